From an optimization exercise on the open Yosys and OpenROAD flow, aimed at small area, a short achievable clock period and few clock cycles per item; shortcuts taken in it are not production practice.
RTL that was checked went through simulation tests only; none was proved equivalent to the original.
The runs stand in the order in which they began. Some may have run side by side, so a run need not build on the results above it, and the first need not be the original design.
Not every run is shown, and edits may drop behaviour that the tests do not exercise.
For runs 5 to 8, 14 to 17, 20 to 23, 26, 27, 31, 32, 34, 36 and 43, only the layout was checked, not whether the RTL still works.
No activity file was given, so power comes from the tool's default toggle rates.

[design/flow/run.sh]
#!/bin/bash
# synth_recipe.tcl (not shown) runs the flow's synth.tcl, then flattens the netlist and writes it again
# the make line also repeats each setting of config.mk as NAME=value (left out here)
make -C /OpenROAD-flow-scripts/flow DESIGN_CONFIG=/design/flow/config.mk WORK_HOME=/design/flow/orfs CLKGATE_MAP_FILE= SYNTH_SCRIPT=/design/flow/synth_recipe.tcl finish
[design/flow/config.mk]
export PLATFORM = sky130hd
export DESIGN_NAME = iter_multiplier
export DESIGN_NICKNAME = iter_multiplier
export VERILOG_FILES = /design/flow/design.v
export SDC_FILE = /design/flow/constraint.sdc
export NUM_CORES = 4
export LEC_CHECK = 0
export CAP_MARGIN = 20
export CORE_MARGIN = 2
export CORE_UTILIZATION = 40
export SLEW_MARGIN = 20
[design/flow/constraint.sdc]
create_clock -name core_clock -period 7.5 [get_ports {clk}]
set_input_delay 1.5000 -clock core_clock [delete_from_list [all_inputs] [get_ports {clk}]]
set_output_delay 1.5000 -clock core_clock [all_outputs]
set_load 0.01 [all_outputs]
[design/flow/design.v]
module iter_multiplier #(
    parameter int unsigned XLEN           = 64,
    parameter int unsigned BITS_PER_CYCLE = 2
) (
    input  logic            clk,
    input  logic            rst_n,
    input  logic            mul_start,
    input  logic [XLEN-1:0] a,
    input  logic [XLEN-1:0] b,
    input  logic [1:0]      op,
    input  logic            word,
    input  logic            next,
    output logic [XLEN-1:0] mul_result,
    output logic            mul_ok,
    output logic            busy
);
    localparam int unsigned N_FULL = XLEN / BITS_PER_CYCLE;
    localparam int unsigned N_WORD = 32 / BITS_PER_CYCLE;
    localparam int unsigned CW     = $clog2(N_FULL + 1);
    localparam logic [1:0] OP_MUL   = 2'b00;
    localparam logic [1:0] OP_MULH  = 2'b01;
    localparam logic [1:0] OP_MULHU = 2'b11;
    typedef enum logic [1:0] {
        S_IDLE,
        S_CALC,
        S_FIX,
        S_DONE
    } state_t;
    state_t              state_q, state_d;
    logic [1:0]          op_q, op_d;
    logic                word_q, word_d;
    logic                neg_q, neg_d;
    logic [2*XLEN-1:0]   mcand_q, mcand_d;
    logic [XLEN-1:0]     mplier_q, mplier_d;
    logic [2*XLEN-1:0]   acc_q, acc_d;
    logic [CW-1:0]       cnt_q, cnt_d;
    logic [XLEN-1:0]     result_q, result_d;
    logic                ok_q, ok_d;
    logic [XLEN-1:0]     a_ext, b_ext, a_mag, b_mag;
    logic                a_neg, b_neg;
    logic [2*XLEN-1:0]   partial, prod_fix;
    logic [XLEN-1:0]     rest, sel;
    always_comb begin
        a_ext = word ? {{(XLEN-32){a[31]}}, a[31:0]} : a;
        b_ext = word ? {{(XLEN-32){b[31]}}, b[31:0]} : b;
        a_neg = (word || (op != OP_MULHU)) && a_ext[XLEN-1];
        b_neg = (word || (op == OP_MUL) || (op == OP_MULH)) && b_ext[XLEN-1];
        a_mag = a_neg ? ('0 - a_ext) : a_ext;
        b_mag = b_neg ? ('0 - b_ext) : b_ext;
    end
    always_comb begin
        partial = '0;
        for (int unsigned i = 0; i < BITS_PER_CYCLE; i++) begin
            if (mplier_q[i]) begin
                partial = partial + (mcand_q << i);
            end
        end
        rest     = mplier_q >> BITS_PER_CYCLE;
        prod_fix = neg_q ? ('0 - acc_q) : acc_q;
        if (word_q) begin
            sel = {{(XLEN-32){prod_fix[31]}}, prod_fix[31:0]};
        end else if (op_q == OP_MUL) begin
            sel = prod_fix[XLEN-1:0];
        end else begin
            sel = prod_fix[2*XLEN-1:XLEN];
        end
    end
    always_comb begin
        state_d  = state_q;
        op_d     = op_q;
        word_d   = word_q;
        neg_d    = neg_q;
        mcand_d  = mcand_q;
        mplier_d = mplier_q;
        acc_d    = acc_q;
        cnt_d    = cnt_q;
        result_d = result_q;
        ok_d     = ok_q;
        if (next) begin
            state_d = S_IDLE;
            ok_d    = 1'b0;
        end else begin
            unique case (state_q)
                S_IDLE: begin
                    if (mul_start) begin
                        op_d     = op;
                        word_d   = word;
                        neg_d    = a_neg ^ b_neg;
                        mcand_d  = {{XLEN{1'b0}}, a_mag};
                        mplier_d = b_mag;
                        acc_d    = '0;
                        cnt_d    = word ? CW'(N_WORD) : CW'(N_FULL);
                        state_d  = S_CALC;
                    end
                end
                S_CALC: begin
                    acc_d    = acc_q + partial;
                    mcand_d  = mcand_q << BITS_PER_CYCLE;
                    mplier_d = rest;
                    cnt_d    = cnt_q - CW'(1);
                    if (cnt_q == CW'(1)) begin
                        state_d = S_FIX;
                    end
                end
                S_FIX: begin
                    result_d = sel;
                    ok_d     = 1'b1;
                    state_d  = S_DONE;
                end
                S_DONE: begin
                end
                default: state_d = S_IDLE;
            endcase
        end
    end
    always_ff @(posedge clk or negedge rst_n) begin
        if (!rst_n) begin
            state_q  <= S_IDLE;
            op_q     <= '0;
            word_q   <= 1'b0;
            neg_q    <= 1'b0;
            mcand_q  <= '0;
            mplier_q <= '0;
            acc_q    <= '0;
            cnt_q    <= '0;
            result_q <= '0;
            ok_q     <= 1'b0;
        end else begin
            state_q  <= state_d;
            op_q     <= op_d;
            word_q   <= word_d;
            neg_q    <= neg_d;
            mcand_q  <= mcand_d;
            mplier_q <= mplier_d;
            acc_q    <= acc_d;
            cnt_q    <= cnt_d;
            result_q <= result_d;
            ok_q     <= ok_d;
        end
    end
    assign mul_result = result_q;
    assign mul_ok     = ok_q;
    assign busy       = (state_q == S_CALC) || (state_q == S_FIX);
endmodule
==> summary.txt, run 1 <==
Worst R2R Start mplier_q[0]$_DFFE_PN0P_; area inside the core boundary a little over 100000 µm²; post-layout instance count excluding filler cells a little over 7000; upper clock frequency limit ~0.14 GHz; CP endpoint kind flop; clock transition at the register clock pins on the worst setup and hold paths after CTS 0.06 ns; synth-to-layout area growth 13.44%; maximum number of buffers from clock root to sink 3; number of antenna violations at the first check in global routing 7; io pins 201; Worst Tran Pin Value between 1 and 1.5 ns; remaining global-route overflow 0; final routed wire length divided by cell count around 22 µm; number of H-tree levels 2; number of sinks on the clock net about 400; via count of the first global-routing pass 39950; cell count after synthesis between 5000 and 6000; maximum ir drop on the vdd rail between 0.2 and 0.25 mV; highest-count cells in the layout ignoring fill and taps nand2_1 (854), o21ai_0 (617), a21oi_1 (483); power per cell area approximately 360 nW/µm²; ANT nets after route 0; placer congestion estimate 1.008; worst min-delay path endpoint result_q[55]$_DFFE_PN0P_; CTS Buf Count between 50 and 60; most common library cell in the layout ignoring fill and taps nand2_1; CP Data Arrival Time ~7.7 ns; crit path kind flop to flop; count of synthesis-stage warnings from yosys 1; clock latency (worst-skew pair) about 0.67 ns; origin of the worst min-delay path result_q[55]$_DFFE_PN0P_; pin count of the biggest net entering global routing ~210; layout cell share with drive strength beyond 1 7.447%; count of different cell masters after synthesis 88; setup repair after global routing missed its margin true; synthesized cell area between 40000 and 50000 µm²; number of enable flip-flop cells after synthesis 0; most used flip-flop cell after synthesis dfrtp_1; vias per std cell between 5 and 6; max_cap viols 0; starting density of the core between 40% and 50%; Worst Hold Path Cells 2; number of vias in the routed layout about 43000; Clock Skew around 0.031 ns; critical path startpoint category flop; Max-Slew Margin vs Limit approximately a fifth; placed insts 7119; leakage power figure around 20 nW; post-detailed-route DRC marker count 0; final core utilization 45.90%; R2R cell count 30; clock root buffer master clkbuf_16; outcome timing/DRC/antenna clean; portion of the post-synthesis area used by sequential elements 23.66%; Max Transition Viols Final 0; final clock period utilization by the worst path a little over nine tenths; fill cell total of the finished layout approximately 11000; worst-path maximum fanout 65; final setup violation count 0; die area ~110000 µm²; routed wire length approximately 160000 µm; largest incremental delay on the critical path around 0.52 ns; global-route wire length before repair 242000 µm; Tot Pwr 17.19 mW; slowest library cell on the worst path dfrtp_4; final hold slack around 0.47 ns; final-report hold violation count 0; count of nets after finishing 6152; Detail Placement HPWL 123300 µm; number of storage elements in the synthesis netlist 397; height of the chip between 300 and 400 µm; minimum clock period after layout 7.160 ns; initial drt markers around 4100; fraction of synthesis flops using an asynchronous set or reset pin 100.0%; CTS tree done; required time of the critical path ~8 ns; site row count 118; die width 328.0 µm; First-pass DRT Iterations 8; mean post-synth cell area between 7 and 8 µm²; capture instance of the worst register-to-register path acc_q[127]$_DFFE_PN0P_; min-delay worst type flop to flop; FF-to-FF setup slack 0.34 ns; total negative slack 0 ns; number of buffers added on ports 200; Overall Global Routing Usage around 28%
## kinds of logic (layout without fill, tap and decap cells)
family / Yosys count / in the layout / share of synthesized area, %
buf+inv: 554 / 606 / 5.000
compound gates: 1841 / 1841 / 26.77
xor+xnor: 538 / 538 / 11.26
flops: 397 / 397 / 23.66
fa+ha+maj: 219 / 219 / 6.561
other cells: 0 / 2 / 0
simple gates: 2152 / 2152 / 24.57
mux: 88 / 88 / 2.187
## per-layer routing
layer  wire, µm  share of wire, %  vias up  global-route usage, %
met5         57             0.036        -                      0
met4       4906               3.1        8                  8.566
met3      10630               6.8      214                  4.112
met2      67390                43     1486                  42.92
met1      74200                47    20530                  41.61
li1           -                 -    20800                      -
## Yosys cell counts, types with 18 or more instances
| master | count | area (µm²) |
|---|---|---|
| o31ai_1 | 83 | 623.1 |
| nand2_1 | 855 | 3209 |
| a21o_1 | 123 | 923.4 |
| and3_1 | 20 | 125.1 |
| nand3b_1 | 27 | 202.7 |
| nor3_1 | 112 | 560.5 |
| and2_1 | 80 | 500.5 |
| nand2b_1 | 59 | 369.1 |
| or2_2 | 31 | 193.9 |
| nand4_1 | 113 | 706.9 |
| nor2_1 | 410 | 1539 |
| nand3_1 | 131 | 655.6 |
| buf_1 | 26 | 97.59 |
| or3_1 | 59 | 369.1 |
| a21boi_0 | 30 | 225.2 |
| nor4_1 | 69 | 431.7 |
| a21oi_1 | 487 | 2437 |
| dfrtp_1 | 397 | 9935 |
| nor2b_1 | 75 | 469.2 |
| inv_1 | 129 | 484.2 |
| mux2i_1 | 58 | 580.6 |
| mux2_2 | 30 | 337.8 |
| xnor2_1 | 290 | 2540 |
| o22ai_1 | 23 | 143.9 |
| or4_1 | 36 | 270.3 |
| o21ai_0 | 631 | 3158 |
| ha_1 | 217 | 2715 |
| or4b_2 | 18 | 180.2 |
| a221oi_1 | 53 | 464.2 |
| o21a_1 | 58 | 435.4 |
| a31oi_1 | 63 | 394.1 |
| clkbuf_1 | 388 | 1456 |
| o21bai_1 | 61 | 457.9 |
| xor2_1 | 247 | 2163 |
| a211oi_1 | 22 | 165.2 |
| o41ai_1 | 34 | 297.8 |
| o211ai_1 | 28 | 210.2 |
## stage by stage
step / setup slack (ns) / cell area, µm²
after floorplan: -0.04727 / 42230
after global placement: -0.1967 / 45720
after detailed placement: -0.1549 / 45720
after CTS: 0.05840 / 47480
after global routing: -0.03002 / 47640
final: 0.3397 / 47640
## critical path, delay by kind of cell, from the launching register on
| kind | cells | cell delay, ns |
|---|---|---|
| xor gates and xnor gates | 2 | 0.30 |
| and+or+nand+nor | 8 | 1.94 |
| DFF | 1 | 0.52 |
| AOI/OAI and AO/OA | 12 | 2.32 |
| adders and majority gates | 2 | 0.73 |
| muxes | 1 | 0.31 |
| buffers and inverters | 5 | 0.91 |
## registers in the layout, summed over array words and instances (netlist names)
signal,flops
ok_q,1
cnt_q,6
op_q,2
neg_q,1
state_q,2
mplier_q,64
mcand_q,128
result_q,64
word_q,1
acc_q,128
## power by group
part           leakage, nW  internal, mW  switching, mW
registers             5.15          2.82           1.23
logic                 14.3          3.97           6.56
clock network        0.842          1.52           1.11
## layout make-up
cell class | count | area (µm²) | area share, %
Antenna cell | 2 | 5.005 | 0.01051
Clock buffer | 59 | 1356 | 2.847
Clock inverter | 37 | 400.4 | 0.8405
Inverter | 129 | 486.7 | 1.022
Multi-Input combinational cell | 4838 | 30230 | 63.45
Sequential cell | 397 | 9946 | 20.88
Tap cell | 1380 | 1727 | 3.625
Timing Repair Buffer | 381 | 3492 | 7.330
## timing repair
| action | CTS | global route |
|---|---|---|
| hold buffers | 0 | 0 |
| cloned | 0 | 0 |
| setup buffers | 0 | 5 |
| endpoints found under the setup margin | 4 | 18 |
| pin swaps | 0 | 7 |
| gates resized for setup | 2 | 24 |
## worst max-delay path by stage
| stage | startpoint | endpoint | slack, ns | cells past startpoint |
|---|---|---|---|---|
| floorplan | mplier_q[0]$_DFFE_PN0P_ | acc_q[127]$_DFFE_PN0P_ | -0.05 | 42 |
| CTS | mplier_q[0]$_DFFE_PN0P_ | acc_q[126]$_DFFE_PN0P_ | 0.06 | 32 |
| global placement | mplier_q[0]$_DFFE_PN0P_ | acc_q[126]$_DFFE_PN0P_ | -0.20 | 32 |
| detailed placement | mplier_q[0]$_DFFE_PN0P_ | acc_q[126]$_DFFE_PN0P_ | -0.15 | 32 |
| global route | mplier_q[0]$_DFFE_PN0P_ | acc_q[127]$_DFFE_PN0P_ | -0.03 | 28 |
| finish | mplier_q[0]$_DFFE_PN0P_ | acc_q[127]$_DFFE_PN0P_ | 0.34 | 30 |
Testbench counts, summed over its fixed seeds: cycles 72,536, items 2,400.
--- run 2: outline of the changes from run 1 ---
design/flow/design.v: 144 -> 792 lines; modules unchanged: 0
  iter_multiplier: edited, 144 -> 792 lines, shown in part
==> module iter_multiplier, changes in run 2, first 51 of 922 lines <==
@@ -1,115 +1,762 @@
-module iter_multiplier #(
-    parameter int unsigned XLEN           = 64,
-    parameter int unsigned BITS_PER_CYCLE = 2
-) (
-    input  logic            clk,
-    input  logic            rst_n,
-    input  logic            mul_start,
-    input  logic [XLEN-1:0] a,
-    input  logic [XLEN-1:0] b,
-    input  logic [1:0]      op,
-    input  logic            word,
-    input  logic            next,
-    output logic [XLEN-1:0] mul_result,
-    output logic            mul_ok,
-    output logic            busy
+module iter_multiplier (
+    input  logic        clk,
+    input  logic        rst_n,
+    input  logic        mul_start,
+    input  logic [63:0] a,
+    input  logic [63:0] b,
+    input  logic [1:0]  op,
+    input  logic        word,
+    input  logic        next,
+    output logic [63:0] mul_result,
+    output logic        mul_ok,
+    output logic        busy
 );
-    localparam int unsigned N_FULL = XLEN / BITS_PER_CYCLE;
-    localparam int unsigned N_WORD = 32 / BITS_PER_CYCLE;
-    localparam int unsigned CW     = $clog2(N_FULL + 1);
-    localparam logic [1:0] OP_MUL   = 2'b00;
-    localparam logic [1:0] OP_MULH  = 2'b01;
-    localparam logic [1:0] OP_MULHU = 2'b11;
-    typedef enum logic [1:0] {
-        S_IDLE,
-        S_CALC,
-        S_FIX,
-        S_DONE
-    } state_t;
-    state_t              state_q, state_d;
-    logic [1:0]          op_q, op_d;
-    logic                word_q, word_d;
-    logic                neg_q, neg_d;
-    logic [2*XLEN-1:0]   mcand_q, mcand_d;
-    logic [XLEN-1:0]     mplier_q, mplier_d;
-    logic [2*XLEN-1:0]   acc_q, acc_d;
-    logic [CW-1:0]       cnt_q, cnt_d;
-    logic [XLEN-1:0]     result_q, result_d;
-    logic                ok_q, ok_d;
==> run 2 against run 1 <==
  * Register-to-register slack improved by 2.5 ns
  * Largest cell class unchanged
  * Global-route usage is 4.6 points lower
  * Sequential share of layout area increased by 2.8 points
  * Critical path type unchanged
  * Core utilization shrank 0.46 points
  * Synthesized cell count decreased by 53%
  * Non-clock buffer count is 159 lower
  * Fmax grew 55%
  * Wire length decreased by 49%
  * Setup slack better by 2.5 ns
==> summary.txt, run 2 <==
Overall Global Routing Usage roughly a quarter; FF-to-FF setup slack 2.89 ns; maximum number of buffers from clock root to sink 3; die width 260.4 µm; post-CTS setup-driven buffer insertion count 0; synthesized cell area roughly 26000 µm²; Worst R2R Start one_q[0]$_DFF_P_; routed wire length 80930 µm; Max-Slew Margin vs Limit 26.96%; number of enable flip-flop cells after synthesis between 100 and 150; main area contributors after synthesis fa_1 (24%), edfxtp_1 (15%), dfxtp_1 (11%), xnor2_1 (9.3%), a22oi_1 (7.5%); upper clock frequency limit ~0.22 GHz; number of H-tree levels 2; Worst Tran Pin Value approximately 1.1 ns; pin count of the biggest net entering global routing about 100; ranking of synthesized cells by instance count inv_1 (322), fa_1 (319), xnor2_1 (278); CTS Buf Count 36; layout cell share with drive strength beyond 1 under 10%; highest-count cells in the layout ignoring fill and taps inv_1 (321), fa_1 (319), xnor2_1 (278); final routed wire length divided by cell count approximately 22 µm; global-route wire length before repair roughly 120000 µm; final setup violation count 0; fraction of synthesis flops using an asynchronous set or reset pin between 1 and 1.5%; most used flip-flop cell after synthesis dfxtp_1; total of hold buffers inserted after clock tree synthesis 0; ANT nets after route 0; portion of the post-synthesis area used by sequential elements 26.62%; worst min-delay path endpoint cnt_q[0]$_SDFF_PP0_; max FFs per register 67; crit path kind flop to flop; outcome timing/DRC/antenna clean; number of antenna violations at the first check in global routing 7; Clock Skew 0.02338 ns; CTS tree done; total negative slack 0 ns; CP endpoint kind flop; count of nets after finishing about 3300; critical path startpoint category flop; Detail Placement HPWL slightly above 60000 µm; capture instance of the worst register-to-register path b_q[30]$_DFFE_PP_; most common cell in the netlist inv_1; Worst Hold Path Cells 1; clock root buffer master clkbuf_16; clock latency (worst-skew pair) roughly 0.57 ns; Max Transition Viols Final 0; final-report hold violation count 0; count of synthesis-stage warnings from yosys 1; starting density of the core between 40% and 50%; io pins around 200; number of buffers added on ports 200; number of sinks on the clock net between 200 and 300; origin of the worst min-delay path cnt_q[0]$_SDFF_PP0_; final clock period utilization by the worst path about three fifths; height of the chip 260.4 µm; most common library cell in the layout ignoring fill and taps inv_1; area inside the core boundary approximately 65000 µm²; min-delay worst type flop to flop; clock transition at the register clock pins on the worst setup and hold paths after CTS around 0.070 ns; number of inserted diodes 0; R2R cell count 18; site row count 94; die area 67820 µm²; CP Data Arrival Time approximately 5 ns; synth-to-layout area growth 12.98%; First-pass DRT Iterations 6; post-detailed-route DRC marker count 0; Gates resized, CTS repair 0; setup repair after global routing missed its margin false; required time of the critical path about 7.9 ns; vias per std cell between 5 and 6; initial drt markers 1744; dominant cell type by area after synthesis fa_1; placer congestion estimate a little over 0.9; remaining global-route overflow 0; minimum clock period after layout about 4.6 ns; worst-path maximum fanout 35; area share of the largest cell type after synthesis about a quarter; cell count after synthesis roughly 2700; number of vias in the routed layout 19910; top flop regs c_q (67), s_q (65); count of different cell masters after synthesis 66; mean post-synth cell area a little under 10 µm²; number of storage elements in the synthesis netlist approximately 280; max_cap viols 0; Reg with most FFs c_q; via count of the first global-routing pass slightly above 20000
[run 2: cell count changes after synthesis, sizes merged, moves of 135 or more]
cell    previous run  this run
dfxtp              0       148
a22oi              5       264
o21ai            636       116
nand2            855       247
dfrtp            397         3
ha               217        82
inv              129       322
fa                 2       319
nor2             410        98
clkbuf           388       164
a21oi            487        94
xor2             247        58
[run 2: worst max-delay path by stage]
stage / to / slack (ns) / start / cells after the start
2_1_floorplan: b_q[31]$_DFFE_PP_ / 3.52 / neg_q[0]$_DFF_P_ / 18
3_3_place_gp: b_q[30]$_DFFE_PP_ / 3.06 / one_q[0]$_DFF_P_ / 18
3_5_place_dp: b_q[30]$_DFFE_PP_ / 3.01 / one_q[0]$_DFF_P_ / 18
4_1_cts: b_q[30]$_DFFE_PP_ / 3.00 / one_q[0]$_DFF_P_ / 18
5_1_grt: b_q[30]$_DFFE_PP_ / 2.51 / one_q[0]$_DFF_P_ / 18
6_report: b_q[30]$_DFFE_PP_ / 2.89 / one_q[0]$_DFF_P_ / 18
[run 2: metrics by stage]
stage                     area [µm²]  std cells  setup slack, ns  hold slack, ns  util [%]
final                          29710       3629            2.885          0.4471     45.44
after global routing           29710       3629            2.508          0.4891     45.44
after CTS                      29710       3629            2.996          0.4480     45.44
after detailed placement       28440       3563            3.012          0.4352     43.49
after global placement         28440       3563            3.063          0.4289     43.49
after floorplan                26300       2733            3.518          0.4173         -
[run 2: final cells by class]
class                   count  area, µm²
multi-input cells        1871      16950
flip-flops and latches    283       7027
fillers                  6238      35680
repair buffers            222       2162
well taps                 864       1081
clock buffers              51       1062
inverters                 323       1217
clock inverters            15      214.0
[run 2: cells by family (layout without fill, tap and decap cells)]
group	after synthesis	in the layout	synth area share (%)
flops	283	283	26.62
compound gates	575	575	14.64
buf+inv	579	611	8.963
mux	9	9	0.3473
xor+xnor	336	336	11.19
simple gates	550	550	10.05
fa+ha+maj	401	401	28.18
[run 2: routing by layer]
| layer | GRT usage, % | routed length, µm | vias to the layer above |
|---|---|---|---|
| met5 | 0 | 20 | - |
| met4 | 5.333 | 1786 | 4 |
| met2 | 37.95 | 37250 | 889 |
| met3 | 4.225 | 6601 | 118 |
| met1 | 33.70 | 35270 | 9948 |
| li1 | - | - | 8947 |
[run 2: critical path, cell delays in order, from the launching register on]
cell and delay, ns:
dfxtp_2 0.80, buf_4 0.50, a22oi_1 0.18, xnor2_1 0.22, fa_1 0.54, inv_1 0.05
fa_1 0.53, inv_1 0.04, ha_1 0.31, inv_1 0.09, nor2_1 0.05, nor2_1 0.16
o21bai_1 0.08, a21oi_1 0.24, xnor2_1 0.18, nand2_1 0.09, nand3_1 0.10, o21ai_0 0.10
a21oi_1 0.16
Testbench counts for the RTL of run 2, summed over its fixed seeds: cycles 21,979, items 2,400.
Power of run 2 is not shown: the default activity estimate is doubtful for this run.
==> run 3, diff against run 2 <==
--- a/design/flow/config.mk
+++ b/design/flow/config.mk
@@ -10,2 +10,3 @@
 export CORE_UTILIZATION = 40
+export SETUP_SLACK_MARGIN = 5
 export SLEW_MARGIN = 20
==> run 3 against run 2 <==
  * Synthesized area did not move
  * Core utilization rose by 8.3 points
  * Largest cell class unchanged
  * Clock skew fell by 0.0092 ns
  * Via count rose by 9.3%
  * First-iteration DRC count rose by 17%
  * Fmax rose by 30%
  * Register-to-register slack improved by 1.1 ns
==> summary.txt, run 3 <==
crit path kind flop to flop; number of antenna violations at the first check in global routing 1; post-detailed-route DRC marker count 0; worst min-delay path endpoint cnt_q[0]$_SDFF_PP0_; final-report hold violation count 0; routed wire length 95830 µm; capture instance of the worst register-to-register path b_q[31]$_DFFE_PP_; most common library cell in the layout ignoring fill and taps inv_1; Worst Hold Path Cells 1; Max-Slew Margin vs Limit around 24%; number of vias in the routed layout about 22000; global-route wire length before repair about 140000 µm; max_cap viols 0; origin of the worst min-delay path cnt_q[0]$_SDFF_PP0_; via count of the first global-routing pass 22440; clock transition at the register clock pins on the worst setup and hold paths after CTS roughly 0.060 ns; CTS Buf Count 37; most common cell in the netlist inv_1; largest incremental delay on the critical path ~0.54 ns; dominant cell type by area after synthesis fa_1; vias per std cell 5.671; required time of the critical path approximately 8 ns; clock latency (worst-skew pair) 0.57 ns; Worst Tran Pin Value between 1 and 1.5 ns; placer congestion estimate approximately 0.9; number of enable flip-flop cells after synthesis about 130; main area contributors after synthesis fa_1 (24%), edfxtp_1 (15%), dfxtp_1 (11%), xnor2_1 (9.3%), a22oi_1 (7.5%); ranking of synthesized cells by instance count inv_1 (322), fa_1 (319), xnor2_1 (278); slowest library cell on the worst path fa_1; total negative slack 0 ns; io pins 201; area inside the core boundary roughly 65000 µm²; First-pass DRT Iterations 8; worst-path maximum fanout 5; most frequent cell on the critical path fa_1; number of sinks on the clock net roughly 280; clock root buffer master clkbuf_16; initial drt markers between 2000 and 2500; Max Transition Viols Final 0; max FFs per register 67; CP Data Arrival Time between 3 and 4 ns; count of synthesis-stage warnings from yosys 1; outcome timing/DRC/antenna clean; final clock period utilization by the worst path a little under half; number of buffers added on ports 200; ANT nets after route 0; synthesized cell area 26300 µm²; starting density of the core ~40%; layout cell share with drive strength beyond 1 just over 30%; number of H-tree levels 2; final core utilization between 50 and 60%; CP endpoint kind flop; total of hold buffers inserted after clock tree synthesis 0; cell count after synthesis about 2700; FF-to-FF setup slack just under 4 ns; Worst R2R Start a_q[2]$_DFFE_PP_; pin count of the biggest net entering global routing 101; die width between 200 and 300 µm; setup repair after global routing missed its margin true; height of the chip 260.4 µm; highest-count cells in the layout ignoring fill and taps inv_1 (290), xnor2_1 (221), nand2_1 (214); count of different cell masters after synthesis 66; Reg with most FFs c_q; synth-to-layout area growth 33.55%; Detail Placement HPWL ~61000 µm; site row count 94; maximum number of buffers from clock root to sink 3; Overall Global Routing Usage 27.40%; most used flip-flop cell after synthesis dfxtp_1; final routed wire length divided by cell count roughly 25 µm; min-delay worst type flop to flop; area share of the largest cell type after synthesis approximately a quarter; mean post-synth cell area 9.623 µm²; portion of the post-synthesis area used by sequential elements a little over a quarter; list of cells traversed by the critical path buf_4 -> buf_6 -> a22oi_2 -> xnor2_1 -> ha_1 -> inv_2 -> fa_1 -> fa_1 -> inv_1 -> ha_4 -> a21oi_4 -> xnor2_2 -> nand3_1 -> o31a_1 -> a21oi_1; CTS tree done; Clock Skew approximately 0.014 ns; number of storage elements in the synthesis netlist ~280; minimum clock period after layout about 3.6 ns; count of nets after finishing 3477; upper clock frequency limit between 0.2 and 0.3 GHz; remaining global-route overflow 0; final setup violation count 0; fraction of synthesis flops using an asynchronous set or reset pin around 1.1%; die area 67820 µm²; top flop regs c_q (67), s_q (65); R2R cell count 15; critical path startpoint category flop
[run 3: worst max path at each step]
stage	from	end	slack [ns]
floorplan	two_q[0]$_DFF_P_	b_q[31]$_DFFE_PP_	4.22
global placement	two_q[0]$_DFF_P_	b_q[31]$_DFFE_PP_	2.93
detailed placement	two_q[0]$_DFF_P_	b_q[31]$_DFFE_PP_	2.89
CTS	a_q[2]$_DFFE_PP_	b_q[28]$_DFFE_PP_	4.01
global route	s_q[8]$_DFF_P_	b_q[50]$_DFFE_PP_	3.86
finish	a_q[2]$_DFFE_PP_	b_q[31]$_DFFE_PP_	3.94
[run 3: cells by family (layout without fill, tap and decap cells)]
kind of cell / after synthesis / after routing / synth area share (%)
AO/OA/AOI/OAI: 575 / 575 / 14.64
flip-flops: 283 / 283 / 26.62
adder cells (fa/ha/maj): 401 / 401 / 28.18
buffers and inverters: 579 / 811 / 8.963
other: 0 / 1 / 0
AND/OR/NAND/NOR: 550 / 555 / 10.05
XOR/XNOR: 336 / 336 / 11.19
multiplexers: 9 / 9 / 0.3473
[run 3: area by class of cell]
type	count	area [µm²]
Antenna cell	1	2.502
Clock buffer	52	1116
Clock inverter	16	97.59
Fill cell	5668	30270
Inverter	323	1242
Multi-Input combinational cell	1876	19790
Sequential cell	283	7049
Tap cell	864	1081
Timing Repair Buffer	420	4750
[run 3: worst max-delay path: cells and delay by family, from the launching register on]
family	cells	cell delay (ns)
buf+inv	4	0.43
flops	1	0.51
fa+ha+maj	4	1.59
compound gates	4	0.56
xor+xnor	2	0.22
simple gates	1	0.10
[run 3: timing repair]
item | 4_1_cts | 5_1_grt
gates cloned | 26 | 5
setup endpoints to repair | 293 | 255
setup buffers | 121 | 53
gates resized for setup | 692 | 227
pin swaps | 277 | 172
[run 3: per-stage QoR]
step | worst slack (ns) | hold WS, ns | instances | area [µm²]
2_1_floorplan | 4.223 | 0.4173 | 2733 | 27580
3_5_place_dp | 2.893 | 0.4479 | 3561 | 29230
5_1_grt | 3.858 | 0.4894 | 3835 | 35120
3_3_place_gp | 2.930 | 0.4269 | 3561 | 29230
4_1_cts | 4.010 | 0.4580 | 3776 | 33650
6_report | 3.937 | 0.4542 | 3835 | 35120
[run 3: layer usage]
layer | part of all wire [%] | GRT usage, % | routed length [µm]
met1 | 41 | 37.11 | 39250
met2 | 46 | 44.08 | 44520
met3 | 9.0 | 5.206 | 8579
met4 | 3.6 | 9.302 | 3483
met5 | 0 | 0 | 0
Power of run 3 is not shown: the default activity estimate is doubtful for this run.
==> run 4, diff against run 3 <==
--- a/design/flow/config.mk
+++ b/design/flow/config.mk
@@ -10,3 +10,3 @@
 export CORE_UTILIZATION = 40
-export SETUP_SLACK_MARGIN = 5
+export SETUP_SLACK_MARGIN = 4.5
 export SLEW_MARGIN = 20
==> run 4 against run 3 <==
  * Synthesized area did not move
  * First-iteration DRC count rose by 9.5%
  * Synthesized cell count did not move
  * Critical endpoint is now b_q[62]$_DFFE_PP_
  * Highest routed layer unchanged
==> summary.txt, run 4 <==
Max Transition Viols Final 0; Max-Slew Margin vs Limit approximately 30%; most used flip-flop cell after synthesis dfxtp_1; CP Data Arrival Time approximately 3.8 ns; area of the multi-input gates about 18000 µm²; Worst Hold Path Cells 1; total of hold buffers inserted after clock tree synthesis 0; upper clock frequency limit ~0.28 GHz; total negative slack 0 ns; number of storage elements in the synthesis netlist ~280; CTS Buf Count 36; largest incremental delay on the critical path approximately 0.40 ns; cell count after synthesis between 2000 and 3000; critical path startpoint category flop; count of different cell masters after synthesis 66; site row count 94; global-route wire length before repair 135200 µm; layout cell share with drive strength beyond 1 17.46%; max FFs per register between 60 and 70; fill cell total of the finished layout slightly below 6000; Overall Global Routing Usage a little over a quarter; ranking of synthesized cells by instance count inv_1 (322), fa_1 (319), xnor2_1 (278); remaining global-route overflow 0; maximum number of buffers from clock root to sink 3; Detail Placement HPWL between 60000 and 70000 µm; via count of the first global-routing pass around 22000; Worst R2R Start cy_q$_DFF_P_; number of buffers added on ports 200; most common cell in the netlist inv_1; fraction of synthesis flops using an asynchronous set or reset pin 1.060%; number of antenna violations at the first check in global routing 3; final routed wire length divided by cell count ~24 µm; final worst setup slack 3.979 ns; crit-path leading delay family compound AO/OA/AOI/OAI gates; number of H-tree levels 2; pin count of the biggest net entering global routing roughly 100; number of enable flip-flop cells after synthesis about 130; worst min-delay path endpoint cnt_q[0]$_SDFF_PP0_; die width around 260 µm; count of nets after finishing 3414; dominant cell type by area after synthesis fa_1; final clock period utilization by the worst path ~47%; minimum clock period after layout around 3.5 ns; max_cap viols 0; outcome timing/DRC/antenna clean; pre-CTS setup slack 3.215 ns; mean post-synth cell area between 9 and 10 µm²; buffer and inverter count on the worst path 3; placer congestion estimate roughly 0.91; post-detailed-route DRC marker count 0; number of vias in the routed layout between 20000 and 25000; final-report hold violation count 0; Clock Skew ~0.019 ns; vias per std cell 5.636; Reg with most FFs c_q; synthesized cell area roughly 26000 µm²; area share of the largest cell type after synthesis about 24%; clock latency (worst-skew pair) 0.56 ns; Worst Tran Pin Value roughly 1.0 ns; portion of the post-synthesis area used by sequential elements a little over a quarter; capture instance of the worst register-to-register path b_q[62]$_DFFE_PP_; min-delay worst type flop to flop; final setup violation count 0; height of the chip roughly 260 µm; area inside the core boundary ~65000 µm²; crit path kind flop to flop; ANT nets after route 0; initial drt markers approximately 2200; clock root buffer master clkbuf_16; main area contributors after synthesis fa_1 (24%), edfxtp_1 (15%), dfxtp_1 (11%), xnor2_1 (9.3%), a22oi_1 (7.5%); setup repair after global routing missed its margin true; slowest library cell on the worst path o311ai_4; clock transition at the register clock pins on the worst setup and hold paths after CTS 0.06 ns; most common library cell in the layout ignoring fill and taps inv_1; CTS tree done; required time of the critical path around 7.8 ns; origin of the worst min-delay path cnt_q[0]$_SDFF_PP0_; routed wire length roughly 92000 µm; R2R cell count 15; number of sinks on the clock net about 280; count of synthesis-stage warnings from yosys 1; top flop regs c_q (67), s_q (65); First-pass DRT Iterations 8; io pins 201; starting density of the core between 40% and 50%; highest-count cells in the layout ignoring fill and taps inv_1 (314), fa_1 (311), xnor2_1 (251); die area 67820 µm²; synth-to-layout area growth 25.60%; Sequential cell area a little over 7000 µm²; list of cells traversed by the critical path inv_2 -> fa_2 -> inv_2 -> fa_2 -> a211oi_2 -> o21ai_2 -> o31ai_4 -> o311ai_4 -> a31oi_4 -> o311a_4 -> o21a_4 -> buf_4 -> o31ai_4 -> xnor2_1 -> a21oi_1; worst-path maximum fanout 4; FF-to-FF setup slack approximately 4.0 ns; CP endpoint kind flop
[run 4: cell counts after synthesis]
Identical to the previous run, type by type.
[run 4: per-stage QoR]
stage | area [µm²] | instances | util (%) | hold slack [ns]
final | 33030 | 3769 | 50.51 | 0.4515
after floorplan | 26510 | 2733 | - | 0.4173
after detailed placement | 28540 | 3562 | 43.64 | 0.4433
after global routing | 33030 | 3769 | 50.51 | 0.4894
after global placement | 28540 | 3562 | 43.64 | 0.4251
after CTS | 31740 | 3715 | 48.53 | 0.4558
[run 4: logic make-up (layout without fill, tap and decap cells)]
family	count (synthesis)	count (layout)	share of synthesized area (%)
XOR/XNOR	336	336	11.19
AND/OR/NAND/NOR	550	553	10.05
multiplexers	9	9	0.3473
buffers and inverters	579	747	8.963
flip-flops	283	283	26.62
AO/OA/AOI/OAI	575	575	14.64
adder cells (fa/ha/maj)	401	401	28.18
other	0	1	0
[run 4: cell type report]
cell class                 instances  share of cell area, %
antenna                            1               0.007575
timing repair buffer             360                  12.15
clock inverter                     6                0.09848
tap                              864                  3.273
inverter                         323                  3.697
clock buffer                      58                  3.538
sequential                       283                  21.32
multi-input combinational       1874                  55.91
[run 4: repair_timing]
item                       in CTS  in global routing
pin swaps                      81                113
gates cloned                   17                  7
setup endpoints to repair     261                180
setup buffers                  72                 46
resized for setup             352                222
[run 4: worst max-delay path by stage]
stage / cells after the start / slack [ns] / start / end
2_1_floorplan: 18 / 4.22 / two_q[0]$_DFF_P_ / b_q[31]$_DFFE_PP_
6_report: 15 / 3.98 / cy_q$_DFF_P_ / b_q[62]$_DFFE_PP_
5_1_grt: 14 / 3.89 / cy_q$_DFF_P_ / b_q[60]$_DFFE_PP_
3_3_place_gp: 18 / 3.28 / one_q[0]$_DFF_P_ / b_q[30]$_DFFE_PP_
3_5_place_dp: 18 / 3.21 / one_q[0]$_DFF_P_ / b_q[30]$_DFFE_PP_
4_1_cts: 15 / 3.92 / cy_q$_DFF_P_ / b_q[44]$_DFFE_PP_
[run 4: routing by layer]
layer	wire, µm	GRT usage [%]	vias to the layer above
met5	0	0	-
met4	3541	9.000	0
met3	8221	4.934	203
met2	43180	43.20	1086
met1	36940	35.03	10720
li1	-	-	9230
Power of run 4 is not shown: the default activity estimate is doubtful for this run.
==> run 5, diff against run 4 <==
--- a/design/flow/design.v
+++ b/design/flow/design.v
@@ -18,2 +18,3 @@
     logic        cy_q;
+    logic [7:0]  lo_s_q, lo_c_q;
     logic [3:0]  one_q, two_q, neg_q;
@@ -577,152 +578,151 @@
     wire fc258 = 1'b1 & e2[65];
-    wire fs259 = s_q[0] ^ c_q[0];
-    wire fc259 = s_q[0] & c_q[0];
-    wire fs260 = neg_q[0] ^ fs189 ^ e0[0];
-    wire fc260 = (neg_q[0] & fs189) | (neg_q[0] & e0[0]) | (fs189 & e0[0]);
-    wire fs261 = fc189 ^ fs190 ^ e0[1];
-    wire fc261 = (fc189 & fs190) | (fc189 & e0[1]) | (fs190 & e0[1]);
-    wire fs262 = fc190 ^ e1[0] ^ fs191;
-    wire fc262 = (fc190 & e1[0]) | (fc190 & fs191) | (e1[0] & fs191);
-    wire fs263 = e1[1] ^ fc191 ^ fs192;
-    wire fc263 = (e1[1] & fc191) | (e1[1] & fs192) | (fc191 & fs192);
-    wire fs264 = fs63 ^ fc192 ^ fs193;
-    wire fc264 = (fs63 & fc192) | (fs63 & fs193) | (fc192 & fs193);
-    wire fs265 = fc193 ^ fs64 ^ fs194;
-    wire fc265 = (fc193 & fs64) | (fc193 & fs194) | (fs64 & fs194);
-    wire fs266 = fs67 ^ fc194 ^ fs195;
-    wire fc266 = (fs67 & fc194) | (fs67 & fs195) | (fc194 & fs195);
-    wire fs267 = fs69 ^ fc195 ^ fs196;
-    wire fc267 = (fs69 & fc195) | (fs69 & fs196) | (fc195 & fs196);
-    wire fs268 = fs71 ^ fc196 ^ fs197;
-    wire fc268 = (fs71 & fc196) | (fs71 & fs197) | (fc196 & fs197);
-    wire fs269 = fs73 ^ fc197 ^ fs198;
-    wire fc269 = (fs73 & fc197) | (fs73 & fs198) | (fc197 & fs198);
-    wire fs270 = fs75 ^ fc198 ^ fs199;
-    wire fc270 = (fs75 & fc198) | (fs75 & fs199) | (fc198 & fs199);
-    wire fs271 = fs77 ^ fc199 ^ fs200;
-    wire fc271 = (fs77 & fc199) | (fs77 & fs200) | (fc199 & fs200);
-    wire fs272 = fs79 ^ fc200 ^ fs201;
-    wire fc272 = (fs79 & fc200) | (fs79 & fs201) | (fc200 & fs201);
-    wire fs273 = fs81 ^ fc201 ^ fs202;
-    wire fc273 = (fs81 & fc201) | (fs81 & fs202) | (fc201 & fs202);
-    wire fs274 = fs83 ^ fc202 ^ fs203;
-    wire fc274 = (fs83 & fc202) | (fs83 & fs203) | (fc202 & fs203);
-    wire fs275 = fs85 ^ fc203 ^ fs204;
-    wire fc275 = (fs85 & fc203) | (fs85 & fs204) | (fc203 & fs204);
-    wire fs276 = fs87 ^ fc204 ^ fs205;
-    wire fc276 = (fs87 & fc204) | (fs87 & fs205) | (fc204 & fs205);
-    wire fs277 = fs89 ^ fc205 ^ fs206;
-    wire fc277 = (fs89 & fc205) | (fs89 & fs206) | (fc205 & fs206);
-    wire fs278 = fs91 ^ fc206 ^ fs207;
-    wire fc278 = (fs91 & fc206) | (fs91 & fs207) | (fc206 & fs207);
-    wire fs279 = fs93 ^ fc207 ^ fs208;
-    wire fc279 = (fs93 & fc207) | (fs93 & fs208) | (fc207 & fs208);
-    wire fs280 = fs95 ^ fc208 ^ fs209;
-    wire fc280 = (fs95 & fc208) | (fs95 & fs209) | (fc208 & fs209);
-    wire fs281 = fs97 ^ fc209 ^ fs210;
-    wire fc281 = (fs97 & fc209) | (fs97 & fs210) | (fc209 & fs210);
-    wire fs282 = fs99 ^ fc210 ^ fs211;
-    wire fc282 = (fs99 & fc210) | (fs99 & fs211) | (fc210 & fs211);
-    wire fs283 = fs101 ^ fc211 ^ fs212;
-    wire fc283 = (fs101 & fc211) | (fs101 & fs212) | (fc211 & fs212);
-    wire fs284 = fs103 ^ fc212 ^ fs213;
-    wire fc284 = (fs103 & fc212) | (fs103 & fs213) | (fc212 & fs213);
-    wire fs285 = fs105 ^ fc213 ^ fs214;
-    wire fc285 = (fs105 & fc213) | (fs105 & fs214) | (fc213 & fs214);
-    wire fs286 = fs107 ^ fc214 ^ fs215;
-    wire fc286 = (fs107 & fc214) | (fs107 & fs215) | (fc214 & fs215);
-    wire fs287 = fs109 ^ fc215 ^ fs216;
-    wire fc287 = (fs109 & fc215) | (fs109 & fs216) | (fc215 & fs216);
-    wire fs288 = fs111 ^ fc216 ^ fs217;
-    wire fc288 = (fs111 & fc216) | (fs111 & fs217) | (fc216 & fs217);
-    wire fs289 = fs113 ^ fc217 ^ fs218;
-    wire fc289 = (fs113 & fc217) | (fs113 & fs218) | (fc217 & fs218);
-    wire fs290 = fs115 ^ fc218 ^ fs219;
-    wire fc290 = (fs115 & fc218) | (fs115 & fs219) | (fc218 & fs219);
-    wire fs291 = fs117 ^ fc219 ^ fs220;
-    wire fc291 = (fs117 & fc219) | (fs117 & fs220) | (fc219 & fs220);
-    wire fs292 = fs119 ^ fc220 ^ fs221;
-    wire fc292 = (fs119 & fc220) | (fs119 & fs221) | (fc220 & fs221);
-    wire fs293 = fs121 ^ fc221 ^ fs222;
-    wire fc293 = (fs121 & fc221) | (fs121 & fs222) | (fc221 & fs222);
-    wire fs294 = fs123 ^ fc222 ^ fs223;
-    wire fc294 = (fs123 & fc222) | (fs123 & fs223) | (fc222 & fs223);
-    wire fs295 = fs125 ^ fc223 ^ fs224;
-    wire fc295 = (fs125 & fc223) | (fs125 & fs224) | (fc223 & fs224);
-    wire fs296 = fs127 ^ fc224 ^ fs225;
-    wire fc296 = (fs127 & fc224) | (fs127 & fs225) | (fc224 & fs225);
-    wire fs297 = fs129 ^ fc225 ^ fs226;
-    wire fc297 = (fs129 & fc225) | (fs129 & fs226) | (fc225 & fs226);
-    wire fs298 = fs131 ^ fc226 ^ fs227;
-    wire fc298 = (fs131 & fc226) | (fs131 & fs227) | (fc226 & fs227);
-    wire fs299 = fs133 ^ fc227 ^ fs228;
-    wire fc299 = (fs133 & fc227) | (fs133 & fs228) | (fc227 & fs228);
-    wire fs300 = fs135 ^ fc228 ^ fs229;
-    wire fc300 = (fs135 & fc228) | (fs135 & fs229) | (fc228 & fs229);
-    wire fs301 = fs137 ^ fc229 ^ fs230;
-    wire fc301 = (fs137 & fc229) | (fs137 & fs230) | (fc229 & fs230);
-    wire fs302 = fs139 ^ fc230 ^ fs231;
-    wire fc302 = (fs139 & fc230) | (fs139 & fs231) | (fc230 & fs231);
-    wire fs303 = fs141 ^ fc231 ^ fs232;
-    wire fc303 = (fs141 & fc231) | (fs141 & fs232) | (fc231 & fs232);
-    wire fs304 = fs143 ^ fc232 ^ fs233;
-    wire fc304 = (fs143 & fc232) | (fs143 & fs233) | (fc232 & fs233);
-    wire fs305 = fs145 ^ fc233 ^ fs234;
-    wire fc305 = (fs145 & fc233) | (fs145 & fs234) | (fc233 & fs234);
-    wire fs306 = fs147 ^ fc234 ^ fs235;
-    wire fc306 = (fs147 & fc234) | (fs147 & fs235) | (fc234 & fs235);
-    wire fs307 = fs149 ^ fc235 ^ fs236;
-    wire fc307 = (fs149 & fc235) | (fs149 & fs236) | (fc235 & fs236);
-    wire fs308 = fs151 ^ fc236 ^ fs237;
-    wire fc308 = (fs151 & fc236) | (fs151 & fs237) | (fc236 & fs237);
-    wire fs309 = fs153 ^ fc237 ^ fs238;
-    wire fc309 = (fs153 & fc237) | (fs153 & fs238) | (fc237 & fs238);
-    wire fs310 = fs155 ^ fc238 ^ fs239;
-    wire fc310 = (fs155 & fc238) | (fs155 & fs239) | (fc238 & fs239);
-    wire fs311 = fs157 ^ fc239 ^ fs240;
-    wire fc311 = (fs157 & fc239) | (fs157 & fs240) | (fc239 & fs240);
-    wire fs312 = fs159 ^ fc240 ^ fs241;
-    wire fc312 = (fs159 & fc240) | (fs159 & fs241) | (fc240 & fs241);
-    wire fs313 = fs161 ^ fc241 ^ fs242;
-    wire fc313 = (fs161 & fc241) | (fs161 & fs242) | (fc241 & fs242);
-    wire fs314 = fs163 ^ fc242 ^ fs243;
-    wire fc314 = (fs163 & fc242) | (fs163 & fs243) | (fc242 & fs243);
-    wire fs315 = fs165 ^ fc243 ^ fs244;
-    wire fc315 = (fs165 & fc243) | (fs165 & fs244) | (fc243 & fs244);
-    wire fs316 = fs167 ^ fc244 ^ fs245;
-    wire fc316 = (fs167 & fc244) | (fs167 & fs245) | (fc244 & fs245);
-    wire fs317 = fs169 ^ fc245 ^ fs246;
-    wire fc317 = (fs169 & fc245) | (fs169 & fs246) | (fc245 & fs246);
-    wire fs318 = fs171 ^ fc246 ^ fs247;
-    wire fc318 = (fs171 & fc246) | (fs171 & fs247) | (fc246 & fs247);
-    wire fs319 = fs173 ^ fc247 ^ fs248;
-    wire fc319 = (fs173 & fc247) | (fs173 & fs248) | (fc247 & fs248);
-    wire fs320 = fs175 ^ fc248 ^ fs249;
-    wire fc320 = (fs175 & fc248) | (fs175 & fs249) | (fc248 & fs249);
-    wire fs321 = fs177 ^ fc249 ^ fs250;
-    wire fc321 = (fs177 & fc249) | (fs177 & fs250) | (fc249 & fs250);
-    wire fs322 = fs179 ^ fc250 ^ fs251;
-    wire fc322 = (fs179 & fc250) | (fs179 & fs251) | (fc250 & fs251);
-    wire fs323 = fs181 ^ fc251 ^ fs252;
-    wire fc323 = (fs181 & fc251) | (fs181 & fs252) | (fc251 & fs252);
-    wire fs324 = fs183 ^ fc252 ^ fs253;
-    wire fc324 = (fs183 & fc252) | (fs183 & fs253) | (fc252 & fs253);
-    wire fs325 = fs185 ^ fc253 ^ fs254;
-    wire fc325 = (fs185 & fc253) | (fs185 & fs254) | (fc253 & fs254);
-    wire fs326 = fs186 ^ fc254 ^ fs255;
-    wire fc326 = (fs186 & fc254) | (fs186 & fs255) | (fc254 & fs255);
-    wire fs327 = fs188 ^ fc255 ^ fs256;
-    wire fc327 = (fs188 & fc255) | (fs188 & fs256) | (fc255 & fs256);
-    wire fs328 = fc188 ^ fs257 ^ fc256;
-    wire fc328 = (fc188 & fs257) | (fc188 & fc256) | (fs257 & fc256);
-    wire fs329 = e3[63] ^ fs258 ^ fc257;
-    wire fc329 = (e3[63] & fs258) | (e3[63] & fc257) | (fs258 & fc257);
-    wire fs330 = e2[66] ^ e3[64] ^ fc258;
-    wire fc330 = (e2[66] & e3[64]) | (e2[66] & fc258) | (e3[64] & fc258);
-    wire fs331 = 1'b1 ^ e3[65];
-    wire fc331 = 1'b1 & e3[65];
-    assign ts = {1'b0, e3[66], fs331, fs330, fs329, fc327, fc326, fc325, fc324, fc323, fc322, fc321, fc320, fc319, fc318, fc317, fc316, fc315, fc314, fc313, fc312, fc311, fc310, fc309, fc308, fc307, fc306, fc305, fc304, fc303, fc302, fc301, fc300, fc299, fc298, fc297, fc296, fc295, fc294, fc293, fc292, fc291, fc290, fc289, fc288, fc287, fc286, fc285, fc284, fc283, fc282, fc281, fc280, fc279, fc278, fc277, fc276, fc275, fc274, fc273, fc272, fc271, fc270, fc269, fc268, fc267, fc266, fc265, fc264, fc263, fc262, fc261, fc260, fc259, cy_q};
-    assign tc = {1'b0, fc331, fc330, fc329, fc328, fs328, fs327, fs326, fs325, fs324, fs323, fs322, fs321, fs320, fs319, fs318, fs317, fs316, fs315, fs314, fs313, fs312, fs311, fs310, fs309, fs308, fs307, fs306, fs305, fs304, fs303, fs302, fs301, fs300, fs299, fs298, fs297, fs296, fs295, fs294, fs293, fs292, fs291, fs290, fs289, fs288, fs287, fs286, fs285, fs284, fs283, fs282, fs281, fs280, fs279, fs278, fs277, fs276, fs275, fs274, fs273, fs272, fs271, fs270, fs269, fs268, fs267, fs266, fs265, fs264, fs263, fs262, fs261, fs260, fs259};
-    wire [8:0] low9 = {1'b0, ts[7:0]} + {1'b0, tc[7:0]};
-    wire [63:0] hi = s_q[63:0] + c_q[63:0] + {63'b0, cy_q};
+    wire fs259 = neg_q[0] ^ fs189;
+    wire fc259 = neg_q[0] & fs189;
+    wire fs260 = fc189 ^ fs190 ^ e0[1];
+    wire fc260 = (fc189 & fs190) | (fc189 & e0[1]) | (fs190 & e0[1]);
+    wire fs261 = fc190 ^ e1[0] ^ fs191;
+    wire fc261 = (fc190 & e1[0]) | (fc190 & fs191) | (e1[0] & fs191);
+    wire fs262 = e1[1] ^ fc191 ^ fs192;
+    wire fc262 = (e1[1] & fc191) | (e1[1] & fs192) | (fc191 & fs192);
+    wire fs263 = fs63 ^ fc192 ^ fs193;
+    wire fc263 = (fs63 & fc192) | (fs63 & fs193) | (fc192 & fs193);
+    wire fs264 = fc193 ^ fs64 ^ fs194;
+    wire fc264 = (fc193 & fs64) | (fc193 & fs194) | (fs64 & fs194);
+    wire fs265 = fs67 ^ fc194 ^ fs195;
+    wire fc265 = (fs67 & fc194) | (fs67 & fs195) | (fc194 & fs195);
+    wire fs266 = fs69 ^ fc195 ^ fs196;
+    wire fc266 = (fs69 & fc195) | (fs69 & fs196) | (fc195 & fs196);
+    wire fs267 = fs71 ^ fc196 ^ fs197;
+    wire fc267 = (fs71 & fc196) | (fs71 & fs197) | (fc196 & fs197);
+    wire fs268 = fs73 ^ fc197 ^ fs198;
+    wire fc268 = (fs73 & fc197) | (fs73 & fs198) | (fc197 & fs198);
+    wire fs269 = fs75 ^ fc198 ^ fs199;
+    wire fc269 = (fs75 & fc198) | (fs75 & fs199) | (fc198 & fs199);
+    wire fs270 = fs77 ^ fc199 ^ fs200;
+    wire fc270 = (fs77 & fc199) | (fs77 & fs200) | (fc199 & fs200);
+    wire fs271 = fs79 ^ fc200 ^ fs201;
+    wire fc271 = (fs79 & fc200) | (fs79 & fs201) | (fc200 & fs201);
+    wire fs272 = fs81 ^ fc201 ^ fs202;
+    wire fc272 = (fs81 & fc201) | (fs81 & fs202) | (fc201 & fs202);
+    wire fs273 = fs83 ^ fc202 ^ fs203;
+    wire fc273 = (fs83 & fc202) | (fs83 & fs203) | (fc202 & fs203);
+    wire fs274 = fs85 ^ fc203 ^ fs204;
+    wire fc274 = (fs85 & fc203) | (fs85 & fs204) | (fc203 & fs204);
+    wire fs275 = fs87 ^ fc204 ^ fs205;
+    wire fc275 = (fs87 & fc204) | (fs87 & fs205) | (fc204 & fs205);
+    wire fs276 = fs89 ^ fc205 ^ fs206;
+    wire fc276 = (fs89 & fc205) | (fs89 & fs206) | (fc205 & fs206);
+    wire fs277 = fs91 ^ fc206 ^ fs207;
+    wire fc277 = (fs91 & fc206) | (fs91 & fs207) | (fc206 & fs207);
+    wire fs278 = fs93 ^ fc207 ^ fs208;
+    wire fc278 = (fs93 & fc207) | (fs93 & fs208) | (fc207 & fs208);
+    wire fs279 = fs95 ^ fc208 ^ fs209;
+    wire fc279 = (fs95 & fc208) | (fs95 & fs209) | (fc208 & fs209);
+    wire fs280 = fs97 ^ fc209 ^ fs210;
+    wire fc280 = (fs97 & fc209) | (fs97 & fs210) | (fc209 & fs210);
+    wire fs281 = fs99 ^ fc210 ^ fs211;
+    wire fc281 = (fs99 & fc210) | (fs99 & fs211) | (fc210 & fs211);
+    wire fs282 = fs101 ^ fc211 ^ fs212;
+    wire fc282 = (fs101 & fc211) | (fs101 & fs212) | (fc211 & fs212);
+    wire fs283 = fs103 ^ fc212 ^ fs213;
+    wire fc283 = (fs103 & fc212) | (fs103 & fs213) | (fc212 & fs213);
+    wire fs284 = fs105 ^ fc213 ^ fs214;
+    wire fc284 = (fs105 & fc213) | (fs105 & fs214) | (fc213 & fs214);
+    wire fs285 = fs107 ^ fc214 ^ fs215;
+    wire fc285 = (fs107 & fc214) | (fs107 & fs215) | (fc214 & fs215);
+    wire fs286 = fs109 ^ fc215 ^ fs216;
+    wire fc286 = (fs109 & fc215) | (fs109 & fs216) | (fc215 & fs216);
+    wire fs287 = fs111 ^ fc216 ^ fs217;
+    wire fc287 = (fs111 & fc216) | (fs111 & fs217) | (fc216 & fs217);
+    wire fs288 = fs113 ^ fc217 ^ fs218;
+    wire fc288 = (fs113 & fc217) | (fs113 & fs218) | (fc217 & fs218);
+    wire fs289 = fs115 ^ fc218 ^ fs219;
+    wire fc289 = (fs115 & fc218) | (fs115 & fs219) | (fc218 & fs219);
+    wire fs290 = fs117 ^ fc219 ^ fs220;
+    wire fc290 = (fs117 & fc219) | (fs117 & fs220) | (fc219 & fs220);
+    wire fs291 = fs119 ^ fc220 ^ fs221;
+    wire fc291 = (fs119 & fc220) | (fs119 & fs221) | (fc220 & fs221);
+    wire fs292 = fs121 ^ fc221 ^ fs222;
+    wire fc292 = (fs121 & fc221) | (fs121 & fs222) | (fc221 & fs222);
+    wire fs293 = fs123 ^ fc222 ^ fs223;
+    wire fc293 = (fs123 & fc222) | (fs123 & fs223) | (fc222 & fs223);
+    wire fs294 = fs125 ^ fc223 ^ fs224;
+    wire fc294 = (fs125 & fc223) | (fs125 & fs224) | (fc223 & fs224);
+    wire fs295 = fs127 ^ fc224 ^ fs225;
+    wire fc295 = (fs127 & fc224) | (fs127 & fs225) | (fc224 & fs225);
+    wire fs296 = fs129 ^ fc225 ^ fs226;
+    wire fc296 = (fs129 & fc225) | (fs129 & fs226) | (fc225 & fs226);
+    wire fs297 = fs131 ^ fc226 ^ fs227;
+    wire fc297 = (fs131 & fc226) | (fs131 & fs227) | (fc226 & fs227);
+    wire fs298 = fs133 ^ fc227 ^ fs228;
+    wire fc298 = (fs133 & fc227) | (fs133 & fs228) | (fc227 & fs228);
+    wire fs299 = fs135 ^ fc228 ^ fs229;
+    wire fc299 = (fs135 & fc228) | (fs135 & fs229) | (fc228 & fs229);
+    wire fs300 = fs137 ^ fc229 ^ fs230;
+    wire fc300 = (fs137 & fc229) | (fs137 & fs230) | (fc229 & fs230);
+    wire fs301 = fs139 ^ fc230 ^ fs231;
+    wire fc301 = (fs139 & fc230) | (fs139 & fs231) | (fc230 & fs231);
+    wire fs302 = fs141 ^ fc231 ^ fs232;
+    wire fc302 = (fs141 & fc231) | (fs141 & fs232) | (fc231 & fs232);
+    wire fs303 = fs143 ^ fc232 ^ fs233;
+    wire fc303 = (fs143 & fc232) | (fs143 & fs233) | (fc232 & fs233);
+    wire fs304 = fs145 ^ fc233 ^ fs234;
+    wire fc304 = (fs145 & fc233) | (fs145 & fs234) | (fc233 & fs234);
+    wire fs305 = fs147 ^ fc234 ^ fs235;
+    wire fc305 = (fs147 & fc234) | (fs147 & fs235) | (fc234 & fs235);
+    wire fs306 = fs149 ^ fc235 ^ fs236;
+    wire fc306 = (fs149 & fc235) | (fs149 & fs236) | (fc235 & fs236);
+    wire fs307 = fs151 ^ fc236 ^ fs237;
+    wire fc307 = (fs151 & fc236) | (fs151 & fs237) | (fc236 & fs237);
+    wire fs308 = fs153 ^ fc237 ^ fs238;
+    wire fc308 = (fs153 & fc237) | (fs153 & fs238) | (fc237 & fs238);
+    wire fs309 = fs155 ^ fc238 ^ fs239;
+    wire fc309 = (fs155 & fc238) | (fs155 & fs239) | (fc238 & fs239);
+    wire fs310 = fs157 ^ fc239 ^ fs240;
+    wire fc310 = (fs157 & fc239) | (fs157 & fs240) | (fc239 & fs240);
+    wire fs311 = fs159 ^ fc240 ^ fs241;
+    wire fc311 = (fs159 & fc240) | (fs159 & fs241) | (fc240 & fs241);
+    wire fs312 = fs161 ^ fc241 ^ fs242;
+    wire fc312 = (fs161 & fc241) | (fs161 & fs242) | (fc241 & fs242);
+    wire fs313 = fs163 ^ fc242 ^ fs243;
+    wire fc313 = (fs163 & fc242) | (fs163 & fs243) | (fc242 & fs243);
+    wire fs314 = fs165 ^ fc243 ^ fs244;
+    wire fc314 = (fs165 & fc243) | (fs165 & fs244) | (fc243 & fs244);
+    wire fs315 = fs167 ^ fc244 ^ fs245;
+    wire fc315 = (fs167 & fc244) | (fs167 & fs245) | (fc244 & fs245);
+    wire fs316 = fs169 ^ fc245 ^ fs246;
+    wire fc316 = (fs169 & fc245) | (fs169 & fs246) | (fc245 & fs246);
+    wire fs317 = fs171 ^ fc246 ^ fs247;
+    wire fc317 = (fs171 & fc246) | (fs171 & fs247) | (fc246 & fs247);
+    wire fs318 = fs173 ^ fc247 ^ fs248;
+    wire fc318 = (fs173 & fc247) | (fs173 & fs248) | (fc247 & fs248);
+    wire fs319 = fs175 ^ fc248 ^ fs249;
+    wire fc319 = (fs175 & fc248) | (fs175 & fs249) | (fc248 & fs249);
+    wire fs320 = fs177 ^ fc249 ^ fs250;
+    wire fc320 = (fs177 & fc249) | (fs177 & fs250) | (fc249 & fs250);
+    wire fs321 = fs179 ^ fc250 ^ fs251;
+    wire fc321 = (fs179 & fc250) | (fs179 & fs251) | (fc250 & fs251);
+    wire fs322 = fs181 ^ fc251 ^ fs252;
+    wire fc322 = (fs181 & fc251) | (fs181 & fs252) | (fc251 & fs252);
+    wire fs323 = fs183 ^ fc252 ^ fs253;
+    wire fc323 = (fs183 & fc252) | (fs183 & fs253) | (fc252 & fs253);
+    wire fs324 = fs185 ^ fc253 ^ fs254;
+    wire fc324 = (fs185 & fc253) | (fs185 & fs254) | (fc253 & fs254);
+    wire fs325 = fs186 ^ fc254 ^ fs255;
+    wire fc325 = (fs186 & fc254) | (fs186 & fs255) | (fc254 & fs255);
+    wire fs326 = fs188 ^ fc255 ^ fs256;
+    wire fc326 = (fs188 & fc255) | (fs188 & fs256) | (fc255 & fs256);
+    wire fs327 = fc188 ^ fs257 ^ fc256;
+    wire fc327 = (fc188 & fs257) | (fc188 & fc256) | (fs257 & fc256);
+    wire fs328 = e3[63] ^ fs258 ^ fc257;
+    wire fc328 = (e3[63] & fs258) | (e3[63] & fc257) | (fs258 & fc257);
+    wire fs329 = e2[66] ^ e3[64] ^ fc258;
+    wire fc329 = (e2[66] & e3[64]) | (e2[66] & fc258) | (e3[64] & fc258);
+    wire fs330 = 1'b1 ^ e3[65];
+    wire fc330 = 1'b1 & e3[65];
+    assign ts = {1'b0, e3[66], fs330, fs329, fs328, fc326, fc325, fc324, fc323, fc322, fc321, fc320, fc319, fc318, fc317, fc316, fc315, fc314, fc313, fc312, fc311, fc310, fc309, fc308, fc307, fc306, fc305, fc304, fc303, fc302, fc301, fc300, fc299, fc298, fc297, fc296, fc295, fc294, fc293, fc292, fc291, fc290, fc289, fc288, fc287, fc286, fc285, fc284, fc283, fc282, fc281, fc280, fc279, fc278, fc277, fc276, fc275, fc274, fc273, fc272, fc271, fc270, fc269, fc268, fc267, fc266, fc265, fc264, fc263, fc262, fc261, fc260, fc259, fs259, s_q[0]};
+    assign tc = {1'b0, fc330, fc329, fc328, fc327, fs327, fs326, fs325, fs324, fs323, fs322, fs321, fs320, fs319, fs318, fs317, fs316, fs315, fs314, fs313, fs312, fs311, fs310, fs309, fs308, fs307, fs306, fs305, fs304, fs303, fs302, fs301, fs300, fs299, fs298, fs297, fs296, fs295, fs294, fs293, fs292, fs291, fs290, fs289, fs288, fs287, fs286, fs285, fs284, fs283, fs282, fs281, fs280, fs279, fs278, fs277, fs276, fs275, fs274, fs273, fs272, fs271, fs270, fs269, fs268, fs267, fs266, fs265, fs264, fs263, fs262, fs261, fs260, e0[0], c_q[0]};
+    wire [9:0]  low10 = {1'b0, lo_s_q, 1'b1} + {1'b0, lo_c_q, cy_q};
+    wire [8:0]  low9  = low10[9:1];
+    wire [72:0] hi73 = {s_q[63:0], lo_s_q, 1'b1} + {c_q[63:0], lo_c_q, cy_q};
     logic [63:0] b_d;
@@ -732,7 +732,10 @@
             b_d = b;
-        end else if (calc) begin
-            b_d = {low9[7:0], b_q[63:8]};
-            if (word_q) b_d[31:24] = low9[7:0];
-        end else if (fix_q) begin
-            b_d = hi;
+        end else if (busy_q) begin
+            if (fix_q && fixop_q) begin
+                b_d = hi73[72:9];
+            end else begin
+                b_d = {low9[7:0], b_q[63:8]};
+                if (word_q) b_d[31:24] = low9[7:0];
+                if (word_q && fix_q) b_d[63:32] = {32{low9[7]}};
+            end
         end
@@ -753,5 +756,7 @@
         end else begin
-            s_q   <= ts[74:8];
-            c_q   <= tc[74:8];
-            cy_q  <= low9[8];
+            s_q    <= ts[74:8];
+            c_q    <= tc[74:8];
+            lo_s_q <= ts[7:0];
+            lo_c_q <= tc[7:0];
+            if (cnt_q != 3'd0 || fix_q) cy_q <= low9[8];
             cnt_q <= cnt_q + 3'd1;
@@ -774,10 +779,3 @@
         end else if (calc) begin
-            if (last) begin
-                if (fixop_q) begin
-                    fix_q <= 1'b1;
-                end else begin
-                    busy_q <= 1'b0;
-                    ok_q   <= 1'b1;
-                end
-            end
+            if (last) fix_q <= 1'b1;
         end else if (fix_q) begin
@@ -788,3 +786,3 @@
     end
-    assign mul_result = {word_q ? {32{b_q[31]}} : b_q[63:32], b_q[31:0]};
+    assign mul_result = b_q;
     assign mul_ok     = ok_q;
==> run 5 against run 4 <==
  * Synthesized area rose by 3.5%
  * Hold slack got worse by 0.0025 ns
  * Global-route usage fell by 0.27 points
  * Count of clock-buffer cells in the layout fell by 2
  * Wire length rose by 4.0%
  * Non-clock buffer count fell by 40
  * Cell count rose by 3.5%
  * First-iteration DRC count barely moved
  * Die area rose by 3.5%
  * Clock skew fell by 0.00061 ns
==> summary.txt, run 5 <==
number of sinks on the clock net about 300; required time of the critical path between 7 and 8 ns; die width around 260 µm; number of H-tree levels 2; io pins ~200; starting density of the core 40.48%; leakage power figure 13.64 nW; CTS tree done; final clock period utilization by the worst path between 40% and 50%; max FFs per register 67; number of enable flip-flop cells after synthesis roughly 150; vias per std cell ~5.7; CP endpoint kind flop; final-report hold violation count 0; clock share of power about 16%; relative contribution of combinational cells to total power 65.0%; clock transition at the register clock pins on the worst setup and hold paths after CTS approximately 0.060 ns; relative contribution of sequential cells to total power around 19%; most common cell in the netlist inv_1; maximum ir drop on the vdd rail about 0.18 mV; worst-path maximum fanout 3; Reg with most FFs c_q; switching fraction of total power 46.37%; die area between 70000 and 80000 µm²; final core utilization between 40% and 50%; fill cell total of the finished layout 6214; area share of the largest cell type after synthesis a little under a quarter; post-layout instance count excluding filler cells 3902; synth-to-layout area growth 22.31%; initial drt markers between 2000 and 2500; Clock Skew roughly 0.018 ns; number of buffers added on ports 200; max_cap viols 0; First-pass DRT Iterations 6; mean post-synth cell area roughly 9.5 µm²; outcome timing/DRC/antenna clean; clock latency (worst-skew pair) 0.57 ns; number of vias in the routed layout approximately 22000; pin count of the biggest net entering global routing approximately 160; Worst Tran Pin Value 1.045 ns; post-detailed-route DRC marker count 0; upper clock frequency limit 0.2918 GHz; reported net switching power 6.271 mW; internal portion of total power 7.255 mW; highest-count cells in the layout ignoring fill and taps inv_1 (387), fa_1 (315), a22oi_1 (252); power per cell area between 400 and 500 nW/µm²; total of hold buffers inserted after clock tree synthesis 0; height of the chip 264.9 µm; placer congestion estimate 0.9274; count of nets after finishing about 3500; final routed wire length divided by cell count about 24 µm; site row count 95; Max-Slew Margin vs Limit a little under a third; Max Transition Viols Final 0; layout cell share with drive strength beyond 1 between 10% and 20%; cell area after placement a little under 30000 µm²; crit path kind flop to flop; synthesized cell area ~27000 µm²; minimum clock period after layout 3.427 ns; top flop regs c_q (67), s_q (65); maximum number of buffers from clock root to sink 3; count of different cell masters after synthesis just under 70; Overall Global Routing Usage 26.08%; clock root buffer master clkbuf_16; CP Data Arrival Time between 3 and 4 ns; via count of the first global-routing pass ~23000; most common library cell in the layout ignoring fill and taps inv_1; cell count after synthesis about 2900; CTS Buf Count 40; main area contributors after synthesis fa_1 (23%), edfxtp_1 (16%), dfxtp_1 (11%), xor2_1 (7.7%), a22oi_1 (7.2%); final setup violation count 0; design area about 33000 µm²; placed insts roughly 3700; ANT nets after route 0; global-route wire length before repair between 100000 and 150000 µm; portion of the post-synthesis area used by sequential elements roughly 28%; dominant cell type by area after synthesis fa_1; number of storage elements in the synthesis netlist about 300; total negative slack 0 ns; setup repair after global routing missed its margin true; critical path startpoint category flop; count of synthesis-stage warnings from yosys 1; number of antenna violations at the first check in global routing 7; area inside the core boundary just under 70000 µm²; fraction of synthesis flops using an asynchronous set or reset pin roughly 1%; routed wire length about 96000 µm; min-delay worst type flop to flop; most used flip-flop cell after synthesis edfxtp_1; remaining global-route overflow 0; ranking of synthesized cells by instance count inv_1 (387), fa_1 (317), a22oi_1 (260); Detail Placement HPWL 65190 µm
## run 5: power groups by stage
stage          Sequential, mW  Combinational, mW  Clock [mW]
6_report                 2.61               8.79        2.13
2_1_floorplan            2.42               5.69           0
3_5_place_dp             2.67               7.96           0
5_1_grt                  2.64               9.97        2.21
3_3_place_gp             2.67               7.91           0
4_1_cts                  2.60               8.47        2.16
## run 5: kinds of logic (layout without fill, tap and decap cells)
group | Yosys count | count (layout) | share of synthesized area (%)
AOI/OAI and AO/OA | 608 | 608 | 15.06
buffers and inverters | 607 | 780 | 8.559
and+or+nand+nor | 587 | 589 | 10.41
adders and majority gates | 401 | 401 | 27.16
xor gates and xnor gates | 339 | 339 | 10.90
DFF | 299 | 299 | 27.51
muxes | 11 | 11 | 0.4043
other | 0 | 2 | 0
## run 5: area by class of cell
type	instances	area, µm²	area share [%]
Tap cell	873	1092	3.279
Inverter	388	1469	4.410
Clock buffer	56	1195	3.587
Antenna cell	2	5.005	0.01503
Multi-Input combinational cell	1948	18420	55.31
Sequential cell	299	7527	22.60
Clock inverter	16	237.7	0.7137
Timing Repair Buffer	320	3359	10.09
## run 5: routing by layer
layer / global-route usage (%) / share of wire (%) / up-vias
li1: - / - / 9677
met1: 36.97 / 42 / 11160
met2: 41.05 / 46 / 1064
met3: 3.874 / 8.3 / 184
met4: 8.398 / 3.7 / 0
met5: 0 / 0 / -
## run 5: final timing paths
kind / startpoint / endpoint / slack, ns / cells past startpoint
max in group asynchronous: rst_n / busy_q$_DFFE_PN0P_ / 6.22 / 1
worst max-delay path: lo_c_q[0]$_DFFE_PN_ / b_q[51]$_DFFE_PP_ / 4.07 / 13
worst max register to register: lo_c_q[0]$_DFFE_PN_ / b_q[51]$_DFFE_PP_ / 4.07 / 13
worst min register to register: cnt_q[0]$_SDFF_PP0_ / cnt_q[0]$_SDFF_PP0_ / 0.45 / 1
min in group asynchronous: rst_n / fix_q$_DFFE_PN0P_ / 1.12 / 1
worst min-delay path: cnt_q[0]$_SDFF_PP0_ / cnt_q[0]$_SDFF_PP0_ / 0.45 / 1
## run 5: per-stage QoR
stage / total power, mW / hold slack, ns / setup slack [ns]
after global placement: 10.57 / 0.4259 / 3.908
after detailed placement: 10.63 / 0.4389 / 3.833
final: 13.53 / 0.4490 / 4.073
after global routing: 14.83 / 0.4626 / 3.915
after CTS: 13.24 / 0.4503 / 4.064
after floorplan: 8.102 / 0.4123 / 4.288
## run 5: what timing repair did
item	4_1_cts	5_1_grt
cloned	0	12
setup endpoints to repair	243	128
pin swaps	54	44
setup buffers	63	28
resized for setup	206	93
## run 5: critical path: stages, from the launching register on
cell and delay (ns):
edfxtp_1 0.42, fa_2 0.41, a21o_1 0.19, a221o_1 0.37
a31o_4 0.26, a31o_4 0.23, o31ai_4 0.27, o41ai_4 0.13
or2_1 0.27, a21o_1 0.19, buf_4 0.14, xor2_2 0.14
nor2_1 0.11, nor3_1 0.05
==> run 6, diff against run 5 <==
--- a/design/flow/config.mk
+++ b/design/flow/config.mk
@@ -10,3 +10,3 @@
 export CORE_UTILIZATION = 40
-export SETUP_SLACK_MARGIN = 4.5
+export SETUP_SLACK_MARGIN = 4
 export SLEW_MARGIN = 20
==> run 6 against run 5 <==
  * Still clean
  * Sequential cell count stayed put
  * Non-clock buffer count is 83 lower
  * Clock skew is 0.015 ns higher
  * Wire length is 7.6% lower
  * Fmax is 1.6% lower
  * Synthesized area stayed put
  * First-iteration DRC count is 11% lower
  * Sequential share of layout area is 1.3 points higher
  * Power is 4.4% lower
  * Combinational power is 5.3% lower
  * Via count is 3.0% lower
  * Cell area is 5.7% lower
  * Highest routed layer unchanged
==> summary.txt, run 6 <==
outcome timing/DRC/antenna clean; global-route wire length before repair ~140000 µm; max_cap viols 0; total negative slack 0 ns; ANT nets after route 0; final clock period utilization by the worst path 46.43%; layout cell share with drive strength beyond 1 ~5.7%; final setup violation count 0; mean post-synth cell area between 9 and 10 µm²; maximum ir drop on the vdd rail 0.1732 mV; Overall Global Routing Usage around a quarter; Worst Hold Path Cells 1; die width approximately 260 µm; highest-count cells in the layout ignoring fill and taps inv_1 (387), fa_1 (316), a22oi_1 (260); number of antenna violations at the first check in global routing 1; routed wire length roughly 90000 µm; number of stages on the worst setup path 13; highest routed metal layer met4; count of nets after finishing 3447; dominant cell type by area after synthesis fa_1; final hold slack around 0.45 ns; length of routed met3 wiring around 7200 µm; required time of the critical path between 7 and 8 ns; placed insts 3727; number of storage elements in the synthesis netlist approximately 300; pin count of the biggest net entering global routing between 70 and 80; synthesized cell area around 27000 µm²; upper clock frequency limit approximately 0.29 GHz; critical path startpoint category flop; post-detailed-route DRC marker count 0; worst-path maximum fanout 3; M1 wire length ~38000 µm; main area contributors after synthesis fa_1 (23%), edfxtp_1 (16%), dfxtp_1 (11%), xor2_1 (7.7%), a22oi_1 (7.2%); cell count after synthesis roughly 2900; Reg with most FFs c_q; CTS Buf Count 39; fraction of synthesis flops using an asynchronous set or reset pin under 10%; maximum number of buffers from clock root to sink 3; list of cells traversed by the critical path fa_2 -> a21o_1 -> a221o_1 -> a31o_4 -> a31o_4 -> o31ai_4 -> buf_4 -> buf_6 -> buf_4 -> xnor2_1 -> nor2_1 -> a21oi_1 -> o21ai_0; number of H-tree levels 2; number of buffers added on ports 200; initial drt markers around 2000; final-report hold violation count 0; total of hold buffers inserted after clock tree synthesis 0; slowest library cell on the worst path edfxtp_1; pre-CTS setup slack between 3 and 4 ns; min-delay worst type flop to flop; post-layout instance count excluding filler cells 3813; Worst Tran Pin Value roughly 1.0 ns; final worst setup slack between 4 and 5 ns; synth-to-layout area growth 15.35%; largest incremental delay on the critical path ~0.42 ns; max FFs per register 67; remaining global-route overflow 0; DR WL met2 a little over 40000 µm; top flop regs c_q (67), s_q (65); crit path kind flop to flop; area inside the core boundary roughly 67000 µm²; portion of the post-synthesis area used by sequential elements ~28%; vias per std cell 5.619; ranking of synthesized cells by instance count inv_1 (387), fa_1 (317), a22oi_1 (260); setup repair after global routing missed its margin true; R2R cell count 13; First-pass DRT Iterations 5; via count of the first global-routing pass roughly 22000; site row count 95; height of the chip 264.9 µm; placer congestion estimate about 0.94; crit-path leading delay family compound AO/OA/AOI/OAI gates; Max Transition Viols Final 0; area share of the largest cell type after synthesis between 20% and 30%; most common library cell in the layout ignoring fill and taps inv_1; minimum clock period after layout 3.482 ns; Detail Placement HPWL about 66000 µm; clock latency (worst-skew pair) between 0.5 and 0.6 ns; starting density of the core about two fifths; final core utilization 46.69%; number of sinks on the clock net approximately 300; Clock Skew approximately 0.033 ns; count of different cell masters after synthesis between 60 and 70; number of enable flip-flop cells after synthesis 149; final routed wire length divided by cell count roughly 23 µm; clock root buffer master clkbuf_16; power per cell area between 400 and 500 nW/µm²; CTS tree done; number of inserted diodes 0; Max-Slew Margin vs Limit 30.54%; leakage power figure ~13 nW; most used flip-flop cell after synthesis edfxtp_1; die area approximately 70000 µm²; io pins ~200; count of synthesis-stage warnings from yosys 1; CP endpoint kind flop; buffer and inverter count on the worst path 3; number of vias in the routed layout ~21000; clock transition at the register clock pins on the worst setup and hold paths after CTS 0.06 ns; CP Data Arrival Time 3.78 ns; most common cell in the netlist inv_1
## run 6: metrics by stage
stage	total power, mW	area [µm²]
global placement	10.66	29650
detailed placement	10.78	29650
finish	12.93	31410
floorplan	8.095	27230
CTS	12.92	31140
global route	14.22	31410
## run 6: where the power goes
group	leakage, nW	total [mW]	internal, mW	switching [mW]
clock	0.662	1.96	1.18	0.786
sequential	2.79	2.65	2.21	0.447
combinational	9.33	8.32	3.48	4.84
## run 6: cell families after synthesis
| family | share of synthesized area [%] |
|---|---|
| multiplexers | 0.4043 |
| AND/OR/NAND/NOR | 10.41 |
| AO/OA/AOI/OAI | 15.06 |
| buffers and inverters | 8.559 |
| adder cells (fa/ha/maj) | 27.16 |
| flip-flops | 27.51 |
| XOR/XNOR | 10.90 |
## run 6: path summary, 6_finish.rpt
check | start | endpoint | slack (ns)
max in group asynchronous | rst_n | ok_q$_DFFE_PN0P_ | 6.25
setup reg to reg | lo_c_q[0]$_DFFE_PN_ | b_q[15]$_DFFE_PP_ | 4.02
min in group asynchronous | rst_n | busy_q$_DFFE_PN0P_ | 1.10
hold / removal | cnt_q[0]$_SDFF_PP0_ | cnt_q[0]$_SDFF_PP0_ | 0.45
hold reg to reg | cnt_q[0]$_SDFF_PP0_ | cnt_q[0]$_SDFF_PP0_ | 0.45
setup / recovery | lo_c_q[0]$_DFFE_PN_ | b_q[15]$_DFFE_PP_ | 4.02
## run 6: cell type report
class | instances | area, µm²
Clock buffer | 59 | 1239
Clock inverter | 11 | 90.09
Fill cell | 6334 | 35860
Inverter | 388 | 1461
Multi-Input combinational cell | 1946 | 17710
Sequential cell | 299 | 7520
Tap cell | 873 | 1092
Timing Repair Buffer | 237 | 2305
## run 6: repair_timing
| item | CTS | global route |
|---|---|---|
| resized for setup | 22 | 42 |
| endpoints found under the hold margin | 0 | 0 |
| endpoints found under the setup margin | 37 | 81 |
| cloned | 0 | 0 |
| pin swaps | 8 | 20 |
| setup buffers | 5 | 11 |
## run 6: metal layers
layer	up-vias	track usage (%)
li1	9490	-
met1	10800	35.31
met2	1006	40.31
met3	132	4.245
met4	0	7.528
met5	-	0
==> run 7, diff against run 6 <==
--- a/design/flow/design.v
+++ b/design/flow/design.v
@@ -726,3 +726,456 @@
     wire [8:0]  low9  = low10[9:1];
-    wire [72:0] hi73 = {s_q[63:0], lo_s_q, 1'b1} + {c_q[63:0], lo_c_q, cy_q};
+    wire        c8 = low9[8];
+    wire [63:0] hi;
+    wire [63:0] ap = s_q[63:0] ^ c_q[63:0];
+    wire [63:0] ag = s_q[63:0] & c_q[63:0];
+    wire sg0_1 = ag[1] | (ap[1] & ag[0]);
+    wire sp0_1 = ap[1] & ap[0];
+    wire sg0_3 = ag[3] | (ap[3] & ag[2]);
+    wire sp0_3 = ap[3] & ap[2];
+    wire sg0_5 = ag[5] | (ap[5] & ag[4]);
+    wire sp0_5 = ap[5] & ap[4];
+    wire sg0_7 = ag[7] | (ap[7] & ag[6]);
+    wire sp0_7 = ap[7] & ap[6];
+    wire sg0_9 = ag[9] | (ap[9] & ag[8]);
+    wire sp0_9 = ap[9] & ap[8];
+    wire sg0_11 = ag[11] | (ap[11] & ag[10]);
+    wire sp0_11 = ap[11] & ap[10];
+    wire sg0_13 = ag[13] | (ap[13] & ag[12]);
+    wire sp0_13 = ap[13] & ap[12];
+    wire sg0_15 = ag[15] | (ap[15] & ag[14]);
+    wire sp0_15 = ap[15] & ap[14];
+    wire sg0_17 = ag[17] | (ap[17] & ag[16]);
+    wire sp0_17 = ap[17] & ap[16];
+    wire sg0_19 = ag[19] | (ap[19] & ag[18]);
+    wire sp0_19 = ap[19] & ap[18];
+    wire sg0_21 = ag[21] | (ap[21] & ag[20]);
+    wire sp0_21 = ap[21] & ap[20];
+    wire sg0_23 = ag[23] | (ap[23] & ag[22]);
+    wire sp0_23 = ap[23] & ap[22];
+    wire sg0_25 = ag[25] | (ap[25] & ag[24]);
+    wire sp0_25 = ap[25] & ap[24];
+    wire sg0_27 = ag[27] | (ap[27] & ag[26]);
+    wire sp0_27 = ap[27] & ap[26];
+    wire sg0_29 = ag[29] | (ap[29] & ag[28]);
+    wire sp0_29 = ap[29] & ap[28];
+    wire sg0_31 = ag[31] | (ap[31] & ag[30]);
+    wire sp0_31 = ap[31] & ap[30];
+    wire sg0_33 = ag[33] | (ap[33] & ag[32]);
+    wire sp0_33 = ap[33] & ap[32];
+    wire sg0_35 = ag[35] | (ap[35] & ag[34]);
+    wire sp0_35 = ap[35] & ap[34];
+    wire sg0_37 = ag[37] | (ap[37] & ag[36]);
+    wire sp0_37 = ap[37] & ap[36];
+    wire sg0_39 = ag[39] | (ap[39] & ag[38]);
+    wire sp0_39 = ap[39] & ap[38];
+    wire sg0_41 = ag[41] | (ap[41] & ag[40]);
+    wire sp0_41 = ap[41] & ap[40];
+    wire sg0_43 = ag[43] | (ap[43] & ag[42]);
+    wire sp0_43 = ap[43] & ap[42];
+    wire sg0_45 = ag[45] | (ap[45] & ag[44]);
+    wire sp0_45 = ap[45] & ap[44];
+    wire sg0_47 = ag[47] | (ap[47] & ag[46]);
+    wire sp0_47 = ap[47] & ap[46];
+    wire sg0_49 = ag[49] | (ap[49] & ag[48]);
+    wire sp0_49 = ap[49] & ap[48];
+    wire sg0_51 = ag[51] | (ap[51] & ag[50]);
+    wire sp0_51 = ap[51] & ap[50];
+    wire sg0_53 = ag[53] | (ap[53] & ag[52]);
+    wire sp0_53 = ap[53] & ap[52];
+    wire sg0_55 = ag[55] | (ap[55] & ag[54]);
+    wire sp0_55 = ap[55] & ap[54];
+    wire sg0_57 = ag[57] | (ap[57] & ag[56]);
+    wire sp0_57 = ap[57] & ap[56];
+    wire sg0_59 = ag[59] | (ap[59] & ag[58]);
+    wire sp0_59 = ap[59] & ap[58];
+    wire sg0_61 = ag[61] | (ap[61] & ag[60]);
+    wire sp0_61 = ap[61] & ap[60];
+    wire sg0_63 = ag[63] | (ap[63] & ag[62]);
+    wire sp0_63 = ap[63] & ap[62];
+    wire sg1_2 = ag[2] | (ap[2] & sg0_1);
+    wire sp1_2 = ap[2] & sp0_1;
+    wire sg1_3 = sg0_3 | (sp0_3 & sg0_1);
+    wire sp1_3 = sp0_3 & sp0_1;
+    wire sg1_6 = ag[6] | (ap[6] & sg0_5);
+    wire sp1_6 = ap[6] & sp0_5;
+    wire sg1_7 = sg0_7 | (sp0_7 & sg0_5);
+    wire sp1_7 = sp0_7 & sp0_5;
+    wire sg1_10 = ag[10] | (ap[10] & sg0_9);
+    wire sp1_10 = ap[10] & sp0_9;
+    wire sg1_11 = sg0_11 | (sp0_11 & sg0_9);
+    wire sp1_11 = sp0_11 & sp0_9;
+    wire sg1_14 = ag[14] | (ap[14] & sg0_13);
+    wire sp1_14 = ap[14] & sp0_13;
+    wire sg1_15 = sg0_15 | (sp0_15 & sg0_13);
+    wire sp1_15 = sp0_15 & sp0_13;
+    wire sg1_18 = ag[18] | (ap[18] & sg0_17);
+    wire sp1_18 = ap[18] & sp0_17;
+    wire sg1_19 = sg0_19 | (sp0_19 & sg0_17);
+    wire sp1_19 = sp0_19 & sp0_17;
+    wire sg1_22 = ag[22] | (ap[22] & sg0_21);
+    wire sp1_22 = ap[22] & sp0_21;
+    wire sg1_23 = sg0_23 | (sp0_23 & sg0_21);
+    wire sp1_23 = sp0_23 & sp0_21;
+    wire sg1_26 = ag[26] | (ap[26] & sg0_25);
+    wire sp1_26 = ap[26] & sp0_25;
+    wire sg1_27 = sg0_27 | (sp0_27 & sg0_25);
+    wire sp1_27 = sp0_27 & sp0_25;
+    wire sg1_30 = ag[30] | (ap[30] & sg0_29);
+    wire sp1_30 = ap[30] & sp0_29;
+    wire sg1_31 = sg0_31 | (sp0_31 & sg0_29);
+    wire sp1_31 = sp0_31 & sp0_29;
+    wire sg1_34 = ag[34] | (ap[34] & sg0_33);
+    wire sp1_34 = ap[34] & sp0_33;
+    wire sg1_35 = sg0_35 | (sp0_35 & sg0_33);
+    wire sp1_35 = sp0_35 & sp0_33;
+    wire sg1_38 = ag[38] | (ap[38] & sg0_37);
+    wire sp1_38 = ap[38] & sp0_37;
+    wire sg1_39 = sg0_39 | (sp0_39 & sg0_37);
+    wire sp1_39 = sp0_39 & sp0_37;
+    wire sg1_42 = ag[42] | (ap[42] & sg0_41);
+    wire sp1_42 = ap[42] & sp0_41;
+    wire sg1_43 = sg0_43 | (sp0_43 & sg0_41);
+    wire sp1_43 = sp0_43 & sp0_41;
+    wire sg1_46 = ag[46] | (ap[46] & sg0_45);
+    wire sp1_46 = ap[46] & sp0_45;
+    wire sg1_47 = sg0_47 | (sp0_47 & sg0_45);
+    wire sp1_47 = sp0_47 & sp0_45;
+    wire sg1_50 = ag[50] | (ap[50] & sg0_49);
+    wire sp1_50 = ap[50] & sp0_49;
+    wire sg1_51 = sg0_51 | (sp0_51 & sg0_49);
+    wire sp1_51 = sp0_51 & sp0_49;
+    wire sg1_54 = ag[54] | (ap[54] & sg0_53);
+    wire sp1_54 = ap[54] & sp0_53;
+    wire sg1_55 = sg0_55 | (sp0_55 & sg0_53);
+    wire sp1_55 = sp0_55 & sp0_53;
+    wire sg1_58 = ag[58] | (ap[58] & sg0_57);
+    wire sp1_58 = ap[58] & sp0_57;
+    wire sg1_59 = sg0_59 | (sp0_59 & sg0_57);
+    wire sp1_59 = sp0_59 & sp0_57;
+    wire sg1_62 = ag[62] | (ap[62] & sg0_61);
+    wire sp1_62 = ap[62] & sp0_61;
+    wire sg1_63 = sg0_63 | (sp0_63 & sg0_61);
+    wire sp1_63 = sp0_63 & sp0_61;
+    wire sg2_4 = ag[4] | (ap[4] & sg1_3);
+    wire sp2_4 = ap[4] & sp1_3;
+    wire sg2_5 = sg0_5 | (sp0_5 & sg1_3);
+    wire sp2_5 = sp0_5 & sp1_3;
+    wire sg2_6 = sg1_6 | (sp1_6 & sg1_3);
+    wire sp2_6 = sp1_6 & sp1_3;
+    wire sg2_7 = sg1_7 | (sp1_7 & sg1_3);
+    wire sp2_7 = sp1_7 & sp1_3;
+    wire sg2_12 = ag[12] | (ap[12] & sg1_11);
+    wire sp2_12 = ap[12] & sp1_11;
+    wire sg2_13 = sg0_13 | (sp0_13 & sg1_11);
+    wire sp2_13 = sp0_13 & sp1_11;
+    wire sg2_14 = sg1_14 | (sp1_14 & sg1_11);
+    wire sp2_14 = sp1_14 & sp1_11;
+    wire sg2_15 = sg1_15 | (sp1_15 & sg1_11);
+    wire sp2_15 = sp1_15 & sp1_11;
+    wire sg2_20 = ag[20] | (ap[20] & sg1_19);
+    wire sp2_20 = ap[20] & sp1_19;
+    wire sg2_21 = sg0_21 | (sp0_21 & sg1_19);
+    wire sp2_21 = sp0_21 & sp1_19;
+    wire sg2_22 = sg1_22 | (sp1_22 & sg1_19);
+    wire sp2_22 = sp1_22 & sp1_19;
+    wire sg2_23 = sg1_23 | (sp1_23 & sg1_19);
+    wire sp2_23 = sp1_23 & sp1_19;
+    wire sg2_28 = ag[28] | (ap[28] & sg1_27);
+    wire sp2_28 = ap[28] & sp1_27;
+    wire sg2_29 = sg0_29 | (sp0_29 & sg1_27);
+    wire sp2_29 = sp0_29 & sp1_27;
+    wire sg2_30 = sg1_30 | (sp1_30 & sg1_27);
+    wire sp2_30 = sp1_30 & sp1_27;
+    wire sg2_31 = sg1_31 | (sp1_31 & sg1_27);
+    wire sp2_31 = sp1_31 & sp1_27;
+    wire sg2_36 = ag[36] | (ap[36] & sg1_35);
+    wire sp2_36 = ap[36] & sp1_35;
+    wire sg2_37 = sg0_37 | (sp0_37 & sg1_35);
+    wire sp2_37 = sp0_37 & sp1_35;
+    wire sg2_38 = sg1_38 | (sp1_38 & sg1_35);
+    wire sp2_38 = sp1_38 & sp1_35;
+    wire sg2_39 = sg1_39 | (sp1_39 & sg1_35);
+    wire sp2_39 = sp1_39 & sp1_35;
+    wire sg2_44 = ag[44] | (ap[44] & sg1_43);
+    wire sp2_44 = ap[44] & sp1_43;
+    wire sg2_45 = sg0_45 | (sp0_45 & sg1_43);
+    wire sp2_45 = sp0_45 & sp1_43;
+    wire sg2_46 = sg1_46 | (sp1_46 & sg1_43);
+    wire sp2_46 = sp1_46 & sp1_43;
+    wire sg2_47 = sg1_47 | (sp1_47 & sg1_43);
+    wire sp2_47 = sp1_47 & sp1_43;
+    wire sg2_52 = ag[52] | (ap[52] & sg1_51);
+    wire sp2_52 = ap[52] & sp1_51;
+    wire sg2_53 = sg0_53 | (sp0_53 & sg1_51);
+    wire sp2_53 = sp0_53 & sp1_51;
+    wire sg2_54 = sg1_54 | (sp1_54 & sg1_51);
+    wire sp2_54 = sp1_54 & sp1_51;
+    wire sg2_55 = sg1_55 | (sp1_55 & sg1_51);
+    wire sp2_55 = sp1_55 & sp1_51;
+    wire sg2_60 = ag[60] | (ap[60] & sg1_59);
+    wire sp2_60 = ap[60] & sp1_59;
+    wire sg2_61 = sg0_61 | (sp0_61 & sg1_59);
+    wire sp2_61 = sp0_61 & sp1_59;
+    wire sg2_62 = sg1_62 | (sp1_62 & sg1_59);
+    wire sp2_62 = sp1_62 & sp1_59;
+    wire sg2_63 = sg1_63 | (sp1_63 & sg1_59);
+    wire sp2_63 = sp1_63 & sp1_59;
+    wire sg3_8 = ag[8] | (ap[8] & sg2_7);
+    wire sp3_8 = ap[8] & sp2_7;
+    wire sg3_9 = sg0_9 | (sp0_9 & sg2_7);
+    wire sp3_9 = sp0_9 & sp2_7;
+    wire sg3_10 = sg1_10 | (sp1_10 & sg2_7);
+    wire sp3_10 = sp1_10 & sp2_7;
+    wire sg3_11 = sg1_11 | (sp1_11 & sg2_7);
+    wire sp3_11 = sp1_11 & sp2_7;
+    wire sg3_12 = sg2_12 | (sp2_12 & sg2_7);
+    wire sp3_12 = sp2_12 & sp2_7;
+    wire sg3_13 = sg2_13 | (sp2_13 & sg2_7);
+    wire sp3_13 = sp2_13 & sp2_7;
+    wire sg3_14 = sg2_14 | (sp2_14 & sg2_7);
+    wire sp3_14 = sp2_14 & sp2_7;
+    wire sg3_15 = sg2_15 | (sp2_15 & sg2_7);
+    wire sp3_15 = sp2_15 & sp2_7;
+    wire sg3_24 = ag[24] | (ap[24] & sg2_23);
+    wire sp3_24 = ap[24] & sp2_23;
+    wire sg3_25 = sg0_25 | (sp0_25 & sg2_23);
+    wire sp3_25 = sp0_25 & sp2_23;
+    wire sg3_26 = sg1_26 | (sp1_26 & sg2_23);
+    wire sp3_26 = sp1_26 & sp2_23;
+    wire sg3_27 = sg1_27 | (sp1_27 & sg2_23);
+    wire sp3_27 = sp1_27 & sp2_23;
+    wire sg3_28 = sg2_28 | (sp2_28 & sg2_23);
+    wire sp3_28 = sp2_28 & sp2_23;
+    wire sg3_29 = sg2_29 | (sp2_29 & sg2_23);
+    wire sp3_29 = sp2_29 & sp2_23;
+    wire sg3_30 = sg2_30 | (sp2_30 & sg2_23);
+    wire sp3_30 = sp2_30 & sp2_23;
+    wire sg3_31 = sg2_31 | (sp2_31 & sg2_23);
+    wire sp3_31 = sp2_31 & sp2_23;
+    wire sg3_40 = ag[40] | (ap[40] & sg2_39);
+    wire sp3_40 = ap[40] & sp2_39;
+    wire sg3_41 = sg0_41 | (sp0_41 & sg2_39);
+    wire sp3_41 = sp0_41 & sp2_39;
+    wire sg3_42 = sg1_42 | (sp1_42 & sg2_39);
+    wire sp3_42 = sp1_42 & sp2_39;
+    wire sg3_43 = sg1_43 | (sp1_43 & sg2_39);
+    wire sp3_43 = sp1_43 & sp2_39;
+    wire sg3_44 = sg2_44 | (sp2_44 & sg2_39);
+    wire sp3_44 = sp2_44 & sp2_39;
+    wire sg3_45 = sg2_45 | (sp2_45 & sg2_39);
+    wire sp3_45 = sp2_45 & sp2_39;
+    wire sg3_46 = sg2_46 | (sp2_46 & sg2_39);
+    wire sp3_46 = sp2_46 & sp2_39;
+    wire sg3_47 = sg2_47 | (sp2_47 & sg2_39);
+    wire sp3_47 = sp2_47 & sp2_39;
+    wire sg3_56 = ag[56] | (ap[56] & sg2_55);
+    wire sp3_56 = ap[56] & sp2_55;
+    wire sg3_57 = sg0_57 | (sp0_57 & sg2_55);
+    wire sp3_57 = sp0_57 & sp2_55;
+    wire sg3_58 = sg1_58 | (sp1_58 & sg2_55);
+    wire sp3_58 = sp1_58 & sp2_55;
+    wire sg3_59 = sg1_59 | (sp1_59 & sg2_55);
+    wire sp3_59 = sp1_59 & sp2_55;
+    wire sg3_60 = sg2_60 | (sp2_60 & sg2_55);
+    wire sp3_60 = sp2_60 & sp2_55;
+    wire sg3_61 = sg2_61 | (sp2_61 & sg2_55);
+    wire sp3_61 = sp2_61 & sp2_55;
+    wire sg3_62 = sg2_62 | (sp2_62 & sg2_55);
+    wire sp3_62 = sp2_62 & sp2_55;
+    wire sg3_63 = sg2_63 | (sp2_63 & sg2_55);
+    wire sp3_63 = sp2_63 & sp2_55;
+    wire sg4_16 = ag[16] | (ap[16] & sg3_15);
+    wire sp4_16 = ap[16] & sp3_15;
+    wire sg4_17 = sg0_17 | (sp0_17 & sg3_15);
+    wire sp4_17 = sp0_17 & sp3_15;
+    wire sg4_18 = sg1_18 | (sp1_18 & sg3_15);
+    wire sp4_18 = sp1_18 & sp3_15;
+    wire sg4_19 = sg1_19 | (sp1_19 & sg3_15);
+    wire sp4_19 = sp1_19 & sp3_15;
+    wire sg4_20 = sg2_20 | (sp2_20 & sg3_15);
+    wire sp4_20 = sp2_20 & sp3_15;
+    wire sg4_21 = sg2_21 | (sp2_21 & sg3_15);
+    wire sp4_21 = sp2_21 & sp3_15;
+    wire sg4_22 = sg2_22 | (sp2_22 & sg3_15);
+    wire sp4_22 = sp2_22 & sp3_15;
+    wire sg4_23 = sg2_23 | (sp2_23 & sg3_15);
+    wire sp4_23 = sp2_23 & sp3_15;
+    wire sg4_24 = sg3_24 | (sp3_24 & sg3_15);
+    wire sp4_24 = sp3_24 & sp3_15;
+    wire sg4_25 = sg3_25 | (sp3_25 & sg3_15);
+    wire sp4_25 = sp3_25 & sp3_15;
+    wire sg4_26 = sg3_26 | (sp3_26 & sg3_15);
+    wire sp4_26 = sp3_26 & sp3_15;
+    wire sg4_27 = sg3_27 | (sp3_27 & sg3_15);
+    wire sp4_27 = sp3_27 & sp3_15;
+    wire sg4_28 = sg3_28 | (sp3_28 & sg3_15);
+    wire sp4_28 = sp3_28 & sp3_15;
+    wire sg4_29 = sg3_29 | (sp3_29 & sg3_15);
+    wire sp4_29 = sp3_29 & sp3_15;
+    wire sg4_30 = sg3_30 | (sp3_30 & sg3_15);
+    wire sp4_30 = sp3_30 & sp3_15;
+    wire sg4_31 = sg3_31 | (sp3_31 & sg3_15);
+    wire sp4_31 = sp3_31 & sp3_15;
+    wire sg4_48 = ag[48] | (ap[48] & sg3_47);
+    wire sp4_48 = ap[48] & sp3_47;
+    wire sg4_49 = sg0_49 | (sp0_49 & sg3_47);
+    wire sp4_49 = sp0_49 & sp3_47;
+    wire sg4_50 = sg1_50 | (sp1_50 & sg3_47);
+    wire sp4_50 = sp1_50 & sp3_47;
+    wire sg4_51 = sg1_51 | (sp1_51 & sg3_47);
+    wire sp4_51 = sp1_51 & sp3_47;
+    wire sg4_52 = sg2_52 | (sp2_52 & sg3_47);
+    wire sp4_52 = sp2_52 & sp3_47;
+    wire sg4_53 = sg2_53 | (sp2_53 & sg3_47);
+    wire sp4_53 = sp2_53 & sp3_47;
+    wire sg4_54 = sg2_54 | (sp2_54 & sg3_47);
+    wire sp4_54 = sp2_54 & sp3_47;
+    wire sg4_55 = sg2_55 | (sp2_55 & sg3_47);
+    wire sp4_55 = sp2_55 & sp3_47;
+    wire sg4_56 = sg3_56 | (sp3_56 & sg3_47);
+    wire sp4_56 = sp3_56 & sp3_47;
+    wire sg4_57 = sg3_57 | (sp3_57 & sg3_47);
+    wire sp4_57 = sp3_57 & sp3_47;
+    wire sg4_58 = sg3_58 | (sp3_58 & sg3_47);
+    wire sp4_58 = sp3_58 & sp3_47;
+    wire sg4_59 = sg3_59 | (sp3_59 & sg3_47);
+    wire sp4_59 = sp3_59 & sp3_47;
+    wire sg4_60 = sg3_60 | (sp3_60 & sg3_47);
+    wire sp4_60 = sp3_60 & sp3_47;
+    wire sg4_61 = sg3_61 | (sp3_61 & sg3_47);
+    wire sp4_61 = sp3_61 & sp3_47;
+    wire sg4_62 = sg3_62 | (sp3_62 & sg3_47);
+    wire sp4_62 = sp3_62 & sp3_47;
+    wire sg4_63 = sg3_63 | (sp3_63 & sg3_47);
+    wire sp4_63 = sp3_63 & sp3_47;
+    wire sg5_32 = ag[32] | (ap[32] & sg4_31);
+    wire sp5_32 = ap[32] & sp4_31;
+    wire sg5_33 = sg0_33 | (sp0_33 & sg4_31);
+    wire sp5_33 = sp0_33 & sp4_31;
+    wire sg5_34 = sg1_34 | (sp1_34 & sg4_31);
+    wire sp5_34 = sp1_34 & sp4_31;
+    wire sg5_35 = sg1_35 | (sp1_35 & sg4_31);
+    wire sp5_35 = sp1_35 & sp4_31;
+    wire sg5_36 = sg2_36 | (sp2_36 & sg4_31);
+    wire sp5_36 = sp2_36 & sp4_31;
+    wire sg5_37 = sg2_37 | (sp2_37 & sg4_31);
+    wire sp5_37 = sp2_37 & sp4_31;
+    wire sg5_38 = sg2_38 | (sp2_38 & sg4_31);
+    wire sp5_38 = sp2_38 & sp4_31;
+    wire sg5_39 = sg2_39 | (sp2_39 & sg4_31);
+    wire sp5_39 = sp2_39 & sp4_31;
+    wire sg5_40 = sg3_40 | (sp3_40 & sg4_31);
+    wire sp5_40 = sp3_40 & sp4_31;
+    wire sg5_41 = sg3_41 | (sp3_41 & sg4_31);
+    wire sp5_41 = sp3_41 & sp4_31;
+    wire sg5_42 = sg3_42 | (sp3_42 & sg4_31);
+    wire sp5_42 = sp3_42 & sp4_31;
+    wire sg5_43 = sg3_43 | (sp3_43 & sg4_31);
+    wire sp5_43 = sp3_43 & sp4_31;
+    wire sg5_44 = sg3_44 | (sp3_44 & sg4_31);
+    wire sp5_44 = sp3_44 & sp4_31;
+    wire sg5_45 = sg3_45 | (sp3_45 & sg4_31);
+    wire sp5_45 = sp3_45 & sp4_31;
+    wire sg5_46 = sg3_46 | (sp3_46 & sg4_31);
+    wire sp5_46 = sp3_46 & sp4_31;
+    wire sg5_47 = sg3_47 | (sp3_47 & sg4_31);
+    wire sp5_47 = sp3_47 & sp4_31;
+    wire sg5_48 = sg4_48 | (sp4_48 & sg4_31);
+    wire sp5_48 = sp4_48 & sp4_31;
+    wire sg5_49 = sg4_49 | (sp4_49 & sg4_31);
+    wire sp5_49 = sp4_49 & sp4_31;
+    wire sg5_50 = sg4_50 | (sp4_50 & sg4_31);
+    wire sp5_50 = sp4_50 & sp4_31;
+    wire sg5_51 = sg4_51 | (sp4_51 & sg4_31);
+    wire sp5_51 = sp4_51 & sp4_31;
+    wire sg5_52 = sg4_52 | (sp4_52 & sg4_31);
+    wire sp5_52 = sp4_52 & sp4_31;
+    wire sg5_53 = sg4_53 | (sp4_53 & sg4_31);
+    wire sp5_53 = sp4_53 & sp4_31;
+    wire sg5_54 = sg4_54 | (sp4_54 & sg4_31);
+    wire sp5_54 = sp4_54 & sp4_31;
+    wire sg5_55 = sg4_55 | (sp4_55 & sg4_31);
+    wire sp5_55 = sp4_55 & sp4_31;
+    wire sg5_56 = sg4_56 | (sp4_56 & sg4_31);
+    wire sp5_56 = sp4_56 & sp4_31;
+    wire sg5_57 = sg4_57 | (sp4_57 & sg4_31);
+    wire sp5_57 = sp4_57 & sp4_31;
+    wire sg5_58 = sg4_58 | (sp4_58 & sg4_31);
+    wire sp5_58 = sp4_58 & sp4_31;
+    wire sg5_59 = sg4_59 | (sp4_59 & sg4_31);
+    wire sp5_59 = sp4_59 & sp4_31;
+    wire sg5_60 = sg4_60 | (sp4_60 & sg4_31);
+    wire sp5_60 = sp4_60 & sp4_31;
+    wire sg5_61 = sg4_61 | (sp4_61 & sg4_31);
+    wire sp5_61 = sp4_61 & sp4_31;
+    wire sg5_62 = sg4_62 | (sp4_62 & sg4_31);
+    wire sp5_62 = sp4_62 & sp4_31;
+    wire sg5_63 = sg4_63 | (sp4_63 & sg4_31);
+    wire sp5_63 = sp4_63 & sp4_31;
+    wire [63:0] acy;
+    assign acy[0] = c8;
+    assign acy[1] = ag[0] | (ap[0] & c8);
+    assign acy[2] = sg0_1 | (sp0_1 & c8);
+    assign acy[3] = sg1_2 | (sp1_2 & c8);
+    assign acy[4] = sg1_3 | (sp1_3 & c8);
+    assign acy[5] = sg2_4 | (sp2_4 & c8);
+    assign acy[6] = sg2_5 | (sp2_5 & c8);
+    assign acy[7] = sg2_6 | (sp2_6 & c8);
+    assign acy[8] = sg2_7 | (sp2_7 & c8);
+    assign acy[9] = sg3_8 | (sp3_8 & c8);
+    assign acy[10] = sg3_9 | (sp3_9 & c8);
+    assign acy[11] = sg3_10 | (sp3_10 & c8);
+    assign acy[12] = sg3_11 | (sp3_11 & c8);
+    assign acy[13] = sg3_12 | (sp3_12 & c8);
+    assign acy[14] = sg3_13 | (sp3_13 & c8);
+    assign acy[15] = sg3_14 | (sp3_14 & c8);
+    assign acy[16] = sg3_15 | (sp3_15 & c8);
+    assign acy[17] = sg4_16 | (sp4_16 & c8);
+    assign acy[18] = sg4_17 | (sp4_17 & c8);
+    assign acy[19] = sg4_18 | (sp4_18 & c8);
+    assign acy[20] = sg4_19 | (sp4_19 & c8);
+    assign acy[21] = sg4_20 | (sp4_20 & c8);
+    assign acy[22] = sg4_21 | (sp4_21 & c8);
+    assign acy[23] = sg4_22 | (sp4_22 & c8);
+    assign acy[24] = sg4_23 | (sp4_23 & c8);
+    assign acy[25] = sg4_24 | (sp4_24 & c8);
+    assign acy[26] = sg4_25 | (sp4_25 & c8);
+    assign acy[27] = sg4_26 | (sp4_26 & c8);
+    assign acy[28] = sg4_27 | (sp4_27 & c8);
+    assign acy[29] = sg4_28 | (sp4_28 & c8);
+    assign acy[30] = sg4_29 | (sp4_29 & c8);
+    assign acy[31] = sg4_30 | (sp4_30 & c8);
+    assign acy[32] = sg4_31 | (sp4_31 & c8);
+    assign acy[33] = sg5_32 | (sp5_32 & c8);
+    assign acy[34] = sg5_33 | (sp5_33 & c8);
+    assign acy[35] = sg5_34 | (sp5_34 & c8);
+    assign acy[36] = sg5_35 | (sp5_35 & c8);
+    assign acy[37] = sg5_36 | (sp5_36 & c8);
+    assign acy[38] = sg5_37 | (sp5_37 & c8);
+    assign acy[39] = sg5_38 | (sp5_38 & c8);
+    assign acy[40] = sg5_39 | (sp5_39 & c8);
+    assign acy[41] = sg5_40 | (sp5_40 & c8);
+    assign acy[42] = sg5_41 | (sp5_41 & c8);
+    assign acy[43] = sg5_42 | (sp5_42 & c8);
+    assign acy[44] = sg5_43 | (sp5_43 & c8);
+    assign acy[45] = sg5_44 | (sp5_44 & c8);
+    assign acy[46] = sg5_45 | (sp5_45 & c8);
+    assign acy[47] = sg5_46 | (sp5_46 & c8);
+    assign acy[48] = sg5_47 | (sp5_47 & c8);
+    assign acy[49] = sg5_48 | (sp5_48 & c8);
+    assign acy[50] = sg5_49 | (sp5_49 & c8);
+    assign acy[51] = sg5_50 | (sp5_50 & c8);
+    assign acy[52] = sg5_51 | (sp5_51 & c8);
+    assign acy[53] = sg5_52 | (sp5_52 & c8);
+    assign acy[54] = sg5_53 | (sp5_53 & c8);
+    assign acy[55] = sg5_54 | (sp5_54 & c8);
+    assign acy[56] = sg5_55 | (sp5_55 & c8);
+    assign acy[57] = sg5_56 | (sp5_56 & c8);
+    assign acy[58] = sg5_57 | (sp5_57 & c8);
+    assign acy[59] = sg5_58 | (sp5_58 & c8);
+    assign acy[60] = sg5_59 | (sp5_59 & c8);
+    assign acy[61] = sg5_60 | (sp5_60 & c8);
+    assign acy[62] = sg5_61 | (sp5_61 & c8);
+    assign acy[63] = sg5_62 | (sp5_62 & c8);
+    assign hi = ap ^ acy;
     logic [63:0] b_d;
@@ -734,3 +1187,3 @@
             if (fix_q && fixop_q) begin
-                b_d = hi73[72:9];
+                b_d = hi;
             end else begin
--- a/design/flow/config.mk
+++ b/design/flow/config.mk
@@ -10,3 +10,3 @@
 export CORE_UTILIZATION = 40
-export SETUP_SLACK_MARGIN = 4
+export SETUP_SLACK_MARGIN = 4.5
 export SLEW_MARGIN = 20
==> run 7 against run 6 <==
  * Count of clock-buffer cells in the layout fell by 5
  * Synthesized area decreased by 4.7%
  * Register-to-register slack better by 0.14 ns
  * Sequential cell count unchanged
  * Die area shrank 4.6%
  * Via count is 2.6% lower
==> summary.txt, run 7 <==
clock transition at the register clock pins on the worst setup and hold paths after CTS about 0.060 ns; dominant cell type by area after synthesis fa_1; starting density of the core roughly 40%; main area contributors after synthesis fa_1 (22%), edfxtp_1 (17%), dfxtp_1 (11%), a22oi_1 (7.6%), xor2_1 (6.0%); mean post-synth cell area slightly below 10 µm²; maximum ir drop on the vdd rail 0.1750 mV; highest-count cells in the layout ignoring fill and taps inv_1 (347), fa_1 (280), a22oi_1 (230); pin count of the biggest net entering global routing 94; io pins 201; remaining global-route overflow 0; leakage power figure roughly 14 nW; die area around 67000 µm²; cell count after synthesis between 2000 and 3000; placer congestion estimate 0.9213; placed insts approximately 3500; crit path kind flop to flop; final core utilization between 50% and 60%; clock root buffer master clkbuf_16; total negative slack 0 ns; post-detailed-route DRC marker count 0; outcome timing/DRC/antenna clean; area of the multi-input gates 17600 µm²; die width roughly 260 µm; ANT nets after route 0; power per cell area just over 400 nW/µm²; global-route wire length before repair 133600 µm; final-report hold violation count 0; CP Data Arrival Time between 3 and 4 ns; portion of the post-synthesis area used by sequential elements 28.86%; fraction of synthesis flops using an asynchronous set or reset pin 1.003%; top flop regs c_q (67), s_q (65); post-layout instance count excluding filler cells 3688; count of synthesis-stage warnings from yosys 1; setup repair after global routing missed its margin true; count of different cell masters after synthesis 77; routed wire length 93040 µm; Clock Skew ~0.013 ns; CP endpoint kind flop; Max Transition Viols Final 0; final setup violation count 0; critical path startpoint category flop; minimum clock period after layout ~3.3 ns; number of antenna violations at the first check in global routing 0; synthesized cell area 25960 µm²; synth-to-layout area growth 24.37%; area share of the largest cell type after synthesis between 20% and 30%; final clock period utilization by the worst path between 40% and 50%; CTS Buf Count 38; initial drt markers 2095; number of buffers added on ports 200; required time of the critical path 7.81 ns; number of vias in the routed layout about 21000; fill cell total of the finished layout ~5800; maximum number of buffers from clock root to sink 3; height of the chip ~260 µm; Tot Pwr between 10 and 15 mW; ranking of synthesized cells by instance count inv_1 (350), fa_1 (288), a22oi_1 (264); cell area after placement 28380 µm²; max_cap viols 0; min-delay worst type flop to flop; upper clock frequency limit 0.2990 GHz; total of hold buffers inserted after clock tree synthesis 0; count of nets after finishing ~3300; design area 32290 µm²; max FFs per register 67; number of sinks on the clock net 299; via count of the first global-routing pass around 21000; Detail Placement HPWL 59830 µm; First-pass DRT Iterations 5; Reg with most FFs c_q; most used flip-flop cell after synthesis edfxtp_1; most common cell in the netlist inv_1; Sequential cell area around 7500 µm²; CTS tree done; final worst setup slack between 4 and 5 ns; pre-CTS setup slack about 3.4 ns; number of storage elements in the synthesis netlist approximately 300; Worst Tran Pin Value 1.059 ns; vias per std cell about 5.7; final hold slack about 0.45 ns; Overall Global Routing Usage between 20% and 30%; most common library cell in the layout ignoring fill and taps inv_1; number of inserted diodes 0; site row count between 90 and 100; layout cell share with drive strength beyond 1 around 15%; final routed wire length divided by cell count 25.23 µm; number of enable flip-flop cells after synthesis ~150; worst-path maximum fanout 7; area inside the core boundary approximately 64000 µm²; number of H-tree levels 2; clock latency (worst-skew pair) 0.57 ns; Max-Slew Margin vs Limit roughly 29%
-- run 7: repair_timing --
item | CTS | global route
resized for setup | 161 | 189
pin swaps | 32 | 91
setup buffers | 41 | 47
cloned | 3 | 12
endpoints found under the setup margin | 248 | 170
-- run 7: cells by family after synthesis --
group	after synthesis	share of synthesized area, %
buffers and inverters	566	8.467
adders and majority gates	372	26.26
and+or+nand+nor	539	10.34
muxes	18	0.7036
DFF	299	28.86
xor gates and xnor gates	317	10.69
AOI/OAI and AO/OA	544	14.68
-- run 7: path summary, 6_finish.rpt --
| path | startpoint | end | slack, ns | cells past startpoint |
|---|---|---|---|---|
| setup / recovery | c_q[8]$_SDFF_PP0_ | b_q[58]$_DFFE_PP_ | 4.16 | 11 |
| hold / removal | cnt_q[0]$_SDFF_PP0_ | cnt_q[0]$_SDFF_PP0_ | 0.45 | 1 |
| setup reg to reg | c_q[8]$_SDFF_PP0_ | b_q[58]$_DFFE_PP_ | 4.16 | 11 |
| hold reg to reg | cnt_q[0]$_SDFF_PP0_ | cnt_q[0]$_SDFF_PP0_ | 0.45 | 1 |
| max in group asynchronous | rst_n | ok_q$_DFFE_PN0P_ | 6.23 | 1 |
| min in group asynchronous | rst_n | fix_q$_DFFE_PN0P_ | 1.11 | 1 |
-- run 7: per-layer routing --
layer  vias to the layer above  wire [µm]  part of all wire, %  global-route usage [%]
met5                         -          0                    0                       0
met3                       204       8368                  9.0                   6.495
li1                       9120          -                    -                       -
met4                         0       3705                  4.0                   9.168
met1                     10530      38580                   41                   35.41
met2                      1010      42390                   46                   41.14
-- run 7: cell type report --
class / count / area share, %
inverters: 352 / 4.154
repair buffers: 321 / 10.62
multi-input cells: 1790 / 54.52
clock inverters: 16 / 0.4534
flip-flops and latches: 299 / 23.33
repair inverters: 1 / 0.02712
well taps: 855 / 3.313
clock buffers: 54 / 3.584
-- run 7: critical path, cell delays in order (launching register included) --
cell	delay, ns
dfxtp_1	0.32
ha_4	0.17
fa_2	0.39
a311oi_4	0.36
o31ai_4	0.13
a211oi_4	0.35
o31ai_4	0.13
o2111ai_2	0.28
a21oi_4	0.15
or3_4	0.38
a311oi_4	0.29
o22ai_1	0.11
-- run 7: report_power, final --
group | total (mW) | internal, mW | switching (mW)
sequential | 2.56 | 2.20 | 0.359
combinational | 8.69 | 3.71 | 4.98
clock | 1.94 | 1.15 | 0.790
==> run 8, diff against run 7 <==
--- a/design/flow/config.mk
+++ b/design/flow/config.mk
@@ -10,3 +10,3 @@
 export CORE_UTILIZATION = 40
-export SETUP_SLACK_MARGIN = 4.5
+export SETUP_SLACK_MARGIN = 4.8
 export SLEW_MARGIN = 20
==> run 8 against run 7 <==
  * Count of clock-buffer cells in the layout down 5
  * Wire length up 23%
  * Cell count up 5.4%
  * Power up 14%
  * Core utilization up 6.3 points
  * First-iteration DRC count up 40%
==> summary.txt, run 8 <==
most used flip-flop cell after synthesis edfxtp_1; number of storage elements in the synthesis netlist ~300; start point of the critical path s_q[36]$_DFF_P_; Reg with most FFs c_q; switching fraction of total power between 40% and 50%; final setup violation count 0; Sequential cell area 7557 µm²; list of cells traversed by the critical path ha_1 -> fa_1 -> a31oi_1 -> o21ai_1 -> a211oi_2 -> o31ai_1 -> nand2_1 -> a21oi_4 -> or3_4 -> a311oi_2 -> o22ai_1; most common cell in the netlist inv_1; highest-count cells in the layout ignoring fill and taps inv_1 (286), nand2_1 (188), a22oi_1 (168); clock latency (worst-skew pair) 0.59 ns; final routed wire length divided by cell count between 20 and 30 µm; number of antenna violations at the first check in global routing 4; crit-path leading delay family compound AO/OA/AOI/OAI gates; reported net switching power around 7.0 mW; Tot Pwr 15.10 mW; layout cell share with drive strength beyond 1 34.62%; cell count after synthesis about 2700; mean post-synth cell area roughly 9.8 µm²; max FFs per register 67; post-detailed-route DRC marker count 0; number of sinks on the clock net approximately 300; CTS tree done; number of buffers added on ports 200; Max-Slew Margin vs Limit between 30% and 40%; Max Transition Viols Final 0; slowest library cell on the worst path fa_1; count of synthesis-stage warnings from yosys 1; Detail Placement HPWL between 50000 and 60000 µm; Worst Tran Pin Value about 1.0 ns; Worst R2R Start s_q[36]$_DFF_P_; FF-to-FF setup slack between 4 and 5 ns; internal portion of total power around 8 mW; final-report hold violation count 0; fraction of synthesis flops using an asynchronous set or reset pin around 1.0%; ANT nets after route 0; final core utilization between 50% and 60%; main area contributors after synthesis fa_1 (22%), edfxtp_1 (17%), dfxtp_1 (11%), a22oi_1 (7.6%), xor2_1 (6.0%); clock share of power 13.6%; routed wire length roughly 110000 µm; maximum number of buffers from clock root to sink 3; remaining global-route overflow 0; top flop regs c_q (67), s_q (65); die width approximately 260 µm; min-delay worst type flop to flop; clock root buffer master clkbuf_16; placer congestion estimate 0.9202; global-route wire length before repair about 160000 µm; number of H-tree levels 2; total of hold buffers inserted after clock tree synthesis 0; site row count between 90 and 100; relative contribution of combinational cells to total power between 60% and 70%; CP Data Arrival Time approximately 3.8 ns; capture instance of the worst register-to-register path b_q[58]$_DFFE_PP_; io pins 201; ranking of synthesized cells by instance count inv_1 (350), fa_1 (288), a22oi_1 (264); number of vias in the routed layout approximately 23000; number of enable flip-flop cells after synthesis 149; fill cell total of the finished layout approximately 5100; dominant cell type by area after synthesis fa_1; count of nets after finishing about 3500; critical path startpoint category flop; buffer and inverter count on the worst path 0; initial drt markers between 2000 and 3000; upper clock frequency limit between 0.2 and 0.3 GHz; Overall Global Routing Usage between 30 and 40%; crit path kind flop to flop; setup repair after global routing missed its margin true; end point of the critical path b_q[58]$_DFFE_PP_; power per cell area between 400 and 500 nW/µm²; pin count of the biggest net entering global routing between 150 and 200; most common library cell in the layout ignoring fill and taps inv_1; maximum ir drop on the vdd rail roughly 0.17 mV; count of different cell masters after synthesis 77; required time of the critical path around 7.8 ns; CTS Buf Count 38; area inside the core boundary approximately 64000 µm²; starting density of the core between 40% and 50%; CP endpoint kind flop; number of stages on the worst setup path 11; area of the multi-input gates 19050 µm²; via count of the first global-routing pass roughly 24000; vias per std cell between 6 and 7; total negative slack 0 ns; portion of the post-synthesis area used by sequential elements 28.86%; worst-path maximum fanout 7; height of the chip between 200 and 300 µm; relative contribution of sequential cells to total power 17.4%; final clock period utilization by the worst path a little under half; max_cap viols 0; outcome timing/DRC/antenna clean; leakage power figure 14.92 nW; largest incremental delay on the critical path 0.48 ns; First-pass DRT Iterations 6; clock transition at the register clock pins on the worst setup and hold paths after CTS roughly 0.06 ns; Clock Skew 0.03218 ns; synthesized cell area about 26000 µm²; die area about 67000 µm²; area share of the largest cell type after synthesis 22.21%; minimum clock period after layout ~3.5 ns; synth-to-layout area growth 39.88%; R2R cell count 11
run 8: changes by cell type in the layout (fill, tap and decap cells not counted), sizes merged, moves of 2 or more:
cell           previous run  this run
buf                     113       371
bufinv                    2         6
inv                     356       350
dlymetal6s2s              6         0
clkinv                   10        15
clkdlybuf4s50           147       133
dlygate4sd2              46         0
clkbuf                   62        60
run 8: layer usage:
metal	share of wire (%)	track usage, %
met1	36	40.43
met2	43	48.58
met3	14	11.68
met4	7.9	18.75
met5	0.011	0
run 8: worst min-delay path by stage:
stage | from | end | slack (ns) | cells after the start
6_report | cnt_q[0]$_SDFF_PP0_ | cnt_q[0]$_SDFF_PP0_ | 0.45 | 1
5_1_grt | cnt_q[0]$_SDFF_PP0_ | cnt_q[0]$_SDFF_PP0_ | 0.49 | 1
4_1_cts | cnt_q[0]$_SDFF_PP0_ | cnt_q[0]$_SDFF_PP0_ | 0.46 | 1
3_5_place_dp | cnt_q[0]$_SDFF_PP0_ | cnt_q[0]$_SDFF_PP0_ | 0.45 | 1
3_3_place_gp | cnt_q[0]$_SDFF_PP0_ | cnt_q[0]$_SDFF_PP0_ | 0.43 | 1
2_1_floorplan | cnt_q[0]$_SDFF_PP0_ | cnt_q[0]$_SDFF_PP0_ | 0.42 | 1
run 8: repair_timing:
item	4_1_cts	5_1_grt
setup buffers	196	70
gates resized for setup	807	255
cloned	38	3
endpoints found under the setup margin	305	229
pin swaps	397	175
endpoints found under the hold margin	0	0
run 8: kinds of logic (layout without fill, tap and decap cells):
logic type / after synthesis / after routing / synth area share [%]
DFF: 299 / 299 / 28.86
AOI/OAI and AO/OA: 544 / 544 / 14.68
adders and majority gates: 372 / 372 / 26.26
xor gates and xnor gates: 317 / 317 / 10.69
buffers and inverters: 566 / 940 / 8.467
and+or+nand+nor: 539 / 540 / 10.34
muxes: 18 / 18 / 0.7036
other: 0 / 1 / 0
run 8: power by group through the flow:
stage	combinational, mW	clock [mW]	sequential, mW
2_1_floorplan	5.59	0	2.41
3_3_place_gp	7.56	0	2.68
3_5_place_dp	7.64	0	2.70
4_1_cts	9.41	2.05	2.58
5_1_grt	11.3	2.12	2.65
6_report	10.4	2.06	2.63
run 8: area by class of cell:
class,instances,share of cell area (%)
multi-input cells,1791,52.46
well taps,855,2.946
diodes,1,0.006890
inverters,352,3.762
clock buffers,49,3.015
clock inverters,20,0.7269
flip-flops and latches,299,20.81
repair inverters,1,0.01378
repair buffers,518,16.26
run 8: per-stage QoR:
step | instance area, µm² | std cells | worst slack, ns | hold slack [ns]
final | 36320 | 3886 | 4.001 | 0.4537
after global routing | 36310 | 3885 | 3.971 | 0.4880
after CTS | 34720 | 3812 | 4.149 | 0.4613
after detailed placement | 28410 | 3509 | 3.446 | 0.4503
after global placement | 28410 | 3509 | 3.490 | 0.4318
after floorplan | 26260 | 2655 | 4.493 | 0.4173
run 8: worst reg2reg max path: stages (launching register included):
cell      delay, ns
dfxtp_1        0.30
ha_1           0.28
fa_1           0.48
a31oi_1        0.36
o21ai_1        0.26
a211oi_2       0.33
o31ai_1        0.15
nand2_1        0.15
a21oi_4        0.12
or3_4          0.37
a311oi_2       0.33
o22ai_1        0.11
--- run 9: outline of the changes from run 8 ---
design/flow/design.v: 1243 -> 1197 lines; modules unchanged: 0
  iter_multiplier: edited, 1243 -> 1197 lines, shown in part
==> module iter_multiplier, changes in run 9, first 47 of 891 lines <==
@@ -13,3 +13,3 @@
 );
-    logic        busy_q, fix_q, ok_q;
+    logic        busy_q, fix_q, inc_q, ok_q;
     logic [63:0] a_q, b_q;
@@ -23,3 +23,3 @@
     wire idle = !busy_q && !ok_q;
-    wire calc = busy_q && !fix_q;
+    wire calc = busy_q && !fix_q && !inc_q;
     wire a_sgn_in = (op != 2'b11);
@@ -727,455 +727,397 @@
     wire        c8 = low9[8];
-    wire [63:0] hi;
-    wire [63:0] ap = s_q[63:0] ^ c_q[63:0];
-    wire [63:0] ag = s_q[63:0] & c_q[63:0];
-    wire sg0_1 = ag[1] | (ap[1] & ag[0]);
-    wire sp0_1 = ap[1] & ap[0];
-    wire sg0_3 = ag[3] | (ap[3] & ag[2]);
-    wire sp0_3 = ap[3] & ap[2];
-    wire sg0_5 = ag[5] | (ap[5] & ag[4]);
-    wire sp0_5 = ap[5] & ap[4];
-    wire sg0_7 = ag[7] | (ap[7] & ag[6]);
-    wire sp0_7 = ap[7] & ap[6];
-    wire sg0_9 = ag[9] | (ap[9] & ag[8]);
-    wire sp0_9 = ap[9] & ap[8];
-    wire sg0_11 = ag[11] | (ap[11] & ag[10]);
-    wire sp0_11 = ap[11] & ap[10];
-    wire sg0_13 = ag[13] | (ap[13] & ag[12]);
-    wire sp0_13 = ap[13] & ap[12];
-    wire sg0_15 = ag[15] | (ap[15] & ag[14]);
-    wire sp0_15 = ap[15] & ap[14];
-    wire sg0_17 = ag[17] | (ap[17] & ag[16]);
-    wire sp0_17 = ap[17] & ap[16];
-    wire sg0_19 = ag[19] | (ap[19] & ag[18]);
-    wire sp0_19 = ap[19] & ap[18];
-    wire sg0_21 = ag[21] | (ap[21] & ag[20]);
-    wire sp0_21 = ap[21] & ap[20];
-    wire sg0_23 = ag[23] | (ap[23] & ag[22]);
-    wire sp0_23 = ap[23] & ap[22];
-    wire sg0_25 = ag[25] | (ap[25] & ag[24]);
-    wire sp0_25 = ap[25] & ap[24];
-    wire sg0_27 = ag[27] | (ap[27] & ag[26]);
-    wire sp0_27 = ap[27] & ap[26];
-    wire sg0_29 = ag[29] | (ap[29] & ag[28]);
-    wire sp0_29 = ap[29] & ap[28];
-    wire sg0_31 = ag[31] | (ap[31] & ag[30]);
-    wire sp0_31 = ap[31] & ap[30];
--- a/design/flow/config.mk
+++ b/design/flow/config.mk
@@ -10,3 +10,3 @@
 export CORE_UTILIZATION = 40
-export SETUP_SLACK_MARGIN = 4.8
+export SETUP_SLACK_MARGIN = 4.5
 export SLEW_MARGIN = 20
==> run 9 against run 8 <==
  * Synthesized area up 2.3%
  * Wire length down 18%
  * Sequential power about the same
  * Critical endpoint is now c_q[47]$_SDFF_PP0_
  * Largest cell class unchanged
  * Largest power group unchanged
==> summary.txt, run 9 <==
outcome timing/DRC/antenna clean; fraction of synthesis flops using an asynchronous set or reset pin under 10%; max FFs per register 67; io pins roughly 200; via count of the first global-routing pass 22030; remaining global-route overflow 0; number of storage elements in the synthesis netlist 300; number of antenna violations at the first check in global routing 4; starting density of the core ~40%; number of enable flip-flop cells after synthesis 149; count of synthesis-stage warnings from yosys 1; final-report hold violation count 0; clock latency (worst-skew pair) roughly 0.57 ns; setup repair after global routing missed its margin true; crit-path leading delay family adder cells; count of different cell masters after synthesis between 70 and 80; total negative slack 0 ns; CP Data Arrival Time approximately 3.5 ns; most common cell in the netlist inv_1; largest incremental delay on the critical path roughly 0.56 ns; most used flip-flop cell after synthesis edfxtp_1; clock transition at the register clock pins on the worst setup and hold paths after CTS approximately 0.060 ns; Detail Placement HPWL between 50000 and 60000 µm; leakage power figure 13.46 nW; maximum number of buffers from clock root to sink 3; mean post-synth cell area 9.730 µm²; most common library cell in the layout ignoring fill and taps inv_1; cell count after synthesis between 2000 and 3000; number of buffers added on ports 200; synth-to-layout area growth 19.72%; minimum clock period after layout approximately 3.0 ns; final clock period utilization by the worst path around 40%; main area contributors after synthesis fa_1 (22%), edfxtp_1 (17%), dfxtp_1 (11%), a22oi_1 (7.7%), xor2_1 (6.7%); most frequent cell on the critical path fa_1; crit path kind flop to flop; top flop regs c_q (67), s_q (65); synthesized cell area approximately 27000 µm²; required time of the critical path roughly 8.0 ns; die area approximately 68000 µm²; area inside the core boundary 65750 µm²; critical path startpoint category flop; global-route wire length before repair 135200 µm; layout cell share with drive strength beyond 1 around a tenth; Max-Slew Margin vs Limit 32.13%; initial drt markers roughly 2400; area share of the largest cell type after synthesis a little over a fifth; CTS tree done; worst-path maximum fanout 6; dominant cell type by area after synthesis fa_1; final setup violation count 0; slowest library cell on the worst path fa_1; CTS Buf Count 39; Max Transition Viols Final 0; number of sinks on the clock net 300; placer congestion estimate roughly 0.89; height of the chip around 260 µm; count of nets after finishing roughly 3400; ANT nets after route 0; portion of the post-synthesis area used by sequential elements 28.30%; Tot Pwr ~13 mW; ranking of synthesized cells by instance count inv_1 (352), fa_1 (291), a22oi_1 (271); list of cells traversed by the critical path buf_6 -> clkbuf_16 -> a22oi_1 -> xor2_1 -> fa_1 -> inv_1 -> fa_1 -> fa_1 -> and2_1; vias per std cell 5.755; die width between 200 and 300 µm; routed wire length 93350 µm; pin count of the biggest net entering global routing between 80 and 90; Reg with most FFs c_q; CP endpoint kind flop; highest-count cells in the layout ignoring fill and taps inv_1 (350), fa_1 (281), a22oi_1 (269); First-pass DRT Iterations 6; buffer and inverter count on the worst path 3; min-delay worst type flop to flop; max_cap viols 0; upper clock frequency limit around 0.33 GHz; number of H-tree levels 2; Overall Global Routing Usage around a quarter; number of vias in the routed layout about 22000; final routed wire length divided by cell count roughly 25 µm; post-detailed-route DRC marker count 0; Clock Skew about 0.023 ns; site row count 94; power per cell area between 400 and 500 nW/µm²; clock root buffer master clkbuf_16; Worst Tran Pin Value 1.018 ns; maximum ir drop on the vdd rail about 0.17 mV
[run 9: cell types whose count changed in the layout (fill, tap and decap cells not counted), moves of 36 or more]
cell / change
a22oi_1: +101
inv_2: -61
fa_1: +131
a22oi_2: -94
buf_6: -65
buf_4: -76
xor2_1: +45
dlygate4sd2_1: +36
buf_2: -52
fa_2: -128
buf_16: -41
inv_1: +64
[run 9: kinds of logic after synthesis]
group / synth area share [%]
buffers and inverters: 8.484
adders and majority gates: 25.98
DFF: 28.30
xor gates and xnor gates: 11.15
muxes: 0.8526
and+or+nand+nor: 10.82
AOI/OAI and AO/OA: 14.42
[run 9: area by class of cell]
class                           instances  area (µm²)
Multi-Input combinational cell       1855       17300
Sequential cell                       300        7567
Tap cell                              864        1081
Fill cell                            5959       33950
Antenna cell                            2       5.005
Timing Repair Buffer                  311        3258
Clock buffer                           56        1144
Clock inverter                         15       108.9
Inverter                              353        1340
[run 9: worst reg2reg max path: cells and delay by family (launching register included)]
kind	cells	cell delay [ns]
adder cells (fa/ha/maj)	3	1.57
flip-flops	1	0.52
buffers and inverters	3	0.38
XOR/XNOR	1	0.19
AND/OR/NAND/NOR	1	0.15
AO/OA/AOI/OAI	1	0.10
[run 9: power breakdown]
part	leakage (nW)	switching (mW)	internal (mW)
Sequential	2.82	0.409	2.25
Clock	0.618	0.769	1.10
Combinational	10.0	4.87	3.62
Total	13.5	6.05	6.97
[run 9: worst paths after layout]
kind	from	end	slack, ns	cells after the start
max	one_q[0]$_DFF_P_	c_q[47]$_SDFF_PP0_	4.48	9
min	cnt_q[0]$_SDFF_PP0_	cnt_q[0]$_SDFF_PP0_	0.46	1
max reg2reg	one_q[0]$_DFF_P_	c_q[47]$_SDFF_PP0_	4.48	9
min reg2reg	cnt_q[0]$_SDFF_PP0_	cnt_q[0]$_SDFF_PP0_	0.46	1
max in group asynchronous	rst_n	busy_q$_DFFE_PN0P_	6.16	1
min in group asynchronous	rst_n	fix_q$_DFFE_PN0P_	1.15	1
[run 9: timing repair]
action,in CTS,in global routing
setup endpoints to repair,224,161
gates resized for setup,89,100
hold buffers,0,0
pin swaps,8,49
gates cloned,0,8
setup buffers,61,22
[run 9: stage by stage]
| stage | hold WS (ns) | setup WS [ns] | instance area [µm²] | std cells | util [%] |
|---|---|---|---|---|---|
| floorplan | 0.4173 | 4.503 | 26590 | 2730 | - |
| global placement | 0.4291 | 3.749 | 28920 | 3592 | 43.98 |
| detailed placement | 0.4443 | 3.665 | 28920 | 3592 | 43.98 |
| CTS | 0.4545 | 4.410 | 30950 | 3724 | 47.07 |
| global route | 0.4787 | 4.420 | 31800 | 3754 | 48.36 |
| finish | 0.4599 | 4.475 | 31800 | 3756 | 48.37 |
[run 9: per-layer routing]
layer	up-vias	GRT usage, %	routed length (µm)	part of all wire (%)
li1	9359	-	-	-
met4	6	10.72	4171	4.5
met2	1260	38.97	40550	43
met1	10740	36.22	38150	41
met3	257	6.395	10360	11
met5	-	0	122	0.13
Testbench counts for the RTL of run 9, summed over its fixed seeds: cycles 23,924, items 2,400.
==> run 10, diff against run 9 <==
--- a/design/flow/config.mk
+++ b/design/flow/config.mk
@@ -10,3 +10,3 @@
 export CORE_UTILIZATION = 40
-export SETUP_SLACK_MARGIN = 4.5
+export SETUP_SLACK_MARGIN = 4.7
 export SLEW_MARGIN = 20
==> run 10 against run 9 <==
  * Die area stayed put
  * Clock power up 2%
  * Sequential cell count unchanged
  * Global-route usage increased by 1.3 points
  * Synthesized cell count is the same
  * Hold slack lost 0.0025 ns
  * Largest power group unchanged
  * Sequential power rose by 2%
  * Critical endpoint is now c_q[3]$_SDFF_PP0_
  * Critical path type unchanged
  * Fmax rose by 0.19%
  * Cell area is 10% higher
==> summary.txt, run 10 <==
mean post-synth cell area 9.730 µm²; area inside the core boundary ~66000 µm²; clock latency (worst-skew pair) between 0.5 and 0.6 ns; ANT nets after route 0; CP Data Arrival Time about 3.5 ns; site row count 94; relative contribution of sequential cells to total power 18.9%; required time of the critical path between 7 and 8 ns; placed insts 3596; minimum clock period after layout 3.019 ns; outcome timing/DRC/antenna clean; internal portion of total power 7.709 mW; dominant cell type by area after synthesis fa_1; height of the chip 261.7 µm; Worst Tran Pin Value around 1.2 ns; final-report hold violation count 0; clock transition at the register clock pins on the worst setup and hold paths after CTS about 0.06 ns; number of buffers added on ports 200; count of synthesis-stage warnings from yosys 1; number of vias in the routed layout 22930; count of different cell masters after synthesis 74; maximum number of buffers from clock root to sink 3; final setup violation count 0; Max Transition Viols Final 0; fraction of synthesis flops using an asynchronous set or reset pin approximately 1.3%; via count of the first global-routing pass 22470; crit path kind flop to flop; highest-count cells in the layout ignoring fill and taps inv_1 (319), nand2_1 (211), a22oi_1 (211); final routed wire length divided by cell count 27.39 µm; synth-to-layout area growth 32.09%; largest incremental delay on the critical path around 0.53 ns; initial drt markers around 2400; layout cell share with drive strength beyond 1 between 20% and 30%; CP endpoint kind flop; Overall Global Routing Usage 27.37%; critical path startpoint category flop; setup repair after global routing missed its margin true; leakage power figure roughly 14 nW; top flop regs c_q (67), s_q (65); upper clock frequency limit ~0.33 GHz; design area ~35000 µm²; slowest library cell on the worst path fa_1; total of hold buffers inserted after clock tree synthesis 0; most common cell in the netlist inv_1; cell area after placement 28960 µm²; number of antenna violations at the first check in global routing 3; starting density of the core 40.40%; routed wire length 106500 µm; max FFs per register 67; Reg with most FFs c_q; Detail Placement HPWL 60250 µm; First-pass DRT Iterations 6; relative contribution of combinational cells to total power 67.8%; list of cells traversed by the critical path buf_6 -> clkbuf_16 -> buf_6 -> a22oi_2 -> xor2_2 -> fa_1 -> inv_2 -> fa_1 -> fa_1 -> and2_1; global-route wire length before repair between 100000 and 150000 µm; pin count of the biggest net entering global routing ~100; Sequential cell area ~7600 µm²; final clock period utilization by the worst path 40.25%; synthesized cell area roughly 27000 µm²; Max-Slew Margin vs Limit 21.66%; reported net switching power between 6 and 7 mW; CTS Buf Count 38; number of H-tree levels 2; clock root buffer master clkbuf_16; number of inserted diodes 0; fill cell total of the finished layout around 5600; min-delay worst type flop to flop; post-layout instance count excluding filler cells 3888; most common library cell in the layout ignoring fill and taps inv_1; post-detailed-route DRC marker count 0; CTS tree done; ranking of synthesized cells by instance count inv_1 (352), fa_1 (291), a22oi_1 (271); area share of the largest cell type after synthesis 21.93%; number of enable flip-flop cells after synthesis between 100 and 150; power per cell area about 400 nW/µm²; cell count after synthesis 2730; switching fraction of total power 46.32%; Clock Skew about 0.027 ns; main area contributors after synthesis fa_1 (22%), edfxtp_1 (17%), dfxtp_1 (11%), a22oi_1 (7.7%), xor2_1 (6.7%); area of the multi-input gates 18710 µm²; most frequent cell on the critical path fa_1; die area 68480 µm²; remaining global-route overflow 0; placer congestion estimate approximately 0.94; number of storage elements in the synthesis netlist 300; total negative slack 0 ns; worst-path maximum fanout 8; portion of the post-synthesis area used by sequential elements 28.30%; io pins between 200 and 250; max_cap viols 0; die width around 260 µm; maximum ir drop on the vdd rail approximately 0.16 mV; count of nets after finishing approximately 3500; vias per std cell between 5 and 6; final core utilization between 50% and 60%; number of sinks on the clock net 300; clock share of power 13.3%; most used flip-flop cell after synthesis edfxtp_1
-- run 10: cell count changes in the layout (fill, tap and decap cells not counted), moves of 35 or more --
cell,previous run,this run
fa_1,281,199
a22oi_1,269,211
a22oi_2,2,60
buf_4,78,134
buf_6,4,39
fa_2,10,92
-- run 10: layout make-up --
class | instances | share of cell area (%)
clock buffer | 58 | 3.388
clock inverter | 11 | 0.2496
inverter | 353 | 3.901
multi-input combinational | 1857 | 53.32
sequential | 300 | 21.64
tap | 864 | 3.081
timing repair buffer | 445 | 14.41
-- run 10: power groups by stage --
stage	combinational, mW	sequential [mW]	clock, mW
6_report	9.73	2.72	1.91
5_1_grt	10.8	2.75	1.99
4_1_cts	8.64	2.64	1.94
3_5_place_dp	7.90	2.71	0
3_3_place_gp	7.71	2.70	0
2_1_floorplan	5.73	2.50	0
-- run 10: repair_timing --
action | CTS | global route
pin swaps | 112 | 257
setup endpoints to repair | 254 | 195
gates resized for setup | 408 | 318
gates cloned | 16 | 27
setup buffers | 103 | 77
-- run 10: per-stage QoR --
stage          worst slack (ns)  power, mW  hold WS (ns)
6_report                  4.481      14.36        0.4574
4_1_cts                   4.496      13.23        0.4552
3_5_place_dp              3.689      10.61        0.4439
3_3_place_gp              3.770      10.41        0.4324
5_1_grt                   4.454      15.53        0.4755
2_1_floorplan             4.700      8.236        0.4173
-- run 10: worst max-delay path, delay by kind of cell, from the launching register on --
kind	cells	cell delay, ns
flops	1	0.48
buf+inv	4	0.55
xor+xnor	1	0.17
compound gates	1	0.08
fa+ha+maj	3	1.47
simple gates	1	0.14
-- run 10: cell families after synthesis --
group	Yosys count	share of synthesized area [%]
flops	300	28.30
compound gates	551	14.42
xor+xnor	338	11.15
buf+inv	575	8.484
simple gates	567	10.82
mux	22	0.8526
fa+ha+maj	377	25.98
-- run 10: layer usage --
layer	vias up	track usage (%)	part of all wire, %
met1	11480	38.20	38
met4	0	10.53	6.6
met2	1456	41.92	43
met5	-	0	0
met3	368	5.478	12
li1	9629	-	-
-- run 10: path summary, 6_finish.rpt --
kind	endpoint	start	slack (ns)	cells after the start
max	c_q[3]$_SDFF_PP0_	one_q[0]$_DFF_P_	4.48	10
min in group asynchronous	inc_q$_DFFE_PN0P_	rst_n	1.13	1
min reg2reg	cnt_q[0]$_SDFF_PP0_	cnt_q[0]$_SDFF_PP0_	0.46	1
max in group asynchronous	ok_q$_DFFE_PN0P_	rst_n	6.16	1
max reg2reg	c_q[3]$_SDFF_PP0_	one_q[0]$_DFF_P_	4.48	10
min	cnt_q[0]$_SDFF_PP0_	cnt_q[0]$_SDFF_PP0_	0.46	1
--- run 11: outline of the changes from run 10 ---
design/flow/design.v: 1197 -> 1205 lines; modules unchanged: 0
  iter_multiplier: edited, 1197 -> 1205 lines, shown in part
==> module iter_multiplier, changes in run 11, first 31 of 1093 lines <==
@@ -19,3 +19,4 @@
     logic [7:0]  lo_s_q, lo_c_q;
-    logic [3:0]  one_q, two_q, neg_q;
+    logic [3:0]  one_q, two_q, neg_q;       
+    logic [3:0]  one_h_q, two_h_q, neg_h_q;  
     logic [2:0]  cnt_q;
@@ -50,6 +51,10 @@
         logic [66:0] p0, p1, p2, p3;
-        p0 = ({67{one_q[0]}} & ax | {67{two_q[0]}} & ax2) ^ {67{neg_q[0]}};
-        p1 = ({67{one_q[1]}} & ax | {67{two_q[1]}} & ax2) ^ {67{neg_q[1]}};
-        p2 = ({67{one_q[2]}} & ax | {67{two_q[2]}} & ax2) ^ {67{neg_q[2]}};
-        p3 = ({67{one_q[3]}} & ax | {67{two_q[3]}} & ax2) ^ {67{neg_q[3]}};
+        p0 = {({33{one_h_q[0]}} & ax[66:34] | {33{two_h_q[0]}} & ax2[66:34]) ^ {33{neg_h_q[0]}},
+              ({34{one_q[0]}} & ax[33:0] | {34{two_q[0]}} & ax2[33:0]) ^ {34{neg_q[0]}}};
+        p1 = {({33{one_h_q[1]}} & ax[66:34] | {33{two_h_q[1]}} & ax2[66:34]) ^ {33{neg_h_q[1]}},
+              ({34{one_q[1]}} & ax[33:0] | {34{two_q[1]}} & ax2[33:0]) ^ {34{neg_q[1]}}};
+        p2 = {({33{one_h_q[2]}} & ax[66:34] | {33{two_h_q[2]}} & ax2[66:34]) ^ {33{neg_h_q[2]}},
+              ({34{one_q[2]}} & ax[33:0] | {34{two_q[2]}} & ax2[33:0]) ^ {34{neg_q[2]}}};
+        p3 = {({33{one_h_q[3]}} & ax[66:34] | {33{two_h_q[3]}} & ax2[66:34]) ^ {33{neg_h_q[3]}},
+              ({34{one_q[3]}} & ax[33:0] | {34{two_q[3]}} & ax2[33:0]) ^ {34{neg_q[3]}}};
         e0 = {~p0[66], p0[65:0]};
@@ -178,4 +183,4 @@
     wire fc58 = s_q[65] & c_q[65];
-    wire fs59 = 1'b1 ^ s_q[66] ^ c_q[66];
-    wire fc59 = (1'b1 & s_q[66]) | (1'b1 & c_q[66]) | (s_q[66] & c_q[66]);
+    wire fs59, fc59;
+    assign {fc59, fs59} = {1'b0, 1'b1} + {1'b0, s_q[66]} + {1'b0, c_q[66]};
     wire fs60 = s_q[3] ^ c_q[3];
@@ -184,256 +189,256 @@
     wire fc61 = s_q[4] & c_q[4];
-    wire fs62 = s_q[5] ^ c_q[5] ^ neg_q[2];
--- a/design/flow/config.mk
+++ b/design/flow/config.mk
@@ -10,3 +10,3 @@
 export CORE_UTILIZATION = 40
-export SETUP_SLACK_MARGIN = 4.7
+export SETUP_SLACK_MARGIN = 4.5
 export SLEW_MARGIN = 20
==> run 11 against run 10 <==
  * Clock power is 6% lower
  * Sequential share of layout area is 4.6 points higher
  * Combinational power is 5.8% lower
  * Still clean on timing, DRC and antenna
  * Setup slack better by 0.071 ns
  * Fmax is 2.4% higher
  * Cell area is 15% lower
  * Clock skew is 0.0041 ns lower
  * Critical path type is now flop to output pin
==> summary.txt, run 11 <==
outcome timing/DRC/antenna clean; leakage power figure ~11 nW; CTS Buf Count 38; ANT nets after route 0; CP Data Arrival Time roughly 1.5 ns; most common cell in the netlist a22oi_1; Clock Skew between 0.02 and 0.025 ns; number of sinks on the clock net about 310; internal portion of total power roughly 7.3 mW; site row count 92; Max Transition Viols Final 0; maximum ir drop on the vdd rail around 0.18 mV; most used flip-flop cell after synthesis dfxtp_1; highest-count cells in the layout ignoring fill and taps a22oi_1 (267), fa_1 (263), xor2_1 (238); relative contribution of sequential cells to total power 20.3%; total of hold buffers inserted after clock tree synthesis 0; die width roughly 260 µm; CTS tree done; io pins ~200; fraction of synthesis flops using an asynchronous set or reset pin 1.282%; placer congestion estimate 0.8999; Worst Hold Path Cells 1; number of inserted diodes 0; global-route wire length before repair ~130000 µm; final setup violation count 0; crit-path leading delay family flip-flops; Overall Global Routing Usage 25.55%; number of vias in the routed layout 20200; reported net switching power between 6 and 7 mW; starting density of the core about two fifths; clock latency (worst-skew pair) roughly 0.57 ns; final clock period utilization by the worst path 39.31%; max FFs per register 67; number of stages on the worst setup path 1; buffer and inverter count on the worst path 1; initial drt markers roughly 1900; final-report hold violation count 0; clock root buffer master clkbuf_16; crit path kind flop to output pin; Max-Slew Margin vs Limit between 30% and 40%; main area contributors after synthesis fa_1 (21%), edfxtp_1 (18%), dfxtp_1 (13%), xor2_1 (8.3%), a22oi_1 (7.9%); Detail Placement HPWL slightly above 60000 µm; most common library cell in the layout ignoring fill and taps a22oi_1; ranking of synthesized cells by instance count a22oi_1 (267), fa_1 (266), xor2_1 (240); layout cell share with drive strength beyond 1 8.487%; CP endpoint kind output pin; count of different cell masters after synthesis 68; min-delay worst type flop to flop; maximum number of buffers from clock root to sink 3; count of synthesis-stage warnings from yosys 1; post-detailed-route DRC marker count 0; max_cap viols 0; design area 29650 µm²; synthesized cell area 25240 µm²; mean post-synth cell area 10.22 µm²; number of storage elements in the synthesis netlist approximately 310; vias per std cell 5.854; clock transition at the register clock pins on the worst setup and hold paths after CTS ~0.06 ns; top flop regs c_q (67), s_q (65); count of nets after finishing about 3100; fill cell total of the finished layout just under 6000; number of antenna violations at the first check in global routing 3; pre-CTS setup slack ~4.2 ns; start point of the critical path busy_q$_DFFE_PN0P_; minimum clock period after layout slightly below 3 ns; number of buffers added on ports 200; pin count of the biggest net entering global routing 134; area of the multi-input gates about 16000 µm²; First-pass DRT Iterations 6; cell area after placement 27650 µm²; final routed wire length divided by cell count 24.13 µm; die area 65120 µm²; number of H-tree levels 2; remaining global-route overflow 0; R2R cell count 10; origin of the worst min-delay path cnt_q[0]$_SDFF_PP0_; clock share of power 13.0%; synth-to-layout area growth 17.48%; required time of the critical path 6.00 ns; final worst setup slack approximately 4.6 ns; Reg with most FFs c_q; power per cell area 463.9 nW/µm²; list of cells traversed by the critical path clkdlybuf4s15_1; height of the chip 255.2 µm; routed wire length 83250 µm; worst-path maximum fanout 7; relative contribution of combinational cells to total power between 60% and 70%; total negative slack 0 ns; slowest library cell on the worst path dfrtp_1; Worst R2R Start s_q[3]$_DFF_P_; area inside the core boundary around 63000 µm²; via count of the first global-routing pass between 20000 and 25000; dominant cell type by area after synthesis fa_1; portion of the post-synthesis area used by sequential elements a little under a third; setup repair after global routing missed its margin false; upper clock frequency limit 0.3392 GHz; number of enable flip-flop cells after synthesis between 100 and 150; Sequential cell area around 7800 µm²; area share of the largest cell type after synthesis roughly a fifth; switching fraction of total power 46.61%; critical path startpoint category flop; cell count after synthesis around 2500; largest incremental delay on the critical path slightly below 0.5 ns; Worst Tran Pin Value between 1 and 1.5 ns
-- run 11: per-layer routing --
| layer | global-route usage, % | wire length, µm |
|---|---|---|
| met5 | 0 | 27 |
| met4 | 5.547 | 1796 |
| met2 | 38.78 | 36950 |
| met1 | 37.76 | 36090 |
| met3 | 4.922 | 8383 |
-- run 11: final timing paths --
| path | end | slack (ns) |
|---|---|---|
| setup / recovery | busy | 4.55 |
| hold / removal | cnt_q[0]$_SDFF_PP0_ | 0.45 |
| setup reg to reg | b_q[31]$_DFFE_PP_ | 4.56 |
| hold reg to reg | cnt_q[0]$_SDFF_PP0_ | 0.45 |
| max in group asynchronous | busy_q$_DFFE_PN0P_ | 6.15 |
| min in group asynchronous | inc_q$_DFFE_PN0P_ | 1.16 |
-- run 11: repair_timing --
item | 4_1_cts | 5_1_grt
cloned | 0 | 0
setup buffers | 42 | 11
endpoints found under the setup margin | 212 | 102
pin swaps | 7 | 14
resized for setup | 74 | 77
-- run 11: per-stage QoR --
step	hold WS (ns)	util (%)	power (mW)	instances
final	0.4546	47.26	13.75	3450
after CTS	0.4576	46.60	13.62	3439
after floorplan	0.4173	-	8.794	2470
after global placement	0.4299	44.08	11.55	3328
after global routing	0.4794	47.26	15.03	3450
after detailed placement	0.4456	44.08	11.68	3328
-- run 11: cell type report --
type                    count  area share [%]
clock buffers              54           3.663
clock inverters            15          0.2616
inverters                 169           2.182
multi-input cells        1774           55.14
flip-flops and latches    312           26.26
well taps                 846           3.570
repair buffers            280           8.921
-- run 11: logic make-up (layout without fill, tap and decap cells) --
kind of cell,Yosys count,in the layout,synth area share (%)
AO/OA/AOI/OAI,599,599,16.25
AND/OR/NAND/NOR,460,460,8.998
buffers and inverters,384,518,5.989
adder cells (fa/ha/maj),349,349,25.21
XOR/XNOR,347,347,12.04
flip-flops,312,312,30.74
multiplexers,19,19,0.7734
-- run 11: power by group through the flow --
stage          clock [mW]  sequential, mW  combinational [mW]
2_1_floorplan           0            2.58                6.21
3_3_place_gp            0            2.86                8.69
3_5_place_dp            0            2.86                8.82
4_1_cts              1.81            2.78                9.04
5_1_grt              1.87            2.83                10.3
6_report             1.79            2.79                9.17
Testbench counts for the RTL of run 11, summed over its fixed seeds: cycles 23,924, items 2,400.
==> run 12, diff against run 11 <==
==> design/flow/flow/run.sh (new file) <==
#!/bin/bash
set -e
export BUFFER_PORTS_ARGS="-buffer_cell sky130_fd_sc_hd__buf_2"
bash standard.sh > standard.log 2>&1
==> design/flow/standard.sh (new file) <==
#!/bin/bash
# synth_recipe.tcl (not shown) runs the flow's synth.tcl, then flattens the netlist and writes it again
# the make line also repeats each setting of config.mk as NAME=value (left out here)
make -C /OpenROAD-flow-scripts/flow DESIGN_CONFIG=/design/flow/config.mk WORK_HOME=/design/flow/orfs CLKGATE_MAP_FILE= SYNTH_SCRIPT=/design/flow/synth_recipe.tcl "${@:-finish}"
removed: design/flow/run.sh
==> run 12 against run 11 <==
  * Combinational power shrank 4.1%
  * Clock power grew 11%
  * Power shrank 1.3%
  * Register-to-register slack lost 0.03 ns
  * Sequential cell count is the same
  * Critical path depth grew 9
  * Core utilization shrank 1.9 points
  * Critical endpoint is now b_q[42]$_DFFE_PP_
==> summary.txt, run 12 <==
CP endpoint kind flop; synth-to-layout area growth 12.82%; Reg with most FFs c_q; vias per std cell a little under 6; final setup violation count 0; maximum ir drop on the vdd rail ~0.19 mV; main area contributors after synthesis fa_1 (21%), edfxtp_1 (18%), dfxtp_1 (13%), xor2_1 (8.3%), a22oi_1 (7.9%); layout cell share with drive strength beyond 1 ~15%; setup repair after global routing missed its margin true; count of synthesis-stage warnings from yosys 1; most common cell in the netlist a22oi_1; clock latency (worst-skew pair) 0.58 ns; count of different cell masters after synthesis slightly below 70; ranking of synthesized cells by instance count a22oi_1 (267), fa_1 (266), xor2_1 (240); site row count 92; number of storage elements in the synthesis netlist roughly 310; number of buffers added on ports 200; final worst setup slack roughly 4.5 ns; XOR/XNOR Fraction of Synth Area roughly 12%; total negative slack 0 ns; Max Transition Viols Final 0; cell area after placement 26680 µm²; design area about 28000 µm²; clock share of power 14.6%; Overall Global Routing Usage 25.58%; leakage power figure between 10 and 15 nW; critical path startpoint category flop; max_cap viols 0; ANT nets after route 0; minimum clock period after layout between 2 and 3 ns; clock root buffer master clkbuf_16; number of antenna violations at the first check in global routing 4; internal portion of total power roughly 7.3 mW; area share of the largest cell type after synthesis between 20% and 30%; switching fraction of total power 46.30%; Worst Tran Pin Value 1.041 ns; cell count after synthesis 2470; most used flip-flop cell after synthesis dfxtp_1; area share of and/or/nand/nor cells after synthesis about 9%; final-report hold violation count 0; placer congestion estimate a little over 0.9; remaining global-route overflow 0; crit path kind flop to flop; multiplexer share of the synthesized area less than 1%; fill cell total of the finished layout around 5800; number of sinks on the clock net 312; First-pass DRT Iterations 6; pin count of the biggest net entering global routing 91; Max-Slew Margin vs Limit 30.36%; clock transition at the register clock pins on the worst setup and hold paths after CTS ~0.060 ns; worst-path maximum fanout 3; number of enable flip-flop cells after synthesis ~150; outcome timing/DRC/antenna clean; relative contribution of combinational cells to total power around 65%; portion of the post-synthesis area used by sequential elements between 30% and 40%; CTS Buf Count 39; number of H-tree levels 2; required time of the critical path 7.80 ns; maximum number of buffers from clock root to sink 3; most common library cell in the layout ignoring fill and taps a22oi_1; total of hold buffers inserted after clock tree synthesis 0; CP Data Arrival Time approximately 3.3 ns; Clock Skew 0.03318 ns; Sequential cell area approximately 8000 µm²; initial drt markers approximately 2200; compound-cell area share of the yosys netlist 16.25%; height of the chip 255.2 µm; pre-CTS setup slack between 4 and 5 ns; min-delay worst type flop to flop; largest family of logic cells by synthesized area adder cells; synthesized cell area approximately 25000 µm²; fraction of synthesis flops using an asynchronous set or reset pin between 1 and 1.5%; Detail Placement HPWL a little over 60000 µm; die area 65120 µm²; post-detailed-route DRC marker count 0; area inside the core boundary about 63000 µm²; relative contribution of sequential cells to total power 20.7%; global-route wire length before repair about 130000 µm; mean post-synth cell area 10.22 µm²; reported net switching power 6.289 mW; number of vias in the routed layout ~20000; power per cell area between 400 and 500 nW/µm²; top flop regs c_q (67), s_q (65); count of nets after finishing around 3000; final routed wire length divided by cell count ~25 µm; starting density of the core a little over 40%; via count of the first global-routing pass ~20000; final core utilization around 45%; die width between 200 and 300 µm; adder-cell area share of the yosys netlist 25.21%; max FFs per register 67; routed wire length about 84000 µm; io pins between 200 and 250; area of the multi-input gates between 15000 and 20000 µm²; final hold slack 0.4650 ns; final clock period utilization by the worst path just under 40%; dominant cell type by area after synthesis fa_1; CTS tree done; upper clock frequency limit about 0.34 GHz; highest-count cells in the layout ignoring fill and taps a22oi_1 (267), fa_1 (264), xor2_1 (238)
## run 12: cell counts after synthesis
No cell type changed its count.
## run 12: layer usage
metal / global-route usage [%] / part of all wire, % / wire length, µm / vias to the layer above
met3: 6.041 / 10 / 8702 / 136
li1: - / - / - / 8677
met1: 36.24 / 42 / 35270 / 10030
met5: 0 / 0.032 / 27 / -
met2: 38.95 / 45 / 37310 / 1097
met4: 7.385 / 2.9 / 2426 / 4
## run 12: kinds of logic after synthesis
group / Yosys count
muxes: 19
AOI/OAI and AO/OA: 599
buffers and inverters: 384
adders and majority gates: 349
and+or+nand+nor: 460
xor gates and xnor gates: 347
DFF: 312
## run 12: through the flow
| step | std cells | power [mW] |
|---|---|---|
| 2_1_floorplan | 2470 | 8.794 |
| 3_3_place_gp | 3331 | 11.19 |
| 3_5_place_dp | 3331 | 11.35 |
| 4_1_cts | 3403 | 13.47 |
| 5_1_grt | 3413 | 14.93 |
| 6_report | 3414 | 13.58 |
## run 12: power groups by stage
| stage | registers, mW | clock network [mW] | logic, mW |
|---|---|---|---|
| floorplan | 2.58 | 0 | 6.21 |
| global placement | 2.82 | 0 | 8.37 |
| detailed placement | 2.83 | 0 | 8.52 |
| CTS | 2.80 | 2.01 | 8.67 |
| global route | 2.85 | 2.07 | 10.0 |
| finish | 2.81 | 1.98 | 8.79 |
## run 12: final timing paths
check / slack (ns) / cells after the start / start / endpoint
min reg2reg: 0.46 / 1 / cnt_q[0]$_SDFF_PP0_ / cnt_q[0]$_SDFF_PP0_
max in group asynchronous: 6.64 / 1 / rst_n / busy_q$_DFFE_PN0P_
max: 4.53 / 10 / s_q[32]$_DFF_P_ / b_q[42]$_DFFE_PP_
max reg2reg: 4.53 / 10 / s_q[32]$_DFF_P_ / b_q[42]$_DFFE_PP_
min: 0.46 / 1 / cnt_q[0]$_SDFF_PP0_ / cnt_q[0]$_SDFF_PP0_
min in group asynchronous: 0.73 / 1 / rst_n / inc_q$_DFFE_PN0P_
## run 12: worst max-delay path, stage by stage, from the launching register on
cell	delay, ns
dfxtp_1	0.30
ha_2	0.20
fa_2	0.36
a211oi_2	0.25
o21ai_2	0.14
a31oi_4	0.28
buf_4	0.15
nand2_1	0.07
xnor2_1	0.44
a221oi_1	0.22
a221o_1	0.28
## run 12: cell type report
cell class                      count  area share [%]
Clock inverter                     10          0.4570
Clock buffer                       60           4.170
Inverter                          169           2.254
Tap cell                          846           3.718
Sequential cell                   312           27.34
Antenna cell                        1        0.008788
Timing Repair Buffer              242           4.856
Multi-Input combinational cell   1774           57.20
## run 12: what timing repair did
item | in CTS | in global routing
pin swaps | 2 | 15
gates resized for setup | 30 | 55
setup buffers | 2 | 10
endpoints found under the setup margin | 128 | 63
==> run 13, diff against run 12 <==
--- a/design/flow/config.mk
+++ b/design/flow/config.mk
@@ -10,3 +10,3 @@
 export CORE_UTILIZATION = 40
-export SETUP_SLACK_MARGIN = 4.5
+export SETUP_SLACK_MARGIN = 4.7
 export SLEW_MARGIN = 20
==> run 13 against run 12 <==
  * Sequential power is essentially flat
  * Count of clock-buffer cells in the layout fell by 6
  * Synthesized cell count stayed put
  * Via count increased by 4.0%
  * Highest routed layer unchanged
==> summary.txt, run 13 <==
main area contributors after synthesis fa_1 (21%), edfxtp_1 (18%), dfxtp_1 (13%), xor2_1 (8.3%), a22oi_1 (7.9%); minimum clock period after layout just under 3 ns; total of hold buffers inserted after clock tree synthesis 0; synthesized cell area approximately 25000 µm²; min-delay worst type flop to flop; count of nets after finishing 3146; final routed wire length divided by cell count between 20 and 30 µm; placer congestion estimate 0.9284; leakage power figure roughly 12 nW; final setup violation count 0; capture instance of the worst register-to-register path b_q[31]$_DFFE_PP_; cell count after synthesis between 2000 and 2500; die width 255.2 µm; number of storage elements in the synthesis netlist between 300 and 400; area share of the largest cell type after synthesis a little over a fifth; maximum number of buffers from clock root to sink 3; area of the multi-input gates approximately 17000 µm²; Detail Placement HPWL just over 60000 µm; remaining global-route overflow 0; die area ~65000 µm²; area inside the core boundary 62740 µm²; internal portion of total power about 7.7 mW; upper clock frequency limit 0.3442 GHz; final clock period utilization by the worst path approximately 39%; clock root buffer master clkbuf_16; highest-count cells in the layout ignoring fill and taps fa_1 (258), a22oi_1 (238), xor2_1 (238); met1 routing resource usage after global routing approximately two fifths; pin count of the biggest net entering global routing about 120; end point of the critical path b_q[31]$_DFFE_PP_; final worst setup slack between 4 and 5 ns; relative contribution of combinational cells to total power about 67%; global-route wire length before repair ~130000 µm; R2R cell count 11; CTS Buf Count 38; most common cell in the netlist a22oi_1; Overall Global Routing Usage 26.22%; site row count 92; fill cell total of the finished layout around 5700; reported net switching power ~6.6 mW; post-detailed-route DRC marker count 0; io pins between 200 and 250; routing usage on met2 about two fifths; relative contribution of sequential cells to total power a little under 20%; number of vias in the routed layout 20750; maximum ir drop on the vdd rail around 0.17 mV; total negative slack 0 ns; Sequential cell area slightly below 8000 µm²; ranking of synthesized cells by instance count a22oi_1 (267), fa_1 (266), xor2_1 (240); CTS tree done; most used routing layer in global routing met2; largest incremental delay on the critical path around 0.37 ns; First-pass DRT Iterations 6; number of antenna violations at the first check in global routing 2; most used flip-flop cell after synthesis dfxtp_1; ANT nets after route 0; origin of the worst min-delay path cnt_q[0]$_SDFF_PP0_; vias per std cell around 6; Max Transition Viols Final 0; list of cells traversed by the critical path ha_4 -> a21o_1 -> a2bb2oi_4 -> nor2_2 -> a211oi_4 -> o211ai_4 -> a22o_4 -> buf_6 -> a221o_1 -> xor2_1 -> a221o_1; setup repair after global routing missed its margin true; FF-to-FF setup slack between 4 and 5 ns; height of the chip roughly 260 µm; clock share of power a little over an eighth; global routing met3 resource utilization 5.726%; max_cap viols 0; dominant cell type by area after synthesis fa_1; via count of the first global-routing pass ~20000; starting density of the core roughly two fifths; CP Data Arrival Time ~3.2 ns; Reg with most FFs c_q; number of buffers added on ports 200; Max-Slew Margin vs Limit 49.35%; pre-CTS setup slack 4.325 ns; count of different cell masters after synthesis between 60 and 70; number of sinks on the clock net 312; crit path kind flop to flop; routed wire length 88650 µm; switching fraction of total power around 46%; most common library cell in the layout ignoring fill and taps fa_1; top flop regs c_q (67), s_q (65); final-report hold violation count 0; slowest library cell on the worst path a211oi_4; number of H-tree levels 2; required time of the critical path 7.81 ns; clock transition at the register clock pins on the worst setup and hold paths after CTS roughly 0.070 ns; start point of the critical path s_q[11]$_DFF_P_; Worst R2R Start s_q[11]$_DFF_P_; count of synthesis-stage warnings from yosys 1; portion of the post-synthesis area used by sequential elements a little under a third; power per cell area about 470 nW/µm²; layout cell share with drive strength beyond 1 ~22%; mean post-synth cell area between 10 and 15 µm²; clock latency (worst-skew pair) between 0.5 and 0.6 ns; max FFs per register 67; most frequent cell on the critical path a221o_1; synth-to-layout area growth 19.80%; CP endpoint kind flop; Clock Skew ~0.015 ns; number of enable flip-flop cells after synthesis 149; final hold slack 0.4832 ns; initial drt markers ~2400; worst-path maximum fanout 5; fraction of synthesis flops using an asynchronous set or reset pin 1.282%; critical path startpoint category flop; outcome timing/DRC/antenna clean; Worst Tran Pin Value between 0.7 and 0.8 ns
-- run 13: layer usage --
| layer | wire [µm] | share of wire (%) | vias to the layer above |
|---|---|---|---|
| met3 | 9243 | 10 | 183 |
| met4 | 3060 | 3.5 | 2 |
| met5 | 12 | 0.014 | - |
| met2 | 38600 | 44 | 1179 |
| li1 | - | - | 8930 |
| met1 | 37740 | 43 | 10460 |
-- run 13: area by class of cell --
class                   instances  area share (%)
diodes                          1        0.008276
clock buffers                  54           3.650
clock inverters                15          0.5876
inverters                     169           2.139
multi-input cells            1774           55.71
flip-flops and latches        312           25.84
well taps                     846           3.501
repair buffers                367           8.562
-- run 13: worst min-delay path by stage --
stage	to	slack, ns	cells past startpoint
4_1_cts	cnt_q[0]$_SDFF_PP0_	0.47	1
2_1_floorplan	cnt_q[0]$_SDFF_PP0_	0.42	1
6_report	cnt_q[0]$_SDFF_PP0_	0.48	1
3_3_place_gp	cnt_q[0]$_SDFF_PP0_	0.45	1
3_5_place_dp	cnt_q[0]$_SDFF_PP0_	0.46	1
5_1_grt	cnt_q[0]$_SDFF_PP0_	0.48	1
-- run 13: metrics by stage --
stage / std cells / cell area [µm²] / utilization [%] / total power, mW
floorplan: 2470 / 25260 / - / 8.798
global placement: 3331 / 26680 / 42.53 / 11.37
detailed placement: 3331 / 26690 / 42.54 / 11.53
CTS: 3434 / 28680 / 45.72 / 13.80
global route: 3537 / 30230 / 48.19 / 15.56
finish: 3538 / 30240 / 48.20 / 14.31
-- run 13: timing repair --
item / CTS / global route
hold endpoints to repair: 0 / 0
setup buffers: 33 / 96
gates cloned: 1 / 7
endpoints found under the setup margin: 185 / 168
pin swaps: 25 / 86
gates resized for setup: 93 / 162
-- run 13: power groups by stage --
stage	Sequential (mW)	Combinational [mW]	Clock [mW]
finish	2.83	9.53	1.95
detailed placement	2.84	8.70	0
floorplan	2.58	6.22	0
global route	2.86	10.7	2.04
global placement	2.83	8.54	0
CTS	2.82	9.01	1.98
-- run 13: critical path: cells and delay by family (launching register included) --
family | cells | cell delay, ns
simple gates | 1 | 0.06
buf+inv | 1 | 0.12
xor+xnor | 1 | 0.14
compound gates | 7 | 1.71
fa+ha+maj | 1 | 0.27
flops | 1 | 0.33
-- run 13: logic make-up (layout without fill, tap and decap cells) --
family / count (synthesis) / count (layout) / synth area share, %
buffers and inverters: 384 / 605 / 5.989
DFF: 312 / 312 / 30.74
adders and majority gates: 349 / 349 / 25.21
AOI/OAI and AO/OA: 599 / 599 / 16.25
other: 0 / 1 / 0
and+or+nand+nor: 460 / 460 / 8.998
muxes: 19 / 19 / 0.7734
xor gates and xnor gates: 347 / 347 / 12.04
==> run 14, diff against run 13 <==
--- a/design/flow/design.v
+++ b/design/flow/design.v
@@ -19,4 +19,3 @@
     logic [7:0]  lo_s_q, lo_c_q;
-    logic [3:0]  one_q, two_q, neg_q;       
-    logic [3:0]  one_h_q, two_h_q, neg_h_q;  
+    logic [3:0][3:0] one_s_q, two_s_q, neg_s_q;
     logic [2:0]  cnt_q;
@@ -51,10 +50,22 @@
         logic [66:0] p0, p1, p2, p3;
-        p0 = {({33{one_h_q[0]}} & ax[66:34] | {33{two_h_q[0]}} & ax2[66:34]) ^ {33{neg_h_q[0]}},
-              ({34{one_q[0]}} & ax[33:0] | {34{two_q[0]}} & ax2[33:0]) ^ {34{neg_q[0]}}};
-        p1 = {({33{one_h_q[1]}} & ax[66:34] | {33{two_h_q[1]}} & ax2[66:34]) ^ {33{neg_h_q[1]}},
-              ({34{one_q[1]}} & ax[33:0] | {34{two_q[1]}} & ax2[33:0]) ^ {34{neg_q[1]}}};
-        p2 = {({33{one_h_q[2]}} & ax[66:34] | {33{two_h_q[2]}} & ax2[66:34]) ^ {33{neg_h_q[2]}},
-              ({34{one_q[2]}} & ax[33:0] | {34{two_q[2]}} & ax2[33:0]) ^ {34{neg_q[2]}}};
-        p3 = {({33{one_h_q[3]}} & ax[66:34] | {33{two_h_q[3]}} & ax2[66:34]) ^ {33{neg_h_q[3]}},
-              ({34{one_q[3]}} & ax[33:0] | {34{two_q[3]}} & ax2[33:0]) ^ {34{neg_q[3]}}};
+        for (int j = 0; j < 67; j++) begin
+            int q;
+            q = (j < 17) ? 0 : (j < 34) ? 1 : (j < 51) ? 2 : 3;
+            p0[j] = (one_s_q[q][0] & ax[j] | two_s_q[q][0] & ax2[j]) ^ neg_s_q[q][0];
+        end
+        for (int j = 0; j < 67; j++) begin
+            int q;
+            q = (j < 17) ? 0 : (j < 34) ? 1 : (j < 51) ? 2 : 3;
+            p1[j] = (one_s_q[q][1] & ax[j] | two_s_q[q][1] & ax2[j]) ^ neg_s_q[q][1];
+        end
+        for (int j = 0; j < 67; j++) begin
+            int q;
+            q = (j < 17) ? 0 : (j < 34) ? 1 : (j < 51) ? 2 : 3;
+            p2[j] = (one_s_q[q][2] & ax[j] | two_s_q[q][2] & ax2[j]) ^ neg_s_q[q][2];
+        end
+        for (int j = 0; j < 67; j++) begin
+            int q;
+            q = (j < 17) ? 0 : (j < 34) ? 1 : (j < 51) ? 2 : 3;
+            p3[j] = (one_s_q[q][3] & ax[j] | two_s_q[q][3] & ax2[j]) ^ neg_s_q[q][3];
+        end
         e0 = {~p0[66], p0[65:0]};
@@ -190,3 +201,3 @@
     wire fs62, fc62;
-    assign {fc62, fs62} = {1'b0, s_q[5]} + {1'b0, c_q[5]} + {1'b0, neg_q[2]};
+    assign {fc62, fs62} = {1'b0, s_q[5]} + {1'b0, c_q[5]} + {1'b0, neg_s_q[0][2]};
     wire fs63 = e0[4] ^ e1[2];
@@ -198,3 +209,3 @@
     wire fs66, fc66;
-    assign {fc66, fs66} = {1'b0, neg_q[3]} + {1'b0, fs0} + {1'b0, e0[6]};
+    assign {fc66, fs66} = {1'b0, neg_s_q[0][3]} + {1'b0, fs0} + {1'b0, e0[6]};
     wire fs67, fc67;
@@ -448,3 +459,3 @@
     wire fs191, fc191;
-    assign {fc191, fs191} = {1'b0, neg_q[1]} + {1'b0, fs60} + {1'b0, e0[2]};
+    assign {fc191, fs191} = {1'b0, neg_s_q[0][1]} + {1'b0, fs60} + {1'b0, e0[2]};
     wire fs192, fc192;
@@ -583,4 +594,4 @@
     wire fc258 = 1'b1 & e2[65];
-    wire fs259 = neg_q[0] ^ fs189;
-    wire fc259 = neg_q[0] & fs189;
+    wire fs259 = neg_s_q[0][0] ^ fs189;
+    wire fc259 = neg_s_q[0][0] & fs189;
     wire fs260, fc260;
@@ -1165,8 +1176,14 @@
         end
-        one_q <= one_d;
-        two_q <= two_d;
-        neg_q <= neg_d;
-        one_h_q <= (calc && last) ? 4'b0 : one_d;
-        two_h_q <= (calc && last) ? 4'b0 : two_d;
-        neg_h_q <= (calc && last) ? 4'b0 : neg_d;
+        one_s_q[0] <= one_d;
+        two_s_q[0] <= two_d;
+        neg_s_q[0] <= neg_d;
+        one_s_q[1] <= (calc && last) ? 4'b0 : one_d;
+        two_s_q[1] <= (calc && last) ? 4'b0 : two_d;
+        neg_s_q[1] <= (calc && last) ? 4'b0 : neg_d;
+        one_s_q[2] <= fix_q ? 4'b0 : one_d;
+        two_s_q[2] <= fix_q ? 4'b0 : two_d;
+        neg_s_q[2] <= fix_q ? 4'b0 : neg_d;
+        one_s_q[3] <= ok_q ? 4'b0 : one_d;
+        two_s_q[3] <= ok_q ? 4'b0 : two_d;
+        neg_s_q[3] <= ok_q ? 4'b0 : neg_d;
     end
--- a/design/flow/config.mk
+++ b/design/flow/config.mk
@@ -10,3 +10,3 @@
 export CORE_UTILIZATION = 40
-export SETUP_SLACK_MARGIN = 4.7
+export SETUP_SLACK_MARGIN = 4.5
 export SLEW_MARGIN = 20
==> run 14 against run 13 <==
  * Setup slack worse by 0.21 ns
  * Sequential power is 7.8% higher
  * Combinational power is 19% lower
  * Hold slack worse by 0.017 ns
  * Cell area is 2.7% lower
  * Register-to-register slack worse by 0.21 ns
  * Wire length is 5.5% lower
  * Sequential share of layout area is 2.4 points higher
  * Synthesized area is 2.9% higher
  * Cell count is 0.17% lower
  * Sequential cell count is 24 higher
  * Critical path depth is 1 higher
  * Critical endpoint is now b_q[49]$_DFFE_PP_
  * Largest cell class unchanged
==> summary.txt, run 14 <==
max FFs per register 67; First-pass DRT Iterations 8; maximum ir drop on the vdd rail approximately 0.20 mV; synth-to-layout area growth 13.24%; remaining global-route overflow 0; synthesized cell area 25980 µm²; crit path kind flop to flop; ranking of synthesized cells by instance count fa_1 (266), a22oi_1 (265), xor2_1 (238); power per cell area between 400 and 500 nW/µm²; final setup violation count 0; io pins between 200 and 250; final hold slack between 0.4 and 0.5 ns; cell count after synthesis 2581; final worst setup slack approximately 4.4 ns; starting density of the core 40.37%; via count of the first global-routing pass 20800; minimum clock period after layout 3.118 ns; Tot Pwr approximately 13 mW; CTS tree done; Clock Skew ~0.028 ns; pin count of the biggest net entering global routing between 100 and 150; clock latency (worst-skew pair) 0.59 ns; die width around 260 µm; area share of the largest cell type after synthesis 20.50%; worst-path maximum fanout 5; slowest library cell on the worst path fa_2; dominant cell type by area after synthesis fa_1; top flop regs c_q (67), s_q (65); CTS Buf Count 44; main area contributors after synthesis fa_1 (20%), edfxtp_1 (17%), dfxtp_1 (14%), xor2_1 (8.0%), a22oi_1 (7.7%); clock transition at the register clock pins on the worst setup and hold paths after CTS roughly 0.060 ns; largest incremental delay on the critical path ~0.36 ns; global-route wire length before repair about 130000 µm; vias per std cell 5.731; highest-count cells in the layout ignoring fill and taps a22oi_1 (265), fa_1 (263), xor2_1 (238); most used flip-flop cell after synthesis dfxtp_1; number of antenna violations at the first check in global routing 4; number of buffers added on ports 200; number of vias in the routed layout slightly above 20000; Overall Global Routing Usage 24.85%; number of H-tree levels 2; fraction of synthesis flops using an asynchronous set or reset pin 1.190%; upper clock frequency limit between 0.3 and 0.4 GHz; count of different cell masters after synthesis just over 70; most common library cell in the layout ignoring fill and taps a22oi_1; number of enable flip-flop cells after synthesis ~150; number of storage elements in the synthesis netlist between 300 and 400; critical path startpoint category flop; leakage power figure around 12 nW; number of sinks on the clock net around 340; Max-Slew Margin vs Limit ~30%; site row count a little over 90; Detail Placement HPWL 61530 µm; pre-CTS setup slack 3.977 ns; clock root buffer master clkbuf_16; count of synthesis-stage warnings from yosys 1; total negative slack 0 ns; max_cap viols 0; portion of the post-synthesis area used by sequential elements 31.71%; maximum number of buffers from clock root to sink 3; height of the chip approximately 260 µm; CP Data Arrival Time 3.43 ns; total of hold buffers inserted after clock tree synthesis 0; Worst Tran Pin Value 1.053 ns; post-detailed-route DRC marker count 0; count of nets after finishing ~3100; final-report hold violation count 0; final routed wire length divided by cell count about 24 µm; initial drt markers 2000; most common cell in the netlist fa_1; outcome timing/DRC/antenna clean; area inside the core boundary 64350 µm²; placer congestion estimate a little under 1; die area approximately 67000 µm²; routed wire length between 80000 and 90000 µm; setup repair after global routing missed its margin true; Reg with most FFs c_q; mean post-synth cell area 10.06 µm²; CP endpoint kind flop; Max Transition Viols Final 0; min-delay worst type flop to flop; ANT nets after route 0; layout cell share with drive strength beyond 1 16.37%; list of cells traversed by the critical path ha_4 -> fa_2 -> a21o_1 -> and4_4 -> o211ai_4 -> o31ai_4 -> buf_4 -> fa_2 -> xnor2_2 -> a22oi_1 -> o21ai_1 -> o21ai_1; required time of the critical path 7.81 ns; final clock period utilization by the worst path between 40 and 50%
[run 14: cell types whose count changed in the layout (fill, tap and decap cells not counted), moves of 14 or more]
cell     before  now
ha_4         19    3
inv_1       167  187
nor2_1      149  194
ha_1         55   73
a21oi_1      78   93
a22oi_1     238  265
a22oi_2      29    0
dfxtp_2      10   37
and2_1       21    7
buf_6        15    1
buf_4       131   29
o21ai_0      81  115
nand2_1     101  122
[run 14: power breakdown]
group | leakage, nW | switching (mW) | internal (mW) | total [mW]
clock network | 0.699 | 0.880 | 1.20 | 2.08
registers | 3.12 | 0.601 | 2.44 | 3.05
logic | 7.84 | 4.36 | 3.40 | 7.76
total | 11.7 | 5.84 | 7.04 | 12.9
[run 14: path summary, 6_finish.rpt]
check                      slack, ns           startpoint  depth (start not counted)                  end
max                             4.38      s_q[32]$_DFF_P_                         12    b_q[49]$_DFFE_PP_
min                             0.47  cnt_q[0]$_SDFF_PP0_                          1  cnt_q[0]$_SDFF_PP0_
max reg2reg                     4.38      s_q[32]$_DFF_P_                         12    b_q[49]$_DFFE_PP_
min reg2reg                     0.47  cnt_q[0]$_SDFF_PP0_                          1  cnt_q[0]$_SDFF_PP0_
max in group asynchronous       6.65                rst_n                          1     ok_q$_DFFE_PN0P_
min in group asynchronous       0.71                rst_n                          1    fix_q$_DFFE_PN0P_
[run 14: cell families (layout without fill, tap and decap cells)]
| logic type | after synthesis | count (layout) | synth area share [%] |
|---|---|---|---|
| AND/OR/NAND/NOR | 494 | 494 | 9.084 |
| adder cells (fa/ha/maj) | 349 | 349 | 24.50 |
| AO/OA/AOI/OAI | 631 | 631 | 16.38 |
| buffers and inverters | 410 | 505 | 6.059 |
| multiplexers | 15 | 15 | 0.5972 |
| other | 0 | 1 | 0 |
| XOR/XNOR | 346 | 346 | 11.67 |
| flip-flops | 336 | 336 | 31.71 |
[run 14: routing by layer]
layer / track usage (%) / vias up / routed length [µm]
met4: 10.04 / 6 / 3552
met5: 0 / - / 34
li1: - / 8980 / -
met3: 5.937 / 183 / 7312
met1: 33.36 / 10090 / 34730
met2: 38.60 / 981 / 38110
[run 14: area by class of cell]
type                       count  area (µm²)
inverter                     188       718.2
multi-input combinational   1835       16570
fill                        6021       34930
clock inverter                20       127.6
sequential                   336        8293
tap                          855        1070
antenna                        1       2.502
timing repair buffer         235        1358
clock buffer                  62        1277
[run 14: worst max-delay path, delay by kind of cell (launching register included)]
family                   cells  cell delay (ns)
AO/OA/AOI/OAI                6             1.01
adder cells (fa/ha/maj)      3             0.88
flip-flops                   1             0.34
XOR/XNOR                     1             0.24
AND/OR/NAND/NOR              1             0.21
buffers and inverters        1             0.18
[run 14: through the flow]
| stage | util, % | std cells | area (µm²) |
|---|---|---|---|
| 2_1_floorplan | - | 2581 | 25980 |
| 3_3_place_gp | 42.48 | 3429 | 27330 |
| 3_5_place_dp | 42.48 | 3429 | 27340 |
| 4_1_cts | 45.09 | 3522 | 29010 |
| 5_1_grt | 45.71 | 3531 | 29410 |
| 6_report | 45.71 | 3532 | 29410 |
[run 14: repair_timing]
action                     CTS  global route
setup endpoints to repair  123           135
cloned                       1             0
resized for setup           48            85
setup buffers               10             8
pin swaps                   18            29
==> run 15, diff against run 14 <==
--- a/design/flow/config.mk
+++ b/design/flow/config.mk
@@ -10,3 +10,3 @@
 export CORE_UTILIZATION = 40
-export SETUP_SLACK_MARGIN = 4.5
+export SETUP_SLACK_MARGIN = 4.7
 export SLEW_MARGIN = 20
==> run 15 against run 14 <==
  * Count of clock-buffer cells in the layout decreased by 8
  * Cell count increased by 3.3%
  * Core utilization increased by 2.5 points
  * Sequential power about the same
  * Largest cell class unchanged
  * Clock skew increased by 0.0086 ns
  * Non-clock buffer count increased by 117
  * Wire length increased by 4.9%
  * Critical path depth unchanged
==> summary.txt, run 15 <==
number of antenna violations at the first check in global routing 5; CP endpoint kind flop; min-delay worst type flop to flop; Max-Slew Margin vs Limit between 30% and 40%; final clock period utilization by the worst path 40.27%; minimum clock period after layout just over 3 ns; number of vias in the routed layout between 20000 and 25000; relative contribution of combinational cells to total power between 60% and 70%; setup repair after global routing missed its margin true; final routed wire length divided by cell count around 24 µm; fraction of synthesis flops using an asynchronous set or reset pin 1.190%; site row count 93; max FFs per register 67; die area about 67000 µm²; layout cell share with drive strength beyond 1 around a quarter; outcome timing/DRC/antenna clean; clock share of power 16.2%; First-pass DRT Iterations 8; pin count of the biggest net entering global routing 157; final-report hold violation count 0; count of nets after finishing 3242; Reg with most FFs c_q; most common cell in the netlist fa_1; most used flip-flop cell after synthesis dfxtp_1; required time of the critical path a little under 8 ns; total negative slack 0 ns; max_cap viols 0; post-layout instance count excluding filler cells between 3000 and 4000; synth-to-layout area growth 19.36%; area of the multi-input gates about 17000 µm²; fill cell total of the finished layout approximately 5900; vias per std cell ~5.8; mean post-synth cell area about 10 µm²; internal portion of total power 7.265 mW; placed insts between 3000 and 4000; global-route wire length before repair around 130000 µm; portion of the post-synthesis area used by sequential elements 31.71%; clock root buffer master clkbuf_16; switching fraction of total power around 45%; top flop regs c_q (67), s_q (65); remaining global-route overflow 0; via count of the first global-routing pass approximately 21000; most common library cell in the layout ignoring fill and taps fa_1; number of buffers added on ports 200; relative contribution of sequential cells to total power 22.8%; number of enable flip-flop cells after synthesis between 100 and 150; synthesized cell area between 20000 and 30000 µm²; leakage power figure between 10 and 15 nW; initial drt markers a little over 2000; Overall Global Routing Usage between 20% and 30%; power per cell area 428.1 nW/µm²; post-detailed-route DRC marker count 0; starting density of the core between 40% and 50%; dominant cell type by area after synthesis fa_1; Detail Placement HPWL about 63000 µm; ANT nets after route 0; area share of and/or/nand/nor cells after synthesis 9.084%; Max Transition Viols Final 0; CTS Buf Count 42; worst-path maximum fanout 5; cell count after synthesis around 2600; ranking of synthesized cells by instance count fa_1 (266), a22oi_1 (265), xor2_1 (238); CP Data Arrival Time between 3 and 4 ns; Worst Tran Pin Value just over 0.9 ns; io pins roughly 200; crit path kind flop to flop; placer congestion estimate slightly below 1; number of storage elements in the synthesis netlist 336; die width between 200 and 300 µm; clock transition at the register clock pins on the worst setup and hold paths after CTS ~0.06 ns; area share of the largest cell type after synthesis around a fifth; clock latency (worst-skew pair) a little over 0.6 ns; total of hold buffers inserted after clock tree synthesis 0; critical path startpoint category flop; largest family of logic cells by synthesized area adder cells; XOR/XNOR Fraction of Synth Area a little under an eighth; height of the chip approximately 260 µm; reported net switching power around 6 mW; number of H-tree levels 2; count of synthesis-stage warnings from yosys 1; highest-count cells in the layout ignoring fill and taps fa_1 (259), a22oi_1 (248), xor2_1 (233); compound-cell area share of the yosys netlist between 15 and 20%; multiplexer share of the synthesized area less than 1%; Sequential cell area ~8300 µm²; CTS tree done; routed wire length between 80000 and 90000 µm; final setup violation count 0; count of different cell masters after synthesis 72; upper clock frequency limit about 0.33 GHz; maximum number of buffers from clock root to sink 3; area inside the core boundary 64350 µm²; number of sinks on the clock net between 300 and 400; maximum ir drop on the vdd rail about 0.19 mV; Clock Skew roughly 0.037 ns; adder-cell area share of the yosys netlist around a quarter; R2R cell count 12; Worst Hold Path Cells 1; main area contributors after synthesis fa_1 (20%), edfxtp_1 (17%), dfxtp_1 (14%), xor2_1 (8.0%), a22oi_1 (7.7%)
==> run 15: cell count changes in the layout (fill, tap and decap cells not counted), sizes merged <==
cell | previous run | this run
clkbuf | 62 | 54
buf | 234 | 352
bufinv | 0 | 3
bufbuf | 1 | 0
clkinv | 14 | 16
nand2 | 126 | 127
or2 | 6 | 7
==> run 15: through the flow <==
stage,setup WS [ns],power [mW],instance area [µm²],util (%),hold slack (ns)
2_1_floorplan,4.705,8.106,26010,-,0.4173
3_3_place_gp,4.019,10.47,27330,42.48,0.4308
3_5_place_dp,3.969,10.51,27330,42.48,0.4403
4_1_cts,4.400,13.01,29650,46.07,0.4537
5_1_grt,4.407,14.48,31000,48.18,0.4674
6_report,4.480,13.27,31010,48.18,0.4552
==> run 15: kinds of logic after synthesis <==
kind of cell | count (synthesis)
AND/OR/NAND/NOR | 494
AO/OA/AOI/OAI | 631
flip-flops | 336
multiplexers | 15
adder cells (fa/ha/maj) | 349
buffers and inverters | 410
XOR/XNOR | 346
==> run 15: power groups by stage <==
stage	registers (mW)	logic (mW)	clock network (mW)
after floorplan	2.64	5.46	0
after global placement	3.04	7.43	0
after detailed placement	3.05	7.46	0
after CTS	3.03	7.80	2.18
after global routing	3.06	9.18	2.24
final	3.02	8.10	2.15
==> run 15: repair_timing <==
item                       in CTS  in global routing
setup endpoints to repair     297                157
pin swaps                      35                 83
setup buffers                  53                 84
gates resized for setup       125                167
gates cloned                    2                  1
==> run 15: final timing paths <==
kind | start | endpoint | slack (ns)
min reg2reg | cnt_q[0]$_SDFF_PP0_ | cnt_q[0]$_SDFF_PP0_ | 0.46
min in group asynchronous | rst_n | ok_q$_DFFE_PN0P_ | 0.69
min | cnt_q[0]$_SDFF_PP0_ | cnt_q[0]$_SDFF_PP0_ | 0.46
max | s_q[32]$_DFF_P_ | b_q[59]$_DFFE_PP_ | 4.48
max reg2reg | s_q[32]$_DFF_P_ | b_q[59]$_DFFE_PP_ | 4.48
max in group asynchronous | rst_n | inc_q$_DFFE_PN0P_ | 6.66
==> run 15: final cells by class <==
type                            instances  share of cell area (%)
Multi-Input combinational cell       1837                   55.36
Sequential cell                       336                   26.89
Timing Repair Buffer                  352                   7.264
Clock buffer                           54                   3.910
Tap cell                              855                   3.450
Inverter                              188                   2.328
Clock inverter                         24                  0.7667
Timing Repair inverter                  1                 0.02825
Antenna cell                            1                0.008071
==> run 15: worst max-delay path, stage by stage, from the launching register on <==
cell and delay, ns:
dfxtp_2 0.33, ha_4 0.16, fa_2 0.33, a21o_1 0.21, and4_4 0.18, o211ai_4 0.23
o31ai_4 0.14, buf_4 0.18, a31o_2 0.22, o21a_1 0.19, or3_1 0.34, a21oi_2 0.14
o31ai_1 0.08
==> run 15: layer usage <==
layer	wire [µm]	up-vias	part of all wire (%)	GRT usage [%]
li1	-	9221	-	-
met1	35990	10530	41	34.02
met2	39670	1005	45	39.89
met3	7662	229	8.7	5.634
met4	4464	8	5.1	11.64
met5	34	-	0.039	0
## Run 16: large edit since run 15, in outline
design/flow/design.v: 1222 -> 1175 lines; modules unchanged: 0
  iter_multiplier: edited, 1222 -> 1175 lines, shown in part
==> module iter_multiplier, changes in run 16, first 43 of 766 lines <==
@@ -18,2 +18,3 @@
     logic        cy_q;
+    logic [2:0]  bco_q;    
     logic [7:0]  lo_s_q, lo_c_q;
@@ -743,397 +744,346 @@
     wire        c8 = low9[8];
-    wire [31:0] hlp = s_q[31:0] ^ c_q[31:0];
-    wire [31:0] hlg = s_q[31:0] & c_q[31:0];
-    wire hlg0_1 = hlg[1] | (hlp[1] & hlg[0]);
-    wire hlp0_1 = hlp[1] & hlp[0];
-    wire hlg0_3 = hlg[3] | (hlp[3] & hlg[2]);
-    wire hlp0_3 = hlp[3] & hlp[2];
-    wire hlg0_5 = hlg[5] | (hlp[5] & hlg[4]);
-    wire hlp0_5 = hlp[5] & hlp[4];
-    wire hlg0_7 = hlg[7] | (hlp[7] & hlg[6]);
-    wire hlp0_7 = hlp[7] & hlp[6];
-    wire hlg0_9 = hlg[9] | (hlp[9] & hlg[8]);
-    wire hlp0_9 = hlp[9] & hlp[8];
-    wire hlg0_11 = hlg[11] | (hlp[11] & hlg[10]);
-    wire hlp0_11 = hlp[11] & hlp[10];
-    wire hlg0_13 = hlg[13] | (hlp[13] & hlg[12]);
-    wire hlp0_13 = hlp[13] & hlp[12];
-    wire hlg0_15 = hlg[15] | (hlp[15] & hlg[14]);
-    wire hlp0_15 = hlp[15] & hlp[14];
-    wire hlg0_17 = hlg[17] | (hlp[17] & hlg[16]);
-    wire hlp0_17 = hlp[17] & hlp[16];
-    wire hlg0_19 = hlg[19] | (hlp[19] & hlg[18]);
-    wire hlp0_19 = hlp[19] & hlp[18];
-    wire hlg0_21 = hlg[21] | (hlp[21] & hlg[20]);
-    wire hlp0_21 = hlp[21] & hlp[20];
-    wire hlg0_23 = hlg[23] | (hlp[23] & hlg[22]);
-    wire hlp0_23 = hlp[23] & hlp[22];
-    wire hlg0_25 = hlg[25] | (hlp[25] & hlg[24]);
-    wire hlp0_25 = hlp[25] & hlp[24];
-    wire hlg0_27 = hlg[27] | (hlp[27] & hlg[26]);
-    wire hlp0_27 = hlp[27] & hlp[26];
-    wire hlg0_29 = hlg[29] | (hlp[29] & hlg[28]);
-    wire hlp0_29 = hlp[29] & hlp[28];
-    wire hlg0_31 = hlg[31] | (hlp[31] & hlg[30]);
-    wire hlp0_31 = hlp[31] & hlp[30];
-    wire hlg1_2 = hlg[2] | (hlp[2] & hlg0_1);
-    wire hlp1_2 = hlp[2] & hlp0_1;
-    wire hlg1_3 = hlg0_3 | (hlp0_3 & hlg0_1);
--- a/design/flow/config.mk
+++ b/design/flow/config.mk
@@ -10,3 +10,3 @@
 export CORE_UTILIZATION = 40
-export SETUP_SLACK_MARGIN = 4.7
+export SETUP_SLACK_MARGIN = 4.5
 export SLEW_MARGIN = 20
==> run 16 against run 15 <==
  * Fmax rose by 1.8%
  * Register-to-register slack improved by 0.09 ns
  * Global-route usage fell by 0.28 points
  * Wire length fell by 1.3%
  * Setup slack improved by 0.054 ns
  * Sequential cell count rose by 3
  * Via count fell by 2.0%
  * Synthesized cell count fell by 0.12%
  * Hold slack improved by 0.012 ns
  * Highest routed layer unchanged
  * Power rose by 1.2%
==> summary.txt, run 16 <==
outcome timing/DRC/antenna clean; final setup violation count 0; start point of the critical path b_q[22]$_DFFE_PP_; leakage power figure between 10 and 15 nW; area share of and/or/nand/nor cells after synthesis 8.555%; most common cell in the netlist fa_1; origin of the worst min-delay path cnt_q[0]$_SDFF_PP0_; CTS Buf Count 42; max FFs per register 67; site row count just over 90; number of enable flip-flop cells after synthesis approximately 150; power per cell area about 460 nW/µm²; height of the chip approximately 260 µm; total negative slack 0 ns; Tot Pwr 13.43 mW; count of nets after finishing 3124; placer congestion estimate a little over 0.9; number of storage elements in the synthesis netlist between 300 and 400; final routed wire length divided by cell count ~25 µm; min-delay worst type flop to flop; global-route wire length before repair 129500 µm; CP endpoint kind output pin; worst-path maximum fanout 4; XOR/XNOR Fraction of Synth Area 11.74%; cell count after synthesis between 2000 and 3000; fraction of synthesis flops using an asynchronous set or reset pin 1.180%; largest family of logic cells by synthesized area adder cells; ranking of synthesized cells by instance count fa_1 (273), a22oi_1 (270), xor2_1 (246); Clock Skew about 0.020 ns; critical path startpoint category flop; adder-cell area share of the yosys netlist 25.01%; pin count of the biggest net entering global routing 185; Overall Global Routing Usage 25.31%; dominant cell type by area after synthesis fa_1; multiplexer share of the synthesized area less than 1%; main area contributors after synthesis fa_1 (21%), edfxtp_1 (17%), dfxtp_1 (14%), xor2_1 (8.2%), a22oi_1 (7.7%); setup repair after global routing missed its margin true; area inside the core boundary around 65000 µm²; mean post-synth cell area a little over 10 µm²; total of hold buffers inserted after clock tree synthesis 0; Worst Tran Pin Value roughly 1 ns; number of antenna violations at the first check in global routing 2; number of vias in the routed layout about 21000; most used flip-flop cell after synthesis dfxtp_1; number of sinks on the clock net 339; clock transition at the register clock pins on the worst setup and hold paths after CTS 0.06 ns; number of H-tree levels 2; First-pass DRT Iterations 6; maximum number of buffers from clock root to sink 3; maximum ir drop on the vdd rail approximately 0.2 mV; most common library cell in the layout ignoring fill and taps fa_1; number of buffers added on ports 200; io pins 201; routed wire length 86640 µm; upper clock frequency limit between 0.3 and 0.4 GHz; Max-Slew Margin vs Limit about a third; highest-count cells in the layout ignoring fill and taps fa_1 (273), a22oi_1 (270), xor2_1 (246); remaining global-route overflow 0; area share of the largest cell type after synthesis a little over a fifth; number of inserted diodes 0; vias per std cell 5.848; minimum clock period after layout between 2 and 3 ns; synthesized cell area 26250 µm²; starting density of the core 40.58%; CP Data Arrival Time roughly 1.5 ns; capture instance of the worst register-to-register path b_q[46]$_DFFE_PP_; die area between 60000 and 70000 µm²; initial drt markers between 2000 and 2500; CTS tree done; clock latency (worst-skew pair) approximately 0.59 ns; required time of the critical path around 6 ns; compound-cell area share of the yosys netlist roughly 16%; synth-to-layout area growth 11.80%; Reg with most FFs c_q; FF-to-FF setup slack approximately 4.6 ns; via count of the first global-routing pass between 20000 and 25000; crit path kind flop to output pin; die width about 260 µm; final-report hold violation count 0; layout cell share with drive strength beyond 1 roughly 15%; ANT nets after route 0; top flop regs c_q (67), s_q (65); portion of the post-synthesis area used by sequential elements 31.61%; max_cap viols 0; count of synthesis-stage warnings from yosys 1; post-detailed-route DRC marker count 0; final clock period utilization by the worst path between 30% and 40%; Detail Placement HPWL about 63000 µm; end point of the critical path mul_result[22]; Max Transition Viols Final 0; Worst R2R Start b_q[20]$_DFFE_PP_; clock root buffer master clkbuf_16; R2R cell count 12; count of different cell masters after synthesis roughly 80
## run 16: cell types whose count changed in the layout (fill, tap and decap cells not counted), sizes merged, moves of 14 or more
cell / change
a21oi: -31
buf: -123
nand2: -23
nor2: -19
o21ai: +14
## run 16: per-layer routing
layer  track usage, %  part of all wire (%)
met5                0                 0.015
met4            10.81                   4.4
met3            7.144                    11
met2            38.60                    45
met1            33.64                    40
## run 16: critical path: stages (launching register included)
cell and delay, ns:
edfxtp_1 0.42, buf_4 0.15, buf_4 0.14, buf_2 0.16
## run 16: metrics by stage
step                      util (%)  hold slack, ns  setup slack [ns]  std cells  area [µm²]
after floorplan                  -          0.4173             4.538       2578       26270
after global routing         45.37          0.5033             4.404       3517       29350
after global placement       42.55          0.4286             3.942       3419       27530
final                        45.37          0.4677             4.534       3517       29350
after CTS                    44.99          0.4700             4.504       3503       29100
after detailed placement     42.55          0.4573             3.817       3419       27530
## run 16: kinds of logic (layout without fill, tap and decap cells)
group / Yosys count / in the layout
AO/OA/AOI/OAI: 624 / 624
XOR/XNOR: 351 / 351
adder cells (fa/ha/maj): 361 / 361
buffers and inverters: 424 / 508
flip-flops: 339 / 339
multiplexers: 16 / 16
AND/OR/NAND/NOR: 463 / 463
## run 16: cell type report
type | instances | area, µm²
Multi-Input combinational cell | 1815 | 16480
Clock buffer | 57 | 1221
Inverter | 199 | 773.2
Timing Repair Buffer | 230 | 1279
Clock inverter | 21 | 156.4
Sequential cell | 339 | 8362
Timing Repair inverter | 1 | 11.26
Fill cell | 6276 | 35350
Tap cell | 855 | 1070
## run 16: timing repair
action                                  in CTS  in global routing
pin swaps                                    2                  9
gates resized for setup                     49                 39
endpoints found under the setup margin     158                 84
cloned                                       1                  1
setup buffers                                5                 13
## run 16: worst min path at each step
stage	to	slack (ns)	cells after the start
floorplan	cnt_q[0]$_SDFF_PP0_	0.42	1
global placement	cnt_q[0]$_SDFF_PP0_	0.43	1
detailed placement	cnt_q[0]$_SDFF_PP0_	0.46	1
CTS	cnt_q[0]$_SDFF_PP0_	0.47	1
global route	cnt_q[0]$_SDFF_PP0_	0.50	1
finish	cnt_q[0]$_SDFF_PP0_	0.47	1
## run 16: report_power, final
group	internal (mW)	leakage [nW]	switching (mW)
sequential	2.52	3.14	0.767
clock	1.18	0.686	0.878
combinational	3.57	8.00	4.52
total	7.27	11.8	6.16
==> run 17, diff against run 16 <==
--- a/design/flow/config.mk
+++ b/design/flow/config.mk
@@ -10,3 +10,3 @@
 export CORE_UTILIZATION = 40
-export SETUP_SLACK_MARGIN = 4.5
+export SETUP_SLACK_MARGIN = 4.7
 export SLEW_MARGIN = 20
==> run 17 against run 16 <==
  * First-iteration DRC count increased by 3.1%
  * Sequential share of layout area decreased by 1.3 points
  * Die area unchanged
  * Clock skew increased by 0.0072 ns
  * Fmax increased by 4.5%
  * Cell count increased by 4.1%
  * Synthesized area unchanged
  * Wire length increased by 2.8%
  * Synthesized cell count unchanged
  * Critical endpoint is now mul_result[21]
  * Largest power group unchanged
==> summary.txt, run 17 <==
area share of the largest cell type after synthesis 20.82%; number of buffers added on ports 200; main area contributors after synthesis fa_1 (21%), edfxtp_1 (17%), dfxtp_1 (14%), xor2_1 (8.2%), a22oi_1 (7.7%); starting density of the core 40.58%; cell count after synthesis 2578; via count of the first global-routing pass 21090; post-detailed-route DRC marker count 0; global-route wire length before repair ~130000 µm; placer congestion estimate approximately 0.95; site row count between 90 and 100; required time of the critical path ~6 ns; crit path kind flop to output pin; number of vias in the routed layout 21070; worst-path maximum fanout 5; final worst setup slack between 4 and 5 ns; number of sinks on the clock net 339; ranking of synthesized cells by instance count fa_1 (273), a22oi_1 (270), xor2_1 (246); height of the chip 260.2 µm; setup repair after global routing missed its margin true; Tot Pwr about 14 mW; outcome timing/DRC/antenna clean; slowest library cell on the worst path edfxtp_1; R2R cell count 9; most used flip-flop cell after synthesis dfxtp_1; number of storage elements in the synthesis netlist 339; Worst Hold Path Cells 1; CP endpoint kind output pin; clock transition at the register clock pins on the worst setup and hold paths after CTS about 0.060 ns; minimum clock period after layout 2.838 ns; power per cell area around 440 nW/µm²; clock latency (worst-skew pair) 0.60 ns; synth-to-layout area growth 17.64%; CTS Buf Count between 40 and 50; layout cell share with drive strength beyond 1 a little over a fifth; pre-CTS setup slack 4.144 ns; largest incremental delay on the critical path about 0.41 ns; max_cap viols 0; fill cell total of the finished layout about 6100; critical path startpoint category flop; remaining global-route overflow 0; leakage power figure around 13 nW; Clock Skew 0.02742 ns; pin count of the biggest net entering global routing between 150 and 200; min-delay worst type flop to flop; dominant cell type by area after synthesis fa_1; final setup violation count 0; initial drt markers 2356; max FFs per register 67; placed insts ~3400; die area roughly 68000 µm²; Sequential cell area 8404 µm²; total negative slack 0 ns; CTS tree done; count of different cell masters after synthesis 78; Max-Slew Margin vs Limit about two fifths; top flop regs c_q (67), s_q (65); maximum number of buffers from clock root to sink 3; number of stages on the worst setup path 2; buffer and inverter count on the worst path 2; maximum ir drop on the vdd rail roughly 0.23 mV; number of enable flip-flop cells after synthesis ~150; area inside the core boundary about 65000 µm²; final routed wire length divided by cell count between 20 and 25 µm; count of synthesis-stage warnings from yosys 1; ANT nets after route 0; Max Transition Viols Final 0; CP Data Arrival Time 1.34 ns; die width approximately 260 µm; number of H-tree levels 2; clock root buffer master clkbuf_16; mean post-synth cell area 10.18 µm²; count of nets after finishing approximately 3300; portion of the post-synthesis area used by sequential elements a little under a third; design area between 30000 and 40000 µm²; final clock period utilization by the worst path 37.85%; vias per std cell approximately 5.8; highest-count cells in the layout ignoring fill and taps fa_1 (265), a22oi_1 (248), xor2_1 (244); final-report hold violation count 0; list of cells traversed by the critical path buf_4 -> buf_2; cell area after placement approximately 28000 µm²; crit-path leading delay family flip-flops; Reg with most FFs c_q; Detail Placement HPWL 63540 µm; io pins 201; routed wire length 89050 µm; Worst Tran Pin Value a little under 0.9 ns; post-layout instance count excluding filler cells 3660; synthesized cell area approximately 26000 µm²; number of antenna violations at the first check in global routing 1; most common cell in the netlist fa_1; area of the multi-input gates between 15000 and 20000 µm²; fraction of synthesis flops using an asynchronous set or reset pin 1.180%; First-pass DRT Iterations 6; Overall Global Routing Usage 25.52%; upper clock frequency limit about 0.35 GHz; most common library cell in the layout ignoring fill and taps fa_1
run 17: changes by cell type in the layout (fill, tap and decap cells not counted), sizes merged:
cell    change
inv         -4
buf       +138
clkinv      -3
bufbuf      -1
o21a        +1
diode       +3
bufinv      -1
clkbuf     +10
run 17: routing by layer:
| metal | part of all wire (%) | vias to the layer above | track usage [%] | routed length [µm] |
|---|---|---|---|---|
| met5 | 0.13 | - | 1.211 | 112 |
| met4 | 3.9 | 2 | 8.698 | 3511 |
| met3 | 12 | 215 | 7.456 | 10280 |
| met2 | 45 | 1160 | 39.67 | 40360 |
| met1 | 39 | 10430 | 33.89 | 34780 |
| li1 | - | 9257 | - | - |
run 17: timing repair:
| action | in CTS | in global routing |
|---|---|---|
| endpoints found under the setup margin | 263 | 167 |
| hold buffers | 0 | 0 |
| setup buffers | 49 | 107 |
| cloned | 0 | 3 |
| gates resized for setup | 102 | 122 |
| pin swaps | 16 | 41 |
run 17: worst reg2reg max path, cell delays in order, from the launching register on:
cell and delay [ns]:
edfxtp_1 0.42, ha_4 0.29, a211oi_4 0.27, nand3b_1 0.17, buf_4 0.17, o211ai_1 0.24, o211ai_1 0.21, a311oi_1 0.36
nor3_1 0.13, a221o_1 0.28
run 17: area by class of cell:
cell class | count | share of cell area [%]
repair inverters | 1 | 0.03646
clock inverters | 13 | 0.2066
multi-input cells | 1816 | 54.61
clock buffers | 66 | 4.270
inverters | 199 | 2.512
well taps | 855 | 3.464
flip-flops and latches | 339 | 27.21
repair buffers | 368 | 7.665
diodes | 3 | 0.02431
run 17: worst paths after layout:
| kind | slack [ns] | startpoint | end |
|---|---|---|---|
| min in group asynchronous | 0.71 | rst_n | inc_q$_DFFE_PN0P_ |
| max reg2reg | 4.71 | lo_s_q[6]$_DFFE_PN_ | b_q[14]$_DFFE_PP_ |
| max in group asynchronous | 6.65 | rst_n | fix_q$_DFFE_PN0P_ |
| min | 0.47 | cnt_q[0]$_SDFF_PP0_ | cnt_q[0]$_SDFF_PP0_ |
| max | 4.66 | b_q[21]$_DFFE_PP_ | mul_result[21] |
| min reg2reg | 0.47 | cnt_q[0]$_SDFF_PP0_ | cnt_q[0]$_SDFF_PP0_ |
run 17: cells by family (layout without fill, tap and decap cells):
| family | count (synthesis) | count (layout) | synth area share, % |
|---|---|---|---|
| multiplexers | 16 | 16 | 0.6195 |
| flip-flops | 339 | 339 | 31.61 |
| other | 0 | 3 | 0 |
| AO/OA/AOI/OAI | 624 | 625 | 16.16 |
| buffers and inverters | 424 | 647 | 6.310 |
| AND/OR/NAND/NOR | 463 | 463 | 8.555 |
| adder cells (fa/ha/maj) | 361 | 361 | 25.01 |
| XOR/XNOR | 351 | 351 | 11.74 |
run 17: stage by stage:
stage          util (%)  hold slack (ns)
2_1_floorplan         -           0.4173
3_3_place_gp      42.57           0.4260
3_5_place_dp      42.57           0.4641
4_1_cts           45.74           0.4758
5_1_grt           47.73           0.4910
6_report          47.74           0.4748
run 17: report_power, final:
| group | switching (mW) | internal, mW | leakage [nW] |
|---|---|---|---|
| combinational | 4.58 | 3.71 | 8.70 |
| sequential | 0.702 | 2.52 | 3.15 |
| clock | 0.863 | 1.21 | 0.690 |
==> run 18, diff against run 17 <==
==> design/flow/design.v: back to that of run 11 <==
--- a/design/flow/config.mk
+++ b/design/flow/config.mk
@@ -9,4 +9,4 @@
 export CORE_MARGIN = 2
-export CORE_UTILIZATION = 40
-export SETUP_SLACK_MARGIN = 4.7
+export CORE_UTILIZATION = 60
+export SETUP_SLACK_MARGIN = 4.5
 export SLEW_MARGIN = 20
==> run 18 against run 17 <==
  * Via count down 4.5%
  * Sequential power down 11%
  * Still clean
  * Sequential share of layout area up 0.48 points
  * Combinational power up 7.7%
  * Largest power group unchanged
==> summary.txt, run 18 <==
R2R cell count 11; remaining global-route overflow 0; min-delay worst type flop to flop; CP endpoint kind flop; area share of the largest cell type after synthesis approximately a fifth; synthesized cell area roughly 25000 µm²; Clock Skew between 0.01 and 0.015 ns; routed wire length 79660 µm; number of buffers added on ports 200; ranking of synthesized cells by instance count a22oi_1 (267), fa_1 (266), xor2_1 (240); die area 43720 µm²; relative contribution of combinational cells to total power about 65%; number of storage elements in the synthesis netlist 312; switching fraction of total power a little under half; final worst setup slack roughly 4.5 ns; final-report hold violation count 0; largest family of logic cells by synthesized area adder cells; list of cells traversed by the critical path ha_2 -> fa_2 -> a211oi_2 -> o21ai_2 -> a31oi_4 -> o21ai_4 -> a21boi_2 -> o21ai_0 -> xnor2_1 -> a221oi_2 -> a221o_1; number of sinks on the clock net about 310; Max-Slew Margin vs Limit 31.54%; multiplexer share of the synthesized area less than 1%; total negative slack 0 ns; count of different cell masters after synthesis 68; XOR/XNOR Fraction of Synth Area about an eighth; max_cap viols 0; leakage power figure between 10 and 15 nW; maximum number of buffers from clock root to sink 3; placed insts around 3000; worst min-delay path endpoint cnt_q[0]$_SDFF_PP0_; via count of the first global-routing pass just over 20000; final routed wire length divided by cell count roughly 26 µm; capture instance of the worst register-to-register path b_q[52]$_DFFE_PP_; crit path kind flop to flop; Reg with most FFs c_q; mean post-synth cell area approximately 10 µm²; number of enable flip-flop cells after synthesis about 150; design area 28130 µm²; adder-cell area share of the yosys netlist approximately 25%; crit-path leading delay family compound AO/OA/AOI/OAI gates; required time of the critical path ~8 ns; area inside the core boundary 41760 µm²; main area contributors after synthesis fa_1 (21%), edfxtp_1 (18%), dfxtp_1 (13%), xor2_1 (8.3%), a22oi_1 (7.9%); io pins approximately 200; global-route wire length before repair ~120000 µm; cell area after placement about 26000 µm²; worst-path maximum fanout 5; number of antenna violations at the first check in global routing 1; cell count after synthesis about 2500; most common cell in the netlist a22oi_1; final setup violation count 0; pin count of the biggest net entering global routing 150; slowest library cell on the worst path xnor2_1; upper clock frequency limit 0.3373 GHz; final core utilization roughly two thirds; compound-cell area share of the yosys netlist ~16%; CP Data Arrival Time 3.29 ns; count of nets after finishing 3015; top flop regs c_q (67), s_q (65); vias per std cell between 6 and 7; portion of the post-synthesis area used by sequential elements a little under a third; post-detailed-route DRC marker count 0; die width approximately 210 µm; Max Transition Viols Final 0; dominant cell type by area after synthesis fa_1; maximum ir drop on the vdd rail 0.3107 mV; most common library cell in the layout ignoring fill and taps a22oi_1; fraction of synthesis flops using an asynchronous set or reset pin 1.282%; post-layout instance count excluding filler cells 3100; highest-count cells in the layout ignoring fill and taps a22oi_1 (267), fa_1 (265), xor2_1 (239); largest incremental delay on the critical path ~0.38 ns; CTS Buf Count 39; buffer and inverter count on the worst path 0; Worst R2R Start s_q[32]$_DFF_P_; height of the chip 209.1 µm; First-pass DRT Iterations 6; starting density of the core 60.44%; origin of the worst min-delay path cnt_q[0]$_SDFF_PP0_; outcome timing/DRC/antenna clean; Detail Placement HPWL roughly 57000 µm; clock latency (worst-skew pair) 0.57 ns; internal portion of total power approximately 7.4 mW; power per cell area around 490 nW/µm²; final clock period utilization by the worst path roughly 40%; Worst Tran Pin Value approximately 1.0 ns; clock transition at the register clock pins on the worst setup and hold paths after CTS approximately 0.060 ns; area share of and/or/nand/nor cells after synthesis under 10%; number of H-tree levels 2; relative contribution of sequential cells to total power around a fifth; Worst Hold Path Cells 1; FF-to-FF setup slack 4.54 ns; clock root buffer master clkbuf_16; reported net switching power approximately 6.4 mW; clock share of power 14.7%; pre-CTS setup slack roughly 4.1 ns; number of inserted diodes 0; max FFs per register 67; count of synthesis-stage warnings from yosys 1; Overall Global Routing Usage a little under two fifths; layout cell share with drive strength beyond 1 about 15%; setup repair after global routing missed its margin true; CTS tree done; site row count 75; critical path startpoint category flop; minimum clock period after layout just under 3 ns; ANT nets after route 0; initial drt markers about 2500; placer congestion estimate ~0.9; most used flip-flop cell after synthesis dfxtp_1; synth-to-layout area growth 11.45%; number of vias in the routed layout 20120
==> run 18: cell count changes in the layout (fill, tap and decap cells not counted), sizes merged, moves of 8 or more <==
cell / previous run / this run
clkbuf: 67 / 59
a21oi: 85 / 94
inv: 200 / 171
nor2: 177 / 155
and2: 6 / 22
dfxtp: 186 / 159
o21ai: 144 / 110
buf: 367 / 235
==> run 18: final cells by class <==
type                    instances  area (µm²)
multi-input cells            1774       16310
fillers                      3296       13630
flip-flops and latches        312        7790
repair buffers                235        1315
clock buffers                  59        1226
well taps                     539       674.4
inverters                     169       660.6
clock inverters                12       148.9
==> run 18: worst max path at each step <==
stage,depth (start not counted),to,startpoint
CTS,11,b_q[52]$_DFFE_PP_,s_q[32]$_DFF_P_
global placement,11,b_q[52]$_DFFE_PP_,s_q[32]$_DFF_P_
global route,10,b_q[52]$_DFFE_PP_,s_q[41]$_DFF_P_
floorplan,8,c_q[15]$_SDFF_PP0_,neg_q[0]$_DFF_P_
detailed placement,6,b_q[29]$_DFFE_PP_,busy_q$_DFFE_PN0P_
finish,11,b_q[52]$_DFFE_PP_,s_q[32]$_DFF_P_
==> run 18: stage by stage <==
step	hold slack, ns	power (mW)
6_report	0.4562	13.82
3_5_place_dp	0.4452	11.48
5_1_grt	0.4788	15.00
4_1_cts	0.4547	13.64
3_3_place_gp	0.4289	11.30
2_1_floorplan	0.4173	8.794
==> run 18: worst register-to-register path, stage by stage (launching register included) <==
cell	delay [ns]
dfxtp_1	0.30
ha_2	0.20
fa_2	0.36
a211oi_2	0.21
o21ai_2	0.13
a31oi_4	0.27
o21ai_4	0.13
a21boi_2	0.22
o21ai_0	0.12
xnor2_1	0.38
a221oi_2	0.10
a221o_1	0.29
==> run 18: what timing repair did <==
action	CTS	global route
pin swaps	2	15
gates resized for setup	28	67
setup endpoints to repair	203	56
setup buffers	1	9
cloned	0	0
hold buffers	0	0
==> run 18: per-layer routing <==
metal | track usage [%] | routed length [µm] | vias up
li1 | - | - | 8674
met5 | 0 | 13 | -
met2 | 55.93 | 35320 | 1182
met1 | 54.48 | 33590 | 10140
met4 | 9.852 | 2218 | 2
met3 | 6.823 | 8519 | 126
==> run 18: power by group through the flow <==
stage,logic [mW],registers [mW],clock network [mW]
global placement,8.45,2.85,0
global route,10.0,2.89,2.10
finish,8.94,2.86,2.03
detailed placement,8.62,2.86,0
floorplan,6.21,2.58,0
CTS,8.76,2.83,2.05
==> run 18: logic make-up after synthesis <==
family	count (synthesis)
simple gates	460
mux	19
buf+inv	384
xor+xnor	347
compound gates	599
fa+ha+maj	349
flops	312
Testbench counts for the RTL of run 18, summed over its fixed seeds: cycles 23,924, items 2,400.
==> run 19, diff against run 18 <==
--- a/design/flow/config.mk
+++ b/design/flow/config.mk
@@ -9,3 +9,4 @@
 export CORE_MARGIN = 2
-export CORE_UTILIZATION = 60
+export CORE_UTILIZATION = 40
+export CTS_BUF_LIST = sky130_fd_sc_hd__clkbuf_8 sky130_fd_sc_hd__clkbuf_4
 export SETUP_SLACK_MARGIN = 4.5
==> run 19 against run 18 <==
  * Still clean
  * Critical path depth down 1
  * Hold slack better by 0.011 ns
  * Combinational power down 2%
  * Synthesized cell count unchanged
  * Die area up 49%
  * First-iteration DRC count down 7.6%
==> summary.txt, run 19 <==
number of enable flip-flop cells after synthesis 149; remaining global-route overflow 0; most common library cell in the layout ignoring fill and taps a22oi_1; area share of the largest cell type after synthesis 21.10%; setup repair after global routing missed its margin true; via count of the first global-routing pass around 20000; ANT nets after route 0; placer congestion estimate 0.9166; CTS tree done; maximum number of buffers from clock root to sink 3; slowest library cell on the worst path a221o_1; die width 255.2 µm; clock root buffer master clkbuf_8; required time of the critical path 7.92 ns; initial drt markers between 2000 and 2500; CP endpoint kind flop; number of buffers added on ports 200; highest-count cells in the layout ignoring fill and taps a22oi_1 (267), fa_1 (264), xor2_1 (239); global-route wire length before repair roughly 130000 µm; internal portion of total power about 7 mW; count of nets after finishing a little over 3000; clock share of power between 10% and 20%; relative contribution of sequential cells to total power between 20% and 30%; final hold slack between 0.4 and 0.5 ns; outcome timing/DRC/antenna clean; number of H-tree levels 2; pin count of the biggest net entering global routing 91; Max-Slew Margin vs Limit roughly a third; site row count just over 90; largest incremental delay on the critical path ~0.44 ns; crit path kind flop to flop; count of synthesis-stage warnings from yosys 1; clock transition at the register clock pins on the worst setup and hold paths after CTS ~0.07 ns; power per cell area 469.9 nW/µm²; most frequent cell on the critical path a221o_1; final setup violation count 0; maximum ir drop on the vdd rail 0.1662 mV; CP Data Arrival Time around 3.4 ns; min-delay worst type flop to flop; dominant cell type by area after synthesis fa_1; relative contribution of combinational cells to total power about 66%; CTS Buf Count 57; ranking of synthesized cells by instance count a22oi_1 (267), fa_1 (266), xor2_1 (240); Max Transition Viols Final 0; number of storage elements in the synthesis netlist around 310; routed wire length around 84000 µm; portion of the post-synthesis area used by sequential elements between 30 and 40%; total negative slack 0 ns; layout cell share with drive strength beyond 1 between 10% and 20%; count of different cell masters after synthesis 68; switching fraction of total power around 47%; Worst Tran Pin Value between 1 and 1.5 ns; upper clock frequency limit 0.3360 GHz; Reg with most FFs c_q; top flop regs c_q (67), s_q (65); Detail Placement HPWL a little over 60000 µm; Clock Skew roughly 0.046 ns; First-pass DRT Iterations 8; fraction of synthesis flops using an asynchronous set or reset pin 1.282%; io pins ~200; max_cap viols 0; max FFs per register 67; most common cell in the netlist a22oi_1; mean post-synth cell area 10.22 µm²; post-detailed-route DRC marker count 0; cell count after synthesis about 2500; synthesized cell area 25240 µm²; final-report hold violation count 0; reported net switching power around 6.3 mW; final routed wire length divided by cell count ~24 µm; clock latency (worst-skew pair) 0.71 ns; number of antenna violations at the first check in global routing 5; area inside the core boundary ~63000 µm²; Overall Global Routing Usage between 20% and 30%; vias per std cell 5.795; most used flip-flop cell after synthesis dfxtp_1; main area contributors after synthesis fa_1 (21%), edfxtp_1 (18%), dfxtp_1 (13%), xor2_1 (8.3%), a22oi_1 (7.9%); starting density of the core between 40% and 50%; worst-path maximum fanout 5; minimum clock period after layout roughly 3.0 ns; list of cells traversed by the critical path ha_1 -> a21oi_1 -> o21ai_1 -> a221o_1 -> nand2_2 -> o211ai_4 -> a22o_4 -> a221o_1 -> xor2_1 -> a221o_1; critical path startpoint category flop; height of the chip 255.2 µm; final core utilization a little under half; final clock period utilization by the worst path between 30% and 40%; fill cell total of the finished layout around 6000; number of vias in the routed layout 19980; die area roughly 65000 µm²; leakage power figure 11.18 nW; synth-to-layout area growth 12.38%; number of sinks on the clock net 312; total of hold buffers inserted after clock tree synthesis 0
## run 19: cell count changes in the layout (fill, tap and decap cells not counted), sizes merged
cell,before,now
clkbuf,59,87
diode,0,2
clkinv,6,16
bufinv,4,0
clkinvlp,0,1
buf,235,239
## run 19: worst paths after layout
check	start	to	slack, ns	cells past startpoint
worst min-delay path	cnt_q[0]$_SDFF_PP0_	cnt_q[0]$_SDFF_PP0_	0.47	1
max in group asynchronous	rst_n	busy_q$_DFFE_PN0P_	6.74	1
worst max-delay path	s_q[2]$_DFF_P_	b_q[31]$_DFFE_PP_	4.52	10
worst max register to register	s_q[2]$_DFF_P_	b_q[31]$_DFFE_PP_	4.52	10
worst min register to register	cnt_q[0]$_SDFF_PP0_	cnt_q[0]$_SDFF_PP0_	0.47	1
min in group asynchronous	rst_n	inc_q$_DFFE_PN0P_	0.61	1
## run 19: per-layer routing
| metal | vias to the layer above | track usage (%) | routed length [µm] | part of all wire [%] |
|---|---|---|---|---|
| met5 | - | 0 | 27 | 0.032 |
| met3 | 169 | 6.387 | 8771 | 10 |
| met4 | 4 | 7.970 | 2631 | 3.1 |
| met2 | 1139 | 38.77 | 36850 | 44 |
| met1 | 9958 | 36.30 | 35740 | 43 |
| li1 | 8712 | - | - | - |
## run 19: cell type report
cell class | instances | area, µm² | share of cell area [%]
clock inverter | 19 | 96.34 | 0.3397
inverter | 169 | 641.9 | 2.263
clock buffer | 87 | 1085 | 3.825
antenna | 2 | 5.005 | 0.01765
timing repair buffer | 239 | 1360 | 4.795
tap | 846 | 1059 | 3.732
multi-input combinational | 1774 | 16330 | 57.58
sequential | 312 | 7786 | 27.45
## run 19: critical path: cells and delay by family (launching register included)
family	cells	cell delay, ns
flops	1	0.30
compound gates	7	1.80
xor+xnor	1	0.14
simple gates	1	0.14
fa+ha+maj	1	0.28
## run 19: cell families (layout without fill, tap and decap cells)
family                   Yosys count  after routing  share of synthesized area (%)
other                              0              2                              0
AND/OR/NAND/NOR                  460            460                          8.998
flip-flops                       312            312                          30.74
buffers and inverters            384            514                          5.989
AO/OA/AOI/OAI                    599            599                          16.25
adder cells (fa/ha/maj)          349            349                          25.21
multiplexers                      19             19                         0.7734
XOR/XNOR                         347            347                          12.04
## run 19: power groups by stage
stage | Combinational (mW) | Clock (mW) | Sequential (mW)
floorplan | 6.21 | 0 | 2.58
global placement | 8.37 | 0 | 2.82
detailed placement | 8.52 | 0 | 2.83
CTS | 8.67 | 1.77 | 2.80
global route | 10.0 | 1.84 | 2.86
finish | 8.77 | 1.74 | 2.82
## run 19: stage by stage
stage / power [mW] / setup slack (ns) / instance area [µm²] / instances
finish: 13.33 / 4.523 / 28360 / 3448
global route: 14.71 / 4.445 / 28360 / 3447
CTS: 13.24 / 4.454 / 28000 / 3439
detailed placement: 11.35 / 4.227 / 26680 / 3331
global placement: 11.19 / 4.233 / 26680 / 3331
floorplan: 8.794 / 4.552 / 25240 / 2470
## run 19: what timing repair did
action	CTS	global route
setup endpoints to repair	132	71
gates resized for setup	33	59
setup buffers	2	7
pin swaps	2	14
==> run 20, diff against run 19 <==
--- a/design/flow/design.v
+++ b/design/flow/design.v
@@ -23,2 +23,4 @@
     logic        word_q, fixop_q;
+    logic        fits_q;    
+    logic        half_q;    
     wire idle = !busy_q && !ok_q;
@@ -28,2 +30,3 @@
     wire a64_in   = a_sgn_in & a[63];
+    wire fits_in  = !word && (op == 2'b00) && (b[63:32] == {32{b[63]}});
     function automatic logic [2:0] benc(input logic x2, input logic x1, input logic x0);
@@ -37,3 +40,3 @@
         if (idle) win = b[8:0];
-        else      win = {(cnt_q == 3'd6 && !word_q) ? b64_q : b_q[16], b_q[15:8]};
+        else      win = {((cnt_q == 3'd6 && !half_q) || (cnt_q == 3'd2 && fits_q)) ? b64_q : b_q[16], b_q[15:8]};
         for (int i = 0; i < 4; i++) begin
@@ -1139,4 +1142,5 @@
                 b_d = {low9[7:0], b_q[63:8]};
-                if (word_q) b_d[31:24] = low9[7:0];
+                if (half_q) b_d[31:24] = low9[7:0];
                 if (word_q && fix_q) b_d[63:32] = {32{low9[7]}};
+                if (fits_q && fix_q) b_d[63:32] = hl;
             end
@@ -1144,3 +1148,3 @@
     end
-    wire last = word_q ? (cnt_q == 3'd3) : (cnt_q == 3'd7);
+    wire last = half_q ? (cnt_q == 3'd3) : (cnt_q == 3'd7);
     always_ff @(posedge clk) begin
@@ -1156,2 +1160,4 @@
             word_q  <= word;
+            fits_q  <= fits_in;
+            half_q  <= word || fits_in;
             fixop_q <= !word && (op != 2'b00);
--- a/design/flow/config.mk
+++ b/design/flow/config.mk
@@ -10,3 +10,2 @@
 export CORE_UTILIZATION = 40
-export CTS_BUF_LIST = sky130_fd_sc_hd__clkbuf_8 sky130_fd_sc_hd__clkbuf_4
 export SETUP_SLACK_MARGIN = 4.5
==> run 20 against run 19 <==
  * Via count rose by 8.0%
  * Largest cell class unchanged
  * Still clean on timing, DRC and antenna
  * Combinational power increased by 0.7%
  * Clock power grew 25%
  * Die area up 3.7%
  * Critical path type unchanged
  * Synthesized area increased by 3.7%
  * Sequential cell count increased by 2
  * Power up 2.9%
  * Critical endpoint is now b_q[61]$_DFFE_PP_
  * Sequential power is 4% lower
==> summary.txt, run 20 <==
count of nets after finishing approximately 3200; remaining global-route overflow 0; switching fraction of total power 46.34%; cell count after synthesis 2636; internal portion of total power about 7.4 mW; clock share of power 15.8%; CTS Buf Count 40; final hold slack between 0.4 and 0.5 ns; power per cell area ~450 nW/µm²; area share of the largest cell type after synthesis between 20% and 30%; count of different cell masters after synthesis just under 80; count of synthesis-stage warnings from yosys 1; Clock Skew 0.02505 ns; worst-path maximum fanout 4; number of storage elements in the synthesis netlist ~310; placer congestion estimate between 0.9 and 1; Detail Placement HPWL roughly 66000 µm; fraction of synthesis flops using an asynchronous set or reset pin under 10%; ranking of synthesized cells by instance count fa_1 (266), a22oi_1 (264), xnor2_1 (192); initial drt markers ~2900; vias per std cell approximately 6.0; most used flip-flop cell after synthesis dfxtp_1; main area contributors after synthesis fa_1 (20%), edfxtp_1 (17%), dfxtp_1 (12%), a22oi_1 (7.6%), xnor2_1 (6.4%); most common cell in the netlist fa_1; clock transition at the register clock pins on the worst setup and hold paths after CTS roughly 0.06 ns; dominant cell type by area after synthesis fa_1; CTS tree done; number of vias in the routed layout between 20000 and 25000; final clock period utilization by the worst path 42.71%; height of the chip about 260 µm; max_cap viols 0; clock root buffer master clkbuf_16; First-pass DRT Iterations 6; critical path startpoint category flop; upper clock frequency limit about 0.31 GHz; relative contribution of combinational cells to total power between 60 and 70%; routed wire length between 90000 and 100000 µm; mean post-synth cell area around 9.9 µm²; number of H-tree levels 2; fill cell total of the finished layout approximately 6000; via count of the first global-routing pass roughly 21000; synth-to-layout area growth 15.60%; global-route wire length before repair approximately 140000 µm; required time of the critical path approximately 7.9 ns; number of antenna violations at the first check in global routing 12; highest-count cells in the layout ignoring fill and taps a22oi_1 (263), fa_1 (263), buf_2 (200); number of sinks on the clock net around 310; CP endpoint kind flop; area inside the core boundary between 60000 and 70000 µm²; Max-Slew Margin vs Limit ~22%; final-report hold violation count 0; Overall Global Routing Usage between 20% and 30%; Worst Tran Pin Value ~1.2 ns; CP Data Arrival Time 3.63 ns; clock latency (worst-skew pair) 0.58 ns; Reg with most FFs c_q; total negative slack 0 ns; synthesized cell area 26180 µm²; Max Transition Viols Final 0; number of buffers added on ports 200; number of enable flip-flop cells after synthesis about 150; layout cell share with drive strength beyond 1 approximately 17%; outcome timing/DRC/antenna clean; io pins around 200; maximum number of buffers from clock root to sink 3; setup repair after global routing missed its margin true; site row count 93; post-detailed-route DRC marker count 0; leakage power figure roughly 12 nW; min-delay worst type flop to flop; starting density of the core roughly two fifths; reported net switching power around 6.4 mW; minimum clock period after layout between 3 and 4 ns; final worst setup slack ~4.3 ns; ANT nets after route 0; portion of the post-synthesis area used by sequential elements around 30%; die width ~260 µm; max FFs per register 67; pre-CTS setup slack between 3 and 4 ns; top flop regs c_q (67), s_q (65); pin count of the biggest net entering global routing 160; maximum ir drop on the vdd rail 0.1786 mV; die area ~68000 µm²; relative contribution of sequential cells to total power about a fifth; crit path kind flop to flop; final routed wire length divided by cell count ~25 µm; final setup violation count 0
-- run 20: worst max-delay path, stage by stage, from the launching register on --
cell	delay, ns
edfxtp_1	0.42
ha_4	0.28
and4_1	0.21
and2_4	0.17
a211o_4	0.37
clkinv_4	0.07
a2bb2oi_4	0.22
o32ai_4	0.15
a211oi_4	0.35
mux2_4	0.33
a221o_1	0.36
a21oi_2	0.13
-- run 20: power by group through the flow --
| stage | sequential (mW) | combinational, mW | clock (mW) |
|---|---|---|---|
| 2_1_floorplan | 2.52 | 5.62 | 0 |
| 3_3_place_gp | 2.70 | 8.08 | 0 |
| 3_5_place_dp | 2.71 | 8.15 | 0 |
| 4_1_cts | 2.69 | 8.47 | 2.19 |
| 5_1_grt | 2.74 | 9.88 | 2.24 |
| 6_report | 2.70 | 8.83 | 2.17 |
-- run 20: worst paths after layout --
path / startpoint / endpoint / slack [ns] / cells past startpoint
setup / recovery: lo_s_q[7]$_DFFE_PN_ / b_q[61]$_DFFE_PP_ / 4.30 / 11
hold / removal: cnt_q[0]$_SDFF_PP0_ / cnt_q[0]$_SDFF_PP0_ / 0.45 / 1
setup reg to reg: lo_s_q[7]$_DFFE_PN_ / b_q[61]$_DFFE_PP_ / 4.30 / 11
hold reg to reg: cnt_q[0]$_SDFF_PP0_ / cnt_q[0]$_SDFF_PP0_ / 0.45 / 1
max in group asynchronous: rst_n / fix_q$_DFFE_PN0P_ / 6.65 / 1
min in group asynchronous: rst_n / busy_q$_DFFE_PN0P_ / 0.73 / 1
-- run 20: layout make-up --
class	instances	area (µm²)	area share (%)
multi-input combinational	1905	17540	57.97
sequential	314	7841	25.91
timing repair buffer	265	1568	5.181
clock buffer	54	1209	3.994
tap	855	1070	3.535
inverter	193	760.7	2.514
clock inverter	18	256.5	0.8477
antenna	5	12.51	0.04135
-- run 20: layer usage --
layer	vias up	wire length, µm	GRT usage (%)
met5	-	74	0
met4	12	2932	8.078
met2	1259	41220	40.84
met3	163	8966	4.600
li1	9332	-	-
met1	10810	37460	37.38
-- run 20: repair_timing --
item | 4_1_cts | 5_1_grt
endpoints found under the setup margin | 175 | 98
setup buffers | 18 | 20
hold buffers | 0 | 0
resized for setup | 78 | 103
gates cloned | 1 | 1
pin swaps | 32 | 47
-- run 20: metrics by stage --
| stage | utilization, % | power (mW) | std cells | instance area (µm²) |
|---|---|---|---|---|
| after global placement | 42.70 | 10.78 | 3491 | 27580 |
| after detailed placement | 42.74 | 10.85 | 3492 | 27600 |
| final | 46.85 | 13.71 | 3609 | 30260 |
| after global routing | 46.84 | 14.86 | 3604 | 30250 |
| after CTS | 45.82 | 13.35 | 3583 | 29590 |
| after floorplan | - | 8.138 | 2636 | 26180 |
-- run 20: logic make-up (layout without fill, tap and decap cells) --
family / count (synthesis) / in the layout / synth area share, %
AO/OA/AOI/OAI: 695 / 695 / 17.93
XOR/XNOR: 353 / 353 / 11.81
adder cells (fa/ha/maj): 349 / 349 / 24.31
buffers and inverters: 418 / 530 / 6.248
flip-flops: 314 / 314 / 29.87
multiplexers: 17 / 17 / 0.6596
other: 0 / 5 / 0
AND/OR/NAND/NOR: 490 / 491 / 9.178
==> run 21, diff against run 20 <==
--- a/design/flow/config.mk
+++ b/design/flow/config.mk
@@ -10,3 +10,3 @@
 export CORE_UTILIZATION = 40
-export SETUP_SLACK_MARGIN = 4.5
+export SETUP_SLACK_MARGIN = 4.65
 export SLEW_MARGIN = 20
==> run 21 against run 20 <==
  * Sequential cell count unchanged
  * Critical path type unchanged
  * Sequential share of layout area decreased by 0.61 points
  * Setup slack got worse by 0.037 ns
  * Clock skew decreased by 0.0080 ns
  * Wire length up 1.1%
  * Fmax decreased by 1.1%
  * Synthesized area did not move
==> summary.txt, run 21 <==
dominant cell type by area after synthesis fa_1; most used routing layer in global routing met2; area inside the core boundary ~65000 µm²; max FFs per register 67; worst-path maximum fanout 5; remaining global-route overflow 0; highest-count cells in the layout ignoring fill and taps fa_1 (262), a22oi_1 (259), buf_2 (201); clock transition at the register clock pins on the worst setup and hold paths after CTS roughly 0.07 ns; die area approximately 68000 µm²; FF-to-FF setup slack around 4.3 ns; site row count 93; most used flip-flop cell after synthesis dfxtp_1; clock latency (worst-skew pair) about 0.58 ns; design area ~31000 µm²; pin count of the biggest net entering global routing 130; number of H-tree levels 2; critical path startpoint category flop; max_cap viols 0; Max Transition Viols Final 0; total negative slack 0 ns; min-delay worst type flop to flop; cell area after placement around 28000 µm²; cell count after synthesis between 2000 and 3000; setup repair after global routing missed its margin true; Max-Slew Margin vs Limit around 15%; most common cell in the netlist fa_1; Clock Skew about 0.017 ns; global-route wire length before repair between 100000 and 150000 µm; number of sinks on the clock net 314; crit path kind flop to flop; count of synthesis-stage warnings from yosys 1; number of enable flip-flop cells after synthesis 151; final-report hold violation count 0; Detail Placement HPWL between 60000 and 70000 µm; vias per std cell 5.963; starting density of the core about two fifths; outcome timing/DRC/antenna clean; via count of the first global-routing pass roughly 22000; power per cell area 445.6 nW/µm²; CP endpoint kind flop; number of antenna violations at the first check in global routing 11; synthesized cell area 26180 µm²; layout cell share with drive strength beyond 1 between 10% and 20%; final clock period utilization by the worst path 43.21%; main area contributors after synthesis fa_1 (20%), edfxtp_1 (17%), dfxtp_1 (12%), a22oi_1 (7.6%), xnor2_1 (6.4%); mean post-synth cell area between 9 and 10 µm²; routed wire length 91640 µm; Reg with most FFs c_q; clock root buffer master clkbuf_16; final routed wire length divided by cell count 25.05 µm; placer congestion estimate 0.9576; ANT nets after route 0; met1 routing resource usage after global routing a little over a third; Overall Global Routing Usage roughly a quarter; count of different cell masters after synthesis between 70 and 80; final setup violation count 0; required time of the critical path 7.78 ns; area share of the largest cell type after synthesis 20.34%; CP Data Arrival Time approximately 3.5 ns; ranking of synthesized cells by instance count fa_1 (266), a22oi_1 (264), xnor2_1 (192); most common library cell in the layout ignoring fill and taps fa_1; synth-to-layout area growth 18.49%; maximum ir drop on the vdd rail 0.2000 mV; CTS Buf Count 39; portion of the post-synthesis area used by sequential elements between 20% and 30%; number of vias in the routed layout 21810; global routing met3 resource utilization 5.117%; Worst Tran Pin Value around 1.3 ns; minimum clock period after layout 3.241 ns; height of the chip approximately 260 µm; count of nets after finishing between 3000 and 4000; CTS tree done; number of storage elements in the synthesis netlist between 300 and 400; io pins roughly 200; leakage power figure 12.08 nW; fraction of synthesis flops using an asynchronous set or reset pin roughly 1.3%; upper clock frequency limit a little over 0.3 GHz; routing usage on met2 between 40% and 50%; maximum number of buffers from clock root to sink 3; initial drt markers 2813; First-pass DRT Iterations 8; die width roughly 260 µm; post-detailed-route DRC marker count 0; number of buffers added on ports 200; total of hold buffers inserted after clock tree synthesis 0; top flop regs c_q (67), s_q (65)
## run 21: cell counts after synthesis
No cell type changed its count.
## run 21: cell families (layout without fill, tap and decap cells)
| group | after synthesis | in the layout | synth area share, % |
|---|---|---|---|
| mux | 17 | 17 | 0.6596 |
| compound gates | 695 | 695 | 17.93 |
| fa+ha+maj | 349 | 349 | 24.31 |
| xor+xnor | 353 | 353 | 11.81 |
| simple gates | 490 | 491 | 9.178 |
| flops | 314 | 314 | 29.87 |
| buf+inv | 418 | 578 | 6.248 |
| other cells | 0 | 6 | 0 |
## run 21: cell type report
cell class | instances | area, µm²
Antenna cell | 6 | 15.01
Multi-Input combinational cell | 1905 | 17840
Sequential cell | 314 | 7849
Timing Repair Buffer | 315 | 2198
Clock buffer | 56 | 1154
Inverter | 193 | 758.2
Tap cell | 855 | 1070
Clock inverter | 14 | 135.1
Fill cell | 5842 | 33560
## run 21: where the power goes
part           switching (mW)  total [mW]  internal [mW]
Combinational            5.28        9.18           3.89
Sequential              0.373        2.69           2.32
Clock                   0.808        1.95           1.14
Total                    6.46        13.8           7.36
## run 21: path summary, 6_finish.rpt
path | from | endpoint | cells past startpoint
setup / recovery | lo_c_q[0]$_DFFE_PN_ | b_q[50]$_DFFE_PP_ | 11
min in group asynchronous | rst_n | ok_q$_DFFE_PN0P_ | 1
setup reg to reg | lo_c_q[0]$_DFFE_PN_ | b_q[50]$_DFFE_PP_ | 11
hold reg to reg | cnt_q[0]$_SDFF_PP0_ | cnt_q[0]$_SDFF_PP0_ | 1
max in group asynchronous | rst_n | busy_q$_DFFE_PN0P_ | 1
hold / removal | cnt_q[0]$_SDFF_PP0_ | cnt_q[0]$_SDFF_PP0_ | 1
## run 21: worst max-delay path, cell delays in order, from the launching register on
cell,delay (ns)
edfxtp_1,0.46
ha_4,0.29
a211oi_2,0.19
o21ai_1,0.12
a211o_4,0.37
clkinv_4,0.07
a2bb2oi_4,0.23
o21ai_1,0.20
and3_1,0.24
o31a_1,0.36
o211ai_1,0.28
a31oi_1,0.14
## run 21: layer usage
layer | share of wire (%) | up-vias | wire (µm)
met5 | 0.062 | - | 57
met1 | 40 | 10890 | 36870
met4 | 4.4 | 10 | 4014
met3 | 10 | 208 | 9178
li1 | - | 9436 | -
met2 | 45 | 1269 | 41530
## run 21: timing repair
action | in CTS | in global routing
setup buffers | 23 | 59
resized for setup | 111 | 159
pin swaps | 31 | 75
setup endpoints to repair | 192 | 128
cloned | 2 | 5
## run 21: through the flow
stage | hold slack (ns) | instances | util (%) | worst slack (ns) | power, mW
after global placement | 0.4266 | 3493 | 42.83 | 3.848 | 10.76
after CTS | 0.4479 | 3588 | 45.97 | 4.339 | 13.20
after detailed placement | 0.4338 | 3493 | 42.83 | 3.791 | 10.87
after floorplan | 0.4173 | 2636 | - | 4.652 | 8.172
after global routing | 0.4909 | 3653 | 48.01 | 4.176 | 14.94
final | 0.4507 | 3658 | 48.03 | 4.260 | 13.82
--- run 22: outline of the changes from run 21 ---
design/flow/design.v: 1211 -> 1332 lines; modules unchanged: 0
  iter_multiplier: edited, 1211 -> 1332 lines, shown in part
==> module iter_multiplier, changes in run 22, first 37 of 682 lines <==
@@ -23,4 +23,2 @@
     logic        word_q, fixop_q;
-    logic        fits_q;    
-    logic        half_q;    
     wire idle = !busy_q && !ok_q;
@@ -30,3 +28,2 @@
     wire a64_in   = a_sgn_in & a[63];
-    wire fits_in  = !word && (op == 2'b00) && (b[63:32] == {32{b[63]}});
     function automatic logic [2:0] benc(input logic x2, input logic x1, input logic x0);
@@ -40,3 +37,3 @@
         if (idle) win = b[8:0];
-        else      win = {((cnt_q == 3'd6 && !half_q) || (cnt_q == 3'd2 && fits_q)) ? b64_q : b_q[16], b_q[15:8]};
+        else      win = {(cnt_q == 3'd6 && !word_q) ? b64_q : b_q[16], b_q[15:8]};
         for (int i = 0; i < 4; i++) begin
@@ -458,122 +455,182 @@
     assign {fc194, fs194} = {1'b0, fc62} + {1'b0, fc63} + {1'b0, fs65};
-    wire fs195, fc195;
-    assign {fc195, fs195} = {1'b0, fc65} + {1'b0, fc64} + {1'b0, fs66};
-    wire fs196, fc196;
-    assign {fc196, fs196} = {1'b0, fc66} + {1'b0, fc67} + {1'b0, fs68};
-    wire fs197, fc197;
-    assign {fc197, fs197} = {1'b0, fc68} + {1'b0, fc69} + {1'b0, fs70};
-    wire fs198, fc198;
-    assign {fc198, fs198} = {1'b0, fc70} + {1'b0, fc71} + {1'b0, fs72};
-    wire fs199, fc199;
-    assign {fc199, fs199} = {1'b0, fc72} + {1'b0, fc73} + {1'b0, fs74};
-    wire fs200, fc200;
-    assign {fc200, fs200} = {1'b0, fc74} + {1'b0, fc75} + {1'b0, fs76};
-    wire fs201, fc201;
-    assign {fc201, fs201} = {1'b0, fc76} + {1'b0, fc77} + {1'b0, fs78};
-    wire fs202, fc202;
-    assign {fc202, fs202} = {1'b0, fc78} + {1'b0, fc79} + {1'b0, fs80};
-    wire fs203, fc203;
-    assign {fc203, fs203} = {1'b0, fc80} + {1'b0, fc81} + {1'b0, fs82};
-    wire fs204, fc204;
-    assign {fc204, fs204} = {1'b0, fc82} + {1'b0, fc83} + {1'b0, fs84};
-    wire fs205, fc205;
--- a/design/flow/config.mk
+++ b/design/flow/config.mk
@@ -10,3 +10,3 @@
 export CORE_UTILIZATION = 40
-export SETUP_SLACK_MARGIN = 4.65
+export SETUP_SLACK_MARGIN = 4.5
 export SLEW_MARGIN = 20
==> run 22 against run 21 <==
  * Critical path depth shrank 1
  * Sequential cell count down 2
  * Global-route usage shrank 1.0 points
  * Wire length shrank 5.6%
  * Clock skew rose by 0.025 ns
  * Count of clock-buffer cells in the layout shrank 9
  * Setup slack improved by 0.25 ns
  * Die area down 0.52%
  * Critical path type unchanged
==> summary.txt, run 22 <==
count of nets after finishing 3213; maximum number of buffers from clock root to sink 3; site row count 93; initial drt markers about 2300; area share of the largest cell type after synthesis 15.34%; io pins 201; worst-path maximum fanout 7; area inside the core boundary between 60000 and 70000 µm²; dominant cell type by area after synthesis edfxtp_1; height of the chip between 200 and 300 µm; top flop regs c_q (67), s_q (65); Overall Global Routing Usage between 20 and 30%; layout cell share with drive strength beyond 1 between 10% and 20%; Worst Tran Pin Value 0.9542 ns; portion of the post-synthesis area used by sequential elements between 20 and 30%; number of vias in the routed layout ~22000; synth-to-layout area growth 12.34%; via count of the first global-routing pass 21860; cell area after placement 27440 µm²; routed wire length slightly below 90000 µm; fill cell total of the finished layout 6171; clock transition at the register clock pins on the worst setup and hold paths after CTS ~0.060 ns; Worst Hold Path Cells 0; count of different cell masters after synthesis between 70 and 80; die width 259.1 µm; ANT nets after route 0; CTS Buf Count 39; number of buffers added on ports 200; R2R cell count 10; clock latency (worst-skew pair) ~0.58 ns; clock root buffer master clkbuf_16; upper clock frequency limit 0.3341 GHz; die area between 60000 and 70000 µm²; placer congestion estimate ~0.94; max FFs per register 67; max_cap viols 0; Clock Skew approximately 0.042 ns; First-pass DRT Iterations 5; fraction of synthesis flops using an asynchronous set or reset pin ~1.3%; number of antenna violations at the first check in global routing 5; Reg with most FFs c_q; pin count of the biggest net entering global routing 71; minimum clock period after layout about 3.0 ns; number of H-tree levels 2; CTS tree done; Max-Slew Margin vs Limit 36.38%; main area contributors after synthesis edfxtp_1 (15%), xnor2_1 (15%), dfxtp_1 (13%), fa_1 (11%), a22oi_1 (7.9%); outcome timing/DRC/antenna clean; Detail Placement HPWL around 62000 µm; total negative slack 0 ns; number of storage elements in the synthesis netlist ~310; count of synthesis-stage warnings from yosys 1; maximum ir drop on the vdd rail roughly 0.18 mV; final routed wire length divided by cell count 23.11 µm; CP Data Arrival Time 3.40 ns; critical path startpoint category flop; CP endpoint kind flop; mean post-synth cell area between 9 and 10 µm²; final clock period utilization by the worst path 39.91%; ranking of synthesized cells by instance count xnor2_1 (445), a22oi_1 (273), nor2_1 (229); global-route wire length before repair 132200 µm; most common library cell in the layout ignoring fill and taps xnor2_1; highest-count cells in the layout ignoring fill and taps xnor2_1 (443), a22oi_1 (273), nor2_1 (227); final setup violation count 0; post-detailed-route DRC marker count 0; crit path kind flop to flop; starting density of the core 40.46%; number of enable flip-flop cells after synthesis about 130; final-report hold violation count 0; remaining global-route overflow 0; synthesized cell area ~26000 µm²; most used flip-flop cell after synthesis dfxtp_1; cell count after synthesis 2793; leakage power figure approximately 11 nW; design area 29250 µm²; required time of the critical path slightly below 8 ns; vias per std cell 5.842; power per cell area slightly below 500 nW/µm²; number of sinks on the clock net roughly 310; min-delay worst type flop to flop; setup repair after global routing missed its margin true; most common cell in the netlist xnor2_1; total of hold buffers inserted after clock tree synthesis 0; Max Transition Viols Final 0
==> run 22: changes by cell type in the layout (fill, tap and decap cells not counted), moves of 16 or more <==
| cell | change |
|---|---|
| nor2_1 | +77 |
| buf_4 | -35 |
| maj3_1 | +42 |
| fa_1 | -126 |
| o21ai_1 | -18 |
| buf_6 | -23 |
| inv_1 | -87 |
| a21oi_1 | +52 |
| edfxtp_1 | -18 |
| o22ai_1 | -16 |
| xnor2_1 | +267 |
| o31ai_1 | +65 |
==> run 22: worst paths after layout <==
path / from / end / slack [ns]
setup / recovery: lo_s_q[2]$_DFF_P_ / b_q[29]$_DFFE_PP_ / 4.51
hold / removal: c_q[0]$_SDFF_PP0_ / lo_c_q[0]$_DFF_P_ / 0.39
setup reg to reg: lo_s_q[2]$_DFF_P_ / b_q[29]$_DFFE_PP_ / 4.51
hold reg to reg: c_q[0]$_SDFF_PP0_ / lo_c_q[0]$_DFF_P_ / 0.39
max in group asynchronous: rst_n / inc_q$_DFFE_PN0P_ / 6.64
min in group asynchronous: rst_n / ok_q$_DFFE_PN0P_ / 0.73
==> run 22: cell families (layout without fill, tap and decap cells) <==
group           after synthesis  after routing  share of synthesized area (%)
compound gates              720            720                          18.53
xor+xnor                    598            598                          20.12
other cells                   0              4                              0
flops                       312            312                          29.18
mux                          15             15                         0.5814
fa+ha+maj                   264            264                          16.29
buf+inv                     323            415                          5.084
simple gates                561            561                          10.22
==> run 22: per-stage QoR <==
step	setup WS, ns	utilization, %	power (mW)	std cells	hold WS (ns)
2_1_floorplan	4.552	-	10.13	2793	0.3546
3_3_place_gp	3.810	42.61	12.10	3655	0.3996
3_5_place_dp	3.712	42.65	12.24	3656	0.3919
4_1_cts	4.452	44.99	14.29	3733	0.3944
5_1_grt	4.443	45.45	15.52	3742	0.4059
6_report	4.507	45.46	14.41	3744	0.3880
==> run 22: repair_timing <==
item | CTS | global route
setup endpoints to repair | 97 | 87
setup buffers | 5 | 7
gates cloned | 2 | 0
pin swaps | 15 | 30
resized for setup | 41 | 66
==> run 22: area by class of cell <==
cell class | count | area, µm² | share of cell area [%]
Multi-Input combinational cell | 2158 | 17480 | 59.75
Timing Repair Buffer | 243 | 1376 | 4.705
Clock buffer | 47 | 1089 | 3.721
Sequential cell | 312 | 7646 | 26.14
Antenna cell | 4 | 10.01 | 0.03422
Tap cell | 855 | 1070 | 3.657
Clock inverter | 23 | 178.9 | 0.6117
Timing Repair inverter | 1 | 8.758 | 0.02994
Inverter | 101 | 395.4 | 1.352
==> run 22: worst max-delay path: stages (launching register included) <==
cell and delay [ns]:
dfxtp_2 0.33, ha_4 0.24, and2_4 0.16, a221o_1 0.37, o2111ai_2 0.26, nand2_2 0.15
a211oi_4 0.42, o21bai_4 0.19, a41oi_2 0.28, mux2_4 0.33, a21oi_2 0.11
==> run 22: routing by layer <==
layer	share of wire (%)	global-route usage [%]
met3	8.6	4.999
met2	46	41.29
met5	0.015	0
met4	3.0	7.854
met1	42	34.06
==> run 22: power by group <==
group / total, mW / internal [mW] / switching (mW)
clock: 1.91 / 1.11 / 0.805
combinational: 9.77 / 4.36 / 5.40
sequential: 2.73 / 2.25 / 0.476
total: 14.4 / 7.72 / 6.68
==> run 23, diff against run 22 <==
--- a/design/flow/config.mk
+++ b/design/flow/config.mk
@@ -10,3 +10,3 @@
 export CORE_UTILIZATION = 40
-export SETUP_SLACK_MARGIN = 4.5
+export SETUP_SLACK_MARGIN = 4.7
 export SLEW_MARGIN = 20
==> run 23 against run 22 <==
  * Still clean
  * Power up 2.9%
  * Cell count grew 1.9%
  * Fmax grew 1.9%
  * Count of clock-buffer cells in the layout up 19
  * Sequential cell count unchanged
  * Clock skew hardly changed
  * Clock power about the same
  * Die area is the same
  * Critical path type unchanged
  * Critical endpoint is now b_q[48]$_DFFE_PP_
==> summary.txt, run 23 <==
number of buffers added on ports 200; Reg with most FFs c_q; starting density of the core between 40% and 50%; R2R cell count 11; final worst setup slack approximately 4.6 ns; slowest library cell on the worst path fa_2; number of vias in the routed layout ~22000; routing usage on met2 just over 40%; total negative slack 0 ns; max_cap viols 0; number of sinks on the clock net about 310; cell count after synthesis around 2800; area share of the largest cell type after synthesis 15.34%; area inside the core boundary ~64000 µm²; First-pass DRT Iterations 6; worst min-delay path endpoint lo_s_q[0]$_DFF_P_; placer congestion estimate 0.9352; ranking of synthesized cells by instance count xnor2_1 (445), a22oi_1 (273), nor2_1 (229); number of H-tree levels 2; die width 259.1 µm; remaining global-route overflow 0; synth-to-layout area growth 16.60%; ANT nets after route 0; synthesized cell area roughly 26000 µm²; maximum number of buffers from clock root to sink 3; mean post-synth cell area 9.322 µm²; Max-Slew Margin vs Limit around a third; dominant cell type by area after synthesis edfxtp_1; die area 67150 µm²; leakage power figure roughly 12 nW; worst-path maximum fanout 3; crit path kind flop to flop; routed wire length ~89000 µm; final clock period utilization by the worst path 39.15%; global-route wire length before repair roughly 130000 µm; Overall Global Routing Usage approximately 25%; initial drt markers 2398; site row count between 90 and 100; most common library cell in the layout ignoring fill and taps xnor2_1; setup repair after global routing missed its margin true; largest incremental delay on the critical path approximately 0.63 ns; top flop regs c_q (67), s_q (65); number of storage elements in the synthesis netlist 312; clock transition at the register clock pins on the worst setup and hold paths after CTS 0.06 ns; start point of the critical path s_q[32]$_DFF_P_; global routing met3 resource utilization under 10%; portion of the post-synthesis area used by sequential elements between 20 and 30%; pre-CTS setup slack between 4 and 5 ns; min-delay worst type flop to flop; final routed wire length divided by cell count between 20 and 25 µm; highest-count cells in the layout ignoring fill and taps xnor2_1 (430), a22oi_1 (273), nor2_1 (222); most used flip-flop cell after synthesis dfxtp_1; count of different cell masters after synthesis 75; maximum ir drop on the vdd rail about 0.20 mV; number of antenna violations at the first check in global routing 4; minimum clock period after layout about 2.9 ns; count of nets after finishing around 3300; most used routing layer in global routing met2; final-report hold violation count 0; clock latency (worst-skew pair) between 0.5 and 0.6 ns; Worst Hold Path Cells 0; count of synthesis-stage warnings from yosys 1; clock root buffer master clkbuf_16; vias per std cell about 5.9; power per cell area slightly below 500 nW/µm²; FF-to-FF setup slack around 4.6 ns; pin count of the biggest net entering global routing 157; CTS tree done; Clock Skew ~0.042 ns; CTS Buf Count 40; CP Data Arrival Time between 3 and 4 ns; Worst Tran Pin Value 1.019 ns; crit-path leading delay family adder cells; number of enable flip-flop cells after synthesis 133; main area contributors after synthesis edfxtp_1 (15%), xnor2_1 (15%), dfxtp_1 (13%), fa_1 (11%), a22oi_1 (7.9%); critical path startpoint category flop; Detail Placement HPWL 61770 µm; post-detailed-route DRC marker count 0; height of the chip roughly 260 µm; capture instance of the worst register-to-register path b_q[48]$_DFFE_PP_; most common cell in the netlist xnor2_1; Worst R2R Start s_q[32]$_DFF_P_; origin of the worst min-delay path s_q[0]$_DFF_P_; CP endpoint kind flop; final setup violation count 0; layout cell share with drive strength beyond 1 a little under a fifth; most frequent cell on the critical path fa_2; required time of the critical path between 7 and 8 ns; met1 routing resource usage after global routing about a third; list of cells traversed by the critical path ha_4 -> inv_2 -> fa_2 -> nand2b_4 -> a211oi_4 -> nor3_4 -> o21bai_2 -> a21oi_2 -> fa_2 -> a211oi_2 -> a221o_1; outcome timing/DRC/antenna clean; Max Transition Viols Final 0; via count of the first global-routing pass between 20000 and 25000; max FFs per register 67; buffer and inverter count on the worst path 1; io pins around 200; upper clock frequency limit about 0.34 GHz; fraction of synthesis flops using an asynchronous set or reset pin 1.282%
[run 23: changes by cell type in the layout (fill, tap and decap cells not counted), sizes merged]
| cell | previous run | this run |
|---|---|---|
| buf | 243 | 313 |
| bufinv | 2 | 0 |
| clkbuf | 47 | 66 |
| clkinv | 16 | 6 |
| clkinvlp | 2 | 0 |
| inv | 105 | 103 |
[run 23: power breakdown]
part,total [mW],internal [mW],switching (mW)
Clock,1.91,1.11,0.800
Sequential,2.69,2.26,0.431
Combinational,10.2,4.60,5.62
[run 23: worst max path at each step]
stage                     slack, ns                end  cells after the start
after floorplan                4.74    a64_q$_DFFE_PP_                      6
after global placement         4.06  b_q[31]$_DFFE_PP_                     11
after detailed placement       4.28  b_q[48]$_DFFE_PP_                     11
after CTS                      4.51  b_q[48]$_DFFE_PP_                     11
after global routing           4.46  b_q[48]$_DFFE_PP_                     11
final                          4.56  b_q[48]$_DFFE_PP_                     11
[run 23: cell type report]
cell class,count,area (µm²)
Inverter,101,395.4
Antenna cell,4,10.01
Multi-Input combinational cell,2158,18010
Clock buffer,66,1222
Tap cell,855,1070
Sequential cell,312,7662
Timing Repair Buffer,313,1949
Clock inverter,8,43.79
Fill cell,6055,33990
[run 23: logic make-up (layout without fill, tap and decap cells)]
family                     after synthesis  after routing  synth area share, %
other                                    0              4                    0
and+or+nand+nor                        561            561                10.22
muxes                                   15             15               0.5814
DFF                                    312            312                29.18
adders and majority gates              264            264                16.29
buffers and inverters                  323            488                5.084
xor gates and xnor gates               598            598                20.12
AOI/OAI and AO/OA                      720            720                18.53
[run 23: stage by stage]
step	utilization [%]	total power [mW]	area (µm²)	std cells	hold slack (ns)
6_report	47.18	14.82	30360	3817	0.3737
5_1_grt	47.17	15.90	30350	3815	0.3873
4_1_cts	45.94	14.47	29560	3781	0.3801
3_5_place_dp	42.64	12.23	27440	3656	0.3719
3_3_place_gp	42.64	12.09	27440	3656	0.3711
2_1_floorplan	-	10.13	26060	2793	0.3546
[run 23: timing repair]
| item | 4_1_cts | 5_1_grt |
|---|---|---|
| endpoints found under the setup margin | 242 | 106 |
| hold buffers | 0 | 0 |
| setup buffers | 49 | 32 |
| pin swaps | 38 | 69 |
| cloned | 2 | 0 |
| gates resized for setup | 123 | 125 |
[run 23: routing by layer]
| layer | part of all wire, % | wire length (µm) |
|---|---|---|
| met3 | 8.3 | 7321 |
| met1 | 42 | 37360 |
| met2 | 46 | 41120 |
| met5 | 0 | 0 |
| met4 | 3.2 | 2877 |
==> run 24: too many edits to list; what changed since run 23 <==
design/flow/design.v: 1332 -> 1200 lines; modules unchanged: 0
  iter_multiplier: edited, 1332 -> 1200 lines, shown in part
==> module iter_multiplier, changes in run 24, first 52 of 670 lines <==
@@ -455,182 +455,122 @@
     assign {fc194, fs194} = {1'b0, fc62} + {1'b0, fc63} + {1'b0, fs65};
-    wire fx195 = fc65 ^ fc64;
-    wire fs195 = fx195 ^ fs66;
-    wire fc195 = fx195 ? fs66 : fc65;
-    wire fx196 = fc66 ^ fc67;
-    wire fs196 = fx196 ^ fs68;
-    wire fc196 = fx196 ? fs68 : fc66;
-    wire fx197 = fc68 ^ fc69;
-    wire fs197 = fx197 ^ fs70;
-    wire fc197 = fx197 ? fs70 : fc68;
-    wire fx198 = fc70 ^ fc71;
-    wire fs198 = fx198 ^ fs72;
-    wire fc198 = fx198 ? fs72 : fc70;
-    wire fx199 = fc72 ^ fc73;
-    wire fs199 = fx199 ^ fs74;
-    wire fc199 = fx199 ? fs74 : fc72;
-    wire fx200 = fc74 ^ fc75;
-    wire fs200 = fx200 ^ fs76;
-    wire fc200 = fx200 ? fs76 : fc74;
-    wire fx201 = fc76 ^ fc77;
-    wire fs201 = fx201 ^ fs78;
-    wire fc201 = fx201 ? fs78 : fc76;
-    wire fx202 = fc78 ^ fc79;
-    wire fs202 = fx202 ^ fs80;
-    wire fc202 = fx202 ? fs80 : fc78;
-    wire fx203 = fc80 ^ fc81;
-    wire fs203 = fx203 ^ fs82;
-    wire fc203 = fx203 ? fs82 : fc80;
-    wire fx204 = fc82 ^ fc83;
-    wire fs204 = fx204 ^ fs84;
-    wire fc204 = fx204 ? fs84 : fc82;
-    wire fx205 = fc84 ^ fc85;
-    wire fs205 = fx205 ^ fs86;
-    wire fc205 = fx205 ? fs86 : fc84;
-    wire fx206 = fc86 ^ fc87;
-    wire fs206 = fx206 ^ fs88;
-    wire fc206 = fx206 ? fs88 : fc86;
-    wire fx207 = fc88 ^ fc89;
-    wire fs207 = fx207 ^ fs90;
-    wire fc207 = fx207 ? fs90 : fc88;
-    wire fx208 = fc90 ^ fc91;
-    wire fs208 = fx208 ^ fs92;
-    wire fc208 = fx208 ? fs92 : fc90;
-    wire fx209 = fc92 ^ fc93;
-    wire fs209 = fx209 ^ fs94;
-    wire fc209 = fx209 ? fs94 : fc92;
-    wire fx210 = fc94 ^ fc95;
-    wire fs210 = fx210 ^ fs96;
-    wire fc210 = fx210 ? fs96 : fc94;
-    wire fx211 = fc96 ^ fc97;
-    wire fs211 = fx211 ^ fs98;
--- a/design/flow/config.mk
+++ b/design/flow/config.mk
@@ -10,3 +10,3 @@
 export CORE_UTILIZATION = 40
-export SETUP_SLACK_MARGIN = 4.7
+export SETUP_SLACK_MARGIN = 4.5
 export SLEW_MARGIN = 20
==> run 24 against run 23 <==
  * Global-route usage decreased by 1.8 points
  * Core utilization decreased by 1.9 points
  * Cell count decreased by 9.6%
  * Largest cell class unchanged
  * Highest routed layer is now met5
==> summary.txt, run 24 <==
max_cap viols 0; clock latency (worst-skew pair) about 0.57 ns; crit path kind flop to flop; min-delay worst type flop to flop; most used flip-flop cell after synthesis dfxtp_1; synth-to-layout area growth 12.23%; number of antenna violations at the first check in global routing 13; crit-path leading delay family compound AO/OA/AOI/OAI gates; setup repair after global routing missed its margin true; area inside the core boundary around 63000 µm²; initial drt markers just over 2000; total negative slack 0 ns; starting density of the core between 40% and 50%; First-pass DRT Iterations 6; number of enable flip-flop cells after synthesis 133; routed wire length 78130 µm; worst-path maximum fanout 5; Overall Global Routing Usage 23.66%; highest-count cells in the layout ignoring fill and taps fa_1 (266), a22oi_1 (257), xor2_1 (240); maximum number of buffers from clock root to sink 3; via count of the first global-routing pass approximately 20000; number of sinks on the clock net 312; CTS Buf Count 38; Detail Placement HPWL roughly 57000 µm; io pins about 200; post-detailed-route DRC marker count 0; area of the multi-input gates ~16000 µm²; pin count of the biggest net entering global routing 149; Reg with most FFs c_q; critical path startpoint category flop; post-layout instance count excluding filler cells 3449; count of synthesis-stage warnings from yosys 1; minimum clock period after layout ~2.9 ns; upper clock frequency limit 0.3414 GHz; height of the chip between 200 and 300 µm; fraction of synthesis flops using an asynchronous set or reset pin 1.282%; global-route wire length before repair between 100000 and 150000 µm; Max Transition Viols Final 0; layout cell share with drive strength beyond 1 between 10% and 20%; mean post-synth cell area slightly above 10 µm²; Max-Slew Margin vs Limit 27.25%; placed insts 3362; Sequential cell area 7629 µm²; dominant cell type by area after synthesis fa_1; number of vias in the routed layout 19840; remaining global-route overflow 0; area share of the largest cell type after synthesis a little over a fifth; cell count after synthesis 2513; CTS tree done; clock transition at the register clock pins on the worst setup and hold paths after CTS 0.06 ns; top flop regs c_q (67), s_q (65); number of buffers added on ports 200; most common library cell in the layout ignoring fill and taps fa_1; placer congestion estimate around 0.9; final core utilization a little under half; ranking of synthesized cells by instance count fa_1 (266), a22oi_1 (257), xor2_1 (243); slowest library cell on the worst path a2111o_1; main area contributors after synthesis fa_1 (21%), edfxtp_1 (16%), dfxtp_1 (14%), xor2_1 (8.4%), a22oi_1 (7.6%); most common cell in the netlist fa_1; final clock period utilization by the worst path a little under 40%; die area 65380 µm²; list of cells traversed by the critical path ha_1 -> nand4_1 -> a2111o_1 -> a31oi_4 -> a221oi_4 -> o21bai_2 -> a21oi_2 -> xnor2_2 -> a21o_1; ANT nets after route 0; clock root buffer master clkbuf_16; site row count approximately 90; final-report hold violation count 0; portion of the post-synthesis area used by sequential elements 29.98%; final routed wire length divided by cell count 22.65 µm; largest incremental delay on the critical path between 0.5 and 0.6 ns; fill cell total of the finished layout a little under 6000; buffer and inverter count on the worst path 0; required time of the critical path 7.81 ns; synthesized cell area roughly 25000 µm²; count of different cell masters after synthesis between 70 and 80; number of storage elements in the synthesis netlist between 300 and 400; CP Data Arrival Time ~3.2 ns; Clock Skew between 0.02 and 0.025 ns; die width roughly 260 µm; Worst Tran Pin Value around 1.1 ns; number of H-tree levels 2; final setup violation count 0; outcome timing/DRC/antenna clean; CP endpoint kind flop; count of nets after finishing 3051; total of hold buffers inserted after clock tree synthesis 0; vias per std cell around 5.8; final hold slack between 0.4 and 0.5 ns; max FFs per register 67
## run 24: cell count changes after synthesis, moves of 16 or more
cell | before | now
maj3_1 | 42 | 0
o31ai_1 | 68 | 3
nor2_1 | 229 | 139
a21oi_1 | 167 | 75
o21ai_0 | 106 | 129
a22oi_1 | 273 | 257
fa_1 | 139 | 266
a31oi_1 | 4 | 22
buf_1 | 18 | 37
xor2_1 | 153 | 243
inv_1 | 100 | 177
xnor2_1 | 445 | 112
nand2_1 | 134 | 153
## run 24: metrics by stage
stage | setup slack, ns | instance area [µm²]
2_1_floorplan | 4.549 | 25340
3_3_place_gp | 4.218 | 26730
3_5_place_dp | 4.202 | 26750
4_1_cts | 4.495 | 28150
5_1_grt | 4.429 | 28420
6_report | 4.571 | 28440
## run 24: path summary, 6_finish.rpt
| check | start | end | slack, ns | cells after the start |
|---|---|---|---|---|
| hold / removal | s_q[0]$_DFF_P_ | lo_s_q[0]$_DFF_P_ | 0.41 | 0 |
| min in group asynchronous | rst_n | ok_q$_DFFE_PN0P_ | 0.73 | 1 |
| setup / recovery | c_q[2]$_SDFF_PP0_ | b_q[14]$_DFFE_PP_ | 4.57 | 9 |
| max in group asynchronous | rst_n | busy_q$_DFFE_PN0P_ | 6.65 | 1 |
| hold reg to reg | s_q[0]$_DFF_P_ | lo_s_q[0]$_DFF_P_ | 0.41 | 0 |
| setup reg to reg | c_q[2]$_SDFF_PP0_ | b_q[14]$_DFFE_PP_ | 4.57 | 9 |
## run 24: repair_timing
item | CTS | global route
setup buffers | 3 | 8
pin swaps | 3 | 9
gates resized for setup | 16 | 45
endpoints found under the setup margin | 142 | 87
## run 24: worst reg2reg max path, cell delays in order (launching register included)
cell      delay, ns
dfxtp_1        0.31
ha_1           0.43
nand4_1        0.21
a2111o_1       0.55
a31oi_4        0.31
a221oi_4       0.11
o21bai_2       0.23
a21oi_2        0.11
xnor2_2        0.20
a21o_1         0.21
## run 24: logic make-up after synthesis
group | Yosys count | synth area share [%]
AO/OA/AOI/OAI | 610 | 16.69
multiplexers | 17 | 0.6715
AND/OR/NAND/NOR | 466 | 9.046
adder cells (fa/ha/maj) | 349 | 25.11
flip-flops | 312 | 29.98
buffers and inverters | 404 | 6.226
XOR/XNOR | 355 | 12.27
## run 24: cell type report
type | count | area share [%]
clock buffers | 50 | 4.052
flip-flops and latches | 312 | 26.82
well taps | 846 | 3.722
inverters | 178 | 2.393
repair buffers | 240 | 4.751
diodes | 6 | 0.05279
clock inverters | 20 | 0.5279
multi-input cells | 1797 | 57.68
## run 24: routing by layer
metal  vias to the layer above  wire, µm  share of wire, %  GRT usage, %
met5                         -        69             0.088             0
met4                        12      1407               1.8         4.581
met3                       115      7541               9.7         5.288
met2                       996     34280                44         35.77
met1                      9978     34830                45         34.80
li1                       8742         -                 -             -
Testbench counts for the RTL of run 24, summed over its fixed seeds: cycles 23,924, items 2,400.
Power of run 24 is not shown: the default activity estimate is doubtful for this run.
==> run 25, diff against run 24 <==
--- a/design/flow/config.mk
+++ b/design/flow/config.mk
@@ -10,3 +10,3 @@
 export CORE_UTILIZATION = 40
-export SETUP_SLACK_MARGIN = 4.5
+export SETUP_SLACK_MARGIN = 4.7
 export SLEW_MARGIN = 20
==> run 25 against run 24 <==
  * Cell area grew 6.7%
  * Wire length is 6.0% higher
  * Global-route usage increased by 0.76 points
  * Hold slack worse by 0.010 ns
  * First-iteration DRC count fell by 0.19%
  * Setup slack gained 0.082 ns
  * Via count is 3.9% higher
  * Synthesized area is the same
  * Sequential share of layout area shrank 1.6 points
  * Critical path depth grew 1
  * Cell count is 3.7% higher
  * Still clean on timing, DRC and antenna
  * Register-to-register slack improved by 0.08 ns
==> summary.txt, run 25 <==
outcome timing/DRC/antenna clean; max FFs per register between 60 and 70; ranking of synthesized cells by instance count fa_1 (266), a22oi_1 (257), xor2_1 (243); via count of the first global-routing pass about 20000; most common cell in the netlist fa_1; layout cell share with drive strength beyond 1 about 22%; vias per std cell around 5.8; final setup violation count 0; R2R cell count 10; max_cap viols 0; final clock period utilization by the worst path between 30% and 40%; Max-Slew Margin vs Limit 50.48%; start point of the critical path lo_c_q[0]$_DFF_P_; min-delay worst type flop to flop; most used flip-flop cell after synthesis dfxtp_1; fraction of synthesis flops using an asynchronous set or reset pin ~1.3%; mean post-synth cell area a little over 10 µm²; most common library cell in the layout ignoring fill and taps fa_1; area share of the largest cell type after synthesis a little over a fifth; clock transition at the register clock pins on the worst setup and hold paths after CTS roughly 0.06 ns; number of buffers added on ports 200; io pins around 200; number of enable flip-flop cells after synthesis roughly 130; synthesized cell area ~25000 µm²; CP Data Arrival Time ~3.2 ns; main area contributors after synthesis fa_1 (21%), edfxtp_1 (16%), dfxtp_1 (14%), xor2_1 (8.4%), a22oi_1 (7.6%); minimum clock period after layout about 2.8 ns; worst-path maximum fanout 4; dominant cell type by area after synthesis fa_1; Sequential cell area 7661 µm²; die area between 60000 and 70000 µm²; highest-count cells in the layout ignoring fill and taps fa_1 (261), xor2_1 (237), a22oi_1 (232); post-detailed-route DRC marker count 0; number of sinks on the clock net between 300 and 400; Max Transition Viols Final 0; number of antenna violations at the first check in global routing 14; origin of the worst min-delay path c_q[0]$_SDFF_PP0_; count of different cell masters after synthesis 76; CP endpoint kind flop; Clock Skew about 0.016 ns; number of H-tree levels 2; number of storage elements in the synthesis netlist 312; Worst Hold Path Cells 0; final-report hold violation count 0; CTS tree done; clock root buffer master clkbuf_16; area of the multi-input gates 17060 µm²; pin count of the biggest net entering global routing between 100 and 150; First-pass DRT Iterations 8; ANT nets after route 0; count of synthesis-stage warnings from yosys 1; total negative slack 0 ns; synth-to-layout area growth 19.78%; required time of the critical path 7.83 ns; remaining global-route overflow 0; Reg with most FFs c_q; final routed wire length divided by cell count roughly 23 µm; critical path startpoint category flop; starting density of the core roughly two fifths; Overall Global Routing Usage between 20% and 30%; height of the chip 255.7 µm; site row count 92; total of hold buffers inserted after clock tree synthesis 0; Detail Placement HPWL between 50000 and 60000 µm; count of nets after finishing between 3000 and 4000; setup repair after global routing missed its margin true; maximum number of buffers from clock root to sink 3; Worst R2R Start lo_c_q[0]$_DFF_P_; routed wire length between 80000 and 90000 µm; clock latency (worst-skew pair) 0.58 ns; cell count after synthesis ~2500; number of vias in the routed layout between 20000 and 25000; die width between 200 and 300 µm; portion of the post-synthesis area used by sequential elements between 20% and 30%; crit path kind flop to flop; global-route wire length before repair between 100000 and 150000 µm; initial drt markers around 2100; fill cell total of the finished layout a little under 6000; placer congestion estimate ~0.92; top flop regs c_q (67), s_q (65); area inside the core boundary between 60000 and 70000 µm²; CTS Buf Count 39; upper clock frequency limit ~0.35 GHz; Worst Tran Pin Value about 0.74 ns
## run 25: cell counts after synthesis
Identical to the previous run, type by type.
## run 25: final timing paths
kind,slack [ns],endpoint
setup / recovery,4.65,b_q[14]$_DFFE_PP_
hold / removal,0.40,lo_c_q[0]$_DFF_P_
setup reg to reg,4.65,b_q[14]$_DFFE_PP_
hold reg to reg,0.40,lo_c_q[0]$_DFF_P_
max in group asynchronous,6.63,inc_q$_DFFE_PN0P_
min in group asynchronous,0.74,fix_q$_DFFE_PN0P_
## run 25: critical path: stages (launching register included)
cell	delay, ns
dfxtp_4	0.36
ha_4	0.26
a21oi_2	0.05
nand4b_1	0.24
a2111o_1	0.55
a31oi_4	0.32
a221oi_4	0.10
o21bai_2	0.20
a21oi_2	0.10
xnor2_2	0.21
a21o_1	0.21
## run 25: per-stage QoR
stage | cell area, µm² | setup WS [ns] | std cells | hold slack (ns) | util (%)
global route | 30350 | 4.613 | 3575 | 0.4102 | 48.28
global placement | 26720 | 3.915 | 3360 | 0.4033 | 42.52
floorplan | 25360 | 4.706 | 2513 | 0.3546 | -
CTS | 28840 | 4.601 | 3471 | 0.4120 | 45.89
finish | 30350 | 4.653 | 3578 | 0.4021 | 48.29
detailed placement | 26750 | 4.104 | 3361 | 0.4075 | 42.56
## run 25: cell families after synthesis
kind of cell    after synthesis  synth area share (%)
buf+inv                     404                 6.226
fa+ha+maj                   349                 25.11
mux                          17                0.6715
simple gates                466                 9.046
flops                       312                 29.98
compound gates              610                 16.69
xor+xnor                    355                 12.27
## run 25: final cells by class
cell class / instances / share of cell area [%]
multi-input combinational: 1797 / 56.19
sequential: 312 / 25.24
timing repair buffer: 369 / 8.488
clock buffer: 58 / 3.900
tap: 846 / 3.487
inverter: 178 / 2.296
clock inverter: 14 / 0.3628
antenna: 4 / 0.03298
## run 25: layer usage
| metal | part of all wire, % | vias up | track usage [%] | wire [µm] |
|---|---|---|---|---|
| li1 | - | 9012 | - | - |
| met2 | 44 | 1086 | 36.69 | 36570 |
| met5 | 0.13 | - | 0 | 109 |
| met3 | 10 | 155 | 6.090 | 8531 |
| met1 | 43 | 10350 | 35.25 | 35520 |
| met4 | 2.5 | 18 | 5.945 | 2097 |
## run 25: timing repair
action | CTS | global route
gates cloned | 0 | 3
pin swaps | 32 | 63
endpoints found under the setup margin | 280 | 205
endpoints found under the hold margin | 0 | 0
setup buffers | 38 | 100
gates resized for setup | 102 | 158
Power of run 25 is not shown: the default activity estimate is doubtful for this run.
==> run 26, diff against run 25 <==
--- a/design/flow/design.v
+++ b/design/flow/design.v
@@ -18,3 +18,2 @@
     logic        cy_q;
-    logic [7:0]  lo_s_q, lo_c_q;
     logic [3:0]  one_q, two_q, neg_q;       
@@ -189,14 +188,18 @@
     wire fc61 = s_q[4] & c_q[4];
-    wire fs62, fc62;
-    assign {fc62, fs62} = {1'b0, s_q[5]} + {1'b0, c_q[5]} + {1'b0, neg_q[2]};
+    wire fx62 = s_q[5] ^ c_q[5];
+    wire fs62 = fx62 ^ neg_q[2];
+    wire fc62 = fx62 ? neg_q[2] : s_q[5];
     wire fs63 = e0[4] ^ e1[2];
     wire fc63 = e0[4] & e1[2];
-    wire fs64, fc64;
-    assign {fc64, fs64} = {1'b0, s_q[6]} + {1'b0, c_q[6]} + {1'b0, e0[5]};
+    wire fx64 = s_q[6] ^ c_q[6];
+    wire fs64 = fx64 ^ e0[5];
+    wire fc64 = fx64 ? e0[5] : s_q[6];
     wire fs65 = e1[3] ^ e2[1];
     wire fc65 = e1[3] & e2[1];
-    wire fs66, fc66;
-    assign {fc66, fs66} = {1'b0, neg_q[3]} + {1'b0, fs0} + {1'b0, e0[6]};
-    wire fs67, fc67;
-    assign {fc67, fs67} = {1'b0, e1[4]} + {1'b0, e2[2]} + {1'b0, e3[0]};
+    wire fx66 = neg_q[3] ^ fs0;
+    wire fs66 = fx66 ^ e0[6];
+    wire fc66 = fx66 ? e0[6] : neg_q[3];
+    wire fx67 = e1[4] ^ e2[2];
+    wire fs67 = fx67 ^ e3[0];
+    wire fc67 = fx67 ? e3[0] : e1[4];
     wire fs68, fc68;
@@ -447,12 +450,17 @@
     wire fc190 = s_q[2] & c_q[2];
-    wire fs191, fc191;
-    assign {fc191, fs191} = {1'b0, neg_q[1]} + {1'b0, fs60} + {1'b0, e0[2]};
-    wire fs192, fc192;
-    assign {fc192, fs192} = {1'b0, fc60} + {1'b0, fs61} + {1'b0, e0[3]};
-    wire fs193, fc193;
-    assign {fc193, fs193} = {1'b0, fc61} + {1'b0, fs62} + {1'b0, e2[0]};
-    wire fs194, fc194;
-    assign {fc194, fs194} = {1'b0, fc62} + {1'b0, fc63} + {1'b0, fs65};
-    wire fs195, fc195;
-    assign {fc195, fs195} = {1'b0, fc65} + {1'b0, fc64} + {1'b0, fs66};
+    wire fx191 = neg_q[1] ^ fs60;
+    wire fs191 = fx191 ^ e0[2];
+    wire fc191 = fx191 ? e0[2] : neg_q[1];
+    wire fx192 = fc60 ^ fs61;
+    wire fs192 = fx192 ^ e0[3];
+    wire fc192 = fx192 ? e0[3] : fc60;
+    wire fx193 = fc61 ^ fs62;
+    wire fs193 = fx193 ^ e2[0];
+    wire fc193 = fx193 ? e2[0] : fc61;
+    wire fx194 = fc62 ^ fc63;
+    wire fs194 = fx194 ^ fs65;
+    wire fc194 = fx194 ? fs65 : fc62;
+    wire fx195 = fc65 ^ fc64;
+    wire fs195 = fx195 ^ fs66;
+    wire fc195 = fx195 ? fs66 : fc65;
     wire fs196, fc196;
@@ -583,151 +591,159 @@
     wire fc258 = 1'b1 & e2[65];
-    wire fs259 = neg_q[0] ^ fs189;
-    wire fc259 = neg_q[0] & fs189;
-    wire fs260, fc260;
-    assign {fc260, fs260} = {1'b0, fc189} + {1'b0, fs190} + {1'b0, e0[1]};
-    wire fs261, fc261;
-    assign {fc261, fs261} = {1'b0, fc190} + {1'b0, e1[0]} + {1'b0, fs191};
-    wire fs262, fc262;
-    assign {fc262, fs262} = {1'b0, e1[1]} + {1'b0, fc191} + {1'b0, fs192};
-    wire fs263, fc263;
-    assign {fc263, fs263} = {1'b0, fs63} + {1'b0, fc192} + {1'b0, fs193};
-    wire fs264, fc264;
-    assign {fc264, fs264} = {1'b0, fc193} + {1'b0, fs64} + {1'b0, fs194};
-    wire fs265, fc265;
-    assign {fc265, fs265} = {1'b0, fs67} + {1'b0, fc194} + {1'b0, fs195};
-    wire fs266, fc266;
-    assign {fc266, fs266} = {1'b0, fs69} + {1'b0, fc195} + {1'b0, fs196};
+    wire fs259 = s_q[0] ^ c_q[0];
+    wire fc259 = s_q[0] & c_q[0];
+    wire fx260 = neg_q[0] ^ fs189;
+    wire fs260 = fx260 ^ e0[0];
+    wire fc260 = fx260 ? e0[0] : neg_q[0];
+    wire fx261 = fc189 ^ fs190;
+    wire fs261 = fx261 ^ e0[1];
+    wire fc261 = fx261 ? e0[1] : fc189;
+    wire fx262 = fc190 ^ e1[0];
+    wire fs262 = fx262 ^ fs191;
+    wire fc262 = fx262 ? fs191 : fc190;
+    wire fx263 = e1[1] ^ fc191;
+    wire fs263 = fx263 ^ fs192;
+    wire fc263 = fx263 ? fs192 : e1[1];
+    wire fx264 = fs63 ^ fc192;
+    wire fs264 = fx264 ^ fs193;
+    wire fc264 = fx264 ? fs193 : fs63;
+    wire fx265 = fc193 ^ fs64;
+    wire fs265 = fx265 ^ fs194;
+    wire fc265 = fx265 ? fs194 : fc193;
+    wire fx266 = fs67 ^ fc194;
+    wire fs266 = fx266 ^ fs195;
+    wire fc266 = fx266 ? fs195 : fs67;
     wire fs267, fc267;
-    assign {fc267, fs267} = {1'b0, fs71} + {1'b0, fc196} + {1'b0, fs197};
+    assign {fc267, fs267} = {1'b0, fs69} + {1'b0, fc195} + {1'b0, fs196};
     wire fs268, fc268;
-    assign {fc268, fs268} = {1'b0, fs73} + {1'b0, fc197} + {1'b0, fs198};
+    assign {fc268, fs268} = {1'b0, fs71} + {1'b0, fc196} + {1'b0, fs197};
     wire fs269, fc269;
-    assign {fc269, fs269} = {1'b0, fs75} + {1'b0, fc198} + {1'b0, fs199};
+    assign {fc269, fs269} = {1'b0, fs73} + {1'b0, fc197} + {1'b0, fs198};
     wire fs270, fc270;
-    assign {fc270, fs270} = {1'b0, fs77} + {1'b0, fc199} + {1'b0, fs200};
+    assign {fc270, fs270} = {1'b0, fs75} + {1'b0, fc198} + {1'b0, fs199};
     wire fs271, fc271;
-    assign {fc271, fs271} = {1'b0, fs79} + {1'b0, fc200} + {1'b0, fs201};
+    assign {fc271, fs271} = {1'b0, fs77} + {1'b0, fc199} + {1'b0, fs200};
     wire fs272, fc272;
-    assign {fc272, fs272} = {1'b0, fs81} + {1'b0, fc201} + {1'b0, fs202};
+    assign {fc272, fs272} = {1'b0, fs79} + {1'b0, fc200} + {1'b0, fs201};
     wire fs273, fc273;
-    assign {fc273, fs273} = {1'b0, fs83} + {1'b0, fc202} + {1'b0, fs203};
+    assign {fc273, fs273} = {1'b0, fs81} + {1'b0, fc201} + {1'b0, fs202};
     wire fs274, fc274;
-    assign {fc274, fs274} = {1'b0, fs85} + {1'b0, fc203} + {1'b0, fs204};
+    assign {fc274, fs274} = {1'b0, fs83} + {1'b0, fc202} + {1'b0, fs203};
     wire fs275, fc275;
-    assign {fc275, fs275} = {1'b0, fs87} + {1'b0, fc204} + {1'b0, fs205};
+    assign {fc275, fs275} = {1'b0, fs85} + {1'b0, fc203} + {1'b0, fs204};
     wire fs276, fc276;
-    assign {fc276, fs276} = {1'b0, fs89} + {1'b0, fc205} + {1'b0, fs206};
+    assign {fc276, fs276} = {1'b0, fs87} + {1'b0, fc204} + {1'b0, fs205};
     wire fs277, fc277;
-    assign {fc277, fs277} = {1'b0, fs91} + {1'b0, fc206} + {1'b0, fs207};
+    assign {fc277, fs277} = {1'b0, fs89} + {1'b0, fc205} + {1'b0, fs206};
     wire fs278, fc278;
-    assign {fc278, fs278} = {1'b0, fs93} + {1'b0, fc207} + {1'b0, fs208};
+    assign {fc278, fs278} = {1'b0, fs91} + {1'b0, fc206} + {1'b0, fs207};
     wire fs279, fc279;
-    assign {fc279, fs279} = {1'b0, fs95} + {1'b0, fc208} + {1'b0, fs209};
+    assign {fc279, fs279} = {1'b0, fs93} + {1'b0, fc207} + {1'b0, fs208};
     wire fs280, fc280;
-    assign {fc280, fs280} = {1'b0, fs97} + {1'b0, fc209} + {1'b0, fs210};
+    assign {fc280, fs280} = {1'b0, fs95} + {1'b0, fc208} + {1'b0, fs209};
     wire fs281, fc281;
-    assign {fc281, fs281} = {1'b0, fs99} + {1'b0, fc210} + {1'b0, fs211};
+    assign {fc281, fs281} = {1'b0, fs97} + {1'b0, fc209} + {1'b0, fs210};
     wire fs282, fc282;
-    assign {fc282, fs282} = {1'b0, fs101} + {1'b0, fc211} + {1'b0, fs212};
+    assign {fc282, fs282} = {1'b0, fs99} + {1'b0, fc210} + {1'b0, fs211};
     wire fs283, fc283;
-    assign {fc283, fs283} = {1'b0, fs103} + {1'b0, fc212} + {1'b0, fs213};
+    assign {fc283, fs283} = {1'b0, fs101} + {1'b0, fc211} + {1'b0, fs212};
     wire fs284, fc284;
-    assign {fc284, fs284} = {1'b0, fs105} + {1'b0, fc213} + {1'b0, fs214};
+    assign {fc284, fs284} = {1'b0, fs103} + {1'b0, fc212} + {1'b0, fs213};
     wire fs285, fc285;
-    assign {fc285, fs285} = {1'b0, fs107} + {1'b0, fc214} + {1'b0, fs215};
+    assign {fc285, fs285} = {1'b0, fs105} + {1'b0, fc213} + {1'b0, fs214};
     wire fs286, fc286;
-    assign {fc286, fs286} = {1'b0, fs109} + {1'b0, fc215} + {1'b0, fs216};
+    assign {fc286, fs286} = {1'b0, fs107} + {1'b0, fc214} + {1'b0, fs215};
     wire fs287, fc287;
-    assign {fc287, fs287} = {1'b0, fs111} + {1'b0, fc216} + {1'b0, fs217};
+    assign {fc287, fs287} = {1'b0, fs109} + {1'b0, fc215} + {1'b0, fs216};
     wire fs288, fc288;
-    assign {fc288, fs288} = {1'b0, fs113} + {1'b0, fc217} + {1'b0, fs218};
+    assign {fc288, fs288} = {1'b0, fs111} + {1'b0, fc216} + {1'b0, fs217};
     wire fs289, fc289;
-    assign {fc289, fs289} = {1'b0, fs115} + {1'b0, fc218} + {1'b0, fs219};
+    assign {fc289, fs289} = {1'b0, fs113} + {1'b0, fc217} + {1'b0, fs218};
     wire fs290, fc290;
-    assign {fc290, fs290} = {1'b0, fs117} + {1'b0, fc219} + {1'b0, fs220};
+    assign {fc290, fs290} = {1'b0, fs115} + {1'b0, fc218} + {1'b0, fs219};
     wire fs291, fc291;
-    assign {fc291, fs291} = {1'b0, fs119} + {1'b0, fc220} + {1'b0, fs221};
+    assign {fc291, fs291} = {1'b0, fs117} + {1'b0, fc219} + {1'b0, fs220};
     wire fs292, fc292;
-    assign {fc292, fs292} = {1'b0, fs121} + {1'b0, fc221} + {1'b0, fs222};
+    assign {fc292, fs292} = {1'b0, fs119} + {1'b0, fc220} + {1'b0, fs221};
     wire fs293, fc293;
-    assign {fc293, fs293} = {1'b0, fs123} + {1'b0, fc222} + {1'b0, fs223};
+    assign {fc293, fs293} = {1'b0, fs121} + {1'b0, fc221} + {1'b0, fs222};
     wire fs294, fc294;
-    assign {fc294, fs294} = {1'b0, fs125} + {1'b0, fc223} + {1'b0, fs224};
+    assign {fc294, fs294} = {1'b0, fs123} + {1'b0, fc222} + {1'b0, fs223};
     wire fs295, fc295;
-    assign {fc295, fs295} = {1'b0, fs127} + {1'b0, fc224} + {1'b0, fs225};
+    assign {fc295, fs295} = {1'b0, fs125} + {1'b0, fc223} + {1'b0, fs224};
     wire fs296, fc296;
-    assign {fc296, fs296} = {1'b0, fs129} + {1'b0, fc225} + {1'b0, fs226};
+    assign {fc296, fs296} = {1'b0, fs127} + {1'b0, fc224} + {1'b0, fs225};
     wire fs297, fc297;
-    assign {fc297, fs297} = {1'b0, fs131} + {1'b0, fc226} + {1'b0, fs227};
+    assign {fc297, fs297} = {1'b0, fs129} + {1'b0, fc225} + {1'b0, fs226};
     wire fs298, fc298;
-    assign {fc298, fs298} = {1'b0, fs133} + {1'b0, fc227} + {1'b0, fs228};
+    assign {fc298, fs298} = {1'b0, fs131} + {1'b0, fc226} + {1'b0, fs227};
     wire fs299, fc299;
-    assign {fc299, fs299} = {1'b0, fs135} + {1'b0, fc228} + {1'b0, fs229};
+    assign {fc299, fs299} = {1'b0, fs133} + {1'b0, fc227} + {1'b0, fs228};
     wire fs300, fc300;
-    assign {fc300, fs300} = {1'b0, fs137} + {1'b0, fc229} + {1'b0, fs230};
+    assign {fc300, fs300} = {1'b0, fs135} + {1'b0, fc228} + {1'b0, fs229};
     wire fs301, fc301;
-    assign {fc301, fs301} = {1'b0, fs139} + {1'b0, fc230} + {1'b0, fs231};
+    assign {fc301, fs301} = {1'b0, fs137} + {1'b0, fc229} + {1'b0, fs230};
     wire fs302, fc302;
-    assign {fc302, fs302} = {1'b0, fs141} + {1'b0, fc231} + {1'b0, fs232};
+    assign {fc302, fs302} = {1'b0, fs139} + {1'b0, fc230} + {1'b0, fs231};
     wire fs303, fc303;
-    assign {fc303, fs303} = {1'b0, fs143} + {1'b0, fc232} + {1'b0, fs233};
+    assign {fc303, fs303} = {1'b0, fs141} + {1'b0, fc231} + {1'b0, fs232};
     wire fs304, fc304;
-    assign {fc304, fs304} = {1'b0, fs145} + {1'b0, fc233} + {1'b0, fs234};
+    assign {fc304, fs304} = {1'b0, fs143} + {1'b0, fc232} + {1'b0, fs233};
     wire fs305, fc305;
-    assign {fc305, fs305} = {1'b0, fs147} + {1'b0, fc234} + {1'b0, fs235};
+    assign {fc305, fs305} = {1'b0, fs145} + {1'b0, fc233} + {1'b0, fs234};
     wire fs306, fc306;
-    assign {fc306, fs306} = {1'b0, fs149} + {1'b0, fc235} + {1'b0, fs236};
+    assign {fc306, fs306} = {1'b0, fs147} + {1'b0, fc234} + {1'b0, fs235};
     wire fs307, fc307;
-    assign {fc307, fs307} = {1'b0, fs151} + {1'b0, fc236} + {1'b0, fs237};
+    assign {fc307, fs307} = {1'b0, fs149} + {1'b0, fc235} + {1'b0, fs236};
     wire fs308, fc308;
-    assign {fc308, fs308} = {1'b0, fs153} + {1'b0, fc237} + {1'b0, fs238};
+    assign {fc308, fs308} = {1'b0, fs151} + {1'b0, fc236} + {1'b0, fs237};
     wire fs309, fc309;
-    assign {fc309, fs309} = {1'b0, fs155} + {1'b0, fc238} + {1'b0, fs239};
+    assign {fc309, fs309} = {1'b0, fs153} + {1'b0, fc237} + {1'b0, fs238};
     wire fs310, fc310;
-    assign {fc310, fs310} = {1'b0, fs157} + {1'b0, fc239} + {1'b0, fs240};
+    assign {fc310, fs310} = {1'b0, fs155} + {1'b0, fc238} + {1'b0, fs239};
     wire fs311, fc311;
-    assign {fc311, fs311} = {1'b0, fs159} + {1'b0, fc240} + {1'b0, fs241};
+    assign {fc311, fs311} = {1'b0, fs157} + {1'b0, fc239} + {1'b0, fs240};
     wire fs312, fc312;
-    assign {fc312, fs312} = {1'b0, fs161} + {1'b0, fc241} + {1'b0, fs242};
+    assign {fc312, fs312} = {1'b0, fs159} + {1'b0, fc240} + {1'b0, fs241};
     wire fs313, fc313;
-    assign {fc313, fs313} = {1'b0, fs163} + {1'b0, fc242} + {1'b0, fs243};
+    assign {fc313, fs313} = {1'b0, fs161} + {1'b0, fc241} + {1'b0, fs242};
     wire fs314, fc314;
-    assign {fc314, fs314} = {1'b0, fs165} + {1'b0, fc243} + {1'b0, fs244};
+    assign {fc314, fs314} = {1'b0, fs163} + {1'b0, fc242} + {1'b0, fs243};
     wire fs315, fc315;
-    assign {fc315, fs315} = {1'b0, fs167} + {1'b0, fc244} + {1'b0, fs245};
+    assign {fc315, fs315} = {1'b0, fs165} + {1'b0, fc243} + {1'b0, fs244};
     wire fs316, fc316;
-    assign {fc316, fs316} = {1'b0, fs169} + {1'b0, fc245} + {1'b0, fs246};
+    assign {fc316, fs316} = {1'b0, fs167} + {1'b0, fc244} + {1'b0, fs245};
     wire fs317, fc317;
-    assign {fc317, fs317} = {1'b0, fs171} + {1'b0, fc246} + {1'b0, fs247};
+    assign {fc317, fs317} = {1'b0, fs169} + {1'b0, fc245} + {1'b0, fs246};
     wire fs318, fc318;
-    assign {fc318, fs318} = {1'b0, fs173} + {1'b0, fc247} + {1'b0, fs248};
+    assign {fc318, fs318} = {1'b0, fs171} + {1'b0, fc246} + {1'b0, fs247};
     wire fs319, fc319;
-    assign {fc319, fs319} = {1'b0, fs175} + {1'b0, fc248} + {1'b0, fs249};
+    assign {fc319, fs319} = {1'b0, fs173} + {1'b0, fc247} + {1'b0, fs248};
     wire fs320, fc320;
-    assign {fc320, fs320} = {1'b0, fs177} + {1'b0, fc249} + {1'b0, fs250};
+    assign {fc320, fs320} = {1'b0, fs175} + {1'b0, fc248} + {1'b0, fs249};
     wire fs321, fc321;
-    assign {fc321, fs321} = {1'b0, fs179} + {1'b0, fc250} + {1'b0, fs251};
+    assign {fc321, fs321} = {1'b0, fs177} + {1'b0, fc249} + {1'b0, fs250};
     wire fs322, fc322;
-    assign {fc322, fs322} = {1'b0, fs181} + {1'b0, fc251} + {1'b0, fs252};
+    assign {fc322, fs322} = {1'b0, fs179} + {1'b0, fc250} + {1'b0, fs251};
     wire fs323, fc323;
-    assign {fc323, fs323} = {1'b0, fs183} + {1'b0, fc252} + {1'b0, fs253};
+    assign {fc323, fs323} = {1'b0, fs181} + {1'b0, fc251} + {1'b0, fs252};
     wire fs324, fc324;
-    assign {fc324, fs324} = {1'b0, fs185} + {1'b0, fc253} + {1'b0, fs254};
+    assign {fc324, fs324} = {1'b0, fs183} + {1'b0, fc252} + {1'b0, fs253};
     wire fs325, fc325;
-    assign {fc325, fs325} = {1'b0, fs186} + {1'b0, fc254} + {1'b0, fs255};
+    assign {fc325, fs325} = {1'b0, fs185} + {1'b0, fc253} + {1'b0, fs254};
     wire fs326, fc326;
-    assign {fc326, fs326} = {1'b0, fs188} + {1'b0, fc255} + {1'b0, fs256};
+    assign {fc326, fs326} = {1'b0, fs186} + {1'b0, fc254} + {1'b0, fs255};
     wire fs327, fc327;
-    assign {fc327, fs327} = {1'b0, fc188} + {1'b0, fs257} + {1'b0, fc256};
+    assign {fc327, fs327} = {1'b0, fs188} + {1'b0, fc255} + {1'b0, fs256};
     wire fs328, fc328;
-    assign {fc328, fs328} = {1'b0, e3[63]} + {1'b0, fs258} + {1'b0, fc257};
+    assign {fc328, fs328} = {1'b0, fc188} + {1'b0, fs257} + {1'b0, fc256};
     wire fs329, fc329;
-    assign {fc329, fs329} = {1'b0, e2[66]} + {1'b0, e3[64]} + {1'b0, fc258};
-    wire fs330 = 1'b1 ^ e3[65];
-    wire fc330 = 1'b1 & e3[65];
-    assign ts = {1'b0, e3[66], fs330, fs329, fs328, fc326, fc325, fc324, fc323, fc322, fc321, fc320, fc319, fc318, fc317, fc316, fc315, fc314, fc313, fc312, fc311, fc310, fc309, fc308, fc307, fc306, fc305, fc304, fc303, fc302, fc301, fc300, fc299, fc298, fc297, fc296, fc295, fc294, fc293, fc292, fc291, fc290, fc289, fc288, fc287, fc286, fc285, fc284, fc283, fc282, fc281, fc280, fc279, fc278, fc277, fc276, fc275, fc274, fc273, fc272, fc271, fc270, fc269, fc268, fc267, fc266, fc265, fc264, fc263, fc262, fc261, fc260, fc259, fs259, s_q[0]};
-    assign tc = {1'b0, fc330, fc329, fc328, fc327, fs327, fs326, fs325, fs324, fs323, fs322, fs321, fs320, fs319, fs318, fs317, fs316, fs315, fs314, fs313, fs312, fs311, fs310, fs309, fs308, fs307, fs306, fs305, fs304, fs303, fs302, fs301, fs300, fs299, fs298, fs297, fs296, fs295, fs294, fs293, fs292, fs291, fs290, fs289, fs288, fs287, fs286, fs285, fs284, fs283, fs282, fs281, fs280, fs279, fs278, fs277, fs276, fs275, fs274, fs273, fs272, fs271, fs270, fs269, fs268, fs267, fs266, fs265, fs264, fs263, fs262, fs261, fs260, e0[0], c_q[0]};
-    wire [9:0]  low10 = {1'b0, lo_s_q, 1'b1} + {1'b0, lo_c_q, cy_q};
-    wire [8:0]  low9  = low10[9:1];
-    wire        c8 = low9[8];
+    assign {fc329, fs329} = {1'b0, e3[63]} + {1'b0, fs258} + {1'b0, fc257};
+    wire fs330, fc330;
+    assign {fc330, fs330} = {1'b0, e2[66]} + {1'b0, e3[64]} + {1'b0, fc258};
+    wire fs331 = 1'b1 ^ e3[65];
+    wire fc331 = 1'b1 & e3[65];
+    assign ts = {1'b0, e3[66], fs331, fs330, fs329, fc327, fc326, fc325, fc324, fc323, fc322, fc321, fc320, fc319, fc318, fc317, fc316, fc315, fc314, fc313, fc312, fc311, fc310, fc309, fc308, fc307, fc306, fc305, fc304, fc303, fc302, fc301, fc300, fc299, fc298, fc297, fc296, fc295, fc294, fc293, fc292, fc291, fc290, fc289, fc288, fc287, fc286, fc285, fc284, fc283, fc282, fc281, fc280, fc279, fc278, fc277, fc276, fc275, fc274, fc273, fc272, fc271, fc270, fc269, fc268, fc267, fc266, fc265, fc264, fc263, fc262, fc261, fc260, fc259, cy_q};
+    assign tc = {1'b0, fc331, fc330, fc329, fc328, fs328, fs327, fs326, fs325, fs324, fs323, fs322, fs321, fs320, fs319, fs318, fs317, fs316, fs315, fs314, fs313, fs312, fs311, fs310, fs309, fs308, fs307, fs306, fs305, fs304, fs303, fs302, fs301, fs300, fs299, fs298, fs297, fs296, fs295, fs294, fs293, fs292, fs291, fs290, fs289, fs288, fs287, fs286, fs285, fs284, fs283, fs282, fs281, fs280, fs279, fs278, fs277, fs276, fs275, fs274, fs273, fs272, fs271, fs270, fs269, fs268, fs267, fs266, fs265, fs264, fs263, fs262, fs261, fs260, fs259};
+    wire [8:0]  low9  = {1'b0, ts[7:0]} + {1'b0, tc[7:0]};
+    wire        c8 = cy_q;
     wire [31:0] hlp = s_q[31:0] ^ c_q[31:0];
@@ -1132,7 +1148,7 @@
         else if (inc_q) b_e[63:32] = b_q[63:32] + 32'd1;
+        else if (fix_q) b_e[63:32] = {32{b_q[31]}};    
         b_sh = {low9[7:0], b_q[63:8]};
         if (word_q) b_sh[31:24] = low9[7:0];
-        if (word_q && fix_q) b_sh[63:32] = {32{low9[7]}};
         if (fix_q && fixop_q) b_d = {hh, hl};
-        else if (busy_q && !inc_q) b_d = b_sh;
+        else if (calc) b_d = b_sh;
         else b_d = b_e;
@@ -1155,7 +1171,5 @@
             c_q    <= tc[74:8];
-            if (cnt_q != 3'd0 || fix_q) cy_q <= low9[8];
+            if (calc) cy_q <= low9[8];
             cnt_q <= cnt_q + 3'd1;
         end
-        lo_s_q <= ts[7:0];    
-        lo_c_q <= tc[7:0];
         one_q <= one_d;
@@ -1181,3 +1195,10 @@
         end else if (calc) begin
-            if (last) fix_q <= 1'b1;
+            if (last) begin
+                if (word_q || fixop_q) begin
+                    fix_q <= 1'b1;
+                end else begin
+                    busy_q <= 1'b0;
+                    ok_q   <= 1'b1;
+                end
+            end
         end else if (fix_q) begin
--- a/design/flow/config.mk
+++ b/design/flow/config.mk
@@ -10,3 +10,3 @@
 export CORE_UTILIZATION = 40
-export SETUP_SLACK_MARGIN = 4.7
+export SETUP_SLACK_MARGIN = 4.5
 export SLEW_MARGIN = 20
==> run 26 against run 25 <==
  * Synthesized cell count down 0.16%
  * Fmax shrank 13%
  * Cell area decreased by 7.2%
  * Synthesized area is 1.8% lower
  * Non-clock buffer count fell by 118
  * Wire length is 3.8% lower
  * Critical path type unchanged
  * Highest routed layer unchanged
==> summary.txt, run 26 <==
end point of the critical path b_q[30]$_DFFE_PP_; count of nets after finishing just over 3000; synth-to-layout area growth 13.17%; post-detailed-route DRC marker count 0; synthesized cell area ~25000 µm²; global-route wire length before repair 121300 µm; setup repair after global routing missed its margin true; height of the chip about 250 µm; starting density of the core about 40%; CP Data Arrival Time roughly 3.6 ns; mean post-synth cell area slightly below 10 µm²; count of different cell masters after synthesis a little over 70; number of antenna violations at the first check in global routing 10; start point of the critical path a_q[1]$_DFFE_PP_; number of vias in the routed layout between 15000 and 20000; top flop regs c_q (67), s_q (65); remaining global-route overflow 0; Sequential cell area 7312 µm²; Max-Slew Margin vs Limit about a quarter; Max Transition Viols Final 0; final setup violation count 0; Worst Tran Pin Value 1.144 ns; site row count a little over 90; largest incremental delay on the critical path ~0.46 ns; ranking of synthesized cells by instance count a22oi_1 (259), fa_1 (251), xor2_1 (235); Detail Placement HPWL between 50000 and 60000 µm; final-report hold violation count 0; number of enable flip-flop cells after synthesis 133; area of the multi-input gates roughly 16000 µm²; fraction of synthesis flops using an asynchronous set or reset pin 1.351%; fill cell total of the finished layout roughly 5800; CP endpoint kind flop; number of H-tree levels 2; XOR/XNOR Fraction of Synth Area 13.02%; First-pass DRT Iterations 6; count of synthesis-stage warnings from yosys 1; total negative slack 0 ns; maximum number of buffers from clock root to sink 3; die width between 200 and 300 µm; final routed wire length divided by cell count between 20 and 25 µm; cell count after synthesis 2509; area inside the core boundary a little over 60000 µm²; main area contributors after synthesis fa_1 (20%), edfxtp_1 (16%), dfxtp_1 (13%), xor2_1 (8.3%), a22oi_1 (7.8%); Worst R2R Start a_q[1]$_DFFE_PP_; highest-count cells in the layout ignoring fill and taps a22oi_1 (253), fa_1 (250), xor2_1 (233); capture instance of the worst register-to-register path b_q[30]$_DFFE_PP_; multiplexer share of the synthesized area less than 1%; area share of the largest cell type after synthesis between 20% and 30%; Overall Global Routing Usage about a quarter; initial drt markers between 2000 and 2500; worst-path maximum fanout 4; die area 64240 µm²; area share of and/or/nand/nor cells after synthesis between 9 and 10%; CTS Buf Count 38; max_cap viols 0; clock latency (worst-skew pair) between 0.5 and 0.6 ns; routed wire length between 70000 and 80000 µm; number of sinks on the clock net approximately 300; adder-cell area share of the yosys netlist roughly 25%; slowest library cell on the worst path edfxtp_1; number of buffers added on ports 200; portion of the post-synthesis area used by sequential elements ~29%; layout cell share with drive strength beyond 1 between 15 and 20%; final clock period utilization by the worst path about 44%; largest family of logic cells by synthesized area adder cells; clock transition at the register clock pins on the worst setup and hold paths after CTS approximately 0.06 ns; most used flip-flop cell after synthesis dfxtp_1; placer congestion estimate 0.9111; vias per std cell between 5 and 6; io pins around 200; max FFs per register 67; crit path kind flop to flop; required time of the critical path about 7.8 ns; critical path startpoint category flop; pin count of the biggest net entering global routing 100; most common library cell in the layout ignoring fill and taps a22oi_1; via count of the first global-routing pass ~20000; number of storage elements in the synthesis netlist just under 300; FF-to-FF setup slack approximately 4.2 ns; Reg with most FFs c_q; min-delay worst type flop to flop; R2R cell count 13; Clock Skew between 0.015 and 0.02 ns; clock root buffer master clkbuf_16; CTS tree done; list of cells traversed by the critical path buf_4 -> a22oi_2 -> xnor2_2 -> maj3_1 -> maj3_1 -> ha_4 -> o21ai_2 -> a21oi_2 -> a211oi_2 -> mux2i_1 -> a211oi_2 -> a311oi_1 -> nand3_1; dominant cell type by area after synthesis fa_1; compound-cell area share of the yosys netlist 17.05%; ANT nets after route 0; minimum clock period after layout roughly 3.3 ns; outcome timing/DRC/antenna clean; most common cell in the netlist a22oi_1; upper clock frequency limit 0.3064 GHz
==> run 26: changes by cell type after synthesis, moves of 6 or more <==
cell | previous run | this run
fa_1 | 266 | 251
a221oi_1 | 7 | 1
nor2_1 | 139 | 152
xor2_1 | 243 | 235
a211oi_1 | 6 | 37
maj3_1 | 0 | 8
nand2_1 | 153 | 114
dfxtp_1 | 175 | 159
and3_1 | 10 | 19
a221o_1 | 13 | 1
nand3_1 | 23 | 30
xnor2_1 | 112 | 135
a21oi_1 | 75 | 94
inv_1 | 177 | 165
==> run 26: layout make-up <==
| class | count | share of cell area (%) |
|---|---|---|
| multi-input cells | 1816 | 58.14 |
| flip-flops and latches | 296 | 25.95 |
| repair buffers | 251 | 5.454 |
| clock buffers | 52 | 3.820 |
| well taps | 837 | 3.717 |
| inverters | 167 | 2.318 |
| clock inverters | 17 | 0.5729 |
| diodes | 3 | 0.02665 |
==> run 26: per-layer routing <==
| metal | track usage (%) | vias up | share of wire (%) |
|---|---|---|---|
| met4 | 6.272 | 14 | 2.4 |
| met5 | 0 | - | 0.12 |
| met2 | 37.68 | 914 | 45 |
| met3 | 5.142 | 134 | 9.0 |
| met1 | 35.43 | 9907 | 44 |
| li1 | - | 8778 | - |
==> run 26: worst min-delay path by stage <==
stage,depth (start not counted),to,startpoint
after floorplan,1,cnt_q[0]$_SDFF_PP0_,cnt_q[0]$_SDFF_PP0_
after CTS,1,cnt_q[0]$_SDFF_PP0_,cnt_q[0]$_SDFF_PP0_
after global placement,1,cnt_q[0]$_SDFF_PP0_,cnt_q[0]$_SDFF_PP0_
final,1,cnt_q[0]$_SDFF_PP0_,cnt_q[0]$_SDFF_PP0_
after global routing,1,cnt_q[0]$_SDFF_PP0_,cnt_q[0]$_SDFF_PP0_
after detailed placement,1,cnt_q[0]$_SDFF_PP0_,cnt_q[0]$_SDFF_PP0_
==> run 26: cells by family (layout without fill, tap and decap cells) <==
kind of cell | Yosys count | after routing
fa+ha+maj | 340 | 340
simple gates | 452 | 452
flops | 296 | 296
other cells | 0 | 3
compound gates | 634 | 634
buf+inv | 397 | 487
xor+xnor | 370 | 370
mux | 20 | 20
==> run 26: worst max-delay path: cells and delay by family, from the launching register on <==
kind	cells	cell delay [ns]
adder cells (fa/ha/maj)	3	1.12
AO/OA/AOI/OAI	6	0.83
flip-flops	1	0.46
buffers and inverters	1	0.19
multiplexers	1	0.18
XOR/XNOR	1	0.12
AND/OR/NAND/NOR	1	0.11
==> run 26: repair_timing <==
item | in CTS | in global routing
gates cloned | 0 | 1
hold buffers | 0 | 0
pin swaps | 5 | 23
gates resized for setup | 35 | 55
endpoints found under the setup margin | 159 | 136
setup buffers | 8 | 14
==> run 26: through the flow <==
step                instance area (µm²)  hold WS, ns  worst slack (ns)  utilization [%]  cells
global route                      28160       0.4726             4.051            45.72   3436
floorplan                         25000       0.4173             4.501                -   2509
global placement                  26270       0.4295             3.558            42.64   3343
detailed placement                26270       0.4380             3.640            42.65   3343
CTS                               27780       0.4497             4.229            45.09   3420
finish                            28170       0.4490             4.237            45.74   3439
Power of run 26 is not shown: the default activity estimate is doubtful for this run.
==> run 27, diff against run 26 <==
--- a/design/flow/config.mk
+++ b/design/flow/config.mk
@@ -10,3 +10,3 @@
 export CORE_UTILIZATION = 40
-export SETUP_SLACK_MARGIN = 4.5
+export SETUP_SLACK_MARGIN = 4.6
 export SLEW_MARGIN = 20
==> run 27 against run 26 <==
  * Hold slack improved by 0.033 ns
  * Cell area rose by 2.4%
  * Setup slack improved by 0.038 ns
  * Clock skew rose by 0.018 ns
  * Sequential share of layout area fell by 0.56 points
  * Cell count rose by 1.0%
  * Critical path depth rose by 3
  * Fmax rose by 1.2%
  * Critical endpoint unchanged
  * Largest cell class unchanged
==> summary.txt, run 27 <==
number of vias in the routed layout between 20000 and 25000; starting density of the core 40.41%; upper clock frequency limit about 0.31 GHz; final clock period utilization by the worst path 43.00%; most common cell in the netlist a22oi_1; setup repair after global routing missed its margin true; max_cap viols 0; layout cell share with drive strength beyond 1 18.60%; most frequent cell on the critical path nor2_1; number of storage elements in the synthesis netlist around 300; final setup violation count 0; count of nets after finishing ~3100; via count of the first global-routing pass between 15000 and 20000; synth-to-layout area growth 15.85%; crit path kind flop to flop; worst-path maximum fanout 6; number of H-tree levels 2; critical path startpoint category flop; number of antenna violations at the first check in global routing 11; site row count just over 90; required time of the critical path between 7 and 8 ns; clock transition at the register clock pins on the worst setup and hold paths after CTS roughly 0.060 ns; final routed wire length divided by cell count ~23 µm; placed insts roughly 3300; max FFs per register 67; ANT nets after route 0; count of different cell masters after synthesis a little over 70; min-delay worst type flop to flop; initial drt markers roughly 2500; global-route wire length before repair 122500 µm; CTS tree done; Detail Placement HPWL ~57000 µm; slowest library cell on the worst path edfxtp_1; placer congestion estimate ~0.94; CTS Buf Count 38; CP endpoint kind flop; cell count after synthesis 2509; clock latency (worst-skew pair) approximately 0.56 ns; list of cells traversed by the critical path buf_4 -> a22oi_2 -> xnor2_2 -> xnor2_2 -> nor2_1 -> a21oi_1 -> nor2_1 -> a21oi_1 -> ha_2 -> nor2_1 -> a21oi_2 -> a211oi_2 -> mux2i_1 -> a211oi_2 -> a311oi_1 -> nand3_1; Max Transition Viols Final 0; top flop regs c_q (67), s_q (65); First-pass DRT Iterations 6; number of buffers added on ports 200; Max-Slew Margin vs Limit between 40 and 50%; io pins approximately 200; largest incremental delay on the critical path roughly 0.51 ns; vias per std cell about 5.8; minimum clock period after layout approximately 3.2 ns; most common library cell in the layout ignoring fill and taps fa_1; clock root buffer master clkbuf_16; remaining global-route overflow 0; count of synthesis-stage warnings from yosys 1; area inside the core boundary between 60000 and 70000 µm²; portion of the post-synthesis area used by sequential elements 29.23%; dominant cell type by area after synthesis fa_1; main area contributors after synthesis fa_1 (20%), edfxtp_1 (16%), dfxtp_1 (13%), xor2_1 (8.3%), a22oi_1 (7.8%); outcome timing/DRC/antenna clean; mean post-synth cell area 9.921 µm²; post-layout instance count excluding filler cells approximately 3500; die area ~64000 µm²; CP Data Arrival Time ~3.5 ns; ranking of synthesized cells by instance count a22oi_1 (259), fa_1 (251), xor2_1 (235); pin count of the biggest net entering global routing 80; most used flip-flop cell after synthesis dfxtp_1; area share of the largest cell type after synthesis slightly above 20%; total negative slack 0 ns; height of the chip ~250 µm; fill cell total of the finished layout 5706; Reg with most FFs c_q; maximum number of buffers from clock root to sink 3; number of sinks on the clock net 296; post-detailed-route DRC marker count 0; number of enable flip-flop cells after synthesis between 100 and 150; synthesized cell area around 25000 µm²; Clock Skew ~0.037 ns; die width between 200 and 300 µm; Worst Tran Pin Value between 0.8 and 0.9 ns; fraction of synthesis flops using an asynchronous set or reset pin approximately 1.4%; routed wire length about 80000 µm; Overall Global Routing Usage about a quarter; total of hold buffers inserted after clock tree synthesis 0; highest-count cells in the layout ignoring fill and taps fa_1 (248), a22oi_1 (242), xor2_1 (229); final-report hold violation count 0
## run 27: area by class of cell
cell class | count | area [µm²] | area share (%)
flip-flops and latches | 296 | 7325 | 25.40
well taps | 837 | 1047 | 3.631
repair inverters | 1 | 8.758 | 0.03037
diodes | 4 | 10.01 | 0.03471
repair buffers | 286 | 1899 | 6.586
clock inverters | 22 | 215.2 | 0.7462
multi-input cells | 1816 | 16640 | 57.69
inverters | 167 | 643.1 | 2.230
clock buffers | 46 | 1054 | 3.653
## run 27: path summary, 6_finish.rpt
kind | startpoint | to | slack (ns) | cells past startpoint
worst max-delay path | a_q[1]$_DFFE_PP_ | b_q[30]$_DFFE_PP_ | 4.27 | 16
worst min-delay path | cnt_q[0]$_SDFF_PP0_ | cnt_q[0]$_SDFF_PP0_ | 0.48 | 1
worst max register to register | a_q[1]$_DFFE_PP_ | b_q[30]$_DFFE_PP_ | 4.27 | 16
worst min register to register | cnt_q[0]$_SDFF_PP0_ | cnt_q[0]$_SDFF_PP0_ | 0.48 | 1
max in group asynchronous | rst_n | inc_q$_DFFE_PN0P_ | 6.65 | 1
min in group asynchronous | rst_n | busy_q$_DFFE_PN0P_ | 0.73 | 1
## run 27: kinds of logic (layout without fill, tap and decap cells)
group	after synthesis	in the layout	synth area share, %
AND/OR/NAND/NOR	452	452	9.052
adder cells (fa/ha/maj)	340	340	24.58
buffers and inverters	397	522	6.253
other	0	4	0
AO/OA/AOI/OAI	634	634	17.05
XOR/XNOR	370	370	13.02
multiplexers	20	20	0.8143
flip-flops	296	296	29.23
## run 27: per-layer routing
metal | share of wire (%) | vias up | track usage [%]
li1 | - | 8858 | -
met1 | 42 | 10070 | 35.62
met2 | 45 | 1101 | 38.23
met3 | 10 | 161 | 4.998
met4 | 2.7 | 10 | 6.154
met5 | 0.074 | - | 0
## run 27: repair_timing
action	in CTS	in global routing
resized for setup	79	91
setup endpoints to repair	248	150
cloned	2	2
setup buffers	23	32
pin swaps	27	63
## run 27: through the flow
step	worst slack, ns	hold WS [ns]	cell area (µm²)	utilization [%]
after global placement	3.594	0.4299	26280	42.66
after floorplan	4.541	0.4173	25030	-
after global routing	4.174	0.4981	28830	46.80
final	4.275	0.4816	28840	46.82
after CTS	4.301	0.4877	28170	45.74
after detailed placement	3.696	0.4411	26300	42.69
## run 27: worst max-delay path, delay by kind of cell (launching register included)
| family | cells | cell delay, ns |
|---|---|---|
| AOI/OAI and AO/OA | 7 | 1.08 |
| muxes | 1 | 0.20 |
| and+or+nand+nor | 4 | 0.32 |
| adders and majority gates | 1 | 0.28 |
| xor gates and xnor gates | 2 | 0.39 |
| DFF | 1 | 0.51 |
| buffers and inverters | 1 | 0.19 |
Power of run 27 is not shown: the default activity estimate is doubtful for this run.
==> run 28, diff against run 27 <==
==> design/flow/design.v: back to that of run 24 <==
--- a/design/flow/config.mk
+++ b/design/flow/config.mk
@@ -10,3 +10,3 @@
 export CORE_UTILIZATION = 40
-export SETUP_SLACK_MARGIN = 4.6
+export SETUP_SLACK_MARGIN = 4.3
 export SLEW_MARGIN = 20
==> run 28 against run 27 <==
  * Still clean on timing, DRC and antenna
  * Clock skew is 0.017 ns lower
  * Core utilization is 2.1 points lower
  * Hold slack worse by 0.081 ns
  * Non-clock buffer count is 58 lower
  * Fmax is 2.3% higher
  * Register-to-register slack better by 0.07 ns
  * First-iteration DRC count is 24% lower
  * Synthesized area is 1.8% higher
  * Die area is 1.8% higher
  * Global-route usage is 0.84 points lower
==> summary.txt, run 28 <==
top flop regs c_q (67), s_q (65); Sequential cell area about 7600 µm²; critical path startpoint category flop; buffer and inverter count on the worst path 0; number of buffers added on ports 200; number of sinks on the clock net ~310; R2R cell count 10; io pins between 200 and 250; count of nets after finishing 3039; die width between 200 and 300 µm; area share of the largest cell type after synthesis around a fifth; ANT nets after route 0; via count of the first global-routing pass 19860; number of H-tree levels 2; number of antenna violations at the first check in global routing 15; FF-to-FF setup slack between 4 and 5 ns; final routed wire length divided by cell count approximately 23 µm; area of the multi-input gates 16300 µm²; Worst R2R Start s_q[37]$_DFF_P_; CTS tree done; largest incremental delay on the critical path roughly 0.4 ns; CP endpoint kind flop; clock transition at the register clock pins on the worst setup and hold paths after CTS 0.06 ns; final-report hold violation count 0; layout cell share with drive strength beyond 1 13.24%; maximum number of buffers from clock root to sink 3; ranking of synthesized cells by instance count fa_1 (266), a22oi_1 (257), xor2_1 (243); minimum clock period after layout about 3.2 ns; number of enable flip-flop cells after synthesis about 130; most common library cell in the layout ignoring fill and taps fa_1; portion of the post-synthesis area used by sequential elements 29.98%; max_cap viols 0; global-route wire length before repair ~120000 µm; initial drt markers around 1900; most common cell in the netlist fa_1; pin count of the biggest net entering global routing 140; mean post-synth cell area between 10 and 15 µm²; CP Data Arrival Time 3.43 ns; Max-Slew Margin vs Limit about 31%; dominant cell type by area after synthesis fa_1; Clock Skew ~0.020 ns; number of storage elements in the synthesis netlist approximately 310; remaining global-route overflow 0; First-pass DRT Iterations 6; height of the chip 255.7 µm; number of vias in the routed layout 19760; site row count 92; crit-path leading delay family compound AO/OA/AOI/OAI gates; worst-path maximum fanout 4; post-detailed-route DRC marker count 0; count of synthesis-stage warnings from yosys 1; Worst Tran Pin Value about 1.0 ns; fill cell total of the finished layout roughly 6000; synth-to-layout area growth 10.91%; die area roughly 65000 µm²; origin of the worst min-delay path s_q[0]$_DFF_P_; Worst Hold Path Cells 0; required time of the critical path between 7 and 8 ns; outcome timing/DRC/antenna clean; starting density of the core 40.32%; clock root buffer master clkbuf_16; clock latency (worst-skew pair) between 0.5 and 0.6 ns; capture instance of the worst register-to-register path b_q[51]$_DFFE_PP_; Reg with most FFs c_q; vias per std cell approximately 5.8; placer congestion estimate between 0.9 and 1; Overall Global Routing Usage 23.97%; CTS Buf Count 38; fraction of synthesis flops using an asynchronous set or reset pin around 1.3%; final clock period utilization by the worst path 42.05%; upper clock frequency limit 0.3171 GHz; min-delay worst type flop to flop; crit path kind flop to flop; routed wire length approximately 80000 µm; final setup violation count 0; area inside the core boundary between 60000 and 70000 µm²; count of different cell masters after synthesis 76; list of cells traversed by the critical path ha_1 -> a21o_1 -> or3_1 -> o211ai_2 -> o21ai_0 -> a31o_2 -> a21o_1 -> a21oi_1 -> xor2_2 -> o21ai_0; cell count after synthesis 2513; total of hold buffers inserted after clock tree synthesis 0; most used flip-flop cell after synthesis dfxtp_1; total negative slack 0 ns; slowest library cell on the worst path ha_1; setup repair after global routing missed its margin true; Detail Placement HPWL around 57000 µm; synthesized cell area ~25000 µm²; Max Transition Viols Final 0; highest-count cells in the layout ignoring fill and taps fa_1 (266), a22oi_1 (257), xor2_1 (240); max FFs per register 67; worst min-delay path endpoint lo_s_q[0]$_DFF_P_; main area contributors after synthesis fa_1 (21%), edfxtp_1 (16%), dfxtp_1 (14%), xor2_1 (8.4%), a22oi_1 (7.6%)
==> run 28: changes by cell type after synthesis, moves of 9 or more <==
| cell | change |
|---|---|
| inv_1 | +12 |
| and3_1 | -9 |
| xnor2_1 | -23 |
| fa_1 | +15 |
| nand2_1 | +39 |
| a211oi_1 | -31 |
| dfxtp_1 | +16 |
| a221o_1 | +12 |
| a21oi_1 | -19 |
| nor2_1 | -13 |
==> run 28: repair_timing <==
| item | 4_1_cts | 5_1_grt |
|---|---|---|
| endpoints found under the hold margin | 0 | 0 |
| endpoints found under the setup margin | 45 | 96 |
| pin swaps | 0 | 5 |
| resized for setup | 6 | 20 |
| setup buffers | 0 | 1 |
==> run 28: kinds of logic after synthesis <==
family,count (synthesis),synth area share [%]
AOI/OAI and AO/OA,610,16.69
and+or+nand+nor,466,9.046
buffers and inverters,404,6.226
xor gates and xnor gates,355,12.27
adders and majority gates,349,25.11
DFF,312,29.98
muxes,17,0.6715
==> run 28: area by class of cell <==
type	instances	share of cell area [%]
diodes	4	0.03561
clock inverters	11	0.2181
multi-input cells	1797	57.99
inverters	178	2.404
repair buffers	228	4.354
well taps	846	3.766
flip-flops and latches	312	27.16
clock buffers	58	4.073
==> run 28: routing by layer <==
metal | vias up | wire length (µm) | part of all wire [%] | global-route usage, %
met3 | 118 | 7156 | 9.1 | 4.862
met4 | 20 | 1675 | 2.1 | 5.718
li1 | 8715 | - | - | -
met1 | 9927 | 35250 | 45 | 35.42
met5 | - | 122 | 0.15 | 0
met2 | 982 | 34570 | 44 | 35.93
==> run 28: how the worst max path moves through the flow <==
stage | from | depth (start not counted) | endpoint
after floorplan | busy_q$_DFFE_PN0P_ | 6 | a64_q$_DFFE_PP_
after global placement | one_h_q[0]$_SDFF_PP0_ | 7 | c_q[58]$_SDFF_PP0_
after detailed placement | lo_s_q[1]$_DFF_P_ | 11 | b_q[54]$_DFFE_PP_
after CTS | word_q$_DFFE_PP_ | 6 | b_q[54]$_DFFE_PP_
after global routing | s_q[32]$_DFF_P_ | 11 | b_q[49]$_DFFE_PP_
final | s_q[37]$_DFF_P_ | 10 | b_q[51]$_DFFE_PP_
==> run 28: stage by stage <==
step                utilization (%)  instance area (µm²)  instances  hold WS [ns]  worst slack (ns)
finish                        44.72                28110       3434        0.4005             4.346
global route                  44.70                28100       3430        0.3968             4.250
CTS                           44.49                27960       3429        0.4007             4.279
detailed placement            42.54                26740       3360        0.3923             4.087
global placement              42.51                26720       3359        0.3997             3.936
floorplan                         -                25350       2513        0.3546             4.357
Testbench counts for the RTL of run 28, summed over its fixed seeds: cycles 23,924, items 2,400.
Power of run 28 is not shown: the default activity estimate is doubtful for this run.
==> run 29, diff against run 28 <==
--- a/design/flow/config.mk
+++ b/design/flow/config.mk
@@ -10,3 +10,5 @@
 export CORE_UTILIZATION = 40
-export SETUP_SLACK_MARGIN = 4.3
+export CTS_CLUSTER_DIAMETER = 60
+export CTS_CLUSTER_SIZE = 24
+export SETUP_SLACK_MARGIN = 4.5
 export SLEW_MARGIN = 20
==> run 29 against run 28 <==
  * Still clean on timing, DRC and antenna
  * Register-to-register slack improved by 0.22 ns
  * Hold slack gained 0.016 ns
  * Cell area increased by 0.54%
  * Wire length is 1.2% lower
  * Core utilization is 0.24 points higher
  * Sequential cell count is the same
  * Global-route usage shrank 0.58 points
  * Largest cell class unchanged
==> summary.txt, run 29 <==
fraction of synthesis flops using an asynchronous set or reset pin between 1 and 1.5%; number of H-tree levels 1; number of stages on the worst setup path 9; die width ~260 µm; R2R cell count 9; largest incremental delay on the critical path between 0.5 and 0.6 ns; count of different cell masters after synthesis 76; capture instance of the worst register-to-register path b_q[14]$_DFFE_PP_; portion of the post-synthesis area used by sequential elements between 20% and 30%; setup repair after global routing missed its margin true; final clock period utilization by the worst path 39.18%; routing usage on met2 35.51%; outcome timing/DRC/antenna clean; number of buffers added on ports 200; site row count between 90 and 100; number of enable flip-flop cells after synthesis ~130; starting density of the core around two fifths; routed wire length roughly 78000 µm; Reg with most FFs c_q; Worst Tran Pin Value between 1 and 1.5 ns; Worst R2R Start c_q[2]$_SDFF_PP0_; total negative slack 0 ns; top flop regs c_q (67), s_q (65); Overall Global Routing Usage between 20% and 30%; FF-to-FF setup slack 4.56 ns; layout cell share with drive strength beyond 1 14.23%; clock latency (worst-skew pair) 0.63 ns; global routing met3 resource utilization ~5%; CTS tree done; final routed wire length divided by cell count between 20 and 25 µm; met1 routing resource usage after global routing 34.49%; synth-to-layout area growth 11.51%; number of antenna violations at the first check in global routing 13; highest-count cells in the layout ignoring fill and taps fa_1 (266), a22oi_1 (257), xor2_1 (241); count of nets after finishing around 3000; Clock Skew 0.01766 ns; maximum number of buffers from clock root to sink 3; area inside the core boundary between 60000 and 70000 µm²; Detail Placement HPWL around 57000 µm; final hold slack ~0.42 ns; final-report hold violation count 0; final setup violation count 0; count of synthesis-stage warnings from yosys 1; placed insts roughly 3400; area share of the largest cell type after synthesis a little over a fifth; ranking of synthesized cells by instance count fa_1 (266), a22oi_1 (257), xor2_1 (243); global-route wire length before repair about 120000 µm; min-delay worst type flop to flop; number of storage elements in the synthesis netlist roughly 310; crit-path leading delay family compound AO/OA/AOI/OAI gates; CP endpoint kind flop; max FFs per register 67; list of cells traversed by the critical path ha_1 -> nand4_1 -> a2111o_1 -> a31oi_4 -> a221oi_4 -> o21bai_2 -> a21oi_2 -> xnor2_2 -> a21o_1; buffer and inverter count on the worst path 0; upper clock frequency limit 0.3403 GHz; start point of the critical path c_q[2]$_SDFF_PP0_; Max-Slew Margin vs Limit a little over a quarter; post-layout instance count excluding filler cells roughly 3400; via count of the first global-routing pass ~20000; clock root buffer master clkbuf_16; slowest library cell on the worst path a2111o_1; most common library cell in the layout ignoring fill and taps fa_1; total of hold buffers inserted after clock tree synthesis 0; vias per std cell between 5 and 6; pin count of the biggest net entering global routing roughly 150; most common cell in the netlist fa_1; number of sinks on the clock net between 300 and 400; worst-path maximum fanout 5; ANT nets after route 0; mean post-synth cell area 10.08 µm²; cell count after synthesis between 2000 and 3000; crit path kind flop to flop; number of vias in the routed layout slightly below 20000; minimum clock period after layout between 2 and 3 ns; die area between 60000 and 70000 µm²; remaining global-route overflow 0; CP Data Arrival Time ~3.3 ns; end point of the critical path b_q[14]$_DFFE_PP_; io pins between 200 and 250; fill cell total of the finished layout between 5000 and 6000; initial drt markers roughly 1900; First-pass DRT Iterations 8; placer congestion estimate about 0.91; required time of the critical path ~8 ns; CTS Buf Count 31; clock transition at the register clock pins on the worst setup and hold paths after CTS 0.09 ns; most used flip-flop cell after synthesis dfxtp_1; height of the chip ~260 µm; synthesized cell area approximately 25000 µm²; Max Transition Viols Final 0; post-detailed-route DRC marker count 0; dominant cell type by area after synthesis fa_1; critical path startpoint category flop; main area contributors after synthesis fa_1 (21%), edfxtp_1 (16%), dfxtp_1 (14%), xor2_1 (8.4%), a22oi_1 (7.6%); max_cap viols 0; most used routing layer in global routing met2
==> run 29: cells by family (layout without fill, tap and decap cells) <==
group | count (synthesis) | after routing | share of synthesized area (%)
mux | 17 | 17 | 0.6715
other cells | 0 | 6 | 0
flops | 312 | 312 | 29.98
buf+inv | 404 | 477 | 6.226
xor+xnor | 355 | 355 | 12.27
fa+ha+maj | 349 | 349 | 25.11
simple gates | 466 | 466 | 9.046
compound gates | 610 | 610 | 16.69
==> run 29: metrics by stage <==
stage	cell area (µm²)	utilization, %	setup slack (ns)
4_1_cts	27980	44.52	4.491
3_3_place_gp	26730	42.53	4.218
5_1_grt	28240	44.94	4.429
3_5_place_dp	26750	42.57	4.202
6_report	28260	44.96	4.561
2_1_floorplan	25340	-	4.549
==> run 29: layout make-up <==
cell class / instances / area (µm²) / area share [%]
multi-input cells: 1797 / 16380 / 57.97
flip-flops and latches: 312 / 7629 / 27.00
repair buffers: 241 / 1369 / 4.844
well taps: 846 / 1059 / 3.746
clock buffers: 32 / 800.8 / 2.834
inverters: 178 / 675.6 / 2.391
clock inverters: 26 / 329.1 / 1.165
diodes: 6 / 15.01 / 0.05313
==> run 29: worst min-delay path by stage <==
stage                                 start                end  slack, ns  cells past startpoint
after global placement       s_q[0]$_DFF_P_  lo_s_q[0]$_DFF_P_       0.40                      0
after detailed placement     s_q[0]$_DFF_P_  lo_s_q[0]$_DFF_P_       0.39                      0
after global routing         s_q[0]$_DFF_P_  lo_s_q[0]$_DFF_P_       0.43                      0
final                        s_q[0]$_DFF_P_  lo_s_q[0]$_DFF_P_       0.42                      0
after CTS                    s_q[0]$_DFF_P_  lo_s_q[0]$_DFF_P_       0.41                      0
after floorplan           c_q[0]$_SDFF_PP0_  lo_c_q[0]$_DFF_P_       0.35                      0
==> run 29: layer usage <==
layer  wire, µm  part of all wire, %  up-vias
li1           -                    -     8733
met1      34750                   45     9907
met2      34100                   44      976
met3       7552                  9.7      108
met4       1398                  1.8       12
met5         68                0.087        -
==> run 29: repair_timing <==
item / in CTS / in global routing
endpoints found under the hold margin: 0 / 0
endpoints found under the setup margin: 146 / 99
setup buffers: 3 / 8
gates resized for setup: 16 / 47
pin swaps: 3 / 9
gates cloned: 0 / 1
==> run 29: worst reg2reg max path: stages (launching register included) <==
cell and delay (ns):
dfxtp_1 0.31, ha_1 0.43, nand4_1 0.22, a2111o_1 0.55
a31oi_4 0.31, a221oi_4 0.11, o21bai_2 0.23, a21oi_2 0.11
xnor2_2 0.22, a21o_1 0.21
Power of run 29 is not shown: the default activity estimate is doubtful for this run.
==> run 30, diff against run 29 <==
--- a/design/flow/config.mk
+++ b/design/flow/config.mk
@@ -12,2 +12,3 @@
 export CTS_CLUSTER_SIZE = 24
+export PLACE_DENSITY = 0.8
 export SETUP_SLACK_MARGIN = 4.5
==> run 30 against run 29 <==
  * Fmax is 0.18% lower
  * Still clean
  * First-iteration DRC count is 37% higher
  * Count of clock-buffer cells in the layout is 4 lower
  * Die area stayed put
  * Synthesized cell count stayed put
  * Core utilization is 0.20 points lower
  * Hold slack better by 0.0013 ns
  * Wire length is 2.7% lower
  * Critical endpoint is now b_q[29]$_DFFE_PP_
==> summary.txt, run 30 <==
ranking of synthesized cells by instance count fa_1 (266), a22oi_1 (257), xor2_1 (243); most common library cell in the layout ignoring fill and taps fa_1; Overall Global Routing Usage around 23%; number of sinks on the clock net approximately 310; final routed wire length divided by cell count 22.13 µm; final setup violation count 0; area share of the largest cell type after synthesis between 20% and 30%; synth-to-layout area growth 11.01%; Clock Skew roughly 0.037 ns; most used flip-flop cell after synthesis dfxtp_1; top flop regs c_q (67), s_q (65); minimum clock period after layout just under 3 ns; number of buffers added on ports 200; buffer and inverter count on the worst path 0; die area 65380 µm²; fraction of synthesis flops using an asynchronous set or reset pin 1.282%; height of the chip about 260 µm; count of nets after finishing 3039; number of antenna violations at the first check in global routing 18; highest-count cells in the layout ignoring fill and taps fa_1 (265), a22oi_1 (257), xor2_1 (237); total negative slack 0 ns; pin count of the biggest net entering global routing 97; portion of the post-synthesis area used by sequential elements between 20% and 30%; max_cap viols 0; cell count after synthesis 2513; number of vias in the routed layout just over 20000; number of H-tree levels 1; setup repair after global routing missed its margin true; count of synthesis-stage warnings from yosys 1; synthesized cell area between 20000 and 30000 µm²; Detail Placement HPWL approximately 54000 µm; CTS Buf Count 26; site row count around 90; final clock period utilization by the worst path 39.25%; dominant cell type by area after synthesis fa_1; critical path startpoint category flop; worst-path maximum fanout 5; CP endpoint kind flop; post-detailed-route DRC marker count 0; most common cell in the netlist fa_1; Max Transition Viols Final 0; clock latency (worst-skew pair) 0.61 ns; main area contributors after synthesis fa_1 (21%), edfxtp_1 (16%), dfxtp_1 (14%), xor2_1 (8.4%), a22oi_1 (7.6%); final hold slack 0.4175 ns; required time of the critical path roughly 7.8 ns; die width between 200 and 300 µm; mean post-synth cell area 10.08 µm²; total of hold buffers inserted after clock tree synthesis 0; outcome timing/DRC/antenna clean; number of enable flip-flop cells after synthesis around 130; Reg with most FFs c_q; layout cell share with drive strength beyond 1 between 10 and 15%; global-route wire length before repair 118600 µm; placer congestion estimate ~0.92; CP Data Arrival Time 3.22 ns; CTS tree done; slowest library cell on the worst path a2111o_1; io pins about 200; routed wire length ~76000 µm; upper clock frequency limit about 0.34 GHz; crit path kind flop to flop; largest incremental delay on the critical path ~0.55 ns; area inside the core boundary between 60000 and 70000 µm²; crit-path leading delay family compound AO/OA/AOI/OAI gates; ANT nets after route 0; starting density of the core 40.32%; Worst Tran Pin Value 0.9934 ns; maximum number of buffers from clock root to sink 3; number of storage elements in the synthesis netlist ~310; clock transition at the register clock pins on the worst setup and hold paths after CTS around 0.090 ns; Max-Slew Margin vs Limit 33.77%; via count of the first global-routing pass 19860; initial drt markers 2591; clock root buffer master clkbuf_16; min-delay worst type flop to flop; vias per std cell 5.893; count of different cell masters after synthesis 76; final-report hold violation count 0; remaining global-route overflow 0; max FFs per register between 60 and 70; First-pass DRT Iterations 7; list of cells traversed by the critical path ha_1 -> nand4_1 -> a2111o_1 -> a31oi_1 -> o21ai_0 -> nand3_1 -> a21oi_1 -> xnor2_1 -> o22ai_1
## run 30: final timing paths
kind	slack, ns	end	cells after the start	startpoint
max	4.56	b_q[29]$_DFFE_PP_	9	s_q[3]$_DFF_P_
min	0.42	lo_c_q[0]$_DFF_P_	0	c_q[0]$_SDFF_PP0_
max reg2reg	4.56	b_q[29]$_DFFE_PP_	9	s_q[3]$_DFF_P_
min reg2reg	0.42	lo_c_q[0]$_DFF_P_	0	c_q[0]$_SDFF_PP0_
max in group asynchronous	6.67	ok_q$_DFFE_PN0P_	1	rst_n
min in group asynchronous	0.68	busy_q$_DFFE_PN0P_	1	rst_n
## run 30: worst register-to-register path: cells and delay by family (launching register included)
kind	cells	cell delay [ns]
AOI/OAI and AO/OA	5	1.29
DFF	1	0.33
xor gates and xnor gates	1	0.32
and+or+nand+nor	2	0.30
adders and majority gates	1	0.40
## run 30: logic make-up after synthesis
group | synth area share (%)
buf+inv | 6.226
flops | 29.98
xor+xnor | 12.27
mux | 0.6715
compound gates | 16.69
fa+ha+maj | 25.11
simple gates | 9.046
## run 30: what timing repair did
item,4_1_cts,5_1_grt
pin swaps,9,14
endpoints found under the setup margin,196,116
resized for setup,35,47
setup buffers,4,7
gates cloned,1,0
## run 30: cell type report
type / instances / area, µm²
Antenna cell: 3 / 7.507
Clock buffer: 28 / 659.4
Clock inverter: 20 / 275.3
Fill cell: 5676 / 34720
Inverter: 178 / 684.4
Multi-Input combinational cell: 1797 / 16470
Sequential cell: 312 / 7634
Tap cell: 846 / 1059
Timing Repair Buffer: 239 / 1335
Timing Repair inverter: 1 / 8.758
## run 30: metrics by stage
stage / cells / setup WS [ns] / area, µm² / utilization [%]
after floorplan: 2513 / 4.549 / 25340 / -
after global placement: 3361 / 3.941 / 26730 / 42.53
after detailed placement: 3361 / 3.845 / 26730 / 42.54
final: 3424 / 4.556 / 28130 / 44.76
after global routing: 3421 / 4.411 / 28120 / 44.75
after CTS: 3414 / 4.484 / 27850 / 44.32
## run 30: metal layers
layer	global-route usage, %	wire (µm)	share of wire (%)	up-vias
met1	31.61	29770	39	9882
met3	6.724	10020	13	205
met2	35.22	33620	44	1361
li1	-	-	-	8703
met5	0	169	0.22	-
met4	5.491	2203	2.9	28
Power of run 30 is not shown: the default activity estimate is doubtful for this run.
==> run 31, diff against run 30 <==
--- a/design/flow/design.v
+++ b/design/flow/design.v
@@ -13,3 +13,3 @@
 );
-    logic        busy_q, fix_q, inc_q, ok_q;
+    logic        busy_q, fix_q, ok_q;
     logic [63:0] a_q, b_q;
@@ -24,3 +24,3 @@
     wire idle = !busy_q && !ok_q;
-    wire calc = busy_q && !fix_q && !inc_q;
+    wire calc = busy_q && !fix_q;
     wire a_sgn_in = (op != 2'b11);
@@ -929,2 +929,3 @@
     wire [31:0] hl = hlp ^ hlc[31:0];
+    wire c32 = hlc[32];
     wire [31:0] hhp = s_q[63:32] ^ c_q[63:32];
@@ -1092,37 +1093,36 @@
     wire [32:0] hhc;
-    assign hhc[0] = 1'b0;
-    assign hhc[1] = hhg[0];
-    assign hhc[2] = hhg0_1;
-    assign hhc[3] = hhg1_2;
-    assign hhc[4] = hhg1_3;
-    assign hhc[5] = hhg2_4;
-    assign hhc[6] = hhg2_5;
-    assign hhc[7] = hhg2_6;
-    assign hhc[8] = hhg2_7;
-    assign hhc[9] = hhg3_8;
-    assign hhc[10] = hhg3_9;
-    assign hhc[11] = hhg3_10;
-    assign hhc[12] = hhg3_11;
-    assign hhc[13] = hhg3_12;
-    assign hhc[14] = hhg3_13;
-    assign hhc[15] = hhg3_14;
-    assign hhc[16] = hhg3_15;
-    assign hhc[17] = hhg4_16;
-    assign hhc[18] = hhg4_17;
-    assign hhc[19] = hhg4_18;
-    assign hhc[20] = hhg4_19;
-    assign hhc[21] = hhg4_20;
-    assign hhc[22] = hhg4_21;
-    assign hhc[23] = hhg4_22;
-    assign hhc[24] = hhg4_23;
-    assign hhc[25] = hhg4_24;
-    assign hhc[26] = hhg4_25;
-    assign hhc[27] = hhg4_26;
-    assign hhc[28] = hhg4_27;
-    assign hhc[29] = hhg4_28;
-    assign hhc[30] = hhg4_29;
-    assign hhc[31] = hhg4_30;
-    assign hhc[32] = hhg4_31;
+    assign hhc[0] = c32;
+    assign hhc[1] = hhg[0] | (hhp[0] & c32);
+    assign hhc[2] = hhg0_1 | (hhp0_1 & c32);
+    assign hhc[3] = hhg1_2 | (hhp1_2 & c32);
+    assign hhc[4] = hhg1_3 | (hhp1_3 & c32);
+    assign hhc[5] = hhg2_4 | (hhp2_4 & c32);
+    assign hhc[6] = hhg2_5 | (hhp2_5 & c32);
+    assign hhc[7] = hhg2_6 | (hhp2_6 & c32);
+    assign hhc[8] = hhg2_7 | (hhp2_7 & c32);
+    assign hhc[9] = hhg3_8 | (hhp3_8 & c32);
+    assign hhc[10] = hhg3_9 | (hhp3_9 & c32);
+    assign hhc[11] = hhg3_10 | (hhp3_10 & c32);
+    assign hhc[12] = hhg3_11 | (hhp3_11 & c32);
+    assign hhc[13] = hhg3_12 | (hhp3_12 & c32);
+    assign hhc[14] = hhg3_13 | (hhp3_13 & c32);
+    assign hhc[15] = hhg3_14 | (hhp3_14 & c32);
+    assign hhc[16] = hhg3_15 | (hhp3_15 & c32);
+    assign hhc[17] = hhg4_16 | (hhp4_16 & c32);
+    assign hhc[18] = hhg4_17 | (hhp4_17 & c32);
+    assign hhc[19] = hhg4_18 | (hhp4_18 & c32);
+    assign hhc[20] = hhg4_19 | (hhp4_19 & c32);
+    assign hhc[21] = hhg4_20 | (hhp4_20 & c32);
+    assign hhc[22] = hhg4_21 | (hhp4_21 & c32);
+    assign hhc[23] = hhg4_22 | (hhp4_22 & c32);
+    assign hhc[24] = hhg4_23 | (hhp4_23 & c32);
+    assign hhc[25] = hhg4_24 | (hhp4_24 & c32);
+    assign hhc[26] = hhg4_25 | (hhp4_25 & c32);
+    assign hhc[27] = hhg4_26 | (hhp4_26 & c32);
+    assign hhc[28] = hhg4_27 | (hhp4_27 & c32);
+    assign hhc[29] = hhg4_28 | (hhp4_28 & c32);
+    assign hhc[30] = hhg4_29 | (hhp4_29 & c32);
+    assign hhc[31] = hhg4_30 | (hhp4_30 & c32);
+    assign hhc[32] = hhg4_31 | (hhp4_31 & c32);
     wire [31:0] hh = hhp ^ hhc[31:0];
-    wire c32 = hlc[32];
     logic [63:0] b_d, b_e, b_sh;
@@ -1131,3 +1131,2 @@
         if (idle) b_e = b;
-        else if (inc_q) b_e[63:32] = b_q[63:32] + 32'd1;
         b_sh = {low9[7:0], b_q[63:8]};
@@ -1136,3 +1135,3 @@
         if (fix_q && fixop_q) b_d = {hh, hl};
-        else if (busy_q && !inc_q) b_d = b_sh;
+        else if (busy_q) b_d = b_sh;
         else b_d = b_e;
@@ -1171,3 +1170,2 @@
             fix_q  <= 1'b0;
-            inc_q  <= 1'b0;
             ok_q   <= 1'b0;
@@ -1176,3 +1174,2 @@
             fix_q  <= 1'b0;
-            inc_q  <= 1'b0;
             ok_q   <= 1'b0;
@@ -1183,11 +1180,3 @@
         end else if (fix_q) begin
-            fix_q <= 1'b0;
-            if (fixop_q && c32) begin
-                inc_q <= 1'b1;
-            end else begin
-                busy_q <= 1'b0;
-                ok_q   <= 1'b1;
-            end
-        end else if (inc_q) begin
-            inc_q  <= 1'b0;
+            fix_q  <= 1'b0;
             busy_q <= 1'b0;
--- a/design/flow/config.mk
+++ b/design/flow/config.mk
@@ -12,3 +12,2 @@
 export CTS_CLUSTER_SIZE = 24
-export PLACE_DENSITY = 0.8
 export SETUP_SLACK_MARGIN = 4.5
==> run 31 against run 30 <==
  * Still clean on timing, DRC and antenna
  * Die area fell by 3.6%
  * Count of clock-buffer cells in the layout grew 11
  * Synthesized area shrank 3.7%
  * Wire length rose by 7.0%
  * Non-clock buffer count increased by 48
  * Synthesized cell count is 6.0% lower
  * First-iteration DRC count is 26% lower
  * Cell area up 1.7%
  * Critical endpoint is now b_q[58]$_DFFE_PP_
  * Highest routed layer is now met4
==> summary.txt, run 31 <==
outcome timing/DRC/antenna clean; number of sinks on the clock net a little over 300; via count of the first global-routing pass between 15000 and 20000; number of storage elements in the synthesis netlist ~310; switching fraction of total power between 40% and 50%; most common library cell in the layout ignoring fill and taps fa_1; power per cell area between 400 and 500 nW/µm²; layout cell share with drive strength beyond 1 20.10%; height of the chip 251.0 µm; number of H-tree levels 2; final worst setup slack around 4.2 ns; worst-path maximum fanout 7; FF-to-FF setup slack ~4.2 ns; Worst Tran Pin Value roughly 0.96 ns; CTS tree done; CP Data Arrival Time between 3 and 4 ns; die area roughly 63000 µm²; starting density of the core between 40% and 50%; count of different cell masters after synthesis 74; clock share of power ~16%; critical path startpoint category flop; setup repair after global routing missed its margin true; CTS Buf Count 37; number of buffers added on ports 200; crit path kind flop to flop; slowest library cell on the worst path nor4_4; internal portion of total power a little under 7 mW; initial drt markers between 1500 and 2000; maximum ir drop on the vdd rail about 0.19 mV; post-layout instance count excluding filler cells 3286; capture instance of the worst register-to-register path b_q[58]$_DFFE_PP_; highest-count cells in the layout ignoring fill and taps fa_1 (261), a22oi_1 (257), xor2_1 (204); site row count 90; R2R cell count 12; worst min-delay path endpoint lo_c_q[0]$_DFF_P_; Overall Global Routing Usage approximately 25%; Max-Slew Margin vs Limit between 30% and 40%; list of cells traversed by the critical path ha_4 -> nand4_1 -> nor4_4 -> o2111ai_2 -> a31oi_4 -> o2111ai_2 -> o211ai_4 -> a221oi_4 -> buf_12 -> a21o_4 -> a21o_1 -> a31o_1; most common cell in the netlist fa_1; dominant cell type by area after synthesis fa_1; pin count of the biggest net entering global routing 92; post-detailed-route DRC marker count 0; routed wire length between 80000 and 90000 µm; M1 wire length approximately 33000 µm; main area contributors after synthesis fa_1 (21%), edfxtp_1 (16%), dfxtp_1 (14%), a22oi_1 (7.9%), xor2_1 (7.4%); required time of the critical path about 7.8 ns; global-route wire length before repair around 120000 µm; clock root buffer master clkbuf_16; synth-to-layout area growth 17.21%; count of nets after finishing ~3000; max_cap viols 0; most frequent cell on the critical path o2111ai_2; placed insts ~3200; design area between 20000 and 30000 µm²; remaining global-route overflow 0; final core utilization 47.40%; die width between 200 and 300 µm; highest routed metal layer met4; io pins between 200 and 250; largest incremental delay on the critical path roughly 0.42 ns; vias per std cell 5.886; max FFs per register 67; pre-CTS setup slack about 3.8 ns; DR WL met2 approximately 37000 µm; maximum number of buffers from clock root to sink 3; number of enable flip-flop cells after synthesis roughly 130; clock transition at the register clock pins on the worst setup and hold paths after CTS 0.09 ns; final routed wire length divided by cell count 24.67 µm; relative contribution of combinational cells to total power a little over three fifths; reported net switching power 5.746 mW; area share of the largest cell type after synthesis between 20% and 30%; minimum clock period after layout between 3 and 4 ns; top flop regs c_q (67), s_q (65); fraction of synthesis flops using an asynchronous set or reset pin 0.9646%; crit-path leading delay family compound AO/OA/AOI/OAI gates; number of antenna violations at the first check in global routing 1; most used flip-flop cell after synthesis dfxtp_1; Max Transition Viols Final 0; final hold slack 0.3731 ns; number of vias in the routed layout approximately 19000; total of hold buffers inserted after clock tree synthesis 0; ranking of synthesized cells by instance count fa_1 (262), a22oi_1 (257), xor2_1 (206); Reg with most FFs c_q; Tot Pwr approximately 12 mW; Clock Skew roughly 0.04 ns; buffer and inverter count on the worst path 1; leakage power figure 11.17 nW; cell count after synthesis approximately 2400; length of routed met3 wiring approximately 7300 µm; final clock period utilization by the worst path between 40% and 50%; portion of the post-synthesis area used by sequential elements around 31%; upper clock frequency limit a little over 0.3 GHz; relative contribution of sequential cells to total power 21.1%; cell area after placement roughly 26000 µm²; origin of the worst min-delay path c_q[0]$_SDFF_PP0_; First-pass DRT Iterations 6; final-report hold violation count 0; Worst R2R Start s_q[11]$_DFF_P_; total negative slack 0 ns; CP endpoint kind flop; Detail Placement HPWL ~57000 µm; Worst Hold Path Cells 0; placer congestion estimate 0.9609; final setup violation count 0; min-delay worst type flop to flop; count of synthesis-stage warnings from yosys 1; synthesized cell area ~24000 µm²; mean post-synth cell area around 10 µm²; ANT nets after route 0; area inside the core boundary ~60000 µm²; clock latency (worst-skew pair) 0.59 ns
-- run 31: cell types whose count changed after synthesis, moves of 7 or more --
cell / previous run / this run
o21ai_0: 129 / 137
nor2_1: 139 / 115
nand2_1: 153 / 72
a31oi_1: 22 / 6
xor2_1: 243 / 206
buf_1: 37 / 30
o22ai_1: 2 / 21
a211oi_1: 6 / 22
a221o_1: 13 / 0
mux2i_1: 17 / 29
-- run 31: power groups by stage --
stage / clock (mW) / combinational [mW] / sequential (mW)
final: 1.98 / 7.87 / 2.64
after floorplan: 0 / 5.28 / 2.41
after CTS: 2.01 / 7.63 / 2.63
after detailed placement: 0 / 7.24 / 2.63
after global routing: 2.08 / 8.90 / 2.66
after global placement: 0 / 7.20 / 2.62
-- run 31: area by class of cell --
cell class | instances | area [µm²]
repair buffers | 287 | 1856
diodes | 1 | 2.502
well taps | 782 | 978.4
flip-flops and latches | 311 | 7627
inverters | 183 | 699.4
clock inverters | 29 | 372.9
multi-input cells | 1654 | 16130
clock buffers | 39 | 943.4
fillers | 5582 | 31750
-- run 31: worst max path at each step --
stage                              to  cells after the start  slack, ns          startpoint
CTS                 b_q[58]$_DFFE_PP_                     13       4.32  c_q[14]$_SDFF_PP0_
detailed placement  b_q[49]$_DFFE_PP_                     12       3.78      cy_q$_DFFE_PP_
global placement    b_q[46]$_DFFE_PP_                     11       3.81     s_q[10]$_DFF_P_
floorplan           b_q[63]$_DFFE_PP_                     11       4.50     s_q[13]$_DFF_P_
global route        b_q[58]$_DFFE_PP_                     12       4.14     s_q[11]$_DFF_P_
finish              b_q[58]$_DFFE_PP_                     12       4.19     s_q[11]$_DFF_P_
-- run 31: what timing repair did --
item                       CTS  global route
setup buffers               32            30
pin swaps                   52            49
gates cloned                 2             2
gates resized for setup    115            81
setup endpoints to repair  300           144
-- run 31: per-layer routing --
metal | GRT usage [%] | vias up
met3 | 5.653 | 186
met4 | 8.980 | 0
met2 | 39.94 | 1012
met5 | 0 | -
li1 | - | 8382
met1 | 34.28 | 9762
-- run 31: cell families after synthesis --
group | count (synthesis) | share of synthesized area, %
xor gates and xnor gates | 322 | 11.55
muxes | 34 | 1.420
and+or+nand+nor | 335 | 6.919
DFF | 311 | 31.02
AOI/OAI and AO/OA | 617 | 17.05
adders and majority gates | 344 | 25.69
buffers and inverters | 399 | 6.345
==> run 32, diff against run 31 <==
--- a/design/flow/config.mk
+++ b/design/flow/config.mk
@@ -12,2 +12,3 @@
 export CTS_CLUSTER_SIZE = 24
+export PLACE_DENSITY = 0.8
 export SETUP_SLACK_MARGIN = 4.5
==> run 32 against run 31 <==
  * Global-route usage decreased by 1.6 points
  * Non-clock buffer count decreased by 5
  * Cell count decreased by 0.52%
  * Synthesized area unchanged
  * Critical path type unchanged
  * Highest routed layer is now met5
==> summary.txt, run 32 <==
CP endpoint kind flop; final routed wire length divided by cell count ~24 µm; cell count after synthesis between 2000 and 2500; Max-Slew Margin vs Limit 25.50%; pin count of the biggest net entering global routing between 100 and 150; portion of the post-synthesis area used by sequential elements 31.02%; Clock Skew around 0.025 ns; CTS tree done; max FFs per register 67; minimum clock period after layout between 3 and 4 ns; fill cell total of the finished layout between 5000 and 6000; site row count 90; count of different cell masters after synthesis 74; clock transition at the register clock pins on the worst setup and hold paths after CTS roughly 0.1 ns; origin of the worst min-delay path s_q[0]$_DFF_P_; most common library cell in the layout ignoring fill and taps fa_1; Worst Tran Pin Value approximately 1.1 ns; required time of the critical path 7.99 ns; starting density of the core roughly two fifths; slowest library cell on the worst path o31ai_1; routed wire length around 80000 µm; area share of the largest cell type after synthesis a little over a fifth; Sequential cell area about 7600 µm²; critical path startpoint category flop; most common cell in the netlist fa_1; die area between 60000 and 70000 µm²; mean post-synth cell area 10.33 µm²; total negative slack 0 ns; First-pass DRT Iterations 9; ranking of synthesized cells by instance count fa_1 (262), a22oi_1 (257), xor2_1 (206); number of antenna violations at the first check in global routing 11; number of storage elements in the synthesis netlist 311; remaining global-route overflow 0; upper clock frequency limit roughly 0.29 GHz; Worst Hold Path Cells 0; Tot Pwr 12.49 mW; CP Data Arrival Time 3.95 ns; Max Transition Viols Final 0; worst min-delay path endpoint lo_s_q[0]$_DFF_P_; FF-to-FF setup slack 4.04 ns; largest incremental delay on the critical path between 0.4 and 0.5 ns; maximum ir drop on the vdd rail 0.2117 mV; number of buffers added on ports 200; Reg with most FFs c_q; maximum number of buffers from clock root to sink 3; leakage power figure around 11 nW; height of the chip 251.0 µm; highest-count cells in the layout ignoring fill and taps fa_1 (260), a22oi_1 (257), xor2_1 (202); vias per std cell 6.035; dominant cell type by area after synthesis fa_1; crit path kind flop to flop; outcome timing/DRC/antenna clean; setup repair after global routing missed its margin true; layout cell share with drive strength beyond 1 about a fifth; power per cell area between 400 and 500 nW/µm²; area of the multi-input gates around 16000 µm²; number of vias in the routed layout 19730; global-route wire length before repair around 120000 µm; max_cap viols 0; ANT nets after route 0; number of sinks on the clock net between 300 and 400; Detail Placement HPWL between 50000 and 60000 µm; count of nets after finishing 2940; min-delay worst type flop to flop; synth-to-layout area growth 17.01%; Worst R2R Start c_q[5]$_SDFF_PP0_; main area contributors after synthesis fa_1 (21%), edfxtp_1 (16%), dfxtp_1 (14%), a22oi_1 (7.9%), xor2_1 (7.4%); die width 251.0 µm; via count of the first global-routing pass between 15000 and 20000; most used flip-flop cell after synthesis dfxtp_1; placer congestion estimate roughly 0.96; final setup violation count 0; fraction of synthesis flops using an asynchronous set or reset pin 0.9646%; number of enable flip-flop cells after synthesis between 100 and 150; list of cells traversed by the critical path ha_4 -> nand4_1 -> nor4_4 -> buf_4 -> o2111ai_4 -> a31oi_4 -> o2111ai_2 -> o211ai_4 -> nor2_4 -> buf_4 -> buf_4 -> o31ai_1 -> a31o_2; capture instance of the worst register-to-register path b_q[56]$_DFFE_PP_; R2R cell count 13; CTS Buf Count 30; post-detailed-route DRC marker count 0; initial drt markers 2635; count of synthesis-stage warnings from yosys 1; top flop regs c_q (67), s_q (65); most frequent cell on the critical path buf_4; final clock period utilization by the worst path between 40% and 50%; io pins roughly 200; number of H-tree levels 1; Overall Global Routing Usage 23.74%; area inside the core boundary around 60000 µm²; synthesized cell area between 20000 and 25000 µm²; worst-path maximum fanout 4; clock root buffer master clkbuf_16; clock latency (worst-skew pair) about 0.62 ns; final-report hold violation count 0
run 32: cell types whose count changed in the layout (fill, tap and decap cells not counted), moves of 3 or more:
cell	before	now
a211oi_1	15	11
clkbuf_16	37	31
inv_6	7	3
a21oi_1	68	60
xnor2_2	4	13
a21oi_2	6	12
inv_12	3	7
xnor2_1	112	102
a211oi_2	6	9
inv_8	6	2
run 32: logic make-up (layout without fill, tap and decap cells):
group,count (synthesis),count (layout),share of synthesized area [%]
other,0,2,0
adders and majority gates,344,344,25.69
DFF,311,311,31.02
xor gates and xnor gates,322,322,11.55
AOI/OAI and AO/OA,617,617,17.05
and+or+nand+nor,335,336,6.919
buffers and inverters,399,521,6.345
muxes,34,34,1.420
run 32: critical path, delay by kind of cell, from the launching register on:
kind / cells / cell delay [ns]
AO/OA/AOI/OAI: 6 / 1.47
adder cells (fa/ha/maj): 1 / 0.27
buffers and inverters: 3 / 0.46
flip-flops: 1 / 0.35
AND/OR/NAND/NOR: 3 / 0.78
run 32: what timing repair did:
action / CTS / global route
setup buffers: 29 / 21
resized for setup: 126 / 105
setup endpoints to repair: 191 / 154
pin swaps: 42 / 44
hold buffers: 0 / 0
cloned: 3 / 2
run 32: stage by stage:
step	area [µm²]	cells	worst slack (ns)	utilization, %	hold slack [ns]
after global routing	28560	3267	3.946	47.31	0.3904
final	28560	3269	4.039	47.32	0.3817
after global placement	25770	3156	3.746	42.70	0.3692
after detailed placement	25770	3156	3.669	42.70	0.3741
after floorplan	24420	2362	4.501	-	0.3546
after CTS	27890	3244	4.288	46.21	0.3840
run 32: area by class of cell:
class,instances,share of cell area (%)
multi-input cells,1653,57.05
flip-flops and latches,311,26.68
repair buffers,282,6.330
well taps,782,3.426
clock buffers,32,2.729
inverters,183,2.471
clock inverters,24,1.297
diodes,2,0.01752
run 32: how the worst max path moves through the flow:
stage                                   end               from  depth (start not counted)  slack, ns
after global routing      b_q[30]$_DFFE_PP_  c_q[5]$_SDFF_PP0_                         13       3.95
after floorplan           b_q[63]$_DFFE_PP_    s_q[13]$_DFF_P_                         11       4.50
final                     b_q[56]$_DFFE_PP_  c_q[5]$_SDFF_PP0_                         13       4.04
after detailed placement  b_q[55]$_DFFE_PP_    s_q[12]$_DFF_P_                         11       3.67
after global placement    b_q[55]$_DFFE_PP_    s_q[10]$_DFF_P_                         11       3.75
after CTS                 b_q[55]$_DFFE_PP_     s_q[7]$_DFF_P_                         12       4.29
run 32: power by group:
group	internal [mW]	switching [mW]
Combinational	3.52	4.64
Clock	0.849	0.898
Sequential	2.24	0.341
run 32: metal layers:
| metal | vias to the layer above | GRT usage, % | wire (µm) |
|---|---|---|---|
| li1 | 8347 | - | - |
| met1 | 9679 | 31.91 | 29590 |
| met2 | 1386 | 37.29 | 35290 |
| met3 | 297 | 5.146 | 8911 |
| met4 | 18 | 9.660 | 4041 |
| met5 | - | 0 | 110 |
==> run 33, diff against run 32 <==
==> design/flow/design.v: back to that of run 24 <==
--- a/design/flow/config.mk
+++ b/design/flow/config.mk
@@ -7,2 +7,3 @@
 export LEC_CHECK = 0
+export ABC_AREA = 1
 export CAP_MARGIN = 20
==> run 33 against run 32 <==
  * Core utilization shrank 1.6 points
  * Global-route usage grew 1.0 points
  * Cell area increased by 2.9%
  * Synthesized area up 6.3%
  * Synthesized cell count rose by 28%
  * Critical path type unchanged
==> summary.txt, run 33 <==
outcome timing/DRC/antenna clean; CP endpoint kind flop; final clock period utilization by the worst path approximately two fifths; ANT nets after route 0; number of H-tree levels 1; maximum number of buffers from clock root to sink 3; max_cap viols 0; top flop regs c_q (67), s_q (65); count of nets after finishing between 3000 and 4000; count of synthesis-stage warnings from yosys 1; Detail Placement HPWL between 50000 and 60000 µm; Clock Skew 0.02523 ns; required time of the critical path about 8 ns; most common cell in the netlist nand2_1; capture instance of the worst register-to-register path s_q[58]$_DFF_P_; number of buffers added on ports 200; start point of the critical path one_h_q[0]$_SDFF_PP0_; die area 66940 µm²; most common library cell in the layout ignoring fill and taps nand2_1; R2R cell count 10; final routed wire length divided by cell count around 21 µm; number of antenna violations at the first check in global routing 13; CTS tree done; Worst R2R Start one_h_q[0]$_SDFF_PP0_; highest-count cells in the layout ignoring fill and taps nand2_1 (516), inv_1 (372), o22ai_1 (316); Reg with most FFs c_q; upper clock frequency limit around 0.33 GHz; Overall Global Routing Usage between 20% and 30%; most used flip-flop cell after synthesis dfxtp_1; remaining global-route overflow 0; main area contributors after synthesis fa_1 (21%), edfxtp_1 (15%), dfxtp_1 (13%), xor2_1 (9.3%), o22ai_1 (7.9%); FF-to-FF setup slack 4.50 ns; min-delay worst type flop to flop; post-detailed-route DRC marker count 0; end point of the critical path s_q[58]$_DFF_P_; critical path startpoint category flop; starting density of the core roughly two fifths; total negative slack 0 ns; Max-Slew Margin vs Limit about 30%; area share of the largest cell type after synthesis 20.52%; clock latency (worst-skew pair) around 0.61 ns; vias per std cell around 5.7; Worst Tran Pin Value ~1.0 ns; worst-path maximum fanout 7; setup repair after global routing missed its margin true; CP Data Arrival Time around 3.5 ns; area inside the core boundary ~64000 µm²; pin count of the biggest net entering global routing 93; via count of the first global-routing pass 22670; synthesized cell area about 26000 µm²; dominant cell type by area after synthesis fa_1; routed wire length about 85000 µm; final-report hold violation count 0; fraction of synthesis flops using an asynchronous set or reset pin between 1 and 1.5%; die width 258.7 µm; count of different cell masters after synthesis slightly below 50; clock root buffer master clkbuf_16; number of enable flip-flop cells after synthesis approximately 130; crit path kind flop to flop; final setup violation count 0; number of vias in the routed layout approximately 23000; height of the chip about 260 µm; initial drt markers slightly below 3000; mean post-synth cell area 8.555 µm²; cell count after synthesis a little over 3000; Max Transition Viols Final 0; portion of the post-synthesis area used by sequential elements between 20% and 30%; clock transition at the register clock pins on the worst setup and hold paths after CTS about 0.09 ns; global-route wire length before repair approximately 130000 µm; layout cell share with drive strength beyond 1 between 10% and 20%; max FFs per register between 60 and 70; minimum clock period after layout 2.996 ns; number of sinks on the clock net about 310; number of storage elements in the synthesis netlist roughly 310; CTS Buf Count 28; total of hold buffers inserted after clock tree synthesis 0; io pins ~200; site row count 93; placer congestion estimate ~0.97; ranking of synthesized cells by instance count nand2_1 (518), inv_1 (392), o22ai_1 (327); synth-to-layout area growth 13.23%; First-pass DRT Iterations 6
[run 33: timing repair]
item                                    4_1_cts  5_1_grt
resized for setup                            31       39
endpoints found under the hold margin         0        0
pin swaps                                     0        6
gates cloned                                 10        0
endpoints found under the setup margin      130      145
setup buffers                                30       18
[run 33: metal layers]
| metal | part of all wire, % | vias up | GRT usage [%] |
|---|---|---|---|
| li1 | - | 10340 | - |
| met1 | 38 | 11070 | 31.81 |
| met2 | 45 | 1576 | 39.27 |
| met3 | 13 | 306 | 7.306 |
| met4 | 4.2 | 24 | 9.762 |
| met5 | 0.17 | - | 0 |
[run 33: final cells by class]
type                    count  area, µm²
multi-input cells        2179      16340
inverters                 400       1567
clock inverters            19      256.5
clock buffers              33      803.3
repair inverters           10      75.07
flip-flops and latches    312       7620
well taps                 855       1070
fillers                  5937      34960
repair buffers            266       1653
diodes                      1      2.502
[run 33: stage by stage]
| stage | cell area, µm² | hold WS (ns) | worst slack, ns | std cells | utilization, % |
|---|---|---|---|---|---|
| finish | 29390 | 0.3856 | 4.504 | 4075 | 45.67 |
| global route | 29390 | 0.4020 | 4.411 | 4074 | 45.67 |
| CTS | 29120 | 0.3852 | 4.525 | 4056 | 45.25 |
| detailed placement | 27570 | 0.3738 | 3.973 | 3964 | 42.85 |
| global placement | 27550 | 0.3743 | 4.063 | 3963 | 42.81 |
| floorplan | 25960 | 0.3546 | 4.757 | 3034 | - |
[run 33: worst min path at each step]
stage | start | end | slack, ns | depth (start not counted)
finish | s_q[0]$_DFF_P_ | lo_s_q[0]$_DFF_P_ | 0.39 | 0
global route | s_q[0]$_DFF_P_ | lo_s_q[0]$_DFF_P_ | 0.40 | 0
CTS | s_q[0]$_DFF_P_ | lo_s_q[0]$_DFF_P_ | 0.39 | 0
detailed placement | s_q[0]$_DFF_P_ | lo_s_q[0]$_DFF_P_ | 0.37 | 0
global placement | s_q[0]$_DFF_P_ | lo_s_q[0]$_DFF_P_ | 0.37 | 0
floorplan | c_q[0]$_SDFF_PP0_ | lo_c_q[0]$_DFF_P_ | 0.35 | 0
[run 33: cell families after synthesis]
kind of cell,after synthesis,share of synthesized area (%)
AOI/OAI and AO/OA,580,13.21
and+or+nand+nor,966,15.24
xor gates and xnor gates,284,9.583
DFF,312,29.27
buffers and inverters,543,8.175
adders and majority gates,349,24.52
[run 33: worst max-delay path, stage by stage (launching register included)]
cell,delay (ns)
dfxtp_4,0.38
buf_12,0.11
clkinvlp_4,0.07
buf_4,0.19
o22ai_2,0.23
xor2_1,0.12
fa_1,0.57
inv_1,0.06
fa_1,0.49
fa_1,0.46
o22ai_1,0.22
Testbench counts for the RTL of run 33, summed over its fixed seeds: cycles 23,924, items 2,400.
Power of run 33 is not shown: default switching activity piles up to over one toggle a cycle in this logic, so the estimate is an artifact.
==> run 34, diff against run 33 <==
--- a/design/flow/design.v
+++ b/design/flow/design.v
@@ -19,4 +19,3 @@
     logic [7:0]  lo_s_q, lo_c_q;
-    logic [3:0]  one_q, two_q, neg_q;       
-    logic [3:0]  one_h_q, two_h_q, neg_h_q;  
+    logic [3:0][3:0] one_s_q, two_s_q, neg_s_q;
     logic [2:0]  cnt_q;
@@ -51,10 +50,18 @@
         logic [66:0] p0, p1, p2, p3;
-        p0 = {({33{one_h_q[0]}} & ax[66:34] | {33{two_h_q[0]}} & ax2[66:34]) ^ {33{neg_h_q[0]}},
-              ({34{one_q[0]}} & ax[33:0] | {34{two_q[0]}} & ax2[33:0]) ^ {34{neg_q[0]}}};
-        p1 = {({33{one_h_q[1]}} & ax[66:34] | {33{two_h_q[1]}} & ax2[66:34]) ^ {33{neg_h_q[1]}},
-              ({34{one_q[1]}} & ax[33:0] | {34{two_q[1]}} & ax2[33:0]) ^ {34{neg_q[1]}}};
-        p2 = {({33{one_h_q[2]}} & ax[66:34] | {33{two_h_q[2]}} & ax2[66:34]) ^ {33{neg_h_q[2]}},
-              ({34{one_q[2]}} & ax[33:0] | {34{two_q[2]}} & ax2[33:0]) ^ {34{neg_q[2]}}};
-        p3 = {({33{one_h_q[3]}} & ax[66:34] | {33{two_h_q[3]}} & ax2[66:34]) ^ {33{neg_h_q[3]}},
-              ({34{one_q[3]}} & ax[33:0] | {34{two_q[3]}} & ax2[33:0]) ^ {34{neg_q[3]}}};
+        p0 = {({16{one_s_q[3][0]}} & ax[66:51] | {16{two_s_q[3][0]}} & ax2[66:51]) ^ {16{neg_s_q[3][0]}},
+              ({17{one_s_q[2][0]}} & ax[50:34] | {17{two_s_q[2][0]}} & ax2[50:34]) ^ {17{neg_s_q[2][0]}},
+              ({17{one_s_q[1][0]}} & ax[33:17] | {17{two_s_q[1][0]}} & ax2[33:17]) ^ {17{neg_s_q[1][0]}},
+              ({17{one_s_q[0][0]}} & ax[16:0] | {17{two_s_q[0][0]}} & ax2[16:0]) ^ {17{neg_s_q[0][0]}}};
+        p1 = {({16{one_s_q[3][1]}} & ax[66:51] | {16{two_s_q[3][1]}} & ax2[66:51]) ^ {16{neg_s_q[3][1]}},
+              ({17{one_s_q[2][1]}} & ax[50:34] | {17{two_s_q[2][1]}} & ax2[50:34]) ^ {17{neg_s_q[2][1]}},
+              ({17{one_s_q[1][1]}} & ax[33:17] | {17{two_s_q[1][1]}} & ax2[33:17]) ^ {17{neg_s_q[1][1]}},
+              ({17{one_s_q[0][1]}} & ax[16:0] | {17{two_s_q[0][1]}} & ax2[16:0]) ^ {17{neg_s_q[0][1]}}};
+        p2 = {({16{one_s_q[3][2]}} & ax[66:51] | {16{two_s_q[3][2]}} & ax2[66:51]) ^ {16{neg_s_q[3][2]}},
+              ({17{one_s_q[2][2]}} & ax[50:34] | {17{two_s_q[2][2]}} & ax2[50:34]) ^ {17{neg_s_q[2][2]}},
+              ({17{one_s_q[1][2]}} & ax[33:17] | {17{two_s_q[1][2]}} & ax2[33:17]) ^ {17{neg_s_q[1][2]}},
+              ({17{one_s_q[0][2]}} & ax[16:0] | {17{two_s_q[0][2]}} & ax2[16:0]) ^ {17{neg_s_q[0][2]}}};
+        p3 = {({16{one_s_q[3][3]}} & ax[66:51] | {16{two_s_q[3][3]}} & ax2[66:51]) ^ {16{neg_s_q[3][3]}},
+              ({17{one_s_q[2][3]}} & ax[50:34] | {17{two_s_q[2][3]}} & ax2[50:34]) ^ {17{neg_s_q[2][3]}},
+              ({17{one_s_q[1][3]}} & ax[33:17] | {17{two_s_q[1][3]}} & ax2[33:17]) ^ {17{neg_s_q[1][3]}},
+              ({17{one_s_q[0][3]}} & ax[16:0] | {17{two_s_q[0][3]}} & ax2[16:0]) ^ {17{neg_s_q[0][3]}}};
         e0 = {~p0[66], p0[65:0]};
@@ -190,3 +197,3 @@
     wire fs62, fc62;
-    assign {fc62, fs62} = {1'b0, s_q[5]} + {1'b0, c_q[5]} + {1'b0, neg_q[2]};
+    assign {fc62, fs62} = {1'b0, s_q[5]} + {1'b0, c_q[5]} + {1'b0, neg_s_q[0][2]};
     wire fs63 = e0[4] ^ e1[2];
@@ -198,3 +205,3 @@
     wire fs66, fc66;
-    assign {fc66, fs66} = {1'b0, neg_q[3]} + {1'b0, fs0} + {1'b0, e0[6]};
+    assign {fc66, fs66} = {1'b0, neg_s_q[0][3]} + {1'b0, fs0} + {1'b0, e0[6]};
     wire fs67, fc67;
@@ -448,3 +455,3 @@
     wire fs191, fc191;
-    assign {fc191, fs191} = {1'b0, neg_q[1]} + {1'b0, fs60} + {1'b0, e0[2]};
+    assign {fc191, fs191} = {1'b0, neg_s_q[0][1]} + {1'b0, fs60} + {1'b0, e0[2]};
     wire fs192, fc192;
@@ -583,4 +590,4 @@
     wire fc258 = 1'b1 & e2[65];
-    wire fs259 = neg_q[0] ^ fs189;
-    wire fc259 = neg_q[0] & fs189;
+    wire fs259 = neg_s_q[0][0] ^ fs189;
+    wire fc259 = neg_s_q[0][0] & fs189;
     wire fs260, fc260;
@@ -1160,8 +1167,14 @@
         lo_c_q <= tc[7:0];
-        one_q <= one_d;
-        two_q <= two_d;
-        neg_q <= neg_d;
-        one_h_q <= (calc && last) ? 4'b0 : one_d;
-        two_h_q <= (calc && last) ? 4'b0 : two_d;
-        neg_h_q <= (calc && last) ? 4'b0 : neg_d;
+        one_s_q[0] <= one_d;
+        two_s_q[0] <= two_d;
+        neg_s_q[0] <= neg_d;
+        one_s_q[1] <= (calc && last) ? 4'b0 : one_d;
+        two_s_q[1] <= (calc && last) ? 4'b0 : two_d;
+        neg_s_q[1] <= (calc && last) ? 4'b0 : neg_d;
+        one_s_q[2] <= fix_q ? 4'b0 : one_d;
+        two_s_q[2] <= fix_q ? 4'b0 : two_d;
+        neg_s_q[2] <= fix_q ? 4'b0 : neg_d;
+        one_s_q[3] <= ok_q ? 4'b0 : one_d;
+        two_s_q[3] <= ok_q ? 4'b0 : two_d;
+        neg_s_q[3] <= ok_q ? 4'b0 : neg_d;
     end
--- a/design/flow/config.mk
+++ b/design/flow/config.mk
@@ -7,3 +7,2 @@
 export LEC_CHECK = 0
-export ABC_AREA = 1
 export CAP_MARGIN = 20
==> run 34 against run 33 <==
  * First-iteration DRC count down 19%
  * Hold slack got worse by 0.0032 ns
  * Synthesized cell count fell by 15%
  * Cell area down 1.1%
  * Critical endpoint is now b_q[21]$_DFFE_PP_
  * Still clean on timing, DRC and antenna
  * Synthesized area shrank 0.14%
  * Cell count decreased by 14%
==> summary.txt, run 34 <==
outcome timing/DRC/antenna clean; top flop regs c_q (67), s_q (65); synthesized cell area approximately 26000 µm²; area share of the largest cell type after synthesis roughly a fifth; CP endpoint kind flop; Worst Hold Path Cells 0; final clock period utilization by the worst path approximately two fifths; synth-to-layout area growth 12.12%; number of enable flip-flop cells after synthesis 133; max FFs per register 67; global-route wire length before repair around 120000 µm; slowest library cell on the worst path o311a_1; count of different cell masters after synthesis a little under 80; post-detailed-route DRC marker count 0; number of buffers added on ports 200; count of nets after finishing 3121; ranking of synthesized cells by instance count fa_1 (266), a22oi_1 (257), xor2_1 (233); First-pass DRT Iterations 6; total negative slack 0 ns; total of hold buffers inserted after clock tree synthesis 0; highest-count cells in the layout ignoring fill and taps fa_1 (264), a22oi_1 (257), xor2_1 (231); Reg with most FFs c_q; largest incremental delay on the critical path a little over 0.4 ns; required time of the critical path roughly 7.9 ns; number of antenna violations at the first check in global routing 12; most common cell in the netlist fa_1; count of synthesis-stage warnings from yosys 1; area inside the core boundary 64230 µm²; ANT nets after route 0; critical path startpoint category flop; layout cell share with drive strength beyond 1 between 15 and 20%; crit-path leading delay family compound AO/OA/AOI/OAI gates; clock transition at the register clock pins on the worst setup and hold paths after CTS ~0.09 ns; worst-path maximum fanout 5; initial drt markers approximately 2400; die width about 260 µm; height of the chip between 200 and 300 µm; clock root buffer master clkbuf_16; CP Data Arrival Time around 3.4 ns; final setup violation count 0; number of storage elements in the synthesis netlist 336; via count of the first global-routing pass approximately 20000; Max Transition Viols Final 0; R2R cell count 9; die area about 67000 µm²; most common library cell in the layout ignoring fill and taps fa_1; Clock Skew roughly 0.044 ns; vias per std cell 5.793; setup repair after global routing missed its margin true; number of vias in the routed layout approximately 20000; clock latency (worst-skew pair) 0.63 ns; crit path kind flop to flop; CTS Buf Count 31; main area contributors after synthesis fa_1 (21%), edfxtp_1 (15%), dfxtp_1 (15%), xor2_1 (7.9%), a22oi_1 (7.4%); Max-Slew Margin vs Limit a little over a third; list of cells traversed by the critical path ha_2 -> nand4_1 -> or3_4 -> o21ai_4 -> a31oi_4 -> o311a_1 -> xnor2_1 -> nor2_1 -> a31oi_1; io pins between 200 and 250; routed wire length ~80000 µm; final-report hold violation count 0; placer congestion estimate ~0.95; number of stages on the worst setup path 9; number of sinks on the clock net approximately 340; Overall Global Routing Usage 23.39%; cell count after synthesis between 2000 and 3000; remaining global-route overflow 0; CTS tree done; mean post-synth cell area 10.01 µm²; dominant cell type by area after synthesis fa_1; pin count of the biggest net entering global routing 115; most used flip-flop cell after synthesis dfxtp_1; site row count 93; fraction of synthesis flops using an asynchronous set or reset pin ~1.2%; min-delay worst type flop to flop; maximum number of buffers from clock root to sink 3; upper clock frequency limit 0.3339 GHz; max_cap viols 0; portion of the post-synthesis area used by sequential elements a little under a third; starting density of the core about 40%; Detail Placement HPWL 58450 µm; minimum clock period after layout about 3.0 ns; number of H-tree levels 1; buffer and inverter count on the worst path 0; Worst Tran Pin Value 0.9717 ns; final routed wire length divided by cell count between 20 and 25 µm
## run 34: cell families (layout without fill, tap and decap cells)
family	count (synthesis)	count (layout)	synth area share (%)
adders and majority gates	349	349	24.55
xor gates and xnor gates	357	357	12.06
buffers and inverters	425	494	6.348
muxes	15	15	0.5792
DFF	336	336	31.16
other	0	6	0
and+or+nand+nor	497	499	9.215
AOI/OAI and AO/OA	611	611	16.08
## run 34: metal layers
layer  up-vias  part of all wire, %  wire length (µm)  track usage, %
met5         -                0.094                75               0
met4        12                  5.2              4153           10.36
met3       210                   13             10550           7.248
met2      1242                   44             35040           35.22
met1     10030                   38             30240           30.97
li1       8912                    -                 -               -
## run 34: what timing repair did
action                     CTS  global route
resized for setup           39            85
setup endpoints to repair  221           161
pin swaps                    2            32
gates cloned                 2             2
setup buffers                3            32
## run 34: worst register-to-register path: cells and delay by family (launching register included)
| family | cells | cell delay, ns |
|---|---|---|
| xor gates and xnor gates | 1 | 0.20 |
| DFF | 1 | 0.31 |
| adders and majority gates | 1 | 0.40 |
| AOI/OAI and AO/OA | 4 | 1.21 |
| and+or+nand+nor | 3 | 0.62 |
## run 34: area by class of cell
type / instances / area [µm²]
Antenna cell: 6 / 15.01
Clock buffer: 38 / 874.6
Clock inverter: 19 / 227.7
Fill cell: 5886 / 35170
Inverter: 194 / 744.5
Multi-Input combinational cell: 1831 / 16570
Sequential cell: 336 / 8154
Tap cell: 855 / 1070
Timing Repair Buffer: 243 / 1403
## run 34: metrics by stage
| stage | worst slack, ns | std cells | instance area (µm²) | hold slack [ns] | util, % |
|---|---|---|---|---|---|
| 2_1_floorplan | 4.554 | 2590 | 25930 | 0.3546 | - |
| 3_3_place_gp | 4.121 | 3420 | 27170 | 0.3653 | 42.31 |
| 3_5_place_dp | 4.056 | 3420 | 27170 | 0.3787 | 42.31 |
| 4_1_cts | 4.510 | 3482 | 28430 | 0.3885 | 44.26 |
| 5_1_grt | 4.418 | 3517 | 29050 | 0.3945 | 45.22 |
| 6_report | 4.505 | 3522 | 29060 | 0.3823 | 45.24 |
## run 34: final timing paths
check	startpoint	slack, ns	endpoint
max in group asynchronous	rst_n	6.70	ok_q$_DFFE_PN0P_
hold / removal	c_q[0]$_SDFF_PP0_	0.38	lo_c_q[0]$_DFF_P_
setup / recovery	c_q[7]$_SDFF_PP0_	4.50	b_q[21]$_DFFE_PP_
setup reg to reg	c_q[7]$_SDFF_PP0_	4.50	b_q[21]$_DFFE_PP_
min in group asynchronous	rst_n	0.67	inc_q$_DFFE_PN0P_
hold reg to reg	c_q[0]$_SDFF_PP0_	0.38	lo_c_q[0]$_DFF_P_
Power of run 34 is not shown: the default activity estimate is doubtful for this run.
==> run 35, diff against run 34 <==
==> design/flow/design.v: back to that of run 24 <==
==> design/flow/flow/run.sh (replaced) <==
#!/bin/bash
set -e
export BUFFER_PORTS_ARGS="-buffer_cell sky130_fd_sc_hd__buf_1"
bash standard.sh > standard.log 2>&1
==> run 35 against run 34 <==
  * Hold slack improved by 0.025 ns
  * Sequential share of layout area is 0.58 points lower
  * Setup slack better by 0.041 ns
  * Core utilization fell by 1.0 points
  * Synthesized cell count shrank 3.0%
  * Fmax grew 1.4%
  * Non-clock buffer count down 8
  * Still clean
==> summary.txt, run 35 <==
most used routing layer in global routing met2; max FFs per register 67; area inside the core boundary about 63000 µm²; Clock Skew 0.02127 ns; Max Transition Viols Final 0; Max-Slew Margin vs Limit 22.52%; R2R cell count 10; post-detailed-route DRC marker count 0; buffer and inverter count on the worst path 0; capture instance of the worst register-to-register path b_q[19]$_DFFE_PP_; Worst Hold Path Cells 0; main area contributors after synthesis fa_1 (21%), edfxtp_1 (16%), dfxtp_1 (14%), xor2_1 (8.4%), a22oi_1 (7.6%); most frequent cell on the critical path a21o_1; highest-count cells in the layout ignoring fill and taps fa_1 (265), a22oi_1 (257), xor2_1 (238); most common library cell in the layout ignoring fill and taps fa_1; count of different cell masters after synthesis between 70 and 80; outcome timing/DRC/antenna clean; Detail Placement HPWL between 50000 and 60000 µm; ANT nets after route 0; required time of the critical path between 7 and 8 ns; placer congestion estimate just over 0.9; top flop regs c_q (67), s_q (65); most used flip-flop cell after synthesis dfxtp_1; starting density of the core 40.32%; number of buffers added on ports 200; fill cell total of the finished layout between 5000 and 6000; Worst R2R Start s_q[5]$_DFF_P_; count of synthesis-stage warnings from yosys 1; die width about 260 µm; number of H-tree levels 1; dominant cell type by area after synthesis fa_1; fraction of synthesis flops using an asynchronous set or reset pin under 10%; Worst Tran Pin Value between 1 and 1.5 ns; height of the chip between 200 and 300 µm; setup repair after global routing missed its margin true; final routed wire length divided by cell count approximately 22 µm; site row count between 90 and 100; slowest library cell on the worst path a221oi_4; number of antenna violations at the first check in global routing 19; number of sinks on the clock net 312; Overall Global Routing Usage about 23%; routed wire length 75730 µm; final clock period utilization by the worst path roughly 40%; CP endpoint kind flop; final-report hold violation count 0; io pins roughly 200; routing usage on met2 35.30%; global routing met3 resource utilization 6.694%; min-delay worst type flop to flop; die area around 65000 µm²; remaining global-route overflow 0; CTS tree done; number of vias in the routed layout between 20000 and 25000; First-pass DRT Iterations 6; final setup violation count 0; pin count of the biggest net entering global routing roughly 110; origin of the worst min-delay path s_q[0]$_DFF_P_; maximum number of buffers from clock root to sink 3; number of stages on the worst setup path 10; via count of the first global-routing pass ~20000; portion of the post-synthesis area used by sequential elements between 20% and 30%; minimum clock period after layout 2.954 ns; critical path startpoint category flop; count of nets after finishing slightly above 3000; CP Data Arrival Time approximately 3.3 ns; vias per std cell around 6; global-route wire length before repair around 120000 µm; worst min-delay path endpoint lo_s_q[0]$_DFF_P_; number of enable flip-flop cells after synthesis 133; Reg with most FFs c_q; clock latency (worst-skew pair) roughly 0.59 ns; number of storage elements in the synthesis netlist around 310; total negative slack 0 ns; largest incremental delay on the critical path ~0.42 ns; synth-to-layout area growth 9.643%; clock root buffer master clkbuf_16; initial drt markers 2430; most common cell in the netlist fa_1; met1 routing resource usage after global routing a little under a third; list of cells traversed by the critical path ha_4 -> a21o_1 -> a21o_1 -> a221oi_4 -> nand3_2 -> a31oi_4 -> o21bai_1 -> a21oi_1 -> xor2_1 -> o21ai_0; worst-path maximum fanout 4; cell count after synthesis between 2000 and 3000; FF-to-FF setup slack 4.55 ns; synthesized cell area about 25000 µm²; mean post-synth cell area slightly above 10 µm²; upper clock frequency limit roughly 0.34 GHz; layout cell share with drive strength beyond 1 roughly 6.3%; max_cap viols 0; crit-path leading delay family compound AO/OA/AOI/OAI gates; CTS Buf Count 25; crit path kind flop to flop; ranking of synthesized cells by instance count fa_1 (266), a22oi_1 (257), xor2_1 (243); clock transition at the register clock pins on the worst setup and hold paths after CTS ~0.090 ns; area share of the largest cell type after synthesis between 20% and 30%
run 35: cell count changes after synthesis, sizes merged, moves of 9 or more:
cell and change:
a221o +10, inv -17, clkbuf -18, xor2 +10, dfxtp -24, nand2 +11
xnor2 -12, buf +14, nor2 -40, o21a +9, a211oi -18
run 35: how the worst max path moves through the flow:
stage,startpoint,end,slack (ns)
floorplan,neg_q[0]$_DFF_P_,c_q[11]$_SDFF_PP0_,4.55
finish,s_q[5]$_DFF_P_,b_q[19]$_DFFE_PP_,4.55
global route,s_q[13]$_DFF_P_,b_q[29]$_DFFE_PP_,4.44
detailed placement,busy_q$_DFFE_PN0P_,b_q[62]$_DFFE_PP_,3.97
CTS,s_q[32]$_DFF_P_,b_q[58]$_DFFE_PP_,4.49
global placement,busy_q$_DFFE_PN0P_,b_q[62]$_DFFE_PP_,4.04
run 35: logic make-up after synthesis:
group | Yosys count | synth area share [%]
buffers and inverters | 404 | 6.226
XOR/XNOR | 355 | 12.27
AND/OR/NAND/NOR | 466 | 9.046
AO/OA/AOI/OAI | 610 | 16.69
multiplexers | 17 | 0.6715
adder cells (fa/ha/maj) | 349 | 25.11
flip-flops | 312 | 29.98
run 35: timing repair:
action	in CTS	in global routing
hold buffers	0	0
pin swaps	7	10
resized for setup	30	47
setup buffers	5	4
endpoints found under the setup margin	193	96
run 35: routing by layer:
| layer | routed length, µm | part of all wire (%) |
|---|---|---|
| met3 | 9679 | 13 |
| met4 | 2170 | 2.9 |
| met2 | 33870 | 45 |
| met1 | 29840 | 39 |
| met5 | 178 | 0.24 |
run 35: metrics by stage:
step / hold WS, ns / cell area (µm²) / std cells / utilization, % / worst slack, ns
after global routing: 0.4091 / 27770 / 3414 / 44.19 / 4.437
after detailed placement: 0.3885 / 26470 / 3359 / 42.11 / 3.970
after CTS: 0.4033 / 27540 / 3410 / 43.82 / 4.491
after floorplan: 0.3546 / 25340 / 2513 / - / 4.549
after global placement: 0.3874 / 26470 / 3359 / 42.11 / 4.039
final: 0.4075 / 27780 / 3418 / 44.21 / 4.546
run 35: final cells by class:
type | instances | area (µm²) | area share (%)
Antenna cell | 4 | 10.01 | 0.03603
Clock buffer | 26 | 629.4 | 2.265
Clock inverter | 20 | 277.8 | 0.9997
Inverter | 178 | 684.4 | 2.463
Multi-Input combinational cell | 1797 | 16430 | 59.15
Sequential cell | 312 | 7634 | 27.47
Tap cell | 846 | 1059 | 3.810
Timing Repair Buffer | 235 | 1057 | 3.805
Testbench counts for the RTL of run 35, summed over its fixed seeds: cycles 23,924, items 2,400.
Power of run 35 is not shown: the default activity estimate is doubtful for this run.
==> run 36: too many edits to list; what changed since run 35 <==
design/flow/design.v: 1200 -> 1209 lines; modules unchanged: 0
  iter_multiplier: edited, 1200 -> 1200 lines, shown in part
  csa_fa: new, 9 lines
==> module iter_multiplier, changes in run 36, first 35 of 800 lines <==
@@ -184,3 +184,3 @@
     wire fs59, fc59;
-    assign {fc59, fs59} = {1'b0, 1'b1} + {1'b0, s_q[66]} + {1'b0, c_q[66]};
+    csa_fa u_fa59 (.a(1'b1), .b(s_q[66]), .c(c_q[66]), .s(fs59), .co(fc59));
     wire fs60 = s_q[3] ^ c_q[3];
@@ -190,3 +190,3 @@
     wire fs62, fc62;
-    assign {fc62, fs62} = {1'b0, s_q[5]} + {1'b0, c_q[5]} + {1'b0, neg_q[2]};
+    csa_fa u_fa62 (.a(s_q[5]), .b(c_q[5]), .c(neg_q[2]), .s(fs62), .co(fc62));
     wire fs63 = e0[4] ^ e1[2];
@@ -194,3 +194,3 @@
     wire fs64, fc64;
-    assign {fc64, fs64} = {1'b0, s_q[6]} + {1'b0, c_q[6]} + {1'b0, e0[5]};
+    csa_fa u_fa64 (.a(s_q[6]), .b(c_q[6]), .c(e0[5]), .s(fs64), .co(fc64));
     wire fs65 = e1[3] ^ e2[1];
@@ -198,243 +198,243 @@
     wire fs66, fc66;
-    assign {fc66, fs66} = {1'b0, neg_q[3]} + {1'b0, fs0} + {1'b0, e0[6]};
+    csa_fa u_fa66 (.a(neg_q[3]), .b(fs0), .c(e0[6]), .s(fs66), .co(fc66));
     wire fs67, fc67;
-    assign {fc67, fs67} = {1'b0, e1[4]} + {1'b0, e2[2]} + {1'b0, e3[0]};
+    csa_fa u_fa67 (.a(e1[4]), .b(e2[2]), .c(e3[0]), .s(fs67), .co(fc67));
     wire fs68, fc68;
-    assign {fc68, fs68} = {1'b0, fc0} + {1'b0, fs1} + {1'b0, e0[7]};
+    csa_fa u_fa68 (.a(fc0), .b(fs1), .c(e0[7]), .s(fs68), .co(fc68));
     wire fs69, fc69;
-    assign {fc69, fs69} = {1'b0, e1[5]} + {1'b0, e2[3]} + {1'b0, e3[1]};
+    csa_fa u_fa69 (.a(e1[5]), .b(e2[3]), .c(e3[1]), .s(fs69), .co(fc69));
     wire fs70, fc70;
-    assign {fc70, fs70} = {1'b0, fc1} + {1'b0, fs2} + {1'b0, e0[8]};
+    csa_fa u_fa70 (.a(fc1), .b(fs2), .c(e0[8]), .s(fs70), .co(fc70));
     wire fs71, fc71;
-    assign {fc71, fs71} = {1'b0, e1[6]} + {1'b0, e2[4]} + {1'b0, e3[2]};
+    csa_fa u_fa71 (.a(e1[6]), .b(e2[4]), .c(e3[2]), .s(fs71), .co(fc71));
     wire fs72, fc72;
==> module csa_fa as of run 36 <==
module csa_fa (
    input  logic a,
    input  logic b,
    input  logic c,
    output logic s,
    output logic co
);
    assign {co, s} = {1'b0, a} + {1'b0, b} + {1'b0, c};
endmodule
--- a/design/flow/config.mk
+++ b/design/flow/config.mk
@@ -15 +15,3 @@
 export SLEW_MARGIN = 20
+export SYNTH_HIERARCHICAL = 1
+export SYNTH_MINIMUM_KEEP_SIZE = 0
==> run 36 against run 35 <==
  * Cell area is 0.63% higher
  * Global-route usage grew 0.72 points
  * Setup slack worse by 0.043 ns
  * Fmax is 1.4% lower
  * Synthesized area decreased by 0.18%
  * Sequential cell count unchanged
  * Register-to-register slack got worse by 0.04 ns
  * Clock skew fell by 0.0049 ns
  * Synthesized cell count shrank 1.9%
  * Hold slack gained 0.015 ns
  * Sequential share of layout area shrank 0.20 points
==> summary.txt, run 36 <==
fill cell total of the finished layout between 5000 and 6000; start point of the critical path s_q[32]$_DFF_P_; CP endpoint kind flop; multiplexer share of the synthesized area less than 1%; Overall Global Routing Usage 23.41%; die area ~65000 µm²; placed insts ~3300; First-pass DRT Iterations 6; clock transition at the register clock pins on the worst setup and hold paths after CTS approximately 0.080 ns; crit path kind flop to flop; clock root buffer master clkbuf_16; top flop regs c_q (67), s_q (65); minimum clock period after layout ~3.0 ns; number of storage elements in the synthesis netlist 312; highest-count cells in the layout ignoring fill and taps xnor2_1 (300), nand2_1 (272), fa_1 (267); Clock Skew around 0.016 ns; number of H-tree levels 1; critical path startpoint category flop; post-layout instance count excluding filler cells 3391; most common library cell in the layout ignoring fill and taps xnor2_1; buffer and inverter count on the worst path 2; worst-path maximum fanout 3; area share of the largest cell type after synthesis 21.29%; routed wire length 79300 µm; height of the chip ~260 µm; placer congestion estimate ~0.93; maximum number of buffers from clock root to sink 3; pin count of the biggest net entering global routing just over 80; final setup violation count 0; area share of and/or/nand/nor cells after synthesis 12.18%; largest incremental delay on the critical path between 0.3 and 0.4 ns; count of nets after finishing between 3000 and 4000; ANT nets after route 0; final-report hold violation count 0; fraction of synthesis flops using an asynchronous set or reset pin 1.282%; Max-Slew Margin vs Limit a little over a third; min-delay worst type flop to flop; outcome timing/DRC/antenna clean; clock latency (worst-skew pair) 0.59 ns; ranking of synthesized cells by instance count xnor2_1 (301), nand2_1 (273), fa_1 (269); R2R cell count 13; area inside the core boundary 62850 µm²; FF-to-FF setup slack around 4.5 ns; io pins roughly 200; most used flip-flop cell after synthesis dfxtp_1; main area contributors after synthesis fa_1 (21%), edfxtp_1 (16%), dfxtp_1 (14%), xnor2_1 (10%), a22oi_1 (7.6%); list of cells traversed by the critical path ha_4 -> fa_2 -> a211oi_2 -> o211a_1 -> o32ai_4 -> a21o_1 -> a31oi_4 -> buf_6 -> buf_4 -> o21bai_2 -> a21oi_2 -> xor2_1 -> o21ai_0; required time of the critical path around 7.8 ns; synth-to-layout area growth 10.54%; total negative slack 0 ns; final clock period utilization by the worst path 39.96%; setup repair after global routing missed its margin true; portion of the post-synthesis area used by sequential elements 30.04%; layout cell share with drive strength beyond 1 7.747%; remaining global-route overflow 0; most common cell in the netlist xnor2_1; Reg with most FFs c_q; Detail Placement HPWL 56960 µm; starting density of the core around 40%; number of buffers added on ports 200; adder-cell area share of the yosys netlist approximately a quarter; capture instance of the worst register-to-register path b_q[58]$_DFFE_PP_; CTS Buf Count 26; Worst R2R Start s_q[32]$_DFF_P_; synthesized cell area roughly 25000 µm²; number of antenna violations at the first check in global routing 3; crit-path leading delay family compound AO/OA/AOI/OAI gates; largest family of logic cells by synthesized area adder cells; die width around 260 µm; mean post-synth cell area roughly 10 µm²; initial drt markers between 2000 and 3000; Worst Tran Pin Value between 0.9 and 1 ns; upper clock frequency limit between 0.3 and 0.4 GHz; cell count after synthesis between 2000 and 2500; XOR/XNOR Fraction of Synth Area 11.88%; global-route wire length before repair ~120000 µm; via count of the first global-routing pass between 15000 and 20000; dominant cell type by area after synthesis fa_1; CP Data Arrival Time between 3 and 4 ns; number of vias in the routed layout 20130; CTS tree done; leakage power figure 10.57 nW; power per cell area about 440 nW/µm²; number of sinks on the clock net 312; total of hold buffers inserted after clock tree synthesis 0; Max Transition Viols Final 0; count of synthesis-stage warnings from yosys 7; count of different cell masters after synthesis 87; number of stages on the worst setup path 13; compound-cell area share of the yosys netlist approximately 16%; max FFs per register 67; max_cap viols 0; final routed wire length divided by cell count around 23 µm; site row count between 90 and 100; vias per std cell roughly 5.9; slowest library cell on the worst path fa_2; end point of the critical path b_q[58]$_DFFE_PP_; post-detailed-route DRC marker count 0; number of enable flip-flop cells after synthesis ~130; maximum ir drop on the vdd rail between 0.15 and 0.2 mV
## run 36: cell types whose count changed after synthesis, sizes merged, moves of 64 or more
cell,previous run,this run
o21ai,132,57
xnor2,112,301
nand2,153,273
nor2,139,72
inv,177,38
and2,7,71
xor2,243,42
## run 36: Yosys stat by module, one instance, submodules excluded
module           cells inside  cell area, µm²  flip-flops and latches  times used
iter_multiplier          2204           20050                     312           1
csa_fa                      1           20.02                       0         262
## run 36: timing repair
action | 4_1_cts | 5_1_grt
setup endpoints to repair | 136 | 41
pin swaps | 10 | 22
resized for setup | 23 | 75
setup buffers | 7 | 16
hold endpoints to repair | 0 | 0
cloned | 1 | 2
## run 36: area by class of cell
cell class / count / area (µm²) / share of cell area, %
multi-input cells: 1890 / 16970 / 60.70
flip-flops and latches: 312 / 7626 / 27.28
repair buffers: 255 / 1224 / 4.377
well taps: 846 / 1059 / 3.786
clock buffers: 29 / 683.2 / 2.443
clock inverters: 19 / 232.7 / 0.8324
inverters: 38 / 158.9 / 0.5683
diodes: 2 / 5.005 / 0.01790
## run 36: through the flow
stage	total power [mW]	setup slack [ns]	utilization [%]	instance area, µm²	hold WS (ns)
after global routing	13.17	4.413	44.48	27960	0.4279
final	12.16	4.503	44.49	27960	0.4226
after floorplan	8.000	4.526	-	25300	0.3546
after global placement	10.14	4.070	42.09	26450	0.4104
after detailed placement	10.29	3.993	42.09	26450	0.4149
after CTS	11.91	4.182	43.78	27520	0.4308
## run 36: worst register-to-register path, delay by kind of cell (launching register included)
| kind | cells | cell delay [ns] |
|---|---|---|
| buffers and inverters | 2 | 0.24 |
| adder cells (fa/ha/maj) | 2 | 0.53 |
| AO/OA/AOI/OAI | 8 | 1.46 |
| flip-flops | 1 | 0.34 |
| XOR/XNOR | 1 | 0.16 |
## run 36: how the worst min path moves through the flow
stage	cells after the start	slack, ns	endpoint	startpoint
after floorplan	0	0.35	lo_c_q[0]$_DFF_P_	c_q[0]$_SDFF_PP0_
after global placement	0	0.41	lo_c_q[0]$_DFF_P_	c_q[0]$_SDFF_PP0_
after detailed placement	0	0.41	lo_c_q[0]$_DFF_P_	c_q[0]$_SDFF_PP0_
after CTS	0	0.43	lo_c_q[0]$_DFF_P_	c_q[0]$_SDFF_PP0_
after global routing	0	0.43	lo_c_q[0]$_DFF_P_	c_q[0]$_SDFF_PP0_
final	0	0.42	lo_c_q[0]$_DFF_P_	c_q[0]$_SDFF_PP0_
## run 36: where the power goes
group	internal [mW]	total [mW]	switching, mW	leakage, nW
logic	3.58	7.98	4.40	7.27
registers	2.29	2.70	0.405	2.86
clock network	0.732	1.49	0.757	0.444
total	6.61	12.2	5.56	10.6
## run 36: cells by family after synthesis
logic type / after synthesis
and+or+nand+nor: 622
other: 2
xor gates and xnor gates: 343
muxes: 17
adders and majority gates: 351
DFF: 312
buffers and inverters: 266
AOI/OAI and AO/OA: 553
## run 36: per-layer routing
layer	share of wire [%]	up-vias	routed length, µm	track usage (%)
li1	-	8728	-	-
met1	39	9883	30640	31.31
met2	44	1288	34920	35.39
met3	11	226	8942	5.625
met4	6.0	2	4787	11.86
met5	0.016	-	13	0
==> run 37, diff against run 36 <==
==> design/flow/design.v: back to that of run 24 <==
--- a/design/flow/config.mk
+++ b/design/flow/config.mk
@@ -13,5 +13,3 @@
 export PLACE_DENSITY = 0.8
-export SETUP_SLACK_MARGIN = 4.5
+export SETUP_SLACK_MARGIN = 4.55
 export SLEW_MARGIN = 20
-export SYNTH_HIERARCHICAL = 1
-export SYNTH_MINIMUM_KEEP_SIZE = 0
==> run 37 against run 36 <==
  * Still clean
  * First-iteration DRC count grew 0.27%
  * Global-route usage shrank 0.91 points
  * Sequential cell count is the same
  * Sequential share of layout area shrank 0.16 points
  * Fmax grew 1.1%
  * Setup slack gained 0.034 ns
  * Hold slack lost 0.015 ns
  * Wire length shrank 3.4%
  * Non-clock buffer count shrank 6
  * Largest cell class unchanged
  * Highest routed layer unchanged
==> summary.txt, run 37 <==
layout cell share with drive strength beyond 1 under 10%; die width around 260 µm; max FFs per register 67; most common cell in the netlist fa_1; Max Transition Viols Final 0; pin count of the biggest net entering global routing roughly 160; Detail Placement HPWL ~54000 µm; worst-path maximum fanout 5; Worst R2R Start s_q[3]$_DFF_P_; ranking of synthesized cells by instance count fa_1 (266), a22oi_1 (257), xor2_1 (243); upper clock frequency limit around 0.34 GHz; final clock period utilization by the worst path about two fifths; design area approximately 28000 µm²; remaining global-route overflow 0; synthesized cell area 25340 µm²; CP Data Arrival Time 3.36 ns; final-report hold violation count 0; area share of the largest cell type after synthesis around a fifth; Worst Tran Pin Value between 0.9 and 1 ns; maximum number of buffers from clock root to sink 3; min-delay worst type flop to flop; total of hold buffers inserted after clock tree synthesis 0; Clock Skew approximately 0.032 ns; final worst setup slack approximately 4.5 ns; synth-to-layout area growth 11.17%; global-route wire length before repair ~120000 µm; dominant cell type by area after synthesis fa_1; final setup violation count 0; routed wire length between 70000 and 80000 µm; highest-count cells in the layout ignoring fill and taps fa_1 (265), a22oi_1 (257), xor2_1 (240); mean post-synth cell area between 10 and 15 µm²; number of enable flip-flop cells after synthesis between 100 and 150; count of synthesis-stage warnings from yosys 1; number of storage elements in the synthesis netlist approximately 310; fraction of synthesis flops using an asynchronous set or reset pin under 10%; pre-CTS setup slack about 4.2 ns; site row count between 90 and 100; most used flip-flop cell after synthesis dfxtp_1; largest family of logic cells by synthesized area adder cells; total negative slack 0 ns; CTS Buf Count 28; final routed wire length divided by cell count around 22 µm; placer congestion estimate slightly above 0.9; number of H-tree levels 1; crit path kind flop to flop; number of buffers added on ports 200; start point of the critical path s_q[3]$_DFF_P_; height of the chip 255.7 µm; number of vias in the routed layout approximately 20000; initial drt markers approximately 2600; die area 65380 µm²; most common library cell in the layout ignoring fill and taps fa_1; vias per std cell around 5.9; io pins 201; CP endpoint kind flop; required time of the critical path 7.90 ns; outcome timing/DRC/antenna clean; clock latency (worst-skew pair) about 0.61 ns; compound-cell area share of the yosys netlist between 10% and 20%; origin of the worst min-delay path s_q[0]$_DFF_P_; portion of the post-synthesis area used by sequential elements between 20% and 30%; post-detailed-route DRC marker count 0; CTS tree done; Reg with most FFs c_q; count of different cell masters after synthesis 76; main area contributors after synthesis fa_1 (21%), edfxtp_1 (16%), dfxtp_1 (14%), xor2_1 (8.4%), a22oi_1 (7.6%); Max-Slew Margin vs Limit a little under two fifths; top flop regs c_q (67), s_q (65); clock transition at the register clock pins on the worst setup and hold paths after CTS ~0.10 ns; area inside the core boundary 62850 µm²; minimum clock period after layout a little under 3 ns; via count of the first global-routing pass between 15000 and 20000; multiplexer share of the synthesized area 0.6715%; setup repair after global routing missed its margin true; cell count after synthesis 2513; ANT nets after route 0; count of nets after finishing about 3000; starting density of the core 40.32%; cell area after placement 26480 µm²; clock root buffer master clkbuf_16; max_cap viols 0; adder-cell area share of the yosys netlist roughly a quarter; area share of and/or/nand/nor cells after synthesis 9.046%; Overall Global Routing Usage 22.50%; number of sinks on the clock net between 300 and 400; First-pass DRT Iterations 9; number of antenna violations at the first check in global routing 20; critical path startpoint category flop; XOR/XNOR Fraction of Synth Area about 12%
run 37: worst paths after layout:
path                                      to  slack, ns  cells past startpoint
max in group asynchronous  inc_q$_DFFE_PN0P_       6.57                      1
setup reg to reg           b_q[16]$_DFFE_PP_       4.54                      9
hold / removal             lo_s_q[0]$_DFF_P_       0.41                      0
hold reg to reg            lo_s_q[0]$_DFF_P_       0.41                      0
setup / recovery           b_q[16]$_DFFE_PP_       4.54                      9
min in group asynchronous   ok_q$_DFFE_PN0P_       0.74                      1
run 37: cell families after synthesis:
group / Yosys count
fa+ha+maj: 349
flops: 312
compound gates: 610
buf+inv: 404
xor+xnor: 355
mux: 17
simple gates: 466
run 37: cell type report:
class / instances / area [µm²]
fill: 5732 / 34680
sequential: 312 / 7640
multi-input combinational: 1797 / 16510
tap: 846 / 1059
timing repair buffer: 249 / 1219
antenna: 4 / 10.01
clock inverter: 20 / 270.3
inverter: 178 / 680.7
clock buffer: 32 / 779.5
run 37: repair_timing:
action	in CTS	in global routing
setup buffers	4	18
setup endpoints to repair	155	54
pin swaps	4	27
gates resized for setup	34	61
gates cloned	0	0
run 37: worst max-delay path, stage by stage (launching register included):
cell      delay (ns)
dfxtp_1         0.31
ha_1            0.43
nand4_1         0.20
a2111o_1        0.55
nand3_2         0.19
a31oi_4         0.14
buf_4           0.17
xnor2_1         0.35
nor2_1          0.10
a31oi_1         0.32
run 37: per-layer routing:
layer	up-vias	routed length (µm)	track usage, %
met5	-	175	0
met4	30	2348	5.880
met3	194	9865	6.724
met2	1346	34520	35.06
met1	9960	29710	30.53
li1	8724	-	-
run 37: through the flow:
step	utilization, %	hold slack [ns]	std cells
after global routing	44.81	0.4037	3434
final	44.82	0.4073	3438
after floorplan	-	0.3546	2513
after global placement	42.12	0.3855	3360
after CTS	44.11	0.4051	3416
after detailed placement	42.13	0.3916	3360
Testbench counts for the RTL of run 37, summed over its fixed seeds: cycles 23,924, items 2,400.
Power of run 37 is not shown: the default activity estimate is doubtful for this run.
==> run 38, diff against run 37 <==
--- a/design/flow/config.mk
+++ b/design/flow/config.mk
@@ -12,4 +12,5 @@
 export CTS_CLUSTER_SIZE = 24
+export GPL_ROUTABILITY_DRIVEN = 0
 export PLACE_DENSITY = 0.8
-export SETUP_SLACK_MARGIN = 4.55
+export SETUP_SLACK_MARGIN = 4.5
 export SLEW_MARGIN = 20
==> run 38 against run 37 <==
  * Cell count down 0.58%
  * Highest routed layer unchanged
  * Fmax increased by 0.32%
  * Largest cell class unchanged
  * Wire length decreased by 1.2%
  * Critical path depth rose by 1
  * Synthesized area did not move
  * Critical endpoint is now b_q[19]$_DFFE_PP_
==> summary.txt, run 38 <==
outcome timing/DRC/antenna clean; number of sinks on the clock net around 310; clock latency (worst-skew pair) a little under 0.6 ns; minimum clock period after layout 2.954 ns; final clock period utilization by the worst path 39.39%; maximum number of buffers from clock root to sink 3; number of vias in the routed layout 20150; final routed wire length divided by cell count between 20 and 25 µm; routed wire length around 76000 µm; Worst R2R Start s_q[5]$_DFF_P_; final worst setup slack about 4.5 ns; total negative slack 0 ns; initial drt markers roughly 2400; number of enable flip-flop cells after synthesis 133; final setup violation count 0; Max Transition Viols Final 0; fill cell total of the finished layout ~5800; max FFs per register 67; post-detailed-route DRC marker count 0; Detail Placement HPWL roughly 55000 µm; cell count after synthesis ~2500; count of nets after finishing between 3000 and 4000; number of storage elements in the synthesis netlist 312; mean post-synth cell area 10.08 µm²; dominant cell type by area after synthesis fa_1; fraction of synthesis flops using an asynchronous set or reset pin ~1.3%; count of synthesis-stage warnings from yosys 1; vias per std cell 5.896; number of antenna violations at the first check in global routing 19; Overall Global Routing Usage a little under a quarter; remaining global-route overflow 0; worst min-delay path endpoint lo_s_q[0]$_DFF_P_; layout cell share with drive strength beyond 1 6.308%; FF-to-FF setup slack around 4.5 ns; number of buffers added on ports 200; number of H-tree levels 1; site row count 92; area of the multi-input gates between 15000 and 20000 µm²; setup repair after global routing missed its margin true; main area contributors after synthesis fa_1 (21%), edfxtp_1 (16%), dfxtp_1 (14%), xor2_1 (8.4%), a22oi_1 (7.6%); area share of the largest cell type after synthesis 21.01%; critical path startpoint category flop; First-pass DRT Iterations 6; count of different cell masters after synthesis between 70 and 80; origin of the worst min-delay path s_q[0]$_DFF_P_; clock root buffer master clkbuf_16; portion of the post-synthesis area used by sequential elements 29.98%; crit path kind flop to flop; area inside the core boundary approximately 63000 µm²; Clock Skew ~0.021 ns; R2R cell count 10; CP Data Arrival Time around 3.3 ns; die area 65380 µm²; CP endpoint kind flop; final-report hold violation count 0; Worst Hold Path Cells 0; via count of the first global-routing pass roughly 20000; final core utilization 44.21%; upper clock frequency limit around 0.34 GHz; synthesized cell area 25340 µm²; ranking of synthesized cells by instance count fa_1 (266), a22oi_1 (257), xor2_1 (243); most common library cell in the layout ignoring fill and taps fa_1; Reg with most FFs c_q; worst-path maximum fanout 4; capture instance of the worst register-to-register path b_q[19]$_DFFE_PP_; CTS Buf Count 25; die width ~260 µm; max_cap viols 0; required time of the critical path between 7 and 8 ns; height of the chip 255.7 µm; clock transition at the register clock pins on the worst setup and hold paths after CTS around 0.090 ns; min-delay worst type flop to flop; pre-CTS setup slack around 4.0 ns; starting density of the core 40.32%; global-route wire length before repair between 100000 and 150000 µm; top flop regs c_q (67), s_q (65); io pins between 200 and 250; ANT nets after route 0; highest-count cells in the layout ignoring fill and taps fa_1 (265), a22oi_1 (257), xor2_1 (238); most common cell in the netlist fa_1; most used flip-flop cell after synthesis dfxtp_1; CTS tree done; pin count of the biggest net entering global routing between 100 and 150; synth-to-layout area growth 9.643%; total of hold buffers inserted after clock tree synthesis 0; Sequential cell area about 7600 µm²; Worst Tran Pin Value roughly 1.2 ns; Max-Slew Margin vs Limit about 23%
run 38: cells by family (layout without fill, tap and decap cells):
kind of cell	after synthesis	in the layout	share of synthesized area [%]
other	0	4	0
and+or+nand+nor	466	466	9.046
adders and majority gates	349	349	25.11
buffers and inverters	404	459	6.226
xor gates and xnor gates	355	355	12.27
AOI/OAI and AO/OA	610	610	16.69
DFF	312	312	29.98
muxes	17	17	0.6715
run 38: layout make-up:
cell class | count | share of cell area [%]
Clock inverter | 20 | 0.9997
Clock buffer | 26 | 2.265
Tap cell | 846 | 3.810
Timing Repair Buffer | 235 | 3.805
Inverter | 178 | 2.463
Antenna cell | 4 | 0.03603
Multi-Input combinational cell | 1797 | 59.15
Sequential cell | 312 | 27.47
run 38: metrics by stage:
step	instances	area, µm²	hold WS, ns
after global routing	3414	27770	0.4091
after floorplan	2513	25340	0.3546
after detailed placement	3359	26470	0.3885
final	3418	27780	0.4075
after global placement	3359	26470	0.3874
after CTS	3410	27540	0.4033
run 38: routing by layer:
layer | vias up | part of all wire [%] | global-route usage (%) | wire length [µm]
met5 | - | 0.24 | 0 | 178
met4 | 30 | 2.9 | 5.621 | 2170
met3 | 193 | 13 | 6.694 | 9679
met2 | 1306 | 45 | 35.30 | 33870
met1 | 9936 | 39 | 31.00 | 29840
li1 | 8686 | - | - | -
run 38: worst max path at each step:
stage                        from                 end  slack (ns)  cells after the start
2_1_floorplan    neg_q[0]$_DFF_P_  c_q[11]$_SDFF_PP0_        4.55                      8
3_3_place_gp   busy_q$_DFFE_PN0P_   b_q[62]$_DFFE_PP_        4.04                      7
3_5_place_dp   busy_q$_DFFE_PN0P_   b_q[62]$_DFFE_PP_        3.97                      7
4_1_cts           s_q[32]$_DFF_P_   b_q[58]$_DFFE_PP_        4.49                     12
5_1_grt           s_q[13]$_DFF_P_   b_q[29]$_DFFE_PP_        4.44                     10
6_report           s_q[5]$_DFF_P_   b_q[19]$_DFFE_PP_        4.55                     10
run 38: worst max-delay path: stages, from the launching register on:
cell and delay, ns:
dfxtp_2 0.35, ha_4 0.26, a21o_1 0.19, a21o_1 0.21
a221oi_4 0.42, nand3_2 0.19, a31oi_4 0.27, o21bai_1 0.14
a21oi_1 0.19, xor2_1 0.36, o21ai_0 0.12
run 38: repair_timing:
| action | in CTS | in global routing |
|---|---|---|
| pin swaps | 7 | 10 |
| resized for setup | 30 | 47 |
| endpoints found under the hold margin | 0 | 0 |
| setup endpoints to repair | 193 | 96 |
| setup buffers | 5 | 4 |
Power of run 38 is not shown: the default activity estimate is doubtful for this run.
==> run 39, diff against run 38 <==
--- a/design/flow/config.mk
+++ b/design/flow/config.mk
@@ -9,7 +9,6 @@
 export CORE_MARGIN = 2
-export CORE_UTILIZATION = 40
+export CORE_UTILIZATION = 50
 export CTS_CLUSTER_DIAMETER = 60
 export CTS_CLUSTER_SIZE = 24
-export GPL_ROUTABILITY_DRIVEN = 0
-export PLACE_DENSITY = 0.8
+export PLACE_DENSITY = 0.85
 export SETUP_SLACK_MARGIN = 4.5
==> run 39 against run 38 <==
  * Sequential cell count stayed put
  * First-iteration DRC count is 31% higher
  * Via count is 1.8% higher
  * Setup slack worse by 0.016 ns
  * Non-clock buffer count is 4 lower
  * Cell area is 0.53% lower
  * Register-to-register slack worse by 0.02 ns
  * Highest routed layer unchanged
  * Clock skew is 0.016 ns higher
==> summary.txt, run 39 <==
outcome timing/DRC/antenna clean; min-delay worst type flop to flop; die area approximately 52000 µm²; Max Transition Viols Final 0; FF-to-FF setup slack between 4 and 5 ns; global-route wire length before repair 118800 µm; number of vias in the routed layout 20510; count of nets after finishing around 3000; site row count 82; pre-CTS setup slack around 3.9 ns; count of different cell masters after synthesis 76; placed insts around 3200; synthesized cell area 25340 µm²; fraction of synthesis flops using an asynchronous set or reset pin under 10%; First-pass DRT Iterations 7; portion of the post-synthesis area used by sequential elements 29.98%; initial drt markers 3182; design area ~28000 µm²; height of the chip around 230 µm; dominant cell type by area after synthesis fa_1; clock latency (worst-skew pair) between 0.6 and 0.7 ns; area inside the core boundary roughly 50000 µm²; crit path kind flop to flop; crit-path leading delay family compound AO/OA/AOI/OAI gates; ANT nets after route 0; cell count after synthesis approximately 2500; capture instance of the worst register-to-register path b_q[26]$_DFFE_PP_; total negative slack 0 ns; minimum clock period after layout 2.970 ns; count of synthesis-stage warnings from yosys 1; number of enable flip-flop cells after synthesis approximately 130; Worst Hold Path Cells 0; end point of the critical path b_q[26]$_DFFE_PP_; buffer and inverter count on the worst path 1; worst-path maximum fanout 5; final-report hold violation count 0; max FFs per register between 60 and 70; synth-to-layout area growth 9.065%; ranking of synthesized cells by instance count fa_1 (266), a22oi_1 (257), xor2_1 (243); post-detailed-route DRC marker count 0; final worst setup slack about 4.5 ns; CTS tree done; most used flip-flop cell after synthesis dfxtp_1; highest-count cells in the layout ignoring fill and taps fa_1 (266), a22oi_1 (257), xor2_1 (239); main area contributors after synthesis fa_1 (21%), edfxtp_1 (16%), dfxtp_1 (14%), xor2_1 (8.4%), a22oi_1 (7.6%); most common library cell in the layout ignoring fill and taps fa_1; number of sinks on the clock net between 300 and 400; mean post-synth cell area approximately 10 µm²; Worst Tran Pin Value about 1.0 ns; io pins ~200; final clock period utilization by the worst path 39.60%; number of stages on the worst setup path 10; number of H-tree levels 1; area share of the largest cell type after synthesis a little over a fifth; cell area after placement roughly 26000 µm²; pin count of the biggest net entering global routing roughly 90; vias per std cell approximately 6.3; remaining global-route overflow 0; slowest library cell on the worst path ha_1; layout cell share with drive strength beyond 1 under 10%; CP endpoint kind flop; Reg with most FFs c_q; via count of the first global-routing pass slightly above 20000; die width between 200 and 250 µm; CP Data Arrival Time approximately 3.3 ns; Clock Skew 0.03745 ns; number of antenna violations at the first check in global routing 9; required time of the critical path approximately 7.8 ns; placer congestion estimate slightly below 1; clock transition at the register clock pins on the worst setup and hold paths after CTS 0.09 ns; total of hold buffers inserted after clock tree synthesis 0; start point of the critical path s_q[13]$_DFF_P_; Worst R2R Start s_q[13]$_DFF_P_; starting density of the core 50.61%; post-layout instance count excluding filler cells 3246; final setup violation count 0; Sequential cell area 7632 µm²; final routed wire length divided by cell count roughly 24 µm; setup repair after global routing missed its margin true; number of buffers added on ports 200; clock root buffer master clkbuf_16; Max-Slew Margin vs Limit about 30%; max_cap viols 0; most common cell in the netlist fa_1; R2R cell count 10; largest incremental delay on the critical path slightly below 0.4 ns; area of the multi-input gates roughly 16000 µm²; list of cells traversed by the critical path ha_1 -> a21oi_1 -> o221ai_1 -> a221oi_2 -> inv_1 -> a31oi_4 -> o21bai_2 -> a21oi_2 -> nor4b_1 -> a211o_1; Overall Global Routing Usage 28.72%; maximum number of buffers from clock root to sink 3; number of storage elements in the synthesis netlist approximately 310; routed wire length ~77000 µm; upper clock frequency limit approximately 0.34 GHz; Detail Placement HPWL 54190 µm; fill cell total of the finished layout roughly 4200; CTS Buf Count 29; critical path startpoint category flop; top flop regs c_q (67), s_q (65)
[run 39: per-stage QoR]
stage | hold slack (ns) | util [%]
after floorplan | 0.3546 | -
after global placement | 0.3854 | 52.41
after detailed placement | 0.3833 | 52.41
after CTS | 0.3847 | 54.79
after global routing | 0.3837 | 55.20
final | 0.3868 | 55.20
[run 39: area by class of cell]
cell class | instances | area share [%]
multi-input combinational | 1797 | 59.26
sequential | 312 | 27.62
timing repair buffer | 231 | 3.739
tap | 672 | 3.042
clock buffer | 30 | 2.639
inverter | 178 | 2.476
clock inverter | 24 | 1.182
timing repair inverter | 1 | 0.03169
antenna | 1 | 0.009054
[run 39: kinds of logic (layout without fill, tap and decap cells)]
family                   count (synthesis)  after routing  synth area share, %
AO/OA/AOI/OAI                          610            610                16.69
XOR/XNOR                               355            355                12.27
adder cells (fa/ha/maj)                349            349                25.11
buffers and inverters                  404            464                6.226
flip-flops                             312            312                29.98
multiplexers                            17             17               0.6715
other                                    0              1                    0
AND/OR/NAND/NOR                        466            466                9.046
[run 39: timing repair]
action | CTS | global route
setup buffers | 3 | 2
pin swaps | 5 | 9
cloned | 1 | 0
resized for setup | 25 | 36
setup endpoints to repair | 224 | 46
[run 39: worst min-delay path by stage]
stage,from,to,slack [ns]
floorplan,c_q[0]$_SDFF_PP0_,lo_c_q[0]$_DFF_P_,0.35
global placement,c_q[0]$_SDFF_PP0_,lo_c_q[0]$_DFF_P_,0.39
detailed placement,c_q[0]$_SDFF_PP0_,lo_c_q[0]$_DFF_P_,0.38
CTS,c_q[0]$_SDFF_PP0_,lo_c_q[0]$_DFF_P_,0.38
global route,c_q[0]$_SDFF_PP0_,lo_c_q[0]$_DFF_P_,0.38
finish,c_q[0]$_SDFF_PP0_,lo_c_q[0]$_DFF_P_,0.39
[run 39: metal layers]
metal | GRT usage (%) | part of all wire, %
met5 | 0.3676 | 0.15
met4 | 10.47 | 3.9
met3 | 7.869 | 14
met2 | 44.10 | 44
met1 | 38.94 | 38
Power of run 39 is not shown: the default activity estimate is doubtful for this run.
==> run 40, diff against run 39 <==
--- a/design/flow/config.mk
+++ b/design/flow/config.mk
@@ -7,9 +7,9 @@
 export LEC_CHECK = 0
-export CAP_MARGIN = 20
+export CAP_MARGIN = 5
 export CORE_MARGIN = 2
-export CORE_UTILIZATION = 50
+export CORE_UTILIZATION = 40
 export CTS_CLUSTER_DIAMETER = 60
 export CTS_CLUSTER_SIZE = 24
-export PLACE_DENSITY = 0.85
+export PLACE_DENSITY = 0.8
 export SETUP_SLACK_MARGIN = 4.5
-export SLEW_MARGIN = 20
+export SLEW_MARGIN = 5
==> run 40 against run 39 <==
  * Register-to-register slack better by 0.02 ns
  * Global-route usage shrank 6.0 points
  * Count of clock-buffer cells in the layout is 4 lower
  * Cell area rose by 0.53%
  * Critical path type unchanged
  * Largest cell class unchanged
==> summary.txt, run 40 <==
outcome timing/DRC/antenna clean; number of enable flip-flop cells after synthesis 133; final clock period utilization by the worst path approximately 40%; site row count roughly 90; final routed wire length divided by cell count around 22 µm; starting density of the core roughly two fifths; CTS tree done; most frequent cell on the critical path a21o_1; Overall Global Routing Usage a little under a quarter; Clock Skew between 0.02 and 0.025 ns; Detail Placement HPWL approximately 55000 µm; io pins 201; number of vias in the routed layout 20150; largest incremental delay on the critical path about 0.42 ns; most common cell in the netlist fa_1; layout cell share with drive strength beyond 1 under 10%; count of nets after finishing between 3000 and 4000; First-pass DRT Iterations 6; max FFs per register 67; min-delay worst type flop to flop; ranking of synthesized cells by instance count fa_1 (266), a22oi_1 (257), xor2_1 (243); list of cells traversed by the critical path ha_4 -> a21o_1 -> a21o_1 -> a221oi_4 -> nand3_2 -> a31oi_4 -> o21bai_1 -> a21oi_1 -> xor2_1 -> o21ai_0; via count of the first global-routing pass about 20000; number of H-tree levels 1; CTS Buf Count 25; cell count after synthesis roughly 2500; post-detailed-route DRC marker count 0; max_cap viols 0; crit-path leading delay family compound AO/OA/AOI/OAI gates; CP Data Arrival Time around 3.3 ns; initial drt markers ~2400; top flop regs c_q (67), s_q (65); routed wire length about 76000 µm; most used flip-flop cell after synthesis dfxtp_1; final setup violation count 0; area inside the core boundary 62850 µm²; count of synthesis-stage warnings from yosys 1; number of antenna violations at the first check in global routing 19; number of storage elements in the synthesis netlist 312; CP endpoint kind flop; ANT nets after route 0; required time of the critical path slightly below 8 ns; critical path startpoint category flop; final-report hold violation count 0; setup repair after global routing missed its margin true; vias per std cell 5.896; slowest library cell on the worst path a221oi_4; most common library cell in the layout ignoring fill and taps fa_1; maximum number of buffers from clock root to sink 3; placer congestion estimate a little over 0.9; clock transition at the register clock pins on the worst setup and hold paths after CTS roughly 0.090 ns; portion of the post-synthesis area used by sequential elements between 20% and 30%; area share of the largest cell type after synthesis a little over a fifth; count of different cell masters after synthesis 76; synth-to-layout area growth 9.643%; total negative slack 0 ns; worst-path maximum fanout 4; Max-Slew Margin vs Limit a little under a quarter; minimum clock period after layout 2.954 ns; clock latency (worst-skew pair) 0.59 ns; Worst Tran Pin Value between 1 and 1.5 ns; die width approximately 260 µm; fraction of synthesis flops using an asynchronous set or reset pin 1.282%; upper clock frequency limit between 0.3 and 0.4 GHz; mean post-synth cell area about 10 µm²; pin count of the biggest net entering global routing 105; dominant cell type by area after synthesis fa_1; height of the chip ~260 µm; fill cell total of the finished layout ~5800; highest-count cells in the layout ignoring fill and taps fa_1 (265), a22oi_1 (257), xor2_1 (238); number of sinks on the clock net ~310; global-route wire length before repair about 120000 µm; crit path kind flop to flop; buffer and inverter count on the worst path 0; number of buffers added on ports 200; Reg with most FFs c_q; synthesized cell area roughly 25000 µm²; main area contributors after synthesis fa_1 (21%), edfxtp_1 (16%), dfxtp_1 (14%), xor2_1 (8.4%), a22oi_1 (7.6%); clock root buffer master clkbuf_16; remaining global-route overflow 0; Max Transition Viols Final 0; die area roughly 65000 µm²
[run 40: cell counts after synthesis]
No cell type changed its count.
[run 40: cells by family (layout without fill, tap and decap cells)]
kind of cell             after synthesis  after routing  share of synthesized area [%]
AO/OA/AOI/OAI                        610            610                          16.69
buffers and inverters                404            459                          6.226
AND/OR/NAND/NOR                      466            466                          9.046
XOR/XNOR                             355            355                          12.27
multiplexers                          17             17                         0.6715
adder cells (fa/ha/maj)              349            349                          25.11
flip-flops                           312            312                          29.98
other                                  0              4                              0
[run 40: stage by stage]
stage	worst slack (ns)	area, µm²	util (%)	hold slack, ns	instances
after floorplan	4.549	25340	-	0.3546	2513
after global placement	4.039	26470	42.11	0.3874	3359
after detailed placement	3.970	26470	42.11	0.3885	3359
after CTS	4.491	27540	43.82	0.4033	3410
after global routing	4.437	27770	44.19	0.4091	3414
final	4.546	27780	44.21	0.4075	3418
[run 40: layer usage]
layer  global-route usage (%)  part of all wire [%]
met3                    6.694                    13
met2                    35.30                    45
met4                    5.621                   2.9
met1                    31.00                    39
met5                        0                  0.24
[run 40: area by class of cell]
type                    count  area, µm²  share of cell area (%)
multi-input cells        1797      16430                   59.15
well taps                 846       1059                   3.810
flip-flops and latches    312       7634                   27.47
diodes                      4      10.01                 0.03603
clock inverters            20      277.8                  0.9997
repair buffers            235       1057                   3.805
inverters                 178      684.4                   2.463
clock buffers              26      629.4                   2.265
[run 40: worst paths after layout]
path,startpoint,to,slack [ns],cells after the start
min in group asynchronous,rst_n,inc_q$_DFFE_PN0P_,0.73,1
worst max-delay path,s_q[5]$_DFF_P_,b_q[19]$_DFFE_PP_,4.55,10
worst max register to register,s_q[5]$_DFF_P_,b_q[19]$_DFFE_PP_,4.55,10
max in group asynchronous,rst_n,fix_q$_DFFE_PN0P_,6.57,1
worst min register to register,s_q[0]$_DFF_P_,lo_s_q[0]$_DFF_P_,0.41,0
worst min-delay path,s_q[0]$_DFF_P_,lo_s_q[0]$_DFF_P_,0.41,0
[run 40: timing repair]
action,in CTS,in global routing
resized for setup,30,47
gates cloned,0,0
pin swaps,7,10
setup buffers,5,4
hold buffers,0,0
hold endpoints to repair,0,0
setup endpoints to repair,193,96
Power of run 40 is not shown: the default activity estimate is doubtful for this run.
==> run 41, diff against run 40 <==
--- a/design/flow/config.mk
+++ b/design/flow/config.mk
@@ -7,9 +7,9 @@
 export LEC_CHECK = 0
-export CAP_MARGIN = 5
+export CAP_MARGIN = 20
 export CORE_MARGIN = 2
 export CORE_UTILIZATION = 40
-export CTS_CLUSTER_DIAMETER = 60
-export CTS_CLUSTER_SIZE = 24
+export CTS_CLUSTER_DIAMETER = 50
+export CTS_CLUSTER_SIZE = 32
 export PLACE_DENSITY = 0.8
 export SETUP_SLACK_MARGIN = 4.5
-export SLEW_MARGIN = 5
+export SLEW_MARGIN = 20
==> run 41 against run 40 <==
  * Register-to-register slack got worse by 0.08 ns
  * Setup slack worse by 0.078 ns
  * Still clean on timing, DRC and antenna
  * Wire length rose by 0.57%
  * Cell area up 0.98%
  * Cell count grew 0.35%
  * Fmax shrank 2.6%
==> summary.txt, run 41 <==
Clock Skew between 0.015 and 0.02 ns; total of hold buffers inserted after clock tree synthesis 0; area inside the core boundary 62850 µm²; largest incremental delay on the critical path about 0.52 ns; area share of the largest cell type after synthesis a little over a fifth; number of antenna violations at the first check in global routing 20; area share of and/or/nand/nor cells after synthesis under 10%; routed wire length ~76000 µm; ranking of synthesized cells by instance count fa_1 (266), a22oi_1 (257), xor2_1 (243); Reg with most FFs c_q; final setup violation count 0; critical path startpoint category flop; First-pass DRT Iterations 8; fraction of synthesis flops using an asynchronous set or reset pin under 10%; top flop regs c_q (67), s_q (65); post-detailed-route DRC marker count 0; CTS tree done; placer congestion estimate ~0.9; maximum number of buffers from clock root to sink 3; setup repair after global routing missed its margin true; count of nets after finishing a little over 3000; vias per std cell 5.929; compound-cell area share of the yosys netlist 16.69%; synth-to-layout area growth 10.71%; main area contributors after synthesis fa_1 (21%), edfxtp_1 (16%), dfxtp_1 (14%), xor2_1 (8.4%), a22oi_1 (7.6%); number of buffers added on ports 200; most common library cell in the layout ignoring fill and taps fa_1; die area around 65000 µm²; mean post-synth cell area 10.08 µm²; final clock period utilization by the worst path roughly two fifths; min-delay worst type flop to flop; highest-count cells in the layout ignoring fill and taps fa_1 (265), a22oi_1 (257), xor2_1 (238); FF-to-FF setup slack between 4 and 5 ns; Detail Placement HPWL between 50000 and 60000 µm; global-route wire length before repair 118900 µm; number of storage elements in the synthesis netlist ~310; outcome timing/DRC/antenna clean; total negative slack 0 ns; synthesized cell area about 25000 µm²; max_cap viols 0; CP endpoint kind flop; site row count slightly above 90; most common cell in the netlist fa_1; portion of the post-synthesis area used by sequential elements around 30%; XOR/XNOR Fraction of Synth Area 12.27%; minimum clock period after layout a little over 3 ns; worst-path maximum fanout 4; dominant cell type by area after synthesis fa_1; height of the chip 255.7 µm; number of sinks on the clock net about 310; adder-cell area share of the yosys netlist approximately a quarter; clock transition at the register clock pins on the worst setup and hold paths after CTS ~0.080 ns; count of synthesis-stage warnings from yosys 1; initial drt markers between 2000 and 2500; CP Data Arrival Time roughly 3.3 ns; clock latency (worst-skew pair) around 0.62 ns; R2R cell count 9; layout cell share with drive strength beyond 1 6.783%; io pins between 200 and 250; via count of the first global-routing pass between 20000 and 25000; final routed wire length divided by cell count roughly 22 µm; remaining global-route overflow 0; Max Transition Viols Final 0; largest family of logic cells by synthesized area adder cells; number of stages on the worst setup path 9; ANT nets after route 0; pin count of the biggest net entering global routing about 110; max FFs per register 67; Overall Global Routing Usage a little under a quarter; Max-Slew Margin vs Limit between 20% and 30%; most used flip-flop cell after synthesis dfxtp_1; Worst Hold Path Cells 0; CTS Buf Count 30; number of enable flip-flop cells after synthesis around 130; upper clock frequency limit 0.3298 GHz; die width ~260 µm; number of H-tree levels 1; buffer and inverter count on the worst path 0; clock root buffer master clkbuf_16; Worst Tran Pin Value roughly 1.2 ns; required time of the critical path between 7 and 8 ns; crit-path leading delay family compound AO/OA/AOI/OAI gates; multiplexer share of the synthesized area less than 1%; list of cells traversed by the critical path ha_1 -> nand4_1 -> a2111o_1 -> a31oi_1 -> o21ai_1 -> nand3_1 -> a21oi_1 -> xnor2_1 -> o22ai_1; cell count after synthesis about 2500; number of vias in the routed layout 20340; starting density of the core approximately 40%; crit path kind flop to flop; slowest library cell on the worst path a2111o_1; final-report hold violation count 0; count of different cell masters after synthesis 76
-- run 41: worst paths after layout --
| kind | from | endpoint |
|---|---|---|
| max | s_q[7]$_DFF_P_ | b_q[29]$_DFFE_PP_ |
| min | s_q[0]$_DFF_P_ | lo_s_q[0]$_DFF_P_ |
| max reg2reg | s_q[7]$_DFF_P_ | b_q[29]$_DFFE_PP_ |
| min reg2reg | s_q[0]$_DFF_P_ | lo_s_q[0]$_DFF_P_ |
| max in group asynchronous | rst_n | fix_q$_DFFE_PN0P_ |
| min in group asynchronous | rst_n | inc_q$_DFFE_PN0P_ |
-- run 41: routing by layer --
layer / routed length (µm) / vias to the layer above / share of wire, % / GRT usage (%)
li1: - / 8724 / - / -
met1: 29440 / 9998 / 39 / 30.76
met2: 33970 / 1373 / 45 / 35.55
met3: 10280 / 209 / 13 / 7.308
met4: 2292 / 32 / 3.0 / 6.238
met5: 187 / - / 0.25 / 0
-- run 41: metrics by stage --
step / cell area [µm²] / setup WS (ns) / hold WS (ns) / cells / util [%]
2_1_floorplan: 25340 / 4.549 / 0.3546 / 2513 / -
3_3_place_gp: 26470 / 4.039 / 0.3874 / 3359 / 42.11
3_5_place_dp: 26470 / 3.970 / 0.3885 / 3359 / 42.11
4_1_cts: 27800 / 4.517 / 0.3994 / 3420 / 44.22
5_1_grt: 28050 / 4.364 / 0.4087 / 3426 / 44.62
6_report: 28060 / 4.468 / 0.4056 / 3430 / 44.64
-- run 41: logic make-up (layout without fill, tap and decap cells) --
family	Yosys count	count (layout)
muxes	17	17
other	0	4
and+or+nand+nor	466	466
DFF	312	312
AOI/OAI and AO/OA	610	610
adders and majority gates	349	349
buffers and inverters	404	471
xor gates and xnor gates	355	355
-- run 41: cell type report --
class / instances / area (µm²)
fillers: 5734 / 34790
multi-input cells: 1797 / 16460
flip-flops and latches: 312 / 7634
repair buffers: 237 / 1080
well taps: 846 / 1059
clock buffers: 31 / 775.7
inverters: 178 / 684.4
clock inverters: 25 / 349.1
diodes: 4 / 10.01
-- run 41: worst register-to-register path, stage by stage, from the launching register on --
cell and delay, ns:
dfxtp_1 0.34, ha_1 0.43, nand4_1 0.23, a2111o_1 0.52, a31oi_1 0.35, o21ai_1 0.14, nand3_1 0.10, a21oi_1 0.08
xnor2_1 0.32, o22ai_1 0.23
-- run 41: what timing repair did --
action                                  in CTS  in global routing
resized for setup                           37                 46
endpoints found under the setup margin     196                 96
setup buffers                                5                  6
cloned                                       0                  0
pin swaps                                   10                 19
hold endpoints to repair                     0                  0
Power of run 41 is not shown: the default activity estimate is doubtful for this run.
==> run 42, diff against run 41 <==
--- a/design/flow/config.mk
+++ b/design/flow/config.mk
@@ -10,5 +10,5 @@
 export CORE_UTILIZATION = 40
-export CTS_CLUSTER_DIAMETER = 50
-export CTS_CLUSTER_SIZE = 32
-export PLACE_DENSITY = 0.8
+export CTS_CLUSTER_DIAMETER = 60
+export CTS_CLUSTER_SIZE = 24
+export PLACE_DENSITY = 0.9
 export SETUP_SLACK_MARGIN = 4.5
==> run 42 against run 41 <==
  * Critical path depth rose by 1
  * Synthesized area unchanged
  * Cell count down 0.44%
  * Wire length rose by 3.6%
==> summary.txt, run 42 <==
starting density of the core approximately two fifths; dominant cell type by area after synthesis fa_1; pin count of the biggest net entering global routing 138; die area roughly 65000 µm²; CP endpoint kind flop; portion of the post-synthesis area used by sequential elements approximately 30%; post-layout instance count excluding filler cells between 3000 and 4000; clock latency (worst-skew pair) between 0.5 and 0.6 ns; number of storage elements in the synthesis netlist between 300 and 400; critical path startpoint category flop; buffer and inverter count on the worst path 0; clock root buffer master clkbuf_16; total of hold buffers inserted after clock tree synthesis 0; Max-Slew Margin vs Limit between 20% and 30%; setup repair after global routing missed its margin true; io pins ~200; final setup violation count 0; count of synthesis-stage warnings from yosys 1; die width 255.7 µm; final-report hold violation count 0; minimum clock period after layout slightly above 3 ns; Clock Skew around 0.022 ns; min-delay worst type flop to flop; crit path kind flop to flop; count of different cell masters after synthesis 76; clock transition at the register clock pins on the worst setup and hold paths after CTS approximately 0.1 ns; via count of the first global-routing pass approximately 20000; most common cell in the netlist fa_1; First-pass DRT Iterations 6; final routed wire length divided by cell count approximately 23 µm; outcome timing/DRC/antenna clean; area share of the largest cell type after synthesis 21.01%; site row count just over 90; synth-to-layout area growth 9.298%; remaining global-route overflow 0; slowest library cell on the worst path or3_1; total negative slack 0 ns; top flop regs c_q (67), s_q (65); worst-path maximum fanout 4; number of H-tree levels 1; height of the chip 255.7 µm; number of sinks on the clock net around 310; initial drt markers between 3000 and 4000; area of the multi-input gates between 15000 and 20000 µm²; crit-path leading delay family compound AO/OA/AOI/OAI gates; final core utilization 44.07%; max_cap viols 0; vias per std cell around 6; most used flip-flop cell after synthesis dfxtp_1; max FFs per register 67; post-detailed-route DRC marker count 0; CTS Buf Count 25; upper clock frequency limit roughly 0.33 GHz; placer congestion estimate 0.9412; area inside the core boundary around 63000 µm²; mean post-synth cell area between 10 and 15 µm²; cell count after synthesis between 2000 and 3000; CP Data Arrival Time around 3.3 ns; number of vias in the routed layout about 21000; fraction of synthesis flops using an asynchronous set or reset pin between 1 and 1.5%; final clock period utilization by the worst path 40.65%; most common library cell in the layout ignoring fill and taps fa_1; count of nets after finishing between 3000 and 4000; routed wire length a little under 80000 µm; Overall Global Routing Usage 23.19%; maximum number of buffers from clock root to sink 3; number of buffers added on ports 200; Detail Placement HPWL 56040 µm; number of antenna violations at the first check in global routing 21; number of enable flip-flop cells after synthesis between 100 and 150; placed insts ~3400; largest incremental delay on the critical path roughly 0.38 ns; ranking of synthesized cells by instance count fa_1 (266), a22oi_1 (257), xor2_1 (243); layout cell share with drive strength beyond 1 under 10%; synthesized cell area between 20000 and 30000 µm²; Reg with most FFs c_q; Max Transition Viols Final 0; ANT nets after route 0; Worst Tran Pin Value 1.065 ns; Sequential cell area 7635 µm²; required time of the critical path around 7.8 ns; fill cell total of the finished layout between 5000 and 6000; global-route wire length before repair approximately 120000 µm; highest-count cells in the layout ignoring fill and taps fa_1 (266), a22oi_1 (257), xor2_1 (240); main area contributors after synthesis fa_1 (21%), edfxtp_1 (16%), dfxtp_1 (14%), xor2_1 (8.4%), a22oi_1 (7.6%); CTS tree done; list of cells traversed by the critical path ha_2 -> a21o_1 -> or3_1 -> o211ai_4 -> o21bai_4 -> a21oi_4 -> nand2_1 -> a31oi_2 -> xor2_1 -> o21ai_0; final hold slack 0.4126 ns
[run 42: timing repair]
item	in CTS	in global routing
gates resized for setup	20	39
setup buffers	2	5
pin swaps	4	15
endpoints found under the setup margin	152	90
[run 42: per-layer routing]
metal	vias up	GRT usage, %	share of wire [%]
met5	-	0	0.28
li1	8682	-	-
met4	34	7.895	4.2
met2	1627	36.82	45
met3	307	7.576	14
met1	10000	29.77	36
[run 42: path summary, 6_finish.rpt]
path                                    start                 to  slack, ns  cells past startpoint
max reg2reg                c_q[37]$_SDFF_PP0_  b_q[54]$_DFFE_PP_       4.45                     10
min                         c_q[0]$_SDFF_PP0_  lo_c_q[0]$_DFF_P_       0.41                      0
max in group asynchronous               rst_n  inc_q$_DFFE_PN0P_       6.54                      1
min in group asynchronous               rst_n   ok_q$_DFFE_PN0P_       0.75                      1
min reg2reg                 c_q[0]$_SDFF_PP0_  lo_c_q[0]$_DFF_P_       0.41                      0
max                        c_q[37]$_SDFF_PP0_  b_q[54]$_DFFE_PP_       4.45                     10
[run 42: kinds of logic (layout without fill, tap and decap cells)]
family | Yosys count | after routing | synth area share (%)
mux | 17 | 17 | 0.6715
compound gates | 610 | 610 | 16.69
buf+inv | 404 | 457 | 6.226
other cells | 0 | 3 | 0
flops | 312 | 312 | 29.98
fa+ha+maj | 349 | 349 | 25.11
simple gates | 466 | 466 | 9.046
xor+xnor | 355 | 355 | 12.27
[run 42: layout make-up]
cell class                 count  share of cell area [%]
antenna                        3                 0.02711
clock buffer                  28                   2.376
clock inverter                17                  0.8493
inverter                     178                   2.439
multi-input combinational   1797                   59.12
sequential                   312                   27.57
tap                          846                   3.822
timing repair buffer         234                   3.804
[run 42: through the flow]
| stage | setup WS [ns] | instance area, µm² |
|---|---|---|
| after floorplan | 4.549 | 25340 |
| after global routing | 4.328 | 27690 |
| after detailed placement | 3.905 | 26490 |
| final | 4.451 | 27700 |
| after CTS | 4.495 | 27460 |
| after global placement | 4.061 | 26470 |
[run 42: worst register-to-register path, cell delays in order, from the launching register on]
cell,delay [ns]
dfxtp_1,0.36
ha_2,0.34
a21o_1,0.22
or3_1,0.38
o211ai_4,0.28
o21bai_4,0.14
a21oi_4,0.20
nand2_1,0.13
a31oi_2,0.21
xor2_1,0.33
o21ai_0,0.16
Power of run 42 is not shown: the default activity estimate is doubtful for this run.
==> run 43, diff against run 42 <==
--- a/design/flow/design.v
+++ b/design/flow/design.v
@@ -20,3 +20,2 @@
     logic [3:0]  one_q, two_q, neg_q;       
-    logic [3:0]  one_h_q, two_h_q, neg_h_q;  
     logic [2:0]  cnt_q;
@@ -51,9 +50,9 @@
         logic [66:0] p0, p1, p2, p3;
-        p0 = {({33{one_h_q[0]}} & ax[66:34] | {33{two_h_q[0]}} & ax2[66:34]) ^ {33{neg_h_q[0]}},
+        p0 = {({33{one_q[0]}} & ax[66:34] | {33{two_q[0]}} & ax2[66:34]) ^ {33{neg_q[0]}},
               ({34{one_q[0]}} & ax[33:0] | {34{two_q[0]}} & ax2[33:0]) ^ {34{neg_q[0]}}};
-        p1 = {({33{one_h_q[1]}} & ax[66:34] | {33{two_h_q[1]}} & ax2[66:34]) ^ {33{neg_h_q[1]}},
+        p1 = {({33{one_q[1]}} & ax[66:34] | {33{two_q[1]}} & ax2[66:34]) ^ {33{neg_q[1]}},
               ({34{one_q[1]}} & ax[33:0] | {34{two_q[1]}} & ax2[33:0]) ^ {34{neg_q[1]}}};
-        p2 = {({33{one_h_q[2]}} & ax[66:34] | {33{two_h_q[2]}} & ax2[66:34]) ^ {33{neg_h_q[2]}},
+        p2 = {({33{one_q[2]}} & ax[66:34] | {33{two_q[2]}} & ax2[66:34]) ^ {33{neg_q[2]}},
               ({34{one_q[2]}} & ax[33:0] | {34{two_q[2]}} & ax2[33:0]) ^ {34{neg_q[2]}}};
-        p3 = {({33{one_h_q[3]}} & ax[66:34] | {33{two_h_q[3]}} & ax2[66:34]) ^ {33{neg_h_q[3]}},
+        p3 = {({33{one_q[3]}} & ax[66:34] | {33{two_q[3]}} & ax2[66:34]) ^ {33{neg_q[3]}},
               ({34{one_q[3]}} & ax[33:0] | {34{two_q[3]}} & ax2[33:0]) ^ {34{neg_q[3]}}};
@@ -1163,5 +1162,2 @@
         neg_q <= neg_d;
-        one_h_q <= (calc && last) ? 4'b0 : one_d;
-        two_h_q <= (calc && last) ? 4'b0 : two_d;
-        neg_h_q <= (calc && last) ? 4'b0 : neg_d;
     end
--- a/design/flow/config.mk
+++ b/design/flow/config.mk
@@ -12,3 +12,3 @@
 export CTS_CLUSTER_SIZE = 24
-export PLACE_DENSITY = 0.9
+export PLACE_DENSITY = 0.8
 export SETUP_SLACK_MARGIN = 4.5
==> run 43 against run 42 <==
  * Register-to-register slack better by 0.05 ns
  * Critical path depth is the same
  * Synthesized area fell by 2.0%
==> summary.txt, run 43 <==
Detail Placement HPWL approximately 52000 µm; fraction of synthesis flops using an asynchronous set or reset pin about 1.3%; top flop regs c_q (67), s_q (65); upper clock frequency limit between 0.3 and 0.4 GHz; height of the chip around 250 µm; dominant cell type by area after synthesis fa_1; ANT nets after route 0; total of hold buffers inserted after clock tree synthesis 0; slowest library cell on the worst path a211o_4; number of antenna violations at the first check in global routing 18; layout cell share with drive strength beyond 1 7.132%; site row count 91; list of cells traversed by the critical path ha_4 -> a21o_1 -> a21o_1 -> a221oi_2 -> o211ai_2 -> a211o_4 -> a41o_4 -> a31oi_4 -> xnor2_2 -> o21ai_1; Clock Skew 0.01956 ns; count of different cell masters after synthesis between 60 and 70; mean post-synth cell area about 10 µm²; most frequent cell on the critical path a21o_1; most common library cell in the layout ignoring fill and taps fa_1; Max-Slew Margin vs Limit about two fifths; number of enable flip-flop cells after synthesis 133; die area roughly 64000 µm²; most common cell in the netlist fa_1; total negative slack 0 ns; critical path startpoint category flop; max FFs per register 67; First-pass DRT Iterations 6; synthesized cell area around 25000 µm²; outcome timing/DRC/antenna clean; io pins 201; count of synthesis-stage warnings from yosys 1; area inside the core boundary around 60000 µm²; post-detailed-route DRC marker count 0; CTS tree done; max_cap viols 0; remaining global-route overflow 0; largest incremental delay on the critical path between 0.4 and 0.5 ns; clock transition at the register clock pins on the worst setup and hold paths after CTS around 0.08 ns; required time of the critical path between 7 and 8 ns; final-report hold violation count 0; CP endpoint kind flop; Reg with most FFs c_q; final clock period utilization by the worst path roughly two fifths; number of buffers added on ports 200; number of vias in the routed layout roughly 20000; count of nets after finishing ~3000; pin count of the biggest net entering global routing 95; highest-count cells in the layout ignoring fill and taps fa_1 (265), a22oi_1 (256), xor2_1 (233); final setup violation count 0; portion of the post-synthesis area used by sequential elements 29.62%; minimum clock period after layout roughly 3 ns; setup repair after global routing missed its margin false; cell count after synthesis approximately 2500; Worst Tran Pin Value 0.9257 ns; worst-path maximum fanout 5; placer congestion estimate around 0.96; CP Data Arrival Time 3.30 ns; routed wire length about 77000 µm; die width 253.2 µm; CTS Buf Count 27; crit path kind flop to flop; via count of the first global-routing pass between 15000 and 20000; clock root buffer master clkbuf_16; min-delay worst type flop to flop; number of sinks on the clock net 300; main area contributors after synthesis fa_1 (21%), edfxtp_1 (16%), dfxtp_1 (13%), xor2_1 (8.3%), a22oi_1 (7.7%); synth-to-layout area growth 11.80%; number of storage elements in the synthesis netlist 300; number of H-tree levels 1; most used flip-flop cell after synthesis dfxtp_1; fill cell total of the finished layout 5513; ranking of synthesized cells by instance count fa_1 (266), a22oi_1 (256), xor2_1 (236); area share of the largest cell type after synthesis 21.44%; Overall Global Routing Usage 22.86%; initial drt markers 2428; clock latency (worst-skew pair) ~0.59 ns; maximum number of buffers from clock root to sink 3; global-route wire length before repair 113900 µm; final routed wire length divided by cell count between 20 and 25 µm; starting density of the core between 40% and 50%; Max Transition Viols Final 0; vias per std cell roughly 5.9
-- run 43: path summary, 6_finish.rpt --
check	from	endpoint	slack (ns)	depth (start not counted)
setup / recovery	s_q[5]$_DFF_P_	b_q[31]$_DFFE_PP_	4.50	10
hold / removal	c_q[0]$_SDFF_PP0_	lo_c_q[0]$_DFF_P_	0.41	0
setup reg to reg	s_q[5]$_DFF_P_	b_q[31]$_DFFE_PP_	4.50	10
hold reg to reg	c_q[0]$_SDFF_PP0_	lo_c_q[0]$_DFF_P_	0.41	0
max in group asynchronous	rst_n	inc_q$_DFFE_PN0P_	6.57	1
min in group asynchronous	rst_n	busy_q$_DFFE_PN0P_	0.73	1
-- run 43: stage by stage --
stage	hold WS (ns)	utilization, %	std cells	worst slack [ns]	area [µm²]
after detailed placement	0.3929	42.12	3300	3.986	25940
after global placement	0.3828	42.11	3300	3.815	25940
after floorplan	0.3546	-	2467	4.507	24860
final	0.4052	45.08	3377	4.503	27770
after global routing	0.4034	45.07	3375	4.478	27760
after CTS	0.4062	44.32	3362	4.459	27300
-- run 43: metal layers --
layer | vias up | share of wire (%) | track usage (%)
met1 | 9632 | 37 | 30.31
met3 | 241 | 14 | 6.939
li1 | 8555 | - | -
met2 | 1382 | 45 | 35.86
met4 | 28 | 3.8 | 7.033
met5 | - | 0.21 | 0
-- run 43: layout make-up --
cell class	count	area, µm²	area share, %
multi-input cells	1772	16260	58.57
repair buffers	244	1414	5.092
clock inverters	20	289.0	1.041
diodes	2	5.005	0.01802
inverters	171	658.1	2.370
flip-flops and latches	300	7395	26.63
clock buffers	30	686.9	2.474
well taps	837	1047	3.771
repair inverters	1	8.758	0.03154
-- run 43: cells by family after synthesis --
family,after synthesis,synth area share (%)
buf+inv,395,6.247
flops,300,29.62
compound gates,596,16.36
mux,17,0.6851
fa+ha+maj,349,25.62
simple gates,454,8.907
xor+xnor,356,12.55
-- run 43: what timing repair did --
| item | 4_1_cts | 5_1_grt |
|---|---|---|
| pin swaps | 4 | 26 |
| gates cloned | 2 | 5 |
| resized for setup | 54 | 57 |
| setup endpoints to repair | 183 | 136 |
| setup buffers | 10 | 8 |
-- run 43: worst max-delay path, delay by kind of cell (launching register included) --
family                   cells  cell delay, ns
AO/OA/AOI/OAI                8            1.87
flip-flops                   1            0.37
XOR/XNOR                     1            0.19
adder cells (fa/ha/maj)      1            0.26
Power of run 43 is not shown: the default activity estimate is doubtful for this run.

## re-timing with driven ports
No port has a modelled driver above. Below, the same layouts with a new extraction and two added sets of constraints.
Step 1 assumes that a clkbuf_16 drives the clock port and a buf_2 every other input.
Step 2 moves the port delays by t, midway between the first and last clock arrival at a register: inputs arrive t later, outputs are due t later. That takes back most of the time a late clock gives input paths.
Slacks: ideal / step 1 / step 2; pairs: ideal / step 1.
run | t (ns) | slack for setup (ns) | worst setup path after step 2 | latest minus earliest clock arrival (ns) | cell pins on the clock port's net
run 1 | 0.720 | 0.340 / 0.340 / 0.340 | register to register | 0.033 / 0.032 | 1
run 2 | 0.623 | 2.885 / 2.885 / 2.885 | register to register | 0.027 / 0.026 | 1
run 3 | 0.622 | 3.937 / 3.937 / 3.937 | register to register | 0.015 / 0.014 | 1
run 4 | 0.611 | 3.979 / 3.979 / 3.979 | register to register | 0.019 / 0.019 | 1
run 5 | 0.625 | 4.073 / 4.073 / 4.073 | register to register | 0.020 / 0.021 | 1
run 6 | 0.624 | 4.018 / 4.018 / 4.018 | register to register | 0.035 / 0.036 | 1
run 7 | 0.624 | 4.156 / 4.156 / 4.074 | input to register | 0.014 / 0.014 | 1
run 8 | 0.637 | 4.001 / 4.001 / 4.001 | register to register | 0.034 / 0.034 | 1
run 9 | 0.617 | 4.475 / 4.475 / 4.424 | input to register | 0.024 / 0.024 | 1
run 10 | 0.629 | 4.481 / 4.481 / 4.426 | input to register | 0.029 / 0.028 | 1
run 11 | 0.616 | 4.552 / 4.491 / 4.338 | input to register | 0.029 / 0.028 | 1
run 12 | 0.618 | 4.531 / 4.531 / 4.248 | input to register | 0.034 / 0.034 | 1
run 13 | 0.624 | 4.594 / 4.594 / 4.445 | input to register | 0.020 / 0.020 | 1
run 14 | 0.641 | 4.382 / 4.382 / 4.382 | register to register | 0.032 / 0.031 | 1
run 15 | 0.655 | 4.480 / 4.480 / 4.212 | input to register | 0.041 / 0.041 | 1
run 16 | 0.645 | 4.534 / 4.473 / 3.964 | input to register | 0.020 / 0.020 | 1
run 17 | 0.656 | 4.662 / 4.595 / 4.271 | input to register | 0.028 / 0.028 | 1
run 18 | 0.627 | 4.535 / 4.535 / 4.269 | input to register | 0.014 / 0.013 | 1
run 19 | 0.744 | 4.523 / 4.503 / 4.215 | input to register | 0.046 / 0.047 | 1
run 20 | 0.626 | 4.297 / 4.297 / 4.297 | register to register | 0.034 / 0.034 | 1
run 21 | 0.627 | 4.260 / 4.260 / 4.260 | register to register | 0.021 / 0.020 | 1
run 22 | 0.623 | 4.507 / 4.507 / 4.242 | input to register | 0.045 / 0.045 | 1
run 23 | 0.632 | 4.564 / 4.564 / 4.306 | input to register | 0.042 / 0.042 | 1
run 24 | 0.623 | 4.571 / 4.571 / 4.517 | input to register | 0.021 / 0.021 | 1
run 25 | 0.632 | 4.653 / 4.653 / 4.230 | input to register | 0.020 / 0.020 | 1
run 26 | 0.617 | 4.237 / 4.237 / 4.220 | input to register | 0.019 / 0.019 | 1
run 27 | 0.603 | 4.275 / 4.275 / 4.177 | input to register | 0.037 / 0.037 | 1
run 28 | 0.610 | 4.346 / 4.346 / 4.024 | input to register | 0.020 / 0.020 | 1
run 29 | 0.683 | 4.561 / 4.555 / 4.536 | input to register | 0.019 / 0.019 | 1
run 30 | 0.652 | 4.556 / 4.556 / 4.483 | input to register | 0.038 / 0.038 | 1
run 31 | 0.633 | 4.192 / 4.192 / 4.192 | register to register | 0.041 / 0.042 | 1
run 32 | 0.667 | 4.039 / 4.039 / 4.039 | register to register | 0.035 / 0.035 | 1
run 33 | 0.664 | 4.504 / 4.504 / 4.310 | input to register | 0.027 / 0.026 | 1
run 34 | 0.666 | 4.505 / 4.444 / 4.207 | input to register | 0.048 / 0.048 | 1
run 35 | 0.639 | 4.546 / 4.546 / 4.086 | input to register | 0.025 / 0.025 | 1
run 36 | 0.643 | 4.503 / 4.493 / 4.261 | input to register | 0.016 / 0.016 | 1
run 37 | 0.657 | 4.537 / 4.537 / 4.286 | input to register | 0.031 / 0.032 | 1
run 38 | 0.639 | 4.546 / 4.546 / 4.086 | input to register | 0.025 / 0.025 | 1
run 39 | 0.661 | 4.530 / 4.530 / 4.381 | input to register | 0.038 / 0.039 | 1
run 40 | 0.639 | 4.546 / 4.546 / 4.086 | input to register | 0.025 / 0.025 | 1
run 41 | 0.671 | 4.468 / 4.468 / 4.014 | input to register | 0.019 / 0.019 | 1
run 42 | 0.642 | 4.451 / 4.451 / 4.275 | input to register | 0.022 / 0.022 | 1
run 43 | 0.643 | 4.503 / 4.503 / 4.503 | register to register | 0.019 / 0.019 | 1
After both steps every run listed still meets setup and hold. The setup slack of run 16, which loses most, moves by -0.061 ns with the drivers and by -0.570 ns with both steps.
